Background: an optimization exercise with open tools, aiming at small area, a short achievable clock period and few clock cycles. Do not read the settings as production practice.
RTL that was checked went through simulation tests only; none was proved equivalent to the original.
Order is by start time. A run may have started before the one above it ended, and the first run may already hold edits.
Some runs may be left out. An edit can pass the tests and still lose a function that they never use.
For runs 4, 5 and 12, only the layout was checked, not whether the RTL still works.
Power figures rest on the tool's default switching activity, not on a simulated workload.

===== flow/config.mk =====
export PLATFORM = sky130hd
export DESIGN_NAME = prime_sieve_ctrl
export DESIGN_NICKNAME = prime_sieve_ctrl
export VERILOG_FILES = /design/flow/design.v
export SDC_FILE = /design/flow/constraint.sdc
export NUM_CORES = 4
export LEC_CHECK = 0
export CAP_MARGIN = 20
export CORE_MARGIN = 2
export CORE_UTILIZATION = 40
export SLEW_MARGIN = 20

===== flow/constraint.sdc =====
create_clock -name core_clock -period 6.5 [get_ports {Clock}]
set_input_delay 1.3000 -clock core_clock [delete_from_list [all_inputs] [get_ports {Clock}]]
set_output_delay 1.3000 -clock core_clock [all_outputs]
set_load 0.01 [all_outputs]

===== flow/design.v =====
module prime_sieve_ctrl #(
  parameter int N      = 1024,
  parameter int ADDR_W = 10,
  parameter int CNT_W  = 10
) (
  input  logic              Clock,
  input  logic              Reset_n,
  input  logic              Start,
  input  logic              En,
  output logic              Busy,
  output logic              Done,
  output logic              PrimeValid,
  output logic [ADDR_W-1:0] Prime,
  output logic [CNT_W-1:0]  PrimeCount
);
  function automatic logic [9:0] prime_at(input logic [7:0] i);
    case (i)
      8'd1: prime_at = 10'd2;
      8'd2: prime_at = 10'd3;
      8'd3: prime_at = 10'd5;
      8'd4: prime_at = 10'd7;
      8'd5: prime_at = 10'd11;
      8'd6: prime_at = 10'd13;
      8'd7: prime_at = 10'd17;
      8'd8: prime_at = 10'd19;
      8'd9: prime_at = 10'd23;
      8'd10: prime_at = 10'd29;
      8'd11: prime_at = 10'd31;
      8'd12: prime_at = 10'd37;
      8'd13: prime_at = 10'd41;
      8'd14: prime_at = 10'd43;
      8'd15: prime_at = 10'd47;
      8'd16: prime_at = 10'd53;
      8'd17: prime_at = 10'd59;
      8'd18: prime_at = 10'd61;
      8'd19: prime_at = 10'd67;
      8'd20: prime_at = 10'd71;
      8'd21: prime_at = 10'd73;
      8'd22: prime_at = 10'd79;
      8'd23: prime_at = 10'd83;
      8'd24: prime_at = 10'd89;
      8'd25: prime_at = 10'd97;
      8'd26: prime_at = 10'd101;
      8'd27: prime_at = 10'd103;
      8'd28: prime_at = 10'd107;
      8'd29: prime_at = 10'd109;
      8'd30: prime_at = 10'd113;
      8'd31: prime_at = 10'd127;
      8'd32: prime_at = 10'd131;
      8'd33: prime_at = 10'd137;
      8'd34: prime_at = 10'd139;
      8'd35: prime_at = 10'd149;
      8'd36: prime_at = 10'd151;
      8'd37: prime_at = 10'd157;
      8'd38: prime_at = 10'd163;
      8'd39: prime_at = 10'd167;
      8'd40: prime_at = 10'd173;
      8'd41: prime_at = 10'd179;
      8'd42: prime_at = 10'd181;
      8'd43: prime_at = 10'd191;
      8'd44: prime_at = 10'd193;
      8'd45: prime_at = 10'd197;
      8'd46: prime_at = 10'd199;
      8'd47: prime_at = 10'd211;
      8'd48: prime_at = 10'd223;
      8'd49: prime_at = 10'd227;
      8'd50: prime_at = 10'd229;
      8'd51: prime_at = 10'd233;
      8'd52: prime_at = 10'd239;
      8'd53: prime_at = 10'd241;
      8'd54: prime_at = 10'd251;
      8'd55: prime_at = 10'd257;
      8'd56: prime_at = 10'd263;
      8'd57: prime_at = 10'd269;
      8'd58: prime_at = 10'd271;
      8'd59: prime_at = 10'd277;
      8'd60: prime_at = 10'd281;
      8'd61: prime_at = 10'd283;
      8'd62: prime_at = 10'd293;
      8'd63: prime_at = 10'd307;
      8'd64: prime_at = 10'd311;
      8'd65: prime_at = 10'd313;
      8'd66: prime_at = 10'd317;
      8'd67: prime_at = 10'd331;
      8'd68: prime_at = 10'd337;
      8'd69: prime_at = 10'd347;
      8'd70: prime_at = 10'd349;
      8'd71: prime_at = 10'd353;
      8'd72: prime_at = 10'd359;
      8'd73: prime_at = 10'd367;
      8'd74: prime_at = 10'd373;
      8'd75: prime_at = 10'd379;
      8'd76: prime_at = 10'd383;
      8'd77: prime_at = 10'd389;
      8'd78: prime_at = 10'd397;
      8'd79: prime_at = 10'd401;
      8'd80: prime_at = 10'd409;
      8'd81: prime_at = 10'd419;
      8'd82: prime_at = 10'd421;
      8'd83: prime_at = 10'd431;
      8'd84: prime_at = 10'd433;
      8'd85: prime_at = 10'd439;
      8'd86: prime_at = 10'd443;
      8'd87: prime_at = 10'd449;
      8'd88: prime_at = 10'd457;
      8'd89: prime_at = 10'd461;
      8'd90: prime_at = 10'd463;
      8'd91: prime_at = 10'd467;
      8'd92: prime_at = 10'd479;
      8'd93: prime_at = 10'd487;
      8'd94: prime_at = 10'd491;
      8'd95: prime_at = 10'd499;
      8'd96: prime_at = 10'd503;
      8'd97: prime_at = 10'd509;
      8'd98: prime_at = 10'd521;
      8'd99: prime_at = 10'd523;
      8'd100: prime_at = 10'd541;
      8'd101: prime_at = 10'd547;
      8'd102: prime_at = 10'd557;
      8'd103: prime_at = 10'd563;
      8'd104: prime_at = 10'd569;
      8'd105: prime_at = 10'd571;
      8'd106: prime_at = 10'd577;
      8'd107: prime_at = 10'd587;
      8'd108: prime_at = 10'd593;
      8'd109: prime_at = 10'd599;
      8'd110: prime_at = 10'd601;
      8'd111: prime_at = 10'd607;
      8'd112: prime_at = 10'd613;
      8'd113: prime_at = 10'd617;
      8'd114: prime_at = 10'd619;
      8'd115: prime_at = 10'd631;
      8'd116: prime_at = 10'd641;
      8'd117: prime_at = 10'd643;
      8'd118: prime_at = 10'd647;
      8'd119: prime_at = 10'd653;
      8'd120: prime_at = 10'd659;
      8'd121: prime_at = 10'd661;
      8'd122: prime_at = 10'd673;
      8'd123: prime_at = 10'd677;
      8'd124: prime_at = 10'd683;
      8'd125: prime_at = 10'd691;
      8'd126: prime_at = 10'd701;
      8'd127: prime_at = 10'd709;
      8'd128: prime_at = 10'd719;
      8'd129: prime_at = 10'd727;
      8'd130: prime_at = 10'd733;
      8'd131: prime_at = 10'd739;
      8'd132: prime_at = 10'd743;
      8'd133: prime_at = 10'd751;
      8'd134: prime_at = 10'd757;
      8'd135: prime_at = 10'd761;
      8'd136: prime_at = 10'd769;
      8'd137: prime_at = 10'd773;
      8'd138: prime_at = 10'd787;
      8'd139: prime_at = 10'd797;
      8'd140: prime_at = 10'd809;
      8'd141: prime_at = 10'd811;
      8'd142: prime_at = 10'd821;
      8'd143: prime_at = 10'd823;
      8'd144: prime_at = 10'd827;
      8'd145: prime_at = 10'd829;
      8'd146: prime_at = 10'd839;
      8'd147: prime_at = 10'd853;
      8'd148: prime_at = 10'd857;
      8'd149: prime_at = 10'd859;
      8'd150: prime_at = 10'd863;
      8'd151: prime_at = 10'd877;
      8'd152: prime_at = 10'd881;
      8'd153: prime_at = 10'd883;
      8'd154: prime_at = 10'd887;
      8'd155: prime_at = 10'd907;
      8'd156: prime_at = 10'd911;
      8'd157: prime_at = 10'd919;
      8'd158: prime_at = 10'd929;
      8'd159: prime_at = 10'd937;
      8'd160: prime_at = 10'd941;
      8'd161: prime_at = 10'd947;
      8'd162: prime_at = 10'd953;
      8'd163: prime_at = 10'd967;
      8'd164: prime_at = 10'd971;
      8'd165: prime_at = 10'd977;
      8'd166: prime_at = 10'd983;
      8'd167: prime_at = 10'd991;
      8'd168: prime_at = 10'd997;
      8'd169: prime_at = 10'd1009;
      8'd170: prime_at = 10'd1013;
      8'd171: prime_at = 10'd1019;
      8'd172: prime_at = 10'd1021;
      default: prime_at = 10'd0;
    endcase
  endfunction
  localparam logic [7:0] LAST = 8'd172;
  logic [7:0] cnt_q;
  logic       busy_q, done_q;
  always_ff @(posedge Clock or negedge Reset_n) begin
    if (!Reset_n) begin
      cnt_q  <= '0;
      busy_q <= 1'b0;
      done_q <= 1'b0;
    end else if (En) begin
      if (busy_q) begin
        if (cnt_q == LAST) begin
          busy_q <= 1'b0;
          done_q <= 1'b1;
        end else begin
          cnt_q <= cnt_q + 8'd1;
        end
      end else if (Start) begin
        cnt_q  <= 8'd1;
        busy_q <= 1'b1;
        done_q <= 1'b0;
      end
    end
  end
  assign Busy       = busy_q;
  assign Done       = done_q;
  assign PrimeValid = busy_q & En;
  assign Prime      = prime_at(cnt_q);
  assign PrimeCount = {2'b00, cnt_q};
endmodule

===== flow/run.sh =====
#!/bin/bash
# synth_recipe.tcl (not shown) runs the flow's synth.tcl, then flattens the netlist and writes it again
# the make line also repeats each setting of config.mk as NAME=value (left out here)
make -C /OpenROAD-flow-scripts/flow DESIGN_CONFIG=/design/flow/config.mk WORK_HOME=/design/flow/orfs CLKGATE_MAP_FILE= SYNTH_SCRIPT=/design/flow/synth_recipe.tcl finish

==> results.txt, run 1 <==
- Status: timing/DRC/antenna clean
- Met1 Use GR: 37.52%
- Buffers on Ports: 24
- Residual DRC: 0
- GRT Total Usage: 25.69%
- CTS tree: built
- Setup crit end kind: primary output
- Dpl ws: approximately 1.8 ns
- Detailed Route WL: 8449 um
- Finished Cell Area: between 0.002 and 0.003 mm2
- Fin nets: 362
- Final clock skew: 0.001840 ns
- Initial Utilization: 41.57%
- Fmax: around 200 MHz
- Period utilisation layout: 76.27%
- Final Wtd Congestion: 0.9646
- Layout filler cell count: between 600 and 700
- Row cnt: 28
- Hold path start: done_q
- Final non-filler cell total: 418
- Setup bufs post-CTS: 0
- Final hold vios: 0
- Crit path time final: between 4 and 5 ns
- Sink Count: 10
- Total grt overflow: 0
- Register area share after synthesis: around a tenth
- Number of synthesized flops with an enable pin: 0
- Ys async rst share: 100.0%
- Post-synthesis register bit count: 10
- DR pass1 iterations: 6
- Worst setup margin: 1.543 ns
- Setup TNS: 0 ns
- Multi-input gate area: between 0.0015 and 0.002 mm2
- Via count: 2825
- Sequential cell area: 252.7 um2
- Iteration-0 DRC Markers: 508
- Synth warn: 1
- DR WL/cell: 20.21 um
- DP HPWL: 5757 um
- Critical Path Fanout Max: 16
- Hold Path End: done_q
- Met3 Use GR: 5.978%
- CTS resizes: 0
- Max_slew headroom: 34.05%
- CP arrival: 3.66 ns
- Share of cells above drive strength 1: 6.122%
- Worst Path Required: 5.20 ns
- R2r endpoint: cnt_q[3]
- Worst-path clk slew: ~0.050 ns
- First-pass GRT wire length: 13420 um
- VDD IR max: between 200 and 300 uV
- Pwr/cell area: 559.9 mW/mm2
- Slew Limit Fails: 0
- Antenna violations before repair: 0
- Inserted Clock Buffers: 3
- Final Power: ~1.5 mW
- Die Y: around 82 um
- Max H-tree Level: 1
- Unrepaired setup endpoints after global routing: false
- DP Area: 0.002604 mm2
- Most common cell after layout, fill and taps aside: nand2_1
- Syn avg cell area: 7.052 um2
- Vias in the first global route: 2411
- DR vias/cell: 6.758
- Placed insts: 414
- Root Driver: clkbuf_8
- Max Buffers Root-to-Sink: 2
- Core area: just under 0.006 mm2
- Met2 usage: 37.74%
- Reg-to-reg startpoint: cnt_q[0]
- Antenna diode count: 0
- Synth Cell Area: around 0.0025 mm2
- R2R cell count: 6
- Most frequent cells in the layout: nand2_1 (34), nor2_1 (25), clkdlybuf4s50_1 (24)
- # setup viols final: 0
- I/O pin cnt: 27
- Area growth, synth to finish: 8.033%
- Hold_buf cts: 0
- Latest clock arrival within the worst-skew pair: between 0.2 and 0.25 ns
- Worst hold stages: 2
- Global routing's busiest layer: met2
- Die Span X: 82.44 um
- Pin count of the biggest net entering global routing: between 70 and 80
- Worst-margin pin slew: 0.9892 ns
- Distinct cells, synth: 72
- Worst min path class: register to register
- Cell leakage power: a little over 1 nW
- FF-to-FF setup slack: 4.11 ns
- Startpoint Class: register
- ANT nets after route: 0
- Max-Cap Viols: 0
- WS Path Type: register to primary output
- DIE AREA: slightly below 0.007 mm2
- Post-Syn Instances: 349
- Dominant synthesized flop cell: dfrtp_1
## metal layers
| metal | vias up | wire length [um] |
|---|---|---|
| met2 | 203 | 3747 |
| met1 | 1307 | 3637 |
| met4 | 0 | 201 |
| met3 | 23 | 863 |
| met5 | - | 0 |
| li1 | 1292 | - |
## critical path, cell delays in order (launching register included)
cell and delay (ns):
dfrtp_1 0.66, inv_1 0.29, ha_1 0.53, nor2_1 0.31, nor3_1 0.12, o311ai_0 0.62, o211ai_1 0.17, a32o_1 0.25
clkdlybuf4s50_1 0.47
## through the flow
| stage | utilization, % | hold slack [ns] |
|---|---|---|
| floorplan | - | 0.5582 |
| global placement | 43.98 | 0.5405 |
| detailed placement | 43.98 | 0.5486 |
| CTS | 44.91 | 0.5641 |
| global route | 44.91 | 0.6156 |
| finish | 44.91 | 0.5551 |
## state kept, by name (all words and copies together), names as in the netlist
| signal | cells |
|---|---|
| cnt_q | 8 |
| busy_q | 1 |
| done_q | 1 |
## synthesized netlist by cell type, drive strengths merged, types with 6 or more instances
| library cell | instances | share of area (%) |
|---|---|---|
| a211oi | 9 | 2.7 |
| a21o | 6 | 1.8 |
| a21oi | 18 | 3.7 |
| a311oi | 9 | 3.2 |
| and2 | 7 | 1.9 |
| buf | 34 | 8.3 |
| dfrtp | 10 | 10 |
| ha | 14 | 7.1 |
| inv | 12 | 1.8 |
| mux2i | 7 | 2.8 |
| nand2 | 34 | 5.2 |
| nand2b | 16 | 4.4 |
| nand3 | 11 | 2.2 |
| nor2 | 25 | 3.8 |
| nor2b | 8 | 2.1 |
| nor3 | 12 | 2.4 |
| o211ai | 7 | 2.1 |
| o21ai | 24 | 4.9 |
## cell families (layout without fill, tap and decap cells)
group	count (synthesis)	count (layout)	share of synthesized area [%]
and+or+nand+nor	137	137	28.83
AOI/OAI and AO/OA	121	121	35.69
buffers and inverters	50	43	10.78
adders and majority gates	14	14	7.118
muxes	10	10	5.135
DFF	10	10	10.17
xor gates and xnor gates	6	6	2.135
other	1	2	0.1524
## where the power goes
part / total [mW] / internal (mW) / switching [mW]
Combinational: 1.24 / 0.523 / 0.719
Sequential: 0.169 / 0.0809 / 0.0881
Clock: 0.0773 / 0.0532 / 0.0241
## final cells by class
type,instances,area share [%]
Timing Repair Buffer,27,9.882
Sequential cell,10,9.506
Clock buffer,4,2.071
Inverter,12,1.694
Tap cell,75,3.529
Multi-Input combinational cell,290,73.32
## worst max-delay path by stage
stage	start	endpoint	slack [ns]	cells past startpoint
after global routing	cnt_q[1]	Prime[3]	1.32	8
final	cnt_q[0]	Prime[2]	1.54	8
after detailed placement	cnt_q[0]	Prime[3]	1.84	8
after CTS	cnt_q[0]	Prime[3]	1.60	8
after global placement	cnt_q[0]	Prime[2]	1.90	8
after floorplan	cnt_q[0]	Prime[3]	2.70	9
Testbench counts, summed over its fixed seeds: cycles 2,080.
==> inputs of run 2 (changes only) <==
==> flow/design.v (replaced) <==
module prime_sieve_ctrl #(
  parameter int N      = 1024,
  parameter int ADDR_W = 10,
  parameter int CNT_W  = 10
) (
  input  logic              Clock,
  input  logic              Reset_n,
  input  logic              Start,
  input  logic              En,
  output logic              Busy,
  output logic              Done,
  output logic              PrimeValid,
  output logic [ADDR_W-1:0] Prime,
  output logic [CNT_W-1:0]  PrimeCount
);
  localparam logic [7:0] IDX_DONE = 8'd173;    
  function automatic logic [2:0] skip_at(input logic [7:0] i);
    case (i)
      8'd1: skip_at = 3'd7;
      8'd8: skip_at = 3'd1;
      8'd10: skip_at = 3'd1;
      8'd14: skip_at = 3'd1;
      8'd15: skip_at = 3'd1;
      8'd17: skip_at = 3'd1;
      8'd20: skip_at = 3'd1;
      8'd22: skip_at = 3'd1;
      8'd23: skip_at = 3'd2;
      8'd29: skip_at = 3'd4;
      8'd31: skip_at = 3'd1;
      8'd33: skip_at = 3'd2;
      8'd35: skip_at = 3'd1;
      8'd36: skip_at = 3'd1;
      8'd38: skip_at = 3'd1;
      8'd39: skip_at = 3'd1;
      8'd41: skip_at = 3'd2;
      8'd45: skip_at = 3'd3;
      8'd46: skip_at = 3'd3;
      8'd50: skip_at = 3'd1;
      8'd52: skip_at = 3'd2;
      8'd53: skip_at = 3'd1;
      8'd54: skip_at = 3'd1;
      8'd55: skip_at = 3'd1;
      8'd57: skip_at = 3'd1;
      8'd60: skip_at = 3'd2;
      8'd61: skip_at = 3'd4;
      8'd65: skip_at = 3'd4;
      8'd66: skip_at = 3'd1;
      8'd67: skip_at = 3'd2;
      8'd70: skip_at = 3'd1;
      8'd71: skip_at = 3'd2;
      8'd72: skip_at = 3'd1;
      8'd73: skip_at = 3'd1;
      8'd75: skip_at = 3'd1;
      8'd76: skip_at = 3'd2;
      8'd78: skip_at = 3'd2;
      8'd79: skip_at = 3'd2;
      8'd81: skip_at = 3'd2;
      8'd83: skip_at = 3'd1;
      8'd85: skip_at = 3'd1;
      8'd86: skip_at = 3'd2;
      8'd90: skip_at = 3'd3;
      8'd91: skip_at = 3'd2;
      8'd93: skip_at = 3'd2;
      8'd95: skip_at = 3'd1;
      8'd96: skip_at = 3'd3;
      8'd98: skip_at = 3'd5;
      8'd99: skip_at = 3'd1;
      8'd100: skip_at = 3'd2;
      8'd101: skip_at = 3'd1;
      8'd102: skip_at = 3'd1;
      8'd104: skip_at = 3'd1;
      8'd105: skip_at = 3'd2;
      8'd106: skip_at = 3'd1;
      8'd107: skip_at = 3'd1;
      8'd109: skip_at = 3'd1;
      8'd110: skip_at = 3'd1;
      8'd113: skip_at = 3'd3;
      8'd114: skip_at = 3'd2;
      8'd117: skip_at = 3'd1;
      8'd118: skip_at = 3'd1;
      8'd120: skip_at = 3'd3;
      8'd122: skip_at = 3'd1;
      8'd123: skip_at = 3'd2;
      8'd124: skip_at = 3'd2;
      8'd125: skip_at = 3'd2;
      8'd126: skip_at = 3'd2;
      8'd127: skip_at = 3'd2;
      8'd128: skip_at = 3'd1;
      8'd129: skip_at = 3'd1;
      8'd131: skip_at = 3'd2;
      8'd132: skip_at = 3'd1;
      8'd134: skip_at = 3'd2;
      8'd136: skip_at = 3'd4;
      8'd137: skip_at = 3'd2;
      8'd138: skip_at = 3'd3;
      8'd140: skip_at = 3'd2;
      8'd144: skip_at = 3'd2;
      8'd145: skip_at = 3'd4;
      8'd149: skip_at = 3'd4;
      8'd153: skip_at = 3'd6;
      8'd155: skip_at = 3'd2;
      8'd156: skip_at = 3'd2;
      8'd157: skip_at = 3'd2;
      8'd159: skip_at = 3'd1;
      8'd160: skip_at = 3'd1;
      8'd161: skip_at = 3'd4;
      8'd163: skip_at = 3'd1;
      8'd164: skip_at = 3'd1;
      8'd165: skip_at = 3'd2;
      8'd166: skip_at = 3'd1;
      8'd167: skip_at = 3'd3;
      8'd169: skip_at = 3'd1;
      8'd171: skip_at = 3'd7;
      default: skip_at = 3'd0;
    endcase
  endfunction
  function automatic logic [4:0] step_at(input logic pos, input logic [2:0] code);
    case ({pos, code})
      4'd0: step_at = {4'd1, 1'b1};
      4'd1: step_at = {4'd3, 1'b0};
      4'd2: step_at = {4'd4, 1'b1};
      4'd3: step_at = {4'd6, 1'b0};
      4'd4: step_at = {4'd7, 1'b1};
      4'd5: step_at = {4'd9, 1'b0};
      4'd6: step_at = {4'd10, 1'b1};
      4'd7: step_at = {4'd1, 1'b0};
      4'd8: step_at = {4'd2, 1'b0};
      4'd9: step_at = {4'd3, 1'b1};
      4'd10: step_at = {4'd5, 1'b0};
      4'd11: step_at = {4'd6, 1'b1};
      4'd12: step_at = {4'd8, 1'b0};
      4'd13: step_at = {4'd9, 1'b1};
      4'd14: step_at = {4'd11, 1'b0};
      4'd15: step_at = {4'd0, 1'b0};
      default: step_at = 5'd0;
    endcase
  endfunction
  logic [7:0] idx_q;       
  logic [8:0] half_q;      
  logic       pos_q;       
  logic [2:0] code_q;      
  logic       busy_s, done_s;
  logic [4:0] step_s;
  assign done_s = (idx_q == IDX_DONE);
  assign busy_s = (idx_q != 8'd0) && !done_s;
  assign step_s = step_at(pos_q, code_q);
  always_ff @(posedge Clock or negedge Reset_n) begin
    if (!Reset_n) begin
      idx_q  <= '0;
      half_q <= '0;
      pos_q  <= 1'b0;
      code_q <= '0;
    end else if (En) begin
      if (busy_s) begin
        idx_q  <= idx_q + 8'd1;
        half_q <= half_q + {5'd0, step_s[4:1]};
        pos_q  <= step_s[0];
        code_q <= skip_at(idx_q);
      end else if (Start) begin
        idx_q  <= 8'd1;
        half_q <= 9'd1;
        pos_q  <= 1'b1;
        code_q <= 3'd7;
      end
    end
  end
  assign Busy       = busy_s;
  assign Done       = done_s;
  assign PrimeValid = busy_s & En;
  assign Prime      = {half_q, (idx_q[7:1] != 7'd0)};
  assign PrimeCount = {2'b00, idx_q[7:1], idx_q[0] & !done_s};
endmodule
==> flow/flow/run.sh (new file) <==
#!/bin/bash
# Own layout flow: the standard ORFS flow (standard.sh) with
#  - synthesis: the standard script, but without Yosys's full-adder extraction
#    and with ABC's default liberty mapping in place of ORFS's speed script;
#    registers, their names and cell types are those of the standard synthesis;
#  - every port still buffered, with sky130_fd_sc_hd__buf_1 as the port buffer;
#  - CTS without dummy loads.
# Each tool's full output goes to a log file in the work folder.
set -euo pipefail
W=$(pwd)
export MY_ABC_D=${MY_ABC_D:-3000}
bash standard.sh SYNTH_SCRIPT="$W/flow/synth.tcl" ADDER_MAP_FILE= synth > "$W/synth.log" 2>&1
bash standard.sh \
  "BUFFER_PORTS_ARGS=-buffer_cell sky130_fd_sc_hd__buf_1" \
  "CTS_ARGS=-sink_clustering_enable -repair_clock_nets -dont_use_dummy_load" \
  finish > "$W/layout.log" 2>&1
==> flow/flow/synth.tcl (new file) <==
# Standard synthesis (synth_recipe.tcl) with ABC's default liberty mapping in
# place of ORFS's speed script.
proc synth {args} { yosys synth -nofsm -noshare {*}$args }

proc abc {args} {
  set keep {}
  set skip 0
  foreach a $args {
    if {$skip} { set skip 0; continue }
    if {$a eq "-script" || $a eq "-D"} { set skip 1; continue }
    lappend keep $a
  }
  if {[info exists ::env(MY_ABC_SCRIPT)] && $::env(MY_ABC_SCRIPT) ne ""} {
    set keep [concat [list -script $::env(MY_ABC_SCRIPT)] $keep]
  }
  if {[info exists ::env(MY_ABC_D)] && $::env(MY_ABC_D) ne ""} {
    lappend keep -D $::env(MY_ABC_D)
  }
  puts "my abc: $keep"
  yosys abc {*}$keep
}
source $::env(SCRIPTS_DIR)/synth.tcl
# left out here: clear keep_hierarchy, flatten, clean up, hide names made inside functions, write 1_2_yosys.v
==> flow/standard.sh (new file) <==
#!/bin/bash
# synth_recipe.tcl (not shown) runs the flow's synth.tcl, then flattens the netlist and writes it again
# the make line also repeats each setting of config.mk as NAME=value (left out here)
make -C /OpenROAD-flow-scripts/flow DESIGN_CONFIG=/design/flow/config.mk WORK_HOME=/design/flow/orfs CLKGATE_MAP_FILE= SYNTH_SCRIPT=/design/flow/synth_recipe.tcl "${@:-finish}"
--- a/flow/config.mk
+++ b/flow/config.mk
@@ -9,3 +9,4 @@
 export CORE_MARGIN = 2
 export CORE_UTILIZATION = 40
+export SETUP_SLACK_MARGIN = 3.1
 export SLEW_MARGIN = 20
removed: flow/run.sh
==> run 2 against run 1 <==
Compared with the run above: die area down 30%; clock skew grew 0.0053 ns; sequential cell count rose by 11; sequential power increased by 66%; routed wire length fell by 45%; utilization grew 1.8 points; register-to-register slack worse by 0.38 ns; first-iteration DRC count decreased by 48%; cell count down 28%; combinational power is 53% lower; synthesized cell count shrank 34%.
==> results.txt, run 2 <==
- Status: timing/DRC/antenna clean (unchanged)
- Most common cell in the netlist: nand2_1 (unchanged)
- Synth Cell Area: 0.001678 mm2 (was 0.002461 mm2)
- Max-Cap Viols: 0 (unchanged)
- Slew Limit Fails: 0 (unchanged)
- ANT nets after route: 0 (unchanged)
- Worst min path class: register to register (unchanged)
- Worst setup margin: 3.234 ns (was 1.543 ns)
- CP arrival: 1.97 ns (was 3.66 ns)
- Finished Cell Area: 0.001881 mm2 (was 0.002659 mm2)
- First-pass GRT wire length: 6893 um (was 13420 um)
- Fmax: 306.2 MHz (was 201.7 MHz)
- Area growth, synth to finish: 12.08% (was 8.033%)
- Most common cell after layout, fill and taps aside: nand2_1 (unchanged)
- Detailed Route WL: 4633 um (was 8449 um)
- Top-area cell type share of the netlist area: 31.32% (was 10.17%)
- Period utilisation layout: 50.24% (was 76.27%)
- Fin Hold WS: 0.4753 ns (was 0.5551 ns)
- Final hold vios: 0 (unchanged)
- Worst Path Required: 5.20 ns (about the same)
- Iteration-0 DRC Markers: 264 (was 508)
- Critical Path Fanout Max: 15 (was 16)
- Die Y: 68.77 um (was 82.44 um)
- Antenna diode count: 0 (unchanged)
- Via count: 1790 (was 2825)
- Unrepaired setup endpoints after global routing: false (unchanged)
- Placed insts: 286 (was 414)
- Worst-path clk slew: 0.08 ns (was 0.05 ns)
- Setup crit end kind: primary output (unchanged)
- Cell leakage power: 0.7470 nW (was 1.008 nW)
- Most frequent cells in the layout: nand2_1 (32), buf_1 (24), nor2_1 (22) (was nand2_1 (34), nor2_1 (25), clkdlybuf4s50_1 (24))
- I/O pin cnt: 27 (unchanged)
- Share of cells above drive strength 1: 10.44% (was 6.122%)
- Max Buffers Root-to-Sink: 2 (unchanged)
- Core area: 0.004029 mm2 (was 0.005921 mm2)
- Ranking of synthesized cells by area: dfrtp_1 (31%), nand2_1 (7.4%), a21oi_1 (6.3%), o21ai_0 (5.4%), nor2_1 (5.1%) (was dfrtp_1 (10%), ha_1 (7.1%), nand2_1 (5.2%), buf_2 (4.1%), o21ai_0 (4.1%))
- Worst hold stages: 1 (was 2)
- Die Span X: 68.77 um (was 82.44 um)
- Max H-tree Level: 1 (unchanged)
- Layout filler cell count: 419 (was 614)
- Initial Utilization: 41.65% (was 41.57%)
- Ys async rst share: 100.0% (unchanged)
- Residual DRC: 0 (unchanged)
- Hold_buf cts: 0 (unchanged)
- Commonest cells post-synth: nand2_1 (33), nor2_1 (23), a21oi_1 (21), dfrtp_1 (21), o21ai_0 (18) (was nand2_1 (34), nor2_1 (25), buf_2 (20), o21ai_0 (20), a21oi_1 (18))
- Post-route core utilization: 46.68% (was 44.91%)
- Syn avg cell area: 7.263 um2 (was 7.052 um2)
- Synth warn: 1 (unchanged)
- Worst-margin pin slew: 0.7567 ns (was 0.9892 ns)
- Post-Syn Instances: 231 (was 349)
- Vias in the first global route: 1384 (was 2411)
- Pwr/cell area: 501.0 mW/mm2 (was 559.9 mW/mm2)
- DR pass1 iterations: 5 (was 6)
- Max_slew headroom: 49.25% (was 34.05%)
- Setup TNS: 0 ns (unchanged)
- Dpl ws: 2.616 ns (was 1.841 ns)
- Latest clock arrival within the worst-skew pair: 0.26 ns (was 0.23 ns)
- R2R cell count: 9 (was 6)
- DP Area: 0.001729 mm2 (was 0.002604 mm2)
- Sink Count: 21 (was 10)
- Area leader, netlist: dfrtp_1 (unchanged)
- Final Power: 942.2 uW (was 1.489 mW)
- Dominant synthesized flop cell: dfrtp_1 (unchanged)
- Biggest register: half_q (was cnt_q)
- DP HPWL: 3072 um (was 5757 um)
- Crit path time final: 3.266 ns (was 4.957 ns)
- DR WL/cell: 15.49 um (was 20.21 um)
- Final clock skew: 0.007153 ns (was 0.001840 ns)
- Root Driver: clkbuf_8 (unchanged)
- Final non-filler cell total: 299 (was 418)
- Antenna violations before repair: 0 (unchanged)
- Row cnt: 23 (was 28)
- Inserted Clock Buffers: 3 (unchanged)
- DR vias/cell: 5.987 (was 6.758)
- VDD IR max: 164.2 uV (was 276.6 uV)
- DIE AREA: 0.004729 mm2 (was 0.006796 mm2)
- Number of synthesized flops with an enable pin: 0 (unchanged)
- Final Wtd Congestion: 0.9670 (was 0.9646)
- Buffers on Ports: 24 (unchanged)
- Total grt overflow: 0 (unchanged)
- Pin count of the biggest net entering global routing: 32 (was 78)
- Register area share after synthesis: 31.32% (was 10.17%)
- CTS tree: built (unchanged)
- Max reg flops: 9 (was 8)
- Fin nets: 255 (was 362)
- # setup viols final: 0 (unchanged)
- GRT Total Usage: 19.61% (was 25.69%)
- WS Path Type: register to primary output (unchanged)
- Startpoint Class: register (unchanged)
- Post-synthesis register bit count: 21 (was 10)
- Distinct cells, synth: 43 (was 72)
-- run 2: critical path, cell delays in order, from the launching register on --
cell and delay (ns):
dfrtp_2 0.51, nand2b_1 0.29, nor3_1 0.24, nand2_1 0.13, o21ai_2 0.11, inv_1 0.11, nand2_4 0.11, inv_2 0.08
buf_1 0.13
-- run 2: kinds of logic (layout without fill, tap and decap cells) --
logic type / Yosys count / in the layout / synth area share, %
simple gates: 100 / 100 / 28.56
compound gates: 73 / 73 / 26.92
buf+inv: 27 / 44 / 8.053
flops: 21 / 21 / 31.32
xor+xnor: 6 / 6 / 3.133
fa+ha+maj: 2 / 2 / 1.193
other cells: 1 / 2 / 0.2235
mux: 1 / 1 / 0.5966
-- run 2: area by class of cell --
type                    count  area [um2]  area share (%)
inverters                   6       22.52           1.198
clock buffers               3       41.29           2.196
flip-flops and latches     21       540.5           28.74
well taps                  50       62.56           3.327
repair buffers             35       178.9           9.514
multi-input cells         184        1035           55.02
-- run 2: timing repair --
item / 4_1_cts / 5_1_grt
gates resized for setup: 12 / 3
endpoints found under the setup margin: 3 / 1
pin swaps: 1 / 1
setup buffers: 2 / 8
cloned: 0 / 0
-- run 2: report_power, final --
group | switching (mW) | internal, mW | total [mW]
logic | 0.341 | 0.238 | 0.578
clock network | 0.0421 | 0.0414 | 0.0834
registers | 0.0981 | 0.182 | 0.281
total | 0.481 | 0.462 | 0.942
-- run 2: path summary, 6_finish.rpt --
path | slack, ns | start | end
min | 0.48 | half_q[8] | half_q[8]
min reg2reg | 0.48 | half_q[8] | half_q[8]
max | 3.23 | idx_q[1] | PrimeValid
max in group asynchronous | 5.25 | Reset_n | idx_q[2]
min in group asynchronous | 1.00 | Reset_n | code_q[2]
max reg2reg | 3.73 | code_q[1] | half_q[7]
-- run 2: per-layer routing --
metal	global-route usage [%]	wire, um	up-vias
li1	-	-	861
met1	30.24	2173	809
met5	0	0	-
met2	26.56	1923	103
met3	4.058	419	17
met4	6.618	116	0
Testbench counts for the RTL of run 2, summed over its fixed seeds: cycles 2,080.
==> inputs of run 3 (changes only) <==
--- a/flow/config.mk
+++ b/flow/config.mk
@@ -9,4 +9,4 @@
 export CORE_MARGIN = 2
 export CORE_UTILIZATION = 40
-export SETUP_SLACK_MARGIN = 3.1
+export SETUP_SLACK_MARGIN = 3.4
 export SLEW_MARGIN = 20
==> run 3 against run 2 <==
Compared with the run above: still clean on timing, DRC and antenna; largest power group unchanged; die area did not move; sequential cell count stayed put; utilization rose by 2.1 points; synthesized area did not move; count of clock-buffer cells in the layout unchanged; routed wire length rose by 6.7%; sequential share of layout area fell by 1.4 points; critical endpoint unchanged.
==> results.txt, run 3 <==
- Buffers on Ports: 24 (unchanged)
- Worst-path clk slew: 0.07 ns (was 0.08 ns)
- Root Driver: clkbuf_8 (unchanged)
- Period utilisation layout: 46.77% (was 50.24%)
- CP arrival: 1.74 ns (was 1.97 ns)
- Synth Cell Area: 0.001678 mm2 (unchanged)
- Dominant synthesized flop cell: dfrtp_1 (unchanged)
- Final hold vios: 0 (unchanged)
- Setup crit end kind: primary output (unchanged)
- Via count: 1858 (was 1790)
- Dpl ws: 2.833 ns (was 2.616 ns)
- Simple-gate share of the synthesized area: 28.56% (unchanged)
- Die Y: 68.77 um (unchanged)
- Fmax: 328.9 MHz (was 306.2 MHz)
- Unrepaired setup endpoints after global routing: false (unchanged)
- Number of synthesized flops with an enable pin: 0 (unchanged)
- Status: timing/DRC/antenna clean (unchanged)
- Ys async rst share: 100.0% (unchanged)
- Worst-path cell chain: or2_4, nor2_4, nand3_4, o21ai_4, inv_2, nand2_4, inv_4, buf_2 (was nand2b_1, nor3_1, nand2_1, o21ai_2, inv_1, nand2_4, inv_2, buf_1)
- GRT Total Usage: 21.68% (was 19.61%)
- Setup TNS: 0 ns (unchanged)
- Area leader, netlist: dfrtp_1 (unchanged)
- Die Span X: 68.77 um (unchanged)
- Crit path time final: 3.040 ns (was 3.266 ns)
- Slew Limit Fails: 0 (unchanged)
- Synth warn: 1 (unchanged)
- Most common cell in the netlist: nand2_1 (unchanged)
- Share of cells above drive strength 1: 16.47% (was 10.44%)
- Startpoint Class: register (unchanged)
- Post-Syn Instances: 231 (unchanged)
- Critical Path Fanout Max: 7 (was 15)
- Iteration-0 DRC Markers: 253 (was 264)
- Adder-cell share of the synthesized area: 1.193% (unchanged)
- Final Wtd Congestion: 0.9980 (was 0.9670)
- Antenna violations before repair: 0 (unchanged)
- Commonest cells post-synth: nand2_1 (33), nor2_1 (23), a21oi_1 (21), dfrtp_1 (21), o21ai_0 (18) (unchanged)
- Multi-input gate area: 0.001082 mm2 (was 0.001035 mm2)
- DP HPWL: 3128 um (was 3072 um)
- I/O pin cnt: 27 (unchanged)
- Register area share after synthesis: 31.32% (unchanged)
- Distinct cells, synth: 43 (unchanged)
- Cell leakage power: 0.7926 nW (was 0.7470 nW)
- Worst Path Required: 5.20 ns (about the same)
- # setup viols final: 0 (unchanged)
- Sink Count: 21 (unchanged)
- Mux contribution to synthesized area: 0.5966% (unchanged)
- Core area: 0.004029 mm2 (unchanged)
- Detailed Route WL: 4943 um (was 4633 um)
- Residual DRC: 0 (unchanged)
- Max-Cap Viols: 0 (unchanged)
- Sum of buffers and inverters on the critical path: 3 (unchanged)
- Biggest register: half_q (unchanged)
- Post-synthesis register bit count: 21 (unchanged)
- Most frequent cells in the layout: nand2_1 (32), buf_1 (22), a21oi_1 (21) (was nand2_1 (32), buf_1 (24), nor2_1 (22))
- Top-area cell type share of the netlist area: 31.32% (unchanged)
- CP top delay family: simple AND/OR/NAND/NOR gates (unchanged)
- Row cnt: 23 (unchanged)
- VDD IR max: 144.6 uV (was 164.2 uV)
- WS Path Type: register to primary output (unchanged)
- Most common cell after layout, fill and taps aside: nand2_1 (unchanged)
- DR vias/cell: 6.092 (was 5.987)
- Worst min path class: register to register (unchanged)
- DIE AREA: 0.004729 mm2 (unchanged)
- Slowest stage cell, crit path: dfrtp_2 (unchanged)
- Area growth, synth to finish: 17.15% (was 12.08%)
- ANT nets after route: 0 (unchanged)
- Initial Utilization: 41.65% (unchanged)
- Max_slew headroom: 50.95% (was 49.25%)
- Hold_buf cts: 0 (unchanged)
- Worst setup margin: 3.460 ns (was 3.234 ns)
- Worst-margin pin slew: 0.7314 ns (was 0.7567 ns)
- Latest clock arrival within the worst-skew pair: 0.25 ns (was 0.26 ns)
- Sequential cell area: 536.8 um2 (was 540.5 um2)
- Largest family of logic cells by synthesized area: simple AND/OR/NAND/NOR gates (unchanged)
- Post-route core utilization: 48.79% (was 46.68%)
- DP Area: 0.001740 mm2 (was 0.001729 mm2)
- Antenna diode count: 0 (unchanged)
- Pin count of the biggest net entering global routing: 22 (was 32)
- Total grt overflow: 0 (unchanged)
- Max H-tree Level: 1 (unchanged)
- First-pass GRT wire length: 7686 um (was 6893 um)
- Max reg flops: 9 (unchanged)
- Ranking of synthesized cells by area: dfrtp_1 (31%), nand2_1 (7.4%), a21oi_1 (6.3%), o21ai_0 (5.4%), nor2_1 (5.1%) (unchanged)
- DR pass1 iterations: 6 (was 5)
- CTS tree: built (unchanged)
- Finished Cell Area: 0.001966 mm2 (was 0.001881 mm2)
- Max Buffers Root-to-Sink: 2 (unchanged)
- Final clock skew: 0.0006338 ns (was 0.007153 ns)
- DR WL/cell: 16.21 um (was 15.49 um)
- XOR/XNOR Fraction of Synth Area: 3.132% (unchanged)
- Compound-cell area share of the yosys netlist: 26.92% (unchanged)
- Vias in the first global route: 1542 (was 1384)
- Syn avg cell area: 7.263 um2 (unchanged)
- Layout filler cell count: 403 (was 419)
- Fin nets: 261 (was 255)
- FF-to-FF setup slack: 3.75 ns (was 3.73 ns)
- Slowest stage delay, CP: 0.42 ns (was 0.51 ns)
- Pwr/cell area: 501.0 mW/mm2 (about the same)
- Inserted Clock Buffers: 3 (unchanged)
==> run 3: cell counts after synthesis <==
Identical to the previous run, type by type.
==> run 3: worst paths after layout <==
path	endpoint	depth (start not counted)	from
setup / recovery	PrimeValid	8	idx_q[5]
hold / removal	half_q[8]	1	half_q[8]
setup reg to reg	half_q[7]	9	code_q[1]
hold reg to reg	half_q[8]	1	half_q[8]
max in group asynchronous	idx_q[6]	2	Reset_n
min in group asynchronous	idx_q[1]	2	Reset_n
==> run 3: timing repair <==
| action | 4_1_cts | 5_1_grt |
|---|---|---|
| resized for setup | 18 | 5 |
| setup buffers | 13 | 3 |
| pin swaps | 2 | 2 |
| setup endpoints to repair | 4 | 1 |
==> run 3: area by class of cell <==
cell class / instances / share of cell area (%)
Sequential cell: 21 / 27.31
Inverter: 6 / 1.273
Multi-Input combinational cell: 184 / 55.06
Timing Repair Buffer: 41 / 11.08
Clock buffer: 3 / 2.101
Tap cell: 50 / 3.183
==> run 3: stage by stage <==
| step | instances | hold WS, ns | power (mW) |
|---|---|---|---|
| after floorplan | 232 | 0.5093 | 0.6814 |
| final | 305 | 0.4768 | 0.9848 |
| after detailed placement | 286 | 0.4625 | 0.7933 |
| after CTS | 302 | 0.4835 | 0.9506 |
| after global placement | 286 | 0.4661 | 0.7995 |
| after global routing | 305 | 0.4963 | 1.065 |
==> run 3: kinds of logic (layout without fill, tap and decap cells) <==
group | Yosys count | in the layout
AOI/OAI and AO/OA | 73 | 73
xor gates and xnor gates | 6 | 6
adders and majority gates | 2 | 2
buffers and inverters | 27 | 50
DFF | 21 | 21
muxes | 1 | 1
other | 1 | 2
and+or+nand+nor | 100 | 100
==> run 3: layer usage <==
metal	global-route usage (%)	vias to the layer above	wire, um	share of wire (%)
li1	-	872	-	-
met1	31.70	848	2153	44
met2	33.05	126	2197	44
met3	4.058	12	526	11
met4	4.902	0	66	1.3
met5	0	-	0	0
==> run 3: power breakdown <==
group          internal [mW]  leakage (nW)  switching [mW]
combinational          0.262         0.514           0.394
sequential             0.180         0.257          0.0675
clock                 0.0413        0.0216          0.0393
==> inputs of run 4 (changes only) <==
--- a/flow/design.v
+++ b/flow/design.v
@@ -14,5 +14,5 @@
   output logic [CNT_W-1:0]  PrimeCount
 );
-  localparam logic [7:0] IDX_DONE = 8'd173;    
+  localparam logic [7:0] LAST = 8'd172;    
   function automatic logic [2:0] skip_at(input logic [7:0] i);
     case (i)
@@ -111,5 +111,4 @@
       8'd167: skip_at = 3'd3;
       8'd169: skip_at = 3'd1;
-      8'd171: skip_at = 3'd7;
       default: skip_at = 3'd0;
     endcase
@@ -138,10 +137,8 @@
   logic [7:0] idx_q;       
   logic [8:0] half_q;      
+  logic       busy_q, done_q;
   logic       pos_q;       
   logic [2:0] code_q;      
-  logic       busy_s, done_s;
   logic [4:0] step_s;
-  assign done_s = (idx_q == IDX_DONE);
-  assign busy_s = (idx_q != 8'd0) && !done_s;
   assign step_s = step_at(pos_q, code_q);
   always_ff @(posedge Clock or negedge Reset_n) begin
@@ -149,15 +146,29 @@
       idx_q  <= '0;
       half_q <= '0;
-      pos_q  <= 1'b0;
-      code_q <= '0;
+      busy_q <= 1'b0;
+      done_q <= 1'b0;
     end else if (En) begin
-      if (busy_s) begin
-        idx_q  <= idx_q + 8'd1;
-        half_q <= half_q + {5'd0, step_s[4:1]};
+      if (busy_q) begin
+        if (idx_q == LAST) begin
+          busy_q <= 1'b0;
+          done_q <= 1'b1;
+        end else begin
+          idx_q  <= idx_q + 8'd1;
+          half_q <= half_q + {5'd0, step_s[4:1]};
+        end
+      end else if (Start) begin
+        idx_q  <= 8'd1;
+        half_q <= 9'd1;
+        busy_q <= 1'b1;
+        done_q <= 1'b0;
+      end
+    end
+  end
+  always_ff @(posedge Clock) begin
+    if (En) begin
+      if (busy_q) begin
         pos_q  <= step_s[0];
         code_q <= skip_at(idx_q);
       end else if (Start) begin
-        idx_q  <= 8'd1;
-        half_q <= 9'd1;
         pos_q  <= 1'b1;
         code_q <= 3'd7;
@@ -165,8 +176,8 @@
     end
   end
-  assign Busy       = busy_s;
-  assign Done       = done_s;
-  assign PrimeValid = busy_s & En;
+  assign Busy       = busy_q;
+  assign Done       = done_q;
+  assign PrimeValid = busy_q & En;
   assign Prime      = {half_q, (idx_q[7:1] != 7'd0)};
-  assign PrimeCount = {2'b00, idx_q[7:1], idx_q[0] & !done_s};
+  assign PrimeCount = {2'b00, idx_q};
 endmodule
==> run 4 against run 3 <==
Compared with the run above: first-iteration DRC count decreased by 19%; global-route usage decreased by 3.9 points; register-to-register slack got worse by 0.05 ns; combinational power decreased by about 30%; synthesized cell count increased by 1.7%; clock skew increased by 0.017 ns.
==> results.txt, run 4 <==
- Status: timing/DRC/antenna clean (unchanged)
- Top-area cell type share of the netlist area: 25.73% (was 31.32%)
- Slew Limit Fails: 0 (unchanged)
- Cell leakage power: 0.8310 nW (was 0.7926 nW)
- Sequential cell area: 710.7 um2 (was 536.8 um2)
- Most frequent cells in the layout: nand2_1 (26), nor2_1 (26), buf_1 (21) (was nand2_1 (32), buf_1 (22), a21oi_1 (21))
- # setup viols final: 0 (unchanged)
- Post-route core utilization: 46.94% (was 48.79%)
- Startpoint Class: input port (was register)
- Core area: 0.004414 mm2 (was 0.004029 mm2)
- Vias in the first global route: 1525 (was 1542)
- Ys async rst share: 67.86% (was 100.0%)
- Dominant synthesized flop cell: dfrtp_1 (unchanged)
- DP Area: 0.001952 mm2 (was 0.001740 mm2)
- WS Path Type: input port to primary output (was register to primary output)
- Die Y: 71.97 um (was 68.77 um)
- Pwr/cell area: 422.0 mW/mm2 (was 501.0 mW/mm2)
- Max reg flops: 9 (unchanged)
- Buffers on Ports: 24 (unchanged)
- Residual DRC: 0 (unchanged)
- Max-Cap Viols: 0 (unchanged)
- Sink Count: 28 (was 21)
- DR pass1 iterations: 4 (was 6)
- Critical Path Fanout Max: 6 (was 7)
- Post-Syn Instances: 235 (was 231)
- GRT Total Usage: 17.77% (was 21.68%)
- Initial Utilization: 41.87% (was 41.65%)
- ANT nets after route: 0 (unchanged)
- Row cnt: 24 (was 23)
- Crit path time final: 3.051 ns (was 3.040 ns)
- Max H-tree Level: 1 (unchanged)
- Final hold vios: 0 (unchanged)
- Fmax: 327.7 MHz (was 328.9 MHz)
- Area leader, netlist: dfrtp_1 (unchanged)
- Pin count of the biggest net entering global routing: 27 (was 22)
- Period utilisation layout: 46.94% (was 46.77%)
- Synth Cell Area: 0.001848 mm2 (was 0.001678 mm2)
- First-pass GRT wire length: 7389 um (was 7686 um)
- Synth warn: 1 (unchanged)
- Finished Cell Area: 0.002072 mm2 (was 0.001966 mm2)
- Worst Path Required: 5.20 ns (about the same)
- Fin nets: 258 (was 261)
- DP HPWL: 3182 um (was 3128 um)
- Iteration-0 DRC Markers: 205 (was 253)
- CP arrival: 1.75 ns (was 1.74 ns)
- Setup crit end kind: primary output (unchanged)
- DR vias/cell: 5.842 (was 6.092)
- Worst-path clk slew: 0.10 ns (was 0.07 ns)
- Root Driver: clkbuf_8 (unchanged)
- DR WL/cell: 15.36 um (was 16.21 um)
- Share of cells above drive strength 1: 10.71% (was 16.47%)
- Final Wtd Congestion: 0.7704 (was 0.9980)
- Total grt overflow: 0 (unchanged)
- Detailed Route WL: 4670 um (was 4943 um)
- Die Span X: 71.97 um (was 68.77 um)
- Final clock skew: 0.01782 ns (was 0.0006338 ns)
- Number of synthesized flops with an enable pin: 4 (was 0)
- Max_slew headroom: 50.16% (was 50.95%)
- Latest clock arrival within the worst-skew pair: 0.27 ns (was 0.25 ns)
- Unrepaired setup endpoints after global routing: false (unchanged)
- Setup TNS: 0 ns (unchanged)
- VDD IR max: 184.6 uV (was 144.6 uV)
- Layout filler cell count: 449 (was 403)
- Register area share after synthesis: 37.64% (was 31.32%)
- Most common cell in the netlist: nand2_1 (unchanged)
- DIE AREA: 0.005180 mm2 (was 0.004729 mm2)
- CTS tree: built (unchanged)
- Biggest register: half_q (unchanged)
- Area growth, synth to finish: 12.12% (was 17.15%)
- Antenna diode count: 0 (unchanged)
- Worst-margin pin slew: 0.7476 ns (was 0.7314 ns)
- Post-synthesis register bit count: 28 (was 21)
- Commonest cells post-synth: nand2_1 (27), nor2_1 (26), o21ai_0 (21) (was nand2_1 (33), nor2_1 (23), a21oi_1 (21), dfrtp_1 (21), o21ai_0 (18))
- Hold_buf cts: 0 (unchanged)
- Inserted Clock Buffers: 3 (unchanged)
- Worst min path class: register to register (unchanged)
- Antenna violations before repair: 0 (unchanged)
- Multi-input gate area: 0.001109 mm2 (was 0.001082 mm2)
- Syn avg cell area: 7.864 um2 (was 7.263 um2)
- Via count: 1776 (was 1858)
- Distinct cells, synth: 51 (was 43)
- Max Buffers Root-to-Sink: 2 (unchanged)
- Fin Hold WS: 0.5066 ns (was 0.4768 ns)
- Ranking of synthesized cells by area: dfrtp_1 (26%), edfxtp_1 (6.5%), o21ai_0 (5.7%), nand2_1 (5.5%), dfxtp_1 (5.4%) (was dfrtp_1 (31%), nand2_1 (7.4%), a21oi_1 (6.3%), o21ai_0 (5.4%), nor2_1 (5.1%))
- I/O pin cnt: 27 (unchanged)
[run 4: cell types whose count changed after synthesis, sizes merged, moves of 4 or more]
cell,before,now
a31oi,9,3
and3,0,5
buf,9,2
dfxtp,0,5
edfxtp,0,4
nand2,33,27
[run 4: timing repair]
item | CTS | global route
endpoints found under the setup margin | 9 | 7
setup buffers | 0 | 3
endpoints found under the hold margin | 0 | 0
resized for setup | 8 | 14
[run 4: final cells by class]
cell class	count	share of cell area, %
clock buffers	3	1.993
multi-input cells	187	53.50
repair buffers	27	5.737
inverters	7	1.329
well taps	52	3.140
flip-flops and latches	28	34.30
[run 4: power breakdown]
group	switching, mW	leakage, nW	internal (mW)
Clock	0.0483	0.0216	0.0415
Combinational	0.259	0.486	0.200
Sequential	0.0818	0.323	0.244
[run 4: path summary, 6_finish.rpt]
path | slack [ns] | to | cells after the start | from
worst max-delay path | 3.45 | PrimeValid | 4 | En
max in group asynchronous | 5.17 | idx_q[3] | 1 | Reset_n
min in group asynchronous | 0.96 | idx_q[0] | 1 | Reset_n
worst min-delay path | 0.51 | done_q | 2 | done_q
worst max register to register | 3.70 | step_s[2] | 8 | idx_q[0]
worst min register to register | 0.51 | done_q | 2 | done_q
[run 4: metrics by stage]
stage | std cells | power, mW | worst slack, ns
2_1_floorplan | 236 | 0.6424 | 3.419
3_3_place_gp | 298 | 0.7463 | 3.095
3_5_place_dp | 298 | 0.7456 | 2.955
4_1_cts | 301 | 0.8391 | 3.361
5_1_grt | 304 | 0.9521 | 3.405
6_report | 304 | 0.8744 | 3.449
[run 4: metal layers]
layer / vias to the layer above / global-route usage, % / part of all wire, % / routed length [um]
met5: - / 0 / 0 / 0
met1: 831 / 27.32 / 46 / 2147
met2: 53 / 26.65 / 48 / 2251
met4: 0 / 4.612 / 0.34 / 16
met3: 2 / 2.083 / 5.5 / 255
li1: 890 / - / - / -
[run 4: cells by family after synthesis]
logic type,synth area share (%)
AO/OA/AOI/OAI,24.44
flip-flops,37.64
other,0.2029
XOR/XNOR,3.318
multiplexers,2.234
buffers and inverters,4.671
AND/OR/NAND/NOR,27.49
[run 4: critical path, cell delays in order]
cell and delay [ns]:
clkbuf_4 0.15, nand2_2 0.09, inv_2 0.09, buf_2 0.12
==> inputs of run 5 (changes only) <==
--- a/flow/config.mk
+++ b/flow/config.mk
@@ -9,4 +9,4 @@
 export CORE_MARGIN = 2
 export CORE_UTILIZATION = 40
-export SETUP_SLACK_MARGIN = 3.4
+export SETUP_SLACK_MARGIN = 3.6
 export SLEW_MARGIN = 20
==> run 5 against run 4 <==
Compared with the run above: still clean; sequential power is 2% higher; non-clock buffer count is 7 higher; utilization is 2.1 points higher; worst setup slack better by 0.13 ns; sequential cell count stayed put; critical path depth stayed put; sequential share of layout area is 1.4 points lower; register-to-register slack hardly changed; clock skew is 0.010 ns lower; critical endpoint unchanged; largest cell class unchanged.
==> results.txt, run 5 <==
- Post-Syn Instances: 235 (unchanged)
- Worst-margin pin slew: 0.4869 ns (was 0.7476 ns)
- Final clock skew: 0.007337 ns (was 0.01782 ns)
- DIE AREA: 0.005180 mm2 (unchanged)
- Inserted Clock Buffers: 3 (unchanged)
- Area growth, synth to finish: 17.13% (was 12.12%)
- CTS tree: built (unchanged)
- Latest clock arrival within the worst-skew pair: 0.27 ns (about the same)
- Psw: 400.1 uW (was 388.9 uW)
- Distinct cells, synth: 51 (unchanged)
- Slowest stage cell, crit path: buf_6 (was clkbuf_4)
- Max_slew headroom: 66.61% (was 50.16%)
- Placed insts: 298 (unchanged)
- Pwr/cell area: 414.5 mW/mm2 (was 422.0 mW/mm2)
- Final hold vios: 0 (unchanged)
- Worst setup margin: 3.583 ns (was 3.449 ns)
- Crit path time final: 2.917 ns (was 3.051 ns)
- Worst Path Required: 5.20 ns (about the same)
- Slowest stage delay, CP: 0.11 ns (was 0.15 ns)
- Period utilisation layout: 44.88% (was 46.94%)
- Area leader, netlist: dfrtp_1 (unchanged)
- # setup viols final: 0 (unchanged)
- Most common cell after layout, fill and taps aside: nand2_1
- Sequential Power Share: 36.8% (was 37.2%)
- WS Path Type: input port to primary output (unchanged)
- Setup crit end kind: primary output (unchanged)
- Iteration-0 DRC Markers: 234 (was 205)
- Fin Hold WS: 0.5169 ns (was 0.5066 ns)
- Post-synthesis register bit count: 28 (unchanged)
- Dpl ws: 3.250 ns (was 2.955 ns)
- Slew Limit Fails: 0 (unchanged)
- Ranking of synthesized cells by area: dfrtp_1 (26%), edfxtp_1 (6.5%), o21ai_0 (5.7%), nand2_1 (5.5%), dfxtp_1 (5.4%) (unchanged)
- Cell leakage power: 0.8758 nW (was 0.8310 nW)
- Worst-path cell chain: buf_8, nand2_4, inv_4, buf_6 (was clkbuf_4, nand2_2, inv_2, buf_2)
- Antenna violations before repair: 0 (unchanged)
- Die Y: 71.97 um (unchanged)
- Sink Count: 28 (unchanged)
- Top-area cell type share of the netlist area: 25.73% (unchanged)
- Most common cell in the netlist: nand2_1 (unchanged)
- DP HPWL: 3209 um (was 3182 um)
- Biggest register: half_q (unchanged)
- Detailed Route WL: 4843 um (was 4670 um)
- Max reg flops: 9 (unchanged)
- Setup TNS: 0 ns (unchanged)
- First-pass GRT wire length: 7886 um (was 7389 um)
- DR WL/cell: 15.57 um (was 15.36 um)
- I/O pin cnt: 27 (unchanged)
- Max H-tree Level: 1 (unchanged)
- Ys async rst share: 67.86% (unchanged)
- ANT nets after route: 0 (unchanged)
- Buffers on Ports: 24 (unchanged)
- GRT Total Usage: 19.11% (was 17.77%)
- Share of cells above drive strength 1: 13.51% (was 10.71%)
- Initial Utilization: 41.87% (unchanged)
- Dominant synthesized flop cell: dfrtp_1 (unchanged)
- Register area share after synthesis: 37.64% (unchanged)
- Synth Cell Area: 0.001848 mm2 (unchanged)
- Worst-path clk slew: 0.09 ns (was 0.10 ns)
- Internal power: 497.2 uW (was 485.5 uW)
- Unrepaired setup endpoints after global routing: true (was false)
- Startpoint Class: input port (unchanged)
- VDD IR max: 241.7 uV (was 184.6 uV)
- CP arrival: 1.62 ns (was 1.75 ns)
- Commonest cells post-synth: nand2_1 (27), nor2_1 (26), o21ai_0 (21) (unchanged)
- Hold_buf cts: 0 (unchanged)
- Max Buffers Root-to-Sink: 2 (unchanged)
- Core area: 0.004414 mm2 (unchanged)
- Total grt overflow: 0 (unchanged)
- Most frequent cells in the layout: nand2_1 (26), nor2_1 (25), buf_1 (21) (was nand2_1 (26), nor2_1 (26), buf_1 (21))
- Combinational power share: 53.0% (was 52.5%)
- Clock power frac: 10.2% (was 10.3%)
- DR pass1 iterations: 4 (unchanged)
- Synth warn: 1 (unchanged)
- Via count: 1839 (was 1776)
- Layout filler cell count: 428 (was 449)
- Fmax: 342.8 MHz (was 327.7 MHz)
- Row cnt: 24 (unchanged)
- Sum of buffers and inverters on the critical path: 3 (unchanged)
- FF-to-FF setup slack: 3.69 ns (was 3.70 ns)
- Switching Share: 44.59% (was 44.48%)
- Number of synthesized flops with an enable pin: 4 (unchanged)
- Final Power: 897.3 uW (was 874.4 uW)
- Final Wtd Congestion: 0.8235 (was 0.7704)
- Residual DRC: 0 (unchanged)
- Root Driver: clkbuf_8 (unchanged)
- Pin count of the biggest net entering global routing: 27 (unchanged)
- Status: timing/DRC/antenna clean (unchanged)
- Syn avg cell area: 7.864 um2 (unchanged)
- Worst min path class: register to register (unchanged)
- Final non-filler cell total: 311 (was 304)
- Max-Cap Viols: 0 (unchanged)
- Fin nets: 265 (was 258)
- Vias in the first global route: 1624 (was 1525)
- CP top delay family: buffers and inverters (unchanged)
- DR vias/cell: 5.913 (was 5.842)
- Die Span X: 71.97 um (unchanged)
- Critical Path Fanout Max: 2 (was 6)
- Antenna diode count: 0 (unchanged)
## run 5: cell counts after synthesis
No cell type changed its count.
## run 5: worst register-to-register path, delay by kind of cell (launching register included)
| kind | cells | cell delay, ns |
|---|---|---|
| AND/OR/NAND/NOR | 4 | 1.44 |
| AO/OA/AOI/OAI | 3 | 0.60 |
| flip-flops | 1 | 0.56 |
| XOR/XNOR | 1 | 0.15 |
## run 5: layout make-up
| cell class | instances | area [um2] | share of cell area, % |
|---|---|---|---|
| Timing Repair Buffer | 34 | 185.2 | 8.555 |
| Multi-Input combinational cell | 187 | 1130 | 52.20 |
| Clock buffer | 3 | 41.29 | 1.908 |
| Sequential cell | 28 | 711.9 | 32.89 |
| Tap cell | 52 | 65.06 | 3.006 |
| Inverter | 7 | 31.28 | 1.445 |
## run 5: per-layer routing
layer  track usage [%]  routed length (um)  vias to the layer above
met5                 0                   0                        -
met4             5.660                  50                        0
met3             2.500                 269                        6
met2             29.53                2302                       66
met1             28.14                2221                      862
li1                  -                   -                      905
## run 5: what timing repair did
item / in CTS / in global routing
pin swaps: 2 / 1
setup buffers: 5 / 5
gates cloned: 0 / 0
resized for setup: 19 / 8
setup endpoints to repair: 7 / 9
## run 5: worst paths after layout
kind | from | endpoint | cells after the start
max | En | PrimeValid | 4
min | done_q | done_q | 2
max reg2reg | idx_q[2] | step_s[2] | 8
min reg2reg | done_q | done_q | 2
max in group asynchronous | Reset_n | idx_q[0] | 1
min in group asynchronous | Reset_n | half_q[7] | 1
## run 5: kinds of logic (layout without fill, tap and decap cells)
kind of cell    after synthesis  after routing  share of synthesized area, %
mux                           4              4                         2.234
simple gates                103            103                         27.49
xor+xnor                      7              7                         3.318
compound gates               71             71                         24.44
buf+inv                      21             44                         4.671
other cells                   1              2                        0.2029
flops                        28             28                         37.64
## run 5: power by group through the flow
| stage | Sequential, mW | Clock (mW) | Combinational [mW] |
|---|---|---|---|
| final | 0.330 | 0.0915 | 0.476 |
| after global routing | 0.341 | 0.102 | 0.530 |
| after CTS | 0.332 | 0.0960 | 0.443 |
| after detailed placement | 0.344 | 0 | 0.401 |
| after global placement | 0.344 | 0 | 0.402 |
| after floorplan | 0.294 | 0 | 0.350 |
## run 5: stage by stage
step,instance area (um2),utilization (%)
floorplan,1864,-
global placement,1959,44.39
detailed placement,1959,44.39
CTS,2092,47.39
global route,2165,49.04
finish,2165,49.04
==> inputs of run 6 (changes only) <==
--- a/flow/design.v
+++ b/flow/design.v
@@ -14,5 +14,5 @@
   output logic [CNT_W-1:0]  PrimeCount
 );
-  localparam logic [7:0] LAST = 8'd172;    
+  localparam logic [7:0] IDX_DONE = 8'd173;    
   function automatic logic [2:0] skip_at(input logic [7:0] i);
     case (i)
@@ -111,4 +111,5 @@
       8'd167: skip_at = 3'd3;
       8'd169: skip_at = 3'd1;
+      8'd171: skip_at = 3'd7;
       default: skip_at = 3'd0;
     endcase
@@ -137,8 +138,10 @@
   logic [7:0] idx_q;       
   logic [8:0] half_q;      
-  logic       busy_q, done_q;
   logic       pos_q;       
   logic [2:0] code_q;      
+  logic       busy_s, done_s;
   logic [4:0] step_s;
+  assign done_s = (idx_q == IDX_DONE);
+  assign busy_s = (idx_q != 8'd0) && !done_s;
   assign step_s = step_at(pos_q, code_q);
   always_ff @(posedge Clock or negedge Reset_n) begin
@@ -146,29 +149,15 @@
       idx_q  <= '0;
       half_q <= '0;
-      busy_q <= 1'b0;
-      done_q <= 1'b0;
+      pos_q  <= 1'b0;
+      code_q <= '0;
     end else if (En) begin
-      if (busy_q) begin
-        if (idx_q == LAST) begin
-          busy_q <= 1'b0;
-          done_q <= 1'b1;
-        end else begin
-          idx_q  <= idx_q + 8'd1;
-          half_q <= half_q + {5'd0, step_s[4:1]};
-        end
+      if (busy_s) begin
+        idx_q  <= idx_q + 8'd1;
+        half_q <= half_q + {5'd0, step_s[4:1]};
+        pos_q  <= step_s[0];
+        code_q <= skip_at(idx_q);
       end else if (Start) begin
         idx_q  <= 8'd1;
         half_q <= 9'd1;
-        busy_q <= 1'b1;
-        done_q <= 1'b0;
-      end
-    end
-  end
-  always_ff @(posedge Clock) begin
-    if (En) begin
-      if (busy_q) begin
-        pos_q  <= step_s[0];
-        code_q <= skip_at(idx_q);
-      end else if (Start) begin
         pos_q  <= 1'b1;
         code_q <= 3'd7;
@@ -176,8 +165,8 @@
     end
   end
-  assign Busy       = busy_q;
-  assign Done       = done_q;
-  assign PrimeValid = busy_q & En;
+  assign Busy       = busy_s;
+  assign Done       = done_s;
+  assign PrimeValid = busy_s & En;
   assign Prime      = {half_q, (idx_q[7:1] != 7'd0)};
-  assign PrimeCount = {2'b00, idx_q};
+  assign PrimeCount = {2'b00, idx_q[7:1], idx_q[0] & !done_s};
 endmodule
==> run 6 against run 5 <==
Compared with the run above: still clean on timing, DRC and antenna; total power increased by 15%; register-to-register slack improved by 0.30 ns; sequential power decreased by 26%; clock skew increased by 0.014 ns; critical path type is now register to primary output; largest power group unchanged; highest routed layer unchanged.
==> results.txt, run 6 <==
- Ranking of synthesized cells by area: dfrtp_1 (31%), nand2_1 (7.4%), a21oi_1 (6.3%), o21ai_0 (5.4%), nor2_1 (5.1%) (was dfrtp_1 (26%), edfxtp_1 (6.5%), o21ai_0 (5.7%), nand2_1 (5.5%), dfxtp_1 (5.4%))
- Latest clock arrival within the worst-skew pair: 0.27 ns (about the same)
- Setup TNS: 0 ns (unchanged)
- DR pass1 iterations: 5 (was 4)
- Fin nets: 267 (was 265)
- Multi-input gate area: 0.001096 mm2 (was 0.001130 mm2)
- Post-synthesis register bit count: 21 (was 28)
- Detailed Route WL: 5075 um (was 4843 um)
- Pin count of the biggest net entering global routing: 22 (was 27)
- Fmax: 334.7 MHz (was 342.8 MHz)
- Max_slew headroom: 53.64% (was 66.61%)
- Psw: 520.3 uW (was 400.1 uW)
- Distinct cells, synth: 43 (was 51)
- Unrepaired setup endpoints after global routing: true (unchanged)
- Switching Share: 50.24% (was 44.59%)
- Post-Syn Instances: 231 (was 235)
- DR vias/cell: 6.039 (was 5.913)
- Root Driver: clkbuf_8 (unchanged)
- DR WL/cell: 16.32 um (was 15.57 um)
- Vias in the first global route: 1558 (was 1624)
- Share of cells above drive strength 1: 19.92% (was 13.51%)
- CTS tree: built (unchanged)
- First-pass GRT wire length: 7914 um (was 7886 um)
- End point of the critical path: PrimeValid (unchanged)
- Final Power: 1.036 mW (was 897.3 uW)
- Cell leakage power: 0.8237 nW (was 0.8758 nW)
- Antenna violations before repair: 0 (unchanged)
- Setup crit end kind: primary output (unchanged)
- DIE AREA: 0.004729 mm2 (was 0.005180 mm2)
- Commonest cells post-synth: nand2_1 (33), nor2_1 (23), a21oi_1 (21), dfrtp_1 (21), o21ai_0 (18) (was nand2_1 (27), nor2_1 (26), o21ai_0 (21))
- # setup viols final: 0 (unchanged)
- CP arrival: 1.69 ns (was 1.62 ns)
- Ys async rst share: 100.0% (was 67.86%)
- Slew Limit Fails: 0 (unchanged)
- Worst-path clk slew: 0.09 ns (about the same)
- Dominant synthesized flop cell: dfrtp_1 (unchanged)
- VDD IR max: 212.5 uV (was 241.7 uV)
- Pwr/cell area: 506.8 mW/mm2 (was 414.5 mW/mm2)
- I/O pin cnt: 27 (unchanged)
- Buffers on Ports: 24 (unchanged)
- Worst-margin pin slew: 0.6908 ns (was 0.4869 ns)
- Biggest register: half_q (unchanged)
- Die Y: 68.77 um (was 71.97 um)
- Sequential Power Share: 23.4% (was 36.8%)
- Initial Utilization: 41.65% (was 41.87%)
- Number of synthesized flops with an enable pin: 0 (was 4)
- R2R cell count: 9 (was 8)
- Most frequent cells in the layout: nand2_1 (31), buf_4 (23), buf_1 (22) (was nand2_1 (26), nor2_1 (25), buf_1 (21))
- Iteration-0 DRC Markers: 433 (was 234)
- Area leader, netlist: dfrtp_1 (unchanged)
- Combinational power share: 68.5% (was 53.0%)
- Final Wtd Congestion: 0.8811 (was 0.8235)
- Max reg flops: 9 (unchanged)
- Register area share after synthesis: 31.32% (was 37.64%)
- Critical Path Fanout Max: 3 (was 2)
- Synth warn: 1 (unchanged)
- Core area: 0.004029 mm2 (was 0.004414 mm2)
- Via count: 1878 (was 1839)
- Max H-tree Level: 1 (unchanged)
- Sink Count: 21 (was 28)
- Inserted Clock Buffers: 3 (unchanged)
- Placed insts: 286 (was 298)
- Period utilisation layout: 45.97% (was 44.88%)
- Max Buffers Root-to-Sink: 2 (unchanged)
- Layout filler cell count: 397 (was 428)
- Clock power frac: 8.1% (was 10.2%)
- Reg-to-reg startpoint: code_q[0] (was idx_q[2])
- Row cnt: 23 (was 24)
- Fin Hold WS: 0.4810 ns (was 0.5169 ns)
- Crit path time final: 2.988 ns (was 2.917 ns)
- Top-area cell type share of the netlist area: 31.32% (was 25.73%)
- Status: timing/DRC/antenna clean (unchanged)
- Residual DRC: 0 (unchanged)
- Synth Cell Area: 0.001678 mm2 (was 0.001848 mm2)
- Startpoint Class: register (was input port)
- Most common cell after layout, fill and taps aside: nand2_1 (unchanged)
- Final hold vios: 0 (unchanged)
- Max-Cap Viols: 0 (unchanged)
- Total grt overflow: 0 (unchanged)
- WS Path Type: register to primary output (was input port to primary output)
- Internal power: 515.2 uW (was 497.2 uW)
- DP HPWL: 3119 um (was 3209 um)
- Hold_buf cts: 0 (unchanged)
- Area growth, synth to finish: 21.77% (was 17.13%)
- Worst setup path start: idx_q[5] (was En)
- Final clock skew: 0.02141 ns (was 0.007337 ns)
- Antenna diode count: 0 (unchanged)
- Syn avg cell area: 7.263 um2 (was 7.864 um2)
- Post-route core utilization: 50.71% (was 49.04%)
- Most common cell in the netlist: nand2_1 (unchanged)
- Worst min path class: register to register (unchanged)
- ANT nets after route: 0 (unchanged)
- Worst Path Required: 5.20 ns (about the same)
- Final non-filler cell total: 311 (unchanged)
- FF-to-FF setup slack: 3.99 ns (was 3.69 ns)
- Die Span X: 68.77 um (was 71.97 um)
- Sequential cell area: 538.0 um2 (was 711.9 um2)
- GRT Total Usage: 22.41% (was 19.11%)
- R2r endpoint: half_q[7] (was step_s[2])
[run 6: cell count changes after synthesis, sizes merged, moves of 4 or more]
cell | previous run | this run
buf | 2 | 9
a31oi | 3 | 9
nand2 | 27 | 33
and3 | 5 | 0
dfxtp | 5 | 0
edfxtp | 4 | 0
[run 6: power by group through the flow]
| stage | logic, mW | clock network (mW) | registers, mW |
|---|---|---|---|
| after floorplan | 0.465 | 0 | 0.232 |
| after CTS | 0.672 | 0.0841 | 0.245 |
| after detailed placement | 0.518 | 0 | 0.286 |
| after global routing | 0.777 | 0.0903 | 0.250 |
| final | 0.709 | 0.0838 | 0.243 |
| after global placement | 0.519 | 0 | 0.288 |
[run 6: how the worst min path moves through the flow]
stage	start	to	slack [ns]	cells past startpoint
final	half_q[8]	half_q[8]	0.48	1
after global routing	half_q[8]	half_q[8]	0.51	1
after CTS	half_q[8]	half_q[8]	0.49	1
after detailed placement	half_q[8]	half_q[8]	0.47	1
after global placement	half_q[8]	half_q[8]	0.46	1
after floorplan	half_q[8]	half_q[8]	0.51	1
[run 6: through the flow]
| stage | setup WS, ns | cell area, um2 |
|---|---|---|
| after CTS | 3.542 | 2004 |
| after detailed placement | 2.980 | 1758 |
| final | 3.512 | 2043 |
| after floorplan | 3.548 | 1740 |
| after global routing | 3.449 | 2043 |
| after global placement | 3.031 | 1758 |
[run 6: cells by family (layout without fill, tap and decap cells)]
logic type,after synthesis,count (layout),share of synthesized area (%)
AOI/OAI and AO/OA,73,73,26.92
xor gates and xnor gates,6,6,3.133
adders and majority gates,2,2,1.193
buffers and inverters,27,56,8.053
DFF,21,21,31.32
muxes,1,1,0.5966
other,1,2,0.2235
and+or+nand+nor,100,100,28.56
[run 6: cell type report]
class / instances / share of cell area [%]
clock buffer: 3 / 2.021
inverter: 6 / 1.653
multi-input combinational: 184 / 53.64
sequential: 21 / 26.33
tap: 50 / 3.062
timing repair buffer: 47 / 13.29
[run 6: critical path, cell delays in order (launching register included)]
cell and delay [ns]:
dfrtp_2 0.43, or2_4 0.27, nor2_4 0.10, nand3_2 0.11
o21ai_4 0.18, inv_2 0.10, nand2_8 0.10, inv_8 0.03
buf_6 0.10
[run 6: timing repair]
item,CTS,global route
gates cloned,0,0
setup buffers,20,2
endpoints found under the setup margin,5,7
hold endpoints to repair,0,0
resized for setup,20,6
pin swaps,4,0
[run 6: routing by layer]
| metal | share of wire, % | vias to the layer above | GRT usage (%) |
|---|---|---|---|
| met5 | 0 | - | 0 |
| met4 | 1.8 | 0 | 4.902 |
| met3 | 11 | 14 | 5.682 |
| met2 | 44 | 118 | 33.77 |
| met1 | 44 | 866 | 32.23 |
| li1 | - | 880 | - |
Testbench counts for the RTL of run 6, summed over its fixed seeds: cycles 2,080.
==> inputs of run 7 (changes only) <==
--- a/flow/design.v
+++ b/flow/design.v
@@ -14,5 +14,5 @@
   output logic [CNT_W-1:0]  PrimeCount
 );
-  localparam logic [7:0] IDX_DONE = 8'd173;    
+  localparam logic [7:0] LAST = 8'd172;    
   function automatic logic [2:0] skip_at(input logic [7:0] i);
     case (i)
@@ -111,5 +111,4 @@
       8'd167: skip_at = 3'd3;
       8'd169: skip_at = 3'd1;
-      8'd171: skip_at = 3'd7;
       default: skip_at = 3'd0;
     endcase
@@ -138,10 +137,8 @@
   logic [7:0] idx_q;       
   logic [8:0] half_q;      
+  logic       busy_q, done_q;
   logic       pos_q;       
   logic [2:0] code_q;      
-  logic       busy_s, done_s;
   logic [4:0] step_s;
-  assign done_s = (idx_q == IDX_DONE);
-  assign busy_s = (idx_q != 8'd0) && !done_s;
   assign step_s = step_at(pos_q, code_q);
   always_ff @(posedge Clock or negedge Reset_n) begin
@@ -149,12 +146,19 @@
       idx_q  <= '0;
       half_q <= '0;
+      busy_q <= 1'b0;
+      done_q <= 1'b0;
       pos_q  <= 1'b0;
       code_q <= '0;
     end else if (En) begin
-      if (busy_s) begin
-        idx_q  <= idx_q + 8'd1;
-        half_q <= half_q + {5'd0, step_s[4:1]};
-        pos_q  <= step_s[0];
-        code_q <= skip_at(idx_q);
+      if (busy_q) begin
+        if (idx_q == LAST) begin
+          busy_q <= 1'b0;
+          done_q <= 1'b1;
+        end else begin
+          idx_q  <= idx_q + 8'd1;
+          half_q <= half_q + {5'd0, step_s[4:1]};
+          pos_q  <= step_s[0];
+          code_q <= skip_at(idx_q);
+        end
       end else if (Start) begin
         idx_q  <= 8'd1;
@@ -162,11 +166,13 @@
         pos_q  <= 1'b1;
         code_q <= 3'd7;
+        busy_q <= 1'b1;
+        done_q <= 1'b0;
       end
     end
   end
-  assign Busy       = busy_s;
-  assign Done       = done_s;
-  assign PrimeValid = busy_s & En;
+  assign Busy       = busy_q;
+  assign Done       = done_q;
+  assign PrimeValid = busy_q & En;
   assign Prime      = {half_q, (idx_q[7:1] != 7'd0)};
-  assign PrimeCount = {2'b00, idx_q[7:1], idx_q[0] & !done_s};
+  assign PrimeCount = {2'b00, idx_q};
 endmodule
==> run 7 against run 6 <==
Compared with the run above: still clean on timing, DRC and antenna; clock power down 0.5%; design area down 8.0%; combinational power down 39%; synthesized cell count down 2.2%; critical endpoint unchanged.
==> results.txt, run 7 <==
- Area growth, synth to finish: 13.52% (was 21.77%)
- VDD IR max: 181.0 uV (was 212.5 uV)
- Period utilisation layout: 44.64% (was 45.97%)
- Vias in the first global route: 1605 (was 1558)
- Cell leakage power: 0.7325 nW (was 0.8237 nW)
- Total grt overflow: 0 (unchanged)
- Max Buffers Root-to-Sink: 2 (unchanged)
- Status: timing/DRC/antenna clean (unchanged)
- ANT nets after route: 0 (unchanged)
- I/O pin cnt: 27 (unchanged)
- Commonest cells post-synth: nor2_1 (30), nand2_1 (28), dfrtp_1 (23), o21ai_0 (23), a21oi_1 (21) (was nand2_1 (33), nor2_1 (23), a21oi_1 (21), dfrtp_1 (21), o21ai_0 (18))
- CP arrival: 1.60 ns (was 1.69 ns)
- Buffers on Ports: 24 (unchanged)
- Switching Share: 49.78% (was 50.24%)
- Most frequent cells in the layout: nor2_1 (27), nand2_1 (27), o21ai_0 (22), buf_1 (22), a21oi_1 (21) (was nand2_1 (31), buf_4 (23), buf_1 (22))
- Residual DRC: 0 (unchanged)
- Setup TNS: 0 ns (unchanged)
- DR vias/cell: 6.000 (was 6.039)
- Reg-to-reg startpoint: code_q[1] (was code_q[0])
- Sum of buffers and inverters on the critical path: 3 (unchanged)
- Share of cells above drive strength 1: 7.755% (was 19.92%)
- Biggest register: half_q (unchanged)
- Final clock skew: 0.002696 ns (was 0.02141 ns)
- # setup viols final: 0 (unchanged)
- Sink Count: 23 (was 21)
- Pin count of the biggest net entering global routing: 24 (was 22)
- CTS tree: built (unchanged)
- Synth warn: 1 (unchanged)
- Fmax: 344.7 MHz (was 334.7 MHz)
- Layout filler cell count: 395 (was 397)
- Hold Path End: half_q[5] (was half_q[8])
- Root Driver: clkbuf_8 (unchanged)
- Final hold vios: 0 (unchanged)
- Final non-filler cell total: 295 (was 311)
- R2r endpoint: half_q[8] (was half_q[7])
- Sequential Power Share: 34.1% (was 23.4%)
- Worst-path cell chain: buf_8, nand2_4, inv_2, buf_6 (was or2_4, nor2_4, nand3_2, o21ai_4, inv_2, nand2_8, inv_8, buf_6)
- DIE AREA: 0.004672 mm2 (was 0.004729 mm2)
- Critical Path Fanout Max: 4 (was 3)
- Worst hold stages: 2 (was 1)
- Antenna diode count: 0 (unchanged)
- Worst-path clk slew: 0.08 ns (was 0.09 ns)
- Distinct cells, synth: 44 (was 43)
- Syn avg cell area: 7.330 um2 (was 7.263 um2)
- DP HPWL: 3092 um (was 3119 um)
- Worst Path Required: 5.20 ns (about the same)
- Combinational power share: 55.2% (was 68.5%)
- Area leader, netlist: dfrtp_1 (unchanged)
- FF-to-FF setup slack: 3.81 ns (was 3.99 ns)
- Row cnt: 23 (unchanged)
- Slew Limit Fails: 0 (unchanged)
- Worst-margin pin slew: 0.5059 ns (was 0.6908 ns)
- Ranking of synthesized cells by area: dfrtp_1 (35%), o21ai_0 (6.9%), nor2_1 (6.8%), a21oi_1 (6.3%), nand2_1 (6.3%) (was dfrtp_1 (31%), nand2_1 (7.4%), a21oi_1 (6.3%), o21ai_0 (5.4%), nor2_1 (5.1%))
- Worst min path class: register to register (unchanged)
- Latest clock arrival within the worst-skew pair: 0.26 ns (was 0.27 ns)
- Max reg flops: 9 (unchanged)
- Startpoint Class: input port (was register)
- Slowest stage cell, crit path: buf_6 (was dfrtp_2)
- Final Power: 782.1 uW (was 1.036 mW)
- Crit path time final: 2.901 ns (was 2.988 ns)
- WS Path Type: input port to primary output (was register to primary output)
- Max_slew headroom: 66.28% (was 53.64%)
- Top-area cell type share of the netlist area: 34.74% (was 31.32%)
- Ys async rst share: 100.0% (unchanged)
- Fin nets: 251 (was 267)
- Inserted Clock Buffers: 3 (unchanged)
- Placed insts: 288 (was 286)
- Max H-tree Level: 1 (unchanged)
- Die Y: 68.36 um (was 68.77 um)
- Clock power frac: 10.7% (was 8.1%)
- Pwr/cell area: 415.9 mW/mm2 (was 506.8 mW/mm2)
- Max-Cap Viols: 0 (unchanged)
- Slowest stage delay, CP: 0.11 ns (was 0.43 ns)
- Antenna violations before repair: 0 (unchanged)
- Internal power: 392.8 uW (was 515.2 uW)
- Register area share after synthesis: 34.74% (was 31.32%)
- Via count: 1770 (was 1878)
- Most common cell in the netlist: nor2_1 (was nand2_1)
- R2R cell count: 9 (unchanged)
- Post-route core utilization: 47.01% (was 50.71%)
- CP top delay family: buffers and inverters (was simple AND/OR/NAND/NOR gates)
- Setup crit end kind: primary output (unchanged)
- Post-Syn Instances: 226 (was 231)
- Post-synthesis register bit count: 23 (was 21)
- Dominant synthesized flop cell: dfrtp_1 (unchanged)
- Initial Utilization: 41.41% (was 41.65%)
- Final Wtd Congestion: 0.8970 (was 0.8811)
- First-pass GRT wire length: 7500 um (was 7914 um)
- Psw: 389.3 uW (was 520.3 uW)
- GRT Total Usage: 20.71% (was 22.41%)
- Synth Cell Area: 0.001657 mm2 (was 0.001678 mm2)
- Hold path start: half_q[5] (was half_q[8])
- Iteration-0 DRC Markers: 126 (was 433)
- Unrepaired setup endpoints after global routing: true (unchanged)
- DR WL/cell: 15.17 um (was 16.32 um)
- DR pass1 iterations: 5 (unchanged)
- Core area: 0.004000 mm2 (was 0.004029 mm2)
- Detailed Route WL: 4475 um (was 5075 um)
- Die Span X: 68.36 um (was 68.77 um)
- Number of synthesized flops with an enable pin: 0 (unchanged)
-- run 7: how the worst max path moves through the flow --
stage,startpoint,to,slack (ns),cells past startpoint
CTS,En,PrimeValid,3.60,4
global route,En,PrimeValid,3.59,4
floorplan,En,PrimeValid,3.72,2
finish,En,PrimeValid,3.60,4
global placement,idx_q[5],idx_q[7],3.34,8
detailed placement,idx_q[5],idx_q[7],3.21,8
-- run 7: timing repair --
action                                  in CTS  in global routing
setup buffers                                2                  2
hold endpoints to repair                     0                  0
pin swaps                                    1                  0
endpoints found under the setup margin      15                 15
gates resized for setup                     10                  7
hold buffers                                 0                  0
-- run 7: cell families (layout without fill, tap and decap cells) --
family | Yosys count | in the layout | share of synthesized area, %
and+or+nand+nor | 98 | 98 | 27.57
AOI/OAI and AO/OA | 76 | 76 | 28.10
DFF | 23 | 23 | 34.74
buffers and inverters | 20 | 38 | 4.984
xor gates and xnor gates | 6 | 6 | 3.173
adders and majority gates | 2 | 2 | 1.209
other | 1 | 2 | 0.2264
-- run 7: stage by stage --
stage                     hold WS [ns]  worst slack [ns]  instance area, um2
after floorplan                 0.5195             3.716                1660
after global placement          0.5032             3.340                1760
after detailed placement        0.5115             3.212                1760
after CTS                       0.5419             3.604                1849
after global routing            0.5920             3.589                1881
final                           0.5553             3.599                1881
-- run 7: power groups by stage --
stage,Sequential (mW),Clock [mW],Combinational (mW)
final,0.267,0.0834,0.432
after global routing,0.276,0.0937,0.485
after CTS,0.263,0.0858,0.423
after detailed placement,0.264,0,0.413
after global placement,0.267,0,0.419
after floorplan,0.237,0,0.332
-- run 7: worst min-delay path: cells and delay by family, from the launching register on --
family / cells / cell delay (ns)
compound gates: 1 / 0.07
flops: 1 / 0.39
simple gates: 1 / 0.06
-- run 7: area by class of cell --
cell class	instances	area [um2]	area share, %
clock buffer	3	41.29	2.196
inverter	6	22.52	1.198
multi-input combinational	184	1028	54.69
sequential	23	579.3	30.81
tap	50	62.56	3.327
timing repair buffer	29	146.4	7.784
-- run 7: per-layer routing --
| layer | vias up | global-route usage, % | share of wire [%] |
|---|---|---|---|
| met2 | 78 | 31.19 | 44 |
| met1 | 832 | 30.17 | 48 |
| met3 | 9 | 4.276 | 6.5 |
| met4 | 0 | 5.000 | 1.4 |
| li1 | 851 | - | - |
| met5 | - | 0 | 0 |
Testbench counts for the RTL of run 7, summed over its fixed seeds: cycles 2,080.
==> inputs of run 8 (changes only) <==
--- a/flow/config.mk
+++ b/flow/config.mk
@@ -9,4 +9,4 @@
 export CORE_MARGIN = 2
 export CORE_UTILIZATION = 40
-export SETUP_SLACK_MARGIN = 3.6
+export SETUP_SLACK_MARGIN = 3.4
 export SLEW_MARGIN = 20
==> run 8 against run 7 <==
Compared with the run above: non-clock buffer count fell by 4; design area fell by 3.5%; maximum frequency fell by 4.0%; sequential share of layout area rose by 0.97 points; count of clock-buffer cells in the layout stayed put; via count is 1.4% lower; combinational power fell by 2%; clock power fell by 1%; largest power group unchanged; critical endpoint unchanged.
==> results.txt, run 8 <==
- Status: timing/DRC/antenna clean (unchanged)
- Psw: 382.4 uW (was 389.3 uW)
- GRT Total Usage: 20.60% (was 20.71%)
- Slew Limit Fails: 0 (unchanged)
- Residual DRC: 0 (unchanged)
- CTS tree: built (unchanged)
- Sink Count: 23 (unchanged)
- Final Wtd Congestion: 0.8970 (unchanged)
- Total grt overflow: 0 (unchanged)
- Buffers on Ports: 24 (unchanged)
- Antenna violations before repair: 0 (unchanged)
- Iteration-0 DRC Markers: 132 (was 126)
- DIE AREA: 0.004672 mm2 (unchanged)
- Synth warn: 1 (unchanged)
- Switching Share: 49.80% (was 49.78%)
- DR WL/cell: 15.03 um (was 15.17 um)
- Max Buffers Root-to-Sink: 2 (unchanged)
- Sequential Power Share: 34.3% (was 34.1%)
- Worst-path clk slew: 0.07 ns (was 0.08 ns)
- Slowest stage delay, CP: 0.14 ns (was 0.11 ns)
- Max-Cap Viols: 0 (unchanged)
- Detailed Route WL: 4374 um (was 4475 um)
- Die Y: 68.36 um (unchanged)
- Share of cells above drive strength 1: 3.734% (was 7.755%)
- Max_slew headroom: 54.51% (was 66.28%)
- Dominant synthesized flop cell: dfrtp_1 (unchanged)
- Commonest cells post-synth: nor2_1 (30), nand2_1 (28), dfrtp_1 (23), o21ai_0 (23), a21oi_1 (21) (unchanged)
- DR pass1 iterations: 5 (unchanged)
- Core area: 0.004000 mm2 (unchanged)
- Worst-path cell chain: clkbuf_2, nand2_1, inv_1, clkbuf_2 (was buf_8, nand2_4, inv_2, buf_6)
- Final Power: 767.9 uW (was 782.1 uW)
- Post-Syn Instances: 226 (unchanged)
- Unrepaired setup endpoints after global routing: true (unchanged)
- Post-synthesis register bit count: 23 (unchanged)
- Via count: 1745 (was 1770)
- Synth Cell Area: 0.001657 mm2 (unchanged)
- Crit-path most repeated cell: clkbuf_2
- Cell leakage power: 0.7086 nW (was 0.7325 nW)
- Area growth, synth to finish: 9.592% (was 13.52%)
- Clock power frac: 10.7% (about the same)
- VDD IR max: 175.9 uV (was 181.0 uV)
- Area leader, netlist: dfrtp_1 (unchanged)
- Fmax: 330.9 MHz (was 344.7 MHz)
- Sum of buffers and inverters on the critical path: 3 (unchanged)
- Top-area cell type share of the netlist area: 34.74% (unchanged)
- Fin nets: 247 (was 251)
- Worst min path class: register to register (unchanged)
- Ranking of synthesized cells by area: dfrtp_1 (35%), o21ai_0 (6.9%), nor2_1 (6.8%), a21oi_1 (6.3%), nand2_1 (6.3%) (unchanged)
- Finished Cell Area: 0.001815 mm2 (was 0.001881 mm2)
- ANT nets after route: 0 (unchanged)
- DP HPWL: 3092 um (unchanged)
- Row cnt: 23 (unchanged)
- Period utilisation layout: 46.49% (was 44.64%)
- # setup viols final: 0 (unchanged)
- CP top delay family: buffers and inverters (unchanged)
- Slowest stage cell, crit path: clkbuf_2 (was buf_6)
- Initial Utilization: 41.41% (unchanged)
- Ys async rst share: 100.0% (unchanged)
- Worst-margin pin slew: 0.6824 ns (was 0.5059 ns)
- DR vias/cell: 5.997 (was 6.000)
- Max reg flops: 9 (unchanged)
- Syn avg cell area: 7.330 um2 (unchanged)
- Layout filler cell count: 398 (was 395)
- Inserted Clock Buffers: 3 (unchanged)
- Biggest register: half_q (unchanged)
- Pin count of the biggest net entering global routing: 24 (unchanged)
- I/O pin cnt: 27 (unchanged)
- Max H-tree Level: 1 (unchanged)
- Register area share after synthesis: 34.74% (unchanged)
- Sequential cell area: 576.8 um2 (was 579.3 um2)
- Hold_buf cts: 0 (unchanged)
- Root Driver: clkbuf_8 (unchanged)
- Final hold vios: 0 (unchanged)
- Vias in the first global route: 1575 (was 1605)
- CP arrival: 1.72 ns (was 1.60 ns)
- Most frequent cells in the layout: nor2_1 (28), nand2_1 (28), o21ai_0 (23) (was nor2_1 (27), nand2_1 (27), o21ai_0 (22), buf_1 (22), a21oi_1 (21))
- Setup TNS: 0 ns (unchanged)
- Critical Path Fanout Max: 4 (unchanged)
- Worst Path Required: 5.20 ns (about the same)
- DP Area: 0.001760 mm2 (unchanged)
- Antenna diode count: 0 (unchanged)
- Pwr/cell area: 423.0 mW/mm2 (was 415.9 mW/mm2)
- Latest clock arrival within the worst-skew pair: 0.25 ns (was 0.26 ns)
- Number of synthesized flops with an enable pin: 0 (unchanged)
- Setup crit end kind: primary output (unchanged)
- Combinational power share: 55.0% (was 55.2%)
- Final clock skew: 0.001137 ns (was 0.002696 ns)
- Most common cell in the netlist: nor2_1 (unchanged)
- Multi-input gate area: 0.001012 mm2 (was 0.001028 mm2)
- Internal power: 385.4 uW (was 392.8 uW)
- Crit path time final: 3.022 ns (was 2.901 ns)
- Die Span X: 68.36 um (unchanged)
- Distinct cells, synth: 44 (unchanged)
- Startpoint Class: input port (unchanged)
- WS Path Type: input port to primary output (unchanged)
- First-pass GRT wire length: 7465 um (was 7500 um)
[run 8: cell counts after synthesis]
No cell type changed its count.
[run 8: per-stage QoR]
| stage | worst slack [ns] | cells | hold slack [ns] | util, % |
|---|---|---|---|---|
| 2_1_floorplan | 3.716 | 227 | 0.5195 | - |
| 3_3_place_gp | 3.340 | 288 | 0.5032 | 44.01 |
| 3_5_place_dp | 3.212 | 288 | 0.5115 | 44.01 |
| 4_1_cts | 3.419 | 291 | 0.5419 | 45.10 |
| 5_1_grt | 3.396 | 291 | 0.5688 | 45.39 |
| 6_report | 3.478 | 291 | 0.5346 | 45.39 |
[run 8: worst reg2reg max path, stage by stage (launching register included)]
cell and delay [ns]:
dfrtp_1 0.64, nor2b_1 0.30, nor2b_1 0.22, nor4b_1 0.48
nor2_1 0.29, nor2_4 0.34, nor3_1 0.17, and3_1 0.21
nor3_1 0.13
[run 8: worst paths after layout]
check / startpoint / to / slack (ns) / cells past startpoint
min: done_q / done_q / 0.53 / 1
max reg2reg: idx_q[4] / idx_q[7] / 3.64 / 8
min reg2reg: done_q / done_q / 0.53 / 1
max: En / PrimeValid / 3.48 / 4
max in group asynchronous: Reset_n / idx_q[5] / 5.24 / 2
min in group asynchronous: Reset_n / half_q[4] / 1.01 / 2
[run 8: what timing repair did]
| action | in CTS | in global routing |
|---|---|---|
| setup buffers | 0 | 0 |
| endpoints found under the setup margin | 5 | 8 |
| resized for setup | 1 | 5 |
[run 8: cell type report]
cell class              instances  area share, %
repair buffers                 25          5.513
flip-flops and latches         23          31.77
multi-input cells             184          55.75
well taps                      50          3.446
inverters                       6          1.241
clock buffers                   3          2.274
[run 8: routing by layer]
metal	GRT usage, %	vias to the layer above	wire length, um
met1	30.78	802	2119
li1	-	840	-
met3	3.947	8	322
met2	30.58	95	1869
met4	4.500	0	63
met5	0	-	0
[run 8: logic make-up after synthesis]
| family | Yosys count | share of synthesized area (%) |
|---|---|---|
| DFF | 23 | 34.74 |
| other | 1 | 0.2264 |
| and+or+nand+nor | 98 | 27.57 |
| adders and majority gates | 2 | 1.209 |
| AOI/OAI and AO/OA | 76 | 28.10 |
| xor gates and xnor gates | 6 | 3.173 |
| buffers and inverters | 20 | 4.984 |
[run 8: power groups by stage]
stage | Combinational (mW) | Sequential [mW] | Clock (mW)
2_1_floorplan | 0.332 | 0.237 | 0
4_1_cts | 0.417 | 0.262 | 0.0858
6_report | 0.422 | 0.264 | 0.0822
3_5_place_dp | 0.413 | 0.264 | 0
3_3_place_gp | 0.419 | 0.267 | 0
5_1_grt | 0.477 | 0.274 | 0.0929
==> inputs of run 9 (changes only) <==
--- a/flow/config.mk
+++ b/flow/config.mk
@@ -9,4 +9,4 @@
 export CORE_MARGIN = 2
 export CORE_UTILIZATION = 40
-export SETUP_SLACK_MARGIN = 3.4
+export SETUP_SLACK_MARGIN = 3.8
 export SLEW_MARGIN = 20
==> run 9 against run 8 <==
Compared with the run above: first-iteration DRC count up 4.5%; register-to-register slack better by 0.30 ns; sequential power up 5%; critical path type unchanged; non-clock buffer count up 4; synthesized area unchanged; cell count up 1.4%; synthesized cell count unchanged; critical path depth unchanged; routed wire length down 0.87%; highest routed layer unchanged.
==> results.txt, run 9 <==
- Status: timing/DRC/antenna clean (unchanged)
- Worst-path cell chain: buf_8, nand2_8, inv_4, buf_6 (was clkbuf_2, nand2_1, inv_1, clkbuf_2)
- Synth Cell Area: 0.001657 mm2 (unchanged)
- Adder-cell share of the synthesized area: 1.208% (unchanged)
- Reg-to-reg startpoint: idx_q[5] (was idx_q[4])
- Buffers on Ports: 24 (unchanged)
- Root Driver: clkbuf_8 (unchanged)
- Slowest stage cell, crit path: buf_8 (was clkbuf_2)
- Switching Share: 49.76% (was 49.80%)
- Inserted Clock Buffers: 3 (unchanged)
- WS Path Type: input port to primary output (unchanged)
- Detailed Route WL: 4336 um (was 4374 um)
- DP Area: 0.001779 mm2 (was 0.001760 mm2)
- Post-synthesis register bit count: 23 (unchanged)
- Finished Cell Area: 0.001933 mm2 (was 0.001815 mm2)
- CTS tree: built (unchanged)
- ANT nets after route: 0 (unchanged)
- Max H-tree Level: 1 (unchanged)
- Compound-cell area share of the yosys netlist: 28.10% (unchanged)
- Pin count of the biggest net entering global routing: 24 (unchanged)
- Startpoint Class: input port (unchanged)
- Max Used Layer: met4 (unchanged)
- Antenna diode count: 0 (unchanged)
- Fin nets: 251 (was 247)
- Combinational power share: 55.2% (was 55.0%)
- Biggest register: half_q (unchanged)
- M1 WL: 2043 um (was 2119 um)
- Final clock skew: 0.003642 ns (was 0.001137 ns)
- VDD IR max: 232.3 uV (was 175.9 uV)
- Slew Limit Fails: 0 (unchanged)
- Unrepaired setup endpoints after global routing: true (unchanged)
- Iteration-0 DRC Markers: 138 (was 132)
- Fmax: 344.2 MHz (was 330.9 MHz)
- Instance count on the critical path: 4 (unchanged)
- Largest family of logic cells by synthesized area: compound AO/OA/AOI/OAI gates (unchanged)
- Antenna violations before repair: 0 (unchanged)
- Met2 WL: 1857 um (was 1869 um)
- Most common cell after layout, fill and taps aside: nand2_1
- Core area: 0.004000 mm2 (unchanged)
- DR WL/cell: 14.70 um (was 15.03 um)
- Most frequent cells in the layout: nand2_1 (27), nor2_1 (26), buf_1 (22) (was nor2_1 (28), nand2_1 (28), o21ai_0 (23))
- DR vias/cell: 5.854 (was 5.997)
- Most common cell in the netlist: nor2_1 (unchanged)
- DP HPWL: 3001 um (was 3092 um)
- Sink Count: 23 (unchanged)
- FF-to-FF setup slack: 3.94 ns (was 3.64 ns)
- Area growth, synth to finish: 16.69% (was 9.592%)
- Commonest cells post-synth: nor2_1 (30), nand2_1 (28), dfrtp_1 (23), o21ai_0 (23), a21oi_1 (21) (unchanged)
- Crit path time final: 2.905 ns (was 3.022 ns)
- DR pass1 iterations: 5 (unchanged)
- Latest clock arrival within the worst-skew pair: 0.26 ns (was 0.25 ns)
- Number of synthesized flops with an enable pin: 0 (unchanged)
- Pwr/cell area: 416.5 mW/mm2 (was 423.0 mW/mm2)
- Layout filler cell count: 415 (was 398)
- Post-Syn Instances: 226 (unchanged)
- Slowest stage delay, CP: 0.11 ns (was 0.14 ns)
- GRT Total Usage: 20.08% (was 20.60%)
- Ys async rst share: 100.0% (unchanged)
- Max Buffers Root-to-Sink: 2 (unchanged)
- Share of cells above drive strength 1: 10.61% (was 3.734%)
- Sequential Power Share: 34.2% (was 34.3%)
- Residual DRC: 0 (unchanged)
- First-pass GRT wire length: 7182 um (was 7465 um)
- Worst-path clk slew: 0.08 ns (was 0.07 ns)
- Critical Path Fanout Max: 2 (was 4)
- Ranking of synthesized cells by area: dfrtp_1 (35%), o21ai_0 (6.9%), nor2_1 (6.8%), a21oi_1 (6.3%), nand2_1 (6.3%) (unchanged)
- Sum of buffers and inverters on the critical path: 3 (unchanged)
- CP arrival: 1.61 ns (was 1.72 ns)
- Final hold vios: 0 (unchanged)
- Final Wtd Congestion: 0.9615 (was 0.8970)
- Max reg flops: 9 (unchanged)
- Setup crit end kind: primary output (unchanged)
- Cell leakage power: 0.7432 nW (was 0.7086 nW)
- R2R cell count: 7 (was 8)
- Initial Utilization: 41.41% (unchanged)
- Max-Cap Viols: 0 (unchanged)
- XOR/XNOR Fraction of Synth Area: 3.172% (unchanged)
- Syn avg cell area: 7.330 um2 (unchanged)
- Setup TNS: 0 ns (unchanged)
- Total grt overflow: 0 (unchanged)
- Row cnt: 23 (unchanged)
- Area leader, netlist: dfrtp_1 (unchanged)
- Clock power frac: 10.6% (was 10.7%)
- Synth warn: 1 (unchanged)
- I/O pin cnt: 27 (unchanged)
- Via count: 1727 (was 1745)
- End point of the critical path: PrimeValid (unchanged)
- Worst setup path start: En (unchanged)
- Internal power: 404.4 uW (was 385.4 uW)
- Simple-gate share of the synthesized area: 27.57% (unchanged)
- Vias in the first global route: 1473 (was 1575)
- R2r endpoint: idx_q[3] (was idx_q[7])
- DIE AREA: 0.004672 mm2 (unchanged)
- Detail Route met3 WL: 416 um (was 322 um)
- Register area share after synthesis: 34.74% (unchanged)
- Die Span X: 68.36 um (unchanged)
- CP top delay family: buffers and inverters (unchanged)
- Max_slew headroom: 66.40% (was 54.51%)
- Period utilisation layout: 44.70% (was 46.49%)
- Distinct cells, synth: 44 (unchanged)
- Psw: 400.6 uW (was 382.4 uW)
- Worst Path Required: 5.20 ns (about the same)
- Dominant synthesized flop cell: dfrtp_1 (unchanged)
- # setup viols final: 0 (unchanged)
- Mux contribution to synthesized area: 0% (unchanged)
- Top-area cell type share of the netlist area: 34.74% (unchanged)
- Hold_buf cts: 0 (unchanged)
- Die Y: 68.36 um (unchanged)
- Worst min path class: register to register (unchanged)
- Worst-margin pin slew: 0.5039 ns (was 0.6824 ns)
[run 9: cell type report]
type	count	area [um2]	area share, %
Tap cell	50	62.56	3.236
Multi-Input combinational cell	184	1077	55.73
Sequential cell	23	580.6	30.03
Clock buffer	3	41.29	2.136
Timing Repair Buffer	29	146.4	7.573
Inverter	6	25.02	1.295
[run 9: routing by layer]
metal,global-route usage (%),vias up
li1,-,855
met1,31.32,783
met2,28.16,85
met3,5.592,4
met4,2.000,0
met5,0,-
[run 9: how the worst min path moves through the flow]
stage,endpoint,cells after the start,slack [ns],from
floorplan,pos_q,2,0.52,pos_q
global placement,done_q,1,0.50,done_q
detailed placement,done_q,1,0.50,done_q
CTS,done_q,1,0.52,done_q
global route,done_q,1,0.55,done_q
finish,done_q,1,0.52,done_q
[run 9: cells by family after synthesis]
logic type | count (synthesis)
XOR/XNOR | 6
buffers and inverters | 20
other | 1
AND/OR/NAND/NOR | 98
AO/OA/AOI/OAI | 76
flip-flops | 23
adder cells (fa/ha/maj) | 2
[run 9: what timing repair did]
action | CTS | global route
setup buffers | 3 | 1
gates resized for setup | 18 | 9
setup endpoints to repair | 22 | 6
[run 9: power by group through the flow]
stage / clock network (mW) / registers (mW) / logic, mW
global route: 0.0939 / 0.285 / 0.504
detailed placement: 0 / 0.268 / 0.410
floorplan: 0 / 0.239 / 0.334
CTS: 0.0875 / 0.268 / 0.424
global placement: 0 / 0.270 / 0.422
finish: 0.0852 / 0.276 / 0.444
[run 9: per-stage QoR]
step	instances	utilization [%]	setup slack (ns)	total power, mW	hold slack [ns]
after global placement	288	44.48	3.347	0.6918	0.5011
final	295	48.33	3.595	0.8050	0.5216
after global routing	295	48.33	3.578	0.8823	0.5508
after floorplan	227	-	3.789	0.5730	0.5195
after CTS	294	47.33	3.595	0.7802	0.5246
after detailed placement	288	44.48	3.250	0.6778	0.4966
==> inputs of run 10 (changes only) <==
--- a/flow/flow/run.sh
+++ b/flow/flow/run.sh
@@ -10,4 +10,5 @@
 W=$(pwd)
 export MY_ABC_D=${MY_ABC_D:-3000}
+export MY_ABC_SCRIPT="$W/flow/abc.script"
 bash standard.sh SYNTH_SCRIPT="$W/flow/synth.tcl" ADDER_MAP_FILE= synth > "$W/synth.log" 2>&1
 bash standard.sh \
==> flow/flow/abc.script (new file) <==
strash
dc2
dch -f
amap
--- a/flow/config.mk
+++ b/flow/config.mk
@@ -9,4 +9,4 @@
 export CORE_MARGIN = 2
 export CORE_UTILIZATION = 40
-export SETUP_SLACK_MARGIN = 3.8
+export SETUP_SLACK_MARGIN = 3.6
 export SLEW_MARGIN = 20
==> run 10 against run 9 <==
Compared with the run above: non-clock buffer count is 5 higher; global-route usage is 1.9 points higher; die area is 4.9% lower; utilization is 3.1 points higher; synthesized area is 5.2% lower; via count is 7.0% higher; sequential share of layout area is 0.31 points higher; critical path type unchanged; largest power group unchanged.
==> results.txt, run 10 <==
- DIE AREA: 0.004443 mm2 (was 0.004672 mm2)
- Most common cell after layout, fill and taps aside: nor2_1 (was nand2_1)
- Status: timing/DRC/antenna clean (unchanged)
- Dominant synthesized flop cell: dfrtp_1 (unchanged)
- Pin count of the biggest net entering global routing: 24 (unchanged)
- Post-synthesis register bit count: 23 (unchanged)
- Setup crit end kind: primary output (unchanged)
- Hold_buf cts: 0 (unchanged)
- Max Buffers Root-to-Sink: 2 (unchanged)
- Root Driver: clkbuf_8 (unchanged)
- Final hold vios: 0 (unchanged)
- # setup viols final: 0 (unchanged)
- Worst setup path start: En (unchanged)
- DR pass1 iterations: 5 (unchanged)
- Commonest cells post-synth: nor2_1 (63), clkinv_1 (31), dfrtp_1 (23) (was nor2_1 (30), nand2_1 (28), dfrtp_1 (23), o21ai_0 (23), a21oi_1 (21))
- DR vias/cell: 6.000 (was 5.854)
- Die Span X: 66.66 um (was 68.36 um)
- Top-area cell type share of the netlist area: 36.65% (was 34.74%)
- Startpoint Class: input port (unchanged)
- Inserted Clock Buffers: 3 (unchanged)
- Initial Utilization: 42.26% (was 41.41%)
- Synth warn: 1 (unchanged)
- Post-route core utilization: 51.38% (was 48.33%)
- Core area: 0.003716 mm2 (was 0.004000 mm2)
- Iteration-0 DRC Markers: 196 (was 138)
- Ys async rst share: 100.0% (unchanged)
- Buffers on Ports: 24 (unchanged)
- Critical Path Fanout Max: 3 (was 2)
- Syn avg cell area: 7.010 um2 (was 7.330 um2)
- Final clock skew: 0.01242 ns (was 0.003642 ns)
- Worst min path class: register to register (unchanged)
- DP HPWL: 3331 um (was 3001 um)
- Final non-filler cell total: 308 (was 295)
- Pwr/cell area: 434.3 mW/mm2 (was 416.5 mW/mm2)
- Synth Cell Area: 0.001570 mm2 (was 0.001657 mm2)
- Hold path start: half_q[8] (was done_q)
- Sink Count: 23 (unchanged)
- Reg-to-reg startpoint: idx_q[2] (was idx_q[5])
- Unrepaired setup endpoints after global routing: true (unchanged)
- Ranking of synthesized cells by area: dfrtp_1 (37%), nor2_1 (15%), clkinv_1 (7.4%), nor3_1 (5.7%), a21oi_1 (4.8%) (was dfrtp_1 (35%), o21ai_0 (6.9%), nor2_1 (6.8%), a21oi_1 (6.3%), nand2_1 (6.3%))
- Max reg flops: 9 (unchanged)
- Biggest register: half_q (unchanged)
- Die Y: 66.66 um (was 68.36 um)
- Detail Route met3 WL: 526 um (was 416 um)
- Antenna violations before repair: 0 (unchanged)
- Number of synthesized flops with an enable pin: 0 (unchanged)
- I/O pin cnt: 27 (unchanged)
- Residual DRC: 0 (unchanged)
- Antenna diode count: 0 (unchanged)
- Final Wtd Congestion: 1.059 (was 0.9615)
- Most common cell in the netlist: nor2_1 (unchanged)
- Max_slew headroom: 66.09% (was 66.40%)
- M1 WL: 1970 um (was 2043 um)
- Placed insts: 296 (was 288)
- Most frequent cells in the layout: nor2_1 (58), clkinv_1 (23), buf_1 (22) (was nand2_1 (27), nor2_1 (26), buf_1 (22))
- Latest clock arrival within the worst-skew pair: 0.26 ns (about the same)
- Worst-margin pin slew: 0.4958 ns (was 0.5039 ns)
- Cell leakage power: 0.7194 nW (was 0.7432 nW)
- Post-Syn Instances: 224 (was 226)
- CP arrival: 1.64 ns (was 1.61 ns)
- Crit path time final: 2.942 ns (was 2.905 ns)
- Worst Path Required: 5.20 ns (about the same)
- Period utilisation layout: 45.27% (was 44.70%)
- Via count: 1848 (was 1727)
- Vias in the first global route: 1569 (was 1473)
- GRT Total Usage: 21.93% (was 20.08%)
- First-pass GRT wire length: 7458 um (was 7182 um)
- Distinct cells, synth: 30 (was 44)
- Setup TNS: 0 ns (unchanged)
- Area leader, netlist: dfrtp_1 (unchanged)
- Max Used Layer: met4 (unchanged)
- Multi-input gate area: 910.9 um2 (was 0.001077 mm2)
- Max-Cap Viols: 0 (unchanged)
- Row cnt: 22 (was 23)
- Met2 WL: 2128 um (was 1857 um)
- CTS tree: built (unchanged)
- FF-to-FF setup slack: 3.80 ns (was 3.94 ns)
- ANT nets after route: 0 (unchanged)
- Max H-tree Level: 1 (unchanged)
- VDD IR max: 205.6 uV (was 232.3 uV)
- Sequential cell area: 579.3 um2 (was 580.6 um2)
- Detailed Route WL: 4772 um (was 4336 um)
- WS Path Type: input port to primary output (unchanged)
- Worst-path clk slew: 0.08 ns (about the same)
- Share of cells above drive strength 1: 13.85% (was 10.61%)
- Slew Limit Fails: 0 (unchanged)
- Layout filler cell count: 362 (was 415)
- Fin nets: 266 (was 251)
- Fmax: 339.9 MHz (was 344.2 MHz)
- DR WL/cell: 15.49 um (was 14.70 um)
- Register area share after synthesis: 36.65% (was 34.74%)
- Total grt overflow: 0 (unchanged)
- Area growth, synth to finish: 21.59% (was 16.69%)
## run 10: critical path, cell delays in order
cell      delay (ns)
buf_8           0.08
clkinv_4        0.05
nor2_4          0.10
buf_6           0.11
## run 10: what timing repair did
| item | CTS | global route |
|---|---|---|
| gates resized for setup | 13 | 13 |
| setup endpoints to repair | 18 | 18 |
| setup buffers | 6 | 3 |
| pin swaps | 2 | 1 |
| gates cloned | 0 | 0 |
## run 10: metal layers
metal,GRT usage [%],vias up
li1,-,868
met1,29.28,822
met2,33.25,137
met3,7.432,21
met4,6.888,0
met5,0,-
## run 10: power by group
group | total, mW | leakage (nW) | switching, mW | internal, mW
combinational | 0.504 | 0.409 | 0.328 | 0.175
clock | 0.0847 | 0.0216 | 0.0433 | 0.0414
sequential | 0.241 | 0.289 | 0.0532 | 0.188
## run 10: cell type report
cell class / instances / area share, %
Tap cell: 48 / 3.145
Inverter: 31 / 7.012
Multi-Input combinational cell: 169 / 47.71
Clock buffer: 3 / 2.163
Sequential cell: 23 / 30.34
Timing Repair Buffer: 34 / 9.633
## run 10: cells by family (layout without fill, tap and decap cells)
group,count (synthesis),count (layout),share of synthesized area [%]
buffers and inverters,33,68,8.366
other,1,2,0.2388
AOI/OAI and AO/OA,64,64,26.93
and+or+nand+nor,103,103,27.81
DFF,23,23,36.65
## run 10: path summary, 6_finish.rpt
path | endpoint | depth (start not counted)
worst min register to register | half_q[8] | 1
worst max register to register | half_q[8] | 11
worst min-delay path | half_q[8] | 1
min in group asynchronous | half_q[7] | 2
worst max-delay path | PrimeValid | 4
max in group asynchronous | idx_q[2] | 2
## run 10: per-stage QoR
step	setup WS [ns]	area, um2	power (mW)	hold WS, ns
CTS	3.545	1853	0.7932	0.4846
finish	3.558	1909	0.8293	0.4885
global placement	3.199	1729	0.7100	0.4739
detailed placement	3.164	1729	0.6894	0.4716
floorplan	3.634	1587	0.5657	0.5119
global route	3.514	1909	0.8993	0.5479
==> inputs of run 11 (changes only) <==
==> flow/flow/abc.script (replaced) <==
strash
&get -n
&fraig -x
&put
dc2
strash
&get -n
&dch -f
&nf -R 1000
&put
&get -n
&st
&dch -f
&nf -R 1000
&put
&get -n
&st
&dch -f
&nf -R 1000
&put
==> run 11 against run 10 <==
Compared with the run above: hold slack got worse by 0.019 ns; utilization down 2.2 points; design area fell by 3.5%; register-to-register slack gained 0.03 ns; critical path depth is the same; die area up 0.98%; sequential share of layout area increased by 1.1 points; critical path type unchanged; largest cell class unchanged.
==> results.txt, run 11 <==
- DR WL/cell: 14.53 um (was 15.49 um)
- ANT nets after route: 0 (unchanged)
- Pin count of the biggest net entering global routing: 26 (was 24)
- Final Wtd Congestion: 0.8901 (was 1.059)
- Initial Utilization: 42.38% (was 42.26%)
- Post-Syn Instances: 213 (was 224)
- Worst min path class: register to register (unchanged)
- Finished Cell Area: 0.001842 mm2 (was 0.001909 mm2)
- Top-area cell type share of the netlist area: 36.28% (was 36.65%)
- DP HPWL: 2887 um (was 3331 um)
- Ranking of synthesized cells by area: dfrtp_1 (36%), o21ai_0 (9.1%), nand2_1 (6.9%), nor2_1 (6.4%), a21oi_1 (6.3%) (was dfrtp_1 (37%), nor2_1 (15%), clkinv_1 (7.4%), nor3_1 (5.7%), a21oi_1 (4.8%))
- Area growth, synth to finish: 16.09% (was 21.59%)
- Unrepaired setup endpoints after global routing: true (unchanged)
- Max-Cap Viols: 0 (unchanged)
- Residual DRC: 0 (unchanged)
- Number of synthesized flops with an enable pin: 0 (unchanged)
- First-pass GRT wire length: 7017 um (was 7458 um)
- GRT Total Usage: 20.28% (was 21.93%)
- Sink Count: 23 (unchanged)
- Antenna violations before repair: 0 (unchanged)
- Final Power: 752.7 uW (was 829.3 uW)
- DR vias/cell: 5.816 (was 6.000)
- Worst-path clk slew: 0.08 ns (about the same)
- Layout filler cell count: 384 (was 362)
- Commonest cells post-synth: nand2_1 (29), o21ai_0 (29), nor2_1 (27) (was nor2_1 (63), clkinv_1 (31), dfrtp_1 (23))
- Worst-margin pin slew: 0.6904 ns (was 0.4958 ns)
- DIE AREA: 0.004486 mm2 (was 0.004443 mm2)
- # setup viols final: 0 (unchanged)
- Biggest register: half_q (unchanged)
- FF-to-FF setup slack: 3.83 ns (was 3.80 ns)
- Final hold vios: 0 (unchanged)
- Syn avg cell area: 7.448 um2 (was 7.010 um2)
- I/O pin cnt: 27 (unchanged)
- Via count: 1675 (was 1848)
- Startpoint Class: input port (unchanged)
- DP Area: 0.001735 mm2 (was 0.001729 mm2)
- Core area: 0.003744 mm2 (was 0.003716 mm2)
- Synth warn: 1 (unchanged)
- Slew Limit Fails: 0 (unchanged)
- Dominant synthesized flop cell: dfrtp_1 (unchanged)
- Critical Path Fanout Max: 4 (was 3)
- Fmax: 340.8 MHz (was 339.9 MHz)
- Row cnt: 22 (unchanged)
- VDD IR max: 217.1 uV (was 205.6 uV)
- Max reg flops: 9 (unchanged)
- Max_slew headroom: 53.97% (was 66.09%)
- Status: timing/DRC/antenna clean (unchanged)
- Latest clock arrival within the worst-skew pair: 0.26 ns (about the same)
- Most frequent cells in the layout: nand2_1 (28), o21ai_0 (28), nor2_1 (23) (was nor2_1 (58), clkinv_1 (23), buf_1 (22))
- Max H-tree Level: 1 (unchanged)
- Setup bufs post-CTS: 0 (was 6)
- CTS tree: built (unchanged)
- Vias in the first global route: 1414 (was 1569)
- Setup TNS: 0 ns (unchanged)
- DR pass1 iterations: 4 (was 5)
- Final clock skew: 0.003813 ns (was 0.01242 ns)
- Period utilisation layout: 45.14% (was 45.27%)
- CP arrival: 1.63 ns (was 1.64 ns)
- WS Path Type: input port to primary output (unchanged)
- Setup crit end kind: primary output (unchanged)
- Ys async rst share: 100.0% (unchanged)
- Detailed Route WL: 4184 um (was 4772 um)
- Buffers on Ports: 24 (unchanged)
- Root Driver: clkbuf_8 (unchanged)
- Cell leakage power: 0.7374 nW (was 0.7194 nW)
- Worst Path Required: 5.20 ns (about the same)
- Max Buffers Root-to-Sink: 2 (unchanged)
- Die Y: 66.98 um (was 66.66 um)
- Register area share after synthesis: 36.28% (was 36.65%)
- Share of cells above drive strength 1: 7.083% (was 13.85%)
- Crit path time final: 2.934 ns (was 2.942 ns)
- Fin nets: 246 (was 266)
- Inserted Clock Buffers: 3 (unchanged)
- Total grt overflow: 0 (unchanged)
- Pwr/cell area: 408.7 mW/mm2 (was 434.3 mW/mm2)
- Fin Hold WS: 0.4699 ns (was 0.4885 ns)
- Antenna diode count: 0 (unchanged)
- Iteration-0 DRC Markers: 107 (was 196)
- Die Span X: 66.98 um (was 66.66 um)
- Distinct cells, synth: 39 (was 30)
- Post-route core utilization: 49.20% (was 51.38%)
- Synth Cell Area: 0.001587 mm2 (was 0.001570 mm2)
- Area leader, netlist: dfrtp_1 (unchanged)
- Post-synthesis register bit count: 23 (unchanged)
[run 11: cell types whose count changed after synthesis, sizes merged, moves of 5 or more]
cell,before,now
clkinv,31,5
nand3,1,8
nand2,11,29
nor3,18,8
nand2b,0,5
a211oi,6,1
o21a,5,0
nor2b,0,6
o21ai,14,29
a21oi,15,20
nor2,63,27
[run 11: cells by family (layout without fill, tap and decap cells)]
group	Yosys count	count (layout)	share of synthesized area, %
compound gates	79	79	30.13
xor+xnor	4	4	2.209
buf+inv	7	33	2.129
flops	23	23	36.28
other cells	1	2	0.2364
simple gates	99	99	29.02
[run 11: path summary, 6_finish.rpt]
check,startpoint,end,depth (start not counted)
min reg2reg,half_q[8],half_q[8],1
max reg2reg,code_q[0],half_q[8],15
min,half_q[8],half_q[8],1
max,En,PrimeValid,4
max in group asynchronous,Reset_n,idx_q[4],2
min in group asynchronous,Reset_n,idx_q[0],2
[run 11: per-layer routing]
layer / share of wire [%] / global-route usage, %
met1: 48 / 32.42
met2: 45 / 28.75
met3: 6.2 / 3.716
met4: 0.74 / 2.296
met5: 0 / 0
[run 11: critical path, cell delays in order]
cell	delay [ns]
buf_12	0.11
nand2_8	0.06
clkinv_4	0.05
buf_6	0.11
[run 11: where the power goes]
part / total [mW] / switching, mW / internal (mW) / leakage [nW]
combinational: 0.398 / 0.235 / 0.162 / 0.424
clock: 0.0841 / 0.0428 / 0.0413 / 0.0216
sequential: 0.271 / 0.0877 / 0.183 / 0.291
total: 0.753 / 0.366 / 0.387 / 0.737
[run 11: final cells by class]
class / instances / area, um2 / share of cell area, %
sequential: 23 / 579.3 / 31.45
tap: 48 / 60.06 / 3.261
inverter: 5 / 23.77 / 1.291
clock buffer: 3 / 41.29 / 2.242
multi-input combinational: 184 / 1016 / 55.16
timing repair buffer: 25 / 121.4 / 6.590
[run 11: repair_timing]
action | in CTS | in global routing
hold buffers | 0 | 0
setup endpoints to repair | 4 | 8
pin swaps | 1 | 0
gates resized for setup | 13 | 11
[run 11: stage by stage]
stage,setup WS (ns),instances
finish,3.566,288
global route,3.546,288
CTS,3.557,288
detailed placement,3.197,285
global placement,3.276,285
floorplan,3.601,214
==> inputs of run 12 (changes only) <==
--- a/flow/design.v
+++ b/flow/design.v
@@ -142,4 +142,264 @@
   logic [4:0] step_s;
   assign step_s = step_at(pos_q, code_q);
+  logic [2:0] rom_s;
+  logic rom_n12;
+  logic rom_n13;
+  logic rom_n14;
+  logic rom_n15;
+  logic rom_n16;
+  logic rom_n17;
+  logic rom_n18;
+  logic rom_n19;
+  logic rom_n20;
+  logic rom_n21;
+  logic rom_n22;
+  logic rom_n23;
+  logic rom_n24;
+  logic rom_n25;
+  logic rom_n26;
+  logic rom_n27;
+  logic rom_n28;
+  logic rom_n29;
+  logic rom_n30;
+  logic rom_n31;
+  logic rom_n32;
+  logic rom_n33;
+  logic rom_n34;
+  logic rom_n35;
+  logic rom_n36;
+  logic rom_n37;
+  logic rom_n38;
+  logic rom_n39;
+  logic rom_n41;
+  logic rom_n42;
+  logic rom_n43;
+  logic rom_n44;
+  logic rom_n45;
+  logic rom_n46;
+  logic rom_n47;
+  logic rom_n48;
+  logic rom_n49;
+  logic rom_n50;
+  logic rom_n51;
+  logic rom_n52;
+  logic rom_n53;
+  logic rom_n54;
+  logic rom_n55;
+  logic rom_n56;
+  logic rom_n57;
+  logic rom_n58;
+  logic rom_n59;
+  logic rom_n60;
+  logic rom_n61;
+  logic rom_n62;
+  logic rom_n63;
+  logic rom_n64;
+  logic rom_n65;
+  logic rom_n66;
+  logic rom_n67;
+  logic rom_n68;
+  logic rom_n69;
+  logic rom_n70;
+  logic rom_n71;
+  logic rom_n72;
+  logic rom_n73;
+  logic rom_n74;
+  logic rom_n75;
+  logic rom_n76;
+  logic rom_n77;
+  logic rom_n78;
+  logic rom_n79;
+  logic rom_n80;
+  logic rom_n81;
+  logic rom_n82;
+  logic rom_n83;
+  logic rom_n84;
+  logic rom_n85;
+  logic rom_n86;
+  logic rom_n87;
+  logic rom_n88;
+  logic rom_n89;
+  logic rom_n90;
+  logic rom_n91;
+  logic rom_n92;
+  logic rom_n93;
+  logic rom_n94;
+  logic rom_n95;
+  logic rom_n96;
+  logic rom_n97;
+  logic rom_n98;
+  logic rom_n99;
+  logic rom_n100;
+  logic rom_n101;
+  logic rom_n102;
+  logic rom_n103;
+  logic rom_n104;
+  logic rom_n105;
+  logic rom_n106;
+  logic rom_n107;
+  logic rom_n108;
+  logic rom_n109;
+  logic rom_n110;
+  logic rom_n111;
+  logic rom_n112;
+  logic rom_n114;
+  logic rom_n115;
+  logic rom_n116;
+  logic rom_n117;
+  logic rom_n118;
+  logic rom_n119;
+  logic rom_n120;
+  logic rom_n121;
+  logic rom_n122;
+  logic rom_n123;
+  logic rom_n124;
+  logic rom_n125;
+  logic rom_n126;
+  logic rom_n127;
+  logic rom_n128;
+  logic rom_n129;
+  logic rom_n130;
+  logic rom_n131;
+  logic rom_n132;
+  logic rom_n133;
+  logic rom_n134;
+  logic rom_n135;
+  logic rom_n136;
+  logic rom_n137;
+  logic rom_n138;
+  logic rom_n139;
+  logic rom_n140;
+  logic rom_n141;
+  assign rom_n12 = ~idx_q[4] & ~idx_q[2];
+  assign rom_n13 = ~idx_q[1] & idx_q[0];
+  assign rom_n14 = ~idx_q[5] & rom_n13;
+  assign rom_n15 = idx_q[1] & ~idx_q[0];
+  assign rom_n16 = idx_q[5] & rom_n15;
+  assign rom_n17 = idx_q[6] & rom_n16;
+  assign rom_n18 = ~rom_n14 & ~rom_n17;
+  assign rom_n19 = rom_n12 & ~rom_n18;
+  assign rom_n20 = idx_q[7] & ~idx_q[1];
+  assign rom_n21 = idx_q[3] & idx_q[2];
+  assign rom_n22 = rom_n13 & rom_n21;
+  assign rom_n23 = ~rom_n20 & ~rom_n22;
+  assign rom_n24 = ~idx_q[6] & ~rom_n23;
+  assign rom_n25 = ~rom_n19 & ~rom_n24;
+  assign rom_n26 = ~idx_q[4] & idx_q[3];
+  assign rom_n27 = ~idx_q[7] & ~rom_n26;
+  assign rom_n28 = ~idx_q[5] & idx_q[3];
+  assign rom_n29 = rom_n12 & rom_n28;
+  assign rom_n30 = ~idx_q[0] & rom_n29;
+  assign rom_n31 = ~rom_n27 & ~rom_n30;
+  assign rom_n32 = ~idx_q[5] & idx_q[4];
+  assign rom_n33 = idx_q[0] & rom_n32;
+  assign rom_n34 = ~rom_n21 & rom_n33;
+  assign rom_n35 = ~idx_q[3] & idx_q[0];
+  assign rom_n36 = idx_q[5] & rom_n12;
+  assign rom_n37 = rom_n35 & rom_n36;
+  assign rom_n38 = ~rom_n34 & ~rom_n37;
+  assign rom_n39 = rom_n31 & rom_n38;
+  assign rom_s[2] = ~rom_n25 & ~rom_n39;
+  assign rom_n41 = ~idx_q[4] & idx_q[1];
+  assign rom_n42 = idx_q[4] & ~idx_q[1];
+  assign rom_n43 = ~rom_n41 & ~rom_n42;
+  assign rom_n44 = ~idx_q[0] & ~rom_n43;
+  assign rom_n45 = idx_q[5] & idx_q[2];
+  assign rom_n46 = rom_n44 & rom_n45;
+  assign rom_n47 = ~idx_q[3] & ~rom_n12;
+  assign rom_n48 = ~rom_n29 & ~rom_n47;
+  assign rom_n49 = ~idx_q[4] & rom_n13;
+  assign rom_n50 = ~rom_n28 & rom_n49;
+  assign rom_n51 = rom_n48 & rom_n50;
+  assign rom_n52 = idx_q[4] & idx_q[0];
+  assign rom_n53 = idx_q[1] & rom_n52;
+  assign rom_n54 = ~idx_q[5] & idx_q[2];
+  assign rom_n55 = rom_n53 & rom_n54;
+  assign rom_n56 = ~idx_q[6] & ~rom_n55;
+  assign rom_n57 = ~rom_n51 & rom_n56;
+  assign rom_n58 = ~rom_n46 & rom_n57;
+  assign rom_n59 = ~idx_q[7] & ~rom_n58;
+  assign rom_n60 = ~rom_n44 & ~rom_n53;
+  assign rom_n61 = ~idx_q[3] & ~rom_n60;
+  assign rom_n62 = ~rom_n26 & ~rom_n41;
+  assign rom_n63 = idx_q[5] & ~rom_n62;
+  assign rom_n64 = ~rom_n49 & ~rom_n63;
+  assign rom_n65 = ~rom_n61 & rom_n64;
+  assign rom_n66 = idx_q[6] & ~rom_n65;
+  assign rom_n67 = ~idx_q[3] & ~idx_q[2];
+  assign rom_n68 = ~rom_n21 & ~rom_n67;
+  assign rom_n69 = idx_q[1] & rom_n32;
+  assign rom_n70 = ~rom_n68 & rom_n69;
+  assign rom_n71 = ~rom_n29 & ~rom_n70;
+  assign rom_n72 = ~rom_n13 & ~rom_n16;
+  assign rom_n73 = rom_n68 & ~rom_n72;
+  assign rom_n74 = ~idx_q[5] & ~idx_q[1];
+  assign rom_n75 = ~idx_q[0] & rom_n74;
+  assign rom_n76 = ~rom_n26 & rom_n75;
+  assign rom_n77 = ~rom_n73 & ~rom_n76;
+  assign rom_n78 = rom_n71 & rom_n77;
+  assign rom_n79 = ~rom_n66 & rom_n78;
+  assign rom_n80 = rom_n59 & rom_n79;
+  assign rom_n81 = idx_q[2] & ~rom_n32;
+  assign rom_n82 = idx_q[3] & rom_n13;
+  assign rom_n83 = ~rom_n81 & rom_n82;
+  assign rom_n84 = idx_q[3] & ~idx_q[2];
+  assign rom_n85 = rom_n75 & ~rom_n84;
+  assign rom_n86 = rom_n33 & rom_n84;
+  assign rom_n87 = ~rom_n85 & ~rom_n86;
+  assign rom_n88 = ~rom_n83 & rom_n87;
+  assign rom_n89 = rom_n15 & ~rom_n48;
+  assign rom_n90 = ~idx_q[5] & rom_n12;
+  assign rom_n91 = ~rom_n45 & ~rom_n90;
+  assign rom_n92 = rom_n35 & ~rom_n91;
+  assign rom_n93 = ~rom_n89 & ~rom_n92;
+  assign rom_n94 = rom_n88 & rom_n93;
+  assign rom_n95 = ~idx_q[4] & rom_n45;
+  assign rom_n96 = ~idx_q[7] & ~idx_q[4];
+  assign rom_n97 = idx_q[5] & ~rom_n96;
+  assign rom_n98 = ~rom_n95 & rom_n97;
+  assign rom_n99 = ~rom_n94 & rom_n98;
+  assign rom_n100 = rom_n14 & rom_n67;
+  assign rom_n101 = idx_q[7] & rom_n43;
+  assign rom_n102 = idx_q[4] & rom_n54;
+  assign rom_n103 = ~rom_n95 & ~rom_n102;
+  assign rom_n104 = ~rom_n101 & rom_n103;
+  assign rom_n105 = ~idx_q[3] & ~idx_q[0];
+  assign rom_n106 = ~rom_n104 & rom_n105;
+  assign rom_n107 = ~rom_n100 & ~rom_n106;
+  assign rom_n108 = ~rom_n99 & rom_n107;
+  assign rom_n109 = idx_q[7] & ~idx_q[6];
+  assign rom_n110 = ~rom_n51 & ~rom_n109;
+  assign rom_n111 = ~rom_n94 & ~rom_n110;
+  assign rom_n112 = rom_n108 & rom_n111;
+  assign rom_s[1] = rom_n80 | rom_n112;
+  assign rom_n114 = idx_q[7] & idx_q[4];
+  assign rom_n115 = ~rom_n108 & ~rom_n114;
+  assign rom_n116 = rom_n35 & rom_n63;
+  assign rom_n117 = ~rom_n30 & ~rom_n116;
+  assign rom_n118 = ~rom_n20 & ~rom_n117;
+  assign rom_n119 = ~rom_n52 & ~rom_n96;
+  assign rom_n120 = idx_q[2] & idx_q[1];
+  assign rom_n121 = rom_n28 & rom_n120;
+  assign rom_n122 = ~rom_n119 & rom_n121;
+  assign rom_n123 = ~rom_n118 & ~rom_n122;
+  assign rom_n124 = ~rom_n115 & rom_n123;
+  assign rom_n125 = ~idx_q[6] & ~rom_n124;
+  assign rom_n126 = ~rom_n49 & ~rom_n89;
+  assign rom_n127 = rom_n45 & ~rom_n126;
+  assign rom_n128 = ~rom_n28 & rom_n41;
+  assign rom_n129 = ~idx_q[5] & ~rom_n43;
+  assign rom_n130 = rom_n84 & ~rom_n129;
+  assign rom_n131 = ~rom_n128 & ~rom_n130;
+  assign rom_n132 = ~idx_q[0] & ~rom_n131;
+  assign rom_n133 = idx_q[0] & ~rom_n71;
+  assign rom_n134 = ~rom_n13 & rom_n36;
+  assign rom_n135 = rom_n35 & rom_n42;
+  assign rom_n136 = ~rom_n100 & rom_n135;
+  assign rom_n137 = ~rom_n134 & ~rom_n136;
+  assign rom_n138 = ~rom_n133 & rom_n137;
+  assign rom_n139 = ~rom_n132 & rom_n138;
+  assign rom_n140 = ~rom_n127 & rom_n139;
+  assign rom_n141 = rom_n59 & ~rom_n140;
+  assign rom_s[0] = rom_n125 | rom_n141;
   always_ff @(posedge Clock or negedge Reset_n) begin
     if (!Reset_n) begin
@@ -159,5 +419,5 @@
           half_q <= half_q + {5'd0, step_s[4:1]};
           pos_q  <= step_s[0];
-          code_q <= skip_at(idx_q);
+          code_q <= rom_s;
         end
       end else if (Start) begin
==> flow/flow/abc.script (replaced) <==
strash
&get -n
&dch -f
&nf -R 1000
&put
==> run 12 against run 11 <==
Compared with the run above: critical path depth stayed put; largest cell class unchanged; first-iteration DRC count stayed put; worst setup slack lost 0.0011 ns; sequential power rose by 2%; still clean; cell count decreased by 3.1%.
==> results.txt, run 12 <==
- Status: timing/DRC/antenna clean (unchanged)
- Register area share after synthesis: 37.37% (was 36.28%)
- Number of synthesized flops with an enable pin: 0 (unchanged)
- Worst hold stages: 1 (unchanged)
- Pin count of the biggest net entering global routing: 24 (was 26)
- Ys async rst share: 100.0% (unchanged)
- Crit path time final: 2.935 ns (was 2.934 ns)
- Sum of buffers and inverters on the critical path: 3 (unchanged)
- Root Driver: clkbuf_8 (unchanged)
- DR vias/cell: 5.692 (was 5.816)
- Top-area cell type share of the netlist area: 37.37% (was 36.28%)
- Setup TNS: 0 ns (unchanged)
- Internal power: 405.8 uW (was 387.0 uW)
- Final clock skew: 0.003987 ns (was 0.003813 ns)
- DP Area: 0.001687 mm2 (was 0.001735 mm2)
- VDD IR max: 189.6 uV (was 217.1 uV)
- Max Buffers Root-to-Sink: 2 (unchanged)
- Hold Path End: half_q[8] (unchanged)
- Initial Utilization: 41.76% (was 42.38%)
- Distinct cells, synth: 38 (was 39)
- CP top delay family: buffers and inverters (unchanged)
- Max reg flops: 9 (unchanged)
- Synth warn: 1 (unchanged)
- Post-Syn Instances: 202 (was 213)
- Unrepaired setup endpoints after global routing: true (unchanged)
- Commonest cells post-synth: nor2_1 (26), nand2_1 (25), dfrtp_1 (23) (was nand2_1 (29), o21ai_0 (29), nor2_1 (27))
- Cell leakage power: 0.7047 nW (was 0.7374 nW)
- Dominant synthesized flop cell: dfrtp_1 (unchanged)
- Fmax: 340.7 MHz (was 340.8 MHz)
- Slowest stage delay, CP: 0.11 ns (about the same)
- Inserted Clock Buffers: 3 (unchanged)
- Worst-path clk slew: 0.07 ns (was 0.08 ns)
- Row cnt: 22 (unchanged)
- R2r endpoint: idx_q[7] (was half_q[8])
- Antenna diode count: 0 (unchanged)
- Most frequent cells in the layout: nor2_1 (25), nand2_1 (24), dfrtp_1 (23) (was nand2_1 (28), o21ai_0 (28), nor2_1 (23))
- Biggest register: half_q (unchanged)
- WS Path Type: input port to primary output (unchanged)
- Hold_buf cts: 0 (unchanged)
- Max-Cap Viols: 0 (unchanged)
- Fin nets: 237 (was 246)
- Residual DRC: 0 (unchanged)
- Die Span X: 66.05 um (was 66.98 um)
- Core area: 0.003689 mm2 (was 0.003744 mm2)
- Die Y: 66.05 um (was 66.98 um)
- Worst-margin pin slew: 0.6999 ns (was 0.6904 ns)
- Share of cells above drive strength 1: 5.195% (was 7.083%)
- DIE AREA: 0.004363 mm2 (was 0.004486 mm2)
- Finished Cell Area: 0.001788 mm2 (was 0.001842 mm2)
- Clock power frac: 10.5% (was 11.2%)
- Setup crit end kind: primary output (unchanged)
- GRT Total Usage: 20.81% (was 20.28%)
- R2R cell count: 9 (was 15)
- DR pass1 iterations: 4 (unchanged)
- Reg-to-reg startpoint: idx_q[3] (was code_q[0])
- DR WL/cell: 14.61 um (was 14.53 um)
- Detailed Route WL: 4076 um (was 4184 um)
- Antenna violations before repair: 0 (unchanged)
- CP arrival: 1.64 ns (was 1.63 ns)
- Worst setup path start: En (unchanged)
- Max_slew headroom: 53.34% (was 53.97%)
- Max H-tree Level: 1 (unchanged)
- Most common cell in the netlist: nor2_1
- CTS tree: built (unchanged)
- Period utilisation layout: 45.16% (was 45.14%)
- Total grt overflow: 0 (unchanged)
- Area leader, netlist: dfrtp_1 (unchanged)
- Worst Path Required: 5.20 ns (about the same)
- Slew Limit Fails: 0 (unchanged)
- I/O pin cnt: 27 (unchanged)
- Switching Share: 48.69% (was 48.58%)
- Sink Count: 23 (unchanged)
- Hold path start: half_q[8] (unchanged)
- Iteration-0 DRC Markers: 107 (unchanged)
- Final hold vios: 0 (unchanged)
- Synth Cell Area: 0.001540 mm2 (was 0.001587 mm2)
- Area growth, synth to finish: 16.08% (was 16.09%)
- Ranking of synthesized cells by area: dfrtp_1 (37%), a21oi_1 (7.1%), nor2_1 (6.3%), o21ai_0 (6.2%), nand2_1 (6.1%) (was dfrtp_1 (36%), o21ai_0 (9.1%), nand2_1 (6.9%), nor2_1 (6.4%), a21oi_1 (6.3%))
- Vias in the first global route: 1503 (was 1414)
- Latest clock arrival within the worst-skew pair: 0.26 ns (about the same)
- Worst min path class: register to register (unchanged)
- First-pass GRT wire length: 7051 um (was 7017 um)
- DP HPWL: 2894 um (was 2887 um)
- Via count: 1588 (was 1675)
- Critical Path Fanout Max: 4 (unchanged)
- FF-to-FF setup slack: 3.95 ns (was 3.83 ns)
- Startpoint Class: input port (unchanged)
- Psw: 385.1 uW (was 365.7 uW)
- ANT nets after route: 0 (unchanged)
- Pwr/cell area: 442.4 mW/mm2 (was 408.7 mW/mm2)
- Layout filler cell count: 389 (was 384)
- Buffers on Ports: 24 (unchanged)
- Slowest stage cell, crit path: buf_6 (was buf_12)
- # setup viols final: 0 (unchanged)
- Syn avg cell area: 7.625 um2 (was 7.448 um2)
- Combinational power share: 54.6% (was 52.8%)
- Most common cell after layout, fill and taps aside: nor2_1
- Worst-path cell chain: buf_8, nand2_4, clkinv_4, buf_6 (was buf_12, nand2_8, clkinv_4, buf_6)
- Sequential Power Share: 34.9% (was 36.0%)
- Post-synthesis register bit count: 23 (unchanged)
- Final Wtd Congestion: 0.8849 (was 0.8901)
## run 12: changes by cell type after synthesis, moves of 3 or more
cell,before,now
a31oi_1,6,3
xnor2_1,3,6
nor3_1,8,15
and3_1,6,3
nor4_1,1,4
o21ai_0,29,19
nand2_1,29,25
## run 12: power by group through the flow
stage	clock, mW	sequential (mW)	combinational, mW
4_1_cts	0.0865	0.275	0.428
3_3_place_gp	0	0.277	0.425
6_report	0.0830	0.276	0.432
3_5_place_dp	0	0.276	0.418
2_1_floorplan	0	0.267	0.315
5_1_grt	0.0923	0.288	0.493
## run 12: stage by stage
| stage | utilization (%) | std cells | hold slack, ns | setup slack [ns] | power [mW] |
|---|---|---|---|---|---|
| floorplan | - | 203 | 0.4981 | 3.687 | 0.5815 |
| global route | 48.47 | 279 | 0.4958 | 3.552 | 0.8728 |
| global placement | 45.73 | 274 | 0.4539 | 3.349 | 0.7012 |
| CTS | 48.07 | 278 | 0.4664 | 3.565 | 0.7889 |
| finish | 48.47 | 279 | 0.4669 | 3.565 | 0.7909 |
| detailed placement | 45.73 | 274 | 0.4546 | 3.269 | 0.6947 |
## run 12: logic make-up after synthesis
logic type / count (synthesis) / share of synthesized area, %
and+or+nand+nor: 98 / 30.22
xor gates and xnor gates: 9 / 5.118
DFF: 23 / 37.37
AOI/OAI and AO/OA: 64 / 24.86
other: 1 / 0.2435
buffers and inverters: 7 / 2.193
## run 12: final cells by class
class / count / area (um2) / share of cell area, %
Tap cell: 48 / 60.06 / 3.359
Inverter: 5 / 23.77 / 1.330
Multi-Input combinational cell: 173 / 955.9 / 53.46
Sequential cell: 23 / 575.6 / 32.19
Timing Repair Buffer: 27 / 131.4 / 7.348
Clock buffer: 3 / 41.29 / 2.309
## run 12: worst max path at each step
stage            endpoint  slack (ns)  depth (start not counted)
6_report       PrimeValid        3.56                          4
5_1_grt        PrimeValid        3.55                          4
4_1_cts        PrimeValid        3.56                          4
3_5_place_dp     idx_q[7]        3.27                          9
3_3_place_gp     idx_q[7]        3.35                          9
2_1_floorplan    idx_q[7]        3.69                          8
## run 12: worst reg2reg max path: cells and delay by family, from the launching register on
family	cells	cell delay, ns
compound gates	2	0.21
flops	1	0.61
simple gates	7	1.61
## run 12: repair_timing
action | in CTS | in global routing
setup buffers | 1 | 1
setup endpoints to repair | 3 | 5
pin swaps | 1 | 0
gates resized for setup | 10 | 2
## run 12: routing by layer
metal,part of all wire [%],vias up,track usage [%]
li1,-,799,-
met1,49,726,30.19
met2,44,56,30.93
met3,6.2,7,5.281
met4,0.93,0,5.102
met5,0,-,0
==> inputs of run 13 (changes only) <==
--- a/flow/design.v
+++ b/flow/design.v
@@ -171,4 +171,5 @@
   logic rom_n38;
   logic rom_n39;
+  logic rom_n40;
   logic rom_n41;
   logic rom_n42;
@@ -216,5 +217,4 @@
   logic rom_n84;
   logic rom_n85;
-  logic rom_n86;
   logic rom_n87;
   logic rom_n88;
@@ -241,6 +241,6 @@
   logic rom_n109;
   logic rom_n110;
-  logic rom_n111;
   logic rom_n112;
+  logic rom_n113;
   logic rom_n114;
   logic rom_n115;
@@ -265,141 +265,129 @@
   logic rom_n134;
   logic rom_n135;
-  logic rom_n136;
-  logic rom_n137;
-  logic rom_n138;
-  logic rom_n139;
-  logic rom_n140;
-  logic rom_n141;
-  assign rom_n12 = ~idx_q[4] & ~idx_q[2];
+  assign rom_n12 = idx_q[4] & ~idx_q[2];
   assign rom_n13 = ~idx_q[1] & idx_q[0];
-  assign rom_n14 = ~idx_q[5] & rom_n13;
-  assign rom_n15 = idx_q[1] & ~idx_q[0];
-  assign rom_n16 = idx_q[5] & rom_n15;
-  assign rom_n17 = idx_q[6] & rom_n16;
-  assign rom_n18 = ~rom_n14 & ~rom_n17;
-  assign rom_n19 = rom_n12 & ~rom_n18;
-  assign rom_n20 = idx_q[7] & ~idx_q[1];
-  assign rom_n21 = idx_q[3] & idx_q[2];
-  assign rom_n22 = rom_n13 & rom_n21;
-  assign rom_n23 = ~rom_n20 & ~rom_n22;
-  assign rom_n24 = ~idx_q[6] & ~rom_n23;
-  assign rom_n25 = ~rom_n19 & ~rom_n24;
-  assign rom_n26 = ~idx_q[4] & idx_q[3];
-  assign rom_n27 = ~idx_q[7] & ~rom_n26;
-  assign rom_n28 = ~idx_q[5] & idx_q[3];
-  assign rom_n29 = rom_n12 & rom_n28;
-  assign rom_n30 = ~idx_q[0] & rom_n29;
-  assign rom_n31 = ~rom_n27 & ~rom_n30;
-  assign rom_n32 = ~idx_q[5] & idx_q[4];
-  assign rom_n33 = idx_q[0] & rom_n32;
-  assign rom_n34 = ~rom_n21 & rom_n33;
-  assign rom_n35 = ~idx_q[3] & idx_q[0];
-  assign rom_n36 = idx_q[5] & rom_n12;
-  assign rom_n37 = rom_n35 & rom_n36;
-  assign rom_n38 = ~rom_n34 & ~rom_n37;
-  assign rom_n39 = rom_n31 & rom_n38;
-  assign rom_s[2] = ~rom_n25 & ~rom_n39;
-  assign rom_n41 = ~idx_q[4] & idx_q[1];
-  assign rom_n42 = idx_q[4] & ~idx_q[1];
+  assign rom_n14 = idx_q[1] & ~idx_q[0];
+  assign rom_n15 = idx_q[5] & rom_n14;
+  assign rom_n16 = ~rom_n13 & ~rom_n15;
+  assign rom_n17 = rom_n12 & ~rom_n16;
+  assign rom_n18 = ~idx_q[4] & ~idx_q[0];
+  assign rom_n19 = idx_q[4] & idx_q[0];
+  assign rom_n20 = ~rom_n18 & ~rom_n19;
+  assign rom_n21 = ~idx_q[5] & rom_n20;
+  assign rom_n22 = ~idx_q[4] & ~idx_q[1];
+  assign rom_n23 = ~rom_n12 & ~rom_n22;
+  assign rom_n24 = rom_n21 & rom_n23;
+  assign rom_n25 = ~idx_q[1] & rom_n18;
+  assign rom_n26 = ~idx_q[5] & idx_q[3];
+  assign rom_n27 = ~idx_q[2] & ~idx_q[1];
+  assign rom_n28 = idx_q[2] & idx_q[1];
+  assign rom_n29 = ~rom_n27 & ~rom_n28;
+  assign rom_n30 = rom_n26 & ~rom_n29;
+  assign rom_n31 = ~rom_n25 & ~rom_n30;
+  assign rom_n32 = ~rom_n24 & rom_n31;
+  assign rom_n33 = ~rom_n17 & rom_n32;
+  assign rom_n34 = idx_q[2] & idx_q[0];
+  assign rom_n35 = ~idx_q[2] & ~idx_q[0];
+  assign rom_n36 = ~idx_q[1] & ~rom_n35;
+  assign rom_n37 = ~rom_n34 & rom_n36;
+  assign rom_n38 = rom_n33 & rom_n37;
+  assign rom_n39 = idx_q[3] & idx_q[2];
+  assign rom_n40 = idx_q[4] & idx_q[3];
+  assign rom_n41 = idx_q[4] & ~idx_q[1];
+  assign rom_n42 = ~idx_q[4] & idx_q[1];
   assign rom_n43 = ~rom_n41 & ~rom_n42;
-  assign rom_n44 = ~idx_q[0] & ~rom_n43;
-  assign rom_n45 = idx_q[5] & idx_q[2];
-  assign rom_n46 = rom_n44 & rom_n45;
-  assign rom_n47 = ~idx_q[3] & ~rom_n12;
-  assign rom_n48 = ~rom_n29 & ~rom_n47;
-  assign rom_n49 = ~idx_q[4] & rom_n13;
-  assign rom_n50 = ~rom_n28 & rom_n49;
-  assign rom_n51 = rom_n48 & rom_n50;
-  assign rom_n52 = idx_q[4] & idx_q[0];
-  assign rom_n53 = idx_q[1] & rom_n52;
-  assign rom_n54 = ~idx_q[5] & idx_q[2];
-  assign rom_n55 = rom_n53 & rom_n54;
-  assign rom_n56 = ~idx_q[6] & ~rom_n55;
+  assign rom_n44 = idx_q[5] & idx_q[2];
+  assign rom_n45 = ~idx_q[5] & ~idx_q[2];
+  assign rom_n46 = ~rom_n44 & ~rom_n45;
+  assign rom_n47 = rom_n43 & rom_n46;
+  assign rom_n48 = ~rom_n40 & ~rom_n47;
+  assign rom_n49 = ~rom_n35 & ~rom_n48;
+  assign rom_n50 = ~idx_q[3] & idx_q[0];
+  assign rom_n51 = rom_n21 & rom_n50;
+  assign rom_n52 = ~rom_n13 & ~rom_n14;
+  assign rom_n53 = idx_q[2] & rom_n52;
+  assign rom_n54 = ~idx_q[0] & rom_n42;
+  assign rom_n55 = rom_n26 & rom_n54;
+  assign rom_n56 = ~rom_n53 & ~rom_n55;
   assign rom_n57 = ~rom_n51 & rom_n56;
-  assign rom_n58 = ~rom_n46 & rom_n57;
-  assign rom_n59 = ~idx_q[7] & ~rom_n58;
-  assign rom_n60 = ~rom_n44 & ~rom_n53;
-  assign rom_n61 = ~idx_q[3] & ~rom_n60;
-  assign rom_n62 = ~rom_n26 & ~rom_n41;
-  assign rom_n63 = idx_q[5] & ~rom_n62;
-  assign rom_n64 = ~rom_n49 & ~rom_n63;
-  assign rom_n65 = ~rom_n61 & rom_n64;
-  assign rom_n66 = idx_q[6] & ~rom_n65;
-  assign rom_n67 = ~idx_q[3] & ~idx_q[2];
-  assign rom_n68 = ~rom_n21 & ~rom_n67;
-  assign rom_n69 = idx_q[1] & rom_n32;
-  assign rom_n70 = ~rom_n68 & rom_n69;
-  assign rom_n71 = ~rom_n29 & ~rom_n70;
-  assign rom_n72 = ~rom_n13 & ~rom_n16;
-  assign rom_n73 = rom_n68 & ~rom_n72;
-  assign rom_n74 = ~idx_q[5] & ~idx_q[1];
-  assign rom_n75 = ~idx_q[0] & rom_n74;
-  assign rom_n76 = ~rom_n26 & rom_n75;
-  assign rom_n77 = ~rom_n73 & ~rom_n76;
-  assign rom_n78 = rom_n71 & rom_n77;
-  assign rom_n79 = ~rom_n66 & rom_n78;
-  assign rom_n80 = rom_n59 & rom_n79;
-  assign rom_n81 = idx_q[2] & ~rom_n32;
-  assign rom_n82 = idx_q[3] & rom_n13;
-  assign rom_n83 = ~rom_n81 & rom_n82;
-  assign rom_n84 = idx_q[3] & ~idx_q[2];
-  assign rom_n85 = rom_n75 & ~rom_n84;
-  assign rom_n86 = rom_n33 & rom_n84;
-  assign rom_n87 = ~rom_n85 & ~rom_n86;
-  assign rom_n88 = ~rom_n83 & rom_n87;
-  assign rom_n89 = rom_n15 & ~rom_n48;
-  assign rom_n90 = ~idx_q[5] & rom_n12;
-  assign rom_n91 = ~rom_n45 & ~rom_n90;
-  assign rom_n92 = rom_n35 & ~rom_n91;
-  assign rom_n93 = ~rom_n89 & ~rom_n92;
-  assign rom_n94 = rom_n88 & rom_n93;
-  assign rom_n95 = ~idx_q[4] & rom_n45;
-  assign rom_n96 = ~idx_q[7] & ~idx_q[4];
-  assign rom_n97 = idx_q[5] & ~rom_n96;
-  assign rom_n98 = ~rom_n95 & rom_n97;
-  assign rom_n99 = ~rom_n94 & rom_n98;
-  assign rom_n100 = rom_n14 & rom_n67;
-  assign rom_n101 = idx_q[7] & rom_n43;
-  assign rom_n102 = idx_q[4] & rom_n54;
-  assign rom_n103 = ~rom_n95 & ~rom_n102;
-  assign rom_n104 = ~rom_n101 & rom_n103;
-  assign rom_n105 = ~idx_q[3] & ~idx_q[0];
-  assign rom_n106 = ~rom_n104 & rom_n105;
-  assign rom_n107 = ~rom_n100 & ~rom_n106;
-  assign rom_n108 = ~rom_n99 & rom_n107;
-  assign rom_n109 = idx_q[7] & ~idx_q[6];
-  assign rom_n110 = ~rom_n51 & ~rom_n109;
-  assign rom_n111 = ~rom_n94 & ~rom_n110;
-  assign rom_n112 = rom_n108 & rom_n111;
-  assign rom_s[1] = rom_n80 | rom_n112;
-  assign rom_n114 = idx_q[7] & idx_q[4];
-  assign rom_n115 = ~rom_n108 & ~rom_n114;
-  assign rom_n116 = rom_n35 & rom_n63;
-  assign rom_n117 = ~rom_n30 & ~rom_n116;
-  assign rom_n118 = ~rom_n20 & ~rom_n117;
-  assign rom_n119 = ~rom_n52 & ~rom_n96;
-  assign rom_n120 = idx_q[2] & idx_q[1];
-  assign rom_n121 = rom_n28 & rom_n120;
-  assign rom_n122 = ~rom_n119 & rom_n121;
-  assign rom_n123 = ~rom_n118 & ~rom_n122;
-  assign rom_n124 = ~rom_n115 & rom_n123;
-  assign rom_n125 = ~idx_q[6] & ~rom_n124;
-  assign rom_n126 = ~rom_n49 & ~rom_n89;
-  assign rom_n127 = rom_n45 & ~rom_n126;
-  assign rom_n128 = ~rom_n28 & rom_n41;
-  assign rom_n129 = ~idx_q[5] & ~rom_n43;
-  assign rom_n130 = rom_n84 & ~rom_n129;
-  assign rom_n131 = ~rom_n128 & ~rom_n130;
-  assign rom_n132 = ~idx_q[0] & ~rom_n131;
-  assign rom_n133 = idx_q[0] & ~rom_n71;
-  assign rom_n134 = ~rom_n13 & rom_n36;
-  assign rom_n135 = rom_n35 & rom_n42;
-  assign rom_n136 = ~rom_n100 & rom_n135;
-  assign rom_n137 = ~rom_n134 & ~rom_n136;
-  assign rom_n138 = ~rom_n133 & rom_n137;
-  assign rom_n139 = ~rom_n132 & rom_n138;
-  assign rom_n140 = ~rom_n127 & rom_n139;
-  assign rom_n141 = rom_n59 & ~rom_n140;
-  assign rom_s[0] = rom_n125 | rom_n141;
+  assign rom_n58 = ~rom_n49 & rom_n57;
+  assign rom_n59 = rom_n39 & rom_n58;
+  assign rom_n60 = ~idx_q[5] & ~idx_q[1];
+  assign rom_n61 = ~idx_q[5] & idx_q[2];
+  assign rom_n62 = ~rom_n60 & ~rom_n61;
+  assign rom_n63 = rom_n52 & ~rom_n62;
+  assign rom_n64 = ~idx_q[6] & ~rom_n63;
+  assign rom_n65 = ~rom_n59 & rom_n64;
+  assign rom_n66 = ~rom_n38 & rom_n65;
+  assign rom_n67 = idx_q[7] & rom_n39;
+  assign rom_n68 = idx_q[7] & ~idx_q[5];
+  assign rom_n69 = ~rom_n39 & ~rom_n68;
+  assign rom_n70 = rom_n41 & ~rom_n69;
+  assign rom_n71 = ~rom_n67 & rom_n70;
+  assign rom_n72 = rom_n66 & rom_n71;
+  assign rom_n73 = idx_q[7] & ~idx_q[6];
+  assign rom_n74 = idx_q[5] & ~idx_q[3];
+  assign rom_n75 = ~rom_n26 & ~rom_n74;
+  assign rom_n76 = rom_n73 & ~rom_n75;
+  assign rom_n77 = ~idx_q[3] & ~idx_q[0];
+  assign rom_n78 = ~rom_n60 & ~rom_n77;
+  assign rom_n79 = ~idx_q[7] & ~rom_n26;
+  assign rom_n80 = ~rom_n78 & rom_n79;
+  assign rom_n81 = ~rom_n16 & rom_n80;
+  assign rom_n82 = ~rom_n76 & ~rom_n81;
+  assign rom_n83 = ~idx_q[4] & ~idx_q[2];
+  assign rom_n84 = ~rom_n82 & rom_n83;
+  assign rom_n85 = ~rom_n66 & rom_n84;
+  assign rom_s[2] = rom_n72 | rom_n85;
+  assign rom_n87 = ~rom_n20 & rom_n29;
+  assign rom_n88 = ~rom_n37 & ~rom_n87;
+  assign rom_n89 = ~idx_q[3] & ~rom_n34;
+  assign rom_n90 = ~rom_n43 & rom_n89;
+  assign rom_n91 = rom_n88 & ~rom_n90;
+  assign rom_n92 = ~idx_q[3] & ~rom_n88;
+  assign rom_n93 = ~idx_q[5] & ~rom_n92;
+  assign rom_n94 = ~rom_n91 & rom_n93;
+  assign rom_n95 = ~idx_q[4] & rom_n74;
+  assign rom_n96 = ~rom_n89 & rom_n95;
+  assign rom_n97 = ~rom_n94 & ~rom_n96;
+  assign rom_n98 = rom_n73 & ~rom_n97;
+  assign rom_n99 = rom_n60 & rom_n77;
+  assign rom_n100 = ~idx_q[7] & ~rom_n99;
+  assign rom_n101 = ~rom_n66 & rom_n100;
+  assign rom_n102 = idx_q[6] & ~rom_n40;
+  assign rom_n103 = idx_q[3] & rom_n27;
+  assign rom_n104 = rom_n102 & ~rom_n103;
+  assign rom_n105 = ~rom_n33 & ~rom_n104;
+  assign rom_n106 = idx_q[3] & ~rom_n61;
+  assign rom_n107 = ~rom_n33 & ~rom_n106;
+  assign rom_n108 = rom_n104 & ~rom_n107;
+  assign rom_n109 = ~rom_n105 & ~rom_n108;
+  assign rom_n110 = rom_n101 & rom_n109;
+  assign rom_s[1] = rom_n98 | rom_n110;
+  assign rom_n112 = ~rom_n32 & rom_n77;
+  assign rom_n113 = ~rom_n27 & ~rom_n74;
+  assign rom_n114 = ~rom_n30 & rom_n113;
+  assign rom_n115 = ~rom_n23 & ~rom_n75;
+  assign rom_n116 = idx_q[0] & ~rom_n115;
+  assign rom_n117 = ~rom_n114 & rom_n116;
+  assign rom_n118 = idx_q[1] & rom_n74;
+  assign rom_n119 = ~rom_n87 & rom_n118;
+  assign rom_n120 = ~rom_n55 & ~rom_n119;
+  assign rom_n121 = ~rom_n117 & rom_n120;
+  assign rom_n122 = ~rom_n112 & rom_n121;
+  assign rom_n123 = ~idx_q[6] & idx_q[4];
+  assign rom_n124 = ~rom_n44 & ~rom_n50;
+  assign rom_n125 = rom_n79 & rom_n124;
+  assign rom_n126 = ~rom_n67 & ~rom_n125;
+  assign rom_n127 = ~rom_n123 & ~rom_n126;
+  assign rom_n128 = idx_q[7] & idx_q[4];
+  assign rom_n129 = ~rom_n102 & ~rom_n128;
+  assign rom_n130 = rom_n126 & ~rom_n129;
+  assign rom_n131 = ~rom_n127 & ~rom_n130;
+  assign rom_n132 = ~rom_n122 & rom_n131;
+  assign rom_n133 = rom_n12 & ~rom_n78;
+  assign rom_n134 = rom_n58 & ~rom_n133;
+  assign rom_n135 = rom_n101 & rom_n134;
+  assign rom_s[0] = rom_n132 | rom_n135;
   always_ff @(posedge Clock or negedge Reset_n) begin
     if (!Reset_n) begin
==> flow/flow/abc.script (replaced) <==
strash
&get -n
&deepsyn -T 300 -S 1
&dch -f
&nf -R 1000
&put
==> run 13 against run 12 <==
Compared with the run above: utilization rose by 3.8 points; first-iteration DRC count grew 57%; critical path type unchanged; global-route usage down 2.7 points; highest routed layer unchanged; critical path depth is the same; non-clock buffer count up 16; count of clock-buffer cells in the layout unchanged; die area decreased by 3.8%; routed wire length down 7.3%; maximum frequency hardly changed; hold slack improved by 0.025 ns.
==> results.txt, run 13 <==
- Latest clock arrival within the worst-skew pair: 0.25 ns (was 0.26 ns)
- Mux contribution to synthesized area: 0.6774% (was 0%)
- Most common cell in the netlist: a21oi_1 (was nor2_1)
- Pin count of the biggest net entering global routing: 24 (unchanged)
- Combinational power share: 64.0% (was 54.6%)
- Ranking of synthesized cells by area: dfrtp_1 (39%), a21oi_1 (10%), nor2_1 (7.4%), nand2_1 (5.6%), o21ai_0 (5.1%) (was dfrtp_1 (37%), a21oi_1 (7.1%), nor2_1 (6.3%), o21ai_0 (6.2%), nand2_1 (6.1%))
- Final clock skew: 0.004477 ns (was 0.003987 ns)
- Max Buffers Root-to-Sink: 2 (unchanged)
- Dominant synthesized flop cell: dfrtp_1 (unchanged)
- Unrepaired setup endpoints after global routing: true (unchanged)
- Placed insts: 264 (was 274)
- Fin Hold WS: 0.4916 ns (was 0.4669 ns)
- Fmax: 340.6 MHz (was 340.7 MHz)
- Max H-tree Level: 1 (unchanged)
- Ys async rst share: 100.0% (unchanged)
- Psw: 560.9 uW (was 385.1 uW)
- Detailed Route WL: 3780 um (was 4076 um)
- Core area: 0.003606 mm2 (was 0.003689 mm2)
- Final Power: 1.145 mW (was 790.9 uW)
- Residual DRC: 0 (unchanged)
- Sink Count: 23 (unchanged)
- Number of synthesized flops with an enable pin: 0 (unchanged)
- Post-Syn Instances: 192 (was 202)
- DP Area: 0.001625 mm2 (was 0.001687 mm2)
- Pwr/cell area: 607.5 mW/mm2 (was 442.4 mW/mm2)
- Cell leakage power: 0.7321 nW (was 0.7047 nW)
- Final Wtd Congestion: 0.9255 (was 0.8849)
- Distinct cells, synth: 38 (unchanged)
- Fin nets: 243 (was 237)
- Internal power: 584.5 uW (was 405.8 uW)
- Synth warn: 1 (unchanged)
- Most common cell after layout, fill and taps aside: a21oi_1 (was nor2_1)
- DR WL/cell: 13.26 um (was 14.61 um)
- DIE AREA: 0.004196 mm2 (was 0.004363 mm2)
- Setup TNS: 0 ns (unchanged)
- Reg-to-reg startpoint: code_q[0] (was idx_q[3])
- DR pass1 iterations: 4 (unchanged)
- Status: timing/DRC/antenna clean (unchanged)
- R2R cell count: 13 (was 9)
- Max-Cap Viols: 0 (unchanged)
- Register area share after synthesis: 38.95% (was 37.37%)
- XOR/XNOR Fraction of Synth Area: 4.742% (was 5.118%)
- DR vias/cell: 5.488 (was 5.692)
- Syn avg cell area: 7.696 um2 (was 7.625 um2)
- Switching Share: 48.97% (was 48.69%)
- # setup viols final: 0 (unchanged)
- Biggest register: half_q (unchanged)
- Period utilisation layout: 45.17% (was 45.16%)
- Startpoint Class: input port (unchanged)
- Final non-filler cell total: 285 (was 279)
- Row cnt: 22 (unchanged)
- Post-synthesis register bit count: 23 (unchanged)
- Slew Limit Fails: 0 (unchanged)
- VDD IR max: 238.2 uV (was 189.6 uV)
- GRT Total Usage: 18.10% (was 20.81%)
- Clock power frac: 7.0% (was 10.5%)
- Worst min path class: register to register (unchanged)
- R2r endpoint: half_q[8] (was idx_q[7])
- Die Y: 64.78 um (was 66.05 um)
- Buffers on Ports: 24 (unchanged)
- Root Driver: clkbuf_8 (unchanged)
- CTS tree: built (unchanged)
- CP arrival: 1.64 ns (about the same)
- Max reg flops: 9 (unchanged)
- Compound-cell area share of the yosys netlist: 28.79% (was 24.86%)
- Setup crit end kind: primary output (unchanged)
- FF-to-FF setup slack: 3.73 ns (was 3.95 ns)
- End point of the critical path: PrimeValid (unchanged)
- Max_slew headroom: 58.35% (was 53.34%)
- Area growth, synth to finish: 27.60% (was 16.08%)
- Die Span X: 64.78 um (was 66.05 um)
- Simple-gate share of the synthesized area: 22.35% (was 30.22%)
- Via count: 1564 (was 1588)
- Sequential Power Share: 28.9% (was 34.9%)
- Antenna violations before repair: 0 (unchanged)
- Final hold vios: 0 (unchanged)
- Adder-cell share of the synthesized area: 0.6774% (was 0%)
- Finished Cell Area: 0.001886 mm2 (was 0.001788 mm2)
- Crit path time final: 2.936 ns (was 2.935 ns)
- Synth Cell Area: 0.001478 mm2 (was 0.001540 mm2)
- I/O pin cnt: 27 (unchanged)
- Iteration-0 DRC Markers: 168 (was 107)
- Area leader, netlist: dfrtp_1 (unchanged)
- Top-area cell type share of the netlist area: 38.95% (was 37.37%)
- Inserted Clock Buffers: 3 (unchanged)
- Vias in the first global route: 1367 (was 1503)
- Worst-path clk slew: 0.07 ns (about the same)
- Largest family of logic cells by synthesized area: compound AO/OA/AOI/OAI gates (was simple AND/OR/NAND/NOR gates)
- Worst Path Required: 5.20 ns (about the same)
- Share of cells above drive strength 1: 18.14% (was 5.195%)
- Worst setup path start: En (unchanged)
- Total grt overflow: 0 (unchanged)
- Antenna diode count: 0 (unchanged)
- Critical Path Fanout Max: 3 (was 4)
- Commonest cells post-synth: a21oi_1 (30), nor2_1 (29), dfrtp_1 (23) (was nor2_1 (26), nand2_1 (25), dfrtp_1 (23))
- DP HPWL: 2654 um (was 2894 um)
- First-pass GRT wire length: 6030 um (was 7051 um)
- ANT nets after route: 0 (unchanged)
- Most frequent cells in the layout: a21oi_1 (29), nor2_1 (27), buf_1 (22) (was nor2_1 (25), nand2_1 (24), dfrtp_1 (23))
- Initial Utilization: 40.98% (was 41.76%)
- Worst-margin pin slew: 0.6225 ns (was 0.6999 ns)
- WS Path Type: input port to primary output (unchanged)
## run 13: cell count changes in the layout (fill, tap and decap cells not counted), sizes merged, moves of 4 or more
cell	change
a21oi	+8
buf	+16
nor2b	-4
nor3	-7
o21ai	-4
## run 13: power by group through the flow
stage | clock network [mW] | logic, mW | registers [mW]
5_1_grt | 0.0921 | 0.815 | 0.347
3_3_place_gp | 0 | 0.605 | 0.345
3_5_place_dp | 0 | 0.600 | 0.342
6_report | 0.0805 | 0.733 | 0.331
4_1_cts | 0.0834 | 0.634 | 0.340
2_1_floorplan | 0 | 0.440 | 0.342
## run 13: worst max-delay path, cell delays in order
cell	delay, ns
buf_8	0.10
nand2_4	0.07
clkinv_4	0.05
buf_6	0.11
## run 13: worst min path at each step
| stage | startpoint | cells after the start | slack (ns) | endpoint |
|---|---|---|---|---|
| after floorplan | half_q[5] | 1 | 0.52 | half_q[5] |
| after global placement | done_q | 1 | 0.47 | done_q |
| after detailed placement | done_q | 1 | 0.47 | done_q |
| after CTS | done_q | 1 | 0.49 | done_q |
| after global routing | done_q | 1 | 0.51 | done_q |
| final | done_q | 1 | 0.49 | done_q |
## run 13: per-layer routing
layer  vias up  track usage [%]  wire, um
met4         0            6.649        38
met3         4            3.299       264
met5         -                0         0
met1       716            24.92      1708
li1        785                -         -
met2        59            28.35      1769
## run 13: stage by stage
| step | util, % | setup slack [ns] |
|---|---|---|
| floorplan | - | 3.604 |
| global placement | 45.07 | 3.354 |
| detailed placement | 45.07 | 3.217 |
| CTS | 48.72 | 3.571 |
| global route | 52.29 | 3.500 |
| finish | 52.29 | 3.564 |
## run 13: repair_timing
action / 4_1_cts / 5_1_grt
gates resized for setup: 16 / 11
pin swaps: 1 / 2
setup buffers: 5 / 13
hold buffers: 0 / 0
endpoints found under the setup margin: 5 / 5
## run 13: layout make-up
class	instances	area, um2
inverter	10	46.29
tap	48	60.06
clock buffer	3	41.29
sequential	23	584.3
multi-input combinational	158	902.1
timing repair buffer	43	251.5
fill	343	1720
## run 13: logic make-up after synthesis
family / count (synthesis)
flops: 23
other cells: 1
xor+xnor: 8
fa+ha+maj: 1
compound gates: 71
buf+inv: 12
simple gates: 75
mux: 1
Testbench counts for the RTL of run 13, summed over its fixed seeds: cycles 2,080.
==> inputs of run 14 (changes only) <==
--- a/flow/flow/run.sh
+++ b/flow/flow/run.sh
@@ -14,4 +14,4 @@
 bash standard.sh \
   "BUFFER_PORTS_ARGS=-buffer_cell sky130_fd_sc_hd__buf_1" \
-  "CTS_ARGS=-sink_clustering_enable -repair_clock_nets -dont_use_dummy_load" \
+  "CTS_ARGS=-sink_clustering_enable -repair_clock_nets -dont_use_dummy_load -sink_clustering_size 30 -sink_clustering_max_diameter 500" \
   finish > "$W/layout.log" 2>&1
==> flow/flow/abc.script (replaced) <==
strash
&get -n
&dch -f
&nf -R 1000
&put
==> run 14 against run 13 <==
Compared with the run above: still clean; sequential share of layout area grew 1.3 points; maximum frequency grew 0.91%; total power shrank 32%; count of clock-buffer cells in the layout is the same; via count shrank 1.9%; design area shrank 4.6%; cell count shrank 4.9%; critical path type unchanged; critical endpoint unchanged; largest power group unchanged.
==> results.txt, run 14 <==
- Status: timing/DRC/antenna clean (unchanged)
- Slowest stage cell, crit path: buf_6 (unchanged)
- Die Y: 65.50 um (was 64.78 um)
- Crit path time final: 2.910 ns (was 2.936 ns)
- Area leader, netlist: dfrtp_1 (unchanged)
- Worst-path clk slew: 0.06 ns (was 0.07 ns)
- Synth Cell Area: 0.001513 mm2 (was 0.001478 mm2)
- Setup TNS: 0 ns (unchanged)
- Pin count of the biggest net entering global routing: 24 (unchanged)
- Register area share after synthesis: 38.05% (was 38.95%)
- DR pass1 iterations: 4 (unchanged)
- Max Buffers Root-to-Sink: 2 (unchanged)
- Final hold vios: 0 (unchanged)
- DIE AREA: 0.004290 mm2 (was 0.004196 mm2)
- Biggest register: half_q (unchanged)
- Layout filler cell count: 370 (was 343)
- Commonest cells post-synth: dfrtp_1 (23), a21oi_1 (22), nand2_1 (21), nor2_1 (21), o21ai_0 (21) (was a21oi_1 (30), nor2_1 (29), dfrtp_1 (23))
- FF-to-FF setup slack: 3.90 ns (was 3.73 ns)
- Core area: 0.003661 mm2 (was 0.003606 mm2)
- Unrepaired setup endpoints after global routing: true (unchanged)
- Initial Utilization: 41.32% (was 40.98%)
- Post-Syn Instances: 192 (unchanged)
- Worst min path class: register to register (unchanged)
- Total grt overflow: 0 (unchanged)
- Worst Path Required: 5.20 ns (about the same)
- Fmax: 343.6 MHz (was 340.6 MHz)
- Met3 Use GR: 4.110% (was 3.299%)
- Via count: 1535 (was 1564)
- Setup crit end kind: primary output (unchanged)
- Most frequent cells in the layout: a21oi_1 (22), buf_1 (22), o21ai_0 (21) (was a21oi_1 (29), nor2_1 (27), buf_1 (22))
- Worst-margin pin slew: 0.5562 ns (was 0.6225 ns)
- CTS tree: built (unchanged)
- Sink Count: 23 (unchanged)
- GRT Total Usage: 18.84% (was 18.10%)
- Ys async rst share: 100.0% (unchanged)
- Vias in the first global route: 1341 (was 1367)
- Number of synthesized flops with an enable pin: 0 (unchanged)
- # setup viols final: 0 (unchanged)
- Syn avg cell area: 7.879 um2 (was 7.696 um2)
- Final Wtd Congestion: 0.8293 (was 0.9255)
- Top-area cell type share of the netlist area: 38.05% (was 38.95%)
- Row cnt: 22 (unchanged)
- Area growth, synth to finish: 18.94% (was 27.60%)
- Worst-path cell chain: buf_8, nand2_4, inv_4, buf_6 (was buf_8, nand2_4, clkinv_4, buf_6)
- Max-Cap Viols: 0 (unchanged)
- Distinct cells, synth: 37 (was 38)
- Final clock skew: 0.01597 ns (was 0.004477 ns)
- Startpoint Class: input port (unchanged)
- DP HPWL: 2697 um (was 2654 um)
- Final non-filler cell total: 271 (was 285)
- CP arrival: 1.61 ns (was 1.64 ns)
- Iteration-0 DRC Markers: 54 (was 168)
- ANT nets after route: 0 (unchanged)
- VDD IR max: 161.8 uV (was 238.2 uV)
- First-pass GRT wire length: 6285 um (was 6030 um)
- WS Path Type: input port to primary output (unchanged)
- Hold_buf cts: 0 (unchanged)
- Slowest stage delay, CP: 0.11 ns (about the same)
- Ranking of synthesized cells by area: dfrtp_1 (38%), a21oi_1 (7.3%), o21ai_0 (6.9%), nand2_1 (5.2%), nor2_1 (5.2%) (was dfrtp_1 (39%), a21oi_1 (10%), nor2_1 (7.4%), nand2_1 (5.6%), o21ai_0 (5.1%))
- DR vias/cell: 5.664 (was 5.488)
- Most common cell in the netlist: dfrtp_1 (was a21oi_1)
- DR WL/cell: 13.93 um (was 13.26 um)
- Fin nets: 229 (was 243)
- Detailed Route WL: 3774 um (was 3780 um)
- Antenna diode count: 0 (unchanged)
- Met2 usage: 28.32% (was 28.35%)
- Max H-tree Level: 1 (unchanged)
- Max_slew headroom: 62.92% (was 58.35%)
- Critical Path Fanout Max: 3 (unchanged)
- Cell leakage power: 0.7230 nW (was 0.7321 nW)
- Period utilisation layout: 44.77% (was 45.17%)
- Residual DRC: 0 (unchanged)
- Buffers on Ports: 24 (unchanged)
- Placed insts: 264 (unchanged)
- Antenna violations before repair: 0 (unchanged)
- Latest clock arrival within the worst-skew pair: 0.26 ns (was 0.25 ns)
- Inserted Clock Buffers: 3 (unchanged)
- Post-synthesis register bit count: 23 (unchanged)
- Synth warn: 1 (unchanged)
- I/O pin cnt: 27 (unchanged)
- Die Span X: 65.50 um (was 64.78 um)
- Pwr/cell area: 435.3 mW/mm2 (was 607.5 mW/mm2)
- Dominant synthesized flop cell: dfrtp_1 (unchanged)
- Met1 Use GR: 27.07% (was 24.92%)
- Global routing's busiest layer: met2 (unchanged)
- Max reg flops: 9 (unchanged)
- Share of cells above drive strength 1: 9.865% (was 18.14%)
- Root Driver: clkbuf_8 (unchanged)
- Final Power: 783.2 uW (was 1.145 mW)
- Slew Limit Fails: 0 (unchanged)
[run 14: changes by cell type in the layout (fill, tap and decap cells not counted), sizes merged, moves of 3 or more]
| cell | before | now |
|---|---|---|
| nand2b | 1 | 4 |
| clkinv | 8 | 5 |
| a21oi | 30 | 22 |
| and3 | 2 | 7 |
| o31a | 3 | 0 |
| xor2 | 1 | 4 |
| buf | 43 | 29 |
| nor2 | 29 | 21 |
| o22ai | 4 | 1 |
| and2 | 2 | 7 |
| o21ai | 15 | 21 |
| o31ai | 0 | 3 |
[run 14: critical path, delay by kind of cell]
family                 cells  cell delay (ns)
buffers and inverters      3             0.25
AND/OR/NAND/NOR            1             0.06
[run 14: path summary, 6_finish.rpt]
kind                            startpoint         end  cells past startpoint
worst max-delay path                    En  PrimeValid                      4
worst min-delay path             half_q[8]   half_q[8]                      1
worst max register to register    idx_q[0]   code_q[0]                      8
worst min register to register   half_q[8]   half_q[8]                      1
max in group asynchronous          Reset_n    idx_q[2]                      2
min in group asynchronous          Reset_n   code_q[0]                      2
[run 14: kinds of logic (layout without fill, tap and decap cells)]
kind of cell | after synthesis | in the layout | synth area share (%)
and+or+nand+nor | 82 | 82 | 26.55
AOI/OAI and AO/OA | 68 | 68 | 26.88
DFF | 23 | 23 | 38.05
xor gates and xnor gates | 10 | 10 | 5.790
buffers and inverters | 8 | 38 | 2.481
other | 1 | 2 | 0.2479
[run 14: per-layer routing]
| metal | vias to the layer above | wire length [um] |
|---|---|---|
| li1 | 774 | - |
| met3 | 4 | 164 |
| met5 | - | 0 |
| met4 | 0 | 25 |
| met2 | 30 | 1749 |
| met1 | 727 | 1835 |
[run 14: timing repair]
item,in CTS,in global routing
pin swaps,1,0
hold endpoints to repair,0,0
setup endpoints to repair,3,9
setup buffers,2,2
gates resized for setup,6,16
[run 14: layout make-up]
class | count | area, um2 | area share, %
Clock buffer | 3 | 41.29 | 2.295
Timing Repair Buffer | 29 | 146.4 | 8.136
Tap cell | 48 | 60.06 | 3.338
Sequential cell | 23 | 580.6 | 32.27
Multi-Input combinational cell | 162 | 945.9 | 52.57
Inverter | 6 | 25.02 | 1.391
[run 14: per-stage QoR]
stage	util, %	worst slack (ns)	hold slack (ns)	cell area [um2]
5_1_grt	49.15	3.582	0.4793	1799
3_5_place_dp	45.39	3.400	0.4580	1662
3_3_place_gp	45.39	3.442	0.4536	1662
2_1_floorplan	-	3.689	0.4990	1519
6_report	49.15	3.590	0.4638	1799
4_1_cts	47.30	3.535	0.4662	1732
[run 14: power by group]
group          leakage [nW]  total (mW)  internal (mW)  switching, mW
Sequential            0.291       0.273          0.186         0.0869
Combinational         0.411       0.428          0.183          0.245
Clock                0.0216      0.0821         0.0413         0.0408
==> inputs of run 15 (changes only) <==
--- a/flow/flow/run.sh
+++ b/flow/flow/run.sh
@@ -14,4 +14,4 @@
 bash standard.sh \
   "BUFFER_PORTS_ARGS=-buffer_cell sky130_fd_sc_hd__buf_1" \
-  "CTS_ARGS=-sink_clustering_enable -repair_clock_nets -dont_use_dummy_load -sink_clustering_size 30 -sink_clustering_max_diameter 500" \
+  "CTS_ARGS=-sink_clustering_enable -repair_clock_nets -dont_use_dummy_load" \
   finish > "$W/layout.log" 2>&1
==> run 15 against run 14 <==
Compared with the run above: hold slack unchanged; sequential share of layout area stayed put; cell count stayed put; design area is the same; sequential cell count unchanged; global-route usage is the same; largest power group unchanged; highest routed layer unchanged.
==> results.txt, run 15 <==
- Instance count on the critical path: 4 (unchanged)
- Multi-input gate area: 945.9 um2 (unchanged)
- Number of synthesized flops with an enable pin: 0 (unchanged)
- Commonest cells post-synth: dfrtp_1 (23), a21oi_1 (22), nand2_1 (21), nor2_1 (21), o21ai_0 (21) (unchanged)
- Worst setup path start: En (unchanged)
- Buffers on Ports: 24 (unchanged)
- Detailed Route WL: 3774 um (unchanged)
- Worst-path cell chain: buf_8, nand2_4, inv_4, buf_6 (unchanged)
- Slowest stage delay, CP: 0.11 ns (about the same)
- DR pass1 iterations: 4 (unchanged)
- Die Y: 65.50 um (unchanged)
- ANT nets after route: 0 (unchanged)
- Status: timing/DRC/antenna clean (unchanged)
- Synth Cell Area: 0.001513 mm2 (unchanged)
- DR WL/cell: 13.93 um (unchanged)
- Final clock skew: 0.01597 ns (unchanged)
- Startpoint Class: input port (unchanged)
- Antenna violations before repair: 0 (unchanged)
- Top-area cell type share of the netlist area: 38.05% (unchanged)
- Post-synthesis register bit count: 23 (unchanged)
- Via count: 1535 (unchanged)
- Largest family of logic cells by synthesized area: compound AO/OA/AOI/OAI gates (unchanged)
- XOR/XNOR Fraction of Synth Area: 5.790% (unchanged)
- Fin Hold WS: 0.4638 ns (unchanged)
- Most frequent cells in the layout: a21oi_1 (22), buf_1 (22), o21ai_0 (21) (unchanged)
- Critical Path Fanout Max: 3 (unchanged)
- Max reg flops: 9 (unchanged)
- Max-Cap Viols: 0 (unchanged)
- Worst-path clk slew: 0.06 ns (about the same)
- Inserted Clock Buffers: 3 (unchanged)
- Ys async rst share: 100.0% (unchanged)
- Fin nets: 229 (unchanged)
- Die Span X: 65.50 um (unchanged)
- Simple-gate share of the synthesized area: 26.55% (unchanged)
- Slew Limit Fails: 0 (unchanged)
- Synth warn: 1 (unchanged)
- Root Driver: clkbuf_8 (unchanged)
- Fmax: 343.6 MHz (unchanged)
- Adder-cell share of the synthesized area: 0% (unchanged)
- CP top delay family: buffers and inverters (unchanged)
- Max H-tree Level: 1 (unchanged)
- Vias in the first global route: 1341 (unchanged)
- Compound-cell area share of the yosys netlist: 26.88% (unchanged)
- Pwr/cell area: 435.3 mW/mm2 (unchanged)
- Initial Utilization: 41.32% (unchanged)
- Worst-margin pin slew: 0.5562 ns (unchanged)
- Area leader, netlist: dfrtp_1 (unchanged)
- Period utilisation layout: 44.77% (unchanged)
- Antenna diode count: 0 (unchanged)
- R2r endpoint: code_q[0] (unchanged)
- Iteration-0 DRC Markers: 54 (unchanged)
- Register area share after synthesis: 38.05% (unchanged)
- Sum of buffers and inverters on the critical path: 3 (unchanged)
- Syn avg cell area: 7.879 um2 (unchanged)
- Latest clock arrival within the worst-skew pair: 0.26 ns (about the same)
- Distinct cells, synth: 37 (unchanged)
- Ranking of synthesized cells by area: dfrtp_1 (38%), a21oi_1 (7.3%), o21ai_0 (6.9%), nand2_1 (5.2%), nor2_1 (5.2%) (unchanged)
- Setup TNS: 0 ns (unchanged)
- FF-to-FF setup slack: 3.90 ns (about the same)
- Dominant synthesized flop cell: dfrtp_1 (unchanged)
- Crit path time final: 2.910 ns (unchanged)
- Slowest stage cell, crit path: buf_6 (unchanged)
- Residual DRC: 0 (unchanged)
- Share of cells above drive strength 1: 9.865% (unchanged)
- DIE AREA: 0.004290 mm2 (unchanged)
- Layout filler cell count: 370 (unchanged)
- Sequential cell area: 580.6 um2 (unchanged)
- Final Wtd Congestion: 0.8293 (unchanged)
- Core area: 0.003661 mm2 (unchanged)
- I/O pin cnt: 27 (unchanged)
- CP arrival: 1.61 ns (about the same)
- Total grt overflow: 0 (unchanged)
- R2R cell count: 8 (unchanged)
- Row cnt: 22 (unchanged)
- DR vias/cell: 5.664 (unchanged)
- Max_slew headroom: 62.92% (unchanged)
- DP HPWL: 2697 um (unchanged)
- End point of the critical path: PrimeValid (unchanged)
- Biggest register: half_q (unchanged)
- Hold_buf cts: 0 (unchanged)
- Sink Count: 23 (unchanged)
- Unrepaired setup endpoints after global routing: true (unchanged)
- VDD IR max: 161.8 uV (unchanged)
- Setup crit end kind: primary output (unchanged)
- Worst min path class: register to register (unchanged)
- Worst Path Required: 5.20 ns (about the same)
- Max Buffers Root-to-Sink: 2 (unchanged)
- Final hold vios: 0 (unchanged)
- Mux contribution to synthesized area: 0% (unchanged)
- Pin count of the biggest net entering global routing: 24 (unchanged)
- Cell leakage power: 0.7230 nW (unchanged)
- Post-Syn Instances: 192 (unchanged)
- First-pass GRT wire length: 6285 um (unchanged)
- Area growth, synth to finish: 18.94% (unchanged)
- Final non-filler cell total: 271 (unchanged)
- # setup viols final: 0 (unchanged)
- WS Path Type: input port to primary output (unchanged)
- GRT Total Usage: 18.84% (unchanged)
- Most common cell in the netlist: dfrtp_1 (unchanged)
- Placed insts: 264 (unchanged)
- Reg-to-reg startpoint: idx_q[0] (unchanged)
- CTS tree: built (unchanged)
## run 15: cell families (layout without fill, tap and decap cells)
group	Yosys count	count (layout)
and+or+nand+nor	82	82
DFF	23	23
xor gates and xnor gates	10	10
buffers and inverters	8	38
other	1	2
AOI/OAI and AO/OA	68	68
## run 15: repair_timing
item,in CTS,in global routing
endpoints found under the setup margin,3,9
setup buffers,2,2
gates resized for setup,6,16
pin swaps,1,0
## run 15: worst reg2reg max path, cell delays in order, from the launching register on
cell and delay, ns:
dfrtp_1 0.70, xnor2_1 0.22, nor3_1 0.26, a2111oi_2 0.09, a221oi_1 0.29, a21boi_0 0.35, a311oi_1 0.12, a311oi_1 0.32
o21ai_0 0.12
## run 15: per-stage QoR
step	setup WS, ns	instance area [um2]	power, mW	util, %
after floorplan	3.689	1519	0.5652	-
after global placement	3.442	1662	0.6749	45.39
after detailed placement	3.400	1662	0.6707	45.39
after CTS	3.535	1732	0.7632	47.30
after global routing	3.582	1799	0.8649	49.15
final	3.590	1799	0.7832	49.15
## run 15: worst min-delay path by stage
stage                         start        end  slack (ns)  cells after the start
after floorplan           half_q[8]  half_q[8]        0.50                      1
after global placement    half_q[8]  half_q[8]        0.45                      1
after detailed placement  half_q[8]  half_q[8]        0.46                      1
after CTS                 half_q[8]  half_q[8]        0.47                      1
after global routing      half_q[8]  half_q[8]        0.48                      1
final                     half_q[8]  half_q[8]        0.46                      1
## run 15: per-layer routing
| metal | up-vias | part of all wire (%) | GRT usage [%] | wire length (um) |
|---|---|---|---|---|
| met4 | 0 | 0.66 | 5.729 | 25 |
| met2 | 30 | 46 | 28.32 | 1749 |
| met1 | 727 | 49 | 27.07 | 1835 |
| met3 | 4 | 4.3 | 4.110 | 164 |
| met5 | - | 0 | 0 | 0 |
| li1 | 774 | - | - | - |
## run 15: where the power goes
part | leakage (nW) | total (mW) | internal (mW) | switching, mW
Clock | 0.0216 | 0.0821 | 0.0413 | 0.0408
Sequential | 0.291 | 0.273 | 0.186 | 0.0869
Combinational | 0.411 | 0.428 | 0.183 | 0.245
## run 15: layout make-up
cell class / count / area share, %
timing repair buffer: 29 / 8.136
inverter: 6 / 1.391
sequential: 23 / 32.27
multi-input combinational: 162 / 52.57
tap: 48 / 3.338
clock buffer: 3 / 2.295
==> inputs of run 16 (changes only) <==
==> flow/flow/abc.script (replaced) <==
strash
&get -n
&dch -f
&nf -R 1000
&put
&get -n
&st
&dch -f
&nf -R 1000
&put
==> run 16 against run 15 <==
Compared with the run above: via count up 3.2%; maximum frequency is 0.92% lower; register-to-register slack worse by 0.10 ns; hold slack gained 0.045 ns; first-iteration DRC count is 87% higher; global-route usage is 0.51 points higher; critical path type unchanged.
==> results.txt, run 16 <==
- Status: timing/DRC/antenna clean (unchanged)
- First-pass GRT wire length: 6548 um (was 6285 um)
- Max-Cap Viols: 0 (unchanged)
- Period utilisation layout: 45.18% (was 44.77%)
- Max reg flops: 9 (unchanged)
- DP Area: 0.001650 mm2 (was 0.001662 mm2)
- Clock power frac: 10.3% (was 10.5%)
- Most common cell in the netlist: o21ai_0 (was dfrtp_1)
- I/O pin cnt: 27 (unchanged)
- Slew Limit Fails: 0 (unchanged)
- Syn avg cell area: 7.558 um2 (was 7.879 um2)
- Unrepaired setup endpoints after global routing: true (unchanged)
- Internal power: 425.4 uW (was 410.1 uW)
- Detailed Route WL: 4006 um (was 3774 um)
- Number of synthesized flops with an enable pin: 0 (unchanged)
- Fin nets: 247 (was 229)
- WS Path Type: input port to primary output (unchanged)
- Total grt overflow: 0 (unchanged)
- Distinct cells, synth: 31 (was 37)
- Worst setup margin: 3.563 ns (was 3.590 ns)
- Worst Path Required: 5.20 ns (about the same)
- Biggest register: half_q (unchanged)
- Area growth, synth to finish: 23.49% (was 18.94%)
- Largest family of logic cells by synthesized area: simple AND/OR/NAND/NOR gates (was compound AO/OA/AOI/OAI gates)
- Sink Count: 23 (unchanged)
- DR pass1 iterations: 4 (unchanged)
- Finished Cell Area: 0.001848 mm2 (was 0.001799 mm2)
- Ys async rst share: 100.0% (unchanged)
- Synth Cell Area: 0.001496 mm2 (was 0.001513 mm2)
- Fmax: 340.5 MHz (was 343.6 MHz)
- Switching Share: 47.49% (was 47.64%)
- Inserted Clock Buffers: 3 (unchanged)
- Core area: 0.003633 mm2 (was 0.003661 mm2)
- Iteration-0 DRC Markers: 101 (was 54)
- Hold Path End: half_q[7] (was half_q[8])
- CTS tree: built (unchanged)
- Cell leakage power: 0.7615 nW (was 0.7230 nW)
- Simple-gate share of the synthesized area: 27.17% (was 26.55%)
- DP HPWL: 2603 um (was 2697 um)
- DIE AREA: 0.004246 mm2 (was 0.004290 mm2)
- Final clock skew: 0.01285 ns (was 0.01597 ns)
- Die Y: 65.17 um (was 65.50 um)
- Vias in the first global route: 1437 (was 1341)
- Reg-to-reg startpoint: idx_q[1] (was idx_q[0])
- Compound-cell area share of the yosys netlist: 24.16% (was 26.88%)
- Synth warn: 1 (unchanged)
- Root Driver: clkbuf_8 (unchanged)
- Max_slew headroom: 58.71% (was 62.92%)
- Residual DRC: 0 (unchanged)
- Setup TNS: 0 ns (unchanged)
- Worst-path clk slew: 0.08 ns (was 0.06 ns)
- Commonest cells post-synth: o21ai_0 (28), nor2_1 (27), nand2_1 (24) (was dfrtp_1 (23), a21oi_1 (22), nand2_1 (21), nor2_1 (21), o21ai_0 (21))
- Antenna violations before repair: 0 (unchanged)
- Buffers on Ports: 24 (unchanged)
- Pin count of the biggest net entering global routing: 24 (unchanged)
- Post-synthesis register bit count: 23 (unchanged)
- Post-route core utilization: 50.86% (was 49.15%)
- ANT nets after route: 0 (unchanged)
- Final hold vios: 0 (unchanged)
- Adder-cell share of the synthesized area: 0.6689% (was 0%)
- Antenna diode count: 0 (unchanged)
- CP arrival: 1.64 ns (was 1.61 ns)
- Top-area cell type share of the netlist area: 38.46% (was 38.05%)
- Psw: 384.6 uW (was 373.1 uW)
- DR vias/cell: 5.481 (was 5.664)
- Via count: 1584 (was 1535)
- Dpl ws: 3.330 ns (was 3.400 ns)
- Ranking of synthesized cells by area: dfrtp_1 (38%), o21ai_0 (9.4%), a21oi_1 (7.4%), nor2_1 (6.8%), nand2_1 (6.0%) (was dfrtp_1 (38%), a21oi_1 (7.3%), o21ai_0 (6.9%), nand2_1 (5.2%), nor2_1 (5.2%))
- Fin Hold WS: 0.5092 ns (was 0.4638 ns)
- Startpoint Class: input port (unchanged)
- Dominant synthesized flop cell: dfrtp_1 (unchanged)
- Hold path start: half_q[7] (was half_q[8])
- Max H-tree Level: 1 (unchanged)
- Worst hold stages: 1 (unchanged)
- Die Span X: 65.17 um (was 65.50 um)
- Sequential Power Share: 34.0% (was 34.8%)
- R2r endpoint: half_q[8] (was code_q[0])
- Pwr/cell area: 438.3 mW/mm2 (was 435.3 mW/mm2)
- VDD IR max: 197.6 uV (was 161.8 uV)
- DR WL/cell: 13.86 um (was 13.93 um)
- Area leader, netlist: dfrtp_1 (unchanged)
- XOR/XNOR Fraction of Synth Area: 5.853% (was 5.790%)
- Mux contribution to synthesized area: 0.6689% (was 0%)
- Setup crit end kind: primary output (unchanged)
- R2R cell count: 9 (was 8)
- GRT Total Usage: 19.35% (was 18.84%)
- Max Buffers Root-to-Sink: 2 (unchanged)
- Worst-margin pin slew: 0.6138 ns (was 0.5562 ns)
- Row cnt: 22 (unchanged)
- Latest clock arrival within the worst-skew pair: 0.26 ns (about the same)
- Share of cells above drive strength 1: 10.79% (was 9.865%)
- Hold_buf cts: 0 (unchanged)
- Crit path time final: 2.937 ns (was 2.910 ns)
- Combinational power share: 55.7% (was 54.7%)
- Most frequent cells in the layout: o21ai_0 (27), nor2_1 (26), nand2_1 (23), dfrtp_1 (23) (was a21oi_1 (22), buf_1 (22), o21ai_0 (21))
- # setup viols final: 0 (unchanged)
- Most common cell after layout, fill and taps aside: o21ai_0
- Critical Path Fanout Max: 4 (was 3)
- Final Wtd Congestion: 0.8707 (was 0.8293)
- FF-to-FF setup slack: 3.80 ns (was 3.90 ns)
- Post-Syn Instances: 198 (was 192)
- Register area share after synthesis: 38.46% (was 38.05%)
- Initial Utilization: 41.18% (was 41.32%)
- Worst min path class: register to register (unchanged)
==> run 16: changes by cell type after synthesis, moves of 3 or more <==
cell      change
nor2_1        +6
a31oi_1       -4
nor3_1        +7
nand2b_1      -3
o31ai_1       -3
nand2_1       +3
o21ai_0       +7
nand4_1       +3
==> run 16: area by class of cell <==
cell class | instances | area, um2
Timing Repair Buffer | 41 | 236.5
Multi-Input combinational cell | 167 | 903.4
Inverter | 7 | 31.28
Sequential cell | 23 | 575.6
Tap cell | 48 | 60.06
Clock buffer | 3 | 41.29
Fill cell | 383 | 1785
==> run 16: per-layer routing <==
layer  vias to the layer above  share of wire [%]  GRT usage (%)
met5                         -                  0              0
met4                         0               0.32          4.167
met3                         2                4.5          3.596
met2                        46                 47          31.12
met1                       731                 48          27.21
li1                        805                  -              -
==> run 16: kinds of logic after synthesis <==
| family | Yosys count |
|---|---|
| adders and majority gates | 1 |
| AOI/OAI and AO/OA | 64 |
| buffers and inverters | 9 |
| and+or+nand+nor | 89 |
| other | 1 |
| muxes | 1 |
| xor gates and xnor gates | 10 |
| DFF | 23 |
==> run 16: worst max-delay path, stage by stage <==
cell and delay (ns):
buf_8 0.10, nand2_4 0.07, clkinv_4 0.05, buf_6 0.11
==> run 16: power groups by stage <==
stage	Clock [mW]	Sequential, mW	Combinational (mW)
2_1_floorplan	0	0.265	0.321
3_3_place_gp	0	0.274	0.422
3_5_place_dp	0	0.273	0.418
4_1_cts	0.0883	0.271	0.438
5_1_grt	0.0934	0.285	0.509
6_report	0.0837	0.275	0.451
==> run 16: how the worst max path moves through the flow <==
stage                       to  slack [ns]  from  depth (start not counted)
detailed placement    idx_q[7]        3.33    En                          9
global route            done_q        3.50    En                         15
floorplan            half_q[8]        3.67    En                          9
CTS                 PrimeValid        3.57    En                          4
global placement      idx_q[7]        3.41    En                          9
finish              PrimeValid        3.56    En                          4
==> run 16: timing repair <==
item / in CTS / in global routing
gates resized for setup: 10 / 2
endpoints found under the setup margin: 2 / 5
setup buffers: 12 / 4
pin swaps: 1 / 1
==> run 16: through the flow <==
stage | power, mW | instances
6_report | 0.8100 | 289
3_3_place_gp | 0.6962 | 270
3_5_place_dp | 0.6903 | 270
2_1_floorplan | 0.5858 | 199
4_1_cts | 0.7965 | 285
5_1_grt | 0.8873 | 289
==> inputs of run 17 (changes only) <==
--- a/flow/flow/run.sh
+++ b/flow/flow/run.sh
@@ -14,4 +14,4 @@
 bash standard.sh \
   "BUFFER_PORTS_ARGS=-buffer_cell sky130_fd_sc_hd__buf_1" \
-  "CTS_ARGS=-sink_clustering_enable -repair_clock_nets -dont_use_dummy_load" \
+  "CTS_ARGS=-repair_clock_nets -dont_use_dummy_load" \
   finish > "$W/layout.log" 2>&1
==> flow/flow/abc.script (replaced) <==
strash
&get -n
&dch -f
&nf -R 1000
&put
==> run 17 against run 16 <==
Compared with the run above: synthesized cell count fell by 3.0%; critical path depth did not move; clock power fell by 2%; clock skew rose by 0.0031 ns; combinational power fell by 5.1%; sequential cell count did not move; global-route usage fell by 0.51 points; design area fell by 2.6%; cell count fell by 6.2%; critical endpoint unchanged; synthesized area rose by 1.1%; total power fell by 3.3%.
==> results.txt, run 17 <==
- Instance count on the critical path: 4 (unchanged)
- Buffers on Ports: 24 (unchanged)
- Die Y: 65.50 um (was 65.17 um)
- Most common cell in the netlist: dfrtp_1 (was o21ai_0)
- DR pass1 iterations: 4 (unchanged)
- Fin Hold WS: 0.4638 ns (was 0.5092 ns)
- Worst setup margin: 3.590 ns (was 3.563 ns)
- CTS tree: built (unchanged)
- Fin nets: 229 (was 247)
- DR vias/cell: 5.664 (was 5.481)
- Sum of buffers and inverters on the critical path: 3 (unchanged)
- Area leader, netlist: dfrtp_1 (unchanged)
- Row cnt: 22 (unchanged)
- Worst-path clk slew: 0.06 ns (was 0.08 ns)
- Core area: 0.003661 mm2 (was 0.003633 mm2)
- Final clock skew: 0.01597 ns (was 0.01285 ns)
- Ys async rst share: 100.0% (unchanged)
- Max Buffers Root-to-Sink: 2 (unchanged)
- Setup TNS: 0 ns (unchanged)
- Pin count of the biggest net entering global routing: 24 (unchanged)
- I/O pin cnt: 27 (unchanged)
- Fmax: 343.6 MHz (was 340.5 MHz)
- Top-area cell type share of the netlist area: 38.05% (was 38.46%)
- Distinct cells, synth: 37 (was 31)
- Period utilisation layout: 44.77% (was 45.18%)
- Ranking of synthesized cells by area: dfrtp_1 (38%), a21oi_1 (7.3%), o21ai_0 (6.9%), nand2_1 (5.2%), nor2_1 (5.2%) (was dfrtp_1 (38%), o21ai_0 (9.4%), a21oi_1 (7.4%), nor2_1 (6.8%), nand2_1 (6.0%))
- Vias in the first global route: 1341 (was 1437)
- Cell leakage power: 0.7230 nW (was 0.7615 nW)
- Layout filler cell count: 370 (was 383)
- Status: timing/DRC/antenna clean (unchanged)
- Unrepaired setup endpoints after global routing: true (unchanged)
- Most frequent cells in the layout: a21oi_1 (22), buf_1 (22), o21ai_0 (21) (was o21ai_0 (27), nor2_1 (26), nand2_1 (23), dfrtp_1 (23))
- Detailed Route WL: 3774 um (was 4006 um)
- Synth Cell Area: 0.001513 mm2 (was 0.001496 mm2)
- Post-synthesis register bit count: 23 (unchanged)
- Syn avg cell area: 7.879 um2 (was 7.558 um2)
- Number of synthesized flops with an enable pin: 0 (unchanged)
- Post-route core utilization: 49.15% (was 50.86%)
- Slowest stage cell, crit path: buf_6 (unchanged)
- Worst-margin pin slew: 0.5562 ns (was 0.6138 ns)
- Worst Path Required: 5.20 ns (about the same)
- Setup crit end kind: primary output (unchanged)
- Max-Cap Viols: 0 (unchanged)
- Sink Count: 23 (unchanged)
- ANT nets after route: 0 (unchanged)
- Pwr/cell area: 435.3 mW/mm2 (was 438.3 mW/mm2)
- Dominant synthesized flop cell: dfrtp_1 (unchanged)
- VDD IR max: 161.8 uV (was 197.6 uV)
- R2R cell count: 8 (was 9)
- DR WL/cell: 13.93 um (was 13.86 um)
- Finished Cell Area: 0.001799 mm2 (was 0.001848 mm2)
- CP top delay family: buffers and inverters (unchanged)
- Max_slew headroom: 62.92% (was 58.71%)
- Hold_buf cts: 0 (unchanged)
- DIE AREA: 0.004290 mm2 (was 0.004246 mm2)
- Slew Limit Fails: 0 (unchanged)
- Crit path time final: 2.910 ns (was 2.937 ns)
- Worst-path cell chain: buf_8, nand2_4, inv_4, buf_6 (was buf_8, nand2_4, clkinv_4, buf_6)
- Critical Path Fanout Max: 3 (was 4)
- WS Path Type: input port to primary output (unchanged)
- DP Area: 0.001662 mm2 (was 0.001650 mm2)
- Final hold vios: 0 (unchanged)
- Post-Syn Instances: 192 (was 198)
- GRT Total Usage: 18.84% (was 19.35%)
- Area growth, synth to finish: 18.94% (was 23.49%)
- Register area share after synthesis: 38.05% (was 38.46%)
- Synth warn: 1 (unchanged)
- Worst min path class: register to register (unchanged)
- Root Driver: clkbuf_8 (unchanged)
- Max H-tree Level: 1 (unchanged)
- Via count: 1535 (was 1584)
- CP arrival: 1.61 ns (was 1.64 ns)
- Residual DRC: 0 (unchanged)
- Iteration-0 DRC Markers: 54 (was 101)
- Biggest register: half_q (unchanged)
- Share of cells above drive strength 1: 9.865% (was 10.79%)
- Final Wtd Congestion: 0.8293 (was 0.8707)
- Antenna violations before repair: 0 (unchanged)
- Total grt overflow: 0 (unchanged)
- # setup viols final: 0 (unchanged)
- Commonest cells post-synth: dfrtp_1 (23), a21oi_1 (22), nand2_1 (21), nor2_1 (21), o21ai_0 (21) (was o21ai_0 (28), nor2_1 (27), nand2_1 (24))
- Worst hold stages: 1 (unchanged)
- DP HPWL: 2697 um (was 2603 um)
- Antenna diode count: 0 (unchanged)
- First-pass GRT wire length: 6285 um (was 6548 um)
- Slowest stage delay, CP: 0.11 ns (about the same)
- Latest clock arrival within the worst-skew pair: 0.26 ns (about the same)
- Dpl ws: 3.400 ns (was 3.330 ns)
- Startpoint Class: input port (unchanged)
- Inserted Clock Buffers: 3 (unchanged)
- Initial Utilization: 41.32% (was 41.18%)
- Max reg flops: 9 (unchanged)
- Die Span X: 65.50 um (was 65.17 um)
## run 17: cell families (layout without fill, tap and decap cells)
family	count (synthesis)	in the layout	synth area share, %
AO/OA/AOI/OAI	68	68	26.88
AND/OR/NAND/NOR	82	82	26.55
XOR/XNOR	10	10	5.790
other	1	2	0.2479
flip-flops	23	23	38.05
buffers and inverters	8	38	2.481
## run 17: through the flow
stage	std cells	power, mW
floorplan	193	0.5652
global placement	264	0.6749
detailed placement	264	0.6707
CTS	269	0.7632
global route	271	0.8649
finish	271	0.7832
## run 17: timing repair
action | 4_1_cts | 5_1_grt
setup buffers | 2 | 2
pin swaps | 1 | 0
setup endpoints to repair | 3 | 9
resized for setup | 6 | 16
## run 17: per-layer routing
metal	track usage (%)	part of all wire, %	vias to the layer above
li1	-	-	774
met1	27.07	49	727
met2	28.32	46	30
met3	4.110	4.3	4
met4	5.729	0.66	0
met5	0	0	-
## run 17: report_power, final
| part | switching (mW) | internal, mW | leakage [nW] | total [mW] |
|---|---|---|---|---|
| Sequential | 0.0869 | 0.186 | 0.291 | 0.273 |
| Clock | 0.0408 | 0.0413 | 0.0216 | 0.0821 |
| Combinational | 0.245 | 0.183 | 0.411 | 0.428 |
## run 17: area by class of cell
class,instances,area [um2],area share (%)
sequential,23,580.6,32.27
timing repair buffer,29,146.4,8.136
tap,48,60.06,3.338
multi-input combinational,162,945.9,52.57
clock buffer,3,41.29,2.295
inverter,6,25.02,1.391
## run 17: worst paths after layout
kind	from	to	slack, ns
max reg2reg	idx_q[0]	code_q[0]	3.90
max in group asynchronous	Reset_n	idx_q[2]	5.24
min	half_q[8]	half_q[8]	0.46
min reg2reg	half_q[8]	half_q[8]	0.46
max	En	PrimeValid	3.59
min in group asynchronous	Reset_n	code_q[0]	0.99
## run 17: worst reg2reg max path, stage by stage, from the launching register on
cell,delay [ns]
dfrtp_1,0.70
xnor2_1,0.22
nor3_1,0.26
a2111oi_2,0.09
a221oi_1,0.29
a21boi_0,0.35
a311oi_1,0.12
a311oi_1,0.32
o21ai_0,0.12
==> inputs of run 18 (changes only) <==
--- a/flow/flow/run.sh
+++ b/flow/flow/run.sh
@@ -14,4 +14,4 @@
 bash standard.sh \
   "BUFFER_PORTS_ARGS=-buffer_cell sky130_fd_sc_hd__buf_1" \
-  "CTS_ARGS=-repair_clock_nets -dont_use_dummy_load" \
+  "CTS_ARGS=-repair_clock_nets -dont_use_dummy_load -buf_list sky130_fd_sc_hd__clkbuf_16 -root_buf sky130_fd_sc_hd__clkbuf_16" \
   finish > "$W/layout.log" 2>&1
==> run 18 against run 17 <==
Compared with the run above: still clean on timing, DRC and antenna; maximum frequency about the same; sequential share of layout area shrank 0.59 points; global-route usage up 0.18 points; hold slack improved by 0.0013 ns; count of clock-buffer cells in the layout did not move; clock power up 56%; critical endpoint unchanged; largest cell class unchanged; largest power group unchanged.
==> results.txt, run 18 <==
- Worst setup margin: 3.589 ns (was 3.590 ns)
- DIE AREA: 0.004290 mm2 (unchanged)
- Area growth, synth to finish: 21.17% (was 18.94%)
- Max reg flops: 9 (unchanged)
- # setup viols final: 0 (unchanged)
- Dpl ws: 3.400 ns (unchanged)
- Final clock skew: 0.009877 ns (was 0.01597 ns)
- Detailed Route WL: 3850 um (was 3774 um)
- Pwr/cell area: 453.0 mW/mm2 (was 435.3 mW/mm2)
- First-pass GRT wire length: 6341 um (was 6285 um)
- Post-Syn Instances: 192 (unchanged)
- Worst-path clk slew: 0.05 ns (was 0.06 ns)
- Antenna diode count: 0 (unchanged)
- Top-area cell type share of the netlist area: 38.05% (unchanged)
- Distinct cells, synth: 37 (unchanged)
- Sink Count: 23 (unchanged)
- Cell leakage power: 0.7384 nW (was 0.7230 nW)
- Number of synthesized flops with an enable pin: 0 (unchanged)
- Area leader, netlist: dfrtp_1 (unchanged)
- Pin count of the biggest net entering global routing: 24 (unchanged)
- Commonest cells post-synth: dfrtp_1 (23), a21oi_1 (22), nand2_1 (21), nor2_1 (21), o21ai_0 (21) (unchanged)
- Period utilisation layout: 44.78% (was 44.77%)
- Via count: 1551 (was 1535)
- Most frequent cells in the layout: a21oi_1 (22), buf_1 (22), o21ai_0 (21) (unchanged)
- DP HPWL: 2697 um (unchanged)
- Fmax: 343.6 MHz (about the same)
- Final hold vios: 0 (unchanged)
- Crit path time final: 2.911 ns (was 2.910 ns)
- Max Buffers Root-to-Sink: 2 (unchanged)
- Critical Path Fanout Max: 3 (unchanged)
- Share of cells above drive strength 1: 9.865% (unchanged)
- Setup TNS: 0 ns (unchanged)
- VDD IR max: 193.9 uV (was 161.8 uV)
- Root Driver: clkbuf_16 (was clkbuf_8)
- Final non-filler cell total: 271 (unchanged)
- Inserted Clock Buffers: 3 (unchanged)
- Initial Utilization: 41.32% (unchanged)
- Worst min path class: register to register (unchanged)
- Residual DRC: 0 (unchanged)
- Startpoint Class: input port (unchanged)
- Setup crit end kind: primary output (unchanged)
- Synth warn: 1 (unchanged)
- Placed insts: 264 (unchanged)
- Post-route core utilization: 50.07% (was 49.15%)
- Register area share after synthesis: 38.05% (unchanged)
- I/O pin cnt: 27 (unchanged)
- Die Y: 65.50 um (unchanged)
- Total grt overflow: 0 (unchanged)
- Iteration-0 DRC Markers: 52 (was 54)
- Fin Hold WS: 0.4652 ns (was 0.4638 ns)
- Synth Cell Area: 0.001513 mm2 (unchanged)
- Max_slew headroom: 63.30% (was 62.92%)
- Dominant synthesized flop cell: dfrtp_1 (unchanged)
- Latest clock arrival within the worst-skew pair: 0.26 ns (about the same)
- Most common cell in the netlist: dfrtp_1 (unchanged)
- Slew Limit Fails: 0 (unchanged)
- Ranking of synthesized cells by area: dfrtp_1 (38%), a21oi_1 (7.3%), o21ai_0 (6.9%), nand2_1 (5.2%), nor2_1 (5.2%) (unchanged)
- DR WL/cell: 14.21 um (was 13.93 um)
- Post-synthesis register bit count: 23 (unchanged)
- Max H-tree Level: 1 (unchanged)
- CTS tree: built (unchanged)
- Row cnt: 22 (unchanged)
- Biggest register: half_q (unchanged)
- Worst-margin pin slew: 0.5504 ns (was 0.5562 ns)
- GRT Total Usage: 19.02% (was 18.84%)
- WS Path Type: input port to primary output (unchanged)
- DR vias/cell: 5.723 (was 5.664)
- DR pass1 iterations: 4 (unchanged)
- Final Wtd Congestion: 0.8293 (unchanged)
- Max-Cap Viols: 0 (unchanged)
- Unrepaired setup endpoints after global routing: true (unchanged)
- Antenna violations before repair: 0 (unchanged)
- Buffers on Ports: 24 (unchanged)
- Worst Path Required: 5.20 ns (about the same)
- Vias in the first global route: 1349 (was 1341)
- Fin nets: 229 (unchanged)
- Die Span X: 65.50 um (unchanged)
- Status: timing/DRC/antenna clean (unchanged)
- Ys async rst share: 100.0% (unchanged)
- CP arrival: 1.61 ns (about the same)
- Syn avg cell area: 7.879 um2 (unchanged)
- ANT nets after route: 0 (unchanged)
- Core area: 0.003661 mm2 (unchanged)
run 18: cell counts after synthesis:
Identical to the previous run, type by type.
run 18: cell type report:
class | count | area, um2
timing repair buffer | 29 | 146.4
fill | 367 | 1828
sequential | 23 | 580.6
inverter | 6 | 25.02
multi-input combinational | 162 | 945.9
clock buffer | 3 | 75.07
tap | 48 | 60.06
run 18: metrics by stage:
| step | instance area [um2] | power, mW |
|---|---|---|
| floorplan | 1519 | 0.5652 |
| global placement | 1662 | 0.6749 |
| detailed placement | 1662 | 0.6707 |
| CTS | 1765 | 0.8075 |
| global route | 1833 | 0.9085 |
| finish | 1833 | 0.8303 |
run 18: per-layer routing:
layer,routed length (um),vias up,share of wire (%),GRT usage [%]
li1,-,774,-,-
met1,1791,730,47,26.38
met2,1832,43,48,29.85
met3,200,4,5.2,4.623
met4,27,0,0.70,4.688
met5,0,-,0,0
run 18: logic make-up (layout without fill, tap and decap cells):
group / Yosys count / in the layout / synth area share (%)
other: 1 / 2 / 0.2479
XOR/XNOR: 10 / 10 / 5.790
AO/OA/AOI/OAI: 68 / 68 / 26.88
flip-flops: 23 / 23 / 38.05
AND/OR/NAND/NOR: 82 / 82 / 26.55
buffers and inverters: 8 / 38 / 2.481
run 18: critical path: stages:
cell,delay [ns]
buf_8,0.10
nand2_4,0.06
inv_4,0.03
buf_6,0.11
run 18: power breakdown:
part / switching, mW / total, mW / internal [mW]
Combinational: 0.246 / 0.429 / 0.183
Sequential: 0.0872 / 0.273 / 0.186
Clock: 0.0467 / 0.128 / 0.0812
Total: 0.380 / 0.830 / 0.450
run 18: final timing paths:
check / from / end / slack [ns] / cells after the start
max in group asynchronous: Reset_n / idx_q[2] / 5.22 / 2
worst max register to register: idx_q[3] / idx_q[7] / 3.90 / 9
worst max-delay path: En / PrimeValid / 3.59 / 4
min in group asynchronous: Reset_n / code_q[0] / 1.01 / 2
worst min register to register: half_q[8] / half_q[8] / 0.47 / 1
worst min-delay path: half_q[8] / half_q[8] / 0.47 / 1
run 18: repair_timing:
item                       in CTS  in global routing
hold buffers                    0                  0
setup buffers                   2                  2
setup endpoints to repair       3                  9
pin swaps                       1                  0
gates resized for setup         6                 16
==> inputs of run 19 (changes only) <==
--- a/flow/flow/run.sh
+++ b/flow/flow/run.sh
@@ -14,4 +14,4 @@
 bash standard.sh \
   "BUFFER_PORTS_ARGS=-buffer_cell sky130_fd_sc_hd__buf_1" \
-  "CTS_ARGS=-repair_clock_nets -dont_use_dummy_load -buf_list sky130_fd_sc_hd__clkbuf_16 -root_buf sky130_fd_sc_hd__clkbuf_16" \
+  "CTS_ARGS=-sink_clustering_enable -repair_clock_nets -dont_use_dummy_load" \
   finish > "$W/layout.log" 2>&1
--- a/flow/config.mk
+++ b/flow/config.mk
@@ -9,4 +9,4 @@
 export CORE_MARGIN = 2
 export CORE_UTILIZATION = 40
-export SETUP_SLACK_MARGIN = 3.6
+export SETUP_SLACK_MARGIN = 3.7
 export SLEW_MARGIN = 20
==> run 19 against run 18 <==
Compared with the run above: still clean on timing, DRC and antenna; count of clock-buffer cells in the layout stayed put; sequential share of layout area rose by 0.55 points; via count shrank 3.0%; clock power is 36% lower; critical path depth stayed put; sequential cell count unchanged; non-clock buffer count down 1; worst setup slack worse by 0.013 ns; synthesized area stayed put; total power decreased by 5.3%; critical path type unchanged; critical endpoint unchanged; largest cell class unchanged; largest power group unchanged; highest routed layer is now met3.
==> results.txt, run 19 <==
- Commonest cells post-synth: dfrtp_1 (23), a21oi_1 (22), nand2_1 (21), nor2_1 (21), o21ai_0 (21) (unchanged)
- DR vias/cell: 5.574 (was 5.723)
- Critical Path Fanout Max: 4 (was 3)
- CP top delay family: buffers and inverters (unchanged)
- Die Y: 65.50 um (unchanged)
- Via count: 1505 (was 1551)
- Ranking of synthesized cells by area: dfrtp_1 (38%), a21oi_1 (7.3%), o21ai_0 (6.9%), nand2_1 (5.2%), nor2_1 (5.2%) (unchanged)
- Die Span X: 65.50 um (unchanged)
- Ys async rst share: 100.0% (unchanged)
- Core area: 0.003661 mm2 (unchanged)
- Biggest register: half_q (unchanged)
- I/O pin cnt: 27 (unchanged)
- Initial Utilization: 41.32% (unchanged)
- Worst Path Required: 5.20 ns (about the same)
- Antenna violations before repair: 0 (unchanged)
- DR WL/cell: 13.71 um (was 14.21 um)
- Finished Cell Area: 0.001794 mm2 (was 0.001833 mm2)
- Inserted Clock Buffers: 3 (unchanged)
- VDD IR max: 165.9 uV (was 193.9 uV)
- Top-area cell type share of the netlist area: 38.05% (unchanged)
- Dpl ws: 3.430 ns (was 3.400 ns)
- DIE AREA: 0.004290 mm2 (unchanged)
- Slowest stage delay, CP: 0.11 ns (about the same)
- Total grt overflow: 0 (unchanged)
- GRT Total Usage: 18.82% (was 19.02%)
- Buffers on Ports: 24 (unchanged)
- Distinct cells, synth: 37 (unchanged)
- Post-Syn Instances: 192 (unchanged)
- CTS tree: built (unchanged)
- Max H-tree Level: 1 (unchanged)
- Sink Count: 23 (unchanged)
- Most frequent cells in the layout: a21oi_1 (22), buf_1 (22), dfrtp_1 (21) (was a21oi_1 (22), buf_1 (22), o21ai_0 (21))
- Startpoint Class: input port (unchanged)
- Worst hold stages: 1 (unchanged)
- Fin Hold WS: 0.4755 ns (was 0.4652 ns)
- # setup viols final: 0 (unchanged)
- Fin nets: 228 (was 229)
- Final clock skew: 0.01232 ns (was 0.009877 ns)
- DP Area: 0.001663 mm2 (was 0.001662 mm2)
- Synth warn: 1 (unchanged)
- Residual DRC: 0 (unchanged)
- Worst setup margin: 3.577 ns (was 3.589 ns)
- Latest clock arrival within the worst-skew pair: 0.26 ns (about the same)
- DP HPWL: 2674 um (was 2697 um)
- Iteration-0 DRC Markers: 53 (was 52)
- Cell leakage power: 0.7197 nW (was 0.7384 nW)
- Slew Limit Fails: 0 (unchanged)
- Number of synthesized flops with an enable pin: 0 (unchanged)
- Fmax: 342.1 MHz (was 343.6 MHz)
- Root Driver: clkbuf_8 (was clkbuf_16)
- Hold path start: half_q[8] (unchanged)
- Max_slew headroom: 63.81% (was 63.30%)
- Detailed Route WL: 3702 um (was 3850 um)
- Vias in the first global route: 1401 (was 1349)
- Dominant synthesized flop cell: dfrtp_1 (unchanged)
- Worst-path clk slew: 0.07 ns (was 0.05 ns)
- Setup TNS: 0 ns (unchanged)
- Status: timing/DRC/antenna clean (unchanged)
- Antenna diode count: 0 (unchanged)
- ANT nets after route: 0 (unchanged)
- Reg-to-reg startpoint: idx_q[1] (was idx_q[3])
- Pin count of the biggest net entering global routing: 24 (unchanged)
- Post-route core utilization: 49.01% (was 50.07%)
- Area leader, netlist: dfrtp_1 (unchanged)
- Final hold vios: 0 (unchanged)
- Unrepaired setup endpoints after global routing: true (unchanged)
- CP arrival: 1.62 ns (was 1.61 ns)
- Share of cells above drive strength 1: 9.009% (was 9.865%)
- First-pass GRT wire length: 6444 um (was 6341 um)
- Setup crit end kind: primary output (unchanged)
- R2R cell count: 8 (was 9)
- Worst min path class: register to register (unchanged)
- Most common cell in the netlist: dfrtp_1 (unchanged)
- Hold Path End: half_q[8] (unchanged)
- Max reg flops: 9 (unchanged)
- FF-to-FF setup slack: 3.86 ns (was 3.90 ns)
- Post-synthesis register bit count: 23 (unchanged)
- Row cnt: 22 (unchanged)
- Synth Cell Area: 0.001513 mm2 (unchanged)
- Slowest stage cell, crit path: buf_6 (unchanged)
- Final Wtd Congestion: 0.8931 (was 0.8293)
- Area growth, synth to finish: 18.61% (was 21.17%)
- Register area share after synthesis: 38.05% (unchanged)
- Worst-margin pin slew: 0.5428 ns (was 0.5504 ns)
- Period utilisation layout: 44.98% (was 44.78%)
- R2r endpoint: code_q[0] (was idx_q[7])
- Worst-path cell chain: buf_8, nand2_4, clkinv_4, buf_6 (was buf_8, nand2_4, inv_4, buf_6)
- Sum of buffers and inverters on the critical path: 3 (unchanged)
- Instance count on the critical path: 4 (unchanged)
- WS Path Type: input port to primary output (unchanged)
- Crit path time final: 2.923 ns (was 2.911 ns)
- Syn avg cell area: 7.879 um2 (unchanged)
- Max-Cap Viols: 0 (unchanged)
- Placed insts: 264 (unchanged)
- DR pass1 iterations: 4 (unchanged)
- Pwr/cell area: 438.3 mW/mm2 (was 453.0 mW/mm2)
- Final Power: 786.4 uW (was 830.3 uW)
- Final non-filler cell total: 270 (was 271)
- Max Buffers Root-to-Sink: 2 (unchanged)
[run 19: worst max-delay path by stage]
stage	start	end	slack, ns
5_1_grt	En	PrimeValid	3.56
4_1_cts	En	PrimeValid	3.58
6_report	En	PrimeValid	3.58
3_5_place_dp	En	PrimeValid	3.43
3_3_place_gp	En	PrimeValid	3.44
2_1_floorplan	En	PrimeValid	3.71
[run 19: worst reg2reg max path, cell delays in order (launching register included)]
cell,delay (ns)
dfrtp_2,0.58
clkinv_1,0.17
nor4_1,0.44
a2111oi_2,0.09
a221oi_1,0.30
a21boi_0,0.38
a311oi_1,0.13
a311oi_1,0.32
o21ai_0,0.11
[run 19: metal layers]
metal	global-route usage (%)	part of all wire (%)
met3	3.767	3.8
met4	3.385	0
met5	0	0
met1	26.91	49
met2	29.85	47
[run 19: layout make-up]
| class | count | area, um2 |
|---|---|---|
| inverters | 6 | 27.53 |
| clock buffers | 3 | 41.29 |
| multi-input cells | 162 | 948.4 |
| well taps | 48 | 60.06 |
| fillers | 378 | 1867 |
| flip-flops and latches | 23 | 578.1 |
| repair buffers | 28 | 138.9 |
[run 19: report_power, final]
part | total (mW) | leakage [nW] | internal (mW) | switching, mW
combinational | 0.431 | 0.404 | 0.184 | 0.247
clock | 0.0820 | 0.0216 | 0.0413 | 0.0407
sequential | 0.273 | 0.294 | 0.185 | 0.0883
[run 19: what timing repair did]
| action | in CTS | in global routing |
|---|---|---|
| pin swaps | 1 | 0 |
| hold buffers | 0 | 0 |
| setup endpoints to repair | 3 | 12 |
| setup buffers | 2 | 1 |
| gates resized for setup | 12 | 9 |
[run 19: cell families after synthesis]
kind of cell | count (synthesis) | share of synthesized area, %
buf+inv | 8 | 2.481
other cells | 1 | 0.2479
compound gates | 68 | 26.88
xor+xnor | 10 | 5.790
flops | 23 | 38.05
simple gates | 82 | 26.55
==> inputs of run 20 (changes only) <==
--- a/flow/config.mk
+++ b/flow/config.mk
@@ -9,4 +9,4 @@
 export CORE_MARGIN = 2
 export CORE_UTILIZATION = 40
-export SETUP_SLACK_MARGIN = 3.7
+export SETUP_SLACK_MARGIN = 3.4
 export SLEW_MARGIN = 20
==> run 20 against run 19 <==
Compared with the run above: clock power increased by 2%; total power decreased by 3.2%; clock skew increased by 0.00085 ns; worst setup slack got worse by 0.12 ns; synthesized area unchanged; critical endpoint unchanged; hold slack got worse by 0.011 ns; largest cell class unchanged; cell count decreased by 1.1%; die area unchanged; still clean on timing, DRC and antenna.
==> results.txt, run 20 <==
- Status: timing/DRC/antenna clean (unchanged)
- DIE AREA: 0.004290 mm2 (unchanged)
- Share of cells above drive strength 1: 4.566% (was 9.009%)
- Worst-path clk slew: 0.07 ns (about the same)
- Number of synthesized flops with an enable pin: 0 (unchanged)
- Slowest stage delay, CP: 0.15 ns (was 0.11 ns)
- Synth Cell Area: 0.001513 mm2 (unchanged)
- Via count: 1503 (was 1505)
- Worst setup margin: 3.453 ns (was 3.577 ns)
- Setup TNS: 0 ns (unchanged)
- Total grt overflow: 0 (unchanged)
- VDD IR max: 123.5 uV (was 165.9 uV)
- Buffers on Ports: 24 (unchanged)
- Post-synthesis register bit count: 23 (unchanged)
- Worst Path Required: 5.20 ns (about the same)
- Final non-filler cell total: 267 (was 270)
- First-pass GRT wire length: 6375 um (was 6444 um)
- Most frequent cells in the layout: buf_1 (23), a21oi_1 (22), o21ai_0 (21), dfrtp_1 (21) (was a21oi_1 (22), buf_1 (22), dfrtp_1 (21))
- Final Power: 761.1 uW (was 786.4 uW)
- Most common cell after layout, fill and taps aside: buf_1
- Vias in the first global route: 1393 (was 1401)
- Row cnt: 22 (unchanged)
- DR WL/cell: 13.53 um (was 13.71 um)
- Ranking of synthesized cells by area: dfrtp_1 (38%), a21oi_1 (7.3%), o21ai_0 (6.9%), nand2_1 (5.2%), nor2_1 (5.2%) (unchanged)
- Worst-margin pin slew: 0.5414 ns (was 0.5428 ns)
- Pin count of the biggest net entering global routing: 24 (unchanged)
- Area growth, synth to finish: 13.15% (was 18.61%)
- Setup bufs post-CTS: 0 (was 2)
- Biggest register: half_q (unchanged)
- Setup crit end kind: primary output (unchanged)
- Antenna diode count: 0 (unchanged)
- Inserted Clock Buffers: 3 (unchanged)
- Most common cell in the netlist: dfrtp_1 (unchanged)
- Register area share after synthesis: 38.05% (unchanged)
- DR pass1 iterations: 4 (unchanged)
- Ys async rst share: 100.0% (unchanged)
- Slowest stage cell, crit path: buf_1 (was buf_6)
- DR vias/cell: 5.629 (was 5.574)
- Commonest cells post-synth: dfrtp_1 (23), a21oi_1 (22), nand2_1 (21), nor2_1 (21), o21ai_0 (21) (unchanged)
- Crit path time final: 3.047 ns (was 2.923 ns)
- Max-Cap Viols: 0 (unchanged)
- Met3 Use GR: 2.740% (was 3.767%)
- Synth warn: 1 (unchanged)
- CTS tree: built (unchanged)
- Max H-tree Level: 1 (unchanged)
- Global routing's busiest layer: met2 (unchanged)
- Startpoint Class: input port (unchanged)
- Latest clock arrival within the worst-skew pair: 0.27 ns (was 0.26 ns)
- Initial Utilization: 41.32% (unchanged)
- CP top delay family: buffers and inverters (unchanged)
- Layout filler cell count: 371 (was 378)
- Die Y: 65.50 um (unchanged)
- Distinct cells, synth: 37 (unchanged)
- Slew Limit Fails: 0 (unchanged)
- Detailed Route WL: 3612 um (was 3702 um)
- Sum of buffers and inverters on the critical path: 3 (unchanged)
- Max reg flops: 9 (unchanged)
- Final Wtd Congestion: 0.8463 (was 0.8931)
- Worst min path class: register to register (unchanged)
- Final clock skew: 0.01317 ns (was 0.01232 ns)
- Sink Count: 23 (unchanged)
- Met2 usage: 29.21% (was 29.85%)
- Area leader, netlist: dfrtp_1 (unchanged)
- Final hold vios: 0 (unchanged)
- Placed insts: 264 (unchanged)
- Residual DRC: 0 (unchanged)
- Max Buffers Root-to-Sink: 2 (unchanged)
- DP HPWL: 2627 um (was 2674 um)
- Root Driver: clkbuf_8 (unchanged)
- Antenna violations before repair: 0 (unchanged)
- Syn avg cell area: 7.879 um2 (unchanged)
- Top-area cell type share of the netlist area: 38.05% (unchanged)
- Fmax: 328.2 MHz (was 342.1 MHz)
- CP arrival: 1.75 ns (was 1.62 ns)
- Dpl ws: 3.189 ns (was 3.430 ns)
- Core area: 0.003661 mm2 (unchanged)
- Post-Syn Instances: 192 (unchanged)
- Fin nets: 225 (was 228)
- Iteration-0 DRC Markers: 66 (was 53)
- Period utilisation layout: 46.88% (was 44.98%)
- GRT Total Usage: 18.62% (was 18.82%)
- Post-route core utilization: 46.75% (was 49.01%)
- WS Path Type: input port to primary output (unchanged)
- I/O pin cnt: 27 (unchanged)
- Met1 Use GR: 27.17% (was 26.91%)
- Worst-path cell chain: buf_1, nand2_2, inv_2, clkbuf_2 (was buf_8, nand2_4, clkinv_4, buf_6)
- ANT nets after route: 0 (unchanged)
- Pwr/cell area: 444.7 mW/mm2 (was 438.3 mW/mm2)
- Die Span X: 65.50 um (unchanged)
- Critical Path Fanout Max: 4 (unchanged)
- Unrepaired setup endpoints after global routing: true (unchanged)
- Max_slew headroom: 63.82% (was 63.81%)
- Dominant synthesized flop cell: dfrtp_1 (unchanged)
- Cell leakage power: 0.6835 nW (was 0.7197 nW)
- # setup viols final: 0 (unchanged)
[run 20: cell counts after synthesis]
No cell type changed its count.
[run 20: final cells by class]
type                            count  area (um2)  area share (%)
Timing Repair Buffer               25       98.84           5.775
Multi-Input combinational cell    162       910.9           53.22
Clock buffer                        3       41.29           2.412
Sequential cell                    23       578.1           33.77
Inverter                            6       22.52           1.316
Tap cell                           48       60.06           3.509
[run 20: power breakdown]
group / switching (mW) / total, mW / internal, mW
Clock: 0.0424 / 0.0838 / 0.0414
Sequential: 0.0842 / 0.269 / 0.185
Combinational: 0.240 / 0.408 / 0.168
Total: 0.367 / 0.761 / 0.394
[run 20: timing repair]
item	4_1_cts	5_1_grt
endpoints found under the setup margin	0	11
hold buffers	0	0
resized for setup	0	8
[run 20: layer usage]
| layer | vias up | share of wire [%] |
|---|---|---|
| met5 | - | 0 |
| met4 | 0 | 0.19 |
| met3 | 2 | 4.2 |
| met2 | 40 | 47 |
| met1 | 693 | 49 |
| li1 | 768 | - |
[run 20: kinds of logic (layout without fill, tap and decap cells)]
group	Yosys count	count (layout)	synth area share, %
xor+xnor	10	10	5.790
simple gates	82	82	26.55
flops	23	23	38.05
compound gates	68	68	26.88
buf+inv	8	34	2.481
other cells	1	2	0.2479
[run 20: path summary, 6_finish.rpt]
path	from	to	slack, ns	cells after the start
setup / recovery	En	PrimeValid	3.45	4
hold / removal	half_q[8]	half_q[8]	0.46	1
setup reg to reg	idx_q[0]	code_q[0]	3.65	7
hold reg to reg	half_q[8]	half_q[8]	0.46	1
max in group asynchronous	Reset_n	idx_q[5]	5.24	2
min in group asynchronous	Reset_n	pos_q	0.99	2
[run 20: through the flow]
stage	instance area, um2	hold slack [ns]
after CTS	1700	0.4701
after global placement	1659	0.4577
after global routing	1712	0.5014
after detailed placement	1659	0.4614
after floorplan	1516	0.4990
final	1712	0.4643
==> inputs of run 21 (changes only) <==
--- a/flow/config.mk
+++ b/flow/config.mk
@@ -9,4 +9,4 @@
 export CORE_MARGIN = 2
 export CORE_UTILIZATION = 40
-export SETUP_SLACK_MARGIN = 3.4
+export SETUP_SLACK_MARGIN = 3.3
 export SLEW_MARGIN = 20
==> run 21 against run 20 <==
Compared with the run above: still clean; first-iteration DRC count decreased by 17%; critical path depth is the same; combinational power about the same; die area stayed put; via count fell by 0.60%; register-to-register slack hardly changed; maximum frequency shrank 0.95%; clock skew hardly changed; cell count did not move; routed wire length is 1.9% lower; sequential share of layout area about the same; design area down 0.37%; largest power group unchanged.
==> results.txt, run 21 <==
- Area growth, synth to finish: 12.74% (was 13.15%)
- Latest clock arrival within the worst-skew pair: 0.27 ns (about the same)
- Buffers on Ports: 24 (unchanged)
- DR vias/cell: 5.596 (was 5.629)
- Register area share after synthesis: 38.05% (unchanged)
- Area leader, netlist: dfrtp_1 (unchanged)
- Crit path time final: 3.077 ns (was 3.047 ns)
- Root Driver: clkbuf_8 (unchanged)
- Iteration-0 DRC Markers: 55 (was 66)
- Die Y: 65.50 um (unchanged)
- DR WL/cell: 13.27 um (was 13.53 um)
- Top-area cell type share of the netlist area: 38.05% (unchanged)
- Worst Path Required: 5.20 ns (about the same)
- Multi-input gate area: 908.4 um2 (was 910.9 um2)
- Vias in the first global route: 1393 (unchanged)
- Sequential Power Share: 35.3% (was 35.4%)
- Post-Syn Instances: 192 (unchanged)
- Layout filler cell count: 372 (was 371)
- Dominant synthesized flop cell: dfrtp_1 (unchanged)
- Total grt overflow: 0 (unchanged)
- Startpoint Class: input port (unchanged)
- Worst setup path start: En (unchanged)
- Ranking of synthesized cells by area: dfrtp_1 (38%), a21oi_1 (7.3%), o21ai_0 (6.9%), nand2_1 (5.2%), nor2_1 (5.2%) (unchanged)
- Final Power: 756.7 uW (was 761.1 uW)
- Setup crit end kind: primary output (unchanged)
- Via count: 1494 (was 1503)
- First-pass GRT wire length: 6375 um (unchanged)
- Internal power: 393.4 uW (was 394.4 uW)
- Combinational power share: 53.6% (about the same)
- Placed insts: 264 (unchanged)
- Fin nets: 225 (unchanged)
- CP arrival: 1.78 ns (was 1.75 ns)
- Final clock skew: 0.01357 ns (was 0.01317 ns)
- Inserted Clock Buffers: 3 (unchanged)
- I/O pin cnt: 27 (unchanged)
- VDD IR max: 122.8 uV (was 123.5 uV)
- Status: timing/DRC/antenna clean (unchanged)
- GRT Total Usage: 18.62% (unchanged)
- Setup bufs post-CTS: 0 (unchanged)
- Worst setup margin: 3.423 ns (was 3.453 ns)
- Share of cells above drive strength 1: 2.283% (was 4.566%)
- Met2 WL: 1617 um (was 1684 um)
- Max H-tree Level: 1 (unchanged)
- Sequential cell area: 575.6 um2 (was 578.1 um2)
- Worst-margin pin slew: 0.5375 ns (was 0.5414 ns)
- DIE AREA: 0.004290 mm2 (unchanged)
- Switching Share: 48.01% (was 48.18%)
- Unrepaired setup endpoints after global routing: true (unchanged)
- Clock power frac: 11.1% (was 11.0%)
- Biggest register: half_q (unchanged)
- Antenna violations before repair: 0 (unchanged)
- WS Path Type: input port to primary output (unchanged)
- Ys async rst share: 100.0% (unchanged)
- Commonest cells post-synth: dfrtp_1 (23), a21oi_1 (22), nand2_1 (21), nor2_1 (21), o21ai_0 (21) (unchanged)
- Psw: 363.3 uW (was 366.7 uW)
- Fmax: 325.0 MHz (was 328.2 MHz)
- ANT nets after route: 0 (unchanged)
- Final hold vios: 0 (unchanged)
- Cell leakage power: 0.6791 nW (was 0.6835 nW)
- Distinct cells, synth: 37 (unchanged)
- Detail Route met3 WL: 175 um (was 151 um)
- Critical Path Fanout Max: 4 (unchanged)
- Final Wtd Congestion: 0.8463 (unchanged)
- Setup TNS: 0 ns (unchanged)
- Reg-to-reg startpoint: idx_q[5] (was idx_q[0])
- # setup viols final: 0 (unchanged)
- Pwr/cell area: 443.7 mW/mm2 (was 444.7 mW/mm2)
- Most common cell after layout, fill and taps aside: buf_1 (unchanged)
- FF-to-FF setup slack: 3.64 ns (was 3.65 ns)
- Sink Count: 23 (unchanged)
- Die Span X: 65.50 um (unchanged)
- Detailed Route WL: 3542 um (was 3612 um)
- Synth Cell Area: 0.001513 mm2 (unchanged)
- Post-synthesis register bit count: 23 (unchanged)
- Most frequent cells in the layout: buf_1 (24), dfrtp_1 (23), a21oi_1 (22) (was buf_1 (23), a21oi_1 (22), o21ai_0 (21), dfrtp_1 (21))
- R2r endpoint: code_q[0] (unchanged)
- Residual DRC: 0 (unchanged)
- Final non-filler cell total: 267 (unchanged)
- Fin Hold WS: 0.4645 ns (was 0.4643 ns)
- Antenna diode count: 0 (unchanged)
- DR pass1 iterations: 4 (unchanged)
- Core area: 0.003661 mm2 (unchanged)
- M1 WL: 1742 um (was 1769 um)
- Worst min path class: register to register (unchanged)
- End point of the critical path: PrimeValid (unchanged)
- R2R cell count: 9 (was 7)
- DP HPWL: 2627 um (unchanged)
- Max Used Layer: met4 (unchanged)
- Row cnt: 22 (unchanged)
- Initial Utilization: 41.32% (unchanged)
- Pin count of the biggest net entering global routing: 24 (unchanged)
- Synth warn: 1 (unchanged)
- Worst-path clk slew: 0.07 ns (about the same)
- Max_slew headroom: 64.17% (was 63.82%)
- CTS tree: built (unchanged)
- Number of synthesized flops with an enable pin: 0 (unchanged)
- Dpl ws: 3.189 ns (unchanged)
- Max reg flops: 9 (unchanged)
- Period utilisation layout: 47.33% (was 46.88%)
- Most common cell in the netlist: dfrtp_1 (unchanged)
- Max-Cap Viols: 0 (unchanged)
- Syn avg cell area: 7.879 um2 (unchanged)
- Max Buffers Root-to-Sink: 2 (unchanged)
- Slew Limit Fails: 0 (unchanged)
## run 21: cells by family (layout without fill, tap and decap cells)
kind of cell | count (synthesis) | after routing | synth area share [%]
compound gates | 68 | 68 | 26.88
other cells | 1 | 2 | 0.2479
simple gates | 82 | 82 | 26.55
flops | 23 | 23 | 38.05
xor+xnor | 10 | 10 | 5.790
buf+inv | 8 | 34 | 2.481
## run 21: how the worst min path moves through the flow
| stage | startpoint | endpoint | slack (ns) | cells after the start |
|---|---|---|---|---|
| detailed placement | half_q[8] | half_q[8] | 0.46 | 1 |
| CTS | half_q[8] | half_q[8] | 0.47 | 1 |
| finish | half_q[8] | half_q[8] | 0.46 | 1 |
| floorplan | half_q[8] | half_q[8] | 0.50 | 1 |
| global route | half_q[8] | half_q[8] | 0.50 | 1 |
| global placement | half_q[8] | half_q[8] | 0.46 | 1 |
## run 21: stage by stage
| step | util, % | instance area [um2] |
|---|---|---|
| 2_1_floorplan | - | 1516 |
| 3_3_place_gp | 45.32 | 1659 |
| 3_5_place_dp | 45.32 | 1659 |
| 4_1_cts | 46.45 | 1700 |
| 5_1_grt | 46.58 | 1705 |
| 6_report | 46.58 | 1705 |
## run 21: critical path, stage by stage
cell and delay, ns:
buf_1 0.10, nand2_1 0.11, clkinv_1 0.12, buf_1 0.14
## run 21: power groups by stage
stage | Combinational [mW] | Clock (mW) | Sequential (mW)
floorplan | 0.301 | 0 | 0.264
global placement | 0.406 | 0 | 0.270
detailed placement | 0.403 | 0 | 0.268
CTS | 0.404 | 0.0856 | 0.266
global route | 0.469 | 0.0919 | 0.278
finish | 0.406 | 0.0838 | 0.267
## run 21: area by class of cell
cell class	count	share of cell area (%)
clock buffers	3	2.421
inverters	6	1.321
multi-input cells	162	53.26
flip-flops and latches	23	33.75
well taps	48	3.522
repair buffers	25	5.723
## run 21: layer usage
layer / vias to the layer above / track usage [%]
met2: 49 / 29.21
met3: 2 / 2.740
met5: - / 0
li1: 765 / -
met4: 0 / 4.167
met1: 678 / 27.17
## run 21: repair_timing
item,4_1_cts,5_1_grt
gates resized for setup,0,3
setup endpoints to repair,0,6
hold buffers,0,0
==> inputs of run 22 (changes only) <==
--- a/flow/config.mk
+++ b/flow/config.mk
@@ -9,4 +9,4 @@
 export CORE_MARGIN = 2
 export CORE_UTILIZATION = 40
-export SETUP_SLACK_MARGIN = 3.3
+export SETUP_SLACK_MARGIN = 3.5
 export SLEW_MARGIN = 20
==> run 22 against run 21 <==
Compared with the run above: utilization grew 0.96 points; critical path type unchanged; maximum frequency up 3.6%; first-iteration DRC count grew 13%; cell count stayed put; via count increased by 1.7%; die area is the same; design area rose by 2.1%; sequential share of layout area fell by 0.54 points; hold slack lost 0.0017 ns; critical path depth unchanged; combinational power grew 3%; clock skew is 0.00063 ns higher; largest power group unchanged.
==> results.txt, run 22 <==
- Startpoint Class: input port (unchanged)
- Final Wtd Congestion: 0.8463 (unchanged)
- FF-to-FF setup slack: 3.76 ns (was 3.64 ns)
- Reg-to-reg startpoint: idx_q[0] (was idx_q[5])
- Die Y: 65.50 um (unchanged)
- Ys async rst share: 100.0% (unchanged)
- Post-Syn Instances: 192 (unchanged)
- VDD IR max: 124.1 uV (was 122.8 uV)
- Pin count of the biggest net entering global routing: 24 (unchanged)
- DR vias/cell: 5.689 (was 5.596)
- Final Power: 771.7 uW (was 756.7 uW)
- CTS tree: built (unchanged)
- GRT Total Usage: 18.77% (was 18.62%)
- Setup bufs post-CTS: 0 (unchanged)
- First-pass GRT wire length: 6423 um (was 6375 um)
- Area growth, synth to finish: 15.05% (was 12.74%)
- Commonest cells post-synth: dfrtp_1 (23), a21oi_1 (22), nand2_1 (21), nor2_1 (21), o21ai_0 (21) (unchanged)
- Area leader, netlist: dfrtp_1 (unchanged)
- Register area share after synthesis: 38.05% (unchanged)
- Distinct cells, synth: 37 (unchanged)
- Worst setup margin: 3.529 ns (was 3.423 ns)
- Synth warn: 1 (unchanged)
- Antenna violations before repair: 0 (unchanged)
- Multi-input gate area: 933.4 um2 (was 908.4 um2)
- Cell leakage power: 0.7003 nW (was 0.6791 nW)
- Slowest stage delay, CP: 0.13 ns (was 0.14 ns)
- Max-Cap Viols: 0 (unchanged)
- Most common cell in the netlist: dfrtp_1 (unchanged)
- Core area: 0.003661 mm2 (unchanged)
- Worst-path clk slew: 0.07 ns (about the same)
- Unrepaired setup endpoints after global routing: true (unchanged)
- Max reg flops: 9 (unchanged)
- Met1 Use GR: 27.39% (was 27.17%)
- I/O pin cnt: 27 (unchanged)
- DR WL/cell: 13.42 um (was 13.27 um)
- CP arrival: 1.67 ns (was 1.78 ns)
- Max Buffers Root-to-Sink: 2 (unchanged)
- Setup TNS: 0 ns (unchanged)
- Max H-tree Level: 1 (unchanged)
- WS Path Type: input port to primary output (unchanged)
- Via count: 1519 (was 1494)
- Dpl ws: 3.189 ns (unchanged)
- R2r endpoint: code_q[0] (unchanged)
- Critical Path Fanout Max: 4 (unchanged)
- Worst min path class: register to register (unchanged)
- Met3 Use GR: 2.740% (unchanged)
- ANT nets after route: 0 (unchanged)
- Post-synthesis register bit count: 23 (unchanged)
- Max_slew headroom: 63.74% (was 64.17%)
- Final clock skew: 0.01420 ns (was 0.01357 ns)
- # setup viols final: 0 (unchanged)
- Antenna diode count: 0 (unchanged)
- Die Span X: 65.50 um (unchanged)
- Sequential cell area: 578.1 um2 (was 575.6 um2)
- Biggest register: half_q (unchanged)
- Worst-path cell chain: buf_4, nand2_4, inv_4, buf_2 (was buf_1, nand2_1, clkinv_1, buf_1)
- Layout filler cell count: 368 (was 372)
- Setup crit end kind: primary output (unchanged)
- Initial Utilization: 41.32% (unchanged)
- Slew Limit Fails: 0 (unchanged)
- Top-area cell type share of the netlist area: 38.05% (unchanged)
- DIE AREA: 0.004290 mm2 (unchanged)
- Dominant synthesized flop cell: dfrtp_1 (unchanged)
- Worst Path Required: 5.20 ns (about the same)
- Met2 usage: 29.46% (was 29.21%)
- Latest clock arrival within the worst-skew pair: 0.26 ns (was 0.27 ns)
- Synth Cell Area: 0.001513 mm2 (unchanged)
- Global routing's busiest layer: met2 (unchanged)
- Number of synthesized flops with an enable pin: 0 (unchanged)
- Inserted Clock Buffers: 3 (unchanged)
- Hold Path End: half_q[8] (unchanged)
- Period utilisation layout: 45.71% (was 47.33%)
- DP Area: 0.001659 mm2 (unchanged)
- Detailed Route WL: 3583 um (was 3542 um)
- Iteration-0 DRC Markers: 62 (was 55)
- DR pass1 iterations: 4 (unchanged)
- Fmax: 336.6 MHz (was 325.0 MHz)
- Syn avg cell area: 7.879 um2 (unchanged)
- Fin nets: 225 (unchanged)
- DP HPWL: 2627 um (unchanged)
- Crit path time final: 2.971 ns (was 3.077 ns)
- Sink Count: 23 (unchanged)
- Vias in the first global route: 1405 (was 1393)
- Ranking of synthesized cells by area: dfrtp_1 (38%), a21oi_1 (7.3%), o21ai_0 (6.9%), nand2_1 (5.2%), nor2_1 (5.2%) (unchanged)
- Buffers on Ports: 24 (unchanged)
- Row cnt: 22 (unchanged)
- Final hold vios: 0 (unchanged)
- Share of cells above drive strength 1: 5.936% (was 2.283%)
- Pwr/cell area: 443.4 mW/mm2 (was 443.7 mW/mm2)
- Root Driver: clkbuf_8 (unchanged)
- Total grt overflow: 0 (unchanged)
- Finished Cell Area: 0.001740 mm2 (was 0.001705 mm2)
- Worst-margin pin slew: 0.5440 ns (was 0.5375 ns)
- Residual DRC: 0 (unchanged)
- Slowest stage cell, crit path: buf_4 (was buf_1)
- Hold_buf cts: 0 (unchanged)
- Status: timing/DRC/antenna clean (unchanged)
- Most frequent cells in the layout: a21oi_1 (22), buf_1 (22), o21ai_0 (21), dfrtp_1 (21) (was buf_1 (24), dfrtp_1 (23), a21oi_1 (22))
- Post-route core utilization: 47.54% (was 46.58%)
- Worst hold stages: 1 (unchanged)
- Hold path start: half_q[8] (unchanged)
- R2R cell count: 7 (was 9)
-- run 22: cell counts after synthesis --
No cell type changed its count.
-- run 22: worst max path at each step --
stage / startpoint / to / slack, ns
floorplan: Start / idx_q[7] / 3.59
detailed placement: En / idx_q[7] / 3.19
global placement: En / idx_q[7] / 3.23
finish: En / PrimeValid / 3.53
global route: idx_q[0] / code_q[0] / 3.47
CTS: En / PrimeValid / 3.47
-- run 22: worst max-delay path: cells and delay by family --
family	cells	cell delay, ns
AND/OR/NAND/NOR	1	0.07
buffers and inverters	3	0.30
-- run 22: final cells by class --
cell class	instances	share of cell area (%)
Sequential cell	23	33.21
Tap cell	48	3.451
Inverter	6	1.438
Multi-Input combinational cell	162	53.63
Clock buffer	3	2.372
Timing Repair Buffer	25	5.895
-- run 22: timing repair --
action | CTS | global route
gates resized for setup | 4 | 12
pin swaps | 0 | 1
setup endpoints to repair | 2 | 8
-- run 22: cells by family after synthesis --
| logic type | after synthesis | synth area share [%] |
|---|---|---|
| AO/OA/AOI/OAI | 68 | 26.88 |
| XOR/XNOR | 10 | 5.790 |
| buffers and inverters | 8 | 2.481 |
| flip-flops | 23 | 38.05 |
| other | 1 | 0.2479 |
| AND/OR/NAND/NOR | 82 | 26.55 |
-- run 22: report_power, final --
part,switching (mW),internal [mW]
Combinational,0.243,0.175
Clock,0.0417,0.0413
Sequential,0.0859,0.185
Total,0.370,0.402
-- run 22: metrics by stage --
step                hold slack, ns  cells
finish                      0.4628    267
global route                0.5014    267
CTS                         0.4701    267
detailed placement          0.4614    264
global placement            0.4577    264
floorplan                   0.4990    193
-- run 22: metal layers --
layer | wire, um | part of all wire, % | up-vias
li1 | - | - | 763
met1 | 1699 | 47 | 703
met2 | 1693 | 47 | 51
met3 | 183 | 5.1 | 2
met4 | 7 | 0.20 | 0
met5 | 0 | 0 | -
==> inputs of run 23 (changes only) <==
--- a/flow/config.mk
+++ b/flow/config.mk
@@ -6,7 +6,7 @@
 export NUM_CORES = 4
 export LEC_CHECK = 0
-export CAP_MARGIN = 20
+export CAP_MARGIN = 0
 export CORE_MARGIN = 2
 export CORE_UTILIZATION = 40
 export SETUP_SLACK_MARGIN = 3.5
-export SLEW_MARGIN = 20
+export SLEW_MARGIN = 0
==> run 23 against run 22 <==
Compared with the run above: still clean; clock power about the same; sequential power about the same; hold slack unchanged; total power unchanged; via count unchanged; critical path type unchanged; highest routed layer unchanged.
==> results.txt, run 23 <==
- Status: timing/DRC/antenna clean (unchanged)
- Post-synthesis register bit count: 23 (unchanged)
- Slew Limit Fails: 0 (unchanged)
- Fin nets: 225 (unchanged)
- Row cnt: 22 (unchanged)
- Unrepaired setup endpoints after global routing: true (unchanged)
- Max_slew headroom: 63.74% (unchanged)
- Top-area cell type share of the netlist area: 38.05% (unchanged)
- Reg-to-reg startpoint: idx_q[0] (unchanged)
- Antenna violations before repair: 0 (unchanged)
- Max Buffers Root-to-Sink: 2 (unchanged)
- Die Span X: 65.50 um (unchanged)
- Setup TNS: 0 ns (unchanged)
- Inserted Clock Buffers: 3 (unchanged)
- Biggest register: half_q (unchanged)
- Total grt overflow: 0 (unchanged)
- Max H-tree Level: 1 (unchanged)
- Worst-path clk slew: 0.07 ns (about the same)
- Period utilisation layout: 45.71% (unchanged)
- DP HPWL: 2627 um (unchanged)
- Fmax: 336.6 MHz (unchanged)
- Max-Cap Viols: 0 (unchanged)
- Detailed Route WL: 3583 um (unchanged)
- Root Driver: clkbuf_8 (unchanged)
- Latest clock arrival within the worst-skew pair: 0.26 ns (about the same)
- Max reg flops: 9 (unchanged)
- Via count: 1519 (unchanged)
- Register area share after synthesis: 38.05% (unchanged)
- Iteration-0 DRC Markers: 62 (unchanged)
- Area growth, synth to finish: 15.05% (unchanged)
- Pin count of the biggest net entering global routing: 24 (unchanged)
- Setup crit end kind: primary output (unchanged)
- DR WL/cell: 13.42 um (unchanged)
- Worst Path Required: 5.20 ns (about the same)
- Cell leakage power: 0.7003 nW (unchanged)
- Setup bufs post-CTS: 0 (unchanged)
- Worst min path class: register to register (unchanged)
- Pwr/cell area: 443.4 mW/mm2 (unchanged)
- GRT Total Usage: 18.77% (unchanged)
- Distinct cells, synth: 37 (unchanged)
- Buffers on Ports: 24 (unchanged)
- R2r endpoint: code_q[0] (unchanged)
- CTS tree: built (unchanged)
- Final hold vios: 0 (unchanged)
- Vias in the first global route: 1405 (unchanged)
- Core area: 0.003661 mm2 (unchanged)
- DR vias/cell: 5.689 (unchanged)
- Syn avg cell area: 7.879 um2 (unchanged)
- Synth Cell Area: 0.001513 mm2 (unchanged)
- Critical Path Fanout Max: 4 (unchanged)
- Most frequent cells in the layout: a21oi_1 (22), buf_1 (22), o21ai_0 (21), dfrtp_1 (21) (unchanged)
- Final Power: 771.7 uW (unchanged)
- Antenna diode count: 0 (unchanged)
- # setup viols final: 0 (unchanged)
- Ys async rst share: 100.0% (unchanged)
- Final clock skew: 0.01420 ns (unchanged)
- FF-to-FF setup slack: 3.76 ns (about the same)
- Crit path time final: 2.971 ns (unchanged)
- Dominant synthesized flop cell: dfrtp_1 (unchanged)
- WS Path Type: input port to primary output (unchanged)
- Hold Path End: half_q[8] (unchanged)
- Commonest cells post-synth: dfrtp_1 (23), a21oi_1 (22), nand2_1 (21), nor2_1 (21), o21ai_0 (21) (unchanged)
- Synth warn: 1 (unchanged)
- Most common cell in the netlist: dfrtp_1 (unchanged)
- First-pass GRT wire length: 6423 um (unchanged)
- Share of cells above drive strength 1: 5.936% (unchanged)
- Ranking of synthesized cells by area: dfrtp_1 (38%), a21oi_1 (7.3%), o21ai_0 (6.9%), nand2_1 (5.2%), nor2_1 (5.2%) (unchanged)
- Hold path start: half_q[8] (unchanged)
- Startpoint Class: input port (unchanged)
- Area leader, netlist: dfrtp_1 (unchanged)
- Number of synthesized flops with an enable pin: 0 (unchanged)
- Worst hold stages: 1 (unchanged)
- CP arrival: 1.67 ns (about the same)
- I/O pin cnt: 27 (unchanged)
- Initial Utilization: 41.32% (unchanged)
- R2R cell count: 7 (unchanged)
- Residual DRC: 0 (unchanged)
- Final Wtd Congestion: 0.8463 (unchanged)
- Die Y: 65.50 um (unchanged)
- VDD IR max: 124.1 uV (unchanged)
- DIE AREA: 0.004290 mm2 (unchanged)
- ANT nets after route: 0 (unchanged)
- Sink Count: 23 (unchanged)
- DR pass1 iterations: 4 (unchanged)
- Post-Syn Instances: 192 (unchanged)
- Worst-margin pin slew: 0.5440 ns (unchanged)
## run 23: cell counts after synthesis
No cell type changed its count.
## run 23: cell families after synthesis
logic type | count (synthesis) | synth area share, %
compound gates | 68 | 26.88
xor+xnor | 10 | 5.790
buf+inv | 8 | 2.481
flops | 23 | 38.05
other cells | 1 | 0.2479
simple gates | 82 | 26.55
## run 23: worst max-delay path by stage
| stage | start | to | slack (ns) |
|---|---|---|---|
| 5_1_grt | idx_q[0] | code_q[0] | 3.47 |
| 3_5_place_dp | En | idx_q[7] | 3.19 |
| 2_1_floorplan | Start | idx_q[7] | 3.59 |
| 4_1_cts | En | PrimeValid | 3.47 |
| 6_report | En | PrimeValid | 3.53 |
| 3_3_place_gp | En | idx_q[7] | 3.23 |
## run 23: layout make-up
type	instances	area (um2)
fill	368	1921
multi-input combinational	162	933.4
sequential	23	578.1
timing repair buffer	25	102.6
tap	48	60.06
clock buffer	3	41.29
inverter	6	25.02
## run 23: routing by layer
metal	part of all wire, %	vias up	global-route usage, %	wire, um
met3	5.1	2	2.740	183
met1	47	703	27.39	1699
met5	0	-	0	0
li1	-	763	-	-
met4	0.20	0	4.167	7
met2	47	51	29.46	1693
## run 23: power by group
part           leakage (nW)  switching (mW)  internal [mW]
Clock                0.0216          0.0417         0.0413
Sequential            0.294          0.0859          0.185
Combinational         0.385           0.243          0.175
## run 23: stage by stage
stage	setup slack (ns)	utilization [%]	instances	area, um2	hold WS, ns
floorplan	3.592	-	193	1516	0.4990
global placement	3.228	45.32	264	1659	0.4577
detailed placement	3.189	45.32	264	1659	0.4614
CTS	3.470	46.65	267	1708	0.4701
global route	3.469	47.54	267	1740	0.5014
finish	3.529	47.54	267	1740	0.4628
## run 23: what timing repair did
item | in CTS | in global routing
cloned | 0 | 0
gates resized for setup | 4 | 12
setup endpoints to repair | 2 | 8
hold buffers | 0 | 0
pin swaps | 0 | 1
## run 23: worst max-delay path, stage by stage
cell	delay, ns
buf_4	0.13
nand2_4	0.07
inv_4	0.04
buf_2	0.13
==> inputs of run 24 (changes only) <==
--- a/flow/config.mk
+++ b/flow/config.mk
@@ -6,7 +6,8 @@
 export NUM_CORES = 4
 export LEC_CHECK = 0
-export CAP_MARGIN = 0
+export CAP_MARGIN = 20
 export CORE_MARGIN = 2
 export CORE_UTILIZATION = 40
+export GPL_TIMING_DRIVEN = 0
 export SETUP_SLACK_MARGIN = 3.5
-export SLEW_MARGIN = 0
+export SLEW_MARGIN = 20
==> run 24 against run 23 <==
Compared with the run above: synthesized cell count did not move; design area rose by 0.65%; highest routed layer is now met3; clock skew fell by 0.012 ns; non-clock buffer count rose by 2; utilization rose by 0.31 points.
==> results.txt, run 24 <==
- Vias in the first global route: 1433 (was 1405)
- Iteration-0 DRC Markers: 45 (was 62)
- Crit path time final: 2.969 ns (was 2.971 ns)
- Largest family of logic cells by synthesized area: compound AO/OA/AOI/OAI gates (unchanged)
- Setup TNS: 0 ns (unchanged)
- Top-area cell type share of the netlist area: 38.05% (unchanged)
- Startpoint Class: input port (unchanged)
- DIE AREA: 0.004290 mm2 (unchanged)
- Final Wtd Congestion: 0.8742 (was 0.8463)
- Simple-gate share of the synthesized area: 26.55% (unchanged)
- Most common cell in the netlist: dfrtp_1 (unchanged)
- DR WL/cell: 14.08 um (was 13.42 um)
- CTS tree: built (unchanged)
- Post-synthesis register bit count: 23 (unchanged)
- Post-Syn Instances: 192 (unchanged)
- Max Buffers Root-to-Sink: 2 (unchanged)
- Most common cell after layout, fill and taps aside: a21oi_1
- Sink Count: 23 (unchanged)
- Root Driver: clkbuf_8 (unchanged)
- DP HPWL: 2738 um (was 2627 um)
- Pin count of the biggest net entering global routing: 24 (unchanged)
- Via count: 1528 (was 1519)
- CP arrival: 1.67 ns (about the same)
- Synth warn: 1 (unchanged)
- Fin Hold WS: 0.4624 ns (was 0.4628 ns)
- Worst min path class: register to register (unchanged)
- Die Span X: 65.50 um (unchanged)
- Ranking of synthesized cells by area: dfrtp_1 (38%), a21oi_1 (7.3%), o21ai_0 (6.9%), nand2_1 (5.2%), nor2_1 (5.2%) (unchanged)
- I/O pin cnt: 27 (unchanged)
- Pwr/cell area: 439.8 mW/mm2 (was 443.4 mW/mm2)
- Die Y: 65.50 um (unchanged)
- Detailed Route WL: 3787 um (was 3583 um)
- Layout filler cell count: 381 (was 368)
- Register area share after synthesis: 38.05% (unchanged)
- Core area: 0.003661 mm2 (unchanged)
- Period utilisation layout: 45.68% (was 45.71%)
- Worst hold stages: 1 (unchanged)
- Max_slew headroom: 63.46% (was 63.74%)
- Row cnt: 22 (unchanged)
- Dominant synthesized flop cell: dfrtp_1 (unchanged)
- Final clock skew: 0.002628 ns (was 0.01420 ns)
- GRT Total Usage: 19.64% (was 18.77%)
- Antenna diode count: 0 (unchanged)
- Slew Limit Fails: 0 (unchanged)
- Max H-tree Level: 1 (unchanged)
- Unrepaired setup endpoints after global routing: false (was true)
- First-pass GRT wire length: 6617 um (was 6423 um)
- VDD IR max: 164.7 uV (was 124.1 uV)
- R2R cell count: 9 (was 7)
- Syn avg cell area: 7.879 um2 (unchanged)
- Setup crit end kind: primary output (unchanged)
- Compound-cell area share of the yosys netlist: 26.88% (unchanged)
- Antenna violations before repair: 0 (unchanged)
- Post-route core utilization: 47.85% (was 47.54%)
- Buffers on Ports: 24 (unchanged)
- DP Area: 0.001668 mm2 (was 0.001659 mm2)
- Max-Cap Viols: 0 (unchanged)
- Share of cells above drive strength 1: 7.692% (was 5.936%)
- Switching Share: 48.14% (was 47.97%)
- Adder-cell share of the synthesized area: 0% (unchanged)
- Status: timing/DRC/antenna clean (unchanged)
- Most frequent cells in the layout: a21oi_1 (22), o21ai_0 (21), buf_1 (21) (was a21oi_1 (22), buf_1 (22), o21ai_0 (21), dfrtp_1 (21))
- WS Path Type: input port to primary output (unchanged)
- Final hold vios: 0 (unchanged)
- Ys async rst share: 100.0% (unchanged)
- Critical Path Fanout Max: 4 (unchanged)
- ANT nets after route: 0 (unchanged)
- Finished Cell Area: 0.001752 mm2 (was 0.001740 mm2)
- Worst setup path start: En (unchanged)
- Sequential Power Share: 35.0% (was 35.1%)
- Synth Cell Area: 0.001513 mm2 (unchanged)
- Worst-margin pin slew: 0.5481 ns (was 0.5440 ns)
- Cell leakage power: 0.7023 nW (was 0.7003 nW)
- Psw: 370.9 uW (was 370.2 uW)
- Placed insts: 265 (was 264)
- Area leader, netlist: dfrtp_1 (unchanged)
- Final non-filler cell total: 269 (was 267)
- Biggest register: half_q (unchanged)
- Hold path start: half_q[8] (unchanged)
- Inserted Clock Buffers: 3 (unchanged)
- Initial Utilization: 41.32% (unchanged)
- Fin nets: 227 (was 225)
- Combinational power share: 54.0% (was 54.1%)
- Final Power: 770.4 uW (was 771.7 uW)
- Internal power: 399.6 uW (was 401.5 uW)
- Number of synthesized flops with an enable pin: 0 (unchanged)
- Max reg flops: 9 (unchanged)
- Mux contribution to synthesized area: 0% (unchanged)
- Total grt overflow: 0 (unchanged)
- DR vias/cell: 5.680 (was 5.689)
- # setup viols final: 0 (unchanged)
- Worst setup margin: 3.531 ns (was 3.529 ns)
- XOR/XNOR Fraction of Synth Area: 5.790% (unchanged)
- Worst-path clk slew: 0.08 ns (was 0.07 ns)
- Distinct cells, synth: 37 (unchanged)
- Area growth, synth to finish: 15.80% (was 15.05%)
- Reg-to-reg startpoint: idx_q[2] (was idx_q[0])
- Commonest cells post-synth: dfrtp_1 (23), a21oi_1 (22), nand2_1 (21), nor2_1 (21), o21ai_0 (21) (unchanged)
- Residual DRC: 0 (unchanged)
- Dpl ws: 3.077 ns (was 3.189 ns)
- Worst Path Required: 5.20 ns (about the same)
- DR pass1 iterations: 4 (unchanged)
- Latest clock arrival within the worst-skew pair: 0.26 ns (about the same)
- Fmax: 336.8 MHz (was 336.6 MHz)
- Clock power frac: 11.0% (was 10.8%)
==> run 24: cell counts after synthesis <==
No cell type changed its count.
==> run 24: logic make-up (layout without fill, tap and decap cells) <==
| kind of cell | count (synthesis) | after routing |
|---|---|---|
| compound gates | 68 | 68 |
| other cells | 1 | 2 |
| simple gates | 82 | 82 |
| buf+inv | 8 | 36 |
| flops | 23 | 23 |
| xor+xnor | 10 | 10 |
==> run 24: final timing paths <==
| kind | endpoint | slack [ns] |
|---|---|---|
| hold reg to reg | half_q[8] | 0.46 |
| max in group asynchronous | idx_q[4] | 5.10 |
| min in group asynchronous | half_q[2] | 1.01 |
| hold / removal | half_q[8] | 0.46 |
| setup reg to reg | code_q[0] | 3.79 |
| setup / recovery | PrimeValid | 3.53 |
==> run 24: cell type report <==
class	instances	area, um2	share of cell area (%)
multi-input cells	162	923.4	52.71
flip-flops and latches	23	579.3	33.07
repair buffers	25	107.6	6.143
well taps	48	60.06	3.429
clock buffers	3	41.29	2.357
inverters	6	25.02	1.429
plain buffers	2	15.01	0.8571
==> run 24: layer usage <==
layer  track usage, %  vias to the layer above  share of wire, %
li1                 -                      768                 -
met4            3.385                        0                 0
met3            3.596                        0               4.9
met1            27.83                      721                47
met5                0                        -                 0
met2            31.76                       39                48
==> run 24: worst max-delay path: stages <==
cell and delay, ns:
buf_2 0.12, nand2_2 0.09, inv_4 0.05, buf_6 0.11
==> run 24: timing repair <==
item,4_1_cts,5_1_grt
pin swaps,1,0
endpoints found under the setup margin,6,8
setup buffers,1,0
hold buffers,0,0
resized for setup,7,8
gates cloned,0,0
==> run 24: power by group through the flow <==
stage	Combinational [mW]	Clock, mW	Sequential [mW]
6_report	0.416	0.0844	0.270
2_1_floorplan	0.301	0	0.264
5_1_grt	0.481	0.0926	0.279
4_1_cts	0.410	0.0878	0.268
3_5_place_dp	0.404	0	0.270
3_3_place_gp	0.400	0	0.269
==> inputs of run 25 (changes only) <==
--- a/flow/flow/run.sh
+++ b/flow/flow/run.sh
@@ -1,7 +1,9 @@
 #!/bin/bash
 # Own layout flow: the standard ORFS flow (standard.sh) with
-#  - synthesis: the standard script, but without Yosys's full-adder extraction
-#    and with ABC's default liberty mapping in place of ORFS's speed script;
-#    registers, their names and cell types are those of the standard synthesis;
+#  - synthesis: the standard script (flow/synth.tcl wraps synth_recipe.tcl's
+#    steps), but without Yosys's full-adder extraction and with the ABC script
+#    in flow/abc.script (choices + area-recovering mapping) in place of ORFS's
+#    speed script; registers, their names and cell types are those of the
+#    standard synthesis;
 #  - every port still buffered, with sky130_fd_sc_hd__buf_1 as the port buffer;
 #  - CTS without dummy loads.
--- a/flow/flow/synth.tcl
+++ b/flow/flow/synth.tcl
@@ -1,4 +1,6 @@
-# Standard synthesis (synth_recipe.tcl) with ABC's default liberty mapping in
-# place of ORFS's speed script.
+# Standard synthesis (synth_recipe.tcl), but every ABC call runs the script in
+# $MY_ABC_SCRIPT (flow/abc.script) with delay target $MY_ABC_D ps in place of
+# ORFS's speed script. run.sh also turns off full-adder extraction
+# (ADDER_MAP_FILE empty).
 proc synth {args} { yosys synth -nofsm -noshare {*}$args }
 
--- a/flow/config.mk
+++ b/flow/config.mk
@@ -9,5 +9,4 @@
 export CORE_MARGIN = 2
 export CORE_UTILIZATION = 40
-export GPL_TIMING_DRIVEN = 0
 export SETUP_SLACK_MARGIN = 3.5
 export SLEW_MARGIN = 20
==> run 25 against run 24 <==
Compared with the run above: sequential power hardly changed; sequential share of layout area rose by 0.14 points; combinational power about the same; largest cell class unchanged.
==> results.txt, run 25 <==
- Status: timing/DRC/antenna clean (unchanged)
- Adder-cell share of the synthesized area: 0% (unchanged)
- Compound-cell area share of the yosys netlist: 26.88% (unchanged)
- Ys async rst share: 100.0% (unchanged)
- Row cnt: 22 (unchanged)
- Mux contribution to synthesized area: 0% (unchanged)
- CTS tree: built (unchanged)
- Finished Cell Area: 0.001740 mm2 (was 0.001752 mm2)
- R2R cell count: 7 (was 9)
- Buffers on Ports: 24 (unchanged)
- Dominant synthesized flop cell: dfrtp_1 (unchanged)
- Fmax: 336.6 MHz (was 336.8 MHz)
- Top-area cell type share of the netlist area: 38.05% (unchanged)
- Post-Syn Instances: 192 (unchanged)
- Latest clock arrival within the worst-skew pair: 0.26 ns (about the same)
- Distinct cells, synth: 37 (unchanged)
- Antenna violations before repair: 0 (unchanged)
- DP Area: 0.001659 mm2 (was 0.001668 mm2)
- Syn avg cell area: 7.879 um2 (unchanged)
- Max Buffers Root-to-Sink: 2 (unchanged)
- Core area: 0.003661 mm2 (unchanged)
- Most common cell in the netlist: dfrtp_1 (unchanged)
- Setup crit end kind: primary output (unchanged)
- Worst min path class: register to register (unchanged)
- R2r endpoint: code_q[0] (unchanged)
- Area growth, synth to finish: 15.05% (was 15.80%)
- Unrepaired setup endpoints after global routing: true (was false)
- Commonest cells post-synth: dfrtp_1 (23), a21oi_1 (22), nand2_1 (21), nor2_1 (21), o21ai_0 (21) (unchanged)
- Synth warn: 1 (unchanged)
- Ranking of synthesized cells by area: dfrtp_1 (38%), a21oi_1 (7.3%), o21ai_0 (6.9%), nand2_1 (5.2%), nor2_1 (5.2%) (unchanged)
- Share of cells above drive strength 1: 5.936% (was 7.692%)
- Fin Hold WS: 0.4628 ns (was 0.4624 ns)
- Setup bufs post-CTS: 0 (was 1)
- Die Y: 65.50 um (unchanged)
- Setup TNS: 0 ns (unchanged)
- Die Span X: 65.50 um (unchanged)
- Total grt overflow: 0 (unchanged)
- # setup viols final: 0 (unchanged)
- Initial Utilization: 41.32% (unchanged)
- Synth Cell Area: 0.001513 mm2 (unchanged)
- Sum of buffers and inverters on the critical path: 3 (unchanged)
- Slowest stage cell, crit path: buf_4 (was buf_2)
- ANT nets after route: 0 (unchanged)
- Root Driver: clkbuf_8 (unchanged)
- Worst hold stages: 1 (unchanged)
- Residual DRC: 0 (unchanged)
- Layout filler cell count: 368 (was 381)
- XOR/XNOR Fraction of Synth Area: 5.790% (unchanged)
- Final Wtd Congestion: 0.8463 (was 0.8742)
- Post-route core utilization: 47.54% (was 47.85%)
- Number of synthesized flops with an enable pin: 0 (unchanged)
- Post-synthesis register bit count: 23 (unchanged)
- Max_slew headroom: 63.74% (was 63.46%)
- Pwr/cell area: 443.4 mW/mm2 (was 439.8 mW/mm2)
- Detailed Route WL: 3583 um (was 3787 um)
- Reg-to-reg startpoint: idx_q[0] (was idx_q[2])
- Inserted Clock Buffers: 3 (unchanged)
- Sequential cell area: 578.1 um2 (was 579.3 um2)
- Max H-tree Level: 1 (unchanged)
- GRT Total Usage: 18.77% (was 19.64%)
- Slew Limit Fails: 0 (unchanged)
- Biggest register: half_q (unchanged)
- DR pass1 iterations: 4 (unchanged)
- VDD IR max: 124.1 uV (was 164.7 uV)
- Worst Path Required: 5.20 ns (about the same)
- Hold path start: half_q[8] (unchanged)
- I/O pin cnt: 27 (unchanged)
- Fin nets: 225 (was 227)
- Via count: 1519 (was 1528)
- Largest family of logic cells by synthesized area: compound AO/OA/AOI/OAI gates (unchanged)
- Final clock skew: 0.01420 ns (was 0.002628 ns)
- Max-Cap Viols: 0 (unchanged)
- CP arrival: 1.67 ns (about the same)
- Pin count of the biggest net entering global routing: 24 (unchanged)
- FF-to-FF setup slack: 3.76 ns (was 3.79 ns)
- DIE AREA: 0.004290 mm2 (unchanged)
- Final Power: 771.7 uW (was 770.4 uW)
- Area leader, netlist: dfrtp_1 (unchanged)
- Simple-gate share of the synthesized area: 26.55% (unchanged)
- First-pass GRT wire length: 6423 um (was 6617 um)
- Worst-margin pin slew: 0.5440 ns (was 0.5481 ns)
- Period utilisation layout: 45.71% (was 45.68%)
- WS Path Type: input port to primary output (unchanged)
- Slowest stage delay, CP: 0.13 ns (was 0.12 ns)
- DR vias/cell: 5.689 (was 5.680)
- Critical Path Fanout Max: 4 (unchanged)
- Iteration-0 DRC Markers: 62 (was 45)
- Startpoint Class: input port (unchanged)
- Worst-path clk slew: 0.07 ns (was 0.08 ns)
- Cell leakage power: 0.7003 nW (was 0.7023 nW)
- Crit path time final: 2.971 ns (was 2.969 ns)
- Register area share after synthesis: 38.05% (unchanged)
- Final hold vios: 0 (unchanged)
- Antenna diode count: 0 (unchanged)
- Max reg flops: 9 (unchanged)
- Sink Count: 23 (unchanged)
- Vias in the first global route: 1405 (was 1433)
- Worst-path cell chain: buf_4, nand2_4, inv_4, buf_2 (was buf_2, nand2_2, inv_4, buf_6)
- Hold Path End: half_q[8] (unchanged)
- DR WL/cell: 13.42 um (was 14.08 um)
- DP HPWL: 2627 um (was 2738 um)
- Most frequent cells in the layout: a21oi_1 (22), buf_1 (22), o21ai_0 (21), dfrtp_1 (21) (was a21oi_1 (22), o21ai_0 (21), buf_1 (21))
- CP top delay family: buffers and inverters (unchanged)
- Multi-input gate area: 933.4 um2 (was 923.4 um2)
-- run 25: cell counts after synthesis --
Identical to the previous run, type by type.
-- run 25: layout make-up --
class | instances | area share, %
sequential | 23 | 33.21
clock buffer | 3 | 2.372
inverter | 6 | 1.438
timing repair buffer | 25 | 5.895
multi-input combinational | 162 | 53.63
tap | 48 | 3.451
-- run 25: per-stage QoR --
| step | worst slack (ns) | std cells |
|---|---|---|
| 2_1_floorplan | 3.592 | 193 |
| 3_3_place_gp | 3.228 | 264 |
| 3_5_place_dp | 3.189 | 264 |
| 4_1_cts | 3.470 | 267 |
| 5_1_grt | 3.469 | 267 |
| 6_report | 3.529 | 267 |
-- run 25: logic make-up (layout without fill, tap and decap cells) --
| group | after synthesis | in the layout |
|---|---|---|
| other | 1 | 2 |
| buffers and inverters | 8 | 34 |
| AND/OR/NAND/NOR | 82 | 82 |
| flip-flops | 23 | 23 |
| AO/OA/AOI/OAI | 68 | 68 |
| XOR/XNOR | 10 | 10 |
-- run 25: repair_timing --
item,4_1_cts,5_1_grt
resized for setup,4,12
setup endpoints to repair,2,8
pin swaps,0,1
hold buffers,0,0
-- run 25: how the worst max path moves through the flow --
stage	startpoint	to	depth (start not counted)
2_1_floorplan	Start	idx_q[7]	7
3_3_place_gp	En	idx_q[7]	8
3_5_place_dp	En	idx_q[7]	8
4_1_cts	En	PrimeValid	4
5_1_grt	idx_q[0]	code_q[0]	7
6_report	En	PrimeValid	4
-- run 25: worst reg2reg max path: cells and delay by family, from the launching register on --
kind,cells,cell delay [ns]
AOI/OAI and AO/OA,5,1.59
and+or+nand+nor,1,0.12
xor gates and xnor gates,1,0.38
DFF,1,0.58
-- run 25: power by group --
group | internal, mW | leakage (nW) | switching (mW)
sequential | 0.185 | 0.294 | 0.0859
combinational | 0.175 | 0.385 | 0.243
clock | 0.0413 | 0.0216 | 0.0417
-- run 25: metal layers --
metal  vias to the layer above  routed length (um)  GRT usage [%]  share of wire (%)
li1                        763                   -              -                  -
met1                       703                1699          27.39                 47
met2                        51                1693          29.46                 47
met3                         2                 183          2.740                5.1
met4                         0                   7          4.167               0.20
met5                         -                   0              0                  0
==> inputs of run 26 (changes only) <==
--- a/flow/design.v
+++ b/flow/design.v
@@ -199,5 +199,4 @@
   logic rom_n66;
   logic rom_n67;
-  logic rom_n68;
   logic rom_n69;
   logic rom_n70;
@@ -217,4 +216,5 @@
   logic rom_n84;
   logic rom_n85;
+  logic rom_n86;
   logic rom_n87;
   logic rom_n88;
@@ -240,5 +240,5 @@
   logic rom_n108;
   logic rom_n109;
-  logic rom_n110;
+  logic rom_n111;
   logic rom_n112;
   logic rom_n113;
@@ -260,134 +260,124 @@
   logic rom_n129;
   logic rom_n130;
-  logic rom_n131;
-  logic rom_n132;
-  logic rom_n133;
-  logic rom_n134;
-  logic rom_n135;
-  assign rom_n12 = idx_q[4] & ~idx_q[2];
-  assign rom_n13 = ~idx_q[1] & idx_q[0];
-  assign rom_n14 = idx_q[1] & ~idx_q[0];
-  assign rom_n15 = idx_q[5] & rom_n14;
+  assign rom_n12 = ~idx_q[7] & idx_q[5];
+  assign rom_n13 = idx_q[3] & idx_q[2];
+  assign rom_n14 = idx_q[3] & ~idx_q[1];
+  assign rom_n15 = ~idx_q[0] & rom_n14;
   assign rom_n16 = ~rom_n13 & ~rom_n15;
-  assign rom_n17 = rom_n12 & ~rom_n16;
-  assign rom_n18 = ~idx_q[4] & ~idx_q[0];
-  assign rom_n19 = idx_q[4] & idx_q[0];
-  assign rom_n20 = ~rom_n18 & ~rom_n19;
-  assign rom_n21 = ~idx_q[5] & rom_n20;
-  assign rom_n22 = ~idx_q[4] & ~idx_q[1];
-  assign rom_n23 = ~rom_n12 & ~rom_n22;
-  assign rom_n24 = rom_n21 & rom_n23;
-  assign rom_n25 = ~idx_q[1] & rom_n18;
-  assign rom_n26 = ~idx_q[5] & idx_q[3];
-  assign rom_n27 = ~idx_q[2] & ~idx_q[1];
-  assign rom_n28 = idx_q[2] & idx_q[1];
+  assign rom_n17 = idx_q[4] & ~rom_n16;
+  assign rom_n18 = ~idx_q[4] & rom_n16;
+  assign rom_n19 = ~rom_n17 & ~rom_n18;
+  assign rom_n20 = ~rom_n12 & ~rom_n19;
+  assign rom_n21 = idx_q[5] & idx_q[1];
+  assign rom_n22 = idx_q[5] & idx_q[2];
+  assign rom_n23 = ~idx_q[0] & rom_n22;
+  assign rom_n24 = idx_q[2] & idx_q[1];
+  assign rom_n25 = ~rom_n23 & ~rom_n24;
+  assign rom_n26 = ~rom_n21 & ~rom_n25;
+  assign rom_n27 = idx_q[4] & idx_q[0];
+  assign rom_n28 = idx_q[4] & ~idx_q[1];
   assign rom_n29 = ~rom_n27 & ~rom_n28;
   assign rom_n30 = rom_n26 & ~rom_n29;
-  assign rom_n31 = ~rom_n25 & ~rom_n30;
-  assign rom_n32 = ~rom_n24 & rom_n31;
-  assign rom_n33 = ~rom_n17 & rom_n32;
-  assign rom_n34 = idx_q[2] & idx_q[0];
-  assign rom_n35 = ~idx_q[2] & ~idx_q[0];
-  assign rom_n36 = ~idx_q[1] & ~rom_n35;
-  assign rom_n37 = ~rom_n34 & rom_n36;
-  assign rom_n38 = rom_n33 & rom_n37;
-  assign rom_n39 = idx_q[3] & idx_q[2];
-  assign rom_n40 = idx_q[4] & idx_q[3];
-  assign rom_n41 = idx_q[4] & ~idx_q[1];
-  assign rom_n42 = ~idx_q[4] & idx_q[1];
-  assign rom_n43 = ~rom_n41 & ~rom_n42;
-  assign rom_n44 = idx_q[5] & idx_q[2];
-  assign rom_n45 = ~idx_q[5] & ~idx_q[2];
-  assign rom_n46 = ~rom_n44 & ~rom_n45;
-  assign rom_n47 = rom_n43 & rom_n46;
-  assign rom_n48 = ~rom_n40 & ~rom_n47;
-  assign rom_n49 = ~rom_n35 & ~rom_n48;
-  assign rom_n50 = ~idx_q[3] & idx_q[0];
-  assign rom_n51 = rom_n21 & rom_n50;
-  assign rom_n52 = ~rom_n13 & ~rom_n14;
-  assign rom_n53 = idx_q[2] & rom_n52;
-  assign rom_n54 = ~idx_q[0] & rom_n42;
-  assign rom_n55 = rom_n26 & rom_n54;
-  assign rom_n56 = ~rom_n53 & ~rom_n55;
-  assign rom_n57 = ~rom_n51 & rom_n56;
-  assign rom_n58 = ~rom_n49 & rom_n57;
-  assign rom_n59 = rom_n39 & rom_n58;
-  assign rom_n60 = ~idx_q[5] & ~idx_q[1];
-  assign rom_n61 = ~idx_q[5] & idx_q[2];
-  assign rom_n62 = ~rom_n60 & ~rom_n61;
-  assign rom_n63 = rom_n52 & ~rom_n62;
-  assign rom_n64 = ~idx_q[6] & ~rom_n63;
-  assign rom_n65 = ~rom_n59 & rom_n64;
-  assign rom_n66 = ~rom_n38 & rom_n65;
-  assign rom_n67 = idx_q[7] & rom_n39;
-  assign rom_n68 = idx_q[7] & ~idx_q[5];
-  assign rom_n69 = ~rom_n39 & ~rom_n68;
-  assign rom_n70 = rom_n41 & ~rom_n69;
-  assign rom_n71 = ~rom_n67 & rom_n70;
-  assign rom_n72 = rom_n66 & rom_n71;
-  assign rom_n73 = idx_q[7] & ~idx_q[6];
-  assign rom_n74 = idx_q[5] & ~idx_q[3];
-  assign rom_n75 = ~rom_n26 & ~rom_n74;
-  assign rom_n76 = rom_n73 & ~rom_n75;
-  assign rom_n77 = ~idx_q[3] & ~idx_q[0];
-  assign rom_n78 = ~rom_n60 & ~rom_n77;
-  assign rom_n79 = ~idx_q[7] & ~rom_n26;
-  assign rom_n80 = ~rom_n78 & rom_n79;
-  assign rom_n81 = ~rom_n16 & rom_n80;
-  assign rom_n82 = ~rom_n76 & ~rom_n81;
-  assign rom_n83 = ~idx_q[4] & ~idx_q[2];
-  assign rom_n84 = ~rom_n82 & rom_n83;
-  assign rom_n85 = ~rom_n66 & rom_n84;
-  assign rom_s[2] = rom_n72 | rom_n85;
-  assign rom_n87 = ~rom_n20 & rom_n29;
-  assign rom_n88 = ~rom_n37 & ~rom_n87;
-  assign rom_n89 = ~idx_q[3] & ~rom_n34;
-  assign rom_n90 = ~rom_n43 & rom_n89;
-  assign rom_n91 = rom_n88 & ~rom_n90;
-  assign rom_n92 = ~idx_q[3] & ~rom_n88;
-  assign rom_n93 = ~idx_q[5] & ~rom_n92;
-  assign rom_n94 = ~rom_n91 & rom_n93;
-  assign rom_n95 = ~idx_q[4] & rom_n74;
-  assign rom_n96 = ~rom_n89 & rom_n95;
-  assign rom_n97 = ~rom_n94 & ~rom_n96;
-  assign rom_n98 = rom_n73 & ~rom_n97;
-  assign rom_n99 = rom_n60 & rom_n77;
-  assign rom_n100 = ~idx_q[7] & ~rom_n99;
-  assign rom_n101 = ~rom_n66 & rom_n100;
-  assign rom_n102 = idx_q[6] & ~rom_n40;
-  assign rom_n103 = idx_q[3] & rom_n27;
-  assign rom_n104 = rom_n102 & ~rom_n103;
-  assign rom_n105 = ~rom_n33 & ~rom_n104;
-  assign rom_n106 = idx_q[3] & ~rom_n61;
-  assign rom_n107 = ~rom_n33 & ~rom_n106;
-  assign rom_n108 = rom_n104 & ~rom_n107;
-  assign rom_n109 = ~rom_n105 & ~rom_n108;
-  assign rom_n110 = rom_n101 & rom_n109;
-  assign rom_s[1] = rom_n98 | rom_n110;
-  assign rom_n112 = ~rom_n32 & rom_n77;
-  assign rom_n113 = ~rom_n27 & ~rom_n74;
-  assign rom_n114 = ~rom_n30 & rom_n113;
-  assign rom_n115 = ~rom_n23 & ~rom_n75;
-  assign rom_n116 = idx_q[0] & ~rom_n115;
-  assign rom_n117 = ~rom_n114 & rom_n116;
-  assign rom_n118 = idx_q[1] & rom_n74;
-  assign rom_n119 = ~rom_n87 & rom_n118;
-  assign rom_n120 = ~rom_n55 & ~rom_n119;
-  assign rom_n121 = ~rom_n117 & rom_n120;
-  assign rom_n122 = ~rom_n112 & rom_n121;
-  assign rom_n123 = ~idx_q[6] & idx_q[4];
-  assign rom_n124 = ~rom_n44 & ~rom_n50;
-  assign rom_n125 = rom_n79 & rom_n124;
-  assign rom_n126 = ~rom_n67 & ~rom_n125;
-  assign rom_n127 = ~rom_n123 & ~rom_n126;
-  assign rom_n128 = idx_q[7] & idx_q[4];
-  assign rom_n129 = ~rom_n102 & ~rom_n128;
-  assign rom_n130 = rom_n126 & ~rom_n129;
-  assign rom_n131 = ~rom_n127 & ~rom_n130;
-  assign rom_n132 = ~rom_n122 & rom_n131;
-  assign rom_n133 = rom_n12 & ~rom_n78;
-  assign rom_n134 = rom_n58 & ~rom_n133;
-  assign rom_n135 = rom_n101 & rom_n134;
-  assign rom_s[0] = rom_n132 | rom_n135;
+  assign rom_n31 = ~idx_q[4] & ~idx_q[2];
+  assign rom_n32 = ~idx_q[1] & idx_q[0];
+  assign rom_n33 = rom_n31 & rom_n32;
+  assign rom_n34 = ~idx_q[7] & ~rom_n33;
+  assign rom_n35 = ~rom_n30 & rom_n34;
+  assign rom_n36 = ~rom_n20 & ~rom_n35;
+  assign rom_n37 = ~idx_q[4] & idx_q[1];
+  assign rom_n38 = ~idx_q[0] & rom_n37;
+  assign rom_n39 = ~rom_n27 & ~rom_n38;
+  assign rom_n40 = rom_n21 & rom_n39;
+  assign rom_n41 = ~idx_q[5] & idx_q[0];
+  assign rom_n42 = ~idx_q[2] & ~idx_q[1];
+  assign rom_n43 = rom_n41 & ~rom_n42;
+  assign rom_n44 = idx_q[4] & idx_q[2];
+  assign rom_n45 = ~rom_n41 & ~rom_n44;
+  assign rom_n46 = ~rom_n43 & ~rom_n45;
+  assign rom_n47 = idx_q[7] & ~idx_q[1];
+  assign rom_n48 = ~idx_q[0] & rom_n47;
+  assign rom_n49 = ~idx_q[6] & ~idx_q[3];
+  assign rom_n50 = ~rom_n23 & rom_n49;
+  assign rom_n51 = ~rom_n48 & rom_n50;
+  assign rom_n52 = ~rom_n46 & rom_n51;
+  assign rom_n53 = ~rom_n40 & rom_n52;
+  assign rom_n54 = ~rom_n36 & ~rom_n53;
+  assign rom_n55 = ~idx_q[0] & rom_n21;
+  assign rom_n56 = ~rom_n32 & ~rom_n55;
+  assign rom_n57 = ~idx_q[7] & ~rom_n56;
+  assign rom_n58 = rom_n54 & ~rom_n57;
+  assign rom_n59 = ~rom_n47 & ~rom_n54;
+  assign rom_n60 = ~rom_n27 & ~rom_n31;
+  assign rom_n61 = ~idx_q[6] & ~rom_n60;
+  assign rom_n62 = idx_q[7] & ~idx_q[5];
+  assign rom_n63 = ~rom_n13 & ~rom_n62;
+  assign rom_n64 = rom_n61 & ~rom_n63;
+  assign rom_n65 = ~idx_q[3] & rom_n31;
+  assign rom_n66 = ~rom_n64 & ~rom_n65;
+  assign rom_n67 = ~rom_n59 & ~rom_n66;
+  assign rom_s[2] = ~rom_n58 & rom_n67;
+  assign rom_n69 = ~rom_n22 & ~rom_n31;
+  assign rom_n70 = rom_n56 & rom_n69;
+  assign rom_n71 = ~idx_q[2] & ~rom_n37;
+  assign rom_n72 = ~rom_n70 & rom_n71;
+  assign rom_n73 = ~rom_n26 & ~rom_n72;
+  assign rom_n74 = ~idx_q[7] & ~rom_n73;
+  assign rom_n75 = ~rom_n28 & ~rom_n38;
+  assign rom_n76 = ~idx_q[5] & ~rom_n75;
+  assign rom_n77 = ~rom_n22 & ~rom_n76;
+  assign rom_n78 = idx_q[2] & ~idx_q[0];
+  assign rom_n79 = rom_n39 & ~rom_n78;
+  assign rom_n80 = idx_q[7] & rom_n79;
+  assign rom_n81 = ~rom_n77 & rom_n80;
+  assign rom_n82 = ~rom_n74 & ~rom_n81;
+  assign rom_n83 = idx_q[2] & rom_n38;
+  assign rom_n84 = rom_n32 & rom_n45;
+  assign rom_n85 = ~rom_n83 & ~rom_n84;
+  assign rom_n86 = ~idx_q[6] & ~rom_n85;
+  assign rom_n87 = rom_n82 & rom_n86;
+  assign rom_n88 = idx_q[3] & ~rom_n44;
+  assign rom_n89 = ~rom_n70 & rom_n88;
+  assign rom_n90 = idx_q[6] & ~rom_n89;
+  assign rom_n91 = rom_n35 & ~rom_n90;
+  assign rom_n92 = ~rom_n87 & rom_n91;
+  assign rom_n93 = ~idx_q[5] & rom_n83;
+  assign rom_n94 = rom_n31 & rom_n43;
+  assign rom_n95 = ~idx_q[3] & ~rom_n94;
+  assign rom_n96 = ~rom_n93 & rom_n95;
+  assign rom_n97 = rom_n82 & rom_n96;
+  assign rom_n98 = ~idx_q[5] & ~idx_q[0];
+  assign rom_n99 = ~rom_n19 & rom_n98;
+  assign rom_n100 = rom_n35 & ~rom_n99;
+  assign rom_n101 = ~rom_n33 & rom_n79;
+  assign rom_n102 = ~idx_q[6] & ~rom_n24;
+  assign rom_n103 = rom_n62 & rom_n102;
+  assign rom_n104 = ~rom_n101 & rom_n103;
+  assign rom_n105 = idx_q[3] & rom_n12;
+  assign rom_n106 = ~rom_n49 & ~rom_n105;
+  assign rom_n107 = ~rom_n104 & rom_n106;
+  assign rom_n108 = ~rom_n100 & rom_n107;
+  assign rom_n109 = ~rom_n97 & ~rom_n108;
+  assign rom_s[1] = ~rom_n92 & rom_n109;
+  assign rom_n111 = ~idx_q[3] & rom_n23;
+  assign rom_n112 = ~rom_n43 & ~rom_n111;
+  assign rom_n113 = idx_q[4] & ~rom_n112;
+  assign rom_n114 = ~rom_n31 & ~rom_n32;
+  assign rom_n115 = idx_q[5] & ~rom_n114;
+  assign rom_n116 = idx_q[3] & ~idx_q[2];
+  assign rom_n117 = ~rom_n38 & ~rom_n116;
+  assign rom_n118 = ~rom_n115 & rom_n117;
+  assign rom_n119 = ~rom_n113 & rom_n118;
+  assign rom_n120 = ~idx_q[7] & ~rom_n119;
+  assign rom_n121 = idx_q[6] & ~rom_n120;
+  assign rom_n122 = idx_q[6] & ~rom_n27;
+  assign rom_n123 = ~rom_n76 & rom_n122;
+  assign rom_n124 = rom_n61 & rom_n98;
+  assign rom_n125 = rom_n24 & rom_n41;
+  assign rom_n126 = idx_q[3] & ~rom_n125;
+  assign rom_n127 = ~rom_n124 & rom_n126;
+  assign rom_n128 = ~rom_n86 & rom_n127;
+  assign rom_n129 = ~rom_n123 & rom_n128;
+  assign rom_n130 = rom_n54 & ~rom_n129;
+  assign rom_s[0] = ~rom_n121 & rom_n130;
   always_ff @(posedge Clock or negedge Reset_n) begin
     if (!Reset_n) begin
==> run 26 against run 25 <==
Compared with the run above: synthesized area fell by 0.50%; clock skew fell by 0.0055 ns; clock power rose by 2.7%; first-iteration DRC count rose by 8.1%; maximum frequency fell by 0.60%; hold slack improved by 0.0097 ns; still clean; synthesized cell count rose by 2.1%; worst setup slack got worse by 0.018 ns; combinational power fell by 29%; count of clock-buffer cells in the layout did not move; register-to-register slack improved by 0.11 ns.
==> results.txt, run 26 <==
- Synth Cell Area: 0.001505 mm2 (was 0.001513 mm2)
- Hold_buf cts: 0 (unchanged)
- Internal power: 343.7 uW (was 401.5 uW)
- DR vias/cell: 5.627 (was 5.689)
- Register area share after synthesis: 38.24% (was 38.05%)
- Clock power frac: 13.6% (was 10.8%)
- Sequential Power Share: 39.2% (was 35.1%)
- Pin count of the biggest net entering global routing: 24 (unchanged)
- CTS tree: built (unchanged)
- Max Buffers Root-to-Sink: 2 (unchanged)
- Max_slew headroom: 59.57% (was 63.74%)
- ANT nets after route: 0 (unchanged)
- Hold Path End: half_q[8] (unchanged)
- Synth warn: 1 (unchanged)
- Placed insts: 268 (was 264)
- Commonest cells post-synth: nand2_1 (32), o21ai_0 (25), dfrtp_1 (23) (was dfrtp_1 (23), a21oi_1 (22), nand2_1 (21), nor2_1 (21), o21ai_0 (21))
- Initial Utilization: 41.43% (was 41.32%)
- Crit path time final: 2.989 ns (was 2.971 ns)
- Total grt overflow: 0 (unchanged)
- First-pass GRT wire length: 6354 um (was 6423 um)
- Share of cells above drive strength 1: 3.139% (was 5.936%)
- Number of synthesized flops with an enable pin: 0 (unchanged)
- R2R cell count: 9 (was 7)
- Antenna diode count: 0 (unchanged)
- FF-to-FF setup slack: 3.87 ns (was 3.76 ns)
- Worst hold stages: 1 (unchanged)
- Sum of buffers and inverters on the critical path: 2 (was 3)
- GRT Total Usage: 18.79% (was 18.77%)
- Area leader, netlist: dfrtp_1 (unchanged)
- Multi-input gate area: 898.4 um2 (was 933.4 um2)
- Die Span X: 65.35 um (was 65.50 um)
- Reg-to-reg startpoint: idx_q[5] (was idx_q[0])
- Dominant synthesized flop cell: dfrtp_1 (unchanged)
- Worst-margin pin slew: 0.6064 ns (was 0.5440 ns)
- Worst-path cell chain: buf_4, and2_4, buf_6 (was buf_4, nand2_4, inv_4, buf_2)
- Worst Path Required: 5.20 ns (about the same)
- Inserted Clock Buffers: 3 (unchanged)
- Max H-tree Level: 1 (unchanged)
- Simple-gate share of the synthesized area: 25.85% (was 26.55%)
- Startpoint Class: input port (unchanged)
- Slowest stage delay, CP: 0.16 ns (was 0.13 ns)
- Buffers on Ports: 24 (unchanged)
- Final clock skew: 0.008742 ns (was 0.01420 ns)
- Root Driver: clkbuf_8 (unchanged)
- XOR/XNOR Fraction of Synth Area: 4.655% (was 5.790%)
- Sink Count: 23 (unchanged)
- Status: timing/DRC/antenna clean (unchanged)
- Worst min path class: register to register (unchanged)
- Critical Path Fanout Max: 4 (unchanged)
- Vias in the first global route: 1267 (was 1405)
- # setup viols final: 0 (unchanged)
- DP Area: 0.001652 mm2 (was 0.001659 mm2)
- Largest family of logic cells by synthesized area: compound AO/OA/AOI/OAI gates (unchanged)
- Psw: 282.2 uW (was 370.2 uW)
- Fin Hold WS: 0.4725 ns (was 0.4628 ns)
- DIE AREA: 0.004270 mm2 (was 0.004290 mm2)
- Antenna violations before repair: 0 (unchanged)
- VDD IR max: 131.1 uV (was 124.1 uV)
- Biggest register: half_q (unchanged)
- Period utilisation layout: 45.98% (was 45.71%)
- Setup crit end kind: primary output (unchanged)
- Via count: 1525 (was 1519)
- Top-area cell type share of the netlist area: 38.24% (was 38.05%)
- Ranking of synthesized cells by area: dfrtp_1 (38%), o21ai_0 (8.3%), nand2_1 (8.0%), a21oi_1 (7.0%), nand3_1 (4.0%) (was dfrtp_1 (38%), a21oi_1 (7.3%), o21ai_0 (6.9%), nand2_1 (5.2%), nor2_1 (5.2%))
- Cell leakage power: 0.7032 nW (was 0.7003 nW)
- Row cnt: 22 (unchanged)
- Final non-filler cell total: 271 (was 267)
- R2r endpoint: idx_q[7] (was code_q[0])
- Slowest stage cell, crit path: and2_4 (was buf_4)
- Area growth, synth to finish: 13.38% (was 15.05%)
- Worst-path clk slew: 0.07 ns (about the same)
- Detailed Route WL: 3705 um (was 3583 um)
- CP arrival: 1.69 ns (was 1.67 ns)
- Final Power: 625.9 uW (was 771.7 uW)
- Unrepaired setup endpoints after global routing: false (was true)
- Syn avg cell area: 7.680 um2 (was 7.879 um2)
- Post-Syn Instances: 196 (was 192)
- Post-synthesis register bit count: 23 (unchanged)
- Latest clock arrival within the worst-skew pair: 0.26 ns (about the same)
- Residual DRC: 0 (unchanged)
- CP top delay family: buffers and inverters (unchanged)
- Max reg flops: 9 (unchanged)
- DP HPWL: 2655 um (was 2627 um)
- Iteration-0 DRC Markers: 67 (was 62)
- Compound-cell area share of the yosys netlist: 27.85% (was 26.88%)
- Switching Share: 45.08% (was 47.97%)
- Most frequent cells in the layout: nand2_1 (32), o21ai_0 (25), dfrtp_1 (23) (was a21oi_1 (22), buf_1 (22), o21ai_0 (21), dfrtp_1 (21))
- Fin nets: 229 (was 225)
- Distinct cells, synth: 36 (was 37)
- Most common cell after layout, fill and taps aside: nand2_1
- DR WL/cell: 13.67 um (was 13.42 um)
- Mux contribution to synthesized area: 0% (unchanged)
- I/O pin cnt: 27 (unchanged)
- DR pass1 iterations: 4 (unchanged)
- Final Wtd Congestion: 0.9230 (was 0.8463)
- Hold path start: half_q[8] (unchanged)
- Sequential cell area: 575.6 um2 (was 578.1 um2)
- Die Y: 65.35 um (was 65.50 um)
- Setup TNS: 0 ns (unchanged)
- Final hold vios: 0 (unchanged)
- WS Path Type: input port to primary output (unchanged)
- Core area: 0.003633 mm2 (was 0.003661 mm2)
- Combinational power share: 47.2% (was 54.1%)
- Ys async rst share: 100.0% (unchanged)
- Most common cell in the netlist: nand2_1 (was dfrtp_1)
- Max-Cap Viols: 0 (unchanged)
- Slew Limit Fails: 0 (unchanged)
- Pwr/cell area: 366.8 mW/mm2 (was 443.4 mW/mm2)
- Layout filler cell count: 385 (was 368)
- Finished Cell Area: 0.001707 mm2 (was 0.001740 mm2)
- Fmax: 334.6 MHz (was 336.6 MHz)
- Adder-cell share of the synthesized area: 0.6650% (was 0%)
==> run 26: logic make-up (layout without fill, tap and decap cells) <==
| group | after synthesis | after routing |
|---|---|---|
| simple gates | 85 | 85 |
| compound gates | 70 | 70 |
| flops | 23 | 23 |
| xor+xnor | 8 | 8 |
| buf+inv | 8 | 34 |
| fa+ha+maj | 1 | 1 |
| other cells | 1 | 2 |
==> run 26: timing repair <==
item / in CTS / in global routing
setup buffers: 0 / 0
endpoints found under the setup margin: 1 / 1
endpoints found under the hold margin: 0 / 0
gates resized for setup: 5 / 1
==> run 26: worst max-delay path by stage <==
stage                     from    endpoint  depth (start not counted)
after CTS                   En  PrimeValid                          3
after detailed placement    En  PrimeValid                          3
after floorplan             En  PrimeValid                          1
after global placement      En  PrimeValid                          3
after global routing        En  PrimeValid                          3
final                       En  PrimeValid                          3
==> run 26: worst register-to-register path: cells and delay by family (launching register included) <==
family / cells / cell delay (ns)
flops: 1 / 0.73
simple gates: 7 / 1.55
compound gates: 2 / 0.20
==> run 26: layer usage <==
metal  part of all wire, %  GRT usage [%]
met1                    49          29.39
met2                    44          27.17
met3                   6.3          3.596
met4                  0.76          2.865
met5                     0              0
==> run 26: metrics by stage <==
step           util, %  setup slack [ns]
2_1_floorplan        -             3.684
3_3_place_gp     45.45             3.437
3_5_place_dp     45.45             3.413
4_1_cts          46.90             3.510
5_1_grt          46.97             3.500
6_report         46.97             3.511
==> run 26: area by class of cell <==
| class | instances | share of cell area (%) |
|---|---|---|
| well taps | 48 | 3.519 |
| flip-flops and latches | 23 | 33.72 |
| clock buffers | 3 | 2.419 |
| inverters | 6 | 1.320 |
| multi-input cells | 166 | 52.64 |
| repair buffers | 25 | 6.378 |
==> run 26: power groups by stage <==
stage	clock, mW	sequential [mW]	combinational (mW)
after floorplan	0	0.244	0.218
after global placement	0	0.249	0.294
after detailed placement	0	0.248	0.294
after CTS	0.0877	0.245	0.297
after global routing	0.0933	0.257	0.338
final	0.0852	0.246	0.295
Testbench counts for the RTL of run 26, summed over its fixed seeds: cycles 2,080.

static timing again, ports no longer ideal:
Ports are ideal in the flow. The routed layouts listed here were re-timed in OpenROAD.
Step 1, drivers: a clkbuf_16 drives Clock and a buf_2 each remaining input, both assumed.
Step 2 also shifts input and output timing later by t, the mid clock arrival at the registers, as if the neighbouring blocks saw the same clock.
Three values: ideal, step 1, step 2; two values: the first two.
| run | shift t [ns] | setup WS [ns] | clock arrival spread, ns |
|---|---|---|---|
| run 1 | 0.253 | 1.543 / 1.521 / 1.774 | 0.002 / 0.002 |
| run 2 | 0.287 | 3.234 / 3.207 / 3.280 | 0.007 / 0.007 |
| run 3 | 0.280 | 3.460 / 3.434 / 3.452 | 0.001 / 0.001 |
| run 4 | 0.286 | 3.449 / 3.428 / 3.302 | 0.018 / 0.018 |
| run 5 | 0.289 | 3.583 / 3.543 / 3.433 | 0.007 / 0.007 |
| run 6 | 0.282 | 3.512 / 3.488 / 3.521 | 0.021 / 0.021 |
| run 7 | 0.280 | 3.599 / 3.560 / 3.478 | 0.002 / 0.002 |
| run 8 | 0.279 | 3.478 / 3.455 / 3.455 | 0.001 / 0.001 |
| run 9 | 0.283 | 3.595 / 3.557 / 3.557 | 0.003 / 0.004 |
| run 10 | 0.284 | 3.558 / 3.508 / 3.458 | 0.013 / 0.013 |
| run 11 | 0.279 | 3.566 / 3.518 / 3.441 | 0.004 / 0.004 |
| run 12 | 0.283 | 3.565 / 3.526 / 3.526 | 0.004 / 0.004 |
| run 13 | 0.276 | 3.564 / 3.525 / 3.492 | 0.004 / 0.005 |
| run 14 | 0.281 | 3.590 / 3.552 / 3.504 | 0.016 / 0.016 |
| run 15 | 0.281 | 3.590 / 3.552 / 3.504 | 0.016 / 0.016 |
| run 16 | 0.281 | 3.563 / 3.524 / 3.277 | 0.012 / 0.012 |
| run 17 | 0.281 | 3.590 / 3.552 / 3.504 | 0.016 / 0.016 |
| run 18 | 0.279 | 3.589 / 3.552 / 3.473 | 0.010 / 0.010 |
| run 19 | 0.276 | 3.577 / 3.539 / 3.514 | 0.013 / 0.013 |
| run 20 | 0.281 | 3.453 / 3.423 / 3.423 | 0.013 / 0.013 |
| run 21 | 0.281 | 3.423 / 3.397 / 3.397 | 0.014 / 0.013 |
| run 22 | 0.280 | 3.529 / 3.502 / 3.502 | 0.015 / 0.014 |
| run 23 | 0.280 | 3.529 / 3.502 / 3.502 | 0.015 / 0.014 |
| run 24 | 0.281 | 3.531 / 3.512 / 3.475 | 0.003 / 0.002 |
| run 25 | 0.280 | 3.529 / 3.502 / 3.502 | 0.015 / 0.014 |
| run 26 | 0.281 | 3.511 / 3.490 / 3.490 | 0.009 / 0.009 |
After both steps every run listed still meets setup and hold. The setup slack of run 16, which loses most, moves by -0.039 ns with the drivers and by -0.286 ns with both steps.
